Source: an optimization exercise on an open RTL-to-GDS flow (aim: small area and few clock cycles per item). Production flows keep margins and buffers that such runs may drop. Where RTL was checked, it was by simulation tests only, not by an equivalence proof against the original. Order is by start time. A run may have started before the one above it ended, and the first run may already hold edits. Not every run is shown, and edits may drop behaviour that the tests do not exercise. Only the layout flow was run in run 19; the RTL was not checked for function there. The clock port is modelled as an ideal driver; clocking choices that lean on that would not hold on a real chip.

$ cat flow/run.sh
#!/bin/bash
# synth_recipe.tcl (not shown) runs the flow's synth.tcl, then flattens the netlist and writes it again
# the make line also repeats each setting of config.mk as NAME=value (left out here)
make -C /OpenROAD-flow-scripts/flow DESIGN_CONFIG=/design/flow/config.mk WORK_HOME=/design/flow/orfs CLKGATE_MAP_FILE= SYNTH_SCRIPT=/design/flow/synth_recipe.tcl finish
$ cat flow/config.mk
export PLATFORM = sky130hd
export DESIGN_NAME = banded_temperature_motor_regulator_core
export DESIGN_NICKNAME = banded_temperature_motor_regulator_core
export VERILOG_FILES = /design/flow/design.v
export SDC_FILE = /design/flow/constraint.sdc
export NUM_CORES = 4
export LEC_CHECK = 0
export CAP_MARGIN = 20
export CORE_MARGIN = 2
export CORE_UTILIZATION = 40
export PLACE_DENSITY = 0.6
export SLEW_MARGIN = 20
$ cat flow/constraint.sdc
create_clock -name core_clock -period 9.0 [get_ports {clk}]
set_input_delay 1.8000 -clock core_clock [delete_from_list [all_inputs] [get_ports {clk}]]
set_output_delay 1.8000 -clock core_clock [all_outputs]
set_load 0.01 [all_outputs]
$ cat flow/design.v
`default_nettype none
package brtm_pkg;
  localparam int SPEED_W    = 8;
  localparam int BAND_CFG_W = 8;
  localparam int IVAL_W     = 16;
  localparam int CFG_IDX_W  = 3;
  localparam int CFG_DATA_W = 16;
  localparam logic [CFG_IDX_W-1:0] REG_LIMIT_ONE = 3'd0;
  localparam logic [CFG_IDX_W-1:0] REG_LIMIT_TWO = 3'd1;
  localparam logic [CFG_IDX_W-1:0] REG_SETPOINT  = 3'd2;
  localparam logic [CFG_IDX_W-1:0] REG_BAND      = 3'd3;
  localparam logic [CFG_IDX_W-1:0] REG_INTERVAL  = 3'd4;
  localparam int BAND_CODE_W = 3;
  typedef logic [BAND_CODE_W-1:0] band_t;
  localparam band_t BAND_HOLD       = 3'd0;
  localparam band_t BAND_HOT_MAX    = 3'd1;
  localparam band_t BAND_HOT_BIG    = 3'd2;
  localparam band_t BAND_HOT_SMALL  = 3'd3;
  localparam band_t BAND_COLD_MAX   = 3'd4;
  localparam band_t BAND_COLD_BIG   = 3'd5;
  localparam band_t BAND_COLD_SMALL = 3'd6;
  localparam int QUEUE_DEPTH = 4;
  localparam int QUEUE_PTR_W = 2;
  localparam int STEP_W    = 32;
  localparam int VOL_W     = 48;
  localparam int ELAPSED_W = 32;
  localparam int PROD_W    = ELAPSED_W + SPEED_W;
  localparam int VOL_SHIFT = 11;
  localparam int SCALED_W  = PROD_W + VOL_SHIFT;
  localparam int DIV_W     = 19;
  localparam logic [DIV_W-1:0] VOL_DIV = 19'd266625;
  localparam int RECIP_W   = 34;
  localparam logic [RECIP_W-1:0] VOL_RECIP =
    RECIP_W'((64'd1 << (PROD_W + VOL_SHIFT)) / 64'd266625);
  localparam int P_LO_W    = 20;
  localparam int R_LO_W    = 17;
  localparam int PP_W      = 37;
  localparam int SB_W      = PP_W + 4;
  localparam int SUM_W     = PROD_W + RECIP_W;
  localparam int QE_W      = SUM_W - PROD_W;
  localparam int OUT_DW    = 104;
  typedef struct packed {
    logic [SPEED_W-1:0] applied;
    logic [SPEED_W-1:0] wanted;
    logic               changed;
  } res_info_t;
  typedef struct packed {
    logic [SPEED_W-1:0] limit_one;
    logic [SPEED_W-1:0] limit_two;
    logic [IVAL_W-1:0]  interval;
  } back_cfg_t;
endpackage
`default_nettype wire
`default_nettype none
import brtm_pkg::*;
module brtm_front #(
  parameter int TEMP_WIDTH = 12,
  parameter int TIME_WIDTH = 32
) (
  input  logic                                        clk,
  input  logic                                        rst_n,
  input  logic                                        in_valid,
  output logic                                        in_ready,
  input  logic signed [TEMP_WIDTH-1:0]                temperature,
  input  logic [TIME_WIDTH-1:0]                       time_ms,
  input  logic signed [TEMP_WIDTH-1:0]                setpoint,
  input  logic [brtm_pkg::BAND_CFG_W-1:0]             band_width,
  input  logic                                        q_full,
  output logic                                        q_push,
  output logic [TIME_WIDTH+brtm_pkg::BAND_CODE_W-1:0] q_data
);
  localparam int CW = TEMP_WIDTH + BAND_CFG_W + 3;
  logic signed [TEMP_WIDTH-1:0] prev_temp_r;
  logic signed [CW-1:0] t_x, s_x, g1, g2, g4;
  logic rising, falling;
  brtm_pkg::band_t code;
  assign in_ready = !q_full;
  assign q_push   = in_valid && in_ready;
  always_comb begin
    t_x = {{(CW-TEMP_WIDTH){temperature[TEMP_WIDTH-1]}}, temperature};
    s_x = {{(CW-TEMP_WIDTH){setpoint[TEMP_WIDTH-1]}}, setpoint};
    g1  = $signed({{(CW-BAND_CFG_W){1'b0}}, band_width});
    g2  = g1 <<< 1;
    g4  = g1 <<< 2;
    rising  = temperature > prev_temp_r;
    falling = temperature < prev_temp_r;
    code = BAND_HOLD;
    priority if (t_x > s_x + g4) begin
      code = BAND_HOT_MAX;
    end else if (t_x > s_x + g2) begin
      code = rising ? BAND_HOT_BIG : BAND_HOLD;
    end else if (t_x > s_x + g1) begin
      code = rising ? BAND_HOT_SMALL : BAND_HOLD;
    end else if (t_x < s_x - g4) begin
      code = BAND_COLD_MAX;
    end else if (t_x < s_x - g2) begin
      code = falling ? BAND_COLD_BIG : BAND_HOLD;
    end else if (t_x < s_x - g1) begin
      code = falling ? BAND_COLD_SMALL : BAND_HOLD;
    end else begin
      code = BAND_HOLD;
    end
  end
  assign q_data = {time_ms, code};
  always_ff @(posedge clk) begin
    if (!rst_n) begin
      prev_temp_r <= '0;
    end else if (q_push) begin
      prev_temp_r <= temperature;
    end
  end
endmodule
`default_nettype wire
`default_nettype none
import brtm_pkg::*;
module brtm_fifo #(
  parameter int WIDTH = 35
) (
  input  logic             clk,
  input  logic             rst_n,
  input  logic             push,
  input  logic [WIDTH-1:0] wr_data,
  output logic             full,
  input  logic             pop,
  output logic             rd_valid,
  output logic [WIDTH-1:0] rd_data
);
  localparam int CNT_W = QUEUE_PTR_W + 1;
  logic [WIDTH-1:0]       mem_r [QUEUE_DEPTH];
  logic [QUEUE_PTR_W-1:0] wr_ptr_r, rd_ptr_r;
  logic [CNT_W-1:0]       count_r, count_nxt;
  logic                   do_push, do_pop;
  assign full     = count_r == CNT_W'(QUEUE_DEPTH);
  assign rd_valid = count_r != '0;
  assign rd_data  = mem_r[rd_ptr_r];
  assign do_push  = push && !full;
  assign do_pop   = pop && rd_valid;
  always_comb begin
    count_nxt = count_r;
    if (do_push && !do_pop) begin
      count_nxt = count_r + CNT_W'(1);
    end else if (do_pop && !do_push) begin
      count_nxt = count_r - CNT_W'(1);
    end
  end
  always_ff @(posedge clk) begin
    if (!rst_n) begin
      wr_ptr_r <= '0;
      rd_ptr_r <= '0;
      count_r  <= '0;
    end else begin
      count_r <= count_nxt;
      if (do_push) begin
        wr_ptr_r <= wr_ptr_r + QUEUE_PTR_W'(1);
      end
      if (do_pop) begin
        rd_ptr_r <= rd_ptr_r + QUEUE_PTR_W'(1);
      end
    end
  end
  always_ff @(posedge clk) begin
    if (do_push) begin
      mem_r[wr_ptr_r] <= wr_data;
    end
  end
endmodule
`default_nettype wire
`default_nettype none
import brtm_pkg::*;
module brtm_volume (
  input  logic                          clk,
  input  logic                          rst_n,
  input  logic                          en,
  input  logic                          in_valid,
  input  brtm_pkg::res_info_t           in_info,
  input  logic [brtm_pkg::ELAPSED_W-1:0] in_elapsed,
  input  logic [brtm_pkg::SPEED_W-1:0]  in_speed,
  output logic                          out_valid,
  output brtm_pkg::res_info_t           out_info,
  output logic [brtm_pkg::STEP_W-1:0]   out_step
);
  localparam int NSTG = 6;
  logic [NSTG-1:0] vld_r;
  localparam int INFO_W = 2 * SPEED_W + 1;
  logic [INFO_W-1:0] info_r [NSTG];
  logic [PROD_W-1:0]   p1_r, p2_r, p3_r, p4_r, p5_r;
  logic [PP_W-1:0]     pp_hh_r, pp_hl_r, pp_lh_r, pp_ll_r;
  logic [SUM_W-1:0]    sa_r;
  logic [SB_W-1:0]     sb_r;
  logic [QE_W-1:0]     qe4_r;
  logic [SCALED_W-1:0] qd5_r;
  logic [STEP_W-1:0]   q5_r;
  logic                sat5_r;
  logic [STEP_W-1:0]   step6_r;
  logic [SUM_W-1:0]    total;
  logic [SCALED_W-1:0] rem;
  logic                sat4;
  always_comb begin
    total = sa_r + (SUM_W'(sb_r) << R_LO_W);
    sat4  = (|qe4_r[QE_W-1:STEP_W]) || (&qe4_r[STEP_W-1:0]);
    rem   = {p5_r, {VOL_SHIFT{1'b0}}} - qd5_r;
  end
  always_ff @(posedge clk) begin
    if (!rst_n) begin
      vld_r <= '0;
    end else if (en) begin
      vld_r <= {vld_r[NSTG-2:0], in_valid};
    end
  end
  always_ff @(posedge clk) begin
    if (en) begin
      info_r[0] <= in_info;
      for (int i = 1; i < NSTG; i++) begin
        info_r[i] <= info_r[i-1];
      end
      p1_r    <= PROD_W'(in_elapsed) * PROD_W'(in_speed);
      pp_hh_r <= PP_W'(p1_r[PROD_W-1:P_LO_W]) * PP_W'(VOL_RECIP[RECIP_W-1:R_LO_W]);
      pp_hl_r <= PP_W'(p1_r[PROD_W-1:P_LO_W]) * PP_W'(VOL_RECIP[R_LO_W-1:0]);
      pp_lh_r <= PP_W'(p1_r[P_LO_W-1:0]) * PP_W'(VOL_RECIP[RECIP_W-1:R_LO_W]);
      pp_ll_r <= PP_W'(p1_r[P_LO_W-1:0]) * PP_W'(VOL_RECIP[R_LO_W-1:0]);
      p2_r    <= p1_r;
      sa_r    <= {pp_hh_r, pp_ll_r};
      sb_r    <= SB_W'({pp_hl_r, 3'b000}) + SB_W'(pp_lh_r);
      p3_r    <= p2_r;
      qe4_r   <= total[SUM_W-1:PROD_W];
      p4_r    <= p3_r;
      qd5_r   <= SCALED_W'(qe4_r[STEP_W-1:0]) * SCALED_W'(VOL_DIV);
      q5_r    <= qe4_r[STEP_W-1:0];
      sat5_r  <= sat4;
      p5_r    <= p4_r;
      if (sat5_r) begin
        step6_r <= '1;
      end else begin
        step6_r <= q5_r + STEP_W'(rem >= SCALED_W'(VOL_DIV));
      end
    end
  end
  assign out_valid = vld_r[NSTG-1];
  assign out_info  = info_r[NSTG-1];
  assign out_step  = step6_r;
endmodule
`default_nettype wire
`default_nettype none
import brtm_pkg::*;
module brtm_back #(
  parameter int TIME_WIDTH = 32
) (
  input  logic                                        clk,
  input  logic                                        rst_n,
  input  brtm_pkg::back_cfg_t                         cfg,
  input  logic                                        q_valid,
  input  logic [TIME_WIDTH+brtm_pkg::BAND_CODE_W-1:0] q_data,
  output logic                                        q_pop,
  output logic                                        out_valid,
  input  logic                                        out_ready,
  output brtm_pkg::res_info_t                         out_info,
  output logic [brtm_pkg::STEP_W-1:0]                 out_step,
  output logic [brtm_pkg::VOL_W-1:0]                  out_total
);
  localparam int ENTRY_W = TIME_WIDTH + BAND_CODE_W;
  localparam int SX_W    = SPEED_W + 2;
  brtm_pkg::band_t                   ent_band;
  logic [TIME_WIDTH-1:0]   ent_time, elapsed;
  logic                    adv, chg;
  logic [SPEED_W-1:0]      cur_r, last_hi, last_lo, d_full, d_half, want;
  logic [TIME_WIDTH-1:0]   last_r;
  logic signed [SX_W-1:0]  cur_x, want_raw, hi_x, lo_x;
  logic                    s1_valid_r;
  brtm_pkg::res_info_t               s1_info_r;
  logic [ELAPSED_W-1:0]    s1_elapsed_r;
  logic [SPEED_W-1:0]      s1_speed_r;
  logic                    vol_valid;
  brtm_pkg::res_info_t               vol_info;
  logic [STEP_W-1:0]       vol_step;
  logic                    out_valid_r;
  brtm_pkg::res_info_t               out_info_r;
  logic [STEP_W-1:0]       out_step_r;
  logic [VOL_W-1:0]        acc_r, acc_nxt;
  logic [VOL_W:0]          acc_sum;
  assign ent_band = q_data[BAND_CODE_W-1:0];
  assign ent_time = q_data[ENTRY_W-1:BAND_CODE_W];
  assign adv   = !out_valid_r || out_ready;
  assign q_pop = adv && q_valid;
  always_comb begin
    last_hi = (cfg.limit_one > cfg.limit_two) ? cfg.limit_one : cfg.limit_two;
    last_lo = (cfg.limit_one > cfg.limit_two) ? cfg.limit_two : cfg.limit_one;
    d_full  = (last_hi - last_lo) >> 1;
    d_half  = d_full >> 1;
    cur_x   = $signed({2'b00, cur_r});
    hi_x    = $signed({2'b00, last_hi});
    lo_x    = $signed({2'b00, last_lo});
    unique case (ent_band)
      BAND_HOT_MAX:    want_raw = lo_x;
      BAND_HOT_BIG:    want_raw = cur_x - $signed({2'b00, d_full});
      BAND_HOT_SMALL:  want_raw = cur_x - $signed({2'b00, d_half});
      BAND_COLD_MAX:   want_raw = hi_x;
      BAND_COLD_BIG:   want_raw = cur_x + $signed({2'b00, d_full});
      BAND_COLD_SMALL: want_raw = cur_x + $signed({2'b00, d_half});
      default:         want_raw = cur_x;
    endcase
    if (want_raw > hi_x) begin
      want = last_hi;
    end else if (want_raw < lo_x) begin
      want = last_lo;
    end else begin
      want = want_raw[SPEED_W-1:0];
    end
    elapsed = ent_time - last_r;
    chg     = (want != cur_r) && (elapsed > TIME_WIDTH'(cfg.interval));
  end
  always_ff @(posedge clk) begin
    if (!rst_n) begin
      cur_r      <= '0;
      last_r     <= '0;
      s1_valid_r <= 1'b0;
    end else if (adv) begin
      s1_valid_r <= q_valid;
      if (q_valid && chg) begin
        cur_r  <= want;
        last_r <= ent_time;
      end
    end
  end
  always_ff @(posedge clk) begin
    if (adv) begin
      s1_info_r.applied <= chg ? want : cur_r;
      s1_info_r.wanted  <= want;
      s1_info_r.changed <= chg;
      s1_elapsed_r      <= ELAPSED_W'(elapsed);
      s1_speed_r        <= chg ? cur_r : '0;
    end
  end
  brtm_volume u_volume (
    .clk        (clk),
    .rst_n      (rst_n),
    .en         (adv),
    .in_valid   (s1_valid_r),
    .in_info    (s1_info_r),
    .in_elapsed (s1_elapsed_r),
    .in_speed   (s1_speed_r),
    .out_valid  (vol_valid),
    .out_info   (vol_info),
    .out_step   (vol_step)
  );
  always_comb begin
    acc_sum = {1'b0, acc_r} + (VOL_W+1)'(vol_step);
    acc_nxt = acc_sum[VOL_W] ? '1 : acc_sum[VOL_W-1:0];
  end
  always_ff @(posedge clk) begin
    if (!rst_n) begin
      out_valid_r <= 1'b0;
      acc_r       <= '0;
    end else if (adv) begin
      out_valid_r <= vol_valid;
      if (vol_valid) begin
        acc_r <= acc_nxt;
      end
    end
  end
  always_ff @(posedge clk) begin
    if (adv && vol_valid) begin
      out_info_r <= vol_info;
      out_step_r <= vol_step;
    end
  end
  always_comb begin
    out_total = acc_r;
    out_valid = out_valid_r;
    out_info  = out_info_r;
    out_step  = out_step_r;
  end
endmodule
`default_nettype wire
`default_nettype none
import brtm_pkg::*;
module banded_temperature_motor_regulator_core #(
  parameter int TEMP_WIDTH = 12,
  parameter int TIME_WIDTH = 32,
  localparam int IN_DW = ((TEMP_WIDTH + TIME_WIDTH + 7) / 8) * 8
) (
  input  logic                              clk,
  input  logic                              rst_n,
  input  logic                              in_tvalid,
  output logic                              in_tready,
  input  logic [IN_DW-1:0]                  in_tdata,
  output logic                              out_tvalid,
  input  logic                              out_tready,
  output logic [brtm_pkg::OUT_DW-1:0]       out_tdata,
  input  logic                              cfg_we,
  input  logic [brtm_pkg::CFG_IDX_W-1:0]    cfg_index,
  input  logic [brtm_pkg::CFG_DATA_W-1:0]   cfg_wdata
);
  localparam int ENTRY_W = TIME_WIDTH + BAND_CODE_W;
  localparam int PAD_W   = OUT_DW - (2 * SPEED_W + 1 + STEP_W + VOL_W);
  logic [SPEED_W-1:0]           lim_one_r, lim_two_r;
  logic signed [TEMP_WIDTH-1:0] setpoint_r;
  logic [BAND_CFG_W-1:0]        band_r;
  logic [IVAL_W-1:0]            interval_r;
  logic                         q_push, q_full, q_valid, q_pop;
  logic [ENTRY_W-1:0]           q_wdata, q_rdata;
  brtm_pkg::back_cfg_t                    back_cfg;
  brtm_pkg::res_info_t                    res_info;
  logic [STEP_W-1:0]            res_step;
  logic [VOL_W-1:0]             res_total;
  always_ff @(posedge clk) begin
    if (!rst_n) begin
      lim_one_r  <= 8'd255;
      lim_two_r  <= 8'd0;
      setpoint_r <= '0;
      band_r     <= 8'd1;
      interval_r <= 16'd10000;
    end else if (cfg_we) begin
      unique case (cfg_index)
        REG_LIMIT_ONE: lim_one_r  <= cfg_wdata[SPEED_W-1:0];
        REG_LIMIT_TWO: lim_two_r  <= cfg_wdata[SPEED_W-1:0];
        REG_SETPOINT:  setpoint_r <= $signed(cfg_wdata[TEMP_WIDTH-1:0]);
        REG_BAND:      band_r     <= cfg_wdata[BAND_CFG_W-1:0];
        REG_INTERVAL:  interval_r <= cfg_wdata[IVAL_W-1:0];
        default: ;
      endcase
    end
  end
  assign back_cfg.limit_one = lim_one_r;
  assign back_cfg.limit_two = lim_two_r;
  assign back_cfg.interval  = interval_r;
  brtm_front #(
    .TEMP_WIDTH (TEMP_WIDTH),
    .TIME_WIDTH (TIME_WIDTH)
  ) u_front (
    .clk         (clk),
    .rst_n       (rst_n),
    .in_valid    (in_tvalid),
    .in_ready    (in_tready),
    .temperature ($signed(in_tdata[TEMP_WIDTH-1:0])),
    .time_ms     (in_tdata[TEMP_WIDTH +: TIME_WIDTH]),
    .setpoint    (setpoint_r),
    .band_width  (band_r),
    .q_full      (q_full),
    .q_push      (q_push),
    .q_data      (q_wdata)
  );
  brtm_fifo #(
    .WIDTH (ENTRY_W)
  ) u_queue (
    .clk      (clk),
    .rst_n    (rst_n),
    .push     (q_push),
    .wr_data  (q_wdata),
    .full     (q_full),
    .pop      (q_pop),
    .rd_valid (q_valid),
    .rd_data  (q_rdata)
  );
  brtm_back #(
    .TIME_WIDTH (TIME_WIDTH)
  ) u_back (
    .clk       (clk),
    .rst_n     (rst_n),
    .cfg       (back_cfg),
    .q_valid   (q_valid),
    .q_data    (q_rdata),
    .q_pop     (q_pop),
    .out_valid (out_tvalid),
    .out_ready (out_tready),
    .out_info  (res_info),
    .out_step  (res_step),
    .out_total (res_total)
  );
  assign out_tdata = {{PAD_W{1'b0}}, res_total, res_step, res_info.changed,
                      res_info.wanted, res_info.applied};
endmodule
`default_nettype wire
==> summary.txt, run 1 <==
Routing
  – 1st-pass router iterations: 6
  – Antenna viol nets, final: 0
  – Remaining DRCs: 0
  – Wire length per cell: 18.8 um
  – Via count: approximately 55,000
  – DR vias/cell: around 5.1
  – Iteration-0 DRC Markers: around 3,200
  – Drt total wl: roughly 200,000 um

Worst hold path
  – Beginning of the worst hold path: u_back.s1_info_r[13]
  – Hold crit path type: flop to flop

Placed design
  – Inst Count DP: 10,527
  – Port Buffers: between 150 and 200
  – Gpl congestion: around 0.9
  – DP HPWL: 162,000 um

Timing
  – Worst Tran Pin Value: 1100 ps
  – Fin Setup TNS: 0 ps
  – Final hold vios: 0
  – Final critical-path share of the clock period: approximately 94%
  – Fin crit period: between 8000 and 9000 ps
  – Final setup viols: 0
  – Peak Freq: 0.119 GHz
  – Worst hold slack: 388 ps
  – Slew Limit Fails: 0
  – Slew margin rel.: between 20% and 30%
  – Skew final: approximately 73 ps

Final layout
  – Net count, final: approximately 9,800
  – Filler cells: slightly below 20,000
  – Area Overhead vs Synth: 11.7%
  – Finished Layout Cells: approximately 11,000
  – Fin util: a little under half
  – Fraction of layout cells with a size suffix above 1: around 5.7%
  – Register Area: 30,300 sq um
  – Multi-input combinational cell area: ~50,000 sq um

Logic synthesis
  – Synthesis-stage register bit count: between 1,000 and 1,500
  – Syn Inst Count: approximately 7,500
  – Register area share after synthesis: between 30% and 40%
  – Post-Synthesis Cell Area: around 85,000 sq um
  – FFs w/ async S/R, synth: 0%
  – Synth warn: 6
  – Netlist cell types: 98
  – Post-synth top flop: edfxtp_1
  – Avg Inst Size Synth: approximately 11 sq um
  – Post-synth EDFFs: approximately 900

Run status
  – Outcome: timing/DRC/antenna clean

Worst setup path
  – CP endpoint kind: flop
  – WP data arrival: about 9100 ps
  – Critical path's largest stage delay: slightly above 400 ps
  – R2R Path Start: lim_two_r[6]
  – WS Path Type: flop to flop
  – Cell family with most CP delay: compound AO/OA/AOI/OAI gates
  – Worst Path Max Fanout: 8
  – Critical path buffer and inverter count: 6
  – FF-to-FF setup slack: 560 ps
  – Slowest CP cell: a211oi_1
  – CP startpoint: lim_two_r[6]
  – Required time of the critical path: 9630 ps
  – Startpoint types: flop

GRT
  – Antenna violations before repair: 1
  – Vias in the first global route: 57,164
  – Met2 Resource Use GR: 32.9%
  – Met1 usage: 24.3%
  – Busiest grt layer: met2
  – Largest net degree at the start of global routing: roughly 150
  – Total track usage: 19.0%
  – Met3 usage: about 2.7%
  – Global route overflow: 0
  – First-pass GRT wire length: approximately 320,000 um

Clock tree
  – Root Buffer: clkbuf_16
  – Max H-tree Level: 3
  – Total CTS buffers: ~110
  – CTS tree: done
  – Worst-path clk slew: 60 ps
  – # clock sinks: about 1,100
  – Hold_buf cts: 0
  – Bufs on Longest Clock Path: 3
  – Latest clock arrival within the worst-skew pair: between 800 and 900 ps

Floorplanning
  – Core footprint: 210,000 sq um
  – Row count: between 150 and 200
  – Die ar.: 216,000 sq um
  – Die extent in x: 464 um
  – Initial Util: between 40% and 50%
  – Die Y: roughly 460 um
  – I/O Pins: approximately 180

Run
  – Max Cap Viol: 0
==> state kept, by name, indices dropped and copies added (netlist names), 34 cells and up, named ones only <==
name and count:
u_back.u_volume.p3_r 40, u_back.acc_r 48, u_back.u_volume.qd5_r 51, u_back.u_volume.p1_r 40, u_back.u_volume.p5_r 40, u_queue.mem_r 140, u_back.u_volume.sa_r 51, u_back.u_volume.pp_hl_r 34
u_back.u_volume.sb_r 38, u_back.u_volume.info_r 102, u_back.u_volume.p2_r 40, u_back.u_volume.qe4_r 34, u_back.u_volume.p4_r 40
==> per-stage QoR <==
| step | setup WS [ps] | instance area, sq um |
|---|---|---|
| 3_3_place_gp | -92.1 | 90500 |
| 4_1_cts | 5.47 | 94400 |
| 5_1_grt | -30.8 | 94700 |
| 3_5_place_dp | -64.5 | 90500 |
| 6_report | 562 | 94700 |
| 2_1_floorplan | 276 | 84800 |
==> path summary, 6_finish.rpt <==
kind                                         to  cells past startpoint
setup reg to reg                u_back.cur_r[2]                     42
setup / recovery                u_back.cur_r[2]                     42
hold / removal    u_back.u_volume.info_r[0][13]                      0
hold reg to reg   u_back.u_volume.info_r[0][13]                      0
==> cells in the final DEF (no fill, tap or decap), drive strengths merged, types with 14 or more instances in the layout <==
cell type	synthesis	routed
clkdlybuf4s50	0	165
nand3	100	100
fa	730	730
clkinv	1	40
nor4	30	30
mux2i	57	57
dfxtp	169	169
o21a	75	75
o2111ai	14	14
a31oi	28	28
nor3	102	102
clkbuf	109	142
nand4	56	56
a21o	120	120
nor2b	70	70
a21oi	449	449
ha	1177	1177
o21ai	258	258
a211oi	25	25
o31ai	14	14
xnor2	284	284
o211ai	35	35
inv	1072	1085
or2	23	23
nor2	318	318
buf	24	149
mux4	34	34
nand2	570	570
or3	37	37
and3	50	50
edfxtp	895	895
nand2b	70	70
o21bai	60	60
a21boi	16	16
xor2	113	113
and2	147	147
==> worst register-to-register path, delay by kind of cell (launching register included) <==
kind / cells / cell delay, ps
flops: 1 / 350
compound gates: 21 / 4150
fa+ha+maj: 3 / 950
buf+inv: 6 / 990
xor+xnor: 2 / 300
simple gates: 8 / 1090
mux: 2 / 410
==> layer usage <==
layer / up-vias / part of all wire (%)
li1: 26718 / -
met1: 27118 / 44
met2: 1125 / 49
met3: 316 / 4.1
met4: 0 / 3.4
met5: - / 0
==> timing repair <==
item | 4_1_cts | 5_1_grt
setup buffers | 0 | 8
setup endpoints to repair | 44 | 52
gates resized for setup | 4 | 42
pin swaps | 1 | 16
==> cell usage after synthesis (11+ instances only) <==
library cell | instances | share of area, %
or3_1 | 37 | 0.27
o31ai_1 | 14 | 0.12
a31oi_1 | 28 | 0.21
nand3_1 | 100 | 0.59
ha_1 | 1177 | 17
o2111ai_1 | 14 | 0.14
nor2_1 | 317 | 1.4
xor2_1 | 113 | 1.2
nor2b_1 | 70 | 0.52
clkbuf_1 | 109 | 0.48
a21oi_1 | 448 | 2.6
nand4_1 | 56 | 0.41
nand2_1 | 569 | 2.5
a2111oi_0 | 12 | 0.12
edfxtp_1 | 895 | 32
o21bai_1 | 60 | 0.53
o21ai_0 | 255 | 1.5
or2_2 | 22 | 0.16
and3_1 | 50 | 0.37
xnor2_1 | 284 | 2.9
nor3_1 | 101 | 0.60
nand2b_1 | 70 | 0.52
a21o_1 | 120 | 1.1
and2_1 | 147 | 1.1
dfxtp_1 | 169 | 4.0
a21boi_0 | 14 | 0.12
fa_1 | 730 | 17
o21a_1 | 75 | 0.66
a211oi_1 | 25 | 0.22
inv_1 | 1071 | 4.7
mux2i_1 | 57 | 0.67
nor4_1 | 29 | 0.21
mux4_2 | 34 | 0.90
o211ai_1 | 35 | 0.31
o41ai_1 | 11 | 0.11
==> logic make-up (layout without fill, tap and decap cells) <==
family | count (synthesis) | after routing | share of synthesized area (%)
AOI/OAI and AO/OA | 1244 | 1244 | 9.19
DFF | 1064 | 1064 | 35.7
xor gates and xnor gates | 399 | 399 | 4.16
muxes | 101 | 101 | 1.71
buffers and inverters | 1206 | 1601 | 5.42
adders and majority gates | 1907 | 1907 | 34.6
and+or+nand+nor | 1621 | 1621 | 9.19
other | 1 | 10 | 0.00443
==> layout make-up <==
class | count | area share [%]
Antenna cell | 3 | 0.00793
Clock buffer | 142 | 3.21
Multi-Input combinational cell | 5279 | 52.9
Tap cell | 2805 | 3.71
Sequential cell | 1064 | 32.0
Timing Repair Buffer | 314 | 2.96
Clock inverter | 72 | 0.949
Inverter | 1073 | 4.28
Testbench counts, summed over its fixed seeds: cycles 16,288, items 16,000.
Power of run 1 is left out: the tool's default activity adds up to more than one toggle a clock period on the data nets, which glitch-free logic cannot reach.
==> inputs of run 2 (changes only) <==
==> flow/design.v (replaced) <==
`default_nettype none
package brtm_pkg;
  localparam int SPEED_W    = 8;
  localparam int BAND_CFG_W = 8;
  localparam int IVAL_W     = 16;
  localparam int CFG_IDX_W  = 3;
  localparam int CFG_DATA_W = 16;
  localparam int STEP_W     = 32;
  localparam int VOL_W      = 48;
  localparam int OUT_DW     = 104;
  localparam logic [CFG_IDX_W-1:0] REG_LIMIT_ONE = 3'd0;
  localparam logic [CFG_IDX_W-1:0] REG_LIMIT_TWO = 3'd1;
  localparam logic [CFG_IDX_W-1:0] REG_SETPOINT  = 3'd2;
  localparam logic [CFG_IDX_W-1:0] REG_BAND      = 3'd3;
  localparam logic [CFG_IDX_W-1:0] REG_INTERVAL  = 3'd4;
endpackage
`default_nettype wire
`default_nettype none
module brtm_front (
  input  wire signed [11:0] t,
  input  wire signed [11:0] prev,
  input  wire signed [11:0] setpoint,
  input  wire [7:0]         band,
  output logic [2:0]        code
);
  logic [12:0] dt, x;
  logic        side, a1, a2, a4, slope;
  logic [13:0] c1, c2, c4;
  always_comb begin
    dt   = 13'(t) - 13'(setpoint);
    side = dt[12];
    x    = side ? ~dt : dt;
    c1   = {1'b0, x} + {1'b0, ~{5'd0, band}} + 14'(side);
    c2   = {1'b0, x} + {1'b0, ~{4'd0, band, 1'b0}} + 14'(side);
    c4   = {1'b0, x} + {1'b0, ~{3'd0, band, 2'b0}} + 14'(side);
    a1   = c1[13];
    a2   = c2[13];
    a4   = c4[13];
    slope = side ? (t < prev) : (t > prev);
    code = 3'b000;
    if (a4)                code = {side, 2'd1};
    else if (a2 && slope)  code = {side, 2'd2};
    else if (a1 && slope)  code = {side, 2'd3};
  end
endmodule
`default_nettype wire
`default_nettype none
module brtm_mul (
  input  wire [31:0] e,
  input  wire [7:0]  c,
  output wire [39:0] p
);
  wire pp0_0 = e[0] & c[0];
  wire pp0_1 = e[1] & c[0];
  wire pp0_2 = e[2] & c[0];
  wire pp0_3 = e[3] & c[0];
  wire pp0_4 = e[4] & c[0];
  wire pp0_5 = e[5] & c[0];
  wire pp0_6 = e[6] & c[0];
  wire pp0_7 = e[7] & c[0];
  wire pp0_8 = e[8] & c[0];
  wire pp0_9 = e[9] & c[0];
  wire pp0_10 = e[10] & c[0];
  wire pp0_11 = e[11] & c[0];
  wire pp0_12 = e[12] & c[0];
  wire pp0_13 = e[13] & c[0];
  wire pp0_14 = e[14] & c[0];
  wire pp0_15 = e[15] & c[0];
  wire pp0_16 = e[16] & c[0];
  wire pp0_17 = e[17] & c[0];
  wire pp0_18 = e[18] & c[0];
  wire pp0_19 = e[19] & c[0];
  wire pp0_20 = e[20] & c[0];
  wire pp0_21 = e[21] & c[0];
  wire pp0_22 = e[22] & c[0];
  wire pp0_23 = e[23] & c[0];
  wire pp0_24 = e[24] & c[0];
  wire pp0_25 = e[25] & c[0];
  wire pp0_26 = e[26] & c[0];
  wire pp0_27 = e[27] & c[0];
  wire pp0_28 = e[28] & c[0];
  wire pp0_29 = e[29] & c[0];
  wire pp0_30 = e[30] & c[0];
  wire pp0_31 = e[31] & c[0];
  wire pp1_0 = e[0] & c[1];
  wire pp1_1 = e[1] & c[1];
  wire pp1_2 = e[2] & c[1];
  wire pp1_3 = e[3] & c[1];
  wire pp1_4 = e[4] & c[1];
  wire pp1_5 = e[5] & c[1];
  wire pp1_6 = e[6] & c[1];
  wire pp1_7 = e[7] & c[1];
  wire pp1_8 = e[8] & c[1];
  wire pp1_9 = e[9] & c[1];
  wire pp1_10 = e[10] & c[1];
  wire pp1_11 = e[11] & c[1];
  wire pp1_12 = e[12] & c[1];
  wire pp1_13 = e[13] & c[1];
  wire pp1_14 = e[14] & c[1];
  wire pp1_15 = e[15] & c[1];
  wire pp1_16 = e[16] & c[1];
  wire pp1_17 = e[17] & c[1];
  wire pp1_18 = e[18] & c[1];
  wire pp1_19 = e[19] & c[1];
  wire pp1_20 = e[20] & c[1];
  wire pp1_21 = e[21] & c[1];
  wire pp1_22 = e[22] & c[1];
  wire pp1_23 = e[23] & c[1];
  wire pp1_24 = e[24] & c[1];
  wire pp1_25 = e[25] & c[1];
  wire pp1_26 = e[26] & c[1];
  wire pp1_27 = e[27] & c[1];
  wire pp1_28 = e[28] & c[1];
  wire pp1_29 = e[29] & c[1];
  wire pp1_30 = e[30] & c[1];
  wire pp1_31 = e[31] & c[1];
  wire pp2_0 = e[0] & c[2];
  wire pp2_1 = e[1] & c[2];
  wire pp2_2 = e[2] & c[2];
  wire pp2_3 = e[3] & c[2];
  wire pp2_4 = e[4] & c[2];
  wire pp2_5 = e[5] & c[2];
  wire pp2_6 = e[6] & c[2];
  wire pp2_7 = e[7] & c[2];
  wire pp2_8 = e[8] & c[2];
  wire pp2_9 = e[9] & c[2];
  wire pp2_10 = e[10] & c[2];
  wire pp2_11 = e[11] & c[2];
  wire pp2_12 = e[12] & c[2];
  wire pp2_13 = e[13] & c[2];
  wire pp2_14 = e[14] & c[2];
  wire pp2_15 = e[15] & c[2];
  wire pp2_16 = e[16] & c[2];
  wire pp2_17 = e[17] & c[2];
  wire pp2_18 = e[18] & c[2];
  wire pp2_19 = e[19] & c[2];
  wire pp2_20 = e[20] & c[2];
  wire pp2_21 = e[21] & c[2];
  wire pp2_22 = e[22] & c[2];
  wire pp2_23 = e[23] & c[2];
  wire pp2_24 = e[24] & c[2];
  wire pp2_25 = e[25] & c[2];
  wire pp2_26 = e[26] & c[2];
  wire pp2_27 = e[27] & c[2];
  wire pp2_28 = e[28] & c[2];
  wire pp2_29 = e[29] & c[2];
  wire pp2_30 = e[30] & c[2];
  wire pp2_31 = e[31] & c[2];
  wire pp3_0 = e[0] & c[3];
  wire pp3_1 = e[1] & c[3];
  wire pp3_2 = e[2] & c[3];
  wire pp3_3 = e[3] & c[3];
  wire pp3_4 = e[4] & c[3];
  wire pp3_5 = e[5] & c[3];
  wire pp3_6 = e[6] & c[3];
  wire pp3_7 = e[7] & c[3];
  wire pp3_8 = e[8] & c[3];
  wire pp3_9 = e[9] & c[3];
  wire pp3_10 = e[10] & c[3];
  wire pp3_11 = e[11] & c[3];
  wire pp3_12 = e[12] & c[3];
  wire pp3_13 = e[13] & c[3];
  wire pp3_14 = e[14] & c[3];
  wire pp3_15 = e[15] & c[3];
  wire pp3_16 = e[16] & c[3];
  wire pp3_17 = e[17] & c[3];
  wire pp3_18 = e[18] & c[3];
  wire pp3_19 = e[19] & c[3];
  wire pp3_20 = e[20] & c[3];
  wire pp3_21 = e[21] & c[3];
  wire pp3_22 = e[22] & c[3];
  wire pp3_23 = e[23] & c[3];
  wire pp3_24 = e[24] & c[3];
  wire pp3_25 = e[25] & c[3];
  wire pp3_26 = e[26] & c[3];
  wire pp3_27 = e[27] & c[3];
  wire pp3_28 = e[28] & c[3];
  wire pp3_29 = e[29] & c[3];
  wire pp3_30 = e[30] & c[3];
  wire pp3_31 = e[31] & c[3];
  wire pp4_0 = e[0] & c[4];
  wire pp4_1 = e[1] & c[4];
  wire pp4_2 = e[2] & c[4];
  wire pp4_3 = e[3] & c[4];
  wire pp4_4 = e[4] & c[4];
  wire pp4_5 = e[5] & c[4];
  wire pp4_6 = e[6] & c[4];
  wire pp4_7 = e[7] & c[4];
  wire pp4_8 = e[8] & c[4];
  wire pp4_9 = e[9] & c[4];
  wire pp4_10 = e[10] & c[4];
  wire pp4_11 = e[11] & c[4];
  wire pp4_12 = e[12] & c[4];
  wire pp4_13 = e[13] & c[4];
  wire pp4_14 = e[14] & c[4];
  wire pp4_15 = e[15] & c[4];
  wire pp4_16 = e[16] & c[4];
  wire pp4_17 = e[17] & c[4];
  wire pp4_18 = e[18] & c[4];
  wire pp4_19 = e[19] & c[4];
  wire pp4_20 = e[20] & c[4];
  wire pp4_21 = e[21] & c[4];
  wire pp4_22 = e[22] & c[4];
  wire pp4_23 = e[23] & c[4];
  wire pp4_24 = e[24] & c[4];
  wire pp4_25 = e[25] & c[4];
  wire pp4_26 = e[26] & c[4];
  wire pp4_27 = e[27] & c[4];
  wire pp4_28 = e[28] & c[4];
  wire pp4_29 = e[29] & c[4];
  wire pp4_30 = e[30] & c[4];
  wire pp4_31 = e[31] & c[4];
  wire pp5_0 = e[0] & c[5];
  wire pp5_1 = e[1] & c[5];
  wire pp5_2 = e[2] & c[5];
  wire pp5_3 = e[3] & c[5];
  wire pp5_4 = e[4] & c[5];
  wire pp5_5 = e[5] & c[5];
  wire pp5_6 = e[6] & c[5];
  wire pp5_7 = e[7] & c[5];
  wire pp5_8 = e[8] & c[5];
  wire pp5_9 = e[9] & c[5];
  wire pp5_10 = e[10] & c[5];
  wire pp5_11 = e[11] & c[5];
  wire pp5_12 = e[12] & c[5];
  wire pp5_13 = e[13] & c[5];
  wire pp5_14 = e[14] & c[5];
  wire pp5_15 = e[15] & c[5];
  wire pp5_16 = e[16] & c[5];
  wire pp5_17 = e[17] & c[5];
  wire pp5_18 = e[18] & c[5];
  wire pp5_19 = e[19] & c[5];
  wire pp5_20 = e[20] & c[5];
  wire pp5_21 = e[21] & c[5];
  wire pp5_22 = e[22] & c[5];
  wire pp5_23 = e[23] & c[5];
  wire pp5_24 = e[24] & c[5];
  wire pp5_25 = e[25] & c[5];
  wire pp5_26 = e[26] & c[5];
  wire pp5_27 = e[27] & c[5];
  wire pp5_28 = e[28] & c[5];
  wire pp5_29 = e[29] & c[5];
  wire pp5_30 = e[30] & c[5];
  wire pp5_31 = e[31] & c[5];
  wire pp6_0 = e[0] & c[6];
  wire pp6_1 = e[1] & c[6];
  wire pp6_2 = e[2] & c[6];
  wire pp6_3 = e[3] & c[6];
  wire pp6_4 = e[4] & c[6];
  wire pp6_5 = e[5] & c[6];
  wire pp6_6 = e[6] & c[6];
  wire pp6_7 = e[7] & c[6];
  wire pp6_8 = e[8] & c[6];
  wire pp6_9 = e[9] & c[6];
  wire pp6_10 = e[10] & c[6];
  wire pp6_11 = e[11] & c[6];
  wire pp6_12 = e[12] & c[6];
  wire pp6_13 = e[13] & c[6];
  wire pp6_14 = e[14] & c[6];
  wire pp6_15 = e[15] & c[6];
  wire pp6_16 = e[16] & c[6];
  wire pp6_17 = e[17] & c[6];
  wire pp6_18 = e[18] & c[6];
  wire pp6_19 = e[19] & c[6];
  wire pp6_20 = e[20] & c[6];
  wire pp6_21 = e[21] & c[6];
  wire pp6_22 = e[22] & c[6];
  wire pp6_23 = e[23] & c[6];
  wire pp6_24 = e[24] & c[6];
  wire pp6_25 = e[25] & c[6];
  wire pp6_26 = e[26] & c[6];
  wire pp6_27 = e[27] & c[6];
  wire pp6_28 = e[28] & c[6];
  wire pp6_29 = e[29] & c[6];
  wire pp6_30 = e[30] & c[6];
  wire pp6_31 = e[31] & c[6];
  wire pp7_0 = e[0] & c[7];
  wire pp7_1 = e[1] & c[7];
  wire pp7_2 = e[2] & c[7];
  wire pp7_3 = e[3] & c[7];
  wire pp7_4 = e[4] & c[7];
  wire pp7_5 = e[5] & c[7];
  wire pp7_6 = e[6] & c[7];
  wire pp7_7 = e[7] & c[7];
  wire pp7_8 = e[8] & c[7];
  wire pp7_9 = e[9] & c[7];
  wire pp7_10 = e[10] & c[7];
  wire pp7_11 = e[11] & c[7];
  wire pp7_12 = e[12] & c[7];
  wire pp7_13 = e[13] & c[7];
  wire pp7_14 = e[14] & c[7];
  wire pp7_15 = e[15] & c[7];
  wire pp7_16 = e[16] & c[7];
  wire pp7_17 = e[17] & c[7];
  wire pp7_18 = e[18] & c[7];
  wire pp7_19 = e[19] & c[7];
  wire pp7_20 = e[20] & c[7];
  wire pp7_21 = e[21] & c[7];
  wire pp7_22 = e[22] & c[7];
  wire pp7_23 = e[23] & c[7];
  wire pp7_24 = e[24] & c[7];
  wire pp7_25 = e[25] & c[7];
  wire pp7_26 = e[26] & c[7];
  wire pp7_27 = e[27] & c[7];
  wire pp7_28 = e[28] & c[7];
  wire pp7_29 = e[29] & c[7];
  wire pp7_30 = e[30] & c[7];
  wire pp7_31 = e[31] & c[7];
  wire mt_w1, mt_w2;
  brtm_ha mt_a3 (.a(pp0_6), .b(pp1_5), .s(mt_w1), .co(mt_w2));
  wire mt_w4, mt_w5;
  brtm_fa mt_a6 (.a(pp0_7), .b(pp1_6), .c(pp2_5), .s(mt_w4), .co(mt_w5));
  wire mt_w7, mt_w8;
  brtm_ha mt_a9 (.a(pp3_4), .b(pp4_3), .s(mt_w7), .co(mt_w8));
  wire mt_w10, mt_w11;
  brtm_fa mt_a12 (.a(pp0_8), .b(pp1_7), .c(pp2_6), .s(mt_w10), .co(mt_w11));
  wire mt_w13, mt_w14;
  brtm_fa mt_a15 (.a(pp3_5), .b(pp4_4), .c(pp5_3), .s(mt_w13), .co(mt_w14));
  wire mt_w16, mt_w17;
  brtm_fa mt_a18 (.a(pp0_9), .b(pp1_8), .c(pp2_7), .s(mt_w16), .co(mt_w17));
  wire mt_w19, mt_w20;
  brtm_fa mt_a21 (.a(pp3_6), .b(pp4_5), .c(pp5_4), .s(mt_w19), .co(mt_w20));
  wire mt_w22, mt_w23;
  brtm_fa mt_a24 (.a(pp0_10), .b(pp1_9), .c(pp2_8), .s(mt_w22), .co(mt_w23));
  wire mt_w25, mt_w26;
  brtm_fa mt_a27 (.a(pp3_7), .b(pp4_6), .c(pp5_5), .s(mt_w25), .co(mt_w26));
  wire mt_w28, mt_w29;
  brtm_fa mt_a30 (.a(pp0_11), .b(pp1_10), .c(pp2_9), .s(mt_w28), .co(mt_w29));
  wire mt_w31, mt_w32;
  brtm_fa mt_a33 (.a(pp3_8), .b(pp4_7), .c(pp5_6), .s(mt_w31), .co(mt_w32));
  wire mt_w34, mt_w35;
  brtm_fa mt_a36 (.a(pp0_12), .b(pp1_11), .c(pp2_10), .s(mt_w34), .co(mt_w35));
  wire mt_w37, mt_w38;
  brtm_fa mt_a39 (.a(pp3_9), .b(pp4_8), .c(pp5_7), .s(mt_w37), .co(mt_w38));
  wire mt_w40, mt_w41;
  brtm_fa mt_a42 (.a(pp0_13), .b(pp1_12), .c(pp2_11), .s(mt_w40), .co(mt_w41));
  wire mt_w43, mt_w44;
  brtm_fa mt_a45 (.a(pp3_10), .b(pp4_9), .c(pp5_8), .s(mt_w43), .co(mt_w44));
  wire mt_w46, mt_w47;
  brtm_fa mt_a48 (.a(pp0_14), .b(pp1_13), .c(pp2_12), .s(mt_w46), .co(mt_w47));
  wire mt_w49, mt_w50;
  brtm_fa mt_a51 (.a(pp3_11), .b(pp4_10), .c(pp5_9), .s(mt_w49), .co(mt_w50));
  wire mt_w52, mt_w53;
  brtm_fa mt_a54 (.a(pp0_15), .b(pp1_14), .c(pp2_13), .s(mt_w52), .co(mt_w53));
  wire mt_w55, mt_w56;
  brtm_fa mt_a57 (.a(pp3_12), .b(pp4_11), .c(pp5_10), .s(mt_w55), .co(mt_w56));
  wire mt_w58, mt_w59;
  brtm_fa mt_a60 (.a(pp0_16), .b(pp1_15), .c(pp2_14), .s(mt_w58), .co(mt_w59));
  wire mt_w61, mt_w62;
  brtm_fa mt_a63 (.a(pp3_13), .b(pp4_12), .c(pp5_11), .s(mt_w61), .co(mt_w62));
  wire mt_w64, mt_w65;
  brtm_fa mt_a66 (.a(pp0_17), .b(pp1_16), .c(pp2_15), .s(mt_w64), .co(mt_w65));
  wire mt_w67, mt_w68;
  brtm_fa mt_a69 (.a(pp3_14), .b(pp4_13), .c(pp5_12), .s(mt_w67), .co(mt_w68));
  wire mt_w70, mt_w71;
  brtm_fa mt_a72 (.a(pp0_18), .b(pp1_17), .c(pp2_16), .s(mt_w70), .co(mt_w71));
  wire mt_w73, mt_w74;
  brtm_fa mt_a75 (.a(pp3_15), .b(pp4_14), .c(pp5_13), .s(mt_w73), .co(mt_w74));
  wire mt_w76, mt_w77;
  brtm_fa mt_a78 (.a(pp0_19), .b(pp1_18), .c(pp2_17), .s(mt_w76), .co(mt_w77));
  wire mt_w79, mt_w80;
  brtm_fa mt_a81 (.a(pp3_16), .b(pp4_15), .c(pp5_14), .s(mt_w79), .co(mt_w80));
  wire mt_w82, mt_w83;
  brtm_fa mt_a84 (.a(pp0_20), .b(pp1_19), .c(pp2_18), .s(mt_w82), .co(mt_w83));
  wire mt_w85, mt_w86;
  brtm_fa mt_a87 (.a(pp3_17), .b(pp4_16), .c(pp5_15), .s(mt_w85), .co(mt_w86));
  wire mt_w88, mt_w89;
  brtm_fa mt_a90 (.a(pp0_21), .b(pp1_20), .c(pp2_19), .s(mt_w88), .co(mt_w89));
  wire mt_w91, mt_w92;
  brtm_fa mt_a93 (.a(pp3_18), .b(pp4_17), .c(pp5_16), .s(mt_w91), .co(mt_w92));
  wire mt_w94, mt_w95;
  brtm_fa mt_a96 (.a(pp0_22), .b(pp1_21), .c(pp2_20), .s(mt_w94), .co(mt_w95));
  wire mt_w97, mt_w98;
  brtm_fa mt_a99 (.a(pp3_19), .b(pp4_18), .c(pp5_17), .s(mt_w97), .co(mt_w98));
  wire mt_w100, mt_w101;
  brtm_fa mt_a102 (.a(pp0_23), .b(pp1_22), .c(pp2_21), .s(mt_w100), .co(mt_w101));
  wire mt_w103, mt_w104;
  brtm_fa mt_a105 (.a(pp3_20), .b(pp4_19), .c(pp5_18), .s(mt_w103), .co(mt_w104));
  wire mt_w106, mt_w107;
  brtm_fa mt_a108 (.a(pp0_24), .b(pp1_23), .c(pp2_22), .s(mt_w106), .co(mt_w107));
  wire mt_w109, mt_w110;
  brtm_fa mt_a111 (.a(pp3_21), .b(pp4_20), .c(pp5_19), .s(mt_w109), .co(mt_w110));
  wire mt_w112, mt_w113;
  brtm_fa mt_a114 (.a(pp0_25), .b(pp1_24), .c(pp2_23), .s(mt_w112), .co(mt_w113));
  wire mt_w115, mt_w116;
  brtm_fa mt_a117 (.a(pp3_22), .b(pp4_21), .c(pp5_20), .s(mt_w115), .co(mt_w116));
  wire mt_w118, mt_w119;
  brtm_fa mt_a120 (.a(pp0_26), .b(pp1_25), .c(pp2_24), .s(mt_w118), .co(mt_w119));
  wire mt_w121, mt_w122;
  brtm_fa mt_a123 (.a(pp3_23), .b(pp4_22), .c(pp5_21), .s(mt_w121), .co(mt_w122));
  wire mt_w124, mt_w125;
  brtm_fa mt_a126 (.a(pp0_27), .b(pp1_26), .c(pp2_25), .s(mt_w124), .co(mt_w125));
  wire mt_w127, mt_w128;
  brtm_fa mt_a129 (.a(pp3_24), .b(pp4_23), .c(pp5_22), .s(mt_w127), .co(mt_w128));
  wire mt_w130, mt_w131;
  brtm_fa mt_a132 (.a(pp0_28), .b(pp1_27), .c(pp2_26), .s(mt_w130), .co(mt_w131));
  wire mt_w133, mt_w134;
  brtm_fa mt_a135 (.a(pp3_25), .b(pp4_24), .c(pp5_23), .s(mt_w133), .co(mt_w134));
  wire mt_w136, mt_w137;
  brtm_fa mt_a138 (.a(pp0_29), .b(pp1_28), .c(pp2_27), .s(mt_w136), .co(mt_w137));
  wire mt_w139, mt_w140;
  brtm_fa mt_a141 (.a(pp3_26), .b(pp4_25), .c(pp5_24), .s(mt_w139), .co(mt_w140));
  wire mt_w142, mt_w143;
  brtm_fa mt_a144 (.a(pp0_30), .b(pp1_29), .c(pp2_28), .s(mt_w142), .co(mt_w143));
  wire mt_w145, mt_w146;
  brtm_fa mt_a147 (.a(pp3_27), .b(pp4_26), .c(pp5_25), .s(mt_w145), .co(mt_w146));
  wire mt_w148, mt_w149;
  brtm_fa mt_a150 (.a(pp0_31), .b(pp1_30), .c(pp2_29), .s(mt_w148), .co(mt_w149));
  wire mt_w151, mt_w152;
  brtm_fa mt_a153 (.a(pp3_28), .b(pp4_27), .c(pp5_26), .s(mt_w151), .co(mt_w152));
  wire mt_w154, mt_w155;
  brtm_fa mt_a156 (.a(pp1_31), .b(pp2_30), .c(pp3_29), .s(mt_w154), .co(mt_w155));
  wire mt_w157, mt_w158;
  brtm_ha mt_a159 (.a(pp4_28), .b(pp5_27), .s(mt_w157), .co(mt_w158));
  wire mt_w160, mt_w161;
  brtm_fa mt_a162 (.a(pp2_31), .b(pp3_30), .c(pp4_29), .s(mt_w160), .co(mt_w161));
  wire mt_w163, mt_w164;
  brtm_ha mt_a165 (.a(pp0_4), .b(pp1_3), .s(mt_w163), .co(mt_w164));
  wire mt_w166, mt_w167;
  brtm_fa mt_a168 (.a(pp0_5), .b(pp1_4), .c(pp2_3), .s(mt_w166), .co(mt_w167));
  wire mt_w169, mt_w170;
  brtm_ha mt_a171 (.a(pp3_2), .b(pp4_1), .s(mt_w169), .co(mt_w170));
  wire mt_w172, mt_w173;
  brtm_fa mt_a174 (.a(mt_w1), .b(pp2_4), .c(pp3_3), .s(mt_w172), .co(mt_w173));
  wire mt_w175, mt_w176;
  brtm_fa mt_a177 (.a(pp4_2), .b(pp5_1), .c(pp6_0), .s(mt_w175), .co(mt_w176));
  wire mt_w178, mt_w179;
  brtm_fa mt_a180 (.a(mt_w4), .b(mt_w7), .c(pp5_2), .s(mt_w178), .co(mt_w179));
  wire mt_w181, mt_w182;
  brtm_fa mt_a183 (.a(pp6_1), .b(pp7_0), .c(mt_w2), .s(mt_w181), .co(mt_w182));
  wire mt_w184, mt_w185;
  brtm_fa mt_a186 (.a(mt_w10), .b(mt_w13), .c(pp6_2), .s(mt_w184), .co(mt_w185));
  wire mt_w187, mt_w188;
  brtm_fa mt_a189 (.a(pp7_1), .b(mt_w5), .c(mt_w8), .s(mt_w187), .co(mt_w188));
  wire mt_w190, mt_w191;
  brtm_fa mt_a192 (.a(mt_w16), .b(mt_w19), .c(pp6_3), .s(mt_w190), .co(mt_w191));
  wire mt_w193, mt_w194;
  brtm_fa mt_a195 (.a(pp7_2), .b(mt_w11), .c(mt_w14), .s(mt_w193), .co(mt_w194));
  wire mt_w196, mt_w197;
  brtm_fa mt_a198 (.a(mt_w22), .b(mt_w25), .c(pp6_4), .s(mt_w196), .co(mt_w197));
  wire mt_w199, mt_w200;
  brtm_fa mt_a201 (.a(pp7_3), .b(mt_w17), .c(mt_w20), .s(mt_w199), .co(mt_w200));
  wire mt_w202, mt_w203;
  brtm_fa mt_a204 (.a(mt_w28), .b(mt_w31), .c(pp6_5), .s(mt_w202), .co(mt_w203));
  wire mt_w205, mt_w206;
  brtm_fa mt_a207 (.a(pp7_4), .b(mt_w23), .c(mt_w26), .s(mt_w205), .co(mt_w206));
  wire mt_w208, mt_w209;
  brtm_fa mt_a210 (.a(mt_w34), .b(mt_w37), .c(pp6_6), .s(mt_w208), .co(mt_w209));
  wire mt_w211, mt_w212;
  brtm_fa mt_a213 (.a(pp7_5), .b(mt_w29), .c(mt_w32), .s(mt_w211), .co(mt_w212));
  wire mt_w214, mt_w215;
  brtm_fa mt_a216 (.a(mt_w40), .b(mt_w43), .c(pp6_7), .s(mt_w214), .co(mt_w215));
  wire mt_w217, mt_w218;
  brtm_fa mt_a219 (.a(pp7_6), .b(mt_w35), .c(mt_w38), .s(mt_w217), .co(mt_w218));
  wire mt_w220, mt_w221;
  brtm_fa mt_a222 (.a(mt_w46), .b(mt_w49), .c(pp6_8), .s(mt_w220), .co(mt_w221));
  wire mt_w223, mt_w224;
  brtm_fa mt_a225 (.a(pp7_7), .b(mt_w41), .c(mt_w44), .s(mt_w223), .co(mt_w224));
  wire mt_w226, mt_w227;
  brtm_fa mt_a228 (.a(mt_w52), .b(mt_w55), .c(pp6_9), .s(mt_w226), .co(mt_w227));
  wire mt_w229, mt_w230;
  brtm_fa mt_a231 (.a(pp7_8), .b(mt_w47), .c(mt_w50), .s(mt_w229), .co(mt_w230));
  wire mt_w232, mt_w233;
  brtm_fa mt_a234 (.a(mt_w58), .b(mt_w61), .c(pp6_10), .s(mt_w232), .co(mt_w233));
  wire mt_w235, mt_w236;
  brtm_fa mt_a237 (.a(pp7_9), .b(mt_w53), .c(mt_w56), .s(mt_w235), .co(mt_w236));
  wire mt_w238, mt_w239;
  brtm_fa mt_a240 (.a(mt_w64), .b(mt_w67), .c(pp6_11), .s(mt_w238), .co(mt_w239));
  wire mt_w241, mt_w242;
  brtm_fa mt_a243 (.a(pp7_10), .b(mt_w59), .c(mt_w62), .s(mt_w241), .co(mt_w242));
  wire mt_w244, mt_w245;
  brtm_fa mt_a246 (.a(mt_w70), .b(mt_w73), .c(pp6_12), .s(mt_w244), .co(mt_w245));
  wire mt_w247, mt_w248;
  brtm_fa mt_a249 (.a(pp7_11), .b(mt_w65), .c(mt_w68), .s(mt_w247), .co(mt_w248));
  wire mt_w250, mt_w251;
  brtm_fa mt_a252 (.a(mt_w76), .b(mt_w79), .c(pp6_13), .s(mt_w250), .co(mt_w251));
  wire mt_w253, mt_w254;
  brtm_fa mt_a255 (.a(pp7_12), .b(mt_w71), .c(mt_w74), .s(mt_w253), .co(mt_w254));
  wire mt_w256, mt_w257;
  brtm_fa mt_a258 (.a(mt_w82), .b(mt_w85), .c(pp6_14), .s(mt_w256), .co(mt_w257));
  wire mt_w259, mt_w260;
  brtm_fa mt_a261 (.a(pp7_13), .b(mt_w77), .c(mt_w80), .s(mt_w259), .co(mt_w260));
  wire mt_w262, mt_w263;
  brtm_fa mt_a264 (.a(mt_w88), .b(mt_w91), .c(pp6_15), .s(mt_w262), .co(mt_w263));
  wire mt_w265, mt_w266;
  brtm_fa mt_a267 (.a(pp7_14), .b(mt_w83), .c(mt_w86), .s(mt_w265), .co(mt_w266));
  wire mt_w268, mt_w269;
  brtm_fa mt_a270 (.a(mt_w94), .b(mt_w97), .c(pp6_16), .s(mt_w268), .co(mt_w269));
  wire mt_w271, mt_w272;
  brtm_fa mt_a273 (.a(pp7_15), .b(mt_w89), .c(mt_w92), .s(mt_w271), .co(mt_w272));
  wire mt_w274, mt_w275;
  brtm_fa mt_a276 (.a(mt_w100), .b(mt_w103), .c(pp6_17), .s(mt_w274), .co(mt_w275));
  wire mt_w277, mt_w278;
  brtm_fa mt_a279 (.a(pp7_16), .b(mt_w95), .c(mt_w98), .s(mt_w277), .co(mt_w278));
  wire mt_w280, mt_w281;
  brtm_fa mt_a282 (.a(mt_w106), .b(mt_w109), .c(pp6_18), .s(mt_w280), .co(mt_w281));
  wire mt_w283, mt_w284;
  brtm_fa mt_a285 (.a(pp7_17), .b(mt_w101), .c(mt_w104), .s(mt_w283), .co(mt_w284));
  wire mt_w286, mt_w287;
  brtm_fa mt_a288 (.a(mt_w112), .b(mt_w115), .c(pp6_19), .s(mt_w286), .co(mt_w287));
  wire mt_w289, mt_w290;
  brtm_fa mt_a291 (.a(pp7_18), .b(mt_w107), .c(mt_w110), .s(mt_w289), .co(mt_w290));
  wire mt_w292, mt_w293;
  brtm_fa mt_a294 (.a(mt_w118), .b(mt_w121), .c(pp6_20), .s(mt_w292), .co(mt_w293));
  wire mt_w295, mt_w296;
  brtm_fa mt_a297 (.a(pp7_19), .b(mt_w113), .c(mt_w116), .s(mt_w295), .co(mt_w296));
  wire mt_w298, mt_w299;
  brtm_fa mt_a300 (.a(mt_w124), .b(mt_w127), .c(pp6_21), .s(mt_w298), .co(mt_w299));
  wire mt_w301, mt_w302;
  brtm_fa mt_a303 (.a(pp7_20), .b(mt_w119), .c(mt_w122), .s(mt_w301), .co(mt_w302));
  wire mt_w304, mt_w305;
  brtm_fa mt_a306 (.a(mt_w130), .b(mt_w133), .c(pp6_22), .s(mt_w304), .co(mt_w305));
  wire mt_w307, mt_w308;
  brtm_fa mt_a309 (.a(pp7_21), .b(mt_w125), .c(mt_w128), .s(mt_w307), .co(mt_w308));
  wire mt_w310, mt_w311;
  brtm_fa mt_a312 (.a(mt_w136), .b(mt_w139), .c(pp6_23), .s(mt_w310), .co(mt_w311));
  wire mt_w313, mt_w314;
  brtm_fa mt_a315 (.a(pp7_22), .b(mt_w131), .c(mt_w134), .s(mt_w313), .co(mt_w314));
  wire mt_w316, mt_w317;
  brtm_fa mt_a318 (.a(mt_w142), .b(mt_w145), .c(pp6_24), .s(mt_w316), .co(mt_w317));
  wire mt_w319, mt_w320;
  brtm_fa mt_a321 (.a(pp7_23), .b(mt_w137), .c(mt_w140), .s(mt_w319), .co(mt_w320));
  wire mt_w322, mt_w323;
  brtm_fa mt_a324 (.a(mt_w148), .b(mt_w151), .c(pp6_25), .s(mt_w322), .co(mt_w323));
  wire mt_w325, mt_w326;
  brtm_fa mt_a327 (.a(pp7_24), .b(mt_w143), .c(mt_w146), .s(mt_w325), .co(mt_w326));
  wire mt_w328, mt_w329;
  brtm_fa mt_a330 (.a(mt_w154), .b(mt_w157), .c(pp6_26), .s(mt_w328), .co(mt_w329));
  wire mt_w331, mt_w332;
  brtm_fa mt_a333 (.a(pp7_25), .b(mt_w149), .c(mt_w152), .s(mt_w331), .co(mt_w332));
  wire mt_w334, mt_w335;
  brtm_fa mt_a336 (.a(mt_w160), .b(pp5_28), .c(pp6_27), .s(mt_w334), .co(mt_w335));
  wire mt_w337, mt_w338;
  brtm_fa mt_a339 (.a(pp7_26), .b(mt_w155), .c(mt_w158), .s(mt_w337), .co(mt_w338));
  wire mt_w340, mt_w341;
  brtm_fa mt_a342 (.a(pp3_31), .b(pp4_30), .c(pp5_29), .s(mt_w340), .co(mt_w341));
  wire mt_w343, mt_w344;
  brtm_fa mt_a345 (.a(pp6_28), .b(pp7_27), .c(mt_w161), .s(mt_w343), .co(mt_w344));
  wire mt_w346, mt_w347;
  brtm_fa mt_a348 (.a(pp4_31), .b(pp5_30), .c(pp6_29), .s(mt_w346), .co(mt_w347));
  wire mt_w349, mt_w350;
  brtm_ha mt_a351 (.a(pp0_3), .b(pp1_2), .s(mt_w349), .co(mt_w350));
  wire mt_w352, mt_w353;
  brtm_fa mt_a354 (.a(mt_w163), .b(pp2_2), .c(pp3_1), .s(mt_w352), .co(mt_w353));
  wire mt_w355, mt_w356;
  brtm_fa mt_a357 (.a(mt_w166), .b(mt_w169), .c(pp5_0), .s(mt_w355), .co(mt_w356));
  wire mt_w358, mt_w359;
  brtm_fa mt_a360 (.a(mt_w172), .b(mt_w175), .c(mt_w167), .s(mt_w358), .co(mt_w359));
  wire mt_w361, mt_w362;
  brtm_fa mt_a363 (.a(mt_w178), .b(mt_w181), .c(mt_w173), .s(mt_w361), .co(mt_w362));
  wire mt_w364, mt_w365;
  brtm_fa mt_a366 (.a(mt_w184), .b(mt_w187), .c(mt_w179), .s(mt_w364), .co(mt_w365));
  wire mt_w367, mt_w368;
  brtm_fa mt_a369 (.a(mt_w190), .b(mt_w193), .c(mt_w185), .s(mt_w367), .co(mt_w368));
  wire mt_w370, mt_w371;
  brtm_fa mt_a372 (.a(mt_w196), .b(mt_w199), .c(mt_w191), .s(mt_w370), .co(mt_w371));
  wire mt_w373, mt_w374;
  brtm_fa mt_a375 (.a(mt_w202), .b(mt_w205), .c(mt_w197), .s(mt_w373), .co(mt_w374));
  wire mt_w376, mt_w377;
  brtm_fa mt_a378 (.a(mt_w208), .b(mt_w211), .c(mt_w203), .s(mt_w376), .co(mt_w377));
  wire mt_w379, mt_w380;
  brtm_fa mt_a381 (.a(mt_w214), .b(mt_w217), .c(mt_w209), .s(mt_w379), .co(mt_w380));
  wire mt_w382, mt_w383;
  brtm_fa mt_a384 (.a(mt_w220), .b(mt_w223), .c(mt_w215), .s(mt_w382), .co(mt_w383));
  wire mt_w385, mt_w386;
  brtm_fa mt_a387 (.a(mt_w226), .b(mt_w229), .c(mt_w221), .s(mt_w385), .co(mt_w386));
  wire mt_w388, mt_w389;
  brtm_fa mt_a390 (.a(mt_w232), .b(mt_w235), .c(mt_w227), .s(mt_w388), .co(mt_w389));
  wire mt_w391, mt_w392;
  brtm_fa mt_a393 (.a(mt_w238), .b(mt_w241), .c(mt_w233), .s(mt_w391), .co(mt_w392));
  wire mt_w394, mt_w395;
  brtm_fa mt_a396 (.a(mt_w244), .b(mt_w247), .c(mt_w239), .s(mt_w394), .co(mt_w395));
  wire mt_w397, mt_w398;
  brtm_fa mt_a399 (.a(mt_w250), .b(mt_w253), .c(mt_w245), .s(mt_w397), .co(mt_w398));
  wire mt_w400, mt_w401;
  brtm_fa mt_a402 (.a(mt_w256), .b(mt_w259), .c(mt_w251), .s(mt_w400), .co(mt_w401));
  wire mt_w403, mt_w404;
  brtm_fa mt_a405 (.a(mt_w262), .b(mt_w265), .c(mt_w257), .s(mt_w403), .co(mt_w404));
  wire mt_w406, mt_w407;
  brtm_fa mt_a408 (.a(mt_w268), .b(mt_w271), .c(mt_w263), .s(mt_w406), .co(mt_w407));
  wire mt_w409, mt_w410;
  brtm_fa mt_a411 (.a(mt_w274), .b(mt_w277), .c(mt_w269), .s(mt_w409), .co(mt_w410));
  wire mt_w412, mt_w413;
  brtm_fa mt_a414 (.a(mt_w280), .b(mt_w283), .c(mt_w275), .s(mt_w412), .co(mt_w413));
  wire mt_w415, mt_w416;
  brtm_fa mt_a417 (.a(mt_w286), .b(mt_w289), .c(mt_w281), .s(mt_w415), .co(mt_w416));
  wire mt_w418, mt_w419;
  brtm_fa mt_a420 (.a(mt_w292), .b(mt_w295), .c(mt_w287), .s(mt_w418), .co(mt_w419));
  wire mt_w421, mt_w422;
  brtm_fa mt_a423 (.a(mt_w298), .b(mt_w301), .c(mt_w293), .s(mt_w421), .co(mt_w422));
  wire mt_w424, mt_w425;
  brtm_fa mt_a426 (.a(mt_w304), .b(mt_w307), .c(mt_w299), .s(mt_w424), .co(mt_w425));
  wire mt_w427, mt_w428;
  brtm_fa mt_a429 (.a(mt_w310), .b(mt_w313), .c(mt_w305), .s(mt_w427), .co(mt_w428));
  wire mt_w430, mt_w431;
  brtm_fa mt_a432 (.a(mt_w316), .b(mt_w319), .c(mt_w311), .s(mt_w430), .co(mt_w431));
  wire mt_w433, mt_w434;
  brtm_fa mt_a435 (.a(mt_w322), .b(mt_w325), .c(mt_w317), .s(mt_w433), .co(mt_w434));
  wire mt_w436, mt_w437;
  brtm_fa mt_a438 (.a(mt_w328), .b(mt_w331), .c(mt_w323), .s(mt_w436), .co(mt_w437));
  wire mt_w439, mt_w440;
  brtm_fa mt_a441 (.a(mt_w334), .b(mt_w337), .c(mt_w329), .s(mt_w439), .co(mt_w440));
  wire mt_w442, mt_w443;
  brtm_fa mt_a444 (.a(mt_w340), .b(mt_w343), .c(mt_w335), .s(mt_w442), .co(mt_w443));
  wire mt_w445, mt_w446;
  brtm_fa mt_a447 (.a(mt_w346), .b(pp7_28), .c(mt_w341), .s(mt_w445), .co(mt_w446));
  wire mt_w448, mt_w449;
  brtm_fa mt_a450 (.a(pp5_31), .b(pp6_30), .c(pp7_29), .s(mt_w448), .co(mt_w449));
  wire mt_w451, mt_w452;
  brtm_ha mt_a453 (.a(pp0_2), .b(pp1_1), .s(mt_w451), .co(mt_w452));
  wire mt_w454, mt_w455;
  brtm_fa mt_a456 (.a(mt_w349), .b(pp2_1), .c(pp3_0), .s(mt_w454), .co(mt_w455));
  wire mt_w457, mt_w458;
  brtm_fa mt_a459 (.a(mt_w352), .b(pp4_0), .c(mt_w350), .s(mt_w457), .co(mt_w458));
  wire mt_w460, mt_w461;
  brtm_fa mt_a462 (.a(mt_w355), .b(mt_w164), .c(mt_w353), .s(mt_w460), .co(mt_w461));
  wire mt_w463, mt_w464;
  brtm_fa mt_a465 (.a(mt_w358), .b(mt_w170), .c(mt_w356), .s(mt_w463), .co(mt_w464));
  wire mt_w466, mt_w467;
  brtm_fa mt_a468 (.a(mt_w361), .b(mt_w176), .c(mt_w359), .s(mt_w466), .co(mt_w467));
  wire mt_w469, mt_w470;
  brtm_fa mt_a471 (.a(mt_w364), .b(mt_w182), .c(mt_w362), .s(mt_w469), .co(mt_w470));
  wire mt_w472, mt_w473;
  brtm_fa mt_a474 (.a(mt_w367), .b(mt_w188), .c(mt_w365), .s(mt_w472), .co(mt_w473));
  wire mt_w475, mt_w476;
  brtm_fa mt_a477 (.a(mt_w370), .b(mt_w194), .c(mt_w368), .s(mt_w475), .co(mt_w476));
  wire mt_w478, mt_w479;
  brtm_fa mt_a480 (.a(mt_w373), .b(mt_w200), .c(mt_w371), .s(mt_w478), .co(mt_w479));
  wire mt_w481, mt_w482;
  brtm_fa mt_a483 (.a(mt_w376), .b(mt_w206), .c(mt_w374), .s(mt_w481), .co(mt_w482));
  wire mt_w484, mt_w485;
  brtm_fa mt_a486 (.a(mt_w379), .b(mt_w212), .c(mt_w377), .s(mt_w484), .co(mt_w485));
  wire mt_w487, mt_w488;
  brtm_fa mt_a489 (.a(mt_w382), .b(mt_w218), .c(mt_w380), .s(mt_w487), .co(mt_w488));
  wire mt_w490, mt_w491;
  brtm_fa mt_a492 (.a(mt_w385), .b(mt_w224), .c(mt_w383), .s(mt_w490), .co(mt_w491));
  wire mt_w493, mt_w494;
  brtm_fa mt_a495 (.a(mt_w388), .b(mt_w230), .c(mt_w386), .s(mt_w493), .co(mt_w494));
  wire mt_w496, mt_w497;
  brtm_fa mt_a498 (.a(mt_w391), .b(mt_w236), .c(mt_w389), .s(mt_w496), .co(mt_w497));
  wire mt_w499, mt_w500;
  brtm_fa mt_a501 (.a(mt_w394), .b(mt_w242), .c(mt_w392), .s(mt_w499), .co(mt_w500));
  wire mt_w502, mt_w503;
  brtm_fa mt_a504 (.a(mt_w397), .b(mt_w248), .c(mt_w395), .s(mt_w502), .co(mt_w503));
  wire mt_w505, mt_w506;
  brtm_fa mt_a507 (.a(mt_w400), .b(mt_w254), .c(mt_w398), .s(mt_w505), .co(mt_w506));
  wire mt_w508, mt_w509;
  brtm_fa mt_a510 (.a(mt_w403), .b(mt_w260), .c(mt_w401), .s(mt_w508), .co(mt_w509));
  wire mt_w511, mt_w512;
  brtm_fa mt_a513 (.a(mt_w406), .b(mt_w266), .c(mt_w404), .s(mt_w511), .co(mt_w512));
  wire mt_w514, mt_w515;
  brtm_fa mt_a516 (.a(mt_w409), .b(mt_w272), .c(mt_w407), .s(mt_w514), .co(mt_w515));
  wire mt_w517, mt_w518;
  brtm_fa mt_a519 (.a(mt_w412), .b(mt_w278), .c(mt_w410), .s(mt_w517), .co(mt_w518));
  wire mt_w520, mt_w521;
  brtm_fa mt_a522 (.a(mt_w415), .b(mt_w284), .c(mt_w413), .s(mt_w520), .co(mt_w521));
  wire mt_w523, mt_w524;
  brtm_fa mt_a525 (.a(mt_w418), .b(mt_w290), .c(mt_w416), .s(mt_w523), .co(mt_w524));
  wire mt_w526, mt_w527;
  brtm_fa mt_a528 (.a(mt_w421), .b(mt_w296), .c(mt_w419), .s(mt_w526), .co(mt_w527));
  wire mt_w529, mt_w530;
  brtm_fa mt_a531 (.a(mt_w424), .b(mt_w302), .c(mt_w422), .s(mt_w529), .co(mt_w530));
  wire mt_w532, mt_w533;
  brtm_fa mt_a534 (.a(mt_w427), .b(mt_w308), .c(mt_w425), .s(mt_w532), .co(mt_w533));
  wire mt_w535, mt_w536;
  brtm_fa mt_a537 (.a(mt_w430), .b(mt_w314), .c(mt_w428), .s(mt_w535), .co(mt_w536));
  wire mt_w538, mt_w539;
  brtm_fa mt_a540 (.a(mt_w433), .b(mt_w320), .c(mt_w431), .s(mt_w538), .co(mt_w539));
  wire mt_w541, mt_w542;
  brtm_fa mt_a543 (.a(mt_w436), .b(mt_w326), .c(mt_w434), .s(mt_w541), .co(mt_w542));
  wire mt_w544, mt_w545;
  brtm_fa mt_a546 (.a(mt_w439), .b(mt_w332), .c(mt_w437), .s(mt_w544), .co(mt_w545));
  wire mt_w547, mt_w548;
  brtm_fa mt_a549 (.a(mt_w442), .b(mt_w338), .c(mt_w440), .s(mt_w547), .co(mt_w548));
  wire mt_w550, mt_w551;
  brtm_fa mt_a552 (.a(mt_w445), .b(mt_w344), .c(mt_w443), .s(mt_w550), .co(mt_w551));
  wire mt_w553, mt_w554;
  brtm_fa mt_a555 (.a(mt_w448), .b(mt_w347), .c(mt_w446), .s(mt_w553), .co(mt_w554));
  wire mt_w556, mt_w557;
  brtm_fa mt_a558 (.a(pp6_31), .b(pp7_30), .c(mt_w449), .s(mt_w556), .co(mt_w557));
  wire [39:0] ra = {1'b0, pp7_31, mt_w556, mt_w553, mt_w550, mt_w547, mt_w544, mt_w541, mt_w538, mt_w535, mt_w532, mt_w529, mt_w526, mt_w523, mt_w520, mt_w517, mt_w514, mt_w511, mt_w508, mt_w505, mt_w502, mt_w499, mt_w496, mt_w493, mt_w490, mt_w487, mt_w484, mt_w481, mt_w478, mt_w475, mt_w472, mt_w469, mt_w466, mt_w463, mt_w460, mt_w457, mt_w454, mt_w451, pp0_1, pp0_0};
  wire [39:0] rb = {1'b0, mt_w557, mt_w554, mt_w551, mt_w548, mt_w545, mt_w542, mt_w539, mt_w536, mt_w533, mt_w530, mt_w527, mt_w524, mt_w521, mt_w518, mt_w515, mt_w512, mt_w509, mt_w506, mt_w503, mt_w500, mt_w497, mt_w494, mt_w491, mt_w488, mt_w485, mt_w482, mt_w479, mt_w476, mt_w473, mt_w470, mt_w467, mt_w464, mt_w461, mt_w458, mt_w455, mt_w452, pp2_0, pp1_0, 1'b0};
  assign p = ra + rb;
endmodule
module brtm_qest (
  input  wire [39:0] p,
  output wire [31:0] q
);
  wire qt_w1, qt_w2;
  brtm_fa qt_a3 (.a(p[1]), .b(~p[7]), .c(~p[11]), .s(qt_w1), .co(qt_w2));
  wire qt_w4, qt_w5;
  brtm_fa qt_a6 (.a(p[2]), .b(~p[8]), .c(~p[12]), .s(qt_w4), .co(qt_w5));
  wire qt_w7, qt_w8;
  brtm_ha qt_a9 (.a(~p[14]), .b(p[17]), .s(qt_w7), .co(qt_w8));
  wire qt_w10, qt_w11;
  brtm_fa qt_a12 (.a(p[3]), .b(~p[9]), .c(~p[13]), .s(qt_w10), .co(qt_w11));
  wire qt_w13, qt_w14;
  brtm_fa qt_a15 (.a(~p[15]), .b(p[18]), .c(p[20]), .s(qt_w13), .co(qt_w14));
  wire qt_w16, qt_w17;
  brtm_fa qt_a18 (.a(p[4]), .b(~p[10]), .c(~p[14]), .s(qt_w16), .co(qt_w17));
  wire qt_w19, qt_w20;
  brtm_fa qt_a21 (.a(~p[16]), .b(p[19]), .c(p[21]), .s(qt_w19), .co(qt_w20));
  wire qt_w22, qt_w23;
  brtm_fa qt_a24 (.a(p[5]), .b(~p[11]), .c(~p[15]), .s(qt_w22), .co(qt_w23));
  wire qt_w25, qt_w26;
  brtm_fa qt_a27 (.a(~p[17]), .b(p[20]), .c(p[22]), .s(qt_w25), .co(qt_w26));
  wire qt_w28, qt_w29;
  brtm_fa qt_a30 (.a(p[6]), .b(~p[12]), .c(~p[16]), .s(qt_w28), .co(qt_w29));
  wire qt_w31, qt_w32;
  brtm_fa qt_a33 (.a(~p[18]), .b(p[21]), .c(p[23]), .s(qt_w31), .co(qt_w32));
  wire qt_w34, qt_w35;
  brtm_fa qt_a36 (.a(p[7]), .b(~p[13]), .c(~p[17]), .s(qt_w34), .co(qt_w35));
  wire qt_w37, qt_w38;
  brtm_fa qt_a39 (.a(~p[19]), .b(p[22]), .c(p[24]), .s(qt_w37), .co(qt_w38));
  wire qt_w40, qt_w41;
  brtm_fa qt_a42 (.a(p[8]), .b(~p[14]), .c(~p[18]), .s(qt_w40), .co(qt_w41));
  wire qt_w43, qt_w44;
  brtm_fa qt_a45 (.a(~p[20]), .b(p[23]), .c(p[25]), .s(qt_w43), .co(qt_w44));
  wire qt_w46, qt_w47;
  brtm_fa qt_a48 (.a(p[9]), .b(~p[15]), .c(~p[19]), .s(qt_w46), .co(qt_w47));
  wire qt_w49, qt_w50;
  brtm_fa qt_a51 (.a(~p[21]), .b(p[24]), .c(p[26]), .s(qt_w49), .co(qt_w50));
  wire qt_w52, qt_w53;
  brtm_fa qt_a54 (.a(p[10]), .b(~p[16]), .c(~p[20]), .s(qt_w52), .co(qt_w53));
  wire qt_w55, qt_w56;
  brtm_fa qt_a57 (.a(~p[22]), .b(p[25]), .c(p[27]), .s(qt_w55), .co(qt_w56));
  wire qt_w58, qt_w59;
  brtm_fa qt_a60 (.a(p[11]), .b(~p[17]), .c(~p[21]), .s(qt_w58), .co(qt_w59));
  wire qt_w61, qt_w62;
  brtm_fa qt_a63 (.a(~p[23]), .b(p[26]), .c(p[28]), .s(qt_w61), .co(qt_w62));
  wire qt_w64, qt_w65;
  brtm_fa qt_a66 (.a(p[12]), .b(~p[18]), .c(~p[22]), .s(qt_w64), .co(qt_w65));
  wire qt_w67, qt_w68;
  brtm_fa qt_a69 (.a(qt_w1), .b(~p[13]), .c(p[16]), .s(qt_w67), .co(qt_w68));
  wire qt_w70, qt_w71;
  brtm_ha qt_a72 (.a(p[18]), .b(p[21]), .s(qt_w70), .co(qt_w71));
  wire qt_w73, qt_w74;
  brtm_fa qt_a75 (.a(qt_w4), .b(qt_w7), .c(p[19]), .s(qt_w73), .co(qt_w74));
  wire qt_w76, qt_w77;
  brtm_fa qt_a78 (.a(p[22]), .b(p[24]), .c(~p[29]), .s(qt_w76), .co(qt_w77));
  wire qt_w79, qt_w80;
  brtm_ha qt_a81 (.a(~p[30]), .b(~p[32]), .s(qt_w79), .co(qt_w80));
  wire qt_w82, qt_w83;
  brtm_fa qt_a84 (.a(qt_w10), .b(qt_w13), .c(p[23]), .s(qt_w82), .co(qt_w83));
  wire qt_w85, qt_w86;
  brtm_fa qt_a87 (.a(p[25]), .b(~p[30]), .c(~p[31]), .s(qt_w85), .co(qt_w86));
  wire qt_w88, qt_w89;
  brtm_fa qt_a90 (.a(~p[33]), .b(qt_w5), .c(qt_w8), .s(qt_w88), .co(qt_w89));
  wire qt_w91, qt_w92;
  brtm_fa qt_a93 (.a(qt_w16), .b(qt_w19), .c(p[24]), .s(qt_w91), .co(qt_w92));
  wire qt_w94, qt_w95;
  brtm_fa qt_a96 (.a(p[26]), .b(~p[31]), .c(~p[32]), .s(qt_w94), .co(qt_w95));
  wire qt_w97, qt_w98;
  brtm_fa qt_a99 (.a(~p[34]), .b(qt_w11), .c(qt_w14), .s(qt_w97), .co(qt_w98));
  wire qt_w100, qt_w101;
  brtm_fa qt_a102 (.a(qt_w22), .b(qt_w25), .c(p[25]), .s(qt_w100), .co(qt_w101));
  wire qt_w103, qt_w104;
  brtm_fa qt_a105 (.a(p[27]), .b(~p[32]), .c(~p[33]), .s(qt_w103), .co(qt_w104));
  wire qt_w106, qt_w107;
  brtm_fa qt_a108 (.a(~p[35]), .b(qt_w17), .c(qt_w20), .s(qt_w106), .co(qt_w107));
  wire qt_w109, qt_w110;
  brtm_fa qt_a111 (.a(qt_w28), .b(qt_w31), .c(p[26]), .s(qt_w109), .co(qt_w110));
  wire qt_w112, qt_w113;
  brtm_fa qt_a114 (.a(p[28]), .b(~p[33]), .c(~p[34]), .s(qt_w112), .co(qt_w113));
  wire qt_w115, qt_w116;
  brtm_fa qt_a117 (.a(~p[36]), .b(qt_w23), .c(qt_w26), .s(qt_w115), .co(qt_w116));
  wire qt_w118, qt_w119;
  brtm_fa qt_a120 (.a(qt_w34), .b(qt_w37), .c(p[27]), .s(qt_w118), .co(qt_w119));
  wire qt_w121, qt_w122;
  brtm_fa qt_a123 (.a(p[29]), .b(~p[34]), .c(~p[35]), .s(qt_w121), .co(qt_w122));
  wire qt_w124, qt_w125;
  brtm_fa qt_a126 (.a(~p[37]), .b(qt_w29), .c(qt_w32), .s(qt_w124), .co(qt_w125));
  wire qt_w127, qt_w128;
  brtm_fa qt_a129 (.a(qt_w40), .b(qt_w43), .c(p[28]), .s(qt_w127), .co(qt_w128));
  wire qt_w130, qt_w131;
  brtm_fa qt_a132 (.a(p[30]), .b(~p[35]), .c(~p[36]), .s(qt_w130), .co(qt_w131));
  wire qt_w133, qt_w134;
  brtm_fa qt_a135 (.a(~p[38]), .b(qt_w35), .c(qt_w38), .s(qt_w133), .co(qt_w134));
  wire qt_w136, qt_w137;
  brtm_fa qt_a138 (.a(qt_w46), .b(qt_w49), .c(p[29]), .s(qt_w136), .co(qt_w137));
  wire qt_w139, qt_w140;
  brtm_fa qt_a141 (.a(p[31]), .b(~p[36]), .c(~p[37]), .s(qt_w139), .co(qt_w140));
  wire qt_w142, qt_w143;
  brtm_fa qt_a144 (.a(~p[39]), .b(qt_w41), .c(qt_w44), .s(qt_w142), .co(qt_w143));
  wire qt_w145, qt_w146;
  brtm_fa qt_a147 (.a(qt_w52), .b(qt_w55), .c(p[30]), .s(qt_w145), .co(qt_w146));
  wire qt_w148, qt_w149;
  brtm_fa qt_a150 (.a(p[32]), .b(~p[37]), .c(~p[38]), .s(qt_w148), .co(qt_w149));
  wire qt_w151, qt_w152;
  assign qt_w151 = ~(qt_w47 ^ qt_w50);
  assign qt_w152 = qt_w47 | qt_w50;
  wire qt_w153, qt_w154;
  brtm_fa qt_a155 (.a(qt_w58), .b(qt_w61), .c(p[31]), .s(qt_w153), .co(qt_w154));
  wire qt_w156, qt_w157;
  brtm_fa qt_a158 (.a(p[33]), .b(~p[38]), .c(~p[39]), .s(qt_w156), .co(qt_w157));
  wire qt_w159, qt_w160;
  assign qt_w159 = ~(qt_w53 ^ qt_w56);
  assign qt_w160 = qt_w53 | qt_w56;
  wire qt_w161, qt_w162;
  brtm_fa qt_a163 (.a(qt_w64), .b(~p[24]), .c(p[27]), .s(qt_w161), .co(qt_w162));
  wire qt_w164, qt_w165;
  brtm_fa qt_a166 (.a(p[29]), .b(p[32]), .c(p[34]), .s(qt_w164), .co(qt_w165));
  wire qt_w167, qt_w168;
  brtm_fa qt_a169 (.a(~p[39]), .b(qt_w59), .c(qt_w62), .s(qt_w167), .co(qt_w168));
  wire qt_w170, qt_w171;
  brtm_fa qt_a172 (.a(p[13]), .b(~p[19]), .c(~p[23]), .s(qt_w170), .co(qt_w171));
  wire qt_w173, qt_w174;
  brtm_fa qt_a175 (.a(~p[25]), .b(p[28]), .c(p[30]), .s(qt_w173), .co(qt_w174));
  wire qt_w176, qt_w177;
  brtm_fa qt_a178 (.a(p[33]), .b(p[35]), .c(qt_w65), .s(qt_w176), .co(qt_w177));
  wire qt_w179, qt_w180;
  brtm_fa qt_a181 (.a(p[14]), .b(~p[20]), .c(~p[24]), .s(qt_w179), .co(qt_w180));
  wire qt_w182, qt_w183;
  brtm_fa qt_a184 (.a(~p[26]), .b(p[29]), .c(p[31]), .s(qt_w182), .co(qt_w183));
  wire qt_w185, qt_w186;
  assign qt_w185 = ~(p[34] ^ p[36]);
  assign qt_w186 = p[34] | p[36];
  wire qt_w187, qt_w188;
  brtm_fa qt_a189 (.a(p[15]), .b(~p[21]), .c(~p[25]), .s(qt_w187), .co(qt_w188));
  wire qt_w190, qt_w191;
  brtm_fa qt_a192 (.a(~p[27]), .b(p[30]), .c(p[32]), .s(qt_w190), .co(qt_w191));
  wire qt_w193, qt_w194;
  assign qt_w193 = ~(p[35] ^ p[37]);
  assign qt_w194 = p[35] | p[37];
  wire qt_w195, qt_w196;
  brtm_fa qt_a197 (.a(p[16]), .b(~p[22]), .c(~p[26]), .s(qt_w195), .co(qt_w196));
  wire qt_w198, qt_w199;
  brtm_fa qt_a200 (.a(~p[28]), .b(p[31]), .c(p[33]), .s(qt_w198), .co(qt_w199));
  wire qt_w201, qt_w202;
  assign qt_w201 = ~(p[36] ^ p[38]);
  assign qt_w202 = p[36] | p[38];
  wire qt_w203, qt_w204;
  brtm_fa qt_a205 (.a(p[17]), .b(~p[23]), .c(~p[27]), .s(qt_w203), .co(qt_w204));
  wire qt_w206, qt_w207;
  brtm_fa qt_a208 (.a(~p[29]), .b(p[32]), .c(p[34]), .s(qt_w206), .co(qt_w207));
  wire qt_w209, qt_w210;
  assign qt_w209 = ~(p[37] ^ p[39]);
  assign qt_w210 = p[37] | p[39];
  wire qt_w211, qt_w212;
  brtm_fa qt_a213 (.a(p[18]), .b(~p[24]), .c(~p[28]), .s(qt_w211), .co(qt_w212));
  wire qt_w214, qt_w215;
  brtm_fa qt_a216 (.a(~p[30]), .b(p[33]), .c(p[35]), .s(qt_w214), .co(qt_w215));
  wire qt_w217, qt_w218;
  assign qt_w217 = ~p[38];
  assign qt_w218 = p[38];
  wire qt_w219, qt_w220;
  brtm_fa qt_a221 (.a(p[19]), .b(~p[25]), .c(~p[29]), .s(qt_w219), .co(qt_w220));
  wire qt_w222, qt_w223;
  brtm_fa qt_a224 (.a(~p[31]), .b(p[34]), .c(p[36]), .s(qt_w222), .co(qt_w223));
  wire qt_w225, qt_w226;
  assign qt_w225 = ~p[39];
  assign qt_w226 = p[39];
  wire qt_w227, qt_w228;
  brtm_fa qt_a229 (.a(p[20]), .b(~p[26]), .c(~p[30]), .s(qt_w227), .co(qt_w228));
  wire qt_w230, qt_w231;
  brtm_fa qt_a232 (.a(~p[32]), .b(p[35]), .c(p[37]), .s(qt_w230), .co(qt_w231));
  wire qt_w233, qt_w234;
  brtm_fa qt_a235 (.a(p[21]), .b(~p[27]), .c(~p[31]), .s(qt_w233), .co(qt_w234));
  wire qt_w236, qt_w237;
  brtm_ha qt_a238 (.a(~p[33]), .b(p[36]), .s(qt_w236), .co(qt_w237));
  wire qt_w239, qt_w240;
  brtm_fa qt_a241 (.a(p[22]), .b(~p[28]), .c(~p[32]), .s(qt_w239), .co(qt_w240));
  wire qt_w242, qt_w243;
  brtm_ha qt_a244 (.a(~p[34]), .b(p[37]), .s(qt_w242), .co(qt_w243));
  wire qt_w245, qt_w246;
  brtm_fa qt_a247 (.a(p[23]), .b(~p[29]), .c(~p[33]), .s(qt_w245), .co(qt_w246));
  wire qt_w248, qt_w249;
  brtm_ha qt_a250 (.a(p[24]), .b(~p[30]), .s(qt_w248), .co(qt_w249));
  wire qt_w251, qt_w252;
  brtm_fa qt_a253 (.a(qt_w67), .b(qt_w70), .c(p[23]), .s(qt_w251), .co(qt_w252));
  wire qt_w254, qt_w255;
  brtm_fa qt_a256 (.a(qt_w73), .b(qt_w76), .c(qt_w79), .s(qt_w254), .co(qt_w255));
  wire qt_w257, qt_w258;
  brtm_ha qt_a259 (.a(qt_w2), .b(qt_w68), .s(qt_w257), .co(qt_w258));
  wire qt_w260, qt_w261;
  brtm_fa qt_a262 (.a(qt_w82), .b(qt_w85), .c(qt_w88), .s(qt_w260), .co(qt_w261));
  wire qt_w263, qt_w264;
  brtm_fa qt_a265 (.a(qt_w74), .b(qt_w77), .c(qt_w80), .s(qt_w263), .co(qt_w264));
  wire qt_w266, qt_w267;
  brtm_fa qt_a268 (.a(qt_w91), .b(qt_w94), .c(qt_w97), .s(qt_w266), .co(qt_w267));
  wire qt_w269, qt_w270;
  brtm_fa qt_a271 (.a(qt_w83), .b(qt_w86), .c(qt_w89), .s(qt_w269), .co(qt_w270));
  wire qt_w272, qt_w273;
  brtm_fa qt_a274 (.a(qt_w100), .b(qt_w103), .c(qt_w106), .s(qt_w272), .co(qt_w273));
  wire qt_w275, qt_w276;
  brtm_fa qt_a277 (.a(qt_w92), .b(qt_w95), .c(qt_w98), .s(qt_w275), .co(qt_w276));
  wire qt_w278, qt_w279;
  brtm_fa qt_a280 (.a(qt_w109), .b(qt_w112), .c(qt_w115), .s(qt_w278), .co(qt_w279));
  wire qt_w281, qt_w282;
  brtm_fa qt_a283 (.a(qt_w101), .b(qt_w104), .c(qt_w107), .s(qt_w281), .co(qt_w282));
  wire qt_w284, qt_w285;
  brtm_fa qt_a286 (.a(qt_w118), .b(qt_w121), .c(qt_w124), .s(qt_w284), .co(qt_w285));
  wire qt_w287, qt_w288;
  brtm_fa qt_a289 (.a(qt_w110), .b(qt_w113), .c(qt_w116), .s(qt_w287), .co(qt_w288));
  wire qt_w290, qt_w291;
  brtm_fa qt_a292 (.a(qt_w127), .b(qt_w130), .c(qt_w133), .s(qt_w290), .co(qt_w291));
  wire qt_w293, qt_w294;
  brtm_fa qt_a295 (.a(qt_w119), .b(qt_w122), .c(qt_w125), .s(qt_w293), .co(qt_w294));
  wire qt_w296, qt_w297;
  brtm_fa qt_a298 (.a(qt_w136), .b(qt_w139), .c(qt_w142), .s(qt_w296), .co(qt_w297));
  wire qt_w299, qt_w300;
  brtm_fa qt_a301 (.a(qt_w128), .b(qt_w131), .c(qt_w134), .s(qt_w299), .co(qt_w300));
  wire qt_w302, qt_w303;
  brtm_fa qt_a304 (.a(qt_w145), .b(qt_w148), .c(qt_w151), .s(qt_w302), .co(qt_w303));
  wire qt_w305, qt_w306;
  brtm_fa qt_a307 (.a(qt_w137), .b(qt_w140), .c(qt_w143), .s(qt_w305), .co(qt_w306));
  wire qt_w308, qt_w309;
  brtm_fa qt_a310 (.a(qt_w153), .b(qt_w156), .c(qt_w159), .s(qt_w308), .co(qt_w309));
  wire qt_w311, qt_w312;
  brtm_fa qt_a313 (.a(qt_w146), .b(qt_w149), .c(qt_w152), .s(qt_w311), .co(qt_w312));
  wire qt_w314, qt_w315;
  brtm_fa qt_a316 (.a(qt_w161), .b(qt_w164), .c(qt_w167), .s(qt_w314), .co(qt_w315));
  wire qt_w317, qt_w318;
  brtm_fa qt_a319 (.a(qt_w154), .b(qt_w157), .c(qt_w160), .s(qt_w317), .co(qt_w318));
  wire qt_w320, qt_w321;
  brtm_fa qt_a322 (.a(qt_w170), .b(qt_w173), .c(qt_w176), .s(qt_w320), .co(qt_w321));
  wire qt_w323, qt_w324;
  brtm_fa qt_a325 (.a(qt_w162), .b(qt_w165), .c(qt_w168), .s(qt_w323), .co(qt_w324));
  wire qt_w326, qt_w327;
  brtm_fa qt_a328 (.a(qt_w179), .b(qt_w182), .c(qt_w185), .s(qt_w326), .co(qt_w327));
  wire qt_w329, qt_w330;
  brtm_fa qt_a331 (.a(qt_w171), .b(qt_w174), .c(qt_w177), .s(qt_w329), .co(qt_w330));
  wire qt_w332, qt_w333;
  brtm_fa qt_a334 (.a(qt_w187), .b(qt_w190), .c(qt_w193), .s(qt_w332), .co(qt_w333));
  wire qt_w335, qt_w336;
  brtm_fa qt_a337 (.a(qt_w180), .b(qt_w183), .c(qt_w186), .s(qt_w335), .co(qt_w336));
  wire qt_w338, qt_w339;
  brtm_fa qt_a340 (.a(qt_w195), .b(qt_w198), .c(qt_w201), .s(qt_w338), .co(qt_w339));
  wire qt_w341, qt_w342;
  brtm_fa qt_a343 (.a(qt_w188), .b(qt_w191), .c(qt_w194), .s(qt_w341), .co(qt_w342));
  wire qt_w344, qt_w345;
  brtm_fa qt_a346 (.a(qt_w203), .b(qt_w206), .c(qt_w209), .s(qt_w344), .co(qt_w345));
  wire qt_w347, qt_w348;
  brtm_fa qt_a349 (.a(qt_w196), .b(qt_w199), .c(qt_w202), .s(qt_w347), .co(qt_w348));
  wire qt_w350, qt_w351;
  brtm_fa qt_a352 (.a(qt_w211), .b(qt_w214), .c(qt_w217), .s(qt_w350), .co(qt_w351));
  wire qt_w353, qt_w354;
  brtm_fa qt_a355 (.a(qt_w204), .b(qt_w207), .c(qt_w210), .s(qt_w353), .co(qt_w354));
  wire qt_w356, qt_w357;
  brtm_fa qt_a358 (.a(qt_w219), .b(qt_w222), .c(qt_w225), .s(qt_w356), .co(qt_w357));
  wire qt_w359, qt_w360;
  brtm_fa qt_a361 (.a(qt_w212), .b(qt_w215), .c(qt_w218), .s(qt_w359), .co(qt_w360));
  wire qt_w362, qt_w363;
  assign qt_w362 = ~(qt_w227 ^ qt_w230);
  assign qt_w363 = qt_w227 | qt_w230;
  wire qt_w364, qt_w365;
  brtm_fa qt_a366 (.a(qt_w220), .b(qt_w223), .c(qt_w226), .s(qt_w364), .co(qt_w365));
  wire qt_w367, qt_w368;
  brtm_fa qt_a369 (.a(qt_w233), .b(qt_w236), .c(p[38]), .s(qt_w367), .co(qt_w368));
  wire qt_w370, qt_w371;
  assign qt_w370 = ~(qt_w228 ^ qt_w231);
  assign qt_w371 = qt_w228 | qt_w231;
  wire qt_w372, qt_w373;
  brtm_fa qt_a374 (.a(qt_w239), .b(qt_w242), .c(p[39]), .s(qt_w372), .co(qt_w373));
  wire qt_w375, qt_w376;
  assign qt_w375 = ~(qt_w234 ^ qt_w237);
  assign qt_w376 = qt_w234 | qt_w237;
  wire qt_w377, qt_w378;
  brtm_fa qt_a379 (.a(qt_w245), .b(~p[35]), .c(p[38]), .s(qt_w377), .co(qt_w378));
  wire qt_w380, qt_w381;
  assign qt_w380 = ~(qt_w240 ^ qt_w243);
  assign qt_w381 = qt_w240 | qt_w243;
  wire qt_w382, qt_w383;
  brtm_fa qt_a384 (.a(qt_w248), .b(~p[34]), .c(~p[36]), .s(qt_w382), .co(qt_w383));
  wire qt_w385, qt_w386;
  assign qt_w385 = ~(p[39] ^ qt_w246);
  assign qt_w386 = p[39] | qt_w246;
  wire qt_w387, qt_w388;
  brtm_fa qt_a389 (.a(p[25]), .b(~p[31]), .c(~p[35]), .s(qt_w387), .co(qt_w388));
  wire qt_w390, qt_w391;
  assign qt_w390 = ~(~p[37] ^ qt_w249);
  assign qt_w391 = ~p[37] | qt_w249;
  wire qt_w392, qt_w393;
  brtm_fa qt_a394 (.a(p[26]), .b(~p[32]), .c(~p[36]), .s(qt_w392), .co(qt_w393));
  wire qt_w395, qt_w396;
  assign qt_w395 = ~~p[38];
  assign qt_w396 = ~p[38];
  wire qt_w397, qt_w398;
  brtm_fa qt_a399 (.a(p[27]), .b(~p[33]), .c(~p[37]), .s(qt_w397), .co(qt_w398));
  wire qt_w400, qt_w401;
  assign qt_w400 = ~~p[39];
  assign qt_w401 = ~p[39];
  wire qt_w402, qt_w403;
  brtm_ha qt_a404 (.a(p[28]), .b(~p[34]), .s(qt_w402), .co(qt_w403));
  wire qt_w405, qt_w406;
  brtm_ha qt_a407 (.a(p[29]), .b(~p[35]), .s(qt_w405), .co(qt_w406));
  wire qt_w408, qt_w409;
  brtm_ha qt_a410 (.a(qt_w251), .b(~p[28]), .s(qt_w408), .co(qt_w409));
  wire qt_w411, qt_w412;
  brtm_fa qt_a413 (.a(qt_w254), .b(qt_w257), .c(qt_w71), .s(qt_w411), .co(qt_w412));
  wire qt_w414, qt_w415;
  brtm_fa qt_a416 (.a(qt_w260), .b(qt_w263), .c(qt_w255), .s(qt_w414), .co(qt_w415));
  wire qt_w417, qt_w418;
  brtm_fa qt_a419 (.a(qt_w266), .b(qt_w269), .c(qt_w261), .s(qt_w417), .co(qt_w418));
  wire qt_w420, qt_w421;
  brtm_fa qt_a422 (.a(qt_w272), .b(qt_w275), .c(qt_w267), .s(qt_w420), .co(qt_w421));
  wire qt_w423, qt_w424;
  brtm_fa qt_a425 (.a(qt_w278), .b(qt_w281), .c(qt_w273), .s(qt_w423), .co(qt_w424));
  wire qt_w426, qt_w427;
  brtm_fa qt_a428 (.a(qt_w284), .b(qt_w287), .c(qt_w279), .s(qt_w426), .co(qt_w427));
  wire qt_w429, qt_w430;
  brtm_fa qt_a431 (.a(qt_w290), .b(qt_w293), .c(qt_w285), .s(qt_w429), .co(qt_w430));
  wire qt_w432, qt_w433;
  brtm_fa qt_a434 (.a(qt_w296), .b(qt_w299), .c(qt_w291), .s(qt_w432), .co(qt_w433));
  wire qt_w435, qt_w436;
  brtm_fa qt_a437 (.a(qt_w302), .b(qt_w305), .c(qt_w297), .s(qt_w435), .co(qt_w436));
  wire qt_w438, qt_w439;
  brtm_fa qt_a440 (.a(qt_w308), .b(qt_w311), .c(qt_w303), .s(qt_w438), .co(qt_w439));
  wire qt_w441, qt_w442;
  brtm_fa qt_a443 (.a(qt_w314), .b(qt_w317), .c(qt_w309), .s(qt_w441), .co(qt_w442));
  wire qt_w444, qt_w445;
  brtm_fa qt_a446 (.a(qt_w320), .b(qt_w323), .c(qt_w315), .s(qt_w444), .co(qt_w445));
  wire qt_w447, qt_w448;
  brtm_fa qt_a449 (.a(qt_w326), .b(qt_w329), .c(qt_w321), .s(qt_w447), .co(qt_w448));
  wire qt_w450, qt_w451;
  brtm_fa qt_a452 (.a(qt_w332), .b(qt_w335), .c(qt_w327), .s(qt_w450), .co(qt_w451));
  wire qt_w453, qt_w454;
  brtm_fa qt_a455 (.a(qt_w338), .b(qt_w341), .c(qt_w333), .s(qt_w453), .co(qt_w454));
  wire qt_w456, qt_w457;
  brtm_fa qt_a458 (.a(qt_w344), .b(qt_w347), .c(qt_w339), .s(qt_w456), .co(qt_w457));
  wire qt_w459, qt_w460;
  brtm_fa qt_a461 (.a(qt_w350), .b(qt_w353), .c(qt_w345), .s(qt_w459), .co(qt_w460));
  wire qt_w462, qt_w463;
  brtm_fa qt_a464 (.a(qt_w356), .b(qt_w359), .c(qt_w351), .s(qt_w462), .co(qt_w463));
  wire qt_w465, qt_w466;
  brtm_fa qt_a467 (.a(qt_w362), .b(qt_w364), .c(qt_w357), .s(qt_w465), .co(qt_w466));
  wire qt_w468, qt_w469;
  brtm_fa qt_a470 (.a(qt_w367), .b(qt_w370), .c(qt_w363), .s(qt_w468), .co(qt_w469));
  wire qt_w471, qt_w472;
  brtm_fa qt_a473 (.a(qt_w372), .b(qt_w375), .c(qt_w368), .s(qt_w471), .co(qt_w472));
  wire qt_w474, qt_w475;
  brtm_fa qt_a476 (.a(qt_w377), .b(qt_w380), .c(qt_w373), .s(qt_w474), .co(qt_w475));
  wire qt_w477, qt_w478;
  brtm_fa qt_a479 (.a(qt_w382), .b(qt_w385), .c(qt_w378), .s(qt_w477), .co(qt_w478));
  wire qt_w480, qt_w481;
  brtm_fa qt_a482 (.a(qt_w387), .b(qt_w390), .c(qt_w383), .s(qt_w480), .co(qt_w481));
  wire qt_w483, qt_w484;
  brtm_fa qt_a485 (.a(qt_w392), .b(qt_w395), .c(qt_w388), .s(qt_w483), .co(qt_w484));
  wire qt_w486, qt_w487;
  brtm_fa qt_a488 (.a(qt_w397), .b(qt_w400), .c(qt_w393), .s(qt_w486), .co(qt_w487));
  wire qt_w489, qt_w490;
  brtm_fa qt_a491 (.a(qt_w402), .b(~p[38]), .c(qt_w398), .s(qt_w489), .co(qt_w490));
  wire qt_w492, qt_w493;
  assign qt_w492 = ~(qt_w405 ^ ~p[39]);
  assign qt_w493 = qt_w405 | ~p[39];
  wire qt_w494, qt_w495;
  brtm_ha qt_a496 (.a(p[30]), .b(~p[36]), .s(qt_w494), .co(qt_w495));
  wire qt_w497, qt_w498;
  brtm_ha qt_a499 (.a(p[31]), .b(~p[37]), .s(qt_w497), .co(qt_w498));
  wire qt_w500, qt_w501;
  brtm_ha qt_a502 (.a(p[32]), .b(~p[38]), .s(qt_w500), .co(qt_w501));
  wire qt_w503, qt_w504;
  brtm_ha qt_a505 (.a(p[33]), .b(~p[39]), .s(qt_w503), .co(qt_w504));
  wire qt_w506, qt_w507;
  brtm_ha qt_a508 (.a(qt_w408), .b(~p[29]), .s(qt_w506), .co(qt_w507));
  wire qt_w509, qt_w510;
  brtm_fa qt_a511 (.a(qt_w411), .b(qt_w252), .c(qt_w409), .s(qt_w509), .co(qt_w510));
  wire qt_w512, qt_w513;
  brtm_fa qt_a514 (.a(qt_w414), .b(qt_w258), .c(qt_w412), .s(qt_w512), .co(qt_w513));
  wire qt_w515, qt_w516;
  brtm_fa qt_a517 (.a(qt_w417), .b(qt_w264), .c(qt_w415), .s(qt_w515), .co(qt_w516));
  wire qt_w518, qt_w519;
  brtm_fa qt_a520 (.a(qt_w420), .b(qt_w270), .c(qt_w418), .s(qt_w518), .co(qt_w519));
  wire qt_w521, qt_w522;
  brtm_fa qt_a523 (.a(qt_w423), .b(qt_w276), .c(qt_w421), .s(qt_w521), .co(qt_w522));
  wire qt_w524, qt_w525;
  brtm_fa qt_a526 (.a(qt_w426), .b(qt_w282), .c(qt_w424), .s(qt_w524), .co(qt_w525));
  wire qt_w527, qt_w528;
  brtm_fa qt_a529 (.a(qt_w429), .b(qt_w288), .c(qt_w427), .s(qt_w527), .co(qt_w528));
  wire qt_w530, qt_w531;
  brtm_fa qt_a532 (.a(qt_w432), .b(qt_w294), .c(qt_w430), .s(qt_w530), .co(qt_w531));
  wire qt_w533, qt_w534;
  brtm_fa qt_a535 (.a(qt_w435), .b(qt_w300), .c(qt_w433), .s(qt_w533), .co(qt_w534));
  wire qt_w536, qt_w537;
  brtm_fa qt_a538 (.a(qt_w438), .b(qt_w306), .c(qt_w436), .s(qt_w536), .co(qt_w537));
  wire qt_w539, qt_w540;
  brtm_fa qt_a541 (.a(qt_w441), .b(qt_w312), .c(qt_w439), .s(qt_w539), .co(qt_w540));
  wire qt_w542, qt_w543;
  brtm_fa qt_a544 (.a(qt_w444), .b(qt_w318), .c(qt_w442), .s(qt_w542), .co(qt_w543));
  wire qt_w545, qt_w546;
  brtm_fa qt_a547 (.a(qt_w447), .b(qt_w324), .c(qt_w445), .s(qt_w545), .co(qt_w546));
  wire qt_w548, qt_w549;
  brtm_fa qt_a550 (.a(qt_w450), .b(qt_w330), .c(qt_w448), .s(qt_w548), .co(qt_w549));
  wire qt_w551, qt_w552;
  brtm_fa qt_a553 (.a(qt_w453), .b(qt_w336), .c(qt_w451), .s(qt_w551), .co(qt_w552));
  wire qt_w554, qt_w555;
  brtm_fa qt_a556 (.a(qt_w456), .b(qt_w342), .c(qt_w454), .s(qt_w554), .co(qt_w555));
  wire qt_w557, qt_w558;
  brtm_fa qt_a559 (.a(qt_w459), .b(qt_w348), .c(qt_w457), .s(qt_w557), .co(qt_w558));
  wire qt_w560, qt_w561;
  brtm_fa qt_a562 (.a(qt_w462), .b(qt_w354), .c(qt_w460), .s(qt_w560), .co(qt_w561));
  wire qt_w563, qt_w564;
  brtm_fa qt_a565 (.a(qt_w465), .b(qt_w360), .c(qt_w463), .s(qt_w563), .co(qt_w564));
  wire qt_w566, qt_w567;
  brtm_fa qt_a568 (.a(qt_w468), .b(qt_w365), .c(qt_w466), .s(qt_w566), .co(qt_w567));
  wire qt_w569, qt_w570;
  brtm_fa qt_a571 (.a(qt_w471), .b(qt_w371), .c(qt_w469), .s(qt_w569), .co(qt_w570));
  wire qt_w572, qt_w573;
  brtm_fa qt_a574 (.a(qt_w474), .b(qt_w376), .c(qt_w472), .s(qt_w572), .co(qt_w573));
  wire qt_w575, qt_w576;
  brtm_fa qt_a577 (.a(qt_w477), .b(qt_w381), .c(qt_w475), .s(qt_w575), .co(qt_w576));
  wire qt_w578, qt_w579;
  brtm_fa qt_a580 (.a(qt_w480), .b(qt_w386), .c(qt_w478), .s(qt_w578), .co(qt_w579));
  wire qt_w581, qt_w582;
  brtm_fa qt_a583 (.a(qt_w483), .b(qt_w391), .c(qt_w481), .s(qt_w581), .co(qt_w582));
  wire qt_w584, qt_w585;
  brtm_fa qt_a586 (.a(qt_w486), .b(qt_w396), .c(qt_w484), .s(qt_w584), .co(qt_w585));
  wire qt_w587, qt_w588;
  brtm_fa qt_a589 (.a(qt_w489), .b(qt_w401), .c(qt_w487), .s(qt_w587), .co(qt_w588));
  wire qt_w590, qt_w591;
  brtm_fa qt_a592 (.a(qt_w492), .b(qt_w403), .c(qt_w490), .s(qt_w590), .co(qt_w591));
  wire qt_w593, qt_w594;
  brtm_fa qt_a595 (.a(qt_w494), .b(qt_w406), .c(qt_w493), .s(qt_w593), .co(qt_w594));
  wire qt_w596, qt_w597;
  assign qt_w596 = ~(qt_w497 ^ qt_w495);
  assign qt_w597 = qt_w497 | qt_w495;
  wire qt_w598, qt_w599;
  assign qt_w598 = ~(qt_w500 ^ qt_w498);
  assign qt_w599 = qt_w500 | qt_w498;
  wire qt_w600, qt_w601;
  assign qt_w600 = ~(qt_w503 ^ qt_w501);
  assign qt_w601 = qt_w503 | qt_w501;
  wire qt_w602, qt_w603;
  brtm_ha qt_a604 (.a(p[34]), .b(qt_w504), .s(qt_w602), .co(qt_w603));
  wire qt_w605, qt_w606;
  assign qt_w605 = ~p[35];
  assign qt_w606 = p[35];
  wire qt_w607, qt_w608;
  assign qt_w607 = ~p[36];
  assign qt_w608 = p[36];
  wire qt_w609, qt_w610;
  assign qt_w609 = ~p[37];
  assign qt_w610 = p[37];
  wire qt_w611, qt_w612;
  assign qt_w611 = ~p[38];
  assign qt_w612 = p[38];
  wire [37:0] ra = {qt_w611, qt_w609, qt_w607, qt_w605, qt_w602, qt_w600, qt_w598, qt_w596, qt_w593, qt_w590, qt_w587, qt_w584, qt_w581, qt_w578, qt_w575, qt_w572, qt_w569, qt_w566, qt_w563, qt_w560, qt_w557, qt_w554, qt_w551, qt_w548, qt_w545, qt_w542, qt_w539, qt_w536, qt_w533, qt_w530, qt_w527, qt_w524, qt_w521, qt_w518, qt_w515, qt_w512, qt_w509, qt_w506};
  wire [37:0] rb = {qt_w610, qt_w608, qt_w606, qt_w603, qt_w601, qt_w599, qt_w597, qt_w594, qt_w591, qt_w588, qt_w585, qt_w582, qt_w579, qt_w576, qt_w573, qt_w570, qt_w567, qt_w564, qt_w561, qt_w558, qt_w555, qt_w552, qt_w549, qt_w546, qt_w543, qt_w540, qt_w537, qt_w534, qt_w531, qt_w528, qt_w525, qt_w522, qt_w519, qt_w516, qt_w513, qt_w510, qt_w507, ~p[31]};
  wire [37:0] sm = ra + rb;
  assign q = sm[37:6];
endmodule
module brtm_corr (
  input  wire [8:0]  p,
  input  wire [19:0] q,
  output wire        corr
);
  wire ct_w1, ct_w2;
  brtm_ha ct_a3 (.a(p[1]), .b(~q[12]), .s(ct_w1), .co(ct_w2));
  wire ct_w4, ct_w5;
  brtm_fa ct_a6 (.a(p[2]), .b(~q[13]), .c(~q[6]), .s(ct_w4), .co(ct_w5));
  wire ct_w7, ct_w8;
  brtm_fa ct_a9 (.a(p[3]), .b(~q[14]), .c(~q[7]), .s(ct_w7), .co(ct_w8));
  wire ct_w10, ct_w11;
  brtm_fa ct_a12 (.a(p[4]), .b(~q[15]), .c(~q[8]), .s(ct_w10), .co(ct_w11));
  wire ct_w13, ct_w14;
  brtm_fa ct_a15 (.a(p[5]), .b(~q[16]), .c(~q[9]), .s(ct_w13), .co(ct_w14));
  wire ct_w16, ct_w17;
  brtm_fa ct_a18 (.a(p[6]), .b(~q[17]), .c(~q[10]), .s(ct_w16), .co(ct_w17));
  wire ct_w19, ct_w20;
  brtm_fa ct_a21 (.a(p[7]), .b(~q[18]), .c(~q[11]), .s(ct_w19), .co(ct_w20));
  wire ct_w22, ct_w23;
  brtm_ha ct_a24 (.a(~q[10]), .b(~q[6]), .s(ct_w22), .co(ct_w23));
  wire ct_w25, ct_w26;
  brtm_fa ct_a27 (.a(p[8]), .b(~q[19]), .c(~q[12]), .s(ct_w25), .co(ct_w26));
  wire ct_w28, ct_w29;
  brtm_fa ct_a30 (.a(~q[11]), .b(~q[7]), .c(~q[1]), .s(ct_w28), .co(ct_w29));
  wire ct_w31, ct_w32;
  brtm_ha ct_a33 (.a(p[0]), .b(~q[11]), .s(ct_w31), .co(ct_w32));
  wire ct_w34, ct_w35;
  brtm_fa ct_a36 (.a(ct_w1), .b(~q[5]), .c(~q[4]), .s(ct_w34), .co(ct_w35));
  wire ct_w37, ct_w38;
  brtm_fa ct_a39 (.a(ct_w4), .b(~q[5]), .c(~q[1]), .s(ct_w37), .co(ct_w38));
  wire ct_w40, ct_w41;
  brtm_fa ct_a42 (.a(ct_w7), .b(~q[6]), .c(~q[2]), .s(ct_w40), .co(ct_w41));
  wire ct_w43, ct_w44;
  brtm_fa ct_a45 (.a(ct_w10), .b(~q[7]), .c(~q[3]), .s(ct_w43), .co(ct_w44));
  wire ct_w46, ct_w47;
  brtm_fa ct_a48 (.a(ct_w13), .b(~q[8]), .c(~q[4]), .s(ct_w46), .co(ct_w47));
  wire ct_w49, ct_w50;
  brtm_fa ct_a51 (.a(ct_w16), .b(~q[9]), .c(~q[5]), .s(ct_w49), .co(ct_w50));
  wire ct_w52, ct_w53;
  brtm_fa ct_a54 (.a(ct_w19), .b(ct_w22), .c(~q[0]), .s(ct_w52), .co(ct_w53));
  wire ct_w55, ct_w56;
  brtm_fa ct_a57 (.a(ct_w25), .b(ct_w28), .c(ct_w20), .s(ct_w55), .co(ct_w56));
  wire ct_w58, ct_w59;
  brtm_ha ct_a60 (.a(~q[8]), .b(~q[1]), .s(ct_w58), .co(ct_w59));
  wire ct_w61, ct_w62;
  brtm_fa ct_a63 (.a(~q[9]), .b(~q[2]), .c(~q[1]), .s(ct_w61), .co(ct_w62));
  wire ct_w64, ct_w65;
  brtm_fa ct_a66 (.a(~q[10]), .b(~q[3]), .c(~q[2]), .s(ct_w64), .co(ct_w65));
  wire ct_w67, ct_w68;
  brtm_fa ct_a69 (.a(ct_w31), .b(~q[4]), .c(~q[3]), .s(ct_w67), .co(ct_w68));
  wire ct_w70, ct_w71;
  brtm_fa ct_a72 (.a(ct_w34), .b(~q[0]), .c(ct_w32), .s(ct_w70), .co(ct_w71));
  wire ct_w73, ct_w74;
  brtm_fa ct_a75 (.a(ct_w37), .b(ct_w2), .c(ct_w35), .s(ct_w73), .co(ct_w74));
  wire ct_w76, ct_w77;
  brtm_fa ct_a78 (.a(ct_w40), .b(ct_w5), .c(ct_w38), .s(ct_w76), .co(ct_w77));
  wire ct_w79, ct_w80;
  brtm_fa ct_a81 (.a(ct_w43), .b(ct_w8), .c(ct_w41), .s(ct_w79), .co(ct_w80));
  wire ct_w82, ct_w83;
  brtm_fa ct_a84 (.a(ct_w46), .b(ct_w11), .c(ct_w44), .s(ct_w82), .co(ct_w83));
  wire ct_w85, ct_w86;
  brtm_fa ct_a87 (.a(ct_w49), .b(ct_w14), .c(ct_w47), .s(ct_w85), .co(ct_w86));
  wire ct_w88, ct_w89;
  brtm_fa ct_a90 (.a(ct_w52), .b(ct_w17), .c(ct_w50), .s(ct_w88), .co(ct_w89));
  wire ct_w91, ct_w92;
  brtm_fa ct_a93 (.a(ct_w55), .b(ct_w23), .c(ct_w53), .s(ct_w91), .co(ct_w92));
  wire [19:0] ra = {ct_w91, ct_w88, ct_w85, ct_w82, ct_w79, ct_w76, ct_w73, ct_w70, ct_w67, ct_w64, ct_w61, ct_w58, ~q[7], ~q[6], ~q[5], ~q[4], ~q[3], ~q[2], ~q[1], ~q[0]};
  wire [19:0] rb = {ct_w89, ct_w86, ct_w83, ct_w80, ct_w77, ct_w74, ct_w71, ct_w68, ct_w65, ct_w62, ct_w59, ~q[0], ~q[0], 1'b0, 1'b0, 1'b0, 1'b0, 1'b0, 1'b0, 1'b0};
  wire [19:0] sm = ra + rb;
  assign corr = ~sm[19];
endmodule
module brtm_fa (
  input  wire a,
  input  wire b,
  input  wire c,
  output wire s,
  output wire co
);
  assign s  = a ^ b ^ c;
  assign co = (a & b) | (a & c) | (b & c);
endmodule
module brtm_ha (
  input  wire a,
  input  wire b,
  output wire s,
  output wire co
);
  assign s  = a ^ b;
  assign co = a & b;
endmodule
`default_nettype wire
`default_nettype none
module banded_temperature_motor_regulator_core #(
  parameter int TEMP_WIDTH = 12,
  parameter int TIME_WIDTH = 32,
  localparam int IN_DW = ((TEMP_WIDTH + TIME_WIDTH + 7) / 8) * 8
) (
  input  logic                              clk,
  input  logic                              rst_n,
  input  logic                              in_tvalid,
  output logic                              in_tready,
  input  logic [IN_DW-1:0]                  in_tdata,
  output logic                              out_tvalid,
  input  logic                              out_tready,
  output logic [brtm_pkg::OUT_DW-1:0]       out_tdata,
  input  logic                              cfg_we,
  input  logic [brtm_pkg::CFG_IDX_W-1:0]    cfg_index,
  input  logic [brtm_pkg::CFG_DATA_W-1:0]   cfg_wdata
);
  logic [7:0]         lim_one_r, lim_two_r, band_r;
  logic signed [11:0] setpoint_r;
  logic [15:0]        interval_r;
  always_ff @(posedge clk) begin
    if (!rst_n) begin
      lim_one_r  <= 8'd255;
      lim_two_r  <= 8'd0;
      setpoint_r <= '0;
      band_r     <= 8'd1;
      interval_r <= 16'd10000;
    end else if (cfg_we) begin
      case (cfg_index)
        3'd0: lim_one_r  <= cfg_wdata[7:0];
        3'd1: lim_two_r  <= cfg_wdata[7:0];
        3'd2: setpoint_r <= cfg_wdata[11:0];
        3'd3: band_r     <= cfg_wdata[7:0];
        3'd4: interval_r <= cfg_wdata[15:0];
        default: ;
      endcase
    end
  end
  logic [7:0]         cur_r;
  logic [31:0]        last_r;
  logic signed [11:0] prev_r;
  logic [47:0]        total_r;
  logic        r0_v, r1_v, r2_v;
  logic [2:0]  r0_code;
  logic [31:0] r0_time;
  logic [39:0] r1_p;
  logic [7:0]  r1_want;
  logic        r1_chg;
  logic [31:0] r2_q;
  logic [8:0]  r2_plo;
  logic        r2_sat;
  logic [7:0]  r2_app, r2_want;
  logic        r2_chg;
  logic ld0, ld1, ld2;
  assign ld2 = !r2_v || out_tready;
  assign ld1 = !r1_v || ld2;
  assign ld0 = !r0_v || ld1;
  assign in_tready = ld0;
  logic [2:0] code;
  brtm_front u_front (
    .t        (in_tdata[11:0]),
    .prev     (prev_r),
    .setpoint (setpoint_r),
    .band     (band_r),
    .code     (code)
  );
  always_ff @(posedge clk) begin
    if (!rst_n) begin
      prev_r <= '0;
      r0_v   <= 1'b0;
    end else if (ld0) begin
      r0_v <= in_tvalid;
      if (in_tvalid) prev_r <= in_tdata[11:0];
    end
  end
  always_ff @(posedge clk) begin
    if (ld0) begin
      r0_code <= code;
      r0_time <= in_tdata[43:12];
    end
  end
  logic [7:0]  hi, lo, d, h, off, want;
  logic [9:0]  raw;
  logic [31:0] elapsed;
  logic        chg;
  logic [39:0] p;
  always_comb begin
    hi = (lim_one_r > lim_two_r) ? lim_one_r : lim_two_r;
    lo = (lim_one_r > lim_two_r) ? lim_two_r : lim_one_r;
    d  = (hi - lo) >> 1;
    h  = d >> 1;
    case (r0_code[1:0])
      2'd2:    off = d;
      2'd3:    off = h;
      default: off = 8'd0;
    endcase
    raw = r0_code[2] ? ({2'b00, cur_r} + {2'b00, off}) : ({2'b00, cur_r} - {2'b00, off});
    if (r0_code[1:0] == 2'd1)  want = r0_code[2] ? hi : lo;
    else if (!raw[9] && raw[8:0] > {1'b0, hi}) want = hi;
    else if (raw[9] || raw[8:0] < {1'b0, lo})  want = lo;
    else                                       want = raw[7:0];
    elapsed = r0_time - last_r;
    chg = (want != cur_r) && (elapsed > {16'd0, interval_r});
  end
  brtm_mul u_mul (
    .e (elapsed),
    .c (cur_r),
    .p (p)
  );
  always_ff @(posedge clk) begin
    if (!rst_n) begin
      cur_r  <= '0;
      last_r <= '0;
      r1_v   <= 1'b0;
    end else if (ld1) begin
      r1_v <= r0_v;
      if (r0_v && chg) begin
        cur_r  <= want;
        last_r <= r0_time;
      end
    end
  end
  always_ff @(posedge clk) begin
    if (ld1) begin
      r1_p    <= p;
      r1_want <= want;
      r1_chg  <= chg;
    end
  end
  localparam logic [39:0] PSAT = 40'h82301fff7e;
  logic [31:0] qe;
  brtm_qest u_qest (
    .p (r1_p),
    .q (qe)
  );
  always_ff @(posedge clk) begin
    if (!rst_n) r2_v <= 1'b0;
    else if (ld2) r2_v <= r1_v;
  end
  always_ff @(posedge clk) begin
    if (ld2) begin
      r2_q    <= (r1_chg && !(&qe)) ? qe : 32'd0;
      r2_plo  <= r1_chg ? r1_p[8:0] : 9'd0;
      r2_sat  <= r1_chg && (r1_p >= PSAT);
      r2_app  <= cur_r;
      r2_want <= r1_want;
      r2_chg  <= r1_chg;
    end
  end
  logic        corr;
  logic [31:0] step;
  logic [48:0] tsum;
  logic [47:0] total_out;
  brtm_corr u_corr (
    .p    (r2_plo),
    .q    (r2_q[19:0]),
    .corr (corr)
  );
  logic [31:0] stp;
  logic        cin;
  logic [49:0] tsum2;
  always_comb begin
    stp  = r2_sat ? 32'hffff_ffff : r2_q;
    cin  = !r2_sat && corr;
    step = stp + 32'(cin);
    tsum2 = {1'b0, total_r, 1'b1} + {17'd0, stp, cin};
    tsum  = tsum2[49:1];
    total_out = tsum[48] ? '1 : tsum[47:0];
  end
  always_ff @(posedge clk) begin
    if (!rst_n) total_r <= '0;
    else if (r2_v && out_tready) total_r <= total_out;
  end
  assign out_tvalid = r2_v;
  assign out_tdata  = {7'd0, total_out, step, r2_chg, r2_want, r2_app};
endmodule
`default_nettype wire
--- a/flow/config.mk
+++ b/flow/config.mk
@@ -10,3 +10,5 @@
 export CORE_UTILIZATION = 40
 export PLACE_DENSITY = 0.6
 export SLEW_MARGIN = 20
+export SYNTH_HIERARCHICAL = 1
+export SYNTH_MINIMUM_KEEP_SIZE = 0
==> run 2 against run 1 <==
First-iteration DRC count decreased by 44%. Worst hold slack improved by 32 ps. Area after synthesis decreased by 58%. Global-route usage increased by 2.6 points. Critical endpoint is now out_tdata[88]. Highest routed layer unchanged.
==> summary.txt, run 2 <==
Logic synthesis
  – Syn Inst Count: 3,790 (-50%)
  – Post-synth top flop: dfxtp_1
  – Post-Synthesis Cell Area: 35,300 sq um (-58%)
  – Netlist cell types: 117 (+19%)
  – Synth area leader: fa_1
  – FFs w/ async S/R, synth: 0% (unchanged)
  – Synth warn: 8 (+2)
  – Synthesis-stage register bit count: 298 (-72%)
  – Most common cell in the netlist: fa_1
  – Top cells by area, synth: fa_1, edfxtp_1, ha_1
  – Top cell type's share of synthesized area: 21.8% (-9.9 points)
  – Register area share after synthesis: 20.9% (-15 points)
  – Post-synth EDFFs: 143 (-84%)
  – Avg Inst Size Synth: 9.32 sq um (-17%)
  – Synth cell count leaders: fa_1, nand2_1, and2_1

Routing
  – Antenna viol nets, final: 0 (unchanged)
  – DR vias/cell: 5.50 (+6.9%)
  – Top Metal Used: met4
  – Wire length per cell: 19.4 um (+2.8%)
  – Met3 WL post-DR: 4660 um (-44%)
  – Met1 WL: 45,200 um (-49%)
  – Routed wl met2: 45,900 um (-54%)
  – Drt total wl: 98,000 um (-52%)
  – Via count: 27,816 (-50%)
  – Remaining DRCs: 0 (unchanged)
  – 1st-pass router iterations: 5 (-1)
  – Iteration-0 DRC Markers: 1,779 (-44%)

Clock tree
  – Worst-path clk slew: 50 ps (about the same)
  – Root Buffer: clkbuf_16
  – CTS tree: done
  – # clock sinks: 298 (-72%)
  – Bufs on Longest Clock Path: 3 (unchanged)
  – Max H-tree Level: 2 (-1)
  – Total CTS buffers: 36 (-68%)
  – Latest clock arrival within the worst-skew pair: 560 ps (-250 ps)

Worst setup path
  – Cell family with most CP delay: compound AO/OA/AOI/OAI gates
  – Startpoint types: flop
  – Most frequent CP cell: fa_1
  – Worst Path Max Fanout: 33 (+25)
  – WP data arrival: 6880 ps (-2190 ps)
  – Critical path buffer and inverter count: 4 (-2)
  – Slowest CP cell: fa_1
  – Critical path, cell by cell: inv_1 > fa_1 > fa_1 > fa_1 > ha_1 > and4_4 > nor2b_1 > o31a_1 > a211oi_2 > and3b_1 > o21ai_1 > a21oi_2 > o211ai_1 > or3_1 > a21oi_1 > o21ai_1 > a31oi_1 > buf_4 > nand3_2 > buf_4 > a21oi_1 > a21o_1 > clkdlybuf4s50_1
  – Crit path depth: 23 (-45%)
  – CP endpoint kind: output port
  – Required time of the critical path: 7200 ps (-2430 ps)
  – Worst r2r path cells: 34 (-19%)
  – Critical path's largest stage delay: 530 ps (+120 ps)
  – WS Path Type: flop to output port

Worst hold path
  – Cells on Worst Hold Path: 0 (unchanged)
  – Hold crit path type: flop to flop

Floorplanning
  – Initial Util: 40.5% (+0.15 points)
  – Row count: 108 (-36%)
  – Die Y: 301 um (-35%)
  – Die ar.: 90,700 sq um (-58%)
  – I/O Pins: 178 (unchanged)
  – Die extent in x: 301 um (-35%)
  – Core footprint: 87,200 sq um (-58%)

Timing
  – Final worst slack: 324 ps (-238 ps)
  – Slew Limit Fails: 0 (unchanged)
  – Final hold vios: 0 (unchanged)
  – Skew final: 30.5 ps (-42.6 ps)
  – Slew margin rel.: 27.9% (+1.3 points)
  – Peak Freq: 0.115 GHz (-2.7%)
  – Worst hold slack: 420 ps (+32.0 ps)
  – Final critical-path share of the clock period: 96.4% (+2.6 points)
  – Worst Tran Pin Value: 1080 ps (-19.6 ps)
  – Final setup viols: 0 (unchanged)
  – Fin crit period: 8680 ps (+238 ps)

Final layout
  – Most common cell after layout, fill and taps aside: fa_1
  – Filler cells: 8,506 (-56%)
  – Fraction of layout cells with a size suffix above 1: 5.66% (-0.067 points)
  – Layout Cell Area excl Fill: 39,200 sq um (-59%)
  – Most frequent cells in the layout: fa_1, nand2_1, and2_1
  – Reg with most FFs: total_r
  – Ant diodes: 0 (-3)
  – Net count, final: 4,627 (-53%)
  – Area Overhead vs Synth: 11.0%
  – Max FFs per register: 48 (-66%)
  – Biggest regs: total_r x48, r1_p x40

Run status
  – Outcome: timing/DRC/antenna clean

Placed design
  – Pre-CTS setup slack: 342 ps (+406 ps)
  – DP HPWL: 77,600 um (-52%)
  – Gpl congestion: 0.946 (+2.2%)
  – DP Area: 37,900 sq um (-58%)
  – Port Buffers: 166 (unchanged)

GRT
  – Total track usage: 21.6% (+2.6 points)
  – Largest net degree at the start of global routing: 75 (-51%)
  – Antenna violations before repair: 2 (+1)
  – Global route overflow: 0 (unchanged)
  – Vias in the first global route: 27,804 (-51%)
  – First-pass GRT wire length: 156,000 um (-51%)

Run
  – Max Cap Viol: 0 (unchanged)
==> run 2: kinds of logic after synthesis <==
kind of cell    synth area share, %
other cells                  0.0106
mux                            2.16
xor+xnor                       4.54
fa+ha+maj                      32.2
simple gates                   17.9
buf+inv                        5.40
compound gates                 16.8
flops                          20.9
==> run 2: area by class of cell <==
class | count | area (sq um) | area share [%]
clock buffer | 44 | 982 | 2.51
multi-input combinational | 3045 | 26100 | 66.7
clock inverter | 22 | 194 | 0.495
inverter | 293 | 1100 | 2.81
timing repair buffer | 202 | 1940 | 4.95
tap | 1155 | 1450 | 3.69
sequential | 298 | 7400 | 18.9
==> run 2: routing by layer <==
layer | vias to the layer above | GRT usage, %
li1 | 13346 | -
met1 | 13650 | 30.0
met2 | 702 | 35.8
met3 | 118 | 2.41
met4 | 0 | 5.29
met5 | - | 0
==> run 2: timing repair <==
item,CTS,global route
setup buffers,0,2
setup endpoints to repair,8,87
hold buffers,0,0
pin swaps,0,1
resized for setup,3,16
==> run 2: worst paths after layout <==
kind                     start       endpoint  slack, ps
hold reg to reg     r1_want[1]     r2_want[1]        420
setup / recovery      r2_q[11]  out_tdata[88]        320
hold / removal      r1_want[1]     r2_want[1]        420
setup reg to reg  lim_two_r[6]     last_r[26]        590
==> run 2: through the flow <==
step	TNS [ps]	utilization [%]	std cells
floorplan	0	-	3796
global placement	0	43.5	4991
detailed placement	0	43.5	4991
CTS	0	44.9	5057
global route	-5.31	45.0	5059
finish	0	45.0	5059
==> run 2: modules after synthesis (local to each module, per instance) <==
module | flip-flops and latches | cell area (sq um)
brtm_corr | 0 | 355
brtm_qest | 0 | 2700
brtm_ha | 0 | 12.5
brtm_mul | 0 | 3820
brtm_fa | 0 | 20.0
banded_temperature_motor_regulator_core | 298 | 18700
brtm_front | 0 | 1810
==> run 2: worst register-to-register path, delay by kind of cell, from the launching register on <==
kind                     cells  cell delay [ps]
buffers and inverters        6             1080
AO/OA/AOI/OAI               13             3310
multiplexers                 1              270
XOR/XNOR                     1              150
flip-flops                   1              420
AND/OR/NAND/NOR             10             1920
adder cells (fa/ha/maj)      3             1160
Testbench counts for the RTL of run 2, summed over its fixed seeds: cycles 16,096, items 16,000.
Power of run 2 is left out for the same reason.
==> inputs of run 3 (changes only) <==
--- a/flow/design.v
+++ b/flow/design.v
@@ -680,7 +680,9 @@
   brtm_fa mt_a558 (.a(pp6_31), .b(pp7_30), .c(mt_w449), .s(mt_w556), .co(mt_w557));
   wire [39:0] ra = {1'b0, pp7_31, mt_w556, mt_w553, mt_w550, mt_w547, mt_w544, mt_w541, mt_w538, mt_w535, mt_w532, mt_w529, mt_w526, mt_w523, mt_w520, mt_w517, mt_w514, mt_w511, mt_w508, mt_w505, mt_w502, mt_w499, mt_w496, mt_w493, mt_w490, mt_w487, mt_w484, mt_w481, mt_w478, mt_w475, mt_w472, mt_w469, mt_w466, mt_w463, mt_w460, mt_w457, mt_w454, mt_w451, pp0_1, pp0_0};
   wire [39:0] rb = {1'b0, mt_w557, mt_w554, mt_w551, mt_w548, mt_w545, mt_w542, mt_w539, mt_w536, mt_w533, mt_w530, mt_w527, mt_w524, mt_w521, mt_w518, mt_w515, mt_w512, mt_w509, mt_w506, mt_w503, mt_w500, mt_w497, mt_w494, mt_w491, mt_w488, mt_w485, mt_w482, mt_w479, mt_w476, mt_w473, mt_w470, mt_w467, mt_w464, mt_w461, mt_w458, mt_w455, mt_w452, pp2_0, pp1_0, 1'b0};
-  assign p = ra + rb;
+  wire [40:0] sm;
+  brtm_add40 u_add (.a(ra), .b(rb), .s(sm));
+  assign p = sm[39:0];
 endmodule
 module brtm_qest (
   input  wire [39:0] p,
@@ -841,14 +843,14 @@
   wire qt_w214, qt_w215;
   brtm_fa qt_a216 (.a(~p[30]), .b(p[33]), .c(p[35]), .s(qt_w214), .co(qt_w215));
   wire qt_w217, qt_w218;
-  assign qt_w217 = ~p[38];
+  assign qt_w217 = ~(p[38]);
   assign qt_w218 = p[38];
   wire qt_w219, qt_w220;
   brtm_fa qt_a221 (.a(p[19]), .b(~p[25]), .c(~p[29]), .s(qt_w219), .co(qt_w220));
   wire qt_w222, qt_w223;
   brtm_fa qt_a224 (.a(~p[31]), .b(p[34]), .c(p[36]), .s(qt_w222), .co(qt_w223));
   wire qt_w225, qt_w226;
-  assign qt_w225 = ~p[39];
+  assign qt_w225 = ~(p[39]);
   assign qt_w226 = p[39];
   wire qt_w227, qt_w228;
   brtm_fa qt_a229 (.a(p[20]), .b(~p[26]), .c(~p[30]), .s(qt_w227), .co(qt_w228));
@@ -973,12 +975,12 @@
   wire qt_w392, qt_w393;
   brtm_fa qt_a394 (.a(p[26]), .b(~p[32]), .c(~p[36]), .s(qt_w392), .co(qt_w393));
   wire qt_w395, qt_w396;
-  assign qt_w395 = ~~p[38];
+  assign qt_w395 = ~(~p[38]);
   assign qt_w396 = ~p[38];
   wire qt_w397, qt_w398;
   brtm_fa qt_a399 (.a(p[27]), .b(~p[33]), .c(~p[37]), .s(qt_w397), .co(qt_w398));
   wire qt_w400, qt_w401;
-  assign qt_w400 = ~~p[39];
+  assign qt_w400 = ~(~p[39]);
   assign qt_w401 = ~p[39];
   wire qt_w402, qt_w403;
   brtm_ha qt_a404 (.a(p[28]), .b(~p[34]), .s(qt_w402), .co(qt_w403));
@@ -1123,20 +1125,21 @@
   wire qt_w602, qt_w603;
   brtm_ha qt_a604 (.a(p[34]), .b(qt_w504), .s(qt_w602), .co(qt_w603));
   wire qt_w605, qt_w606;
-  assign qt_w605 = ~p[35];
+  assign qt_w605 = ~(p[35]);
   assign qt_w606 = p[35];
   wire qt_w607, qt_w608;
-  assign qt_w607 = ~p[36];
+  assign qt_w607 = ~(p[36]);
   assign qt_w608 = p[36];
   wire qt_w609, qt_w610;
-  assign qt_w609 = ~p[37];
+  assign qt_w609 = ~(p[37]);
   assign qt_w610 = p[37];
   wire qt_w611, qt_w612;
-  assign qt_w611 = ~p[38];
+  assign qt_w611 = ~(p[38]);
   assign qt_w612 = p[38];
   wire [37:0] ra = {qt_w611, qt_w609, qt_w607, qt_w605, qt_w602, qt_w600, qt_w598, qt_w596, qt_w593, qt_w590, qt_w587, qt_w584, qt_w581, qt_w578, qt_w575, qt_w572, qt_w569, qt_w566, qt_w563, qt_w560, qt_w557, qt_w554, qt_w551, qt_w548, qt_w545, qt_w542, qt_w539, qt_w536, qt_w533, qt_w530, qt_w527, qt_w524, qt_w521, qt_w518, qt_w515, qt_w512, qt_w509, qt_w506};
   wire [37:0] rb = {qt_w610, qt_w608, qt_w606, qt_w603, qt_w601, qt_w599, qt_w597, qt_w594, qt_w591, qt_w588, qt_w585, qt_w582, qt_w579, qt_w576, qt_w573, qt_w570, qt_w567, qt_w564, qt_w561, qt_w558, qt_w555, qt_w552, qt_w549, qt_w546, qt_w543, qt_w540, qt_w537, qt_w534, qt_w531, qt_w528, qt_w525, qt_w522, qt_w519, qt_w516, qt_w513, qt_w510, qt_w507, ~p[31]};
-  wire [37:0] sm = ra + rb;
+  wire [38:0] sm;
+  brtm_add38 u_add (.a(ra), .b(rb), .s(sm));
   assign q = sm[37:6];
 endmodule
 module brtm_corr (
@@ -1208,8 +1211,552 @@
   brtm_fa ct_a93 (.a(ct_w55), .b(ct_w23), .c(ct_w53), .s(ct_w91), .co(ct_w92));
   wire [19:0] ra = {ct_w91, ct_w88, ct_w85, ct_w82, ct_w79, ct_w76, ct_w73, ct_w70, ct_w67, ct_w64, ct_w61, ct_w58, ~q[7], ~q[6], ~q[5], ~q[4], ~q[3], ~q[2], ~q[1], ~q[0]};
   wire [19:0] rb = {ct_w89, ct_w86, ct_w83, ct_w80, ct_w77, ct_w74, ct_w71, ct_w68, ct_w65, ct_w62, ct_w59, ~q[0], ~q[0], 1'b0, 1'b0, 1'b0, 1'b0, 1'b0, 1'b0, 1'b0};
-  wire [19:0] sm = ra + rb;
-  assign corr = ~sm[19];
+  wire msb;
+  brtm_msb20 u_msb (.a(ra), .b(rb), .msb(msb));
+  assign corr = ~msb;
+endmodule
+module brtm_add40 (input wire [39:0] a, input wire [39:0] b, output wire [40:0] s);
+  wire [39:0] p0 = a ^ b;
+  wire [39:0] g0 = a & b;
+  wire gg1 = g0[1] | (p0[1] & g0[0]);
+  wire gg2 = g0[3] | (p0[3] & g0[2]);
+  wire pp2 = p0[3] & p0[2];
+  wire gg3 = g0[5] | (p0[5] & g0[4]);
+  wire pp3 = p0[5] & p0[4];
+  wire gg4 = g0[7] | (p0[7] & g0[6]);
+  wire pp4 = p0[7] & p0[6];
+  wire gg5 = g0[9] | (p0[9] & g0[8]);
+  wire pp5 = p0[9] & p0[8];
+  wire gg6 = g0[11] | (p0[11] & g0[10]);
+  wire pp6 = p0[11] & p0[10];
+  wire gg7 = g0[13] | (p0[13] & g0[12]);
+  wire pp7 = p0[13] & p0[12];
+  wire gg8 = g0[15] | (p0[15] & g0[14]);
+  wire pp8 = p0[15] & p0[14];
+  wire gg9 = g0[17] | (p0[17] & g0[16]);
+  wire pp9 = p0[17] & p0[16];
+  wire gg10 = g0[19] | (p0[19] & g0[18]);
+  wire pp10 = p0[19] & p0[18];
+  wire gg11 = g0[21] | (p0[21] & g0[20]);
+  wire pp11 = p0[21] & p0[20];
+  wire gg12 = g0[23] | (p0[23] & g0[22]);
+  wire pp12 = p0[23] & p0[22];
+  wire gg13 = g0[25] | (p0[25] & g0[24]);
+  wire pp13 = p0[25] & p0[24];
+  wire gg14 = g0[27] | (p0[27] & g0[26]);
+  wire pp14 = p0[27] & p0[26];
+  wire gg15 = g0[29] | (p0[29] & g0[28]);
+  wire pp15 = p0[29] & p0[28];
+  wire gg16 = g0[31] | (p0[31] & g0[30]);
+  wire pp16 = p0[31] & p0[30];
+  wire gg17 = g0[33] | (p0[33] & g0[32]);
+  wire pp17 = p0[33] & p0[32];
+  wire gg18 = g0[35] | (p0[35] & g0[34]);
+  wire pp18 = p0[35] & p0[34];
+  wire gg19 = g0[37] | (p0[37] & g0[36]);
+  wire pp19 = p0[37] & p0[36];
+  wire gg20 = g0[39] | (p0[39] & g0[38]);
+  wire pp20 = p0[39] & p0[38];
+  wire gg21 = gg2 | (pp2 & gg1);
+  wire gg22 = gg4 | (pp4 & gg3);
+  wire pp22 = pp4 & pp3;
+  wire gg23 = gg6 | (pp6 & gg5);
+  wire pp23 = pp6 & pp5;
+  wire gg24 = gg8 | (pp8 & gg7);
+  wire pp24 = pp8 & pp7;
+  wire gg25 = gg10 | (pp10 & gg9);
+  wire pp25 = pp10 & pp9;
+  wire gg26 = gg12 | (pp12 & gg11);
+  wire pp26 = pp12 & pp11;
+  wire gg27 = gg14 | (pp14 & gg13);
+  wire pp27 = pp14 & pp13;
+  wire gg28 = gg16 | (pp16 & gg15);
+  wire pp28 = pp16 & pp15;
+  wire gg29 = gg18 | (pp18 & gg17);
+  wire pp29 = pp18 & pp17;
+  wire gg30 = gg20 | (pp20 & gg19);
+  wire pp30 = pp20 & pp19;
+  wire gg31 = gg22 | (pp22 & gg21);
+  wire gg32 = gg24 | (pp24 & gg23);
+  wire pp32 = pp24 & pp23;
+  wire gg33 = gg26 | (pp26 & gg25);
+  wire pp33 = pp26 & pp25;
+  wire gg34 = gg28 | (pp28 & gg27);
+  wire pp34 = pp28 & pp27;
+  wire gg35 = gg30 | (pp30 & gg29);
+  wire pp35 = pp30 & pp29;
+  wire gg36 = gg32 | (pp32 & gg31);
+  wire gg37 = gg34 | (pp34 & gg33);
+  wire pp37 = pp34 & pp33;
+  wire gg38 = gg37 | (pp37 & gg36);
+  wire gg39 = gg33 | (pp33 & gg36);
+  wire gg40 = gg35 | (pp35 & gg38);
+  wire gg41 = gg23 | (pp23 & gg31);
+  wire gg42 = gg25 | (pp25 & gg36);
+  wire gg43 = gg27 | (pp27 & gg39);
+  wire gg44 = gg29 | (pp29 & gg38);
+  wire gg45 = gg3 | (pp3 & gg21);
+  wire gg46 = gg5 | (pp5 & gg31);
+  wire gg47 = gg7 | (pp7 & gg41);
+  wire gg48 = gg9 | (pp9 & gg36);
+  wire gg49 = gg11 | (pp11 & gg42);
+  wire gg50 = gg13 | (pp13 & gg39);
+  wire gg51 = gg15 | (pp15 & gg43);
+  wire gg52 = gg17 | (pp17 & gg38);
+  wire gg53 = gg19 | (pp19 & gg44);
+  wire gg54 = g0[2] | (p0[2] & gg1);
+  wire gg55 = g0[4] | (p0[4] & gg21);
+  wire gg56 = g0[6] | (p0[6] & gg45);
+  wire gg57 = g0[8] | (p0[8] & gg31);
+  wire gg58 = g0[10] | (p0[10] & gg46);
+  wire gg59 = g0[12] | (p0[12] & gg41);
+  wire gg60 = g0[14] | (p0[14] & gg47);
+  wire gg61 = g0[16] | (p0[16] & gg36);
+  wire gg62 = g0[18] | (p0[18] & gg48);
+  wire gg63 = g0[20] | (p0[20] & gg42);
+  wire gg64 = g0[22] | (p0[22] & gg49);
+  wire gg65 = g0[24] | (p0[24] & gg39);
+  wire gg66 = g0[26] | (p0[26] & gg50);
+  wire gg67 = g0[28] | (p0[28] & gg43);
+  wire gg68 = g0[30] | (p0[30] & gg51);
+  wire gg69 = g0[32] | (p0[32] & gg38);
+  wire gg70 = g0[34] | (p0[34] & gg52);
+  wire gg71 = g0[36] | (p0[36] & gg44);
+  wire gg72 = g0[38] | (p0[38] & gg53);
+  assign s[0] = p0[0] ^ 1'b0;
+  assign s[1] = p0[1] ^ g0[0];
+  assign s[2] = p0[2] ^ gg1;
+  assign s[3] = p0[3] ^ gg54;
+  assign s[4] = p0[4] ^ gg21;
+  assign s[5] = p0[5] ^ gg55;
+  assign s[6] = p0[6] ^ gg45;
+  assign s[7] = p0[7] ^ gg56;
+  assign s[8] = p0[8] ^ gg31;
+  assign s[9] = p0[9] ^ gg57;
+  assign s[10] = p0[10] ^ gg46;
+  assign s[11] = p0[11] ^ gg58;
+  assign s[12] = p0[12] ^ gg41;
+  assign s[13] = p0[13] ^ gg59;
+  assign s[14] = p0[14] ^ gg47;
+  assign s[15] = p0[15] ^ gg60;
+  assign s[16] = p0[16] ^ gg36;
+  assign s[17] = p0[17] ^ gg61;
+  assign s[18] = p0[18] ^ gg48;
+  assign s[19] = p0[19] ^ gg62;
+  assign s[20] = p0[20] ^ gg42;
+  assign s[21] = p0[21] ^ gg63;
+  assign s[22] = p0[22] ^ gg49;
+  assign s[23] = p0[23] ^ gg64;
+  assign s[24] = p0[24] ^ gg39;
+  assign s[25] = p0[25] ^ gg65;
+  assign s[26] = p0[26] ^ gg50;
+  assign s[27] = p0[27] ^ gg66;
+  assign s[28] = p0[28] ^ gg43;
+  assign s[29] = p0[29] ^ gg67;
+  assign s[30] = p0[30] ^ gg51;
+  assign s[31] = p0[31] ^ gg68;
+  assign s[32] = p0[32] ^ gg38;
+  assign s[33] = p0[33] ^ gg69;
+  assign s[34] = p0[34] ^ gg52;
+  assign s[35] = p0[35] ^ gg70;
+  assign s[36] = p0[36] ^ gg44;
+  assign s[37] = p0[37] ^ gg71;
+  assign s[38] = p0[38] ^ gg53;
+  assign s[39] = p0[39] ^ gg72;
+  assign s[40] = gg40;
+endmodule
+module brtm_add38 (input wire [37:0] a, input wire [37:0] b, output wire [38:0] s);
+  wire [37:0] p0 = a ^ b;
+  wire [37:0] g0 = a & b;
+  wire gg1 = g0[1] | (p0[1] & g0[0]);
+  wire gg2 = g0[3] | (p0[3] & g0[2]);
+  wire pp2 = p0[3] & p0[2];
+  wire gg3 = g0[5] | (p0[5] & g0[4]);
+  wire pp3 = p0[5] & p0[4];
+  wire gg4 = g0[7] | (p0[7] & g0[6]);
+  wire pp4 = p0[7] & p0[6];
+  wire gg5 = g0[9] | (p0[9] & g0[8]);
+  wire pp5 = p0[9] & p0[8];
+  wire gg6 = g0[11] | (p0[11] & g0[10]);
+  wire pp6 = p0[11] & p0[10];
+  wire gg7 = g0[13] | (p0[13] & g0[12]);
+  wire pp7 = p0[13] & p0[12];
+  wire gg8 = g0[15] | (p0[15] & g0[14]);
+  wire pp8 = p0[15] & p0[14];
+  wire gg9 = g0[17] | (p0[17] & g0[16]);
+  wire pp9 = p0[17] & p0[16];
+  wire gg10 = g0[19] | (p0[19] & g0[18]);
+  wire pp10 = p0[19] & p0[18];
+  wire gg11 = g0[21] | (p0[21] & g0[20]);
+  wire pp11 = p0[21] & p0[20];
+  wire gg12 = g0[23] | (p0[23] & g0[22]);
+  wire pp12 = p0[23] & p0[22];
+  wire gg13 = g0[25] | (p0[25] & g0[24]);
+  wire pp13 = p0[25] & p0[24];
+  wire gg14 = g0[27] | (p0[27] & g0[26]);
+  wire pp14 = p0[27] & p0[26];
+  wire gg15 = g0[29] | (p0[29] & g0[28]);
+  wire pp15 = p0[29] & p0[28];
+  wire gg16 = g0[31] | (p0[31] & g0[30]);
+  wire pp16 = p0[31] & p0[30];
+  wire gg17 = g0[33] | (p0[33] & g0[32]);
+  wire pp17 = p0[33] & p0[32];
+  wire gg18 = g0[35] | (p0[35] & g0[34]);
+  wire pp18 = p0[35] & p0[34];
+  wire gg19 = g0[37] | (p0[37] & g0[36]);
+  wire pp19 = p0[37] & p0[36];
+  wire gg20 = gg2 | (pp2 & gg1);
+  wire gg21 = gg4 | (pp4 & gg3);
+  wire pp21 = pp4 & pp3;
+  wire gg22 = gg6 | (pp6 & gg5);
+  wire pp22 = pp6 & pp5;
+  wire gg23 = gg8 | (pp8 & gg7);
+  wire pp23 = pp8 & pp7;
+  wire gg24 = gg10 | (pp10 & gg9);
+  wire pp24 = pp10 & pp9;
+  wire gg25 = gg12 | (pp12 & gg11);
+  wire pp25 = pp12 & pp11;
+  wire gg26 = gg14 | (pp14 & gg13);
+  wire pp26 = pp14 & pp13;
+  wire gg27 = gg16 | (pp16 & gg15);
+  wire pp27 = pp16 & pp15;
+  wire gg28 = gg18 | (pp18 & gg17);
+  wire pp28 = pp18 & pp17;
+  wire gg29 = gg21 | (pp21 & gg20);
+  wire gg30 = gg23 | (pp23 & gg22);
+  wire pp30 = pp23 & pp22;
+  wire gg31 = gg25 | (pp25 & gg24);
+  wire pp31 = pp25 & pp24;
+  wire gg32 = gg27 | (pp27 & gg26);
+  wire pp32 = pp27 & pp26;
+  wire gg33 = gg30 | (pp30 & gg29);
+  wire gg34 = gg32 | (pp32 & gg31);
+  wire pp34 = pp32 & pp31;
+  wire gg35 = gg34 | (pp34 & gg33);
+  wire gg36 = gg31 | (pp31 & gg33);
+  wire gg37 = gg22 | (pp22 & gg29);
+  wire gg38 = gg24 | (pp24 & gg33);
+  wire gg39 = gg26 | (pp26 & gg36);
+  wire gg40 = gg28 | (pp28 & gg35);
+  wire gg41 = gg3 | (pp3 & gg20);
+  wire gg42 = gg5 | (pp5 & gg29);
+  wire gg43 = gg7 | (pp7 & gg37);
+  wire gg44 = gg9 | (pp9 & gg33);
+  wire gg45 = gg11 | (pp11 & gg38);
+  wire gg46 = gg13 | (pp13 & gg36);
+  wire gg47 = gg15 | (pp15 & gg39);
+  wire gg48 = gg17 | (pp17 & gg35);
+  wire gg49 = gg19 | (pp19 & gg40);
+  wire gg50 = g0[2] | (p0[2] & gg1);
+  wire gg51 = g0[4] | (p0[4] & gg20);
+  wire gg52 = g0[6] | (p0[6] & gg41);
+  wire gg53 = g0[8] | (p0[8] & gg29);
+  wire gg54 = g0[10] | (p0[10] & gg42);
+  wire gg55 = g0[12] | (p0[12] & gg37);
+  wire gg56 = g0[14] | (p0[14] & gg43);
+  wire gg57 = g0[16] | (p0[16] & gg33);
+  wire gg58 = g0[18] | (p0[18] & gg44);
+  wire gg59 = g0[20] | (p0[20] & gg38);
+  wire gg60 = g0[22] | (p0[22] & gg45);
+  wire gg61 = g0[24] | (p0[24] & gg36);
+  wire gg62 = g0[26] | (p0[26] & gg46);
+  wire gg63 = g0[28] | (p0[28] & gg39);
+  wire gg64 = g0[30] | (p0[30] & gg47);
+  wire gg65 = g0[32] | (p0[32] & gg35);
+  wire gg66 = g0[34] | (p0[34] & gg48);
+  wire gg67 = g0[36] | (p0[36] & gg40);
+  assign s[0] = p0[0] ^ 1'b0;
+  assign s[1] = p0[1] ^ g0[0];
+  assign s[2] = p0[2] ^ gg1;
+  assign s[3] = p0[3] ^ gg50;
+  assign s[4] = p0[4] ^ gg20;
+  assign s[5] = p0[5] ^ gg51;
+  assign s[6] = p0[6] ^ gg41;
+  assign s[7] = p0[7] ^ gg52;
+  assign s[8] = p0[8] ^ gg29;
+  assign s[9] = p0[9] ^ gg53;
+  assign s[10] = p0[10] ^ gg42;
+  assign s[11] = p0[11] ^ gg54;
+  assign s[12] = p0[12] ^ gg37;
+  assign s[13] = p0[13] ^ gg55;
+  assign s[14] = p0[14] ^ gg43;
+  assign s[15] = p0[15] ^ gg56;
+  assign s[16] = p0[16] ^ gg33;
+  assign s[17] = p0[17] ^ gg57;
+  assign s[18] = p0[18] ^ gg44;
+  assign s[19] = p0[19] ^ gg58;
+  assign s[20] = p0[20] ^ gg38;
+  assign s[21] = p0[21] ^ gg59;
+  assign s[22] = p0[22] ^ gg45;
+  assign s[23] = p0[23] ^ gg60;
+  assign s[24] = p0[24] ^ gg36;
+  assign s[25] = p0[25] ^ gg61;
+  assign s[26] = p0[26] ^ gg46;
+  assign s[27] = p0[27] ^ gg62;
+  assign s[28] = p0[28] ^ gg39;
+  assign s[29] = p0[29] ^ gg63;
+  assign s[30] = p0[30] ^ gg47;
+  assign s[31] = p0[31] ^ gg64;
+  assign s[32] = p0[32] ^ gg35;
+  assign s[33] = p0[33] ^ gg65;
+  assign s[34] = p0[34] ^ gg48;
+  assign s[35] = p0[35] ^ gg66;
+  assign s[36] = p0[36] ^ gg40;
+  assign s[37] = p0[37] ^ gg67;
+  assign s[38] = gg49;
+endmodule
+module brtm_msb20 (input wire [19:0] a, input wire [19:0] b, output wire msb);
+  wire [19:0] p0 = a ^ b;
+  wire [19:0] g0 = a & b;
+  wire gg1 = g0[1] | (p0[1] & g0[0]);
+  wire pp1 = p0[1] & p0[0];
+  wire gg2 = g0[3] | (p0[3] & g0[2]);
+  wire pp2 = p0[3] & p0[2];
+  wire gg3 = g0[5] | (p0[5] & g0[4]);
+  wire pp3 = p0[5] & p0[4];
+  wire gg4 = g0[7] | (p0[7] & g0[6]);
+  wire pp4 = p0[7] & p0[6];
+  wire gg5 = g0[9] | (p0[9] & g0[8]);
+  wire pp5 = p0[9] & p0[8];
+  wire gg6 = g0[11] | (p0[11] & g0[10]);
+  wire pp6 = p0[11] & p0[10];
+  wire gg7 = g0[13] | (p0[13] & g0[12]);
+  wire pp7 = p0[13] & p0[12];
+  wire gg8 = g0[15] | (p0[15] & g0[14]);
+  wire pp8 = p0[15] & p0[14];
+  wire gg9 = g0[17] | (p0[17] & g0[16]);
+  wire pp9 = p0[17] & p0[16];
+  wire gg10 = gg2 | (pp2 & gg1);
+  wire pp10 = pp2 & pp1;
+  wire gg11 = gg4 | (pp4 & gg3);
+  wire pp11 = pp4 & pp3;
+  wire gg12 = gg6 | (pp6 & gg5);
+  wire pp12 = pp6 & pp5;
+  wire gg13 = gg8 | (pp8 & gg7);
+  wire pp13 = pp8 & pp7;
+  wire gg14 = g0[18] | (p0[18] & gg9);
+  wire pp14 = p0[18] & pp9;
+  wire gg15 = gg11 | (pp11 & gg10);
+  wire pp15 = pp11 & pp10;
+  wire gg16 = gg13 | (pp13 & gg12);
+  wire pp16 = pp13 & pp12;
+  wire gg17 = gg16 | (pp16 & gg15);
+  wire pp17 = pp16 & pp15;
+  wire gg18 = gg14 | (pp14 & gg17);
+  wire pp18 = pp14 & pp17;
+  assign msb = p0[19] ^ gg18;
+endmodule
+module brtm_add32c (input wire [31:0] a, input wire [31:0] b, input wire ci, output wire [32:0] s);
+  wire [31:0] p0 = a ^ b;
+  wire [31:0] g0 = a & b;
+  wire gi0 = g0[0] | (p0[0] & ci);
+  wire gg1 = g0[1] | (p0[1] & gi0);
+  wire gg2 = g0[3] | (p0[3] & g0[2]);
+  wire pp2 = p0[3] & p0[2];
+  wire gg3 = g0[5] | (p0[5] & g0[4]);
+  wire pp3 = p0[5] & p0[4];
+  wire gg4 = g0[7] | (p0[7] & g0[6]);
+  wire pp4 = p0[7] & p0[6];
+  wire gg5 = g0[9] | (p0[9] & g0[8]);
+  wire pp5 = p0[9] & p0[8];
+  wire gg6 = g0[11] | (p0[11] & g0[10]);
+  wire pp6 = p0[11] & p0[10];
+  wire gg7 = g0[13] | (p0[13] & g0[12]);
+  wire pp7 = p0[13] & p0[12];
+  wire gg8 = g0[15] | (p0[15] & g0[14]);
+  wire pp8 = p0[15] & p0[14];
+  wire gg9 = g0[17] | (p0[17] & g0[16]);
+  wire pp9 = p0[17] & p0[16];
+  wire gg10 = g0[19] | (p0[19] & g0[18]);
+  wire pp10 = p0[19] & p0[18];
+  wire gg11 = g0[21] | (p0[21] & g0[20]);
+  wire pp11 = p0[21] & p0[20];
+  wire gg12 = g0[23] | (p0[23] & g0[22]);
+  wire pp12 = p0[23] & p0[22];
+  wire gg13 = g0[25] | (p0[25] & g0[24]);
+  wire pp13 = p0[25] & p0[24];
+  wire gg14 = g0[27] | (p0[27] & g0[26]);
+  wire pp14 = p0[27] & p0[26];
+  wire gg15 = g0[29] | (p0[29] & g0[28]);
+  wire pp15 = p0[29] & p0[28];
+  wire gg16 = g0[31] | (p0[31] & g0[30]);
+  wire pp16 = p0[31] & p0[30];
+  wire gg17 = gg2 | (pp2 & gg1);
+  wire gg18 = gg4 | (pp4 & gg3);
+  wire pp18 = pp4 & pp3;
+  wire gg19 = gg6 | (pp6 & gg5);
+  wire pp19 = pp6 & pp5;
+  wire gg20 = gg8 | (pp8 & gg7);
+  wire pp20 = pp8 & pp7;
+  wire gg21 = gg10 | (pp10 & gg9);
+  wire pp21 = pp10 & pp9;
+  wire gg22 = gg12 | (pp12 & gg11);
+  wire pp22 = pp12 & pp11;
+  wire gg23 = gg14 | (pp14 & gg13);
+  wire pp23 = pp14 & pp13;
+  wire gg24 = gg16 | (pp16 & gg15);
+  wire pp24 = pp16 & pp15;
+  wire gg25 = gg18 | (pp18 & gg17);
+  wire gg26 = gg20 | (pp20 & gg19);
+  wire pp26 = pp20 & pp19;
+  wire gg27 = gg22 | (pp22 & gg21);
+  wire pp27 = pp22 & pp21;
+  wire gg28 = gg24 | (pp24 & gg23);
+  wire pp28 = pp24 & pp23;
+  wire gg29 = gg26 | (pp26 & gg25);
+  wire gg30 = gg28 | (pp28 & gg27);
+  wire pp30 = pp28 & pp27;
+  wire gg31 = gg30 | (pp30 & gg29);
+  wire gg32 = gg27 | (pp27 & gg29);
+  wire gg33 = gg19 | (pp19 & gg25);
+  wire gg34 = gg21 | (pp21 & gg29);
+  wire gg35 = gg23 | (pp23 & gg32);
+  wire gg36 = gg3 | (pp3 & gg17);
+  wire gg37 = gg5 | (pp5 & gg25);
+  wire gg38 = gg7 | (pp7 & gg33);
+  wire gg39 = gg9 | (pp9 & gg29);
+  wire gg40 = gg11 | (pp11 & gg34);
+  wire gg41 = gg13 | (pp13 & gg32);
+  wire gg42 = gg15 | (pp15 & gg35);
+  wire gg43 = g0[2] | (p0[2] & gg1);
+  wire gg44 = g0[4] | (p0[4] & gg17);
+  wire gg45 = g0[6] | (p0[6] & gg36);
+  wire gg46 = g0[8] | (p0[8] & gg25);
+  wire gg47 = g0[10] | (p0[10] & gg37);
+  wire gg48 = g0[12] | (p0[12] & gg33);
+  wire gg49 = g0[14] | (p0[14] & gg38);
+  wire gg50 = g0[16] | (p0[16] & gg29);
+  wire gg51 = g0[18] | (p0[18] & gg39);
+  wire gg52 = g0[20] | (p0[20] & gg34);
+  wire gg53 = g0[22] | (p0[22] & gg40);
+  wire gg54 = g0[24] | (p0[24] & gg32);
+  wire gg55 = g0[26] | (p0[26] & gg41);
+  wire gg56 = g0[28] | (p0[28] & gg35);
+  wire gg57 = g0[30] | (p0[30] & gg42);
+  assign s[0] = p0[0] ^ ci;
+  assign s[1] = p0[1] ^ gi0;
+  assign s[2] = p0[2] ^ gg1;
+  assign s[3] = p0[3] ^ gg43;
+  assign s[4] = p0[4] ^ gg17;
+  assign s[5] = p0[5] ^ gg44;
+  assign s[6] = p0[6] ^ gg36;
+  assign s[7] = p0[7] ^ gg45;
+  assign s[8] = p0[8] ^ gg25;
+  assign s[9] = p0[9] ^ gg46;
+  assign s[10] = p0[10] ^ gg37;
+  assign s[11] = p0[11] ^ gg47;
+  assign s[12] = p0[12] ^ gg33;
+  assign s[13] = p0[13] ^ gg48;
+  assign s[14] = p0[14] ^ gg38;
+  assign s[15] = p0[15] ^ gg49;
+  assign s[16] = p0[16] ^ gg29;
+  assign s[17] = p0[17] ^ gg50;
+  assign s[18] = p0[18] ^ gg39;
+  assign s[19] = p0[19] ^ gg51;
+  assign s[20] = p0[20] ^ gg34;
+  assign s[21] = p0[21] ^ gg52;
+  assign s[22] = p0[22] ^ gg40;
+  assign s[23] = p0[23] ^ gg53;
+  assign s[24] = p0[24] ^ gg32;
+  assign s[25] = p0[25] ^ gg54;
+  assign s[26] = p0[26] ^ gg41;
+  assign s[27] = p0[27] ^ gg55;
+  assign s[28] = p0[28] ^ gg35;
+  assign s[29] = p0[29] ^ gg56;
+  assign s[30] = p0[30] ^ gg42;
+  assign s[31] = p0[31] ^ gg57;
+  assign s[32] = gg31;
+endmodule
+module brtm_inc32 (input wire [31:0] a, input wire ci, output wire [31:0] s);
+  wire pa1 = a[1] & a[0];
+  wire pa2 = a[3] & a[2];
+  wire pa3 = a[5] & a[4];
+  wire pa4 = a[7] & a[6];
+  wire pa5 = a[9] & a[8];
+  wire pa6 = a[11] & a[10];
+  wire pa7 = a[13] & a[12];
+  wire pa8 = a[15] & a[14];
+  wire pa9 = a[17] & a[16];
+  wire pa10 = a[19] & a[18];
+  wire pa11 = a[21] & a[20];
+  wire pa12 = a[23] & a[22];
+  wire pa13 = a[25] & a[24];
+  wire pa14 = a[27] & a[26];
+  wire pa15 = a[29] & a[28];
+  wire pa16 = a[31] & a[30];
+  wire pa17 = pa2 & pa1;
+  wire pa18 = pa4 & pa3;
+  wire pa19 = pa6 & pa5;
+  wire pa20 = pa8 & pa7;
+  wire pa21 = pa10 & pa9;
+  wire pa22 = pa12 & pa11;
+  wire pa23 = pa14 & pa13;
+  wire pa24 = pa16 & pa15;
+  wire pa25 = pa18 & pa17;
+  wire pa26 = pa20 & pa19;
+  wire pa27 = pa22 & pa21;
+  wire pa28 = pa24 & pa23;
+  wire pa29 = pa26 & pa25;
+  wire pa30 = pa28 & pa27;
+  wire pa31 = pa30 & pa29;
+  wire pa32 = pa27 & pa29;
+  wire pa33 = pa19 & pa25;
+  wire pa34 = pa21 & pa29;
+  wire pa35 = pa23 & pa32;
+  wire pa36 = pa3 & pa17;
+  wire pa37 = pa5 & pa25;
+  wire pa38 = pa7 & pa33;
+  wire pa39 = pa9 & pa29;
+  wire pa40 = pa11 & pa34;
+  wire pa41 = pa13 & pa32;
+  wire pa42 = pa15 & pa35;
+  wire pa43 = a[2] & pa1;
+  wire pa44 = a[4] & pa17;
+  wire pa45 = a[6] & pa36;
+  wire pa46 = a[8] & pa25;
+  wire pa47 = a[10] & pa37;
+  wire pa48 = a[12] & pa33;
+  wire pa49 = a[14] & pa38;
+  wire pa50 = a[16] & pa29;
+  wire pa51 = a[18] & pa39;
+  wire pa52 = a[20] & pa34;
+  wire pa53 = a[22] & pa40;
+  wire pa54 = a[24] & pa32;
+  wire pa55 = a[26] & pa41;
+  wire pa56 = a[28] & pa35;
+  wire pa57 = a[30] & pa42;
+  assign s[0] = a[0] ^ ci;
+  assign s[1] = a[1] ^ (ci & a[0]);
+  assign s[2] = a[2] ^ (ci & pa1);
+  assign s[3] = a[3] ^ (ci & pa43);
+  assign s[4] = a[4] ^ (ci & pa17);
+  assign s[5] = a[5] ^ (ci & pa44);
+  assign s[6] = a[6] ^ (ci & pa36);
+  assign s[7] = a[7] ^ (ci & pa45);
+  assign s[8] = a[8] ^ (ci & pa25);
+  assign s[9] = a[9] ^ (ci & pa46);
+  assign s[10] = a[10] ^ (ci & pa37);
+  assign s[11] = a[11] ^ (ci & pa47);
+  assign s[12] = a[12] ^ (ci & pa33);
+  assign s[13] = a[13] ^ (ci & pa48);
+  assign s[14] = a[14] ^ (ci & pa38);
+  assign s[15] = a[15] ^ (ci & pa49);
+  assign s[16] = a[16] ^ (ci & pa29);
+  assign s[17] = a[17] ^ (ci & pa50);
+  assign s[18] = a[18] ^ (ci & pa39);
+  assign s[19] = a[19] ^ (ci & pa51);
+  assign s[20] = a[20] ^ (ci & pa34);
+  assign s[21] = a[21] ^ (ci & pa52);
+  assign s[22] = a[22] ^ (ci & pa40);
+  assign s[23] = a[23] ^ (ci & pa53);
+  assign s[24] = a[24] ^ (ci & pa32);
+  assign s[25] = a[25] ^ (ci & pa54);
+  assign s[26] = a[26] ^ (ci & pa41);
+  assign s[27] = a[27] ^ (ci & pa55);
+  assign s[28] = a[28] ^ (ci & pa35);
+  assign s[29] = a[29] ^ (ci & pa56);
+  assign s[30] = a[30] ^ (ci & pa42);
+  assign s[31] = a[31] ^ (ci & pa57);
 endmodule
 module brtm_fa (
   input  wire a,
@@ -1231,6 +1778,26 @@
   assign co = a & b;
 endmodule
 `default_nettype wire
+module brtm_decide(input wire [7:0] lim_one, lim_two, input wire [2:0] code, input wire [7:0] cur, output logic [7:0] want);
+  logic [7:0]  hi, lo, d, h, off;
+  logic [9:0]  raw;
+  always_comb begin
+    hi = (lim_one > lim_two) ? lim_one : lim_two;
+    lo = (lim_one > lim_two) ? lim_two : lim_one;
+    d  = (hi - lo) >> 1;
+    h  = d >> 1;
+    case (code[1:0])
+      2'd2:    off = d;
+      2'd3:    off = h;
+      default: off = 8'd0;
+    endcase
+    raw = code[2] ? ({2'b00, cur} + {2'b00, off}) : ({2'b00, cur} - {2'b00, off});
+    if (code[1:0] == 2'd1)  want = code[2] ? hi : lo;
+    else if (!raw[9] && raw[8:0] > {1'b0, hi}) want = hi;
+    else if (raw[9] || raw[8:0] < {1'b0, lo})  want = lo;
+    else                                       want = raw[7:0];
+  end
+endmodule
 `default_nettype none
 module banded_temperature_motor_regulator_core #(
   parameter int TEMP_WIDTH = 12,
@@ -1313,29 +1880,20 @@
       r0_time <= in_tdata[43:12];
     end
   end
-  logic [7:0]  hi, lo, d, h, off, want;
-  logic [9:0]  raw;
+  logic [7:0]  want;
   logic [31:0] elapsed;
   logic        chg;
   logic [39:0] p;
-  always_comb begin
-    hi = (lim_one_r > lim_two_r) ? lim_one_r : lim_two_r;
-    lo = (lim_one_r > lim_two_r) ? lim_two_r : lim_one_r;
-    d  = (hi - lo) >> 1;
-    h  = d >> 1;
-    case (r0_code[1:0])
-      2'd2:    off = d;
-      2'd3:    off = h;
-      default: off = 8'd0;
-    endcase
-    raw = r0_code[2] ? ({2'b00, cur_r} + {2'b00, off}) : ({2'b00, cur_r} - {2'b00, off});
-    if (r0_code[1:0] == 2'd1)  want = r0_code[2] ? hi : lo;
-    else if (!raw[9] && raw[8:0] > {1'b0, hi}) want = hi;
-    else if (raw[9] || raw[8:0] < {1'b0, lo})  want = lo;
-    else                                       want = raw[7:0];
-    elapsed = r0_time - last_r;
-    chg = (want != cur_r) && (elapsed > {16'd0, interval_r});
-  end
+  assign chg = (want != cur_r) && ((|elapsed[31:16]) || (elapsed[15:0] > interval_r));
+  brtm_decide u_dec (.lim_one(lim_one_r), .lim_two(lim_two_r), .code(r0_code), .cur(cur_r), .want(want));
+  logic [32:0] esum;
+  brtm_add32c u_esub (
+    .a  (r0_time),
+    .b  (~last_r),
+    .ci (1'b1),
+    .s  (esum)
+  );
+  assign elapsed = esum[31:0];
   brtm_mul u_mul (
     .e (elapsed),
     .c (cur_r),
@@ -1363,44 +1921,52 @@
   end
   localparam logic [39:0] PSAT = 40'h82301fff7e;
   logic [31:0] qe;
+  logic        qneg, sat;
   brtm_qest u_qest (
     .p (r1_p),
     .q (qe)
   );
+  assign qneg = &qe;
+  assign sat  = r1_p >= PSAT;
   always_ff @(posedge clk) begin
     if (!rst_n) r2_v <= 1'b0;
     else if (ld2) r2_v <= r1_v;
   end
   always_ff @(posedge clk) begin
     if (ld2) begin
-      r2_q    <= (r1_chg && !(&qe)) ? qe : 32'd0;
+      r2_q    <= !r1_chg ? 32'd0 : sat ? 32'hffff_ffff : qneg ? 32'd0 : qe;
       r2_plo  <= r1_chg ? r1_p[8:0] : 9'd0;
-      r2_sat  <= r1_chg && (r1_p >= PSAT);
+      r2_sat  <= r1_chg && sat;
       r2_app  <= cur_r;
       r2_want <= r1_want;
       r2_chg  <= r1_chg;
     end
   end
-  logic        corr;
-  logic [31:0] step;
-  logic [48:0] tsum;
-  logic [47:0] total_out;
+  logic corr, cin;
   brtm_corr u_corr (
     .p    (r2_plo),
     .q    (r2_q[19:0]),
     .corr (corr)
   );
-  logic [31:0] stp;
-  logic        cin;
-  logic [49:0] tsum2;
-  always_comb begin
-    stp  = r2_sat ? 32'hffff_ffff : r2_q;
-    cin  = !r2_sat && corr;
-    step = stp + 32'(cin);
-    tsum2 = {1'b0, total_r, 1'b1} + {17'd0, stp, cin};
-    tsum  = tsum2[49:1];
-    total_out = tsum[48] ? '1 : tsum[47:0];
-  end
+  assign cin = corr && !r2_sat;
+  logic [31:0] step;
+  logic [32:0] lsum;
+  logic [15:0] hi_inc, hi_sum;
+  logic [47:0] total_out;
+  brtm_inc32 u_inc (
+    .a  (r2_q),
+    .ci (cin),
+    .s  (step)
+  );
+  brtm_add32c u_tadd (
+    .a  (total_r[31:0]),
+    .b  (r2_q),
+    .ci (cin),
+    .s  (lsum)
+  );
+  assign hi_inc    = total_r[47:32] + 16'd1;
+  assign hi_sum    = lsum[32] ? hi_inc : total_r[47:32];
+  assign total_out = (lsum[32] && (&total_r[47:32])) ? 48'hffff_ffff_ffff : {hi_sum, lsum[31:0]};
   always_ff @(posedge clk) begin
     if (!rst_n) total_r <= '0;
     else if (r2_v && out_tready) total_r <= total_out;
==> run 3 against run 2 <==
Still clean. Synthesized cell count decreased by 13%. Sequential share of layout area increased by 0.64 points. Clock skew decreased by 7.0 ps. Worst setup slack got worse by 23 ps. Worst hold slack improved by 7.0 ps. Critical path depth increased by 6. Critical path type unchanged. Largest cell class unchanged.
==> summary.txt, run 3 <==
Run status
  – Outcome: timing/DRC/antenna clean

Final layout
  – Area Overhead vs Synth: 13.9%
  – Register Area: 7410 sq um (about the same)
  – Filler cells: 7,840 (-7.8%)
  – Ant diodes: 0 (unchanged)
  – Net count, final: 4,310 (-6.9%)
  – Max FFs per register: 48 (unchanged)
  – Reg with most FFs: total_r
  – Biggest regs: total_r x48, r1_p x40
  – Fraction of layout cells with a size suffix above 1: 13.5% (+7.8 points)
  – Most common cell after layout, fill and taps aside: fa_1
  – Multi-input combinational cell area: 24,200 sq um (-7.5%)
  – Most frequent cells in the layout: fa_1, inv_1, nand2_1

Routing
  – 1st-pass router iterations: 5 (unchanged)
  – Antenna viol nets, final: 0 (unchanged)
  – Via count: 23,876 (-14%)
  – Wire length per cell: 18.4 um (-5.2%)
  – Drt total wl: 84,200 um (-14%)
  – DR vias/cell: 5.21 (-5.3%)
  – Iteration-0 DRC Markers: 1,210 (-32%)
  – Remaining DRCs: 0 (unchanged)

Clock tree
  – Worst-path clk slew: 60 ps (about the same)
  – Total CTS buffers: 37 (+2.8%)
  – Bufs on Longest Clock Path: 3 (unchanged)
  – CTS tree: done
  – Max H-tree Level: 2 (unchanged)
  – Latest clock arrival within the worst-skew pair: 570 ps (about the same)
  – Root Buffer: clkbuf_16
  – Hold_buf cts: 0 (unchanged)
  – # clock sinks: 298 (unchanged)

Timing
  – Worst hold slack: 427 ps (+6.95 ps)
  – RSZ-0062 raised after global routing: true
  – Fin crit period: 8700 ps (+23.2 ps)
  – Final critical-path share of the clock period: 96.7% (+0.26 points)
  – Fin Setup TNS: 0 ps (unchanged)
  – Final hold vios: 0 (unchanged)
  – Peak Freq: 0.115 GHz (-0.27%)
  – Slew Limit Fails: 0 (unchanged)
  – Slew margin rel.: 35.4% (+7.5 points)
  – Worst Tran Pin Value: 970 ps (-112 ps)
  – Final setup viols: 0 (unchanged)
  – Skew final: 23.5 ps (-7.01 ps)

Logic synthesis
  – Syn Inst Count: 3,298 (-13%)
  – Synth warn: 9 (+1)
  – Avg Inst Size Synth: 10.1 sq um (+8.5%)
  – Post-Synthesis Cell Area: 33,300 sq um (-5.6%)

Floorplanning
  – Die extent in x: 293 um (-2.8%)
  – Core footprint: 82,200 sq um (-5.6%)
  – Die ar.: 85,700 sq um (-5.5%)
  – Die Y: 293 um (-2.8%)
  – Initial Util: 40.5% (about the same)
  – Row count: 105 (-2.8%)
  – I/O Pins: 178 (unchanged)

GRT
  – Vias in the first global route: 24,933 (-10%)
  – First-pass GRT wire length: 137,000 um (-13%)
  – Global route overflow: 0 (unchanged)
  – Largest net degree at the start of global routing: 98 (+31%)
  – Antenna violations before repair: 0 (-2)
  – Total track usage: 19.9% (-1.6 points)

Placed design
  – Port Buffers: 166 (unchanged)
  – Gpl congestion: 0.903 (-4.6%)
  – DP HPWL: 65,100 um (-16%)

Worst setup path
  – WS Path Type: flop to output port
  – Worst Path Max Fanout: 5 (-85%)
  – CP endpoint kind: output port
  – Slowest CP cell: clkdlybuf4s50_1
  – R2R Path Start: lim_two_r[5]
  – Startpoint types: flop
  – WP data arrival: 6900 ps (+20 ps)
  – Critical path buffer and inverter count: 6 (+2)
  – Cell family with most CP delay: adder cells
  – Required time of the critical path: 7200 ps (about the same)
  – Critical path's largest stage delay: 530 ps (about the same)
  – CP startpoint: r2_q[6]
  – Most frequent CP cell: fa_1

Worst hold path
  – Hold crit path type: flop to flop
  – Beginning of the worst hold path: r1_want[7]

Run
  – Max Cap Viol: 0 (unchanged)
## run 3: repair_timing
action | 4_1_cts | 5_1_grt
endpoints found under the setup margin | 46 | 88
setup buffers | 0 | 21
pin swaps | 1 | 10
cloned | 0 | 1
endpoints found under the hold margin | 0 | 0
gates resized for setup | 33 | 55
## run 3: final cells by class
type                    count  share of cell area, %
well taps                1070                   3.53
clock inverters            18                  0.676
flip-flops and latches    298                   19.5
inverters                 342                   3.39
clock buffers              50                   2.92
multi-input cells        2560                   63.7
repair buffers            249                   6.27
## run 3: per-layer routing
metal | track usage (%) | vias up | share of wire, %
li1 | - | 11459 | -
met1 | 26.9 | 11778 | 46
met2 | 33.6 | 536 | 48
met3 | 3.01 | 103 | 4.5
met4 | 4.92 | 0 | 2.2
met5 | 0 | - | 0
## run 3: final timing paths
kind,to,slack [ps],depth (start not counted)
min reg2reg,r2_want[7],430,0
max reg2reg,last_r[14],550,36
max,out_tdata[91],300,29
min,r2_want[7],430,0
## run 3: per-stage QoR
stage | setup slack [ps] | util [%] | area [sq um] | cells
after CTS | 0.675 | 45.8 | 37600 | 4565
after detailed placement | 200 | 44.1 | 36300 | 4497
after global placement | 245 | 44.1 | 36300 | 4497
after global routing | -128 | 46.1 | 38000 | 4587
final | 301 | 46.1 | 38000 | 4587
after floorplan | 1090 | - | 33400 | 3312
## run 3: worst register-to-register path, delay by kind of cell, from the launching register on
kind | cells | cell delay, ps
multiplexers | 2 | 280
adder cells (fa/ha/maj) | 4 | 1260
XOR/XNOR | 3 | 620
flip-flops | 1 | 390
AND/OR/NAND/NOR | 9 | 2290
buffers and inverters | 3 | 420
AO/OA/AOI/OAI | 15 | 3070
Testbench counts for the RTL of run 3, summed over its fixed seeds: cycles 16,096, items 16,000.
Power of run 3 is left out for the same reason.
==> inputs of run 4 (changes only) <==
--- a/flow/design.v
+++ b/flow/design.v
@@ -17,31 +17,46 @@
 `default_nettype wire
 `default_nettype none
 module brtm_front (
-  input  wire signed [11:0] t,
-  input  wire signed [11:0] prev,
-  input  wire signed [11:0] setpoint,
-  input  wire [7:0]         band,
-  output logic [2:0]        code
+  input  wire [11:0] t,
+  input  wire [11:0] prev,
+  input  wire [11:0] setpoint,
+  input  wire [7:0]  band,
+  output wire [2:0]  code
 );
-  logic [12:0] dt, x;
-  logic        side, a1, a2, a4, slope;
-  logic [13:0] c1, c2, c4;
-  always_comb begin
-    dt   = 13'(t) - 13'(setpoint);
-    side = dt[12];
-    x    = side ? ~dt : dt;
-    c1   = {1'b0, x} + {1'b0, ~{5'd0, band}} + 14'(side);
-    c2   = {1'b0, x} + {1'b0, ~{4'd0, band, 1'b0}} + 14'(side);
-    c4   = {1'b0, x} + {1'b0, ~{3'd0, band, 2'b0}} + 14'(side);
-    a1   = c1[13];
-    a2   = c2[13];
-    a4   = c4[13];
-    slope = side ? (t < prev) : (t > prev);
-    code = 3'b000;
-    if (a4)                code = {side, 2'd1};
-    else if (a2 && slope)  code = {side, 2'd2};
-    else if (a1 && slope)  code = {side, 2'd3};
+  wire [13:0] dsum;
+  brtm_sub13 u_sub (
+    .a ({t[11], t}),
+    .b ({setpoint[11], setpoint}),
+    .s (dsum)
+  );
+  wire        side = dsum[12];
+  wire [11:0] x    = dsum[11:0] ^ {12{side}};
+  wire [8:0] c1, c2, c4;
+  assign c1[0] = side;
+  assign c2[0] = side | x[0];
+  assign c4[0] = side | x[0] | x[1];
+  genvar i;
+  for (i = 0; i < 8; i++) begin : g_cmp
+    brtm_majn u_m1 (.a(x[i]),   .bn(band[i]), .c(c1[i]), .y(c1[i+1]));
+    brtm_majn u_m2 (.a(x[i+1]), .bn(band[i]), .c(c2[i]), .y(c2[i+1]));
+    brtm_majn u_m4 (.a(x[i+2]), .bn(band[i]), .c(c4[i]), .y(c4[i+1]));
+  end
+  wire a1 = c1[8] | (|x[11:8]);
+  wire a2 = c2[8] | (|x[11:9]);
+  wire a4 = c4[8] | (|x[11:10]);
+  wire [11:0] tu = {~t[11], t[10:0]};
+  wire [11:0] pu = {~prev[11], prev[10:0]};
+  wire [12:0] cr, cf;
+  assign cr[0] = 1'b0;
+  assign cf[0] = 1'b0;
+  for (i = 0; i < 12; i++) begin : g_slope
+    brtm_majn u_r (.a(tu[i]), .bn(pu[i]), .c(cr[i]), .y(cr[i+1]));
+    brtm_majn u_f (.a(pu[i]), .bn(tu[i]), .c(cf[i]), .y(cf[i+1]));
   end
+  wire slope = side ? cf[12] : cr[12];
+  assign code = a4                ? {side, 2'd1} :
+                (a2 && slope)     ? {side, 2'd2} :
+                (a1 && slope)     ? {side, 2'd3} : 3'b000;
 endmodule
 `default_nettype wire
 `default_nettype none
@@ -1546,6 +1561,209 @@
   wire pp18 = pp14 & pp17;
   assign msb = p0[19] ^ gg18;
 endmodule
+module brtm_gt16 (input wire [15:0] a, input wire [15:0] b, output wire gt);
+  wire [15:0] p0 = a ^ ~b;
+  wire [15:0] g0 = a & ~b;
+  wire gg1 = g0[1] | (p0[1] & g0[0]);
+  wire pp1 = p0[1] & p0[0];
+  wire gg2 = g0[3] | (p0[3] & g0[2]);
+  wire pp2 = p0[3] & p0[2];
+  wire gg3 = g0[5] | (p0[5] & g0[4]);
+  wire pp3 = p0[5] & p0[4];
+  wire gg4 = g0[7] | (p0[7] & g0[6]);
+  wire pp4 = p0[7] & p0[6];
+  wire gg5 = g0[9] | (p0[9] & g0[8]);
+  wire pp5 = p0[9] & p0[8];
+  wire gg6 = g0[11] | (p0[11] & g0[10]);
+  wire pp6 = p0[11] & p0[10];
+  wire gg7 = g0[13] | (p0[13] & g0[12]);
+  wire pp7 = p0[13] & p0[12];
+  wire gg8 = g0[15] | (p0[15] & g0[14]);
+  wire pp8 = p0[15] & p0[14];
+  wire gg9 = gg2 | (pp2 & gg1);
+  wire pp9 = pp2 & pp1;
+  wire gg10 = gg4 | (pp4 & gg3);
+  wire pp10 = pp4 & pp3;
+  wire gg11 = gg6 | (pp6 & gg5);
+  wire pp11 = pp6 & pp5;
+  wire gg12 = gg8 | (pp8 & gg7);
+  wire pp12 = pp8 & pp7;
+  wire gg13 = gg10 | (pp10 & gg9);
+  wire pp13 = pp10 & pp9;
+  wire gg14 = gg12 | (pp12 & gg11);
+  wire pp14 = pp12 & pp11;
+  wire gg15 = gg14 | (pp14 & gg13);
+  wire pp15 = pp14 & pp13;
+  assign gt = gg15;
+endmodule
+module brtm_sub32 (input wire [31:0] a, input wire [31:0] b, output wire [32:0] s);
+  wire ci = 1'b1;
+  wire [31:0] p0 = a ^ ~b;
+  wire [31:0] g0 = a & ~b;
+  wire gi0 = g0[0] | (p0[0] & ci);
+  wire gg1 = g0[1] | (p0[1] & gi0);
+  wire gg2 = g0[3] | (p0[3] & g0[2]);
+  wire pp2 = p0[3] & p0[2];
+  wire gg3 = g0[5] | (p0[5] & g0[4]);
+  wire pp3 = p0[5] & p0[4];
+  wire gg4 = g0[7] | (p0[7] & g0[6]);
+  wire pp4 = p0[7] & p0[6];
+  wire gg5 = g0[9] | (p0[9] & g0[8]);
+  wire pp5 = p0[9] & p0[8];
+  wire gg6 = g0[11] | (p0[11] & g0[10]);
+  wire pp6 = p0[11] & p0[10];
+  wire gg7 = g0[13] | (p0[13] & g0[12]);
+  wire pp7 = p0[13] & p0[12];
+  wire gg8 = g0[15] | (p0[15] & g0[14]);
+  wire pp8 = p0[15] & p0[14];
+  wire gg9 = g0[17] | (p0[17] & g0[16]);
+  wire pp9 = p0[17] & p0[16];
+  wire gg10 = g0[19] | (p0[19] & g0[18]);
+  wire pp10 = p0[19] & p0[18];
+  wire gg11 = g0[21] | (p0[21] & g0[20]);
+  wire pp11 = p0[21] & p0[20];
+  wire gg12 = g0[23] | (p0[23] & g0[22]);
+  wire pp12 = p0[23] & p0[22];
+  wire gg13 = g0[25] | (p0[25] & g0[24]);
+  wire pp13 = p0[25] & p0[24];
+  wire gg14 = g0[27] | (p0[27] & g0[26]);
+  wire pp14 = p0[27] & p0[26];
+  wire gg15 = g0[29] | (p0[29] & g0[28]);
+  wire pp15 = p0[29] & p0[28];
+  wire gg16 = g0[31] | (p0[31] & g0[30]);
+  wire pp16 = p0[31] & p0[30];
+  wire gg17 = gg2 | (pp2 & gg1);
+  wire gg18 = gg4 | (pp4 & gg3);
+  wire pp18 = pp4 & pp3;
+  wire gg19 = gg6 | (pp6 & gg5);
+  wire pp19 = pp6 & pp5;
+  wire gg20 = gg8 | (pp8 & gg7);
+  wire pp20 = pp8 & pp7;
+  wire gg21 = gg10 | (pp10 & gg9);
+  wire pp21 = pp10 & pp9;
+  wire gg22 = gg12 | (pp12 & gg11);
+  wire pp22 = pp12 & pp11;
+  wire gg23 = gg14 | (pp14 & gg13);
+  wire pp23 = pp14 & pp13;
+  wire gg24 = gg16 | (pp16 & gg15);
+  wire pp24 = pp16 & pp15;
+  wire gg25 = gg18 | (pp18 & gg17);
+  wire gg26 = gg20 | (pp20 & gg19);
+  wire pp26 = pp20 & pp19;
+  wire gg27 = gg22 | (pp22 & gg21);
+  wire pp27 = pp22 & pp21;
+  wire gg28 = gg24 | (pp24 & gg23);
+  wire pp28 = pp24 & pp23;
+  wire gg29 = gg26 | (pp26 & gg25);
+  wire gg30 = gg28 | (pp28 & gg27);
+  wire pp30 = pp28 & pp27;
+  wire gg31 = gg30 | (pp30 & gg29);
+  wire gg32 = gg27 | (pp27 & gg29);
+  wire gg33 = gg19 | (pp19 & gg25);
+  wire gg34 = gg21 | (pp21 & gg29);
+  wire gg35 = gg23 | (pp23 & gg32);
+  wire gg36 = gg3 | (pp3 & gg17);
+  wire gg37 = gg5 | (pp5 & gg25);
+  wire gg38 = gg7 | (pp7 & gg33);
+  wire gg39 = gg9 | (pp9 & gg29);
+  wire gg40 = gg11 | (pp11 & gg34);
+  wire gg41 = gg13 | (pp13 & gg32);
+  wire gg42 = gg15 | (pp15 & gg35);
+  wire gg43 = g0[2] | (p0[2] & gg1);
+  wire gg44 = g0[4] | (p0[4] & gg17);
+  wire gg45 = g0[6] | (p0[6] & gg36);
+  wire gg46 = g0[8] | (p0[8] & gg25);
+  wire gg47 = g0[10] | (p0[10] & gg37);
+  wire gg48 = g0[12] | (p0[12] & gg33);
+  wire gg49 = g0[14] | (p0[14] & gg38);
+  wire gg50 = g0[16] | (p0[16] & gg29);
+  wire gg51 = g0[18] | (p0[18] & gg39);
+  wire gg52 = g0[20] | (p0[20] & gg34);
+  wire gg53 = g0[22] | (p0[22] & gg40);
+  wire gg54 = g0[24] | (p0[24] & gg32);
+  wire gg55 = g0[26] | (p0[26] & gg41);
+  wire gg56 = g0[28] | (p0[28] & gg35);
+  wire gg57 = g0[30] | (p0[30] & gg42);
+  assign s[0] = p0[0] ^ ci;
+  assign s[1] = p0[1] ^ gi0;
+  assign s[2] = p0[2] ^ gg1;
+  assign s[3] = p0[3] ^ gg43;
+  assign s[4] = p0[4] ^ gg17;
+  assign s[5] = p0[5] ^ gg44;
+  assign s[6] = p0[6] ^ gg36;
+  assign s[7] = p0[7] ^ gg45;
+  assign s[8] = p0[8] ^ gg25;
+  assign s[9] = p0[9] ^ gg46;
+  assign s[10] = p0[10] ^ gg37;
+  assign s[11] = p0[11] ^ gg47;
+  assign s[12] = p0[12] ^ gg33;
+  assign s[13] = p0[13] ^ gg48;
+  assign s[14] = p0[14] ^ gg38;
+  assign s[15] = p0[15] ^ gg49;
+  assign s[16] = p0[16] ^ gg29;
+  assign s[17] = p0[17] ^ gg50;
+  assign s[18] = p0[18] ^ gg39;
+  assign s[19] = p0[19] ^ gg51;
+  assign s[20] = p0[20] ^ gg34;
+  assign s[21] = p0[21] ^ gg52;
+  assign s[22] = p0[22] ^ gg40;
+  assign s[23] = p0[23] ^ gg53;
+  assign s[24] = p0[24] ^ gg32;
+  assign s[25] = p0[25] ^ gg54;
+  assign s[26] = p0[26] ^ gg41;
+  assign s[27] = p0[27] ^ gg55;
+  assign s[28] = p0[28] ^ gg35;
+  assign s[29] = p0[29] ^ gg56;
+  assign s[30] = p0[30] ^ gg42;
+  assign s[31] = p0[31] ^ gg57;
+  assign s[32] = gg31;
+endmodule
+module brtm_sub13 (input wire [12:0] a, input wire [12:0] b, output wire [13:0] s);
+  wire ci = 1'b1;
+  wire [12:0] p0 = a ^ ~b;
+  wire [12:0] g0 = a & ~b;
+  wire gi0 = g0[0] | (p0[0] & ci);
+  wire gg1 = g0[1] | (p0[1] & gi0);
+  wire gg2 = g0[3] | (p0[3] & g0[2]);
+  wire pp2 = p0[3] & p0[2];
+  wire gg3 = g0[5] | (p0[5] & g0[4]);
+  wire pp3 = p0[5] & p0[4];
+  wire gg4 = g0[7] | (p0[7] & g0[6]);
+  wire pp4 = p0[7] & p0[6];
+  wire gg5 = g0[9] | (p0[9] & g0[8]);
+  wire pp5 = p0[9] & p0[8];
+  wire gg6 = g0[11] | (p0[11] & g0[10]);
+  wire pp6 = p0[11] & p0[10];
+  wire gg7 = gg2 | (pp2 & gg1);
+  wire gg8 = gg4 | (pp4 & gg3);
+  wire pp8 = pp4 & pp3;
+  wire gg9 = gg6 | (pp6 & gg5);
+  wire pp9 = pp6 & pp5;
+  wire gg10 = gg8 | (pp8 & gg7);
+  wire gg11 = gg9 | (pp9 & gg10);
+  wire gg12 = gg3 | (pp3 & gg7);
+  wire gg13 = gg5 | (pp5 & gg10);
+  wire gg14 = g0[2] | (p0[2] & gg1);
+  wire gg15 = g0[4] | (p0[4] & gg7);
+  wire gg16 = g0[6] | (p0[6] & gg12);
+  wire gg17 = g0[8] | (p0[8] & gg10);
+  wire gg18 = g0[10] | (p0[10] & gg13);
+  wire gg19 = g0[12] | (p0[12] & gg11);
+  assign s[0] = p0[0] ^ ci;
+  assign s[1] = p0[1] ^ gi0;
+  assign s[2] = p0[2] ^ gg1;
+  assign s[3] = p0[3] ^ gg14;
+  assign s[4] = p0[4] ^ gg7;
+  assign s[5] = p0[5] ^ gg15;
+  assign s[6] = p0[6] ^ gg12;
+  assign s[7] = p0[7] ^ gg16;
+  assign s[8] = p0[8] ^ gg10;
+  assign s[9] = p0[9] ^ gg17;
+  assign s[10] = p0[10] ^ gg13;
+  assign s[11] = p0[11] ^ gg18;
+  assign s[12] = p0[12] ^ gg11;
+  assign s[13] = gg19;
+endmodule
 module brtm_add32c (input wire [31:0] a, input wire [31:0] b, input wire ci, output wire [32:0] s);
   wire [31:0] p0 = a ^ b;
   wire [31:0] g0 = a & b;
@@ -1768,6 +1986,22 @@
   assign s  = a ^ b ^ c;
   assign co = (a & b) | (a & c) | (b & c);
 endmodule
+module brtm_maj (
+  input  wire a,
+  input  wire b,
+  input  wire c,
+  output wire y
+);
+  assign y = (a & b) | (a & c) | (b & c);
+endmodule
+module brtm_majn (
+  input  wire a,
+  input  wire bn,
+  input  wire c,
+  output wire y
+);
+  assign y = (a & ~bn) | (a & c) | (~bn & c);
+endmodule
 module brtm_ha (
   input  wire a,
   input  wire b,
@@ -1778,26 +2012,45 @@
   assign co = a & b;
 endmodule
 `default_nettype wire
-module brtm_decide(input wire [7:0] lim_one, lim_two, input wire [2:0] code, input wire [7:0] cur, output logic [7:0] want);
-  logic [7:0]  hi, lo, d, h, off;
-  logic [9:0]  raw;
-  always_comb begin
-    hi = (lim_one > lim_two) ? lim_one : lim_two;
-    lo = (lim_one > lim_two) ? lim_two : lim_one;
-    d  = (hi - lo) >> 1;
-    h  = d >> 1;
-    case (code[1:0])
-      2'd2:    off = d;
-      2'd3:    off = h;
-      default: off = 8'd0;
-    endcase
-    raw = code[2] ? ({2'b00, cur} + {2'b00, off}) : ({2'b00, cur} - {2'b00, off});
-    if (code[1:0] == 2'd1)  want = code[2] ? hi : lo;
-    else if (!raw[9] && raw[8:0] > {1'b0, hi}) want = hi;
-    else if (raw[9] || raw[8:0] < {1'b0, lo})  want = lo;
-    else                                       want = raw[7:0];
+`default_nettype none
+module brtm_decide (
+  input  wire [7:0] hi,
+  input  wire [7:0] lo,
+  input  wire [6:0] d,
+  input  wire [2:0] code,
+  input  wire [7:0] cur,
+  output wire [7:0] want,
+  output wire       neq
+);
+  wire       s   = !code[2];           
+  wire [7:0] off = (code[1:0] == 2'd2) ? {1'b0, d} :
+                   (code[1:0] == 2'd3) ? {2'b0, d[6:1]} : 8'd0;
+  wire [7:0] b = off ^ {8{s}};
+  wire [8:0] c;
+  wire [7:0] raw;
+  assign c[0] = s;
+  genvar i;
+  for (i = 0; i < 8; i++) begin : g_raw
+    brtm_fa u_fa (.a(cur[i]), .b(b[i]), .c(c[i]), .s(raw[i]), .co(c[i+1]));
   end
+  wire raw8 = s ^ c[8];                
+  wire neg  = s & ~c[8];               
+  wire [8:0] gh, gl;
+  assign gh[0] = 1'b0;
+  assign gl[0] = 1'b0;
+  for (i = 0; i < 8; i++) begin : g_cmp
+    brtm_majn u_h (.a(raw[i]), .bn(hi[i]), .c(gh[i]), .y(gh[i+1]));
+    brtm_majn u_l (.a(lo[i]), .bn(raw[i]), .c(gl[i]), .y(gl[i+1]));
+  end
+  wire above = !neg && (raw8 || gh[8]);
+  wire below = neg || (!raw8 && gl[8]);
+  wire mx     = code[1:0] == 2'd1;
+  wire sel_hi = mx ? code[2] : above;
+  wire sel_lo = mx ? !code[2] : (!above && below);
+  assign want = sel_hi ? hi : sel_lo ? lo : raw;
+  assign neq  = sel_hi ? (hi != cur) : sel_lo ? (lo != cur) : (|off);
 endmodule
+`default_nettype wire
 `default_nettype none
 module banded_temperature_motor_regulator_core #(
   parameter int TEMP_WIDTH = 12,
@@ -1816,20 +2069,36 @@
   input  logic [brtm_pkg::CFG_IDX_W-1:0]    cfg_index,
   input  logic [brtm_pkg::CFG_DATA_W-1:0]   cfg_wdata
 );
-  logic [7:0]         lim_one_r, lim_two_r, band_r;
-  logic signed [11:0] setpoint_r;
-  logic [15:0]        interval_r;
+  logic [7:0]  hi_r, lo_r, band_r;
+  logic        one_hi_r;
+  logic [11:0] setpoint_r;
+  logic [15:0] interval_r;
+  logic        wr_two, ge;
+  logic [7:0]  wv, other;
+  logic [8:0]  gc;
+  assign wr_two = cfg_index[0];
+  assign wv     = cfg_wdata[7:0];
+  assign other  = (one_hi_r ^ wr_two) ? lo_r : hi_r;
+  assign gc[0] = 1'b0;
+  for (genvar i = 0; i < 8; i++) begin : g_ge
+    brtm_majn u_m (.a(other[i]), .bn(wv[i]), .c(gc[i]), .y(gc[i+1]));
+  end
+  assign ge = !gc[8];
   always_ff @(posedge clk) begin
     if (!rst_n) begin
-      lim_one_r  <= 8'd255;
-      lim_two_r  <= 8'd0;
+      hi_r       <= 8'd255;
+      lo_r       <= 8'd0;
+      one_hi_r   <= 1'b1;
       setpoint_r <= '0;
       band_r     <= 8'd1;
       interval_r <= 16'd10000;
     end else if (cfg_we) begin
       case (cfg_index)
-        3'd0: lim_one_r  <= cfg_wdata[7:0];
-        3'd1: lim_two_r  <= cfg_wdata[7:0];
+        3'd0, 3'd1: begin
+          hi_r     <= ge ? wv : other;
+          lo_r     <= ge ? other : wv;
+          one_hi_r <= ge ^ wr_two;
+        end
         3'd2: setpoint_r <= cfg_wdata[11:0];
         3'd3: band_r     <= cfg_wdata[7:0];
         3'd4: interval_r <= cfg_wdata[15:0];
@@ -1837,10 +2106,18 @@
       endcase
     end
   end
-  logic [7:0]         cur_r;
-  logic [31:0]        last_r;
-  logic signed [11:0] prev_r;
-  logic [47:0]        total_r;
+  logic [6:0] d_r;
+  logic [7:0] dd;
+  logic [8:0] dc;
+  assign dc[0] = 1'b1;
+  for (genvar i = 0; i < 8; i++) begin : g_d
+    brtm_fa u_fa (.a(hi_r[i]), .b(~lo_r[i]), .c(dc[i]), .s(dd[i]), .co(dc[i+1]));
+  end
+  always_ff @(posedge clk) d_r <= dd[7:1];
+  logic [7:0]  cur_r;
+  logic [31:0] last_r;
+  logic [11:0] prev_r;
+  logic [47:0] total_r;
   logic        r0_v, r1_v, r2_v;
   logic [2:0]  r0_code;
   logic [31:0] r0_time;
@@ -1881,19 +2158,31 @@
     end
   end
   logic [7:0]  want;
+  logic        neq, igt, chg;
+  logic [32:0] esum;
   logic [31:0] elapsed;
-  logic        chg;
   logic [39:0] p;
-  assign chg = (want != cur_r) && ((|elapsed[31:16]) || (elapsed[15:0] > interval_r));
-  brtm_decide u_dec (.lim_one(lim_one_r), .lim_two(lim_two_r), .code(r0_code), .cur(cur_r), .want(want));
-  logic [32:0] esum;
-  brtm_add32c u_esub (
-    .a  (r0_time),
-    .b  (~last_r),
-    .ci (1'b1),
-    .s  (esum)
+  brtm_decide u_dec (
+    .hi   (hi_r),
+    .lo   (lo_r),
+    .d    (d_r),
+    .code (r0_code),
+    .cur  (cur_r),
+    .want (want),
+    .neq  (neq)
+  );
+  brtm_sub32 u_esub (
+    .a (r0_time),
+    .b (last_r),
+    .s (esum)
   );
   assign elapsed = esum[31:0];
+  brtm_gt16 u_igt (
+    .a  (elapsed[15:0]),
+    .b  (interval_r),
+    .gt (igt)
+  );
+  assign chg = neq && ((|elapsed[31:16]) || igt);
   brtm_mul u_mul (
     .e (elapsed),
     .c (cur_r),
@@ -1942,17 +2231,17 @@
       r2_chg  <= r1_chg;
     end
   end
-  logic corr, cin;
+  logic        corr, cin;
+  logic [31:0] step;
+  logic [32:0] lsum;
+  logic [15:0] hi_inc, hi_sum;
+  logic [47:0] total_out;
   brtm_corr u_corr (
     .p    (r2_plo),
     .q    (r2_q[19:0]),
     .corr (corr)
   );
   assign cin = corr && !r2_sat;
-  logic [31:0] step;
-  logic [32:0] lsum;
-  logic [15:0] hi_inc, hi_sum;
-  logic [47:0] total_out;
   brtm_inc32 u_inc (
     .a  (r2_q),
     .ci (cin),
==> run 4 against run 3 <==
Still clean. Worst hold slack got worse by 9.6 ps. Register-to-register slack improved by 540 ps. Die area decreased by 1.6%. Critical path type unchanged. Critical endpoint is now out_tdata[96]. Largest cell class unchanged.
==> summary.txt, run 4 <==
Run status
  – Outcome: timing/DRC/antenna clean

Timing
  – RSZ-0062 raised after global routing: true
  – Slew Limit Fails: 0 (unchanged)
  – Fin Setup TNS: 0 ps (unchanged)
  – Final critical-path share of the clock period: 97.4% (+0.77 points)
  – Worst Tran Pin Value: 1050 ps (+78.5 ps)
  – Skew final: 29.9 ps (+6.36 ps)
  – Final hold vios: 0 (unchanged)
  – Slew margin rel.: 30.0% (-5.3 points)
  – Peak Freq: 0.114 GHz (-0.79%)
  – Worst hold slack: 418 ps (-9.60 ps)
  – Final setup viols: 0 (unchanged)
  – Fin crit period: 8770 ps (+69.4 ps)

Clock tree
  – CTS tree: done
  – Bufs on Longest Clock Path: 3 (unchanged)
  – Worst-path clk slew: 60 ps (about the same)
  – Root Buffer: clkbuf_16
  – Latest clock arrival within the worst-skew pair: 570 ps (about the same)
  – Total CTS buffers: 40 (+8.1%)
  – Hold_buf cts: 0 (unchanged)
  – Max H-tree Level: 2 (unchanged)
  – # clock sinks: 306 (+2.7%)

Worst setup path
  – WP data arrival: 6970 ps (+70 ps)
  – FF-to-FF setup slack: 1090 ps (+540 ps)
  – CP endpoint kind: output port
  – WS Path Type: flop to output port
  – R2r endpoint: r1_p[36]
  – Worst r2r path cells: 25 (-31%)
  – Slowest CP cell: fa_1
  – Critical path's largest stage delay: 570 ps (+40 ps)
  – Startpoint types: flop
  – R2R Path Start: r0_time[0]
  – Most frequent CP cell: fa_1
  – Worst Path Max Fanout: 9 (+4)
  – Required time of the critical path: 7200 ps (about the same)

Final layout
  – Reg with most FFs: total_r
  – Most common cell after layout, fill and taps aside: fa_1
  – Biggest regs: total_r x48, r1_p x40
  – Fraction of layout cells with a size suffix above 1: 15.8% (+2.4 points)
  – Filler cells: 7,658 (-2.3%)
  – Area Overhead vs Synth: 14.1%
  – Net count, final: 4,107 (-4.7%)
  – Most frequent cells in the layout: fa_1, inv_1, nand2_1
  – Max FFs per register: 48 (unchanged)

GRT
  – First-pass GRT wire length: 131,000 um (-4.1%)
  – Vias in the first global route: 23,657 (-5.1%)
  – Global route overflow: 0 (unchanged)
  – Total track usage: 19.3% (-0.63 points)
  – Antenna violations before repair: 0 (unchanged)
  – Largest net degree at the start of global routing: 73 (-26%)

Logic synthesis
  – Post-Synthesis Cell Area: 32,800 sq um (-1.6%)
  – Synth warn: 7 (-2)
  – Avg Inst Size Synth: 10.4 sq um (+2.7%)
  – Syn Inst Count: 3,161 (-4.2%)

Floorplanning
  – Row count: 105 (unchanged)
  – Die Y: 290 um (-0.80%)
  – Initial Util: 40.2% (-0.33 points)
  – Die ar.: 84,300 sq um (-1.6%)
  – Core footprint: 81,600 sq um (-0.80%)
  – Die extent in x: 290 um (-0.80%)
  – I/O Pins: 178 (unchanged)

Routing
  – Iteration-0 DRC Markers: 1,002 (-17%)
  – Wire length per cell: 18.1 um (-1.4%)
  – DR vias/cell: 5.08 (-2.4%)
  – Via count: 22,561 (-5.5%)
  – Remaining DRCs: 0 (unchanged)
  – Drt total wl: 80,400 um (-4.5%)
  – 1st-pass router iterations: 5 (unchanged)
  – Antenna viol nets, final: 0 (unchanged)

Worst hold path
  – Hold crit path type: flop to flop
  – Beginning of the worst hold path: r1_want[1]
  – Cells on Worst Hold Path: 0 (unchanged)
  – Hold EP: r2_want[1]

Placed design
  – Port Buffers: 166 (unchanged)
  – Gpl congestion: 0.897 (-0.61%)
  – DP HPWL: 62,800 um (-3.5%)

Run
  – Max Cap Viol: 0 (unchanged)
-- run 4: cell count changes in the layout (fill, tap and decap cells not counted), sizes merged, moves of 34 or more --
cell,before,now
nor2,134,75
ha,298,225
a21oi,179,130
maj3,0,72
inv,344,378
a21o,78,31
-- run 4: worst max path at each step --
stage | start | end
floorplan | r2_q[6] | out_tdata[83]
global placement | r2_q[6] | out_tdata[95]
detailed placement | r2_q[11] | out_tdata[95]
CTS | r2_plo[2] | out_tdata[94]
global route | r2_plo[2] | out_tdata[80]
finish | r2_plo[2] | out_tdata[96]
-- run 4: metrics by stage --
step / std cells / setup WS, ps / instance area [sq um] / util, %
3_5_place_dp: 4363 / 287 / 35800 / 43.9
5_1_grt: 4441 / -194 / 37400 / 45.9
4_1_cts: 4437 / 5.29 / 37200 / 45.6
2_1_floorplan: 3178 / 927 / 32900 / -
3_3_place_gp: 4363 / 316 / 35800 / 43.9
6_report: 4442 / 231 / 37400 / 45.9
-- run 4: final cells by class --
| type | count | area, sq um | share of cell area [%] |
|---|---|---|---|
| clock inverters | 20 | 223 | 0.595 |
| clock buffers | 54 | 1130 | 3.01 |
| well taps | 1070 | 1340 | 3.58 |
| diodes | 1 | 2.50 | 0.00669 |
| repair buffers | 243 | 2380 | 6.36 |
| inverters | 377 | 1420 | 3.78 |
| flip-flops and latches | 306 | 7560 | 20.2 |
| multi-input cells | 2371 | 23400 | 62.5 |
-- run 4: critical path, delay by kind of cell, from the launching register on --
family,cells,cell delay [ps]
adders and majority gates,6,2440
xor gates and xnor gates,2,240
DFF,1,410
and+or+nand+nor,7,1340
buffers and inverters,6,1120
AOI/OAI and AO/OA,6,890
-- run 4: routing by layer --
layer	share of wire, %	global-route usage, %	vias up
met5	0	0	-
met4	2.0	4.33	0
met3	3.8	2.39	116
met2	49	33.7	461
met1	45	25.6	11201
li1	-	-	10783
-- run 4: repair_timing --
action,in CTS,in global routing
gates resized for setup,12,59
setup buffers,0,3
endpoints found under the setup margin,47,48
pin swaps,4,11
gates cloned,0,1
Testbench counts for the RTL of run 4, summed over its fixed seeds: cycles 16,096, items 16,000.
Power of run 4 is left out for the same reason.
==> inputs of run 5 (changes only) <==
--- a/flow/config.mk
+++ b/flow/config.mk
@@ -8,6 +8,8 @@
 export CAP_MARGIN = 20
 export CORE_MARGIN = 2
 export CORE_UTILIZATION = 40
+export CTS_BUF_LIST = sky130_fd_sc_hd__clkbuf_8
+export CTS_CLUSTER_SIZE = 30
 export PLACE_DENSITY = 0.6
 export SLEW_MARGIN = 20
 export SYNTH_HIERARCHICAL = 1
==> run 5 against run 4 <==
Final cell count rose by 1.0%. Highest routed layer unchanged. Sequential cell count is the same. Critical path type unchanged. Die area is the same. Area after synthesis unchanged. Design area increased by 0.26%. Core utilization is 0.12 points higher.
==> summary.txt, run 5 <==
Run status
  – Outcome: timing/DRC/antenna clean

Worst setup path
  – WS Path Type: flop to output port
  – Required time of the critical path: 7200 ps (about the same)
  – R2R Path Start: r0_time[0]
  – CP endpoint kind: output port
  – WP data arrival: 6810 ps (-160 ps)
  – Most frequent CP cell: fa_1
  – Slowest CP cell: fa_1
  – Worst Path Max Fanout: 9 (unchanged)
  – Startpoint types: flop
  – Critical path's largest stage delay: 580 ps (about the same)
  – CP startpoint: r2_q[6]

Worst hold path
  – Hold crit path type: flop to flop
  – Beginning of the worst hold path: r1_want[6]

Final layout
  – Max FFs per register: 48 (unchanged)
  – Fraction of layout cells with a size suffix above 1: 16.9% (+1.1 points)
  – Reg with most FFs: total_r
  – Net count, final: 4,133 (+0.63%)
  – Biggest regs: total_r x48, r1_p x40
  – Area Overhead vs Synth: 14.4%
  – Most frequent cells in the layout: fa_1, inv_1, nand2_1
  – Most common cell after layout, fill and taps aside: fa_1
  – Fin util: 46.0% (+0.12 points)

Placed design
  – Gpl congestion: 0.897 (unchanged)
  – Port Buffers: 166 (unchanged)
  – DP HPWL: 62,800 um (unchanged)

Timing
  – Fin Setup TNS: 0 ps (unchanged)
  – Fin crit period: 8610 ps (-158 ps)
  – Worst Tran Pin Value: 1040 ps (-12.9 ps)
  – Slew margin rel.: 30.9% (+0.86 points)
  – Skew final: 47.7 ps (+17.9 ps)
  – Slew Limit Fails: 0 (unchanged)
  – Peak Freq: 0.116 GHz (+1.8%)
  – Final critical-path share of the clock period: 95.7% (-1.8 points)
  – Final hold vios: 0 (unchanged)
  – Final setup viols: 0 (unchanged)

Routing
  – DR vias/cell: 5.08 (about the same)
  – Drt total wl: 81,100 um (+0.84%)
  – Via count: 22,791 (+1.0%)
  – Wire length per cell: 18.1 um (-0.17%)
  – Iteration-0 DRC Markers: 1,064 (+6.2%)
  – Remaining DRCs: 0 (unchanged)
  – Antenna viol nets, final: 0 (unchanged)
  – 1st-pass router iterations: 5 (unchanged)

Logic synthesis
  – Post-Synthesis Cell Area: 32,800 sq um (unchanged)
  – Avg Inst Size Synth: 10.4 sq um (unchanged)
  – Synth warn: 7 (unchanged)
  – Syn Inst Count: 3,161 (unchanged)

GRT
  – Antenna violations before repair: 1 (+1)
  – Largest net degree at the start of global routing: 73 (unchanged)
  – Global route overflow: 0 (unchanged)
  – First-pass GRT wire length: 131,000 um (+0.22%)
  – Total track usage: 19.4% (+0.065 points)
  – Vias in the first global route: 23,809 (+0.64%)

Clock tree
  – Latest clock arrival within the worst-skew pair: 680 ps (+110 ps)
  – Bufs on Longest Clock Path: 3 (unchanged)
  – Root Buffer: clkbuf_8
  – Total CTS buffers: 58 (+45%)
  – Hold_buf cts: 0 (unchanged)
  – # clock sinks: 306 (unchanged)
  – Worst-path clk slew: 60 ps (about the same)
  – Max H-tree Level: 2 (unchanged)
  – CTS tree: done

Floorplanning
  – Core footprint: 81,600 sq um (unchanged)
  – I/O Pins: 178 (unchanged)
  – Die ar.: 84,300 sq um (unchanged)
  – Initial Util: 40.2% (unchanged)
  – Die extent in x: 290 um (unchanged)
  – Row count: 105 (unchanged)
  – Die Y: 290 um (unchanged)

Run
  – Max Cap Viol: 0 (unchanged)
## run 5: final timing paths
kind         cells after the start  slack (ps)       endpoint
min reg2reg                      0         420     r2_want[6]
min                              0         420     r2_want[6]
max                             28         390  out_tdata[50]
max reg2reg                     25        1080       r1_p[36]
## run 5: area by class of cell
cell class	count	area (sq um)
inverters	377	1420
well taps	1070	1340
diodes	2	5.00
repair buffers	251	2480
clock buffers	62	853
multi-input cells	2371	23500
clock inverters	48	409
flip-flops and latches	306	7560
fillers	7667	44100
## run 5: metal layers
layer	track usage [%]	vias to the layer above	part of all wire (%)	routed length [um]
li1	-	10853	-	-
met1	25.6	11367	45	36500
met2	33.6	445	49	39700
met3	2.51	126	3.8	3110
met4	4.79	0	2.1	1740
met5	0	-	0	0
## run 5: stage by stage
step	std cells	area (sq um)	hold slack [ps]	worst slack (ps)
2_1_floorplan	3178	32900	400	927
3_3_place_gp	4363	35800	402	316
3_5_place_dp	4363	35800	406	287
4_1_cts	4475	37100	420	-1.92
5_1_grt	4486	37500	438	-27.1
6_report	4487	37500	419	390
## run 5: timing repair
item / CTS / global route
setup buffers: 2 / 8
pin swaps: 5 / 17
resized for setup: 20 / 82
cloned: 0 / 2
endpoints found under the setup margin: 48 / 48
## run 5: critical path, delay by kind of cell (launching register included)
kind,cells,cell delay [ps]
compound gates,6,880
xor+xnor,1,130
fa+ha+maj,6,2290
buf+inv,8,910
flops,1,400
simple gates,7,1550
Power of run 5 is left out for the same reason.
==> inputs of run 6 (changes only) <==
--- a/flow/design.v
+++ b/flow/design.v
@@ -30,36 +30,76 @@
     .s (dsum)
   );
   wire        side = dsum[12];
-  wire [11:0] x    = dsum[11:0] ^ {12{side}};
-  wire [8:0] c1, c2, c4;
-  assign c1[0] = side;
-  assign c2[0] = side | x[0];
-  assign c4[0] = side | x[0] | x[1];
+  wire [11:0] nx   = dsum[11:0] ^ {12{!side}};
+  wire [8:0] n1, n2, n4;
+  assign n1[0] = !side;
+  assign n2[0] = !side & nx[0];
+  assign n4[0] = !side & nx[0] & nx[1];
   genvar i;
   for (i = 0; i < 8; i++) begin : g_cmp
-    brtm_majn u_m1 (.a(x[i]),   .bn(band[i]), .c(c1[i]), .y(c1[i+1]));
-    brtm_majn u_m2 (.a(x[i+1]), .bn(band[i]), .c(c2[i]), .y(c2[i+1]));
-    brtm_majn u_m4 (.a(x[i+2]), .bn(band[i]), .c(c4[i]), .y(c4[i+1]));
+    brtm_maj u_m1 (.a(nx[i]),   .b(band[i]), .c(n1[i]), .y(n1[i+1]));
+    brtm_maj u_m2 (.a(nx[i+1]), .b(band[i]), .c(n2[i]), .y(n2[i+1]));
+    brtm_maj u_m4 (.a(nx[i+2]), .b(band[i]), .c(n4[i]), .y(n4[i+1]));
   end
-  wire a1 = c1[8] | (|x[11:8]);
-  wire a2 = c2[8] | (|x[11:9]);
-  wire a4 = c4[8] | (|x[11:10]);
-  wire [11:0] tu = {~t[11], t[10:0]};
-  wire [11:0] pu = {~prev[11], prev[10:0]};
+  wire a1 = !(n1[8] & (&nx[11:8]));
+  wire a2 = !(n2[8] & (&nx[11:9]));
+  wire a4 = !(n4[8] & (&nx[11:10]));
+  wire [11:0] ntu = {t[11], ~t[10:0]};
+  wire [11:0] pu  = {~prev[11], prev[10:0]};
   wire [12:0] cr, cf;
-  assign cr[0] = 1'b0;
+  assign cr[0] = 1'b1;
   assign cf[0] = 1'b0;
   for (i = 0; i < 12; i++) begin : g_slope
-    brtm_majn u_r (.a(tu[i]), .bn(pu[i]), .c(cr[i]), .y(cr[i+1]));
-    brtm_majn u_f (.a(pu[i]), .bn(tu[i]), .c(cf[i]), .y(cf[i+1]));
+    brtm_maj u_r (.a(pu[i]), .b(ntu[i]), .c(cr[i]), .y(cr[i+1]));
+    brtm_maj u_f (.a(pu[i]), .b(ntu[i]), .c(cf[i]), .y(cf[i+1]));
   end
-  wire slope = side ? cf[12] : cr[12];
+  wire slope = side ? cf[12] : !cr[12];
   assign code = a4                ? {side, 2'd1} :
                 (a2 && slope)     ? {side, 2'd2} :
                 (a1 && slope)     ? {side, 2'd3} : 3'b000;
 endmodule
 `default_nettype wire
 `default_nettype none
+module brtm_sel (
+  input  wire [39:0] p,
+  input  wire        chg,
+  input  wire [31:0] qe,
+  output wire [31:0] q,
+  output wire [8:0]  plo
+);
+  localparam logic [39:0] PSAT = 40'h82301fff7e;
+  wire [40:0] ge;
+  assign ge[0] = 1'b1;
+  for (genvar i = 0; i < 40; i++) begin : g_ge
+    if (PSAT[i]) begin : g1
+      assign ge[i+1] = p[i] & ge[i];
+    end else begin : g0
+      assign ge[i+1] = p[i] | ge[i];
+    end
+  end
+  wire sat    = chg & ge[40];
+  wire keep   = chg & ~ge[40] & (|p[39:7]);
+  assign q   = ({32{keep}} & qe) | {32{sat}};
+  assign plo = ({9{chg}} & p[8:0]) | {9{sat}};
+endmodule
+module brtm_hi (
+  input  wire [15:0] hi,
+  input  wire        c,
+  input  wire [31:0] lo,
+  output wire [47:0] total
+);
+  wire [16:0] k;
+  wire [15:0] inc;
+  assign k[0] = 1'b1;
+  for (genvar i = 0; i < 16; i++) begin : g_inc
+    brtm_ha u_ha (.a(hi[i]), .b(k[i]), .s(inc[i]), .co(k[i+1]));
+  end
+  wire [15:0] inc_sat = inc | {16{k[16]}};
+  wire        ovf     = c & k[16];
+  assign total = {c ? inc_sat : hi, lo | {32{ovf}}};
+endmodule
+`default_nettype wire
+`default_nettype none
 module brtm_mul (
   input  wire [31:0] e,
   input  wire [7:0]  c,
@@ -2035,14 +2075,15 @@
   end
   wire raw8 = s ^ c[8];                
   wire neg  = s & ~c[8];               
-  wire [8:0] gh, gl;
-  assign gh[0] = 1'b0;
+  wire [7:0] nraw = ~raw;
+  wire [8:0] nh, gl;
+  assign nh[0] = 1'b1;
   assign gl[0] = 1'b0;
   for (i = 0; i < 8; i++) begin : g_cmp
-    brtm_majn u_h (.a(raw[i]), .bn(hi[i]), .c(gh[i]), .y(gh[i+1]));
-    brtm_majn u_l (.a(lo[i]), .bn(raw[i]), .c(gl[i]), .y(gl[i+1]));
+    brtm_maj u_h (.a(nraw[i]), .b(hi[i]), .c(nh[i]), .y(nh[i+1]));
+    brtm_maj u_l (.a(lo[i]), .b(nraw[i]), .c(gl[i]), .y(gl[i+1]));
   end
-  wire above = !neg && (raw8 || gh[8]);
+  wire above = !neg && (raw8 || !nh[8]);
   wire below = neg || (!raw8 && gl[8]);
   wire mx     = code[1:0] == 2'd1;
   wire sel_hi = mx ? code[2] : above;
@@ -2079,11 +2120,11 @@
   assign wr_two = cfg_index[0];
   assign wv     = cfg_wdata[7:0];
   assign other  = (one_hi_r ^ wr_two) ? lo_r : hi_r;
-  assign gc[0] = 1'b0;
+  assign gc[0] = 1'b1;
   for (genvar i = 0; i < 8; i++) begin : g_ge
-    brtm_majn u_m (.a(other[i]), .bn(wv[i]), .c(gc[i]), .y(gc[i+1]));
+    brtm_maj u_m (.a(wv[i]), .b(~other[i]), .c(gc[i]), .y(gc[i+1]));
   end
-  assign ge = !gc[8];
+  assign ge = gc[8];
   always_ff @(posedge clk) begin
     if (!rst_n) begin
       hi_r       <= 8'd255;
@@ -2126,7 +2167,6 @@
   logic        r1_chg;
   logic [31:0] r2_q;
   logic [8:0]  r2_plo;
-  logic        r2_sat;
   logic [7:0]  r2_app, r2_want;
   logic        r2_chg;
   logic ld0, ld1, ld2;
@@ -2208,24 +2248,28 @@
       r1_chg  <= chg;
     end
   end
-  localparam logic [39:0] PSAT = 40'h82301fff7e;
   logic [31:0] qe;
-  logic        qneg, sat;
   brtm_qest u_qest (
     .p (r1_p),
     .q (qe)
   );
-  assign qneg = &qe;
-  assign sat  = r1_p >= PSAT;
+  logic [31:0] q_nx;
+  logic [8:0]  plo_nx;
+  brtm_sel u_sel (
+    .p   (r1_p),
+    .chg (r1_chg),
+    .qe  (qe),
+    .q   (q_nx),
+    .plo (plo_nx)
+  );
   always_ff @(posedge clk) begin
     if (!rst_n) r2_v <= 1'b0;
     else if (ld2) r2_v <= r1_v;
   end
   always_ff @(posedge clk) begin
     if (ld2) begin
-      r2_q    <= !r1_chg ? 32'd0 : sat ? 32'hffff_ffff : qneg ? 32'd0 : qe;
-      r2_plo  <= r1_chg ? r1_p[8:0] : 9'd0;
-      r2_sat  <= r1_chg && sat;
+      r2_q    <= q_nx;
+      r2_plo  <= plo_nx;
       r2_app  <= cur_r;
       r2_want <= r1_want;
       r2_chg  <= r1_chg;
@@ -2234,14 +2278,13 @@
   logic        corr, cin;
   logic [31:0] step;
   logic [32:0] lsum;
-  logic [15:0] hi_inc, hi_sum;
   logic [47:0] total_out;
   brtm_corr u_corr (
     .p    (r2_plo),
     .q    (r2_q[19:0]),
     .corr (corr)
   );
-  assign cin = corr && !r2_sat;
+  assign cin = corr;
   brtm_inc32 u_inc (
     .a  (r2_q),
     .ci (cin),
@@ -2253,9 +2296,12 @@
     .ci (cin),
     .s  (lsum)
   );
-  assign hi_inc    = total_r[47:32] + 16'd1;
-  assign hi_sum    = lsum[32] ? hi_inc : total_r[47:32];
-  assign total_out = (lsum[32] && (&total_r[47:32])) ? 48'hffff_ffff_ffff : {hi_sum, lsum[31:0]};
+  brtm_hi u_hi (
+    .hi    (total_r[47:32]),
+    .c     (lsum[32]),
+    .lo    (lsum[31:0]),
+    .total (total_out)
+  );
   always_ff @(posedge clk) begin
     if (!rst_n) total_r <= '0;
     else if (r2_v && out_tready) total_r <= total_out;
--- a/flow/config.mk
+++ b/flow/config.mk
@@ -8,8 +8,8 @@
 export CAP_MARGIN = 20
 export CORE_MARGIN = 2
 export CORE_UTILIZATION = 40
-export CTS_BUF_LIST = sky130_fd_sc_hd__clkbuf_8
-export CTS_CLUSTER_SIZE = 30
+export CTS_CLUSTER_DIAMETER = 120
+export CTS_CLUSTER_SIZE = 25
 export PLACE_DENSITY = 0.6
 export SLEW_MARGIN = 20
 export SYNTH_HIERARCHICAL = 1
==> run 6 against run 5 <==
Largest cell class unchanged. Critical path type unchanged. Clock skew shrank 15 ps. Design area shrank 4.2%. Synthesized cell count shrank 2.7%.
==> summary.txt, run 6 <==
Timing
  – Fin crit period: 8530 ps (-83.6 ps)
  – Fin Setup TNS: 0 ps (unchanged)
  – Worst hold slack: 416 ps (-2.64 ps)
  – RSZ-0062 raised after global routing: false
  – Slew Limit Fails: 0 (unchanged)
  – Final critical-path share of the clock period: 94.7% (-0.93 points)
  – Peak Freq: 0.117 GHz (+0.98%)
  – Final hold vios: 0 (unchanged)
  – Worst Tran Pin Value: 1040 ps (+8.86 ps)
  – Skew final: 32.6 ps (-15.1 ps)
  – Final setup viols: 0 (unchanged)
  – Slew margin rel.: 30.4% (-0.50 points)

Floorplanning
  – Row count: 104 (-0.95%)
  – Die extent in x: 290 um (-0.26%)
  – Die Y: 290 um (-0.26%)
  – Die ar.: 83,900 sq um (-0.53%)
  – Initial Util: 40.4% (+0.23 points)
  – I/O Pins: 178 (unchanged)
  – Core footprint: 80,700 sq um (-1.1%)

Routing
  – Drt total wl: 75,000 um (-7.4%)
  – 1st-pass router iterations: 5 (unchanged)
  – Remaining DRCs: 0 (unchanged)
  – Antenna viol nets, final: 0 (unchanged)
  – Wire length per cell: 17.6 um (-2.8%)
  – Iteration-0 DRC Markers: 890 (-16%)
  – Via count: 21,425 (-6.0%)
  – DR vias/cell: 5.02 (-1.3%)

Placed design
  – DP Area: 35,300 sq um (-1.3%)
  – DP HPWL: 59,300 um (-5.6%)
  – Port Buffers: 166 (unchanged)
  – Inst Count DP: 4,240 (-2.8%)
  – Gpl congestion: 0.898 (+0.16%)

Final layout
  – Net count, final: 3,985 (-3.6%)
  – Max FFs per register: 48 (unchanged)
  – Reg with most FFs: total_r
  – Filler cells: 7,727 (+0.78%)
  – Area Overhead vs Synth: 10.2%
  – Layout Cell Area excl Fill: 35,900 sq um (-4.2%)
  – Most common cell after layout, fill and taps aside: fa_1
  – Ant diodes: 0 (-2)
  – Fraction of layout cells with a size suffix above 1: 13.5% (-3.4 points)
  – Most frequent cells in the layout: fa_1, inv_1, nand2_1
  – Biggest regs: total_r x48, r1_p x40
  – Finished Layout Cells: 4,272 (-4.8%)

Worst hold path
  – Cells on Worst Hold Path: 0 (unchanged)
  – Hold crit path type: flop to flop
  – Beginning of the worst hold path: r1_want[3]
  – Hold EP: r2_want[3]

Worst setup path
  – Most frequent CP cell: fa_1
  – Cell family with most CP delay: adder cells
  – Worst r2r path cells: 24 (-4.0%)
  – Critical path's largest stage delay: 540 ps (-40 ps)
  – Required time of the critical path: 7200 ps (about the same)
  – WP data arrival: 6730 ps (-80 ps)
  – Worst Path Max Fanout: 6 (-3)
  – Startpoint types: flop
  – FF-to-FF setup slack: 1050 ps (-30 ps)
  – CP endpoint kind: output port
  – Slowest CP cell: clkdlybuf4s50_1
  – R2R Path Start: r0_time[0]
  – R2r endpoint: r1_p[36]
  – Critical path buffer and inverter count: 6 (-2)
  – WS Path Type: flop to output port

Clock tree
  – Hold_buf cts: 0 (unchanged)
  – Bufs on Longest Clock Path: 3 (unchanged)
  – # clock sinks: 305 (-0.33%)
  – CTS tree: done
  – Max H-tree Level: 1 (-1)
  – Total CTS buffers: 17 (-71%)
  – Latest clock arrival within the worst-skew pair: 570 ps (-110 ps)
  – Worst-path clk slew: 110 ps (+50 ps)
  – Root Buffer: clkbuf_16

Logic synthesis
  – Post-Synthesis Cell Area: 32,600 sq um (-0.53%)
  – Syn Inst Count: 3,075 (-2.7%)
  – Synth warn: 7 (unchanged)
  – Avg Inst Size Synth: 10.6 sq um (+2.2%)

GRT
  – Antenna violations before repair: 0 (-1)
  – Largest net degree at the start of global routing: 125 (+71%)
  – Total track usage: 18.3% (-1.1 points)
  – Global route overflow: 0 (unchanged)
  – First-pass GRT wire length: 122,000 um (-6.9%)
  – Vias in the first global route: 22,289 (-6.4%)

Run
  – Max Cap Viol: 0 (unchanged)

Run status
  – Outcome: timing/DRC/antenna clean
-- run 6: what timing repair did --
action | 4_1_cts | 5_1_grt
setup buffers | 0 | 3
gates resized for setup | 0 | 21
endpoints found under the hold margin | 0 | 0
endpoints found under the setup margin | 0 | 42
-- run 6: final cells by class --
class                      count  area, sq um  share of cell area (%)
clock inverter                 4         47.5                   0.132
clock buffer                  25          508                    1.41
inverter                     364         1370                    3.80
multi-input combinational   2311        23200                    64.5
sequential                   305         7530                    20.9
tap                         1060         1330                    3.69
timing repair buffer         203         1970                    5.49
-- run 6: worst max-delay path by stage --
stage                          endpoint  slack (ps)  startpoint  cells past startpoint
after global routing      out_tdata[62]          30    r2_q[13]                     25
after detailed placement  out_tdata[80]         730     r2_q[7]                     24
after floorplan           out_tdata[70]        1790     r2_q[6]                     23
final                     out_tdata[74]         470    r2_q[13]                     25
after CTS                 out_tdata[80]         130     r2_q[7]                     24
after global placement    out_tdata[76]         740     r2_q[7]                     24
-- run 6: layer usage --
layer / wire [um] / part of all wire, % / GRT usage, %
met1: 35100 / 47 / 25.5
met2: 36000 / 48 / 31.2
met3: 2120 / 2.8 / 1.31
met4: 1720 / 2.3 / 4.06
met5: 0 / 0 / 0
-- run 6: stage by stage --
stage	utilization (%)	setup WS, ps
final	44.6	473
after CTS	44.5	128
after global placement	43.8	737
after floorplan	-	1790
after detailed placement	43.8	733
after global routing	44.6	31.4
Testbench counts for the RTL of run 6, summed over its fixed seeds: cycles 16,096, items 16,000.
Power of run 6 is left out for the same reason.
==> inputs of run 7 (changes only) <==
--- a/flow/config.mk
+++ b/flow/config.mk
@@ -8,8 +8,8 @@
 export CAP_MARGIN = 20
 export CORE_MARGIN = 2
 export CORE_UTILIZATION = 40
-export CTS_CLUSTER_DIAMETER = 120
-export CTS_CLUSTER_SIZE = 25
+export CTS_CLUSTER_DIAMETER = 150
+export CTS_CLUSTER_SIZE = 18
 export PLACE_DENSITY = 0.6
 export SLEW_MARGIN = 20
 export SYNTH_HIERARCHICAL = 1
==> run 7 against run 6 <==
Still clean on timing, DRC and antenna. First-iteration DRC count is 3.0% higher. Design area hardly changed. Die area did not move. Synthesized cell count did not move. Worst setup slack lost 25 ps. Via count is 0.21% higher. Critical path depth did not move. Count of clock-buffer cells in the layout increased by 10. Critical endpoint is now out_tdata[76]. Largest cell class unchanged.
==> summary.txt, run 7 <==
Clock tree
  – CTS tree: done
  – Root Buffer: clkbuf_16
  – Latest clock arrival within the worst-skew pair: 590 ps (+20 ps)
  – Worst-path clk slew: 80 ps (-30 ps)
  – Total CTS buffers: 20 (+3)
  – Max H-tree Level: 1 (unchanged)
  – # clock sinks: 305 (unchanged)
  – Bufs on Longest Clock Path: 3 (unchanged)

Timing
  – Peak Freq: 0.117 GHz (-0.29%)
  – Final worst slack: 449 ps (-24.6 ps)
  – Final hold vios: 0 (unchanged)
  – Final critical-path share of the clock period: 95.0% (+0.27 points)
  – Worst Tran Pin Value: 1040 ps (-1.47 ps)
  – Worst hold slack: 426 ps (+10.4 ps)
  – Slew margin rel.: 30.5% (+0.098 points)
  – Fin Setup TNS: 0 ps (unchanged)
  – Fin crit period: 8550 ps (+24.6 ps)
  – Skew final: 53.0 ps (+20.4 ps)
  – Slew Limit Fails: 0 (unchanged)
  – Final setup viols: 0 (unchanged)

Worst setup path
  – WP data arrival: 6750 ps (+20 ps)
  – Required time of the critical path: 7200 ps (about the same)
  – FF-to-FF setup slack: 1050 ps (about the same)
  – CP endpoint kind: output port
  – Worst Path Max Fanout: 6 (unchanged)
  – WS Path Type: flop to output port
  – R2r endpoint: r1_p[36]
  – R2R Path Start: r0_time[0]
  – Worst r2r path cells: 24 (unchanged)
  – Startpoint types: flop

Logic synthesis
  – Syn Inst Count: 3,075 (unchanged)
  – Synth warn: 7 (unchanged)
  – Post-Synthesis Cell Area: 32,600 sq um (unchanged)
  – Avg Inst Size Synth: 10.6 sq um (unchanged)

Worst hold path
  – Cells on Worst Hold Path: 0 (unchanged)
  – Beginning of the worst hold path: r1_want[4]
  – Hold crit path type: flop to flop
  – Hold EP: r2_want[4]

Floorplanning
  – Core footprint: 80,700 sq um (unchanged)
  – Die extent in x: 290 um (unchanged)
  – Die Y: 290 um (unchanged)
  – Initial Util: 40.4% (unchanged)
  – Die ar.: 83,900 sq um (unchanged)
  – I/O Pins: 178 (unchanged)
  – Row count: 104 (unchanged)

Placed design
  – Port Buffers: 166 (unchanged)
  – Gpl congestion: 0.898 (unchanged)
  – DP HPWL: 59,300 um (unchanged)
  – Pre-CTS setup slack: 733 ps (unchanged)

GRT
  – Largest net degree at the start of global routing: 125 (unchanged)
  – First-pass GRT wire length: 123,000 um (+0.37%)
  – Vias in the first global route: 22,329 (+0.18%)
  – Global route overflow: 0 (unchanged)
  – Total track usage: 18.3% (+0.070 points)
  – Antenna violations before repair: 0 (unchanged)

Routing
  – Via count: 21,469 (+0.21%)
  – Drt total wl: 75,100 um (+0.11%)
  – Antenna viol nets, final: 0 (unchanged)
  – 1st-pass router iterations: 5 (unchanged)
  – Iteration-0 DRC Markers: 917 (+3.0%)
  – Remaining DRCs: 0 (unchanged)
  – DR vias/cell: 5.02 (about the same)
  – Wire length per cell: 17.6 um (about the same)

Run
  – Max Cap Viol: 0 (unchanged)

Final layout
  – Most frequent cells in the layout: fa_1, inv_1, nand2_1
  – Reg with most FFs: total_r
  – Biggest regs: total_r x48, r1_p x40
  – Ant diodes: 0 (unchanged)
  – Fraction of layout cells with a size suffix above 1: 13.4% (-0.087 points)
  – Net count, final: 3,987 (+0.050%)
  – Fin util: 44.6% (about the same)
  – Max FFs per register: 48 (unchanged)
  – Most common cell after layout, fill and taps aside: fa_1
  – Area Overhead vs Synth: 10.2% (about the same)

Run status
  – Outcome: timing/DRC/antenna clean
run 7: repair_timing:
action | in CTS | in global routing
endpoints found under the setup margin | 0 | 43
hold buffers | 0 | 0
setup buffers | 0 | 2
gates resized for setup | 0 | 17
run 7: area by class of cell:
class | count | area [sq um]
clock buffer | 35 | 558
tap | 1060 | 1330
sequential | 305 | 7530
multi-input combinational | 2311 | 23200
fill | 7732 | 44700
timing repair buffer | 202 | 1960
clock inverter | 1 | 16.3
inverter | 364 | 1370
run 7: worst max-delay path, stage by stage, from the launching register on:
cell	delay, ps
edfxtp_1	360
buf_4	170
inv_1	110
fa_1	450
fa_1	520
fa_1	490
ha_1	330
a21oi_1	150
o21ai_1	90
nor4_2	200
a31oi_1	140
xnor2_1	150
inv_1	120
inv_1	90
fa_1	150
inv_1	50
fa_1	420
a211oi_2	220
o211ai_1	190
and3_4	260
o21ai_1	190
a21oi_1	120
fa_1	380
xor2_1	150
nand2b_1	140
clkdlybuf4s50_1	550
run 7: how the worst max path moves through the flow:
stage	start	to	slack [ps]	cells past startpoint
4_1_cts	r2_q[7]	out_tdata[80]	120	24
2_1_floorplan	r2_q[6]	out_tdata[70]	1790	23
3_5_place_dp	r2_q[7]	out_tdata[80]	730	24
6_report	r2_q[13]	out_tdata[76]	450	25
3_3_place_gp	r2_q[7]	out_tdata[76]	740	24
5_1_grt	r2_q[13]	out_tdata[76]	-30	25
run 7: per-layer routing:
layer / part of all wire, % / global-route usage [%] / up-vias
li1: - / - / 10359
met1: 46 / 25.5 / 10655
met2: 48 / 31.4 / 377
met3: 3.5 / 1.45 / 78
met4: 2.2 / 4.01 / 0
met5: 0 / 0 / -
run 7: through the flow:
stage	cells	instance area, sq um
after floorplan	3090	32700
after global placement	4240	35300
after detailed placement	4240	35300
after CTS	4276	35900
after global routing	4278	35900
final	4278	35900
Power of run 7 is left out for the same reason.
==> inputs of run 8 (changes only) <==
==> flow/flow/run.sh (new file) <==
#!/bin/bash
# Layout flow: the standard flow (standard.sh, synthesis unchanged) with
# smaller port buffers, a clock tree without dummy loads, and power
# recovery. The make output goes to standard.log here; ORFS keeps each
# tool's log under orfs/logs.
export BUFFER_PORTS_ARGS="-buffer_cell sky130_fd_sc_hd__buf_1"
export CTS_ARGS="-sink_clustering_enable -repair_clock_nets -sink_clustering_size 18 -sink_clustering_max_diameter 150 -dont_use_dummy_load"
export RECOVER_POWER=100
export REMOVE_ABC_BUFFERS=1
bash standard.sh > standard.log 2>&1
==> flow/standard.sh (new file) <==
#!/bin/bash
# synth_recipe.tcl (not shown) runs the flow's synth.tcl, then flattens the netlist and writes it again
# the make line also repeats each setting of config.mk as NAME=value (left out here)
make -C /OpenROAD-flow-scripts/flow DESIGN_CONFIG=/design/flow/config.mk WORK_HOME=/design/flow/orfs CLKGATE_MAP_FILE= SYNTH_SCRIPT=/design/flow/synth_recipe.tcl "${@:-finish}"
removed: flow/run.sh
==> run 8 against run 7 <==
Now fails the layout checks on max-capacitance violations, max-slew violations. First-iteration DRC count decreased by 0.76%. Routed wire length decreased by 1.9%. Via count decreased by 1.4%. Area after synthesis unchanged. Clock skew decreased by 5.9 ps. Core utilization decreased by 1.8 points. Count of clock-buffer cells in the layout decreased by 14. Worst setup slack improved by 50 ps. Largest cell class unchanged. Highest routed layer unchanged.
==> summary.txt, run 8 <==
Run status
  – Outcome: complete, but fails checks
  – Failed Checks: max-capacitance violations, max-slew violations

Floorplanning
  – Core footprint: 80,700 sq um (unchanged)
  – Die extent in x: 290 um (unchanged)
  – Die ar.: 83,900 sq um (unchanged)
  – Initial Util: 40.4% (unchanged)
  – Row count: 104 (unchanged)
  – I/O Pins: 178 (unchanged)
  – Die Y: 290 um (unchanged)

Clock tree
  – Total CTS buffers: 21 (+5.0%)
  – Root Buffer: clkbuf_16
  – # clock sinks: 305 (unchanged)
  – Max H-tree Level: 1 (unchanged)
  – Worst-path clk slew: 80 ps (about the same)
  – Latest clock arrival within the worst-skew pair: 580 ps (about the same)
  – Bufs on Longest Clock Path: 3 (unchanged)
  – Post-CTS setup buffers: 0 (unchanged)
  – Hold_buf cts: 0 (unchanged)
  – CTS tree: done

Final layout
  – Biggest regs: total_r x48, r1_p x40
  – Most common cell after layout, fill and taps aside: fa_1
  – Multi-input combinational cell area: 23,000 sq um (-0.92%)
  – Max FFs per register: 48 (unchanged)
  – Fin util: 42.8% (-1.8 points)
  – Layout Cell Area excl Fill: 34,500 sq um (-4.0%)
  – Area Overhead vs Synth: 5.78%
  – Register Area: 7530 sq um (about the same)
  – Ant diodes: 0 (unchanged)
  – Net count, final: 3,978 (-0.23%)
  – Filler cells: 7,867 (+1.7%)
  – Most frequent cells in the layout: fa_1, inv_1, nand2_1
  – Reg with most FFs: total_r
  – Fraction of layout cells with a size suffix above 1: 11.6% (-1.8 points)

Timing
  – Fin Setup TNS: 0 ps (unchanged)
  – Peak Freq: 0.118 GHz (+0.59%)
  – Slew Limit Fails: 489 (+489)
  – Slew margin rel.: -159% (-190 points)
  – Skew final: 47.1 ps (-5.92 ps)
  – Final setup viols: 0 (unchanged)
  – Final critical-path share of the clock period: 94.5% (-0.56 points)
  – Fin crit period: 8500 ps (-50.1 ps)
  – Worst Tran Pin Value: 3890 ps (+2840 ps)
  – Final hold vios: 0 (unchanged)
  – RSZ-0062 raised after global routing: false

Routing
  – 1st-pass router iterations: 7 (+2)
  – Iteration-0 DRC Markers: 910 (-0.76%)
  – Remaining DRCs: 0 (unchanged)
  – Antenna viol nets, final: 0 (unchanged)
  – DR vias/cell: 4.98 (-0.86%)
  – Drt total wl: 73,700 um (-1.9%)
  – Via count: 21,159 (-1.4%)
  – Wire length per cell: 17.3 um (-1.3%)

Worst setup path
  – Slowest CP cell: fa_1
  – Cell family with most CP delay: adder cells
  – Most frequent CP cell: fa_1
  – CP endpoint kind: output port
  – Startpoint types: flop
  – Required time of the critical path: 7200 ps (about the same)
  – Critical path, cell by cell: inv_1 > fa_1 > fa_1 > fa_1 > ha_1 > a21oi_1 > o21ai_1 > nor4_2 > a31oi_1 > xnor2_1 > inv_1 > inv_1 > fa_1 > inv_1 > fa_1 > a211oi_2 > o211ai_1 > and3_1 > o21ai_1 > a311oi_1 > fa_1 > nand2b_1 > buf_1
  – WS Path Type: flop to output port
  – Worst Path Max Fanout: 7 (+1)
  – WP data arrival: 6700 ps (-50 ps)
  – Critical path buffer and inverter count: 5 (-1)
  – Critical path's largest stage delay: 530 ps (-20 ps)

GRT
  – Largest net degree at the start of global routing: 100 (-20%)
  – Total track usage: 17.9% (-0.46 points)
  – First-pass GRT wire length: 120,000 um (-2.4%)
  – Vias in the first global route: 21,688 (-2.9%)
  – Antenna violations before repair: 0 (unchanged)
  – Global route overflow: 0 (unchanged)

Placed design
  – Gpl congestion: 0.892 (-0.69%)
  – DP HPWL: 58,000 um (-2.2%)
  – Port Buffers: 166 (unchanged)
  – DP Area: 34,200 sq um (-3.1%)

Worst hold path
  – Hold crit path type: flop to flop

Logic synthesis
  – Syn Inst Count: 3,075 (unchanged)
  – Avg Inst Size Synth: 10.6 sq um (unchanged)
  – Synth warn: 7 (unchanged)
  – Post-Synthesis Cell Area: 32,600 sq um (unchanged)

Run
  – Max Cap Viol: 10 (+10)
[run 8: cell types whose count changed in the layout (fill, tap and decap cells not counted), moves of 8 or more]
cell             delta
and2_0              +8
and2_1              -8
buf_1             +163
buf_4              -22
clkdlybuf4s50_1   -156
dlymetal6s2s_1      -9
maj3_1              +9
maj3_2              -9
o21ai_0             +8
[run 8: layout make-up]
class / count / area share [%]
tap: 1060 / 3.84
multi-input combinational: 2311 / 66.6
sequential: 305 / 21.8
inverter: 364 / 3.96
timing repair buffer: 192 / 2.24
clock buffer: 21 / 1.52
[run 8: final timing paths]
path                            startpoint       endpoint  slack, ps  cells after the start
worst max register to register  r0_code[0]      last_r[1]        760                     20
worst max-delay path               r2_q[6]  out_tdata[79]        500                     23
worst min-delay path            r1_want[0]     r2_want[0]        420                      0
worst min register to register  r1_want[0]     r2_want[0]        420                      0
[run 8: per-stage QoR]
step / instances / setup WS (ps) / hold WS, ps
finish: 4253 / 499 / 424
global route: 4253 / 43.0 / 431
CTS: 4253 / 292 / 427
detailed placement: 4232 / 890 / 408
global placement: 4232 / 918 / 404
floorplan: 2980 / 1520 / 400
[run 8: per-layer routing]
| layer | routed length (um) | GRT usage [%] | vias to the layer above |
|---|---|---|---|
| met5 | 0 | 0 | - |
| met4 | 1360 | 3.18 | 0 |
| met3 | 2480 | 1.84 | 61 |
| met2 | 34900 | 30.0 | 340 |
| met1 | 35000 | 25.3 | 10431 |
| li1 | - | - | 10327 |
[run 8: repair_timing]
| item | CTS | global route |
|---|---|---|
| hold endpoints to repair | 0 | 0 |
| gates resized for setup | 0 | 1 |
| endpoints found under the setup margin | 0 | 5 |
[run 8: worst reg2reg max path, stage by stage, from the launching register on]
cell and delay [ps]:
edfxtp_1 570, mux2_2 380, nand2_1 80, xnor2_1 90
fa_1 420, fa_1 410, fa_1 410, fa_1 400
fa_1 400, fa_1 400, fa_1 390, fa_1 520
inv_1 60, maj3_1 340, or3_1 590, or3b_1 460
a31oi_1 250, and3_1 190, o21a_1 500, clkbuf_2 960
mux2i_1 330
Power of run 8 is left out for the same reason.
==> inputs of run 9 (changes only) <==
--- a/flow/design.v
+++ b/flow/design.v
@@ -1423,142 +1423,157 @@
 module brtm_add38 (input wire [37:0] a, input wire [37:0] b, output wire [38:0] s);
   wire [37:0] p0 = a ^ b;
   wire [37:0] g0 = a & b;
-  wire gg1 = g0[1] | (p0[1] & g0[0]);
-  wire gg2 = g0[3] | (p0[3] & g0[2]);
-  wire pp2 = p0[3] & p0[2];
-  wire gg3 = g0[5] | (p0[5] & g0[4]);
-  wire pp3 = p0[5] & p0[4];
-  wire gg4 = g0[7] | (p0[7] & g0[6]);
-  wire pp4 = p0[7] & p0[6];
-  wire gg5 = g0[9] | (p0[9] & g0[8]);
-  wire pp5 = p0[9] & p0[8];
-  wire gg6 = g0[11] | (p0[11] & g0[10]);
-  wire pp6 = p0[11] & p0[10];
-  wire gg7 = g0[13] | (p0[13] & g0[12]);
-  wire pp7 = p0[13] & p0[12];
-  wire gg8 = g0[15] | (p0[15] & g0[14]);
-  wire pp8 = p0[15] & p0[14];
-  wire gg9 = g0[17] | (p0[17] & g0[16]);
-  wire pp9 = p0[17] & p0[16];
-  wire gg10 = g0[19] | (p0[19] & g0[18]);
-  wire pp10 = p0[19] & p0[18];
-  wire gg11 = g0[21] | (p0[21] & g0[20]);
-  wire pp11 = p0[21] & p0[20];
-  wire gg12 = g0[23] | (p0[23] & g0[22]);
-  wire pp12 = p0[23] & p0[22];
-  wire gg13 = g0[25] | (p0[25] & g0[24]);
-  wire pp13 = p0[25] & p0[24];
-  wire gg14 = g0[27] | (p0[27] & g0[26]);
-  wire pp14 = p0[27] & p0[26];
-  wire gg15 = g0[29] | (p0[29] & g0[28]);
-  wire pp15 = p0[29] & p0[28];
-  wire gg16 = g0[31] | (p0[31] & g0[30]);
-  wire pp16 = p0[31] & p0[30];
-  wire gg17 = g0[33] | (p0[33] & g0[32]);
-  wire pp17 = p0[33] & p0[32];
-  wire gg18 = g0[35] | (p0[35] & g0[34]);
-  wire pp18 = p0[35] & p0[34];
-  wire gg19 = g0[37] | (p0[37] & g0[36]);
-  wire pp19 = p0[37] & p0[36];
-  wire gg20 = gg2 | (pp2 & gg1);
-  wire gg21 = gg4 | (pp4 & gg3);
-  wire pp21 = pp4 & pp3;
-  wire gg22 = gg6 | (pp6 & gg5);
-  wire pp22 = pp6 & pp5;
-  wire gg23 = gg8 | (pp8 & gg7);
-  wire pp23 = pp8 & pp7;
-  wire gg24 = gg10 | (pp10 & gg9);
-  wire pp24 = pp10 & pp9;
-  wire gg25 = gg12 | (pp12 & gg11);
-  wire pp25 = pp12 & pp11;
-  wire gg26 = gg14 | (pp14 & gg13);
-  wire pp26 = pp14 & pp13;
-  wire gg27 = gg16 | (pp16 & gg15);
-  wire pp27 = pp16 & pp15;
-  wire gg28 = gg18 | (pp18 & gg17);
-  wire pp28 = pp18 & pp17;
-  wire gg29 = gg21 | (pp21 & gg20);
-  wire gg30 = gg23 | (pp23 & gg22);
-  wire pp30 = pp23 & pp22;
-  wire gg31 = gg25 | (pp25 & gg24);
-  wire pp31 = pp25 & pp24;
-  wire gg32 = gg27 | (pp27 & gg26);
-  wire pp32 = pp27 & pp26;
-  wire gg33 = gg30 | (pp30 & gg29);
-  wire gg34 = gg32 | (pp32 & gg31);
-  wire pp34 = pp32 & pp31;
-  wire gg35 = gg34 | (pp34 & gg33);
-  wire gg36 = gg31 | (pp31 & gg33);
-  wire gg37 = gg22 | (pp22 & gg29);
-  wire gg38 = gg24 | (pp24 & gg33);
-  wire gg39 = gg26 | (pp26 & gg36);
-  wire gg40 = gg28 | (pp28 & gg35);
-  wire gg41 = gg3 | (pp3 & gg20);
-  wire gg42 = gg5 | (pp5 & gg29);
-  wire gg43 = gg7 | (pp7 & gg37);
-  wire gg44 = gg9 | (pp9 & gg33);
-  wire gg45 = gg11 | (pp11 & gg38);
-  wire gg46 = gg13 | (pp13 & gg36);
-  wire gg47 = gg15 | (pp15 & gg39);
-  wire gg48 = gg17 | (pp17 & gg35);
-  wire gg49 = gg19 | (pp19 & gg40);
-  wire gg50 = g0[2] | (p0[2] & gg1);
-  wire gg51 = g0[4] | (p0[4] & gg20);
-  wire gg52 = g0[6] | (p0[6] & gg41);
-  wire gg53 = g0[8] | (p0[8] & gg29);
-  wire gg54 = g0[10] | (p0[10] & gg42);
-  wire gg55 = g0[12] | (p0[12] & gg37);
-  wire gg56 = g0[14] | (p0[14] & gg43);
-  wire gg57 = g0[16] | (p0[16] & gg33);
-  wire gg58 = g0[18] | (p0[18] & gg44);
-  wire gg59 = g0[20] | (p0[20] & gg38);
-  wire gg60 = g0[22] | (p0[22] & gg45);
-  wire gg61 = g0[24] | (p0[24] & gg36);
-  wire gg62 = g0[26] | (p0[26] & gg46);
-  wire gg63 = g0[28] | (p0[28] & gg39);
-  wire gg64 = g0[30] | (p0[30] & gg47);
-  wire gg65 = g0[32] | (p0[32] & gg35);
-  wire gg66 = g0[34] | (p0[34] & gg48);
-  wire gg67 = g0[36] | (p0[36] & gg40);
+  wire gr0_0 = g0[1] | (p0[1] & g0[0]);
+  wire pr0_0 = p0[1] & p0[0];
+  wire gr0_1 = g0[2] | (p0[2] & gr0_0);
+  wire pr0_1 = p0[2] & pr0_0;
+  wire gr0_2 = g0[3] | (p0[3] & gr0_1);
+  wire pr0_2 = p0[3] & pr0_1;
+  wire gr1_0 = g0[5] | (p0[5] & g0[4]);
+  wire pr1_0 = p0[5] & p0[4];
+  wire gr1_1 = g0[6] | (p0[6] & gr1_0);
+  wire pr1_1 = p0[6] & pr1_0;
+  wire gr1_2 = g0[7] | (p0[7] & gr1_1);
+  wire pr1_2 = p0[7] & pr1_1;
+  wire gr2_0 = g0[9] | (p0[9] & g0[8]);
+  wire pr2_0 = p0[9] & p0[8];
+  wire gr2_1 = g0[10] | (p0[10] & gr2_0);
+  wire pr2_1 = p0[10] & pr2_0;
+  wire gr2_2 = g0[11] | (p0[11] & gr2_1);
+  wire pr2_2 = p0[11] & pr2_1;
+  wire gr3_0 = g0[13] | (p0[13] & g0[12]);
+  wire pr3_0 = p0[13] & p0[12];
+  wire gr3_1 = g0[14] | (p0[14] & gr3_0);
+  wire pr3_1 = p0[14] & pr3_0;
+  wire gr3_2 = g0[15] | (p0[15] & gr3_1);
+  wire pr3_2 = p0[15] & pr3_1;
+  wire gr4_0 = g0[17] | (p0[17] & g0[16]);
+  wire pr4_0 = p0[17] & p0[16];
+  wire gr4_1 = g0[18] | (p0[18] & gr4_0);
+  wire pr4_1 = p0[18] & pr4_0;
+  wire gr4_2 = g0[19] | (p0[19] & gr4_1);
+  wire pr4_2 = p0[19] & pr4_1;
+  wire gr5_0 = g0[21] | (p0[21] & g0[20]);
+  wire pr5_0 = p0[21] & p0[20];
+  wire gr5_1 = g0[22] | (p0[22] & gr5_0);
+  wire pr5_1 = p0[22] & pr5_0;
+  wire gr5_2 = g0[23] | (p0[23] & gr5_1);
+  wire pr5_2 = p0[23] & pr5_1;
+  wire gr6_0 = g0[25] | (p0[25] & g0[24]);
+  wire pr6_0 = p0[25] & p0[24];
+  wire gr6_1 = g0[26] | (p0[26] & gr6_0);
+  wire pr6_1 = p0[26] & pr6_0;
+  wire gr6_2 = g0[27] | (p0[27] & gr6_1);
+  wire pr6_2 = p0[27] & pr6_1;
+  wire gr7_0 = g0[29] | (p0[29] & g0[28]);
+  wire pr7_0 = p0[29] & p0[28];
+  wire gr7_1 = g0[30] | (p0[30] & gr7_0);
+  wire pr7_1 = p0[30] & pr7_0;
+  wire gr7_2 = g0[31] | (p0[31] & gr7_1);
+  wire pr7_2 = p0[31] & pr7_1;
+  wire gr8_0 = g0[33] | (p0[33] & g0[32]);
+  wire pr8_0 = p0[33] & p0[32];
+  wire gr8_1 = g0[34] | (p0[34] & gr8_0);
+  wire pr8_1 = p0[34] & pr8_0;
+  wire gr8_2 = g0[35] | (p0[35] & gr8_1);
+  wire pr8_2 = p0[35] & pr8_1;
+  wire gr9_0 = g0[37] | (p0[37] & g0[36]);
+  wire pr9_0 = p0[37] & p0[36];
+  wire cg1 = gr1_2 | (pr1_2 & gr0_2);
+  wire cp1 = pr1_2 & pr0_2;
+  wire cg2 = gr3_2 | (pr3_2 & gr2_2);
+  wire cp2 = pr3_2 & pr2_2;
+  wire cg3 = gr5_2 | (pr5_2 & gr4_2);
+  wire cp3 = pr5_2 & pr4_2;
+  wire cg4 = gr7_2 | (pr7_2 & gr6_2);
+  wire cp4 = pr7_2 & pr6_2;
+  wire cg5 = gr9_0 | (pr9_0 & gr8_2);
+  wire cp5 = pr9_0 & pr8_2;
+  wire cg6 = cg2 | (cp2 & cg1);
+  wire cp6 = cp2 & cp1;
+  wire cg7 = cg4 | (cp4 & cg3);
+  wire cp7 = cp4 & cp3;
+  wire cg8 = cg7 | (cp7 & cg6);
+  wire cp8 = cp7 & cp6;
+  wire cg9 = cg3 | (cp3 & cg6);
+  wire cp9 = cp3 & cp6;
+  wire cg10 = cg5 | (cp5 & cg8);
+  wire cp10 = cp5 & cp8;
+  wire cg11 = gr2_2 | (pr2_2 & cg1);
+  wire cp11 = pr2_2 & cp1;
+  wire cg12 = gr4_2 | (pr4_2 & cg6);
+  wire cp12 = pr4_2 & cp6;
+  wire cg13 = gr6_2 | (pr6_2 & cg9);
+  wire cp13 = pr6_2 & cp9;
+  wire cg14 = gr8_2 | (pr8_2 & cg8);
+  wire cp14 = pr8_2 & cp8;
   assign s[0] = p0[0] ^ 1'b0;
-  assign s[1] = p0[1] ^ g0[0];
-  assign s[2] = p0[2] ^ gg1;
-  assign s[3] = p0[3] ^ gg50;
-  assign s[4] = p0[4] ^ gg20;
-  assign s[5] = p0[5] ^ gg51;
-  assign s[6] = p0[6] ^ gg41;
-  assign s[7] = p0[7] ^ gg52;
-  assign s[8] = p0[8] ^ gg29;
-  assign s[9] = p0[9] ^ gg53;
-  assign s[10] = p0[10] ^ gg42;
-  assign s[11] = p0[11] ^ gg54;
-  assign s[12] = p0[12] ^ gg37;
-  assign s[13] = p0[13] ^ gg55;
-  assign s[14] = p0[14] ^ gg43;
-  assign s[15] = p0[15] ^ gg56;
-  assign s[16] = p0[16] ^ gg33;
-  assign s[17] = p0[17] ^ gg57;
-  assign s[18] = p0[18] ^ gg44;
-  assign s[19] = p0[19] ^ gg58;
-  assign s[20] = p0[20] ^ gg38;
-  assign s[21] = p0[21] ^ gg59;
-  assign s[22] = p0[22] ^ gg45;
-  assign s[23] = p0[23] ^ gg60;
-  assign s[24] = p0[24] ^ gg36;
-  assign s[25] = p0[25] ^ gg61;
-  assign s[26] = p0[26] ^ gg46;
-  assign s[27] = p0[27] ^ gg62;
-  assign s[28] = p0[28] ^ gg39;
-  assign s[29] = p0[29] ^ gg63;
-  assign s[30] = p0[30] ^ gg47;
-  assign s[31] = p0[31] ^ gg64;
-  assign s[32] = p0[32] ^ gg35;
-  assign s[33] = p0[33] ^ gg65;
-  assign s[34] = p0[34] ^ gg48;
-  assign s[35] = p0[35] ^ gg66;
-  assign s[36] = p0[36] ^ gg40;
-  assign s[37] = p0[37] ^ gg67;
-  assign s[38] = gg49;
+  wire rc0 = g0[0] | (p0[0] & 1'b0);
+  assign s[1] = p0[1] ^ rc0;
+  wire rc1 = g0[1] | (p0[1] & rc0);
+  assign s[2] = p0[2] ^ rc1;
+  wire rc2 = g0[2] | (p0[2] & rc1);
+  assign s[3] = p0[3] ^ rc2;
+  assign s[4] = p0[4] ^ gr0_2;
+  wire rc4 = g0[4] | (p0[4] & gr0_2);
+  assign s[5] = p0[5] ^ rc4;
+  wire rc5 = g0[5] | (p0[5] & rc4);
+  assign s[6] = p0[6] ^ rc5;
+  wire rc6 = g0[6] | (p0[6] & rc5);
+  assign s[7] = p0[7] ^ rc6;
+  assign s[8] = p0[8] ^ cg1;
+  wire rc8 = g0[8] | (p0[8] & cg1);
+  assign s[9] = p0[9] ^ rc8;
+  wire rc9 = g0[9] | (p0[9] & rc8);
+  assign s[10] = p0[10] ^ rc9;
+  wire rc10 = g0[10] | (p0[10] & rc9);
+  assign s[11] = p0[11] ^ rc10;
+  assign s[12] = p0[12] ^ cg11;
+  wire rc12 = g0[12] | (p0[12] & cg11);
+  assign s[13] = p0[13] ^ rc12;
+  wire rc13 = g0[13] | (p0[13] & rc12);
+  assign s[14] = p0[14] ^ rc13;
+  wire rc14 = g0[14] | (p0[14] & rc13);
+  assign s[15] = p0[15] ^ rc14;
+  assign s[16] = p0[16] ^ cg6;
+  wire rc16 = g0[16] | (p0[16] & cg6);
+  assign s[17] = p0[17] ^ rc16;
+  wire rc17 = g0[17] | (p0[17] & rc16);
+  assign s[18] = p0[18] ^ rc17;
+  wire rc18 = g0[18] | (p0[18] & rc17);
+  assign s[19] = p0[19] ^ rc18;
+  assign s[20] = p0[20] ^ cg12;
+  wire rc20 = g0[20] | (p0[20] & cg12);
+  assign s[21] = p0[21] ^ rc20;
+  wire rc21 = g0[21] | (p0[21] & rc20);
+  assign s[22] = p0[22] ^ rc21;
+  wire rc22 = g0[22] | (p0[22] & rc21);
+  assign s[23] = p0[23] ^ rc22;
+  assign s[24] = p0[24] ^ cg9;
+  wire rc24 = g0[24] | (p0[24] & cg9);
+  assign s[25] = p0[25] ^ rc24;
+  wire rc25 = g0[25] | (p0[25] & rc24);
+  assign s[26] = p0[26] ^ rc25;
+  wire rc26 = g0[26] | (p0[26] & rc25);
+  assign s[27] = p0[27] ^ rc26;
+  assign s[28] = p0[28] ^ cg13;
+  wire rc28 = g0[28] | (p0[28] & cg13);
+  assign s[29] = p0[29] ^ rc28;
+  wire rc29 = g0[29] | (p0[29] & rc28);
+  assign s[30] = p0[30] ^ rc29;
+  wire rc30 = g0[30] | (p0[30] & rc29);
+  assign s[31] = p0[31] ^ rc30;
+  assign s[32] = p0[32] ^ cg8;
+  wire rc32 = g0[32] | (p0[32] & cg8);
+  assign s[33] = p0[33] ^ rc32;
+  wire rc33 = g0[33] | (p0[33] & rc32);
+  assign s[34] = p0[34] ^ rc33;
+  wire rc34 = g0[34] | (p0[34] & rc33);
+  assign s[35] = p0[35] ^ rc34;
+  assign s[36] = p0[36] ^ cg14;
+  wire rc36 = g0[36] | (p0[36] & cg14);
+  assign s[37] = p0[37] ^ rc36;
+  assign s[38] = cg10;
 endmodule
 module brtm_msb20 (input wire [19:0] a, input wire [19:0] b, output wire msb);
   wire [19:0] p0 = a ^ b;
==> flow/flow/run.sh (replaced) <==
#!/bin/bash
# Layout flow: the standard flow (standard.sh, synthesis unchanged) with
# smaller port buffers and a clock tree without dummy loads. The make output
# goes to standard.log here; ORFS keeps each tool's log under orfs/logs.
export BUFFER_PORTS_ARGS="-buffer_cell sky130_fd_sc_hd__buf_1"
export CTS_ARGS="-sink_clustering_enable -repair_clock_nets -sink_clustering_size 18 -sink_clustering_max_diameter 150 -dont_use_dummy_load"
export REMOVE_ABC_BUFFERS=1
bash standard.sh > standard.log 2>&1
==> run 9 against run 8 <==
Now clean on timing, DRC and antenna. Worst setup slack worse by 40 ps. Sequential share of layout area shrank 0.16 points. Register-to-register slack improved by 300 ps. First-iteration DRC count decreased by 10%. Final cell count shrank 0.63%. Non-clock buffer count grew 3. Global-route usage rose by 0.30 points. Design area rose by 0.75%. Highest routed layer unchanged.
==> summary.txt, run 9 <==
Clock tree
  – Latest clock arrival within the worst-skew pair: 580 ps (about the same)
  – Bufs on Longest Clock Path: 3 (unchanged)
  – Max H-tree Level: 1 (unchanged)
  – Total CTS buffers: 21 (unchanged)
  – Hold_buf cts: 0 (unchanged)
  – CTS tree: done
  – Gates resized, CTS repair: 0 (unchanged)
  – # clock sinks: 305 (unchanged)
  – Root Buffer: clkbuf_16
  – Worst-path clk slew: 80 ps (about the same)
  – Post-CTS setup buffers: 0 (unchanged)

Worst setup path
  – WP data arrival: 6740 ps (+40 ps)
  – Critical path, cell by cell: inv_1 > fa_1 > fa_1 > fa_1 > ha_1 > a21oi_1 > o21ai_1 > nor4_1 > a31oi_1 > xnor2_1 > inv_1 > inv_1 > fa_1 > inv_1 > fa_1 > a211oi_2 > o211ai_1 > and3_1 > or2_1 > o21a_1 > fa_1 > xor2_1 > nand2b_1 > buf_1
  – Cell family with most CP delay: adder cells
  – R2r endpoint: r1_p[35]
  – Worst Path Max Fanout: 7 (unchanged)
  – Critical path's largest stage delay: 540 ps (about the same)
  – R2R Path Start: r0_time[0]
  – Critical path buffer and inverter count: 5 (unchanged)
  – FF-to-FF setup slack: 1060 ps (+300 ps)
  – Startpoint types: flop
  – Slowest CP cell: edfxtp_1
  – WS Path Type: flop to output port
  – Most frequent CP cell: fa_1
  – CP endpoint kind: output port
  – Required time of the critical path: 7200 ps (about the same)
  – Worst r2r path cells: 23 (+15%)

Worst hold path
  – Hold crit path type: flop to flop
  – Beginning of the worst hold path: r1_want[3]
  – Cells on Worst Hold Path: 0 (unchanged)
  – Hold EP: r2_want[3]

Routing
  – Met1 WL: 34,800 um (-0.52%)
  – Top Metal Used: met4
  – Routed wl met2: 35,500 um (+1.8%)
  – Drt total wl: 74,100 um (+0.64%)
  – Via count: 21,132 (-0.13%)
  – Remaining DRCs: 0 (unchanged)
  – Iteration-0 DRC Markers: 818 (-10%)
  – 1st-pass router iterations: 5 (-2)
  – DR vias/cell: 5.00 (+0.51%)
  – Met3 WL post-DR: 2520 um (+1.9%)
  – Wire length per cell: 17.5 um (+1.3%)
  – Antenna viol nets, final: 0 (unchanged)

Timing
  – Worst Tran Pin Value: 1100 ps (-2780 ps)
  – Final critical-path share of the clock period: 94.9% (+0.45 points)
  – Final hold vios: 0 (unchanged)
  – Slew Limit Fails: 0 (-100%)
  – Final setup viols: 0 (unchanged)
  – Fin crit period: 8540 ps (+40.1 ps)
  – RSZ-0062 raised after global routing: false
  – Skew final: 48.5 ps (+1.36 ps)
  – Peak Freq: 0.117 GHz (-0.47%)
  – Fin Setup TNS: 0 ps (unchanged)
  – Slew margin rel.: 26.4% (+190 points)

Final layout
  – Register Area: 7530 sq um (unchanged)
  – Biggest regs: total_r x48, r1_p x40
  – Reg with most FFs: total_r
  – Filler cells: 7,793 (-0.94%)
  – Net count, final: 3,958 (-0.50%)
  – Fraction of layout cells with a size suffix above 1: 13.3% (+1.7 points)
  – Max FFs per register: 48 (unchanged)
  – Most common cell after layout, fill and taps aside: fa_1
  – Area Overhead vs Synth: 6.66%
  – Multi-input combinational cell area: 23,200 sq um (+1.1%)
  – Most frequent cells in the layout: fa_1, nand2_1, inv_1

Floorplanning
  – Core footprint: 80,500 sq um (-0.16%)
  – Row count: 104 (unchanged)
  – I/O Pins: 178 (unchanged)
  – Die ar.: 83,800 sq um (about the same)
  – Die Y: 289 um (about the same)
  – Die extent in x: 289 um (about the same)
  – Initial Util: 40.5% (about the same)

Placed design
  – Gpl congestion: 0.889 (-0.41%)
  – DP HPWL: 58,300 um (+0.46%)
  – Port Buffers: 166 (unchanged)

GRT
  – Global route overflow: 0 (unchanged)
  – Antenna violations before repair: 0 (unchanged)
  – Total track usage: 18.2% (+0.30 points)
  – First-pass GRT wire length: 121,000 um (+1.2%)
  – Largest net degree at the start of global routing: 99 (-1.0%)
  – Vias in the first global route: 22,006 (+1.5%)

Logic synthesis
  – Avg Inst Size Synth: 10.7 sq um (+0.97%)
  – Post-Synthesis Cell Area: 32,600 sq um (about the same)
  – Syn Inst Count: 3,043 (-1.0%)
  – Synth warn: 7 (unchanged)

Run
  – Max Cap Viol: 0 (-10)

Run status
  – Outcome: timing/DRC/antenna clean
==> run 9: how the worst max path moves through the flow <==
stage	start	endpoint	slack [ps]	cells past startpoint
finish	r2_q[6]	out_tdata[70]	460	24
global route	r2_q[6]	out_tdata[76]	50	24
CTS	r2_q[6]	out_tdata[70]	340	24
detailed placement	r2_q[6]	out_tdata[70]	970	24
global placement	r2_q[6]	out_tdata[70]	1020	24
floorplan	r2_q[6]	out_tdata[49]	1520	22
==> run 9: stage by stage <==
stage               std cells  utilization, %  hold slack, ps  setup slack, ps  cell area, sq um
floorplan                2948               -             400             1520             32000
global placement         4202            42.5             402             1020             34200
detailed placement       4202            42.5             405              968             34200
CTS                      4223            43.1             419              337             34700
global route             4224            43.2             434             50.2             34800
finish                   4226            43.2             423              459             34800
==> run 9: layer usage <==
metal	up-vias	global-route usage [%]
met3	51	2.06
met1	10512	25.2
met2	327	30.9
met4	0	3.32
li1	10242	-
met5	-	0
==> run 9: area by class of cell <==
class | count | share of cell area [%]
antenna | 2 | 0.0144
clock buffer | 21 | 1.51
sequential | 305 | 21.7
inverter | 341 | 3.68
tap | 1060 | 3.82
timing repair buffer | 195 | 2.47
multi-input combinational | 2302 | 66.9
Testbench counts for the RTL of run 9, summed over its fixed seeds: cycles 16,096, items 16,000.
Power of run 9 is left out for the same reason.
==> inputs of run 10 (changes only) <==
--- a/flow/flow/run.sh
+++ b/flow/flow/run.sh
@@ -4,5 +4,4 @@
 # goes to standard.log here; ORFS keeps each tool's log under orfs/logs.
 export BUFFER_PORTS_ARGS="-buffer_cell sky130_fd_sc_hd__buf_1"
 export CTS_ARGS="-sink_clustering_enable -repair_clock_nets -sink_clustering_size 18 -sink_clustering_max_diameter 150 -dont_use_dummy_load"
-export REMOVE_ABC_BUFFERS=1
 bash standard.sh > standard.log 2>&1
--- a/flow/config.mk
+++ b/flow/config.mk
@@ -5,12 +5,12 @@
 export SDC_FILE = /design/flow/constraint.sdc
 export NUM_CORES = 4
 export LEC_CHECK = 0
-export CAP_MARGIN = 20
+export CAP_MARGIN = 5
 export CORE_MARGIN = 2
-export CORE_UTILIZATION = 40
+export CORE_UTILIZATION = 55
 export CTS_CLUSTER_DIAMETER = 150
 export CTS_CLUSTER_SIZE = 18
-export PLACE_DENSITY = 0.6
-export SLEW_MARGIN = 20
+export PLACE_DENSITY = 0.7
+export SLEW_MARGIN = 5
 export SYNTH_HIERARCHICAL = 1
 export SYNTH_MINIMUM_KEEP_SIZE = 0
==> run 10 against run 9 <==
Still clean. Count of clock-buffer cells in the layout is 1 lower. Non-clock buffer count is 3 lower. Synthesized cell count stayed put. Register-to-register slack worse by 180 ps. Worst hold slack hardly changed. Largest cell class unchanged.
==> summary.txt, run 10 <==
Final layout
  – Most common cell after layout, fill and taps aside: fa_1
  – Reg with most FFs: total_r
  – Biggest regs: total_r x48, r1_p x40
  – Fraction of layout cells with a size suffix above 1: 13.2% (-0.14 points)
  – Max FFs per register: 48 (unchanged)
  – Area Overhead vs Synth: 5.35%
  – Net count, final: 3,954 (-0.10%)
  – Ant diodes: 0 (-2)
  – Most frequent cells in the layout: fa_1, nand2_1, inv_1
  – Fin util: 58.4% (+15 points)

Logic synthesis
  – Synth warn: 7 (unchanged)
  – Post-Synthesis Cell Area: 32,600 sq um (unchanged)
  – Avg Inst Size Synth: 10.7 sq um (unchanged)
  – Syn Inst Count: 3,043 (unchanged)

GRT
  – First-pass GRT wire length: 124,000 um (+2.0%)
  – Total track usage: 25.4% (+7.3 points)
  – Antenna violations before repair: 0 (unchanged)
  – Vias in the first global route: 23,831 (+8.3%)
  – Global route overflow: 0 (unchanged)
  – Largest net degree at the start of global routing: 96 (-3.0%)

Timing
  – Final critical-path share of the clock period: 94.2% (-0.74 points)
  – Final hold vios: 0 (unchanged)
  – Fin Setup TNS: 0 ps (unchanged)
  – Fin crit period: 8470 ps (-66.4 ps)
  – Skew final: 41.8 ps (-6.69 ps)
  – RSZ-0062 raised after global routing: false
  – Peak Freq: 0.118 GHz (+0.78%)
  – Worst Tran Pin Value: 1010 ps (-92.6 ps)
  – Final setup viols: 0 (unchanged)
  – Slew margin rel.: 32.4% (+6.0 points)
  – Final worst slack: 525 ps (+66.4 ps)
  – Slew Limit Fails: 0 (unchanged)

Worst hold path
  – Hold crit path type: flop to flop

Clock tree
  – Max H-tree Level: 1 (unchanged)
  – Worst-path clk slew: 80 ps (about the same)
  – Root Buffer: clkbuf_16
  – Hold_buf cts: 0 (unchanged)
  – # clock sinks: 305 (unchanged)
  – Latest clock arrival within the worst-skew pair: 560 ps (-20 ps)
  – Bufs on Longest Clock Path: 3 (unchanged)
  – Total CTS buffers: 20 (-4.8%)
  – CTS tree: done

Run
  – Max Cap Viol: 0 (unchanged)

Routing
  – Wire length per cell: 19.4 um (+10%)
  – Antenna viol nets, final: 0 (unchanged)
  – DR vias/cell: 5.62 (+12%)
  – 1st-pass router iterations: 5 (unchanged)
  – Remaining DRCs: 0 (unchanged)
  – Via count: 22,109 (+4.6%)
  – Drt total wl: 76,100 um (+2.6%)
  – Iteration-0 DRC Markers: 1,171 (+43%)

Worst setup path
  – Worst Path Max Fanout: 7 (unchanged)
  – Critical path, cell by cell: inv_2 > fa_1 > fa_1 > fa_1 > ha_1 > a21oi_1 > o21ai_1 > nor4_1 > a31oi_1 > xnor2_1 > inv_1 > inv_1 > fa_1 > inv_1 > fa_1 > a211oi_2 > o211ai_1 > and3_1 > or2_1 > o21a_1 > fa_1 > xor2_1 > nand2b_1 > buf_1
  – WP data arrival: 6670 ps (-70 ps)
  – Critical path buffer and inverter count: 5 (unchanged)
  – WS Path Type: flop to output port
  – Most frequent CP cell: fa_1
  – Critical path's largest stage delay: 540 ps (about the same)
  – Cell family with most CP delay: adder cells
  – Required time of the critical path: 7200 ps (about the same)
  – Startpoint types: flop
  – Slowest CP cell: edfxtp_1
  – CP endpoint kind: output port

Floorplanning
  – Row count: 89 (-14%)
  – Initial Util: 55.4% (+15 points)
  – I/O Pins: 178 (unchanged)
  – Die extent in x: 247 um (-15%)
  – Die Y: 247 um (-15%)
  – Core footprint: 58,800 sq um (-27%)
  – Die ar.: 61,200 sq um (-27%)

Placed design
  – Port Buffers: 166 (unchanged)
  – DP HPWL: 59,900 um (+2.8%)
  – Gpl congestion: 0.957 (+7.7%)
  – Pre-CTS setup slack: 898 ps (-70.6 ps)

Run status
  – Outcome: timing/DRC/antenna clean
==> run 10: stage by stage <==
step / instance area (sq um) / hold slack [ps] / cells
2_1_floorplan: 32700 / 400 / 3058
3_3_place_gp: 33800 / 406 / 3913
3_5_place_dp: 33800 / 405 / 3913
4_1_cts: 34300 / 423 / 3933
5_1_grt: 34300 / 442 / 3933
6_report: 34300 / 424 / 3933
==> run 10: final timing paths <==
path,from,end,slack (ps),cells after the start
max,r2_q[6],out_tdata[70],530,24
min,r1_want[1],r2_want[1],420,0
max reg2reg,r0_time[0],r1_p[35],880,25
min reg2reg,r1_want[1],r2_want[1],420,0
==> run 10: area by class of cell <==
cell class                      instances  area [sq um]
Sequential cell                       305          7530
Multi-Input combinational cell       2302         23200
Fill cell                            4984         24500
Timing Repair Buffer                  192           826
Clock buffer                           20           500
Inverter                              341          1280
Tap cell                              773           967
==> run 10: timing repair <==
item	in CTS	in global routing
gates resized for setup	0	3
setup buffers	0	0
setup endpoints to repair	0	32
==> run 10: routing by layer <==
layer | GRT usage [%] | up-vias | wire length (um)
li1 | - | 10245 | -
met1 | 32.0 | 11162 | 31100
met2 | 45.4 | 544 | 38800
met3 | 2.72 | 158 | 3350
met4 | 9.26 | 0 | 2780
met5 | 0 | - | 0
Power of run 10 is left out for the same reason.
==> inputs of run 11 (changes only) <==
--- a/flow/config.mk
+++ b/flow/config.mk
@@ -5,12 +5,12 @@
 export SDC_FILE = /design/flow/constraint.sdc
 export NUM_CORES = 4
 export LEC_CHECK = 0
-export CAP_MARGIN = 5
+export CAP_MARGIN = 20
 export CORE_MARGIN = 2
-export CORE_UTILIZATION = 55
+export CORE_UTILIZATION = 40
 export CTS_CLUSTER_DIAMETER = 150
 export CTS_CLUSTER_SIZE = 18
-export PLACE_DENSITY = 0.7
-export SLEW_MARGIN = 5
+export PLACE_DENSITY = 0.6
+export SLEW_MARGIN = 20
 export SYNTH_HIERARCHICAL = 1
 export SYNTH_MINIMUM_KEEP_SIZE = 0
==> run 11 against run 10 <==
Highest routed layer unchanged. Critical endpoint unchanged. Core utilization shrank 15 points. Synthesized cell count is the same. Design area grew 1.1%. Still clean. Count of clock-buffer cells in the layout grew 1. Worst setup slack lost 30 ps.
==> summary.txt, run 11 <==
Floorplanning
  – Core footprint: 80,500 sq um (+37%)
  – Die Y: 289 um (+17%)
  – Initial Util: 40.5% (-15 points)
  – I/O Pins: 178 (unchanged)
  – Die ar.: 83,800 sq um (+37%)
  – Die extent in x: 289 um (+17%)
  – Row count: 104 (+17%)

Clock tree
  – # clock sinks: 305 (unchanged)
  – Total CTS buffers: 21 (+5.0%)
  – Hold_buf cts: 0 (unchanged)
  – Max H-tree Level: 1 (unchanged)
  – CTS tree: done
  – Post-CTS setup buffers: 0 (unchanged)
  – Bufs on Longest Clock Path: 3 (unchanged)
  – Gates resized, CTS repair: 0 (unchanged)
  – Latest clock arrival within the worst-skew pair: 570 ps (about the same)
  – Root Buffer: clkbuf_16
  – Worst-path clk slew: 90 ps (about the same)

Timing
  – Final critical-path share of the clock period: 94.5% (+0.33 points)
  – Skew final: 47.5 ps (+5.75 ps)
  – Worst Tran Pin Value: 1050 ps (+42.2 ps)
  – Fin crit period: 8500 ps (+29.9 ps)
  – RSZ-0062 raised after global routing: false
  – Slew Limit Fails: 0 (unchanged)
  – Fin Setup TNS: 0 ps (unchanged)
  – Slew margin rel.: 29.8% (-2.6 points)
  – Final setup viols: 0 (unchanged)
  – Final hold vios: 0 (unchanged)
  – Peak Freq: 0.118 GHz (-0.35%)

Final layout
  – Net count, final: 3,956 (+0.051%)
  – Most frequent cells in the layout: fa_1, nand2_1, inv_1
  – Ant diodes: 0 (unchanged)
  – Most common cell after layout, fill and taps aside: fa_1
  – Reg with most FFs: total_r
  – Area Overhead vs Synth: 6.55%
  – Fraction of layout cells with a size suffix above 1: 13.3% (+0.087 points)
  – Biggest regs: total_r x48, r1_p x40
  – Max FFs per register: 48 (unchanged)

Worst setup path
  – Slowest CP cell: fa_1
  – Most frequent CP cell: fa_1
  – Worst Path Max Fanout: 7 (unchanged)
  – Cell family with most CP delay: adder cells
  – Critical path's largest stage delay: 530 ps (about the same)
  – Critical path buffer and inverter count: 5 (unchanged)
  – Startpoint types: flop
  – WS Path Type: flop to output port
  – WP data arrival: 6700 ps (+30 ps)
  – CP endpoint kind: output port
  – Critical path, cell by cell: inv_1 > fa_1 > fa_1 > fa_1 > ha_1 > a21oi_1 > o21ai_1 > nor4_1 > a31oi_1 > xnor2_1 > inv_1 > inv_1 > fa_1 > inv_1 > fa_1 > a211oi_2 > o211ai_1 > and3_1 > or2_1 > o21a_1 > fa_1 > xor2_1 > nand2b_1 > buf_1
  – Required time of the critical path: 7200 ps (about the same)

Routing
  – 1st-pass router iterations: 5 (unchanged)
  – Drt total wl: 74,700 um (-1.8%)
  – Iteration-0 DRC Markers: 954 (-19%)
  – Antenna viol nets, final: 0 (unchanged)
  – Via count: 21,213 (-4.1%)
  – DR vias/cell: 5.02 (-11%)
  – Remaining DRCs: 0 (unchanged)
  – Wire length per cell: 17.7 um (-8.5%)

Logic synthesis
  – Syn Inst Count: 3,043 (unchanged)
  – Post-Synthesis Cell Area: 32,600 sq um (unchanged)
  – Avg Inst Size Synth: 10.7 sq um (unchanged)
  – Synth warn: 7 (unchanged)

GRT
  – Largest net degree at the start of global routing: 71 (-26%)
  – First-pass GRT wire length: 122,000 um (-1.6%)
  – Antenna violations before repair: 0 (unchanged)
  – Total track usage: 18.2% (-7.2 points)
  – Vias in the first global route: 22,121 (-7.2%)
  – Global route overflow: 0 (unchanged)

Run status
  – Outcome: timing/DRC/antenna clean

Placed design
  – DP HPWL: 58,400 um (-2.5%)
  – Gpl congestion: 0.885 (-7.6%)
  – Port Buffers: 166 (unchanged)

Run
  – Max Cap Viol: 0 (unchanged)

Worst hold path
  – Hold crit path type: flop to flop
run 11: layer usage:
layer,part of all wire [%],track usage (%),routed length [um]
met1,47,25.3,35000
met3,3.9,2.03,2880
met2,47,31.0,35500
met5,0,0,0
met4,1.8,3.30,1330
run 11: layout make-up:
cell class,instances,area (sq um)
tap,1060,1330
inverter,341,1280
fill,7736,45800
timing repair buffer,193,830
multi-input combinational,2302,23200
sequential,305,7530
clock buffer,21,526
run 11: path summary, 6_finish.rpt:
| kind | start | endpoint | slack, ps | cells past startpoint |
|---|---|---|---|---|
| worst max-delay path | r2_q[6] | out_tdata[70] | 500 | 24 |
| worst min-delay path | r1_want[0] | r2_want[0] | 420 | 0 |
| worst max register to register | r0_time[0] | r1_p[36] | 1090 | 24 |
| worst min register to register | r1_want[0] | r2_want[0] | 420 | 0 |
run 11: metrics by stage:
stage / hold slack, ps / cell area [sq um] / worst slack, ps / cells / util, %
after floorplan: 400 / 32700 / 1790 / 3058 / -
after global placement: 404 / 34200 / 999 / 4201 / 42.5
after detailed placement: 405 / 34200 / 1020 / 4201 / 42.5
after CTS: 422 / 34700 / 375 / 4222 / 43.1
after global routing: 440 / 34700 / 16.9 / 4222 / 43.1
final: 420 / 34700 / 495 / 4222 / 43.1
Power of run 11 is left out for the same reason.
==> run 12: too many edits to list; what changed since run 11 <==
flow/design.v: 2327 -> 2355 lines; modules unchanged: 18
  brtm_mul: edited, 639 -> 651 lines, shown in part
  brtm_aoi22: new, 9 lines
  brtm_xnor2: new, 7 lines
  brtm_decide: edited, 38 -> 38 lines
==> module brtm_mul as of run 12, first 38 of 651 lines <==
module brtm_mul (
  input  wire [31:0] e,
  input  wire [7:0]  c,
  output wire [39:0] p
);
  wire b0_neg = c[1];
  wire b0_one = c[0] ^ 1'b0;
  wire b0_two = (c[1] & ~c[0] & ~1'b0) | (~c[1] & c[0] & 1'b0);
  wire b0_pp0 = (b0_one & e[0]) ^ b0_neg;
  wire b0_pp1, b0_ns1;
  brtm_aoi22 ma0_1 (.a(b0_one), .b(e[1]), .c(b0_two), .d(e[0]), .y(b0_ns1));
  brtm_xnor2 mx0_1 (.a(b0_ns1), .b(b0_neg), .y(b0_pp1));
  wire b0_pp2, b0_ns2;
  brtm_aoi22 ma0_2 (.a(b0_one), .b(e[2]), .c(b0_two), .d(e[1]), .y(b0_ns2));
  brtm_xnor2 mx0_2 (.a(b0_ns2), .b(b0_neg), .y(b0_pp2));
  wire b0_pp3, b0_ns3;
  brtm_aoi22 ma0_3 (.a(b0_one), .b(e[3]), .c(b0_two), .d(e[2]), .y(b0_ns3));
  brtm_xnor2 mx0_3 (.a(b0_ns3), .b(b0_neg), .y(b0_pp3));
  wire b0_pp4, b0_ns4;
  brtm_aoi22 ma0_4 (.a(b0_one), .b(e[4]), .c(b0_two), .d(e[3]), .y(b0_ns4));
  brtm_xnor2 mx0_4 (.a(b0_ns4), .b(b0_neg), .y(b0_pp4));
  wire b0_pp5, b0_ns5;
  brtm_aoi22 ma0_5 (.a(b0_one), .b(e[5]), .c(b0_two), .d(e[4]), .y(b0_ns5));
  brtm_xnor2 mx0_5 (.a(b0_ns5), .b(b0_neg), .y(b0_pp5));
  wire b0_pp6, b0_ns6;
  brtm_aoi22 ma0_6 (.a(b0_one), .b(e[6]), .c(b0_two), .d(e[5]), .y(b0_ns6));
  brtm_xnor2 mx0_6 (.a(b0_ns6), .b(b0_neg), .y(b0_pp6));
  wire b0_pp7, b0_ns7;
  brtm_aoi22 ma0_7 (.a(b0_one), .b(e[7]), .c(b0_two), .d(e[6]), .y(b0_ns7));
  brtm_xnor2 mx0_7 (.a(b0_ns7), .b(b0_neg), .y(b0_pp7));
  wire b0_pp8, b0_ns8;
  brtm_aoi22 ma0_8 (.a(b0_one), .b(e[8]), .c(b0_two), .d(e[7]), .y(b0_ns8));
  brtm_xnor2 mx0_8 (.a(b0_ns8), .b(b0_neg), .y(b0_pp8));
  wire b0_pp9, b0_ns9;
  brtm_aoi22 ma0_9 (.a(b0_one), .b(e[9]), .c(b0_two), .d(e[8]), .y(b0_ns9));
  brtm_xnor2 mx0_9 (.a(b0_ns9), .b(b0_neg), .y(b0_pp9));
  wire b0_pp10, b0_ns10;
  brtm_aoi22 ma0_10 (.a(b0_one), .b(e[10]), .c(b0_two), .d(e[9]), .y(b0_ns10));
==> module brtm_aoi22 as of run 12 <==
module brtm_aoi22 (
  input  wire a,
  input  wire b,
  input  wire c,
  input  wire d,
  output wire y
);
  assign y = ~((a & b) | (c & d));
endmodule
==> module brtm_xnor2 as of run 12 <==
module brtm_xnor2 (
  input  wire a,
  input  wire b,
  output wire y
);
  assign y = ~(a ^ b);
endmodule
==> module brtm_decide, changes in run 12 <==
@@ -34,5 +34,5 @@
   wire sel_hi = mx ? code[2] : above;
   wire sel_lo = mx ? !code[2] : (!above && below);
   assign want = sel_hi ? hi : sel_lo ? lo : raw;
-  assign neq  = sel_hi ? (hi != cur) : sel_lo ? (lo != cur) : (|off);
+  assign neq  = want != cur;
 endmodule
==> run 12 against run 11 <==
Synthesized cell count decreased by 0.99%. Die area shrank 1.8%. Design area shrank 0.74%. Global-route usage up 1.2 points. Sequential share of layout area is 0.18 points higher. Count of clock-buffer cells in the layout unchanged. First-iteration DRC count grew 29%. Final cell count hardly changed. Largest cell class unchanged. Highest routed layer unchanged.
==> summary.txt, run 12 <==
Worst setup path
  – Worst r2r path cells: 23 (-4.2%)
  – Required time of the critical path: 7200 ps (about the same)
  – Startpoint types: flop
  – CP endpoint kind: output port
  – WS Path Type: flop to output port
  – WP data arrival: 6770 ps (+70 ps)
  – Worst Path Max Fanout: 14 (+7)

Floorplanning
  – Row count: 103 (-0.96%)
  – I/O Pins: 178 (unchanged)
  – Die extent in x: 287 um (-0.88%)
  – Die ar.: 82,300 sq um (-1.8%)
  – Die Y: 287 um (-0.88%)
  – Initial Util: 40.5% (about the same)
  – Core footprint: 79,100 sq um (-1.8%)

Clock tree
  – Latest clock arrival within the worst-skew pair: 570 ps (about the same)
  – Worst-path clk slew: 80 ps (about the same)
  – Post-CTS setup buffers: 0 (unchanged)
  – Gates resized, CTS repair: 0 (unchanged)
  – CTS tree: done
  – Total CTS buffers: 21 (unchanged)
  – Hold_buf cts: 0 (unchanged)
  – # clock sinks: 305 (unchanged)
  – Bufs on Longest Clock Path: 3 (unchanged)
  – Root Buffer: clkbuf_16
  – Max H-tree Level: 1 (unchanged)

Placed design
  – DP HPWL: 60,700 um (+3.9%)
  – Port Buffers: 166 (unchanged)
  – Gpl congestion: 0.925 (+4.6%)

Timing
  – Peak Freq: 0.117 GHz (-0.77%)
  – Slew margin rel.: 27.8% (-2.0 points)
  – Final critical-path share of the clock period: 95.2% (+0.74 points)
  – Final hold vios: 0 (unchanged)
  – Skew final: 47.4 ps (-0.131 ps)
  – Worst Tran Pin Value: 1080 ps (+26.6 ps)
  – RSZ-0062 raised after global routing: false
  – Fin crit period: 8570 ps (+66.2 ps)
  – Final setup viols: 0 (unchanged)
  – Fin Setup TNS: 0 ps (unchanged)
  – Slew Limit Fails: 0 (unchanged)

Logic synthesis
  – Post-Synthesis Cell Area: 32,000 sq um (-1.8%)
  – Syn Inst Count: 3,013 (-0.99%)
  – Synth warn: 7 (unchanged)
  – Avg Inst Size Synth: 10.6 sq um (-0.80%)

GRT
  – Vias in the first global route: 22,339 (+0.99%)
  – Largest net degree at the start of global routing: 82 (+15%)
  – Global route overflow: 0 (unchanged)
  – Total track usage: 19.4% (+1.2 points)
  – First-pass GRT wire length: 127,000 um (+4.2%)
  – Antenna violations before repair: 0 (unchanged)

Final layout
  – Fraction of layout cells with a size suffix above 1: 11.5% (-1.7 points)
  – Max FFs per register: 48 (unchanged)
  – Biggest regs: total_r x48, r1_p x40
  – Register Area: 7530 sq um (about the same)
  – Ant diodes: 0 (unchanged)
  – Multi-input combinational cell area: 22,800 sq um (-2.0%)
  – Reg with most FFs: total_r
  – Net count, final: 3,881 (-1.9%)
  – Most common cell after layout, fill and taps aside: fa_1
  – Area Overhead vs Synth: 7.68%
  – Most frequent cells in the layout: fa_1, nand2_1, inv_1
  – Filler cells: 7,725 (-0.14%)

Routing
  – Remaining DRCs: 0 (unchanged)
  – Via count: 21,963 (+3.5%)
  – 1st-pass router iterations: 6 (+1)
  – DR vias/cell: 5.21 (+3.6%)
  – Iteration-0 DRC Markers: 1,227 (+29%)
  – Antenna viol nets, final: 0 (unchanged)
  – Wire length per cell: 18.6 um (+5.1%)
  – Drt total wl: 78,500 um (+5.0%)

Run
  – Max Cap Viol: 0 (unchanged)

Worst hold path
  – Hold crit path type: flop to flop
  – Cells on Worst Hold Path: 0 (unchanged)

Run status
  – Outcome: timing/DRC/antenna clean
## run 12: worst max-delay path, stage by stage (launching register included)
cell and delay (ps):
edfxtp_1 510, inv_1 100, fa_1 500, fa_1 540, fa_1 500, ha_1 330, a21oi_1 150, o21ai_1 80
nor4_1 260, a31oi_1 190, xnor2_1 150, inv_1 170, inv_1 80, fa_1 350, inv_1 70, fa_1 230
a211oi_2 90, o211ai_1 310, and3_1 330, o211ai_1 120, nand2_1 370, buf_4 260, nand2b_4 140, o22a_1 240
buf_1 130
## run 12: per-stage QoR
step	hold WS, ps	std cells	util, %	setup slack [ps]	area (sq um)
floorplan	400	3026	-	109	32100
global placement	402	4197	42.9	1080	33900
detailed placement	405	4197	42.9	1050	33900
CTS	426	4218	43.6	410	34500
global route	434	4218	43.6	16.4	34500
finish	422	4218	43.6	429	34500
## run 12: final cells by class
cell class	count	share of cell area, %
inverters	355	3.87
flip-flops and latches	305	21.9
clock buffers	21	1.52
repair buffers	214	2.87
multi-input cells	2273	66.1
well taps	1050	3.81
## run 12: worst paths after layout
| path | slack (ps) | from | endpoint |
|---|---|---|---|
| max reg2reg | 1390 | r0_code[0] | last_r[25] |
| min | 420 | r1_want[2] | r2_want[2] |
| min reg2reg | 420 | r1_want[2] | r2_want[2] |
| max | 430 | r2_q[13] | out_tdata[93] |
## run 12: per-layer routing
layer  GRT usage, %  up-vias  share of wire, %
li1               -    10495                 -
met1           26.8    10914                46
met2           31.8      477                46
met3           3.49       77               5.8
met4           4.14        0               2.0
met5              0        -                 0
Testbench counts for the RTL of run 12, summed over its fixed seeds: cycles 16,096, items 16,000.
Power of run 12 is left out for the same reason.
==> inputs of run 13 (changes only) <==
--- a/flow/flow/run.sh
+++ b/flow/flow/run.sh
@@ -4,4 +4,5 @@
 # goes to standard.log here; ORFS keeps each tool's log under orfs/logs.
 export BUFFER_PORTS_ARGS="-buffer_cell sky130_fd_sc_hd__buf_1"
 export CTS_ARGS="-sink_clustering_enable -repair_clock_nets -sink_clustering_size 18 -sink_clustering_max_diameter 150 -dont_use_dummy_load"
+export RECOVER_POWER=100
 bash standard.sh > standard.log 2>&1
==> run 13 against run 12 <==
Worst hold slack better by 2.1 ps. Via count is 0.24% lower. Core utilization is 0.31 points lower. Die area stayed put. Now fails the layout checks on max-capacitance violations, max-slew violations.
==> summary.txt, run 13 <==
Logic synthesis
  – Post-Synthesis Cell Area: 32,000 sq um (unchanged)
  – Avg Inst Size Synth: 10.6 sq um (unchanged)
  – Syn Inst Count: 3,013 (unchanged)
  – Synth warn: 7 (unchanged)

Worst setup path
  – WP data arrival: 6760 ps (about the same)
  – Critical path's largest stage delay: 540 ps (about the same)
  – WS Path Type: flop to output port
  – CP startpoint: r2_q[13]
  – CP endpoint kind: output port
  – Critical path, cell by cell: inv_1 > fa_1 > fa_1 > fa_1 > ha_1 > a21oi_1 > o21ai_1 > nor4_1 > a31oi_1 > xnor2_1 > inv_1 > inv_1 > fa_1 > inv_1 > fa_1 > a211oi_2 > o211ai_1 > and3_1 > o211ai_1 > nand2_1 > buf_4 > nand2b_4 > o22a_1 > buf_1
  – R2R Path Start: r0_code[0]
  – Required time of the critical path: 7200 ps (about the same)
  – Startpoint types: flop
  – Cell family with most CP delay: adder cells
  – Most frequent CP cell: fa_1
  – Worst Path Max Fanout: 14 (unchanged)
  – Slowest CP cell: fa_1
  – Critical path buffer and inverter count: 6 (unchanged)

Timing
  – Fin Setup TNS: 0 ps (unchanged)
  – Final hold vios: 0 (unchanged)
  – Fin crit period: 8560 ps (-6.53 ps)
  – Final setup viols: 0 (unchanged)
  – Slew Limit Fails: 472 (+472)
  – Skew final: 48.4 ps (+0.996 ps)
  – RSZ-0062 raised after global routing: false
  – Peak Freq: 0.117 GHz (about the same)
  – Final critical-path share of the clock period: 95.2% (about the same)
  – Slew margin rel.: -125% (-150 points)
  – Worst Tran Pin Value: 3370 ps (+2300 ps)
  – Final worst slack: 436 ps (+6.53 ps)

Placed design
  – Gpl congestion: 0.925 (unchanged)
  – Pre-CTS setup slack: 1050 ps (unchanged)
  – DP HPWL: 60,700 um (unchanged)
  – Port Buffers: 166 (unchanged)

Routing
  – 1st-pass router iterations: 5 (-1)
  – DR vias/cell: 5.19 (-0.24%)
  – Antenna viol nets, final: 0 (unchanged)
  – Via count: 21,910 (-0.24%)
  – Wire length per cell: 18.6 um (+0.10%)
  – Drt total wl: 78,600 um (+0.10%)
  – Remaining DRCs: 0 (unchanged)
  – Iteration-0 DRC Markers: 1,247 (+1.6%)

Worst hold path
  – Hold crit path type: flop to flop
  – Beginning of the worst hold path: r1_want[2]

Clock tree
  – Latest clock arrival within the worst-skew pair: 570 ps (about the same)
  – CTS tree: done
  – Total CTS buffers: 21 (unchanged)
  – Max H-tree Level: 1 (unchanged)
  – # clock sinks: 305 (unchanged)
  – Bufs on Longest Clock Path: 3 (unchanged)
  – Worst-path clk slew: 80 ps (about the same)
  – Post-CTS setup buffers: 0 (unchanged)
  – Root Buffer: clkbuf_16

Final layout
  – Fraction of layout cells with a size suffix above 1: 9.79% (-1.7 points)
  – Max FFs per register: 48 (unchanged)
  – Reg with most FFs: total_r
  – Filler cells: 7,786 (+0.79%)
  – Biggest regs: total_r x48, r1_p x40
  – Ant diodes: 0 (unchanged)
  – Most frequent cells in the layout: fa_1, nand2_1, inv_1
  – Net count, final: 3,881 (unchanged)
  – Area Overhead vs Synth: 6.92%
  – Most common cell after layout, fill and taps aside: fa_1

Floorplanning
  – Die ar.: 82,300 sq um (unchanged)
  – Die extent in x: 287 um (unchanged)
  – I/O Pins: 178 (unchanged)
  – Die Y: 287 um (unchanged)
  – Row count: 103 (unchanged)
  – Initial Util: 40.5% (unchanged)
  – Core footprint: 79,100 sq um (unchanged)

Run status
  – Outcome: complete, but fails checks
  – Failed Checks: max-capacitance violations, max-slew violations

GRT
  – Vias in the first global route: 22,339 (unchanged)
  – First-pass GRT wire length: 127,000 um (unchanged)
  – Largest net degree at the start of global routing: 82 (unchanged)
  – Antenna violations before repair: 0 (unchanged)
  – Global route overflow: 0 (unchanged)
  – Total track usage: 19.4% (unchanged)

Run
  – Max Cap Viol: 9 (+9)
## run 13: layout make-up
| type | instances | area [sq um] | area share [%] |
|---|---|---|---|
| inverter | 355 | 1330 | 3.89 |
| timing repair buffer | 214 | 943 | 2.76 |
| tap | 1050 | 1310 | 3.84 |
| sequential | 305 | 7530 | 22.0 |
| multi-input combinational | 2273 | 22600 | 66.0 |
| clock buffer | 21 | 526 | 1.54 |
## run 13: per-layer routing
metal,up-vias,share of wire [%],GRT usage [%]
met5,-,0,0
met4,0,2.0,4.14
met3,75,5.9,3.49
met2,472,46,31.8
met1,10861,46,26.8
li1,10502,-,-
## run 13: worst reg2reg max path: cells and delay by family, from the launching register on
| family | cells | cell delay (ps) |
|---|---|---|
| compound gates | 4 | 1480 |
| buf+inv | 2 | 800 |
| flops | 1 | 580 |
| simple gates | 4 | 910 |
| mux | 2 | 850 |
| xor+xnor | 2 | 220 |
| fa+ha+maj | 9 | 3440 |
## run 13: repair_timing
item | in CTS | in global routing
endpoints found under the setup margin | 0 | 22
hold buffers | 0 | 0
resized for setup | 0 | 1
## run 13: worst paths after layout
path                                       to  slack, ps  cells past startpoint
worst max register to register     last_r[25]        630                     23
worst max-delay path            out_tdata[96]        440                     24
worst min-delay path               r2_want[2]        420                      0
worst min register to register     r2_want[2]        420                      0
## run 13: per-stage QoR
step | util [%] | instances | hold slack [ps] | instance area (sq um)
2_1_floorplan | - | 3026 | 400 | 32100
3_3_place_gp | 42.9 | 4197 | 402 | 33900
3_5_place_dp | 42.9 | 4197 | 405 | 33900
4_1_cts | 43.6 | 4218 | 426 | 34500
5_1_grt | 43.3 | 4218 | 434 | 34200
6_report | 43.3 | 4218 | 424 | 34200
Power of run 13 is left out for the same reason.
==> inputs of run 14 (changes only) <==
==> flow/flow/run.sh (replaced) <==
#!/bin/bash
# Layout flow: the standard flow (standard.sh, synthesis unchanged) with
# smaller port buffers and a clock tree without dummy loads. The make output
# goes to standard.log here; ORFS keeps each tool's log under orfs/logs.
export BUFFER_PORTS_ARGS="-buffer_cell sky130_fd_sc_hd__buf_1"
export CTS_ARGS="-sink_clustering_enable -repair_clock_nets -sink_clustering_size 14 -sink_clustering_max_diameter 120 -dont_use_dummy_load -buf_list sky130_fd_sc_hd__clkbuf_8"
bash standard.sh > standard.log 2>&1
==> run 14 against run 13 <==
Now clean on timing, DRC and antenna. Routed wire length is 0.15% higher. Worst setup slack better by 13 ps. Fmax is 0.15% higher. Global-route usage hardly changed. Non-clock buffer count stayed put. Register-to-register slack better by 760 ps. First-iteration DRC count stayed put. Worst hold slack worse by 5.8 ps. Die area stayed put. Synthesized cell count stayed put. Clock skew is 9.0 ps lower.
==> summary.txt, run 14 <==
Floorplanning
  – Die ar.: 82,300 sq um (unchanged)
  – Die extent in x: 287 um (unchanged)
  – Core footprint: 79,100 sq um (unchanged)
  – Initial Util: 40.5% (unchanged)
  – I/O Pins: 178 (unchanged)
  – Die Y: 287 um (unchanged)
  – Row count: 103 (unchanged)

Routing
  – Drt total wl: 78,700 um (+0.15%)
  – Via count: 21,954 (+0.20%)
  – Wire length per cell: 18.6 um (about the same)
  – Remaining DRCs: 0 (unchanged)
  – 1st-pass router iterations: 5 (unchanged)
  – Antenna viol nets, final: 0 (unchanged)
  – DR vias/cell: 5.20 (about the same)
  – Iteration-0 DRC Markers: 1,247 (unchanged)

Worst hold path
  – Beginning of the worst hold path: r1_want[7]
  – Hold crit path type: flop to flop

Worst setup path
  – CP startpoint: r2_q[13]
  – R2R Path Start: r0_code[0]
  – Critical path buffer and inverter count: 5 (-1)
  – Critical path endpoint: out_tdata[68]
  – Required time of the critical path: 7200 ps (about the same)
  – Crit path depth: 24 (unchanged)
  – Most frequent CP cell: fa_1
  – Critical path's largest stage delay: 540 ps (about the same)
  – Worst Path Max Fanout: 6 (-8)
  – CP endpoint kind: output port
  – Startpoint types: flop
  – FF-to-FF setup slack: 1390 ps (+760 ps)
  – WS Path Type: flop to output port
  – Cell family with most CP delay: adder cells
  – Critical path, cell by cell: inv_1 > fa_1 > fa_1 > fa_1 > ha_1 > a21oi_1 > o21ai_1 > nor4_1 > a31oi_1 > xnor2_1 > inv_1 > inv_1 > fa_1 > inv_1 > fa_1 > a211oi_2 > o211ai_1 > and3_1 > or2_1 > nand2b_1 > fa_1 > xor2_1 > nand2b_1 > buf_1
  – WP data arrival: 6750 ps (about the same)
  – Slowest CP cell: fa_1
  – R2r endpoint: last_r[25]
  – Worst r2r path cells: 23 (unchanged)

Timing
  – Slew Limit Fails: 0 (-100%)
  – Final setup viols: 0 (unchanged)
  – Final hold vios: 0 (unchanged)
  – Worst Tran Pin Value: 1070 ps (-2310 ps)
  – Fin Setup TNS: 0 ps (unchanged)
  – Slew margin rel.: 28.4% (+150 points)
  – Final critical-path share of the clock period: 95.0% (-0.14 points)
  – Peak Freq: 0.117 GHz (+0.15%)
  – RSZ-0062 raised after global routing: false
  – Fin crit period: 8550 ps (-12.5 ps)
  – Skew final: 39.4 ps (-8.98 ps)

Final layout
  – Biggest regs: total_r x48, r1_p x40
  – Fraction of layout cells with a size suffix above 1: 11.7% (+1.9 points)
  – Most common cell after layout, fill and taps aside: fa_1
  – Layout Cell Area excl Fill: 34,300 sq um (+0.23%)
  – Max FFs per register: 48 (unchanged)
  – Reg with most FFs: total_r
  – Area Overhead vs Synth: 7.17%
  – Fin util: 43.4% (+0.10 points)
  – Net count, final: 3,886 (+0.13%)
  – Filler cells: 7,736 (-0.64%)
  – Most frequent cells in the layout: fa_1, nand2_1, inv_1

Logic synthesis
  – Post-Synthesis Cell Area: 32,000 sq um (unchanged)
  – Avg Inst Size Synth: 10.6 sq um (unchanged)
  – Syn Inst Count: 3,013 (unchanged)
  – Synth warn: 7 (unchanged)

GRT
  – Largest net degree at the start of global routing: 82 (unchanged)
  – Met2 Resource Use GR: 31.5% (-0.23 points)
  – Global route overflow: 0 (unchanged)
  – Total track usage: 19.4% (about the same)
  – Met3 usage: 3.82% (+0.33 points)
  – First-pass GRT wire length: 126,000 um (-0.28%)
  – Met1 usage: 26.7% (-0.13 points)
  – Vias in the first global route: 22,318 (-0.094%)
  – Antenna violations before repair: 1 (+1)
  – Busiest grt layer: met2

Clock tree
  – Worst-path clk slew: 100 ps (+20 ps)
  – Gates resized, CTS repair: 0 (unchanged)
  – # clock sinks: 305 (unchanged)
  – Bufs on Longest Clock Path: 3 (unchanged)
  – Max H-tree Level: 1 (unchanged)
  – Latest clock arrival within the worst-skew pair: 650 ps (+80 ps)
  – CTS tree: done
  – Post-CTS setup buffers: 0 (unchanged)
  – Total CTS buffers: 26 (+24%)
  – Hold_buf cts: 0 (unchanged)
  – Root Buffer: clkbuf_8

Placed design
  – Port Buffers: 166 (unchanged)
  – DP Area: 33,900 sq um (unchanged)
  – Gpl congestion: 0.925 (unchanged)
  – DP HPWL: 60,700 um (unchanged)

Run
  – Max Cap Viol: 0 (-9)

Run status
  – Outcome: timing/DRC/antenna clean
## run 14: changes by cell type in the layout (fill, tap and decap cells not counted), sizes merged
cell and delta:
diode +1, buf +13, clkbuf -8
## run 14: how the worst min path moves through the flow
stage / cells past startpoint / to
floorplan: 0 / r2_want[0]
global placement: 0 / r2_want[1]
detailed placement: 0 / r2_want[1]
CTS: 0 / r2_want[1]
global route: 0 / r2_want[4]
finish: 0 / r2_want[7]
## run 14: per-stage QoR
| stage | hold WS [ps] | cells | worst slack, ps |
|---|---|---|---|
| 4_1_cts | 420 | 4223 | 295 |
| 6_report | 418 | 4224 | 448 |
| 3_5_place_dp | 405 | 4197 | 1050 |
| 3_3_place_gp | 402 | 4197 | 1080 |
| 2_1_floorplan | 400 | 3026 | 109 |
| 5_1_grt | 438 | 4224 | 7.87 |
## run 14: final cells by class
type	count	area [sq um]	share of cell area [%]
sequential	305	7530	22.0
antenna	1	2.50	0.00729
tap	1050	1310	3.83
inverter	355	1330	3.88
multi-input combinational	2273	22800	66.4
clock buffer	26	358	1.04
timing repair buffer	214	991	2.89
## run 14: per-layer routing
| metal | wire length, um | vias up |
|---|---|---|
| met2 | 36300 | 488 |
| met3 | 4800 | 93 |
| met5 | 0 | - |
| li1 | - | 10483 |
| met1 | 35700 | 10890 |
| met4 | 1840 | 0 |
Power of run 14 is left out for the same reason.
==> inputs of run 15 (changes only) <==
--- a/flow/design.v
+++ b/flow/design.v
@@ -80,7 +80,7 @@
   wire sat    = chg & ge[40];
   wire keep   = chg & ~ge[40] & (|p[39:7]);
   assign q   = ({32{keep}} & qe) | {32{sat}};
-  assign plo = ({9{chg}} & p[8:0]) | {9{sat}};
+  assign plo = {chg & p[8], p[7:0]} | {9{sat}};
 endmodule
 module brtm_hi (
   input  wire [15:0] hi,
@@ -2206,11 +2206,10 @@
   logic [2:0]  r0_code;
   logic [31:0] r0_time;
   logic [39:0] r1_p;
-  logic [7:0]  r1_want;
   logic        r1_chg;
   logic [31:0] r2_q;
   logic [8:0]  r2_plo;
-  logic [7:0]  r2_app, r2_want;
+  logic [7:0]  r2_app;
   logic        r2_chg;
   logic ld0, ld1, ld2;
   assign ld2 = !r2_v || out_tready;
@@ -2286,9 +2285,8 @@
   end
   always_ff @(posedge clk) begin
     if (ld1) begin
-      r1_p    <= p;
-      r1_want <= want;
-      r1_chg  <= chg;
+      r1_p   <= {p[39:8], chg ? p[7:0] : want};
+      r1_chg <= chg;
     end
   end
   logic [31:0] qe;
@@ -2314,7 +2312,6 @@
       r2_q    <= q_nx;
       r2_plo  <= plo_nx;
       r2_app  <= cur_r;
-      r2_want <= r1_want;
       r2_chg  <= r1_chg;
     end
   end
@@ -2327,7 +2324,7 @@
     .q    (r2_q[19:0]),
     .corr (corr)
   );
-  assign cin = corr;
+  assign cin = corr && r2_chg;
   brtm_inc32 u_inc (
     .a  (r2_q),
     .ci (cin),
@@ -2350,6 +2347,6 @@
     else if (r2_v && out_tready) total_r <= total_out;
   end
   assign out_tvalid = r2_v;
-  assign out_tdata  = {7'd0, total_out, step, r2_chg, r2_want, r2_app};
+  assign out_tdata  = {7'd0, total_out, step, r2_chg, r2_chg ? r2_app : r2_plo[7:0], r2_app};
 endmodule
 `default_nettype wire
==> run 15 against run 14 <==
Global-route usage shrank 0.21 points. Sequential share of layout area shrank 1.1 points. First-iteration DRC count shrank 6.7%. Worst hold slack gained 42 ps. Area after synthesis shrank 1.7%. Register-to-register slack lost 100 ps. Clock skew grew 100 ps. Sequential cell count shrank 16. Critical endpoint is now out_tdata[70].
==> summary.txt, run 15 <==
GRT
  – First-pass GRT wire length: 125,000 um (-1.1%)
  – Vias in the first global route: 22,250 (-0.30%)
  – Global route overflow: 0 (unchanged)
  – Antenna violations before repair: 1 (unchanged)
  – Total track usage: 19.2% (-0.21 points)
  – Largest net degree at the start of global routing: 74 (-9.8%)

Floorplanning
  – Die ar.: 81,000 sq um (-1.7%)
  – Die extent in x: 285 um (-0.83%)
  – Row count: 102 (-0.97%)
  – Die Y: 285 um (-0.83%)
  – Core footprint: 77,700 sq um (-1.8%)
  – I/O Pins: 178 (unchanged)
  – Initial Util: 40.5% (+0.041 points)

Worst setup path
  – WP data arrival: 6740 ps (about the same)
  – R2R Path Start: r0_code[0]
  – CP startpoint: r2_q[7]
  – Worst Path Max Fanout: 5 (-1)
  – CP endpoint kind: output port
  – Required time of the critical path: 7200 ps (about the same)
  – WS Path Type: flop to output port
  – Startpoint types: flop

Final layout
  – Max FFs per register: 48 (unchanged)
  – Net count, final: 3,888 (+0.051%)
  – Finished Layout Cells: 4,216 (-0.19%)
  – Biggest regs: total_r x48, r1_p x40
  – Most common cell after layout, fill and taps aside: fa_1
  – Register Area: 7050 sq um (-6.4%)
  – Fraction of layout cells with a size suffix above 1: 12.4% (+0.72 points)
  – Fin util: 43.5% (+0.11 points)
  – Filler cells: 7,558 (-2.3%)
  – Area Overhead vs Synth: 7.32%
  – Most frequent cells in the layout: fa_1, nand2_1, inv_1
  – Multi-input combinational cell area: 22,700 sq um (-0.27%)
  – Reg with most FFs: total_r

Placed design
  – Port Buffers: 166 (unchanged)
  – Inst Count DP: 4,188 (-0.21%)
  – Pre-CTS setup slack: 929 ps (-124 ps)
  – DP HPWL: 59,600 um (-1.8%)
  – Gpl congestion: 0.886 (-4.3%)

Timing
  – Skew final: 140 ps (+100 ps)
  – Slew margin rel.: 23.5% (-4.9 points)
  – Final setup viols: 0 (unchanged)
  – Peak Freq: 0.117 GHz (+0.19%)
  – Fin Setup TNS: 0 ps (unchanged)
  – Worst Tran Pin Value: 1150 ps (+78.0 ps)
  – Final critical-path share of the clock period: 94.8% (-0.18 points)
  – Fin crit period: 8540 ps (-16.4 ps)
  – Final hold vios: 0 (unchanged)
  – Slew Limit Fails: 0 (unchanged)
  – RSZ-0062 raised after global routing: false
  – Final worst slack: 465 ps (+16.4 ps)

Clock tree
  – Root Buffer: clkbuf_8
  – Worst-path clk slew: 90 ps (about the same)
  – Latest clock arrival within the worst-skew pair: 670 ps (+20 ps)
  – CTS tree: done
  – Total CTS buffers: 25 (-3.8%)
  – Max H-tree Level: 1 (unchanged)
  – # clock sinks: 289 (-5.2%)
  – Bufs on Longest Clock Path: 3 (unchanged)

Routing
  – Wire length per cell: 18.5 um (-0.88%)
  – DR vias/cell: 5.18 (-0.27%)
  – Remaining DRCs: 0 (unchanged)
  – Via count: 21,854 (-0.46%)
  – 1st-pass router iterations: 5 (unchanged)
  – Antenna viol nets, final: 0 (unchanged)
  – Drt total wl: 77,800 um (-1.1%)
  – Iteration-0 DRC Markers: 1,163 (-6.7%)

Worst hold path
  – Hold crit path type: flop to flop
  – Beginning of the worst hold path: interval_r[14]

Logic synthesis
  – Post-Synthesis Cell Area: 31,500 sq um (-1.7%)
  – Syn Inst Count: 3,015 (+0.066%)
  – Avg Inst Size Synth: 10.4 sq um (-1.7%)
  – Synth warn: 7 (unchanged)

Run status
  – Outcome: timing/DRC/antenna clean

Run
  – Max Cap Viol: 0 (unchanged)
[run 15: repair_timing]
action,CTS,global route
setup endpoints to repair,0,46
setup buffers,0,1
resized for setup,0,4
hold buffers,0,0
[run 15: final timing paths]
| path | end | slack, ps | cells after the start |
|---|---|---|---|
| worst max-delay path | out_tdata[70] | 460 | 25 |
| worst min-delay path | interval_r[14] | 460 | 2 |
| worst max register to register | last_r[24] | 1290 | 23 |
| worst min register to register | interval_r[14] | 460 | 2 |
[run 15: layer usage]
metal / vias to the layer above / routed length [um] / track usage [%]
met4: 0 / 1240 / 3.24
li1: 10490 / - / -
met3: 64 / 2980 / 2.06
met2: 419 / 37700 / 32.9
met5: - / 0 / 0
met1: 10881 / 35900 / 26.5
[run 15: layout make-up]
class                   instances  area share [%]
clock buffers                  25            1.02
multi-input cells            2289            67.2
flip-flops and latches        289            20.9
diodes                          1         0.00741
inverters                     356            3.96
well taps                    1040            3.85
repair buffers                216            3.04
[run 15: metrics by stage]
step                      hold slack, ps  instance area, sq um
after floorplan                      434                 31500
after global placement               443                 33400
after detailed placement             448                 33400
after CTS                            462                 33700
after global routing                 482                 33800
final                                460                 33800
[run 15: critical path: stages, from the launching register on]
cell	delay, ps
edfxtp_1	500
inv_1	230
fa_1	480
fa_1	530
fa_1	510
ha_1	340
nand2_1	70
o21ai_1	70
nor4_1	220
a31oi_1	160
xnor2_1	160
inv_1	50
and2_1	220
inv_1	90
fa_1	160
inv_1	50
fa_1	410
a211oi_2	220
o211ai_1	160
and3_2	280
or2_1	220
o21a_1	210
fa_1	370
xor2_1	140
nand2b_1	160
buf_1	140
Testbench counts for the RTL of run 15, summed over its fixed seeds: cycles 16,096, items 16,000.
Power of run 15 is left out for the same reason.
==> inputs of run 16 (changes only) <==
--- a/flow/flow/run.sh
+++ b/flow/flow/run.sh
@@ -4,4 +4,5 @@
 # goes to standard.log here; ORFS keeps each tool's log under orfs/logs.
 export BUFFER_PORTS_ARGS="-buffer_cell sky130_fd_sc_hd__buf_1"
 export CTS_ARGS="-sink_clustering_enable -repair_clock_nets -sink_clustering_size 14 -sink_clustering_max_diameter 120 -dont_use_dummy_load -buf_list sky130_fd_sc_hd__clkbuf_8"
+export POST_CTS_TCL="$PWD/flow/post_cts.tcl"
 bash standard.sh > standard.log 2>&1
==> flow/flow/post_cts.tcl (new file) <==
# After clock tree synthesis and its timing repair: downsize gates on paths
# with positive slack; global route then repairs slew, capacitance and
# timing with its own parasitics.
repair_timing -recover_power 100 -verbose
detailed_placement
check_placement -verbose
==> run 16 against run 15 <==
Die area stayed put. First-iteration DRC count is 6.6% higher. Area after synthesis stayed put. Routed wire length is 0.12% higher. Sequential cell count stayed put. Register-to-register slack worse by 260 ps. Non-clock buffer count is 20 higher. Final cell count is 0.47% higher. Highest routed layer unchanged. Fmax hardly changed.
==> summary.txt, run 16 <==
Routing
  – Wire length per cell: 18.4 um (-0.35%)
  – Via count: 21,950 (+0.44%)
  – Drt total wl: 77,900 um (+0.12%)
  – DR vias/cell: 5.18 (about the same)
  – Iteration-0 DRC Markers: 1,240 (+6.6%)
  – 1st-pass router iterations: 5 (unchanged)
  – Remaining DRCs: 0 (unchanged)
  – Antenna viol nets, final: 0 (unchanged)

Floorplanning
  – Die extent in x: 285 um (unchanged)
  – Row count: 102 (unchanged)
  – Core footprint: 77,700 sq um (unchanged)
  – I/O Pins: 178 (unchanged)
  – Die Y: 285 um (unchanged)
  – Die ar.: 81,000 sq um (unchanged)
  – Initial Util: 40.5% (unchanged)

Timing
  – RSZ-0062 raised after global routing: false
  – Fin crit period: 8530 ps (-1.52 ps)
  – Slew Limit Fails: 0 (unchanged)
  – Worst Tran Pin Value: 1150 ps (+7.06 ps)
  – Final hold vios: 0 (unchanged)
  – Final critical-path share of the clock period: 94.8% (about the same)
  – Skew final: 142 ps (+2.63 ps)
  – Slew margin rel.: 23.0% (-0.47 points)
  – Fin Setup TNS: 0 ps (unchanged)
  – Final setup viols: 0 (unchanged)
  – Peak Freq: 0.117 GHz (about the same)

Worst setup path
  – Most frequent CP cell: fa_1
  – Critical path's largest stage delay: 530 ps (about the same)
  – Startpoint types: flop
  – Worst Path Max Fanout: 5 (unchanged)
  – CP endpoint kind: output port
  – Required time of the critical path: 7200 ps (about the same)
  – WS Path Type: flop to output port
  – WP data arrival: 6730 ps (about the same)
  – Slowest CP cell: fa_1

GRT
  – Total track usage: 19.2% (about the same)
  – Antenna violations before repair: 1 (unchanged)
  – Largest net degree at the start of global routing: 74 (unchanged)
  – Vias in the first global route: 22,246 (-0.018%)
  – First-pass GRT wire length: 125,000 um (about the same)
  – Global route overflow: 0 (unchanged)

Final layout
  – Most frequent cells in the layout: fa_1, nand2_1, inv_1
  – Max FFs per register: 48 (unchanged)
  – Biggest regs: total_r x48, r1_p x40
  – Fraction of layout cells with a size suffix above 1: 11.9% (-0.55 points)
  – Net count, final: 3,908 (+0.51%)
  – Most common cell after layout, fill and taps aside: fa_1
  – Reg with most FFs: total_r
  – Area Overhead vs Synth: 7.56%

Logic synthesis
  – Avg Inst Size Synth: 10.4 sq um (unchanged)
  – Syn Inst Count: 3,015 (unchanged)
  – Synth warn: 7 (unchanged)
  – Post-Synthesis Cell Area: 31,500 sq um (unchanged)

Placed design
  – DP HPWL: 59,600 um (unchanged)
  – Gpl congestion: 0.886 (unchanged)
  – Port Buffers: 166 (unchanged)

Clock tree
  – Worst-path clk slew: 90 ps (about the same)
  – Latest clock arrival within the worst-skew pair: 670 ps (about the same)
  – CTS tree: done
  – # clock sinks: 289 (unchanged)

Worst hold path
  – Hold crit path type: flop to flop

Run
  – Max Cap Viol: 0 (unchanged)

Run status
  – Outcome: timing/DRC/antenna clean
==> run 16: routing by layer <==
layer	global-route usage [%]	up-vias	routed length, um	part of all wire [%]
li1	-	10546	-	-
met4	3.11	0	1140	1.5
met2	33.0	453	37600	48
met5	0	-	0	0
met1	26.5	10891	36000	46
met3	2.01	60	3120	4.0
==> run 16: worst max-delay path: cells and delay by family, from the launching register on <==
family	cells	cell delay, ps
buffers and inverters	5	450
adder cells (fa/ha/maj)	7	2800
flip-flops	1	510
XOR/XNOR	2	300
AND/OR/NAND/NOR	6	1200
AO/OA/AOI/OAI	5	890
==> run 16: cell type report <==
type | count | area [sq um]
Antenna cell | 1 | 2.50
Clock buffer | 25 | 344
Fill cell | 7569 | 43900
Inverter | 356 | 1340
Multi-Input combinational cell | 2289 | 22600
Sequential cell | 289 | 7050
Tap cell | 1040 | 1300
Timing Repair Buffer | 236 | 1260
==> run 16: stage by stage <==
step | util (%) | std cells | hold slack [ps] | setup WS [ps] | area (sq um)
after floorplan | - | 3028 | 434 | 109 | 31500
after global placement | 43.0 | 4188 | 443 | 939 | 33400
after detailed placement | 43.0 | 4188 | 448 | 929 | 33400
after global routing | 43.6 | 4236 | 482 | 24.6 | 33900
final | 43.6 | 4236 | 460 | 466 | 33900
==> run 16: final timing paths <==
check | from | endpoint | slack (ps) | cells after the start
max | r2_q[14] | out_tdata[70] | 470 | 25
min | interval_r[14] | interval_r[14] | 460 | 2
max reg2reg | r0_code[0] | last_r[24] | 1030 | 23
min reg2reg | interval_r[14] | interval_r[14] | 460 | 2
Power of run 16 is left out for the same reason.
==> inputs of run 17 (changes only) <==
==> flow/flow/run.sh (replaced) <==
#!/bin/bash
# Layout flow: the standard flow (standard.sh, synthesis unchanged) with
# smaller port buffers and a clock tree without dummy loads. The make output
# goes to standard.log here; ORFS keeps each tool's log under orfs/logs.
export BUFFER_PORTS_ARGS="-buffer_cell sky130_fd_sc_hd__buf_1"
export CTS_ARGS="-sink_clustering_enable -repair_clock_nets -sink_clustering_size 10 -sink_clustering_max_diameter 100 -dont_use_dummy_load -buf_list {sky130_fd_sc_hd__clkbuf_4 sky130_fd_sc_hd__clkbuf_8}"
bash standard.sh > standard.log 2>&1
removed: flow/flow/post_cts.tcl
==> run 17 against run 16 <==
Area after synthesis unchanged. Synthesized cell count unchanged. Die area unchanged. Critical path type unchanged. Register-to-register slack improved by 290 ps. Largest cell class unchanged. Via count about the same. Count of clock-buffer cells in the layout increased by 11. Still clean on timing, DRC and antenna. Critical endpoint unchanged. Sequential cell count unchanged.
==> summary.txt, run 17 <==
Logic synthesis
  – Syn Inst Count: 3,015 (unchanged)
  – Avg Inst Size Synth: 10.4 sq um (unchanged)
  – Synth warn: 7 (unchanged)
  – Post-Synthesis Cell Area: 31,500 sq um (unchanged)

Routing
  – Wire length per cell: 18.5 um (+0.39%)
  – Iteration-0 DRC Markers: 1,151 (-7.2%)
  – DR vias/cell: 5.19 (+0.24%)
  – Antenna viol nets, final: 0 (unchanged)
  – Remaining DRCs: 0 (unchanged)
  – 1st-pass router iterations: 5 (unchanged)
  – Drt total wl: 78,100 um (+0.18%)
  – Via count: 21,956 (+0.027%)

Floorplanning
  – Core footprint: 77,700 sq um (unchanged)
  – Row count: 102 (unchanged)
  – I/O Pins: 178 (unchanged)
  – Die Y: 285 um (unchanged)
  – Die ar.: 81,000 sq um (unchanged)
  – Die extent in x: 285 um (unchanged)
  – Initial Util: 40.5% (unchanged)

Final layout
  – Fraction of layout cells with a size suffix above 1: 12.7% (+0.82 points)
  – Max FFs per register: 48 (unchanged)
  – Multi-input combinational cell area: 22,700 sq um (+0.70%)
  – Most frequent cells in the layout: fa_1, nand2_1, inv_1
  – Fin util: 43.7% (+0.095 points)
  – Most common cell after layout, fill and taps aside: fa_1
  – Net count, final: 3,899 (-0.23%)
  – Filler cells: 7,535 (-0.45%)
  – Register Area: 7050 sq um (about the same)
  – Reg with most FFs: total_r
  – Area Overhead vs Synth: 7.79%
  – Biggest regs: total_r x48, r1_p x40

Timing
  – Worst Tran Pin Value: 1160 ps (+10.0 ps)
  – Final setup viols: 0 (unchanged)
  – Slew margin rel.: 22.2% (-0.85 points)
  – Final hold vios: 0 (unchanged)
  – RSZ-0062 raised after global routing: false
  – Final critical-path share of the clock period: 94.6% (-0.26 points)
  – Slew Limit Fails: 0 (unchanged)
  – Peak Freq: 0.118 GHz (+0.27%)
  – Skew final: 72.2 ps (-70.1 ps)
  – Fin Setup TNS: 0 ps (unchanged)
  – Fin crit period: 8510 ps (-23.3 ps)

Worst setup path
  – Worst r2r path cells: 23 (unchanged)
  – WP data arrival: 6710 ps (-20 ps)
  – Startpoint types: flop
  – CP endpoint kind: output port
  – R2R Path Start: r0_code[0]
  – WS Path Type: flop to output port
  – Required time of the critical path: 7200 ps (about the same)
  – Worst Path Max Fanout: 5 (unchanged)
  – FF-to-FF setup slack: 1320 ps (+290 ps)
  – R2r endpoint: last_r[24]

Clock tree
  – # clock sinks: 289 (unchanged)
  – Worst-path clk slew: 80 ps (about the same)
  – Max H-tree Level: 2
  – Root Buffer: clkbuf_8
  – Latest clock arrival within the worst-skew pair: 610 ps (-60 ps)
  – Hold_buf cts: 0
  – CTS tree: done
  – Bufs on Longest Clock Path: 3
  – Total CTS buffers: 36

Worst hold path
  – Beginning of the worst hold path: interval_r[6]
  – Cells on Worst Hold Path: 2 (unchanged)
  – Hold crit path type: flop to flop
  – Hold EP: interval_r[6]

Placed design
  – Gpl congestion: 0.886 (unchanged)
  – Port Buffers: 166 (unchanged)
  – DP HPWL: 59,600 um (unchanged)

Run status
  – Outcome: timing/DRC/antenna clean

GRT
  – Vias in the first global route: 22,313 (+0.30%)
  – Largest net degree at the start of global routing: 74 (unchanged)
  – First-pass GRT wire length: 125,000 um (+0.24%)
  – Global route overflow: 0 (unchanged)
  – Antenna violations before repair: 1 (unchanged)
  – Total track usage: 19.4% (+0.15 points)

Run
  – Max Cap Viol: 0 (unchanged)
run 17: stage by stage:
step                hold WS [ps]  instances  setup WS, ps  instance area [sq um]
finish                       455       4227           489                  33900
global placement             443       4188           939                  33400
CTS                          458       4224           289                  33900
floorplan                    434       3028           109                  31500
detailed placement           448       4188           929                  33400
global route                 478       4227          35.0                  33900
run 17: how the worst max path moves through the flow:
stage	startpoint	endpoint	slack (ps)	cells past startpoint
3_3_place_gp	r2_q[13]	out_tdata[76]	940	25
5_1_grt	r2_q[7]	out_tdata[76]	40	25
2_1_floorplan	cur_r[3]	r1_p[36]	110	16
6_report	r2_q[7]	out_tdata[70]	490	25
3_5_place_dp	r2_q[13]	out_tdata[76]	930	25
4_1_cts	r2_q[13]	out_tdata[76]	290	25
run 17: routing by layer:
metal / track usage (%) / share of wire [%] / routed length [um]
met1: 26.5 / 46 / 36000
met2: 32.8 / 48 / 37500
met3: 2.38 / 4.0 / 3100
met4: 4.20 / 1.9 / 1450
met5: 0 / 0 / 0
run 17: cell type report:
cell class / instances / area share (%)
clock buffer: 36 / 1.46
sequential: 289 / 20.8
tap: 1040 / 3.83
timing repair buffer: 216 / 3.02
inverter: 356 / 3.94
antenna: 1 / 0.00737
multi-input combinational: 2289 / 66.9
run 17: repair_timing:
| action | 4_1_cts | 5_1_grt |
|---|---|---|
| resized for setup | 0 | 3 |
| setup buffers | 0 | 1 |
| setup endpoints to repair | 0 | 46 |
run 17: worst max-delay path: stages (launching register included):
cell,delay (ps)
edfxtp_1,490
inv_1,230
fa_1,480
fa_1,530
fa_1,510
ha_1,330
nand2_1,70
o21ai_1,70
nor4_1,220
a31oi_1,160
xnor2_1,150
inv_1,40
and2_1,220
inv_1,90
fa_1,160
inv_1,50
fa_1,410
a211oi_2,220
o211ai_1,160
and3_1,270
or2_1,230
o21a_1,210
fa_1,370
xor2_1,140
nand2b_1,160
buf_1,140
Power of run 17 is left out for the same reason.
==> inputs of run 18 (changes only) <==
==> flow/flow/run.sh (replaced) <==
#!/bin/bash
# Layout flow: the standard flow (standard.sh, synthesis unchanged) with
# smaller port buffers and a clock tree without dummy loads. The make output
# goes to standard.log here; ORFS keeps each tool's log under orfs/logs.
export BUFFER_PORTS_ARGS="-buffer_cell sky130_fd_sc_hd__buf_1"
export CTS_ARGS="-sink_clustering_enable -repair_clock_nets -sink_clustering_size 14 -sink_clustering_max_diameter 120 -dont_use_dummy_load -buf_list sky130_fd_sc_hd__clkbuf_8"
bash standard.sh > standard.log 2>&1
--- a/flow/config.mk
+++ b/flow/config.mk
@@ -7,10 +7,10 @@
 export LEC_CHECK = 0
 export CAP_MARGIN = 20
 export CORE_MARGIN = 2
-export CORE_UTILIZATION = 40
+export CORE_UTILIZATION = 60
 export CTS_CLUSTER_DIAMETER = 150
 export CTS_CLUSTER_SIZE = 18
-export PLACE_DENSITY = 0.6
+export PLACE_DENSITY = 0.75
 export SLEW_MARGIN = 20
 export SYNTH_HIERARCHICAL = 1
 export SYNTH_MINIMUM_KEEP_SIZE = 0
==> run 18 against run 17 <==
Highest routed layer unchanged. Area after synthesis unchanged. Sequential cell count unchanged. Worst hold slack improved by 2.6 ps. Fmax down 1.9%. Final cell count down 8.8%. Design area fell by 1.7%.
==> summary.txt, run 18 <==
Final layout
  – Reg with most FFs: total_r
  – Register Area: 7050 sq um (unchanged)
  – Net count, final: 3,889 (-0.26%)
  – Filler cells: 4,077 (-46%)
  – Biggest regs: total_r x48, r1_p x40
  – Most frequent cells in the layout: fa_1, nand2_1, inv_1
  – Fraction of layout cells with a size suffix above 1: 12.7% (about the same)
  – Layout Cell Area excl Fill: 33,400 sq um (-1.7%)
  – Most common cell after layout, fill and taps aside: fa_1
  – Multi-input combinational cell area: 22,800 sq um (+0.15%)
  – Area Overhead vs Synth: 5.95%
  – Max FFs per register: 48 (unchanged)

Routing
  – Drt total wl: 75,300 um (-3.5%)
  – DR vias/cell: 5.87 (+13%)
  – Remaining DRCs: 0 (unchanged)
  – Via count: 22,649 (+3.2%)
  – Antenna viol nets, final: 0 (unchanged)
  – 1st-pass router iterations: 5 (unchanged)
  – Iteration-0 DRC Markers: 1,379 (+20%)
  – Wire length per cell: 19.5 um (+5.7%)

Timing
  – Slew margin rel.: 28.8% (+6.6 points)
  – Final hold vios: 0 (unchanged)
  – Fin crit period: 8670 ps (+162 ps)
  – Skew final: 114 ps (+42.1 ps)
  – Worst Tran Pin Value: 1070 ps (-96.9 ps)
  – Final setup viols: 0 (unchanged)
  – Final worst slack: 327 ps (-162 ps)
  – Slew Limit Fails: 0 (unchanged)
  – Final critical-path share of the clock period: 96.4% (+1.8 points)
  – Peak Freq: 0.115 GHz (-1.9%)

Clock tree
  – Worst-path clk slew: 90 ps (about the same)
  – Total CTS buffers: 25 (-31%)
  – Bufs on Longest Clock Path: 3 (unchanged)
  – Root Buffer: clkbuf_8
  – Latest clock arrival within the worst-skew pair: 660 ps (+50 ps)
  – Hold_buf cts: 0 (unchanged)
  – CTS tree: done
  – # clock sinks: 289 (unchanged)
  – Max H-tree Level: 1 (-1)

Floorplanning
  – Die extent in x: 233 um (-18%)
  – Row count: 83 (-19%)
  – Die ar.: 54,300 sq um (-33%)
  – Die Y: 233 um (-18%)
  – I/O Pins: 178 (unchanged)
  – Core footprint: 51,600 sq um (-34%)
  – Initial Util: 61.0% (+20 points)

Logic synthesis
  – Post-Synthesis Cell Area: 31,500 sq um (unchanged)
  – Synth warn: 7 (unchanged)
  – Syn Inst Count: 3,015 (unchanged)
  – Avg Inst Size Synth: 10.4 sq um (unchanged)

Worst hold path
  – Beginning of the worst hold path: last_r[13]
  – Hold EP: last_r[13]
  – Cells on Worst Hold Path: 2 (unchanged)
  – Hold crit path type: flop to flop

Placed design
  – Pre-CTS setup slack: 895 ps (-34.6 ps)
  – Port Buffers: 166 (unchanged)
  – Gpl congestion: 0.960 (+8.4%)
  – DP HPWL: 59,000 um (-1.0%)
  – DP Area: 32,900 sq um (-1.5%)

GRT
  – Global route overflow: 0 (unchanged)
  – Antenna violations before repair: 1 (unchanged)
  – Total track usage: 28.3% (+8.9 points)
  – Largest net degree at the start of global routing: 97 (+31%)
  – Met3 usage: 2.97% (+0.59 points)
  – First-pass GRT wire length: 123,000 um (-2.1%)
  – Vias in the first global route: 23,960 (+7.4%)
  – Busiest grt layer: met2
  – Met2 Resource Use GR: 50.4% (+18 points)
  – Met1 usage: 35.7% (+9.2 points)

Worst setup path
  – CP startpoint: r2_q[14]
  – FF-to-FF setup slack: 1160 ps (-160 ps)
  – Worst Path Max Fanout: 6 (+1)
  – R2R Path Start: r0_code[0]
  – CP endpoint kind: output port
  – WS Path Type: flop to output port
  – R2r endpoint: last_r[20]
  – Worst r2r path cells: 23 (unchanged)
  – WP data arrival: 6870 ps (+160 ps)
  – Startpoint types: flop
  – Required time of the critical path: 7200 ps (about the same)

Run status
  – Outcome: timing/DRC/antenna clean

Run
  – Max Cap Viol: 0 (unchanged)
## run 18: worst max-delay path by stage
stage                     slack, ps            end  cells after the start
after CTS                       120  out_tdata[61]                     26
after global routing            -20  out_tdata[70]                     25
after global placement          970  out_tdata[64]                     26
final                           330  out_tdata[70]                     25
after detailed placement        890  out_tdata[61]                     26
after floorplan                 110       r1_p[36]                     16
## run 18: layout make-up
type                    instances  share of cell area, %
flip-flops and latches        289                   21.1
multi-input cells            2289                   68.2
inverters                     356                   4.02
clock buffers                  25                   1.03
well taps                     680                   2.55
repair buffers                217                   3.03
diodes                          1                0.00750
## run 18: per-stage QoR
step                      hold slack, ps  instances  TNS (ps)  util (%)
after CTS                            462       3848         0      64.4
after detailed placement             448       3823         0      63.8
after floorplan                      434       3028         0         -
final                                458       3857         0      64.6
after global routing                 487       3857     -41.7      64.6
after global placement               442       3823         0      63.7
## run 18: what timing repair did
action | CTS | global route
endpoints found under the setup margin | 0 | 45
setup buffers | 0 | 8
resized for setup | 0 | 9
## run 18: critical path, stage by stage (launching register included)
cell and delay, ps:
edfxtp_1 520, inv_1 150, fa_1 500, fa_1 520, fa_1 520, ha_1 340, nand2_1 70, o21ai_1 80
nor4_2 250, a31oi_1 140, xnor2_1 170, inv_1 50, and2_1 200, inv_1 90, fa_1 170, inv_1 50
fa_1 440, a211oi_2 300, o211ai_1 160, and3_2 270, or2_1 220, o21a_1 200, fa_1 390, xor2_1 150
nand2b_1 150, buf_1 140
## run 18: routing by layer
| metal | wire length (um) | part of all wire (%) |
|---|---|---|
| met2 | 38100 | 51 |
| met5 | 0 | 0 |
| met3 | 3010 | 4.0 |
| met4 | 2780 | 3.7 |
| met1 | 31400 | 42 |
Power of run 18 is left out for the same reason.
==> inputs of run 19 (changes only) <==
--- a/flow/design.v
+++ b/flow/design.v
@@ -98,6 +98,21 @@
   wire        ovf     = c & k[16];
   assign total = {c ? inc_sat : hi, lo | {32{ovf}}};
 endmodule
+module brtm_igt (
+  input  wire [15:0] e,
+  input  wire [15:0] ivn,
+  output wire        gt
+);
+  wire [8:0] cl, ch;
+  assign cl[0] = 1'b0;
+  assign ch[0] = 1'b0;
+  for (genvar i = 0; i < 8; i++) begin : g_c
+    brtm_maj u_l (.a(e[i]),   .b(ivn[i]),   .c(cl[i]), .y(cl[i+1]));
+    brtm_maj u_h (.a(e[i+8]), .b(ivn[i+8]), .c(ch[i]), .y(ch[i+1]));
+  end
+  wire ph = &(e[15:8] ^ ivn[15:8]);
+  assign gt = ch[8] | (ph & cl[8]);
+endmodule
 `default_nettype wire
 `default_nettype none
 module brtm_mul (
@@ -1285,152 +1300,165 @@
 module brtm_add40 (input wire [39:0] a, input wire [39:0] b, output wire [40:0] s);
   wire [39:0] p0 = a ^ b;
   wire [39:0] g0 = a & b;
-  wire gg1 = g0[1] | (p0[1] & g0[0]);
-  wire gg2 = g0[3] | (p0[3] & g0[2]);
-  wire pp2 = p0[3] & p0[2];
-  wire gg3 = g0[5] | (p0[5] & g0[4]);
-  wire pp3 = p0[5] & p0[4];
-  wire gg4 = g0[7] | (p0[7] & g0[6]);
-  wire pp4 = p0[7] & p0[6];
-  wire gg5 = g0[9] | (p0[9] & g0[8]);
-  wire pp5 = p0[9] & p0[8];
-  wire gg6 = g0[11] | (p0[11] & g0[10]);
-  wire pp6 = p0[11] & p0[10];
-  wire gg7 = g0[13] | (p0[13] & g0[12]);
-  wire pp7 = p0[13] & p0[12];
-  wire gg8 = g0[15] | (p0[15] & g0[14]);
-  wire pp8 = p0[15] & p0[14];
-  wire gg9 = g0[17] | (p0[17] & g0[16]);
-  wire pp9 = p0[17] & p0[16];
-  wire gg10 = g0[19] | (p0[19] & g0[18]);
-  wire pp10 = p0[19] & p0[18];
-  wire gg11 = g0[21] | (p0[21] & g0[20]);
-  wire pp11 = p0[21] & p0[20];
-  wire gg12 = g0[23] | (p0[23] & g0[22]);
-  wire pp12 = p0[23] & p0[22];
-  wire gg13 = g0[25] | (p0[25] & g0[24]);
-  wire pp13 = p0[25] & p0[24];
-  wire gg14 = g0[27] | (p0[27] & g0[26]);
-  wire pp14 = p0[27] & p0[26];
-  wire gg15 = g0[29] | (p0[29] & g0[28]);
-  wire pp15 = p0[29] & p0[28];
-  wire gg16 = g0[31] | (p0[31] & g0[30]);
-  wire pp16 = p0[31] & p0[30];
-  wire gg17 = g0[33] | (p0[33] & g0[32]);
-  wire pp17 = p0[33] & p0[32];
-  wire gg18 = g0[35] | (p0[35] & g0[34]);
-  wire pp18 = p0[35] & p0[34];
-  wire gg19 = g0[37] | (p0[37] & g0[36]);
-  wire pp19 = p0[37] & p0[36];
-  wire gg20 = g0[39] | (p0[39] & g0[38]);
-  wire pp20 = p0[39] & p0[38];
-  wire gg21 = gg2 | (pp2 & gg1);
-  wire gg22 = gg4 | (pp4 & gg3);
-  wire pp22 = pp4 & pp3;
-  wire gg23 = gg6 | (pp6 & gg5);
-  wire pp23 = pp6 & pp5;
-  wire gg24 = gg8 | (pp8 & gg7);
-  wire pp24 = pp8 & pp7;
-  wire gg25 = gg10 | (pp10 & gg9);
-  wire pp25 = pp10 & pp9;
-  wire gg26 = gg12 | (pp12 & gg11);
-  wire pp26 = pp12 & pp11;
-  wire gg27 = gg14 | (pp14 & gg13);
-  wire pp27 = pp14 & pp13;
-  wire gg28 = gg16 | (pp16 & gg15);
-  wire pp28 = pp16 & pp15;
-  wire gg29 = gg18 | (pp18 & gg17);
-  wire pp29 = pp18 & pp17;
-  wire gg30 = gg20 | (pp20 & gg19);
-  wire pp30 = pp20 & pp19;
-  wire gg31 = gg22 | (pp22 & gg21);
-  wire gg32 = gg24 | (pp24 & gg23);
-  wire pp32 = pp24 & pp23;
-  wire gg33 = gg26 | (pp26 & gg25);
-  wire pp33 = pp26 & pp25;
-  wire gg34 = gg28 | (pp28 & gg27);
-  wire pp34 = pp28 & pp27;
-  wire gg35 = gg30 | (pp30 & gg29);
-  wire pp35 = pp30 & pp29;
-  wire gg36 = gg32 | (pp32 & gg31);
-  wire gg37 = gg34 | (pp34 & gg33);
-  wire pp37 = pp34 & pp33;
-  wire gg38 = gg37 | (pp37 & gg36);
-  wire gg39 = gg33 | (pp33 & gg36);
-  wire gg40 = gg35 | (pp35 & gg38);
-  wire gg41 = gg23 | (pp23 & gg31);
-  wire gg42 = gg25 | (pp25 & gg36);
-  wire gg43 = gg27 | (pp27 & gg39);
-  wire gg44 = gg29 | (pp29 & gg38);
-  wire gg45 = gg3 | (pp3 & gg21);
-  wire gg46 = gg5 | (pp5 & gg31);
-  wire gg47 = gg7 | (pp7 & gg41);
-  wire gg48 = gg9 | (pp9 & gg36);
-  wire gg49 = gg11 | (pp11 & gg42);
-  wire gg50 = gg13 | (pp13 & gg39);
-  wire gg51 = gg15 | (pp15 & gg43);
-  wire gg52 = gg17 | (pp17 & gg38);
-  wire gg53 = gg19 | (pp19 & gg44);
-  wire gg54 = g0[2] | (p0[2] & gg1);
-  wire gg55 = g0[4] | (p0[4] & gg21);
-  wire gg56 = g0[6] | (p0[6] & gg45);
-  wire gg57 = g0[8] | (p0[8] & gg31);
-  wire gg58 = g0[10] | (p0[10] & gg46);
-  wire gg59 = g0[12] | (p0[12] & gg41);
-  wire gg60 = g0[14] | (p0[14] & gg47);
-  wire gg61 = g0[16] | (p0[16] & gg36);
-  wire gg62 = g0[18] | (p0[18] & gg48);
-  wire gg63 = g0[20] | (p0[20] & gg42);
-  wire gg64 = g0[22] | (p0[22] & gg49);
-  wire gg65 = g0[24] | (p0[24] & gg39);
-  wire gg66 = g0[26] | (p0[26] & gg50);
-  wire gg67 = g0[28] | (p0[28] & gg43);
-  wire gg68 = g0[30] | (p0[30] & gg51);
-  wire gg69 = g0[32] | (p0[32] & gg38);
-  wire gg70 = g0[34] | (p0[34] & gg52);
-  wire gg71 = g0[36] | (p0[36] & gg44);
-  wire gg72 = g0[38] | (p0[38] & gg53);
+  wire gr0_0 = g0[1] | (p0[1] & g0[0]);
+  wire pr0_0 = p0[1] & p0[0];
+  wire gr0_1 = g0[2] | (p0[2] & gr0_0);
+  wire pr0_1 = p0[2] & pr0_0;
+  wire gr0_2 = g0[3] | (p0[3] & gr0_1);
+  wire pr0_2 = p0[3] & pr0_1;
+  wire gr1_0 = g0[5] | (p0[5] & g0[4]);
+  wire pr1_0 = p0[5] & p0[4];
+  wire gr1_1 = g0[6] | (p0[6] & gr1_0);
+  wire pr1_1 = p0[6] & pr1_0;
+  wire gr1_2 = g0[7] | (p0[7] & gr1_1);
+  wire pr1_2 = p0[7] & pr1_1;
+  wire gr2_0 = g0[9] | (p0[9] & g0[8]);
+  wire pr2_0 = p0[9] & p0[8];
+  wire gr2_1 = g0[10] | (p0[10] & gr2_0);
+  wire pr2_1 = p0[10] & pr2_0;
+  wire gr2_2 = g0[11] | (p0[11] & gr2_1);
+  wire pr2_2 = p0[11] & pr2_1;
+  wire gr3_0 = g0[13] | (p0[13] & g0[12]);
+  wire pr3_0 = p0[13] & p0[12];
+  wire gr3_1 = g0[14] | (p0[14] & gr3_0);
+  wire pr3_1 = p0[14] & pr3_0;
+  wire gr3_2 = g0[15] | (p0[15] & gr3_1);
+  wire pr3_2 = p0[15] & pr3_1;
+  wire gr4_0 = g0[17] | (p0[17] & g0[16]);
+  wire pr4_0 = p0[17] & p0[16];
+  wire gr4_1 = g0[18] | (p0[18] & gr4_0);
+  wire pr4_1 = p0[18] & pr4_0;
+  wire gr4_2 = g0[19] | (p0[19] & gr4_1);
+  wire pr4_2 = p0[19] & pr4_1;
+  wire gr5_0 = g0[21] | (p0[21] & g0[20]);
+  wire pr5_0 = p0[21] & p0[20];
+  wire gr5_1 = g0[22] | (p0[22] & gr5_0);
+  wire pr5_1 = p0[22] & pr5_0;
+  wire gr5_2 = g0[23] | (p0[23] & gr5_1);
+  wire pr5_2 = p0[23] & pr5_1;
+  wire gr6_0 = g0[25] | (p0[25] & g0[24]);
+  wire pr6_0 = p0[25] & p0[24];
+  wire gr6_1 = g0[26] | (p0[26] & gr6_0);
+  wire pr6_1 = p0[26] & pr6_0;
+  wire gr6_2 = g0[27] | (p0[27] & gr6_1);
+  wire pr6_2 = p0[27] & pr6_1;
+  wire gr7_0 = g0[29] | (p0[29] & g0[28]);
+  wire pr7_0 = p0[29] & p0[28];
+  wire gr7_1 = g0[30] | (p0[30] & gr7_0);
+  wire pr7_1 = p0[30] & pr7_0;
+  wire gr7_2 = g0[31] | (p0[31] & gr7_1);
+  wire pr7_2 = p0[31] & pr7_1;
+  wire gr8_0 = g0[33] | (p0[33] & g0[32]);
+  wire pr8_0 = p0[33] & p0[32];
+  wire gr8_1 = g0[34] | (p0[34] & gr8_0);
+  wire pr8_1 = p0[34] & pr8_0;
+  wire gr8_2 = g0[35] | (p0[35] & gr8_1);
+  wire pr8_2 = p0[35] & pr8_1;
+  wire gr9_0 = g0[37] | (p0[37] & g0[36]);
+  wire pr9_0 = p0[37] & p0[36];
+  wire gr9_1 = g0[38] | (p0[38] & gr9_0);
+  wire pr9_1 = p0[38] & pr9_0;
+  wire gr9_2 = g0[39] | (p0[39] & gr9_1);
+  wire pr9_2 = p0[39] & pr9_1;
+  wire cg1 = gr1_2 | (pr1_2 & gr0_2);
+  wire cp1 = pr1_2 & pr0_2;
+  wire cg2 = gr3_2 | (pr3_2 & gr2_2);
+  wire cp2 = pr3_2 & pr2_2;
+  wire cg3 = gr5_2 | (pr5_2 & gr4_2);
+  wire cp3 = pr5_2 & pr4_2;
+  wire cg4 = gr7_2 | (pr7_2 & gr6_2);
+  wire cp4 = pr7_2 & pr6_2;
+  wire cg5 = gr9_2 | (pr9_2 & gr8_2);
+  wire cp5 = pr9_2 & pr8_2;
+  wire cg6 = cg2 | (cp2 & cg1);
+  wire cp6 = cp2 & cp1;
+  wire cg7 = cg4 | (cp4 & cg3);
+  wire cp7 = cp4 & cp3;
+  wire cg8 = cg7 | (cp7 & cg6);
+  wire cp8 = cp7 & cp6;
+  wire cg9 = cg3 | (cp3 & cg6);
+  wire cp9 = cp3 & cp6;
+  wire cg10 = cg5 | (cp5 & cg8);
+  wire cp10 = cp5 & cp8;
+  wire cg11 = gr2_2 | (pr2_2 & cg1);
+  wire cp11 = pr2_2 & cp1;
+  wire cg12 = gr4_2 | (pr4_2 & cg6);
+  wire cp12 = pr4_2 & cp6;
+  wire cg13 = gr6_2 | (pr6_2 & cg9);
+  wire cp13 = pr6_2 & cp9;
+  wire cg14 = gr8_2 | (pr8_2 & cg8);
+  wire cp14 = pr8_2 & cp8;
   assign s[0] = p0[0] ^ 1'b0;
-  assign s[1] = p0[1] ^ g0[0];
-  assign s[2] = p0[2] ^ gg1;
-  assign s[3] = p0[3] ^ gg54;
-  assign s[4] = p0[4] ^ gg21;
-  assign s[5] = p0[5] ^ gg55;
-  assign s[6] = p0[6] ^ gg45;
-  assign s[7] = p0[7] ^ gg56;
-  assign s[8] = p0[8] ^ gg31;
-  assign s[9] = p0[9] ^ gg57;
-  assign s[10] = p0[10] ^ gg46;
-  assign s[11] = p0[11] ^ gg58;
-  assign s[12] = p0[12] ^ gg41;
-  assign s[13] = p0[13] ^ gg59;
-  assign s[14] = p0[14] ^ gg47;
-  assign s[15] = p0[15] ^ gg60;
-  assign s[16] = p0[16] ^ gg36;
-  assign s[17] = p0[17] ^ gg61;
-  assign s[18] = p0[18] ^ gg48;
-  assign s[19] = p0[19] ^ gg62;
-  assign s[20] = p0[20] ^ gg42;
-  assign s[21] = p0[21] ^ gg63;
-  assign s[22] = p0[22] ^ gg49;
-  assign s[23] = p0[23] ^ gg64;
-  assign s[24] = p0[24] ^ gg39;
-  assign s[25] = p0[25] ^ gg65;
-  assign s[26] = p0[26] ^ gg50;
-  assign s[27] = p0[27] ^ gg66;
-  assign s[28] = p0[28] ^ gg43;
-  assign s[29] = p0[29] ^ gg67;
-  assign s[30] = p0[30] ^ gg51;
-  assign s[31] = p0[31] ^ gg68;
-  assign s[32] = p0[32] ^ gg38;
-  assign s[33] = p0[33] ^ gg69;
-  assign s[34] = p0[34] ^ gg52;
-  assign s[35] = p0[35] ^ gg70;
-  assign s[36] = p0[36] ^ gg44;
-  assign s[37] = p0[37] ^ gg71;
-  assign s[38] = p0[38] ^ gg53;
-  assign s[39] = p0[39] ^ gg72;
-  assign s[40] = gg40;
+  wire rc0 = g0[0] | (p0[0] & 1'b0);
+  assign s[1] = p0[1] ^ rc0;
+  wire rc1 = g0[1] | (p0[1] & rc0);
+  assign s[2] = p0[2] ^ rc1;
+  wire rc2 = g0[2] | (p0[2] & rc1);
+  assign s[3] = p0[3] ^ rc2;
+  assign s[4] = p0[4] ^ gr0_2;
+  wire rc4 = g0[4] | (p0[4] & gr0_2);
+  assign s[5] = p0[5] ^ rc4;
+  wire rc5 = g0[5] | (p0[5] & rc4);
+  assign s[6] = p0[6] ^ rc5;
+  wire rc6 = g0[6] | (p0[6] & rc5);
+  assign s[7] = p0[7] ^ rc6;
+  assign s[8] = p0[8] ^ cg1;
+  wire rc8 = g0[8] | (p0[8] & cg1);
+  assign s[9] = p0[9] ^ rc8;
+  wire rc9 = g0[9] | (p0[9] & rc8);
+  assign s[10] = p0[10] ^ rc9;
+  wire rc10 = g0[10] | (p0[10] & rc9);
+  assign s[11] = p0[11] ^ rc10;
+  assign s[12] = p0[12] ^ cg11;
+  wire rc12 = g0[12] | (p0[12] & cg11);
+  assign s[13] = p0[13] ^ rc12;
+  wire rc13 = g0[13] | (p0[13] & rc12);
+  assign s[14] = p0[14] ^ rc13;
+  wire rc14 = g0[14] | (p0[14] & rc13);
+  assign s[15] = p0[15] ^ rc14;
+  assign s[16] = p0[16] ^ cg6;
+  wire rc16 = g0[16] | (p0[16] & cg6);
+  assign s[17] = p0[17] ^ rc16;
+  wire rc17 = g0[17] | (p0[17] & rc16);
+  assign s[18] = p0[18] ^ rc17;
+  wire rc18 = g0[18] | (p0[18] & rc17);
+  assign s[19] = p0[19] ^ rc18;
+  assign s[20] = p0[20] ^ cg12;
+  wire rc20 = g0[20] | (p0[20] & cg12);
+  assign s[21] = p0[21] ^ rc20;
+  wire rc21 = g0[21] | (p0[21] & rc20);
+  assign s[22] = p0[22] ^ rc21;
+  wire rc22 = g0[22] | (p0[22] & rc21);
+  assign s[23] = p0[23] ^ rc22;
+  assign s[24] = p0[24] ^ cg9;
+  wire rc24 = g0[24] | (p0[24] & cg9);
+  assign s[25] = p0[25] ^ rc24;
+  wire rc25 = g0[25] | (p0[25] & rc24);
+  assign s[26] = p0[26] ^ rc25;
+  wire rc26 = g0[26] | (p0[26] & rc25);
+  assign s[27] = p0[27] ^ rc26;
+  assign s[28] = p0[28] ^ cg13;
+  wire rc28 = g0[28] | (p0[28] & cg13);
+  assign s[29] = p0[29] ^ rc28;
+  wire rc29 = g0[29] | (p0[29] & rc28);
+  assign s[30] = p0[30] ^ rc29;
+  wire rc30 = g0[30] | (p0[30] & rc29);
+  assign s[31] = p0[31] ^ rc30;
+  assign s[32] = p0[32] ^ cg8;
+  wire rc32 = g0[32] | (p0[32] & cg8);
+  assign s[33] = p0[33] ^ rc32;
+  wire rc33 = g0[33] | (p0[33] & rc32);
+  assign s[34] = p0[34] ^ rc33;
+  wire rc34 = g0[34] | (p0[34] & rc33);
+  assign s[35] = p0[35] ^ rc34;
+  assign s[36] = p0[36] ^ cg14;
+  wire rc36 = g0[36] | (p0[36] & cg14);
+  assign s[37] = p0[37] ^ rc36;
+  wire rc37 = g0[37] | (p0[37] & rc36);
+  assign s[38] = p0[38] ^ rc37;
+  wire rc38 = g0[38] | (p0[38] & rc37);
+  assign s[39] = p0[39] ^ rc38;
+  assign s[40] = cg10;
 endmodule
 module brtm_add38 (input wire [37:0] a, input wire [37:0] b, output wire [38:0] s);
   wire [37:0] p0 = a ^ b;
@@ -1628,41 +1656,6 @@
   wire pp18 = pp14 & pp17;
   assign msb = p0[19] ^ gg18;
 endmodule
-module brtm_gt16 (input wire [15:0] a, input wire [15:0] b, output wire gt);
-  wire [15:0] p0 = a ^ ~b;
-  wire [15:0] g0 = a & ~b;
-  wire gg1 = g0[1] | (p0[1] & g0[0]);
-  wire pp1 = p0[1] & p0[0];
-  wire gg2 = g0[3] | (p0[3] & g0[2]);
-  wire pp2 = p0[3] & p0[2];
-  wire gg3 = g0[5] | (p0[5] & g0[4]);
-  wire pp3 = p0[5] & p0[4];
-  wire gg4 = g0[7] | (p0[7] & g0[6]);
-  wire pp4 = p0[7] & p0[6];
-  wire gg5 = g0[9] | (p0[9] & g0[8]);
-  wire pp5 = p0[9] & p0[8];
-  wire gg6 = g0[11] | (p0[11] & g0[10]);
-  wire pp6 = p0[11] & p0[10];
-  wire gg7 = g0[13] | (p0[13] & g0[12]);
-  wire pp7 = p0[13] & p0[12];
-  wire gg8 = g0[15] | (p0[15] & g0[14]);
-  wire pp8 = p0[15] & p0[14];
-  wire gg9 = gg2 | (pp2 & gg1);
-  wire pp9 = pp2 & pp1;
-  wire gg10 = gg4 | (pp4 & gg3);
-  wire pp10 = pp4 & pp3;
-  wire gg11 = gg6 | (pp6 & gg5);
-  wire pp11 = pp6 & pp5;
-  wire gg12 = gg8 | (pp8 & gg7);
-  wire pp12 = pp8 & pp7;
-  wire gg13 = gg10 | (pp10 & gg9);
-  wire pp13 = pp10 & pp9;
-  wire gg14 = gg12 | (pp12 & gg11);
-  wire pp14 = pp12 & pp11;
-  wire gg15 = gg14 | (pp14 & gg13);
-  wire pp15 = pp14 & pp13;
-  assign gt = gg15;
-endmodule
 module brtm_sub32 (input wire [31:0] a, input wire [31:0] b, output wire [32:0] s);
   wire ci = 1'b1;
   wire [31:0] p0 = a ^ ~b;
@@ -1786,50 +1779,57 @@
   assign s[32] = gg31;
 endmodule
 module brtm_sub13 (input wire [12:0] a, input wire [12:0] b, output wire [13:0] s);
-  wire ci = 1'b1;
   wire [12:0] p0 = a ^ ~b;
   wire [12:0] g0 = a & ~b;
-  wire gi0 = g0[0] | (p0[0] & ci);
-  wire gg1 = g0[1] | (p0[1] & gi0);
-  wire gg2 = g0[3] | (p0[3] & g0[2]);
-  wire pp2 = p0[3] & p0[2];
-  wire gg3 = g0[5] | (p0[5] & g0[4]);
-  wire pp3 = p0[5] & p0[4];
-  wire gg4 = g0[7] | (p0[7] & g0[6]);
-  wire pp4 = p0[7] & p0[6];
-  wire gg5 = g0[9] | (p0[9] & g0[8]);
-  wire pp5 = p0[9] & p0[8];
-  wire gg6 = g0[11] | (p0[11] & g0[10]);
-  wire pp6 = p0[11] & p0[10];
-  wire gg7 = gg2 | (pp2 & gg1);
-  wire gg8 = gg4 | (pp4 & gg3);
-  wire pp8 = pp4 & pp3;
-  wire gg9 = gg6 | (pp6 & gg5);
-  wire pp9 = pp6 & pp5;
-  wire gg10 = gg8 | (pp8 & gg7);
-  wire gg11 = gg9 | (pp9 & gg10);
-  wire gg12 = gg3 | (pp3 & gg7);
-  wire gg13 = gg5 | (pp5 & gg10);
-  wire gg14 = g0[2] | (p0[2] & gg1);
-  wire gg15 = g0[4] | (p0[4] & gg7);
-  wire gg16 = g0[6] | (p0[6] & gg12);
-  wire gg17 = g0[8] | (p0[8] & gg10);
-  wire gg18 = g0[10] | (p0[10] & gg13);
-  wire gg19 = g0[12] | (p0[12] & gg11);
-  assign s[0] = p0[0] ^ ci;
-  assign s[1] = p0[1] ^ gi0;
-  assign s[2] = p0[2] ^ gg1;
-  assign s[3] = p0[3] ^ gg14;
-  assign s[4] = p0[4] ^ gg7;
-  assign s[5] = p0[5] ^ gg15;
-  assign s[6] = p0[6] ^ gg12;
-  assign s[7] = p0[7] ^ gg16;
-  assign s[8] = p0[8] ^ gg10;
-  assign s[9] = p0[9] ^ gg17;
-  assign s[10] = p0[10] ^ gg13;
-  assign s[11] = p0[11] ^ gg18;
-  assign s[12] = p0[12] ^ gg11;
-  assign s[13] = gg19;
+  wire gr0_0 = g0[1] | (p0[1] & (g0[0] | p0[0]));
+  wire pr0_0 = p0[1] & p0[0];
+  wire gr0_1 = g0[2] | (p0[2] & gr0_0);
+  wire pr0_1 = p0[2] & pr0_0;
+  wire gr0_2 = g0[3] | (p0[3] & gr0_1);
+  wire pr0_2 = p0[3] & pr0_1;
+  wire gr1_0 = g0[5] | (p0[5] & g0[4]);
+  wire pr1_0 = p0[5] & p0[4];
+  wire gr1_1 = g0[6] | (p0[6] & gr1_0);
+  wire pr1_1 = p0[6] & pr1_0;
+  wire gr1_2 = g0[7] | (p0[7] & gr1_1);
+  wire pr1_2 = p0[7] & pr1_1;
+  wire gr2_0 = g0[9] | (p0[9] & g0[8]);
+  wire pr2_0 = p0[9] & p0[8];
+  wire gr2_1 = g0[10] | (p0[10] & gr2_0);
+  wire pr2_1 = p0[10] & pr2_0;
+  wire gr2_2 = g0[11] | (p0[11] & gr2_1);
+  wire pr2_2 = p0[11] & pr2_1;
+  wire cg1 = gr1_2 | (pr1_2 & gr0_2);
+  wire cp1 = pr1_2 & pr0_2;
+  wire cg2 = g0[12] | (p0[12] & gr2_2);
+  wire cp2 = p0[12] & pr2_2;
+  wire cg3 = cg2 | (cp2 & cg1);
+  wire cp3 = cp2 & cp1;
+  wire cg4 = gr2_2 | (pr2_2 & cg1);
+  wire cp4 = pr2_2 & cp1;
+  assign s[0] = ~p0[0];
+  wire rc0 = g0[0] | p0[0];
+  assign s[1] = p0[1] ^ rc0;
+  wire rc1 = g0[1] | (p0[1] & rc0);
+  assign s[2] = p0[2] ^ rc1;
+  wire rc2 = g0[2] | (p0[2] & rc1);
+  assign s[3] = p0[3] ^ rc2;
+  assign s[4] = p0[4] ^ gr0_2;
+  wire rc4 = g0[4] | (p0[4] & gr0_2);
+  assign s[5] = p0[5] ^ rc4;
+  wire rc5 = g0[5] | (p0[5] & rc4);
+  assign s[6] = p0[6] ^ rc5;
+  wire rc6 = g0[6] | (p0[6] & rc5);
+  assign s[7] = p0[7] ^ rc6;
+  assign s[8] = p0[8] ^ cg1;
+  wire rc8 = g0[8] | (p0[8] & cg1);
+  assign s[9] = p0[9] ^ rc8;
+  wire rc9 = g0[9] | (p0[9] & rc8);
+  assign s[10] = p0[10] ^ rc9;
+  wire rc10 = g0[10] | (p0[10] & rc9);
+  assign s[11] = p0[11] ^ rc10;
+  assign s[12] = p0[12] ^ cg4;
+  assign s[13] = cg3;
 endmodule
 module brtm_add32c (input wire [31:0] a, input wire [31:0] b, input wire ci, output wire [32:0] s);
   wire [31:0] p0 = a ^ b;
@@ -2156,7 +2156,7 @@
   logic [7:0]  hi_r, lo_r, band_r;
   logic        one_hi_r;
   logic [11:0] setpoint_r;
-  logic [15:0] interval_r;
+  logic [15:0] interval_n_r;    
   logic        wr_two, ge;
   logic [7:0]  wv, other;
   logic [8:0]  gc;
@@ -2175,7 +2175,7 @@
       one_hi_r   <= 1'b1;
       setpoint_r <= '0;
       band_r     <= 8'd1;
-      interval_r <= 16'd10000;
+      interval_n_r <= ~16'd10000;
     end else if (cfg_we) begin
       case (cfg_index)
         3'd0, 3'd1: begin
@@ -2185,7 +2185,7 @@
         end
         3'd2: setpoint_r <= cfg_wdata[11:0];
         3'd3: band_r     <= cfg_wdata[7:0];
-        3'd4: interval_r <= cfg_wdata[15:0];
+        3'd4: interval_n_r <= ~cfg_wdata[15:0];
         default: ;
       endcase
     end
@@ -2259,10 +2259,10 @@
     .s (esum)
   );
   assign elapsed = esum[31:0];
-  brtm_gt16 u_igt (
-    .a  (elapsed[15:0]),
-    .b  (interval_r),
-    .gt (igt)
+  brtm_igt u_igt (
+    .e   (elapsed[15:0]),
+    .ivn (interval_n_r),
+    .gt  (igt)
   );
   assign chg = neq && ((|elapsed[31:16]) || igt);
   brtm_mul u_mul (
--- a/flow/config.mk
+++ b/flow/config.mk
@@ -7,10 +7,10 @@
 export LEC_CHECK = 0
 export CAP_MARGIN = 20
 export CORE_MARGIN = 2
-export CORE_UTILIZATION = 60
+export CORE_UTILIZATION = 40
 export CTS_CLUSTER_DIAMETER = 150
 export CTS_CLUSTER_SIZE = 18
-export PLACE_DENSITY = 0.75
+export PLACE_DENSITY = 0.6
 export SLEW_MARGIN = 20
 export SYNTH_HIERARCHICAL = 1
 export SYNTH_MINIMUM_KEEP_SIZE = 0
==> run 19 against run 18 <==
Clock skew is 35 ps lower. Register-to-register slack worse by 240 ps. Count of clock-buffer cells in the layout stayed put. Non-clock buffer count is 1 lower. Final cell count is 6.4% higher. Largest cell class unchanged. Critical path depth stayed put. Routed wire length is 2.4% higher. Worst setup slack better by 200 ps. Sequential share of layout area hardly changed.
==> summary.txt, run 19 <==
Clock tree
  – Hold_buf cts: 0 (unchanged)
  – Latest clock arrival within the worst-skew pair: 650 ps (about the same)
  – Total CTS buffers: 25 (unchanged)
  – # clock sinks: 289 (unchanged)
  – Root Buffer: clkbuf_8
  – Max H-tree Level: 1 (unchanged)
  – Post-CTS setup buffers: 0 (unchanged)
  – CTS tree: done
  – Worst-path clk slew: 100 ps (about the same)
  – Gates resized, CTS repair: 0 (unchanged)
  – Bufs on Longest Clock Path: 3 (unchanged)

Floorplanning
  – I/O Pins: 178 (unchanged)
  – Core footprint: 77,200 sq um (+50%)
  – Row count: 102 (+23%)
  – Die extent in x: 283 um (+21%)
  – Initial Util: 40.3% (-21 points)
  – Die ar.: 80,100 sq um (+47%)
  – Die Y: 283 um (+21%)

Timing
  – Final setup viols: 0 (unchanged)
  – Final hold vios: 0 (unchanged)
  – RSZ-0062 raised after global routing: false
  – Fin Setup TNS: 0 ps (unchanged)
  – Worst Tran Pin Value: 1110 ps (+37.6 ps)
  – Peak Freq: 0.118 GHz (+2.4%)
  – Slew Limit Fails: 0 (unchanged)
  – Slew margin rel.: 25.8% (-3.0 points)
  – Fin crit period: 8470 ps (-203 ps)
  – Skew final: 79.7 ps (-34.6 ps)
  – Final critical-path share of the clock period: 94.1% (-2.3 points)

Run
  – Max Cap Viol: 0 (unchanged)

Final layout
  – Finished Layout Cells: 4,104 (+6.4%)
  – Max FFs per register: 48 (unchanged)
  – Most frequent cells in the layout: fa_1, nand2_1, inv_1
  – Net count, final: 3,768 (-3.1%)
  – Reg with most FFs: total_r
  – Fraction of layout cells with a size suffix above 1: 13.5% (+0.83 points)
  – Fin util: 43.3% (-21 points)
  – Biggest regs: total_r x48, r1_p x40
  – Most common cell after layout, fill and taps aside: fa_1
  – Area Overhead vs Synth: 7.38%

Logic synthesis
  – Synth warn: 7 (unchanged)
  – Syn Inst Count: 2,901 (-3.8%)
  – Avg Inst Size Synth: 10.7 sq um (+2.8%)
  – Post-Synthesis Cell Area: 31,100 sq um (-1.1%)

GRT
  – Global route overflow: 0 (unchanged)
  – First-pass GRT wire length: 124,000 um (+0.93%)
  – Largest net degree at the start of global routing: 83 (-14%)
  – Total track usage: 19.2% (-9.1 points)
  – Met3 usage: 2.19% (-0.78 points)
  – Met1 usage: 27.3% (-8.5 points)
  – Busiest grt layer: met2
  – Vias in the first global route: 21,834 (-8.9%)
  – Met2 Resource Use GR: 31.5% (-19 points)
  – Antenna violations before repair: 1 (unchanged)

Run status
  – Outcome: timing/DRC/antenna clean

Worst setup path
  – Slowest CP cell: fa_1
  – Startpoint types: flop
  – Required time of the critical path: 7200 ps (about the same)
  – CP endpoint kind: output port
  – WS Path Type: flop to output port
  – Critical path's largest stage delay: 530 ps (about the same)
  – WP data arrival: 6670 ps (-200 ps)
  – Worst Path Max Fanout: 6 (unchanged)
  – Most frequent CP cell: fa_1

Routing
  – Iteration-0 DRC Markers: 1,141 (-17%)
  – Antenna viol nets, final: 0 (unchanged)
  – Drt total wl: 77,100 um (+2.4%)
  – 1st-pass router iterations: 5 (unchanged)
  – Via count: 21,351 (-5.7%)
  – Remaining DRCs: 0 (unchanged)
  – Wire length per cell: 18.8 um (-3.7%)
  – DR vias/cell: 5.20 (-11%)

Placed design
  – Inst Count DP: 4,078 (+6.7%)
  – Gpl congestion: 0.873 (-9.1%)
  – DP HPWL: 59,900 um (+1.5%)
  – Port Buffers: 166 (unchanged)

Worst hold path
  – Hold crit path type: flop to flop
[run 19: worst paths after layout]
path	from	to	slack [ps]	depth (start not counted)
setup / recovery	r2_q[13]	out_tdata[66]	530	25
hold reg to reg	last_r[19]	last_r[19]	460	2
setup reg to reg	r0_time[0]	r1_p[39]	920	26
hold / removal	last_r[19]	last_r[19]	460	2
[run 19: worst max-delay path: cells and delay by family (launching register included)]
kind	cells	cell delay, ps
fa+ha+maj	7	2840
compound gates	8	1350
simple gates	3	600
flops	1	520
buf+inv	5	460
xor+xnor	2	290
[run 19: per-layer routing]
| layer | share of wire, % | vias to the layer above |
|---|---|---|
| li1 | - | 10141 |
| met1 | 47 | 10675 |
| met2 | 47 | 451 |
| met3 | 4.2 | 84 |
| met4 | 2.0 | 0 |
| met5 | 0 | - |
[run 19: final cells by class]
cell class              instances  area, sq um
multi-input cells            2219        22500
repair buffers                216         1000
flip-flops and latches        289         7060
inverters                     314         1180
well taps                    1040         1300
diodes                          1         2.50
clock buffers                  25          344
fillers                      7447        43800
[run 19: through the flow]
step | setup slack [ps] | area, sq um | hold WS [ps]
global placement | 981 | 33100 | 443
CTS | 451 | 33400 | 462
floorplan | 151 | 31200 | 434
global route | 65.1 | 33400 | 476
detailed placement | 891 | 33100 | 449
finish | 530 | 33400 | 457
Power of run 19 is left out for the same reason.
==> inputs of run 20 (changes only) <==
--- a/flow/design.v
+++ b/flow/design.v
@@ -1220,7 +1220,7 @@
   assign qt_w612 = p[38];
   wire [37:0] ra = {qt_w611, qt_w609, qt_w607, qt_w605, qt_w602, qt_w600, qt_w598, qt_w596, qt_w593, qt_w590, qt_w587, qt_w584, qt_w581, qt_w578, qt_w575, qt_w572, qt_w569, qt_w566, qt_w563, qt_w560, qt_w557, qt_w554, qt_w551, qt_w548, qt_w545, qt_w542, qt_w539, qt_w536, qt_w533, qt_w530, qt_w527, qt_w524, qt_w521, qt_w518, qt_w515, qt_w512, qt_w509, qt_w506};
   wire [37:0] rb = {qt_w610, qt_w608, qt_w606, qt_w603, qt_w601, qt_w599, qt_w597, qt_w594, qt_w591, qt_w588, qt_w585, qt_w582, qt_w579, qt_w576, qt_w573, qt_w570, qt_w567, qt_w564, qt_w561, qt_w558, qt_w555, qt_w552, qt_w549, qt_w546, qt_w543, qt_w540, qt_w537, qt_w534, qt_w531, qt_w528, qt_w525, qt_w522, qt_w519, qt_w516, qt_w513, qt_w510, qt_w507, ~p[31]};
-  wire [38:0] sm;
+  wire [38:6] sm;
   brtm_add38 u_add (.a(ra), .b(rb), .s(sm));
   assign q = sm[37:6];
 endmodule
@@ -1460,7 +1460,7 @@
   assign s[39] = p0[39] ^ rc38;
   assign s[40] = cg10;
 endmodule
-module brtm_add38 (input wire [37:0] a, input wire [37:0] b, output wire [38:0] s);
+module brtm_add38 (input wire [37:0] a, input wire [37:0] b, output wire [38:6] s);
   wire [37:0] p0 = a ^ b;
   wire [37:0] g0 = a & b;
   wire gr0_0 = g0[1] | (p0[1] & g0[0]);
@@ -1547,16 +1547,10 @@
   wire cp13 = pr6_2 & cp9;
   wire cg14 = gr8_2 | (pr8_2 & cg8);
   wire cp14 = pr8_2 & cp8;
-  assign s[0] = p0[0] ^ 1'b0;
   wire rc0 = g0[0] | (p0[0] & 1'b0);
-  assign s[1] = p0[1] ^ rc0;
   wire rc1 = g0[1] | (p0[1] & rc0);
-  assign s[2] = p0[2] ^ rc1;
   wire rc2 = g0[2] | (p0[2] & rc1);
-  assign s[3] = p0[3] ^ rc2;
-  assign s[4] = p0[4] ^ gr0_2;
   wire rc4 = g0[4] | (p0[4] & gr0_2);
-  assign s[5] = p0[5] ^ rc4;
   wire rc5 = g0[5] | (p0[5] & rc4);
   assign s[6] = p0[6] ^ rc5;
   wire rc6 = g0[6] | (p0[6] & rc5);
==> run 20 against run 19 <==
Global-route usage is 0.36 points higher. Register-to-register slack improved by 220 ps. Sequential share of layout area about the same. Final cell count is 0.44% higher. Non-clock buffer count grew 5. Count of clock-buffer cells in the layout stayed put. Area after synthesis is 0.21% lower. Critical path type unchanged. Critical endpoint is now out_tdata[72].
==> summary.txt, run 20 <==
Run status
  – Outcome: timing/DRC/antenna clean

Routing
  – Wire length per cell: 18.7 um (-0.72%)
  – DR vias/cell: 5.23 (+0.56%)
  – 1st-pass router iterations: 5 (unchanged)
  – Iteration-0 DRC Markers: 1,289 (+13%)
  – Via count: 21,565 (+1.0%)
  – Drt total wl: 76,900 um (-0.29%)
  – Remaining DRCs: 0 (unchanged)
  – Antenna viol nets, final: 0 (unchanged)

Worst setup path
  – Required time of the critical path: 7200 ps (about the same)
  – WP data arrival: 6790 ps (+120 ps)
  – Most frequent CP cell: fa_1
  – Cell family with most CP delay: adder cells
  – Slowest CP cell: edfxtp_1
  – WS Path Type: flop to output port
  – Startpoint types: flop
  – Critical path buffer and inverter count: 5 (unchanged)
  – Critical path's largest stage delay: 580 ps (+50 ps)
  – FF-to-FF setup slack: 1140 ps (+220 ps)
  – CP endpoint kind: output port
  – Worst Path Max Fanout: 7 (+1)

Final layout
  – Reg with most FFs: total_r
  – Biggest regs: total_r x48, r1_p x40
  – Area Overhead vs Synth: 7.52%
  – Fraction of layout cells with a size suffix above 1: 13.3% (-0.24 points)
  – Fin util: 43.3% (about the same)
  – Most frequent cells in the layout: fa_1, nand2_1, inv_1
  – Filler cells: 7,479 (+0.43%)
  – Most common cell after layout, fill and taps aside: fa_1
  – Net count, final: 3,783 (+0.40%)
  – Finished Layout Cells: 4,122 (+0.44%)
  – Layout Cell Area excl Fill: 33,400 sq um (about the same)
  – Max FFs per register: 48 (unchanged)

Placed design
  – DP Area: 33,000 sq um (-0.13%)
  – DP HPWL: 59,700 um (-0.40%)
  – Pre-CTS setup slack: 961 ps (+69.6 ps)
  – Inst Count DP: 4,094 (+0.39%)
  – Gpl congestion: 0.907 (+3.9%)
  – Port Buffers: 166 (unchanged)

Logic synthesis
  – Synth warn: 7 (unchanged)
  – Syn Inst Count: 2,914 (+0.45%)
  – Avg Inst Size Synth: 10.7 sq um (-0.65%)
  – Post-Synthesis Cell Area: 31,100 sq um (-0.21%)

GRT
  – Largest net degree at the start of global routing: 103 (+24%)
  – Total track usage: 19.5% (+0.36 points)
  – First-pass GRT wire length: 123,000 um (-0.64%)
  – Global route overflow: 0 (unchanged)
  – Antenna violations before repair: 1 (unchanged)
  – Vias in the first global route: 21,983 (+0.68%)

Timing
  – Final critical-path share of the clock period: 95.5% (+1.4 points)
  – Final setup viols: 0 (unchanged)
  – Slew margin rel.: 30.7% (+4.9 points)
  – RSZ-0062 raised after global routing: true
  – Skew final: 58.8 ps (-20.9 ps)
  – Peak Freq: 0.116 GHz (-1.5%)
  – Final hold vios: 0 (unchanged)
  – Fin crit period: 8590 ps (+125 ps)
  – Final worst slack: 405 ps (-125 ps)
  – Worst Tran Pin Value: 1040 ps (-66.2 ps)
  – Slew Limit Fails: 0 (unchanged)

Floorplanning
  – Initial Util: 40.2% (-0.084 points)
  – Die Y: 283 um (-0.10%)
  – I/O Pins: 178 (unchanged)
  – Die ar.: 79,900 sq um (-0.20%)
  – Die extent in x: 283 um (-0.10%)
  – Core footprint: 77,200 sq um (unchanged)
  – Row count: 102 (unchanged)

Clock tree
  – # clock sinks: 289 (unchanged)
  – Max H-tree Level: 1 (unchanged)
  – Latest clock arrival within the worst-skew pair: 650 ps (about the same)
  – Root Buffer: clkbuf_8
  – Bufs on Longest Clock Path: 3 (unchanged)
  – Total CTS buffers: 25 (unchanged)
  – Worst-path clk slew: 100 ps (about the same)
  – CTS tree: done

Run
  – Max Cap Viol: 0 (unchanged)

Worst hold path
  – Hold crit path type: flop to flop
==> run 20: cell types whose count changed in the layout (fill, tap and decap cells not counted), sizes merged, moves of 2 or more <==
cell and delta:
buf +5, fa -5, nand3 +5, a21oi +4, nand4 +4, nand2 +3
a211o -2, ha +2, inv +2, nor2b -2, o21a +2
==> run 20: through the flow <==
stage | TNS (ps) | hold WS (ps)
finish | 0 | 460
global placement | 0 | 443
CTS | 0 | 459
floorplan | 0 | 434
global route | -18.4 | 478
detailed placement | 0 | 446
==> run 20: metal layers <==
layer	share of wire, %	global-route usage (%)	vias up	routed length, um
met5	0	0	-	0
met4	2.5	4.61	0	1900
met3	4.7	2.43	95	3610
met2	47	32.7	510	36100
met1	46	27.0	10739	35300
li1	-	-	10221	-
==> run 20: worst paths after layout <==
path	endpoint	start	cells after the start
worst max-delay path	out_tdata[72]	r2_q[15]	25
worst min-delay path	last_r[2]	last_r[2]	2
worst max register to register	r1_p[35]	r0_time[0]	26
worst min register to register	last_r[2]	last_r[2]	2
==> run 20: worst min-delay path, stage by stage, from the launching register on <==
cell and delay (ps):
dfxtp_1 320, nand2_1 50, mux2i_1 50
==> run 20: final cells by class <==
| cell class | instances | area [sq um] | area share [%] |
|---|---|---|---|
| antenna | 1 | 2.50 | 0.00749 |
| multi-input combinational | 2230 | 22500 | 67.3 |
| tap | 1040 | 1300 | 3.90 |
| inverter | 316 | 1190 | 3.55 |
| clock buffer | 25 | 344 | 1.03 |
| timing repair buffer | 221 | 1040 | 3.12 |
| sequential | 289 | 7060 | 21.1 |
==> run 20: repair_timing <==
action | 4_1_cts | 5_1_grt
hold buffers | 0 | 0
setup buffers | 0 | 2
endpoints found under the hold margin | 0 | 0
endpoints found under the setup margin | 0 | 46
gates resized for setup | 0 | 2
Testbench counts for the RTL of run 20, summed over its fixed seeds: cycles 16,096, items 16,000.
Power of run 20 is left out for the same reason.
==> inputs of run 21 (changes only) <==
--- a/flow/config.mk
+++ b/flow/config.mk
@@ -10,6 +10,8 @@
 export CORE_UTILIZATION = 40
 export CTS_CLUSTER_DIAMETER = 150
 export CTS_CLUSTER_SIZE = 18
+export GPL_ROUTABILITY_DRIVEN = 0
+export GPL_TIMING_DRIVEN = 0
 export PLACE_DENSITY = 0.6
 export SLEW_MARGIN = 20
 export SYNTH_HIERARCHICAL = 1
==> run 21 against run 20 <==
First-iteration DRC count down 9.9%. Die area unchanged. Area after synthesis unchanged. Worst hold slack worse by 11 ps. Final cell count up 1.7%. Non-clock buffer count up 71. Largest cell class unchanged. Register-to-register slack worse by 310 ps. Synthesized cell count unchanged. Worst setup slack worse by 26 ps. Sequential cell count unchanged.
==> summary.txt, run 21 <==
GRT
  – Largest net degree at the start of global routing: 52 (-50%)
  – Global route overflow: 0 (unchanged)
  – First-pass GRT wire length: 126,000 um (+2.5%)
  – Total track usage: 20.2% (+0.66 points)
  – Vias in the first global route: 22,318 (+1.5%)
  – Antenna violations before repair: 1 (unchanged)

Worst setup path
  – FF-to-FF setup slack: 830 ps (-310 ps)
  – R2r endpoint: r1_p[39]
  – CP endpoint kind: output port
  – Worst r2r path cells: 26 (unchanged)
  – Required time of the critical path: 7200 ps (about the same)
  – Most frequent CP cell: fa_1
  – WP data arrival: 6820 ps (+30 ps)
  – R2R Path Start: r0_time[0]
  – Worst Path Max Fanout: 5 (-2)
  – Startpoint types: flop
  – Critical path's largest stage delay: 530 ps (-50 ps)
  – Slowest CP cell: fa_1
  – CP startpoint: r2_q[9]
  – WS Path Type: flop to output port

Worst hold path
  – Hold crit path type: flop to flop
  – Hold EP: r2_v
  – Beginning of the worst hold path: r1_v
  – Cells on Worst Hold Path: 2 (unchanged)

Routing
  – Drt total wl: 79,900 um (+3.8%)
  – Antenna viol nets, final: 0 (unchanged)
  – Iteration-0 DRC Markers: 1,161 (-9.9%)
  – DR vias/cell: 5.20 (-0.58%)
  – 1st-pass router iterations: 5 (unchanged)
  – Wire length per cell: 19.0 um (+2.1%)
  – Remaining DRCs: 0 (unchanged)
  – Via count: 21,810 (+1.1%)

Placed design
  – DP HPWL: 64,200 um (+7.6%)
  – Pre-CTS setup slack: 813 ps (-148 ps)
  – Port Buffers: 166 (unchanged)

Logic synthesis
  – Post-Synthesis Cell Area: 31,100 sq um (unchanged)
  – Syn Inst Count: 2,914 (unchanged)
  – Synth warn: 7 (unchanged)
  – Avg Inst Size Synth: 10.7 sq um (unchanged)

Floorplanning
  – Core footprint: 77,200 sq um (unchanged)
  – Die ar.: 79,900 sq um (unchanged)
  – Die extent in x: 283 um (unchanged)
  – I/O Pins: 178 (unchanged)
  – Initial Util: 40.2% (unchanged)
  – Row count: 102 (unchanged)
  – Die Y: 283 um (unchanged)

Timing
  – Fin crit period: 8620 ps (+26.4 ps)
  – Final critical-path share of the clock period: 95.8% (+0.29 points)
  – Worst Tran Pin Value: 1150 ps (+110 ps)
  – Final hold vios: 0 (unchanged)
  – Fin Setup TNS: 0 ps (unchanged)
  – Skew final: 42.7 ps (-16.1 ps)
  – Slew Limit Fails: 0 (unchanged)
  – Slew margin rel.: 23.1% (-7.6 points)
  – Final setup viols: 0 (unchanged)
  – Peak Freq: 0.116 GHz (-0.31%)
  – RSZ-0062 raised after global routing: false
  – Final worst slack: 379 ps (-26.4 ps)

Final layout
  – Net count, final: 3,853 (+1.9%)
  – Reg with most FFs: total_r
  – Most common cell after layout, fill and taps aside: fa_1
  – Fraction of layout cells with a size suffix above 1: 14.0% (+0.69 points)
  – Filler cells: 7,404 (-1.0%)
  – Biggest regs: total_r x48, r1_p x40
  – Max FFs per register: 48 (unchanged)
  – Area Overhead vs Synth: 9.87%
  – Most frequent cells in the layout: fa_1, nand2_1, inv_1

Clock tree
  – CTS tree: done
  – # clock sinks: 289 (unchanged)
  – Hold_buf cts: 0 (unchanged)
  – Worst-path clk slew: 110 ps (about the same)
  – Latest clock arrival within the worst-skew pair: 630 ps (-20 ps)
  – Max H-tree Level: 1 (unchanged)
  – Root Buffer: clkbuf_8
  – Bufs on Longest Clock Path: 3 (unchanged)
  – Total CTS buffers: 24 (-4.0%)

Run
  – Max Cap Viol: 0 (unchanged)

Run status
  – Outcome: timing/DRC/antenna clean
## run 21: changes by cell type in the layout (fill, tap and decap cells not counted), moves of 6 or more
cell / before / now
buf_1: 165 / 173
buf_16: 0 / 13
buf_2: 0 / 11
buf_4: 54 / 31
buf_6: 1 / 18
clkbuf_1: 0 / 44
xnor2_1: 190 / 184
xnor2_2: 0 / 6
xor2_1: 61 / 54
xor2_2: 0 / 7
## run 21: layout make-up
class	instances	area, sq um	share of cell area (%)
diodes	2	5.00	0.0147
plain buffers	93	539	1.58
clock buffers	24	330	0.968
inverters	316	1190	3.47
multi-input cells	2230	22600	66.1
flip-flops and latches	289	7070	20.7
well taps	1040	1300	3.81
repair buffers	199	1150	3.36
## run 21: worst max-delay path by stage
stage | to | slack (ps) | depth (start not counted)
floorplan | r1_p[39] | 130 | 18
global placement | r1_p[39] | -2310 | 18
detailed placement | r1_p[39] | 810 | 26
CTS | out_tdata[70] | 160 | 25
global route | out_tdata[80] | 0.9 | 25
finish | out_tdata[70] | 380 | 25
## run 21: metrics by stage
stage | util (%) | area [sq um] | hold WS (ps) | std cells
after floorplan | - | 31100 | 434 | 2928
after CTS | 44.0 | 34000 | 465 | 4174
after detailed placement | 43.6 | 33700 | 447 | 4150
after global placement | 42.8 | 33100 | 444 | 4134
after global routing | 44.2 | 34100 | 486 | 4192
final | 44.2 | 34100 | 449 | 4193
## run 21: repair_timing
action / 4_1_cts / 5_1_grt
resized for setup: 0 / 4
endpoints found under the setup margin: 0 / 37
setup buffers: 0 / 17
## run 21: metal layers
metal / part of all wire, % / up-vias / global-route usage, %
met3: 4.6 / 105 / 2.41
li1: - / 10355 / -
met4: 2.7 / 0 / 5.45
met1: 46 / 10804 / 28.3
met2: 47 / 546 / 33.0
met5: 0 / - / 0
## run 21: worst max-delay path, delay by kind of cell (launching register included)
family	cells	cell delay (ps)
adders and majority gates	7	2720
xor gates and xnor gates	2	300
buffers and inverters	5	580
and+or+nand+nor	6	1150
AOI/OAI and AO/OA	5	930
DFF	1	520
Power of run 21 is left out for the same reason.
==> inputs of run 22 (changes only) <==
--- a/flow/design.v
+++ b/flow/design.v
@@ -18,7 +18,7 @@
 `default_nettype none
 module brtm_front (
   input  wire [11:0] t,
-  input  wire [11:0] prev,
+  input  wire [11:0] pn,
   input  wire [11:0] setpoint,
   input  wire [7:0]  band,
   output wire [2:0]  code
@@ -44,16 +44,13 @@
   wire a1 = !(n1[8] & (&nx[11:8]));
   wire a2 = !(n2[8] & (&nx[11:9]));
   wire a4 = !(n4[8] & (&nx[11:10]));
-  wire [11:0] ntu = {t[11], ~t[10:0]};
-  wire [11:0] pu  = {~prev[11], prev[10:0]};
-  wire [12:0] cr, cf;
-  assign cr[0] = 1'b1;
-  assign cf[0] = 1'b0;
+  wire [11:0] tu = {~t[11], t[10:0]};
+  wire [12:0] cs;
+  assign cs[0] = side;
   for (i = 0; i < 12; i++) begin : g_slope
-    brtm_maj u_r (.a(pu[i]), .b(ntu[i]), .c(cr[i]), .y(cr[i+1]));
-    brtm_maj u_f (.a(pu[i]), .b(ntu[i]), .c(cf[i]), .y(cf[i+1]));
+    brtm_maj u_s (.a(tu[i]), .b(pn[i]), .c(cs[i]), .y(cs[i+1]));
   end
-  wire slope = side ? cf[12] : !cr[12];
+  wire slope = cs[12] ^ side;
   assign code = a4                ? {side, 2'd1} :
                 (a2 && slope)     ? {side, 2'd2} :
                 (a1 && slope)     ? {side, 2'd3} : 3'b000;
@@ -2194,7 +2191,7 @@
   always_ff @(posedge clk) d_r <= dd[7:1];
   logic [7:0]  cur_r;
   logic [31:0] last_r;
-  logic [11:0] prev_r;
+  logic [11:0] prev_r;         
   logic [47:0] total_r;
   logic        r0_v, r1_v, r2_v;
   logic [2:0]  r0_code;
@@ -2213,18 +2210,18 @@
   logic [2:0] code;
   brtm_front u_front (
     .t        (in_tdata[11:0]),
-    .prev     (prev_r),
+    .pn       (prev_r),
     .setpoint (setpoint_r),
     .band     (band_r),
     .code     (code)
   );
   always_ff @(posedge clk) begin
     if (!rst_n) begin
-      prev_r <= '0;
+      prev_r <= 12'h7ff;
       r0_v   <= 1'b0;
     end else if (ld0) begin
       r0_v <= in_tvalid;
-      if (in_tvalid) prev_r <= in_tdata[11:0];
+      if (in_tvalid) prev_r <= {in_tdata[11], ~in_tdata[10:0]};
     end
   end
   always_ff @(posedge clk) begin
--- a/flow/config.mk
+++ b/flow/config.mk
@@ -10,8 +10,6 @@
 export CORE_UTILIZATION = 40
 export CTS_CLUSTER_DIAMETER = 150
 export CTS_CLUSTER_SIZE = 18
-export GPL_ROUTABILITY_DRIVEN = 0
-export GPL_TIMING_DRIVEN = 0
 export PLACE_DENSITY = 0.6
 export SLEW_MARGIN = 20
 export SYNTH_HIERARCHICAL = 1
==> run 22 against run 21 <==
Clock skew increased by 67 ps. Critical endpoint is now out_tdata[68]. Via count decreased by 2.9%. Routed wire length decreased by 4.4%. Fmax decreased by 0.39%. Final cell count decreased by 2.8%. Non-clock buffer count decreased by 73. Global-route usage decreased by 0.81 points. Sequential share of layout area increased by 0.54 points.
==> summary.txt, run 22 <==
Final layout
  – Max FFs per register: 48 (unchanged)
  – Most frequent cells in the layout: fa_1, nand2_1, inv_1
  – Register Area: 7060 sq um (-0.14%)
  – Reg with most FFs: total_r
  – Multi-input combinational cell area: 22,300 sq um (-0.98%)
  – Biggest regs: total_r x48, r1_p x40
  – Area Overhead vs Synth: 7.53%
  – Net count, final: 3,745 (-2.8%)
  – Most common cell after layout, fill and taps aside: fa_1
  – Fraction of layout cells with a size suffix above 1: 13.3% (-0.69 points)
  – Filler cells: 7,367 (-0.50%)

Floorplanning
  – Die ar.: 79,500 sq um (-0.57%)
  – I/O Pins: 178 (unchanged)
  – Initial Util: 40.5% (+0.30 points)
  – Row count: 101 (-0.98%)
  – Die extent in x: 282 um (-0.29%)
  – Core footprint: 76,200 sq um (-1.3%)
  – Die Y: 282 um (-0.29%)

Placed design
  – Port Buffers: 166 (unchanged)
  – DP HPWL: 58,800 um (-8.4%)
  – Gpl congestion: ~0.92

GRT
  – Global route overflow: 0 (unchanged)
  – Antenna violations before repair: 1 (unchanged)
  – Largest net degree at the start of global routing: 73 (+40%)
  – First-pass GRT wire length: 122,000 um (-3.3%)
  – Total track usage: 19.4% (-0.81 points)
  – Vias in the first global route: 21,233 (-4.9%)

Logic synthesis
  – Avg Inst Size Synth: 10.7 sq um (+0.66%)
  – Synth warn: 7 (unchanged)
  – Post-Synthesis Cell Area: 30,900 sq um (-0.58%)
  – Syn Inst Count: 2,878 (-1.2%)

Timing
  – Slew margin rel.: 32.8% (+9.6 points)
  – Slew Limit Fails: 0 (unchanged)
  – Worst Tran Pin Value: 1010 ps (-140 ps)
  – Final critical-path share of the clock period: 96.2% (+0.38 points)
  – Fin Setup TNS: 0 ps (unchanged)
  – Final setup viols: 0 (unchanged)
  – Fin crit period: 8650 ps (+33.8 ps)
  – Skew final: 110 ps (+67.2 ps)
  – RSZ-0062 raised after global routing: false
  – Peak Freq: 0.116 GHz (-0.39%)
  – Final hold vios: 0 (unchanged)

Clock tree
  – Latest clock arrival within the worst-skew pair: 680 ps (+50 ps)
  – Hold_buf cts: 0 (unchanged)
  – Root Buffer: clkbuf_8
  – # clock sinks: 289 (unchanged)
  – Max H-tree Level: 1 (unchanged)
  – Total CTS buffers: 25 (+4.2%)
  – Worst-path clk slew: 110 ps (about the same)
  – Bufs on Longest Clock Path: 3 (unchanged)
  – CTS tree: done

Routing
  – Routed wl met2: 35,000 um (-5.7%)
  – Iteration-0 DRC Markers: 1,175 (+1.2%)
  – Top Metal Used: met4
  – Antenna viol nets, final: 0 (unchanged)
  – Wire length per cell: 18.7 um (-1.6%)
  – DR vias/cell: 5.20 (about the same)
  – Remaining DRCs: 0 (unchanged)
  – 1st-pass router iterations: 5 (unchanged)
  – Via count: 21,187 (-2.9%)
  – Drt total wl: 76,300 um (-4.4%)
  – Met3 WL post-DR: 3860 um (+5.1%)
  – Met1 WL: 36,100 um (-2.1%)

Worst setup path
  – R2r endpoint: r1_p[39]
  – WS Path Type: flop to output port
  – WP data arrival: 6850 ps (+30 ps)
  – Startpoint types: flop
  – Critical path buffer and inverter count: 5 (unchanged)
  – Required time of the critical path: 7200 ps (about the same)
  – Worst Path Max Fanout: 5 (unchanged)
  – FF-to-FF setup slack: 1130 ps (+300 ps)
  – Most frequent CP cell: fa_1
  – CP endpoint kind: output port
  – Cell family with most CP delay: adder cells
  – Slowest CP cell: edfxtp_1
  – R2R Path Start: r0_time[0]
  – Critical path's largest stage delay: 540 ps (about the same)
  – Worst r2r path cells: 26 (unchanged)

Worst hold path
  – Hold EP: last_r[23]
  – Cells on Worst Hold Path: 2 (unchanged)
  – Beginning of the worst hold path: last_r[23]
  – Hold crit path type: flop to flop

Run status
  – Outcome: timing/DRC/antenna clean

Run
  – Max Cap Viol: 0 (unchanged)
==> run 22: cell types whose count changed in the layout (fill, tap and decap cells not counted), moves of 8 or more <==
cell      before  now
clkbuf_1      44    0
buf_4         31   52
o211ai_1      19   32
buf_2         11    0
maj3_2        88   76
a21oi_1      156  140
buf_6         18    1
nand3_1       46   30
buf_1        173  165
buf_16        13    0
==> run 22: per-stage QoR <==
| step | hold WS (ps) | setup WS, ps | instances | utilization (%) | cell area, sq um |
|---|---|---|---|---|---|
| floorplan | 434 | 133 | 2892 | - | 30900 |
| global placement | 443 | 438 | 4045 | 43.1 | 32800 |
| detailed placement | 447 | 442 | 4045 | 43.1 | 32800 |
| CTS | 464 | 180 | 4070 | 43.5 | 33200 |
| global route | 477 | 3.50 | 4074 | 43.6 | 33200 |
| finish | 460 | 345 | 4075 | 43.6 | 33200 |
==> run 22: worst register-to-register path: cells and delay by family, from the launching register on <==
kind	cells	cell delay, ps
fa+ha+maj	10	4130
flops	1	360
compound gates	8	1400
simple gates	4	940
buf+inv	2	430
xor+xnor	2	360
==> run 22: timing repair <==
action	CTS	global route
endpoints found under the setup margin	0	47
setup buffers	0	3
hold endpoints to repair	0	0
gates resized for setup	0	4
==> run 22: how the worst max path moves through the flow <==
stage                     cells after the start             to  slack [ps]        start
after floorplan                              18       r1_p[39]         130     cur_r[3]
after global placement                       25     r0_code[0]         440  in_tdata[0]
after detailed placement                     25     r0_code[0]         440  in_tdata[0]
after CTS                                    25  out_tdata[96]         180      r2_q[7]
after global routing                         25  out_tdata[70]           4     r2_q[10]
final                                        25  out_tdata[68]         350     r2_q[10]
==> run 22: routing by layer <==
layer  up-vias  GRT usage, %
met1     10490          27.8
met4         0          3.71
met2       489          31.4
met3        89          2.61
met5         -             0
li1      10119             -
==> run 22: area by class of cell <==
class / instances / share of cell area (%)
antenna: 2 / 0.0151
clock buffer: 25 / 1.04
inverter: 307 / 3.47
multi-input combinational: 2203 / 67.3
sequential: 289 / 21.2
tap: 1030 / 3.88
timing repair buffer: 219 / 3.10
Testbench counts for the RTL of run 22, summed over its fixed seeds: cycles 16,096, items 16,000.
Power of run 22 is left out for the same reason.
==> inputs of run 23 (changes only) <==
--- a/flow/flow/run.sh
+++ b/flow/flow/run.sh
@@ -4,4 +4,5 @@
 # goes to standard.log here; ORFS keeps each tool's log under orfs/logs.
 export BUFFER_PORTS_ARGS="-buffer_cell sky130_fd_sc_hd__buf_1"
 export CTS_ARGS="-sink_clustering_enable -repair_clock_nets -sink_clustering_size 14 -sink_clustering_max_diameter 120 -dont_use_dummy_load -buf_list sky130_fd_sc_hd__clkbuf_8"
+export POST_FLOORPLAN_TCL="$PWD/flow/downsize.tcl"
 bash standard.sh > standard.log 2>&1
==> flow/flow/downsize.tcl (new file) <==
# Before placement: logic gates that synthesis upsized (its timing target is
# far below the clock period) go back to drive strength 1; placement, repair
# and timing repair then size up again only what timing needs.
set db [ord::get_db]
set block [ord::get_db_block]
set n 0
foreach inst [$block getInsts] {
  set master [$inst getMaster]
  set name [$master getName]
  if {![regexp {^(sky130_fd_sc_hd__(a22oi|maj3|a21oi|o21ai|nand2|nor2|xor2|xnor2|a211oi|o211ai|and2|or2|and3|nand3|nor3|a21o|o21a|a31oi|mux2i|o22ai|a22o))_([248])$} $name -> base cell size]} {
    continue
  }
  set small [$db findMaster "${base}_1"]
  if {$small eq "NULL" || $small eq ""} { continue }
  $inst swapMaster $small
  incr n
}
puts "downsize: $n gates set to drive strength 1"
==> run 23 against run 22 <==
Routed wire length about the same. Worst setup slack improved by 110 ps. Sequential cell count is the same. Synthesized cell count stayed put. Via count hardly changed. Non-clock buffer count increased by 2.
==> summary.txt, run 23 <==
Final layout
  – Most frequent cells in the layout: fa_1, nand2_1, inv_1
  – Area Overhead vs Synth: 4.72%
  – Most common cell after layout, fill and taps aside: fa_1
  – Biggest regs: total_r x48, r1_p x40
  – Fraction of layout cells with a size suffix above 1: 5.58% (-7.7 points)
  – Max FFs per register: 48 (unchanged)
  – Reg with most FFs: total_r
  – Net count, final: 3,747 (+0.053%)
  – Finished Layout Cells: 4,077 (+0.049%)

Worst hold path
  – Cells on Worst Hold Path: 2 (unchanged)
  – Beginning of the worst hold path: last_r[11]
  – Hold crit path type: flop to flop
  – Hold EP: last_r[11]

Timing
  – Final critical-path share of the clock period: 95.0% (-1.2 points)
  – Worst Tran Pin Value: 1090 ps (+84.3 ps)
  – Fin crit period: 8550 ps (-106 ps)
  – Slew Limit Fails: 0 (unchanged)
  – Slew margin rel.: 26.9% (-5.9 points)
  – RSZ-0062 raised after global routing: false
  – Worst hold slack: 460 ps (+0.265 ps)
  – Skew final: 120 ps (+9.78 ps)
  – Peak Freq: 0.117 GHz (+1.2%)
  – Final setup viols: 0 (unchanged)
  – Final hold vios: 0 (unchanged)

GRT
  – Total track usage: 19.3% (-0.059 points)
  – Vias in the first global route: 21,336 (+0.49%)
  – Antenna violations before repair: 1 (unchanged)
  – Global route overflow: 0 (unchanged)
  – Largest net degree at the start of global routing: 75 (+2.7%)
  – First-pass GRT wire length: 121,000 um (-0.95%)

Clock tree
  – # clock sinks: 289 (unchanged)
  – Latest clock arrival within the worst-skew pair: 670 ps (about the same)
  – Max H-tree Level: 1 (unchanged)
  – Hold_buf cts: 0 (unchanged)
  – Root Buffer: clkbuf_8
  – Bufs on Longest Clock Path: 3 (unchanged)
  – Worst-path clk slew: 90 ps (-20 ps)
  – CTS tree: done
  – Total CTS buffers: 25 (unchanged)

Logic synthesis
  – Avg Inst Size Synth: 10.7 sq um (unchanged)
  – Syn Inst Count: 2,878 (unchanged)
  – Post-Synthesis Cell Area: 30,900 sq um (unchanged)
  – Synth warn: 7 (unchanged)

Worst setup path
  – Startpoint types: flop
  – Cell family with most CP delay: adder cells
  – Required time of the critical path: 7200 ps (about the same)
  – Critical path buffer and inverter count: 5 (unchanged)
  – R2R Path Start: r0_time[0]
  – CP startpoint: r2_q[13]
  – FF-to-FF setup slack: 620 ps (-510 ps)
  – Worst Path Max Fanout: 5 (unchanged)
  – WP data arrival: 6750 ps (-100 ps)
  – WS Path Type: flop to output port
  – CP endpoint kind: output port
  – Worst r2r path cells: 25 (-3.8%)
  – Most frequent CP cell: fa_1
  – R2r endpoint: r1_p[35]
  – Critical path's largest stage delay: 530 ps (about the same)
  – Slowest CP cell: fa_1

Run status
  – Outcome: timing/DRC/antenna clean

Routing
  – DR vias/cell: 5.20 (about the same)
  – Remaining DRCs: 0 (unchanged)
  – 1st-pass router iterations: 7 (+2)
  – Iteration-0 DRC Markers: 1,469 (+25%)
  – Antenna viol nets, final: 0 (unchanged)
  – Wire length per cell: 18.7 um (-0.13%)
  – Drt total wl: 76,300 um (about the same)
  – Via count: 21,205 (+0.085%)

Placed design
  – Gpl congestion: 0.877 (-4.2%)
  – DP HPWL: 58,300 um (-0.84%)
  – Port Buffers: 166 (unchanged)
  – Inst Count DP: 4,044 (-0.025%)

Floorplanning
  – I/O Pins: 178 (unchanged)
  – Die extent in x: 282 um (unchanged)
  – Row count: 101 (unchanged)
  – Core footprint: 76,200 sq um (unchanged)
  – Die ar.: 79,500 sq um (unchanged)
  – Die Y: 282 um (unchanged)
  – Initial Util: 40.5% (unchanged)

Run
  – Max Cap Viol: 0 (unchanged)
-- run 23: timing repair --
| item | in CTS | in global routing |
|---|---|---|
| endpoints found under the setup margin | 0 | 20 |
| endpoints found under the hold margin | 0 | 0 |
| resized for setup | 0 | 5 |
| setup buffers | 0 | 6 |
-- run 23: cell type report --
| cell class | instances | area [sq um] |
|---|---|---|
| Antenna cell | 2 | 5.00 |
| Clock buffer | 25 | 344 |
| Fill cell | 7396 | 43900 |
| Inverter | 307 | 1150 |
| Multi-Input combinational cell | 2203 | 21500 |
| Sequential cell | 289 | 7050 |
| Tap cell | 1030 | 1290 |
| Timing Repair Buffer | 221 | 1040 |
-- run 23: layer usage --
layer | part of all wire, % | routed length, um | GRT usage, %
met3 | 5.0 | 3850 | 2.61
met4 | 2.3 | 1770 | 4.64
met5 | 0 | 0 | 0
met1 | 46 | 35300 | 27.1
met2 | 46 | 35400 | 31.6
-- run 23: worst max path at each step --
stage | endpoint | slack [ps] | cells past startpoint
final | out_tdata[72] | 450 | 25
after global routing | out_tdata[72] | 50 | 25
after CTS | out_tdata[72] | 190 | 25
after detailed placement | r0_code[0] | -120 | 25
after global placement | r0_code[0] | -100 | 25
after floorplan | r1_p[39] | 130 | 18
-- run 23: through the flow --
stage | utilization, % | area (sq um) | TNS (ps) | worst slack (ps)
global placement | 41.9 | 31900 | -197 | -104
CTS | 42.3 | 32300 | 0 | 188
finish | 42.4 | 32300 | 0 | 451
global route | 42.4 | 32300 | 0 | 51.0
floorplan | - | 30900 | 0 | 133
detailed placement | 41.9 | 31900 | -232 | -122
-- run 23: worst register-to-register path: stages, from the launching register on --
cell and delay [ps]:
edfxtp_1 350, inv_1 50, ha_1 200, fa_1 390, nand2b_1 170, a21oi_1 290
nand2b_1 200, and3_1 160, nand2b_1 110, fa_1 180, xor2_1 790, a22oi_1 180
xnor2_1 210, fa_1 530, fa_1 520, fa_1 580, ha_1 380, a21o_1 220
a211oi_1 420, a2111oi_2 130, nor4_2 450, nor2_1 140, fa_1 400, fa_1 400
fa_1 400, xor2_1 150
Power of run 23 is left out for the same reason.
==> inputs of run 24 (changes only) <==
==> flow/flow/run.sh (replaced) <==
#!/bin/bash
# Layout flow: the standard flow (standard.sh, synthesis unchanged) with
# smaller port buffers, a clock tree without dummy loads and the logic gates
# put back to drive strength 1 before placement (flow/downsize.tcl). The make output
# goes to standard.log here; ORFS keeps each tool's log under orfs/logs.
export BUFFER_PORTS_ARGS="-buffer_cell sky130_fd_sc_hd__buf_1"
export CTS_ARGS="-sink_clustering_enable -repair_clock_nets -sink_clustering_size 14 -sink_clustering_max_diameter 120 -dont_use_dummy_load -buf_list sky130_fd_sc_hd__clkbuf_8"
export POST_FLOORPLAN_TCL="$PWD/flow/downsize.tcl"
bash standard.sh > standard.log 2>&1
==> run 24 against run 23 <==
Still clean on timing, DRC and antenna. Register-to-register slack barely moved. Fmax stayed put. Routed wire length is the same. Area after synthesis unchanged. Sequential share of layout area did not move. Worst hold slack unchanged. Die area unchanged. Clock skew unchanged. Critical path depth unchanged. Critical path type unchanged.
==> summary.txt, run 24 <==
Floorplanning
  – Die Y: 282 um (unchanged)
  – Die extent in x: 282 um (unchanged)
  – I/O Pins: 178 (unchanged)
  – Die ar.: 79,500 sq um (unchanged)
  – Row count: 101 (unchanged)
  – Initial Util: 40.5% (unchanged)
  – Core footprint: 76,200 sq um (unchanged)

Timing
  – Fin crit period: 8550 ps (unchanged)
  – Slew margin rel.: 26.9% (unchanged)
  – Final worst slack: 451 ps (unchanged)
  – Final hold vios: 0 (unchanged)
  – Peak Freq: 0.117 GHz (unchanged)
  – Final setup viols: 0 (unchanged)
  – Final critical-path share of the clock period: 95.0% (unchanged)
  – Skew final: 120 ps (unchanged)
  – Worst Tran Pin Value: 1090 ps (unchanged)
  – Slew Limit Fails: 0 (unchanged)
  – RSZ-0062 raised after global routing: false

GRT
  – Largest net degree at the start of global routing: 75 (unchanged)
  – Total track usage: 19.3% (unchanged)
  – First-pass GRT wire length: 121,000 um (unchanged)
  – Vias in the first global route: 21,336 (unchanged)
  – Global route overflow: 0 (unchanged)
  – Antenna violations before repair: 1 (unchanged)

Clock tree
  – Bufs on Longest Clock Path: 3 (unchanged)
  – Worst-path clk slew: 90 ps (about the same)
  – Hold_buf cts: 0 (unchanged)
  – CTS tree: done
  – # clock sinks: 289 (unchanged)
  – Total CTS buffers: 25 (unchanged)
  – Root Buffer: clkbuf_8
  – Max H-tree Level: 1 (unchanged)
  – Latest clock arrival within the worst-skew pair: 670 ps (about the same)

Final layout
  – Multi-input combinational cell area: 21,500 sq um (unchanged)
  – Biggest regs: total_r x48, r1_p x40
  – Filler cells: 7,396 (unchanged)
  – Net count, final: 3,747 (unchanged)
  – Most frequent cells in the layout: fa_1, nand2_1, inv_1
  – Register Area: 7050 sq um (unchanged)
  – Area Overhead vs Synth: 4.72% (unchanged)
  – Most common cell after layout, fill and taps aside: fa_1
  – Max FFs per register: 48 (unchanged)
  – Reg with most FFs: total_r
  – Fraction of layout cells with a size suffix above 1: 5.58% (unchanged)

Routing
  – Iteration-0 DRC Markers: 1,469 (unchanged)
  – Wire length per cell: 18.7 um (unchanged)
  – Drt total wl: 76,300 um (unchanged)
  – Remaining DRCs: 0 (unchanged)
  – DR vias/cell: 5.20 (unchanged)
  – Antenna viol nets, final: 0 (unchanged)
  – 1st-pass router iterations: 7 (unchanged)
  – Via count: 21,205 (unchanged)

Placed design
  – Port Buffers: 166 (unchanged)
  – DP HPWL: 58,300 um (unchanged)
  – Pre-CTS setup slack: -122 ps (unchanged)
  – Gpl congestion: 0.877 (unchanged)

Logic synthesis
  – Post-Synthesis Cell Area: 30,900 sq um (unchanged)
  – Avg Inst Size Synth: 10.7 sq um (unchanged)
  – Synth warn: 7 (unchanged)
  – Syn Inst Count: 2,878 (unchanged)

Worst setup path
  – Critical path buffer and inverter count: 5 (unchanged)
  – CP endpoint kind: output port
  – Required time of the critical path: 7200 ps (about the same)
  – WS Path Type: flop to output port
  – Slowest CP cell: fa_1
  – Worst Path Max Fanout: 5 (unchanged)
  – Startpoint types: flop
  – Cell family with most CP delay: adder cells
  – WP data arrival: 6750 ps (about the same)
  – Critical path's largest stage delay: 530 ps (about the same)
  – Most frequent CP cell: fa_1

Worst hold path
  – Hold crit path type: flop to flop

Run
  – Max Cap Viol: 0 (unchanged)

Run status
  – Outcome: timing/DRC/antenna clean
## run 24: cell type report
type	count	share of cell area (%)
clock buffers	25	1.06
repair buffers	221	3.21
multi-input cells	2203	66.4
inverters	307	3.56
well taps	1030	3.98
flip-flops and latches	289	21.8
diodes	2	0.0155
## run 24: tightest hold or removal path: cells and delay by family, from the launching register on
family           cells  cell delay (ps)
multiplexers         1               50
AND/OR/NAND/NOR      1               50
flip-flops           1              320
## run 24: metal layers
metal,vias up,wire length [um],GRT usage (%)
li1,10135,-,-
met5,-,0,0
met4,0,1770,4.64
met3,98,3850,2.61
met1,10443,35300,27.1
met2,529,35400,31.6
## run 24: stage by stage
step	setup TNS [ps]	utilization (%)	cells	hold WS [ps]	instance area [sq um]
floorplan	0	-	2892	434	30900
global placement	-197	41.9	4044	442	31900
detailed placement	-232	41.9	4044	447	31900
CTS	0	42.3	4069	464	32300
global route	0	42.4	4077	476	32300
finish	0	42.4	4077	460	32300
## run 24: path summary, 6_finish.rpt
check	startpoint	end	slack [ps]	cells after the start
setup / recovery	r2_q[13]	out_tdata[72]	450	25
setup reg to reg	r0_time[0]	r1_p[35]	620	25
hold reg to reg	last_r[11]	last_r[11]	460	2
hold / removal	last_r[11]	last_r[11]	460	2
## run 24: timing repair
action / 4_1_cts / 5_1_grt
setup buffers: 0 / 6
setup endpoints to repair: 0 / 20
gates resized for setup: 0 / 5
Power of run 24 is left out for the same reason.
==> inputs of run 25 (changes only) <==
==> flow/flow/downsize.tcl (replaced) <==
# Before placement: logic gates that synthesis upsized (its timing target is
# far below the clock period) go back to drive strength 1; placement, repair
# and timing repair then size up again only what timing needs.
set db [ord::get_db]
set block [ord::get_db_block]
set n 0
foreach inst [$block getInsts] {
  set name [[$inst getMaster] getName]
  if {![regexp {^(sky130_fd_sc_hd__([a-z0-9]+))_([0-9]+)$} $name -> base cell size]} { continue }
  if {$size < 2} { continue }
  if {[regexp {^(df|edf|sdf|dl|clk|conb|tap|fill|decap|diode|probe|lpflow)} $cell]} { continue }
  set small [$db findMaster "${base}_1"]
  if {$small eq "NULL" || $small eq ""} { continue }
  $inst swapMaster $small
  incr n
}
puts "downsize: $n gates set to drive strength 1"
==> run 25 against run 24 <==
Highest routed layer unchanged. Count of clock-buffer cells in the layout unchanged. Area after synthesis stayed put. Routed wire length is 1.2% lower. First-iteration DRC count increased by 6.0%. Fmax decreased by 0.91%. Sequential cell count did not move. Clock skew decreased by 4.7 ps. Core utilization fell by 0.27 points. Critical endpoint unchanged. Still clean. Global-route usage is essentially flat.
==> summary.txt, run 25 <==
Run status
  – Outcome: timing/DRC/antenna clean

Worst setup path
  – FF-to-FF setup slack: 710 ps (+90 ps)
  – Worst Path Max Fanout: 5 (unchanged)
  – Startpoint types: flop
  – Required time of the critical path: 7200 ps (about the same)
  – Slowest CP cell: fa_1
  – Worst r2r path cells: 28 (+12%)
  – WP data arrival: 6830 ps (+80 ps)
  – CP endpoint kind: output port
  – R2R Path Start: r0_time[0]
  – Most frequent CP cell: fa_1
  – WS Path Type: flop to output port
  – R2r endpoint: r1_p[39]
  – Critical path's largest stage delay: 530 ps (about the same)

Worst hold path
  – Beginning of the worst hold path: last_r[8]
  – Hold crit path type: flop to flop
  – Hold EP: last_r[8]
  – Cells on Worst Hold Path: 2 (unchanged)

Final layout
  – Area Overhead vs Synth: 4.05%
  – Biggest regs: total_r x48, r1_p x40
  – Reg with most FFs: total_r
  – Finished Layout Cells: 4,081 (+0.098%)
  – Max FFs per register: 48 (unchanged)
  – Most common cell after layout, fill and taps aside: fa_1
  – Net count, final: 3,752 (+0.13%)
  – Most frequent cells in the layout: fa_1, nand2_1, inv_1
  – Fraction of layout cells with a size suffix above 1: 3.48% (-2.1 points)

GRT
  – Largest net degree at the start of global routing: 75 (unchanged)
  – Antenna violations before repair: 1 (unchanged)
  – First-pass GRT wire length: 122,000 um (+0.84%)
  – Global route overflow: 0 (unchanged)
  – Total track usage: 19.3% (-0.020 points)
  – Vias in the first global route: 21,791 (+2.1%)

Timing
  – Slew Limit Fails: 0 (unchanged)
  – RSZ-0062 raised after global routing: false
  – Fin Setup TNS: 0 ps (unchanged)
  – Fin crit period: 8630 ps (+78.8 ps)
  – Worst Tran Pin Value: 1080 ps (-16.8 ps)
  – Skew final: 115 ps (-4.72 ps)
  – Final hold vios: 0 (unchanged)
  – Final critical-path share of the clock period: 95.9% (+0.88 points)
  – Slew margin rel.: 28.0% (+1.1 points)
  – Peak Freq: 0.116 GHz (-0.91%)
  – Final setup viols: 0 (unchanged)

Floorplanning
  – Die extent in x: 282 um (unchanged)
  – Die ar.: 79,500 sq um (unchanged)
  – Die Y: 282 um (unchanged)
  – Core footprint: 76,200 sq um (unchanged)
  – Initial Util: 40.5% (unchanged)
  – Row count: 101 (unchanged)
  – I/O Pins: 178 (unchanged)

Routing
  – Via count: 21,370 (+0.78%)
  – 1st-pass router iterations: 7 (unchanged)
  – DR vias/cell: 5.24 (+0.68%)
  – Antenna viol nets, final: 0 (unchanged)
  – Remaining DRCs: 0 (unchanged)
  – Drt total wl: 75,400 um (-1.2%)
  – Wire length per cell: 18.5 um (-1.3%)
  – Iteration-0 DRC Markers: 1,557 (+6.0%)

Logic synthesis
  – Avg Inst Size Synth: 10.7 sq um (unchanged)
  – Post-Synthesis Cell Area: 30,900 sq um (unchanged)
  – Syn Inst Count: 2,878 (unchanged)
  – Synth warn: 7 (unchanged)

Clock tree
  – Root Buffer: clkbuf_8
  – CTS tree: done
  – Max H-tree Level: 1 (unchanged)
  – # clock sinks: 289 (unchanged)
  – Total CTS buffers: 25 (unchanged)
  – Latest clock arrival within the worst-skew pair: 660 ps (about the same)
  – Worst-path clk slew: 100 ps (about the same)
  – Bufs on Longest Clock Path: 3 (unchanged)

Placed design
  – Inst Count DP: 4,052 (+0.20%)
  – Gpl congestion: 0.858 (-2.1%)
  – Port Buffers: 166 (unchanged)
  – DP HPWL: 57,900 um (-0.61%)

Run
  – Max Cap Viol: 0 (unchanged)
==> run 25: stage by stage <==
stage	util [%]	setup WS, ps	cell area (sq um)	hold slack [ps]
after floorplan	-	133	30900	434
after global placement	41.7	-116	31800	443
after detailed placement	41.7	-127	31800	447
after CTS	42.1	228	32100	462
after global routing	42.2	12.6	32100	485
final	42.2	372	32100	459
==> run 25: what timing repair did <==
action | in CTS | in global routing
endpoints found under the hold margin | 0 | 0
setup buffers | 0 | 3
gates resized for setup | 0 | 1
endpoints found under the setup margin | 0 | 16
hold buffers | 0 | 0
==> run 25: critical path: cells and delay by family (launching register included) <==
family,cells,cell delay [ps]
adder cells (fa/ha/maj),7,2820
AND/OR/NAND/NOR,6,1120
AO/OA/AOI/OAI,5,900
buffers and inverters,5,540
flip-flops,1,510
XOR/XNOR,2,310
==> run 25: layer usage <==
metal | global-route usage (%) | part of all wire [%] | up-vias
li1 | - | - | 10122
met1 | 27.2 | 46 | 10572
met2 | 31.9 | 46 | 576
met3 | 2.49 | 5.3 | 100
met4 | 3.83 | 1.9 | 0
met5 | 0 | 0 | -
==> run 25: layout make-up <==
cell class / instances / area, sq um
Fill cell: 7484 / 44100
Multi-Input combinational cell: 2203 / 21200
Sequential cell: 289 / 7050
Tap cell: 1030 / 1290
Inverter: 307 / 1150
Timing Repair Buffer: 226 / 1080
Clock buffer: 25 / 344
Antenna cell: 1 / 2.50
==> run 25: worst max-delay path by stage <==
stage	end	startpoint	slack, ps	cells past startpoint
floorplan	r1_p[39]	cur_r[3]	130	18
global placement	r0_code[0]	in_tdata[0]	-120	25
detailed placement	r0_code[0]	in_tdata[0]	-130	25
CTS	out_tdata[72]	r2_q[15]	230	25
global route	out_tdata[72]	r2_q[10]	10	25
finish	out_tdata[72]	r2_q[10]	370	25
Power of run 25 is left out for the same reason.
==> inputs of run 26 (changes only) <==
--- a/flow/design.v
+++ b/flow/design.v
@@ -411,9 +411,9 @@
   brtm_aoi22 ma2_31 (.a(b2_one), .b(e[31]), .c(b2_two), .d(e[30]), .y(b2_ns31));
   brtm_xnor2 mx2_31 (.a(b2_ns31), .b(b2_neg), .y(b2_pp31));
   wire b2_pp32 = (b2_two & e[31]) ^ b2_neg;
-  wire b3_neg = c[7];
+  wire b3_neg = ~c[7];
   wire b3_one = c[6] ^ c[5];
-  wire b3_two = (c[7] & ~c[6] & ~c[5]) | (~c[7] & c[6] & c[5]);
+  wire b3_two = (~c[7] & ~c[6] & ~c[5]) | (~~c[7] & c[6] & c[5]);
   wire b3_pp0 = (b3_one & e[0]) ^ b3_neg;
   wire b3_pp1, b3_ns1;
   brtm_aoi22 ma3_1 (.a(b3_one), .b(e[1]), .c(b3_two), .d(e[0]), .y(b3_ns1));
@@ -509,42 +509,10 @@
   brtm_aoi22 ma3_31 (.a(b3_one), .b(e[31]), .c(b3_two), .d(e[30]), .y(b3_ns31));
   brtm_xnor2 mx3_31 (.a(b3_ns31), .b(b3_neg), .y(b3_pp31));
   wire b3_pp32 = (b3_two & e[31]) ^ b3_neg;
-  wire b4_pp0 = e[0] & c[7];
-  wire b4_pp1 = e[1] & c[7];
-  wire b4_pp2 = e[2] & c[7];
-  wire b4_pp3 = e[3] & c[7];
-  wire b4_pp4 = e[4] & c[7];
-  wire b4_pp5 = e[5] & c[7];
-  wire b4_pp6 = e[6] & c[7];
-  wire b4_pp7 = e[7] & c[7];
-  wire b4_pp8 = e[8] & c[7];
-  wire b4_pp9 = e[9] & c[7];
-  wire b4_pp10 = e[10] & c[7];
-  wire b4_pp11 = e[11] & c[7];
-  wire b4_pp12 = e[12] & c[7];
-  wire b4_pp13 = e[13] & c[7];
-  wire b4_pp14 = e[14] & c[7];
-  wire b4_pp15 = e[15] & c[7];
-  wire b4_pp16 = e[16] & c[7];
-  wire b4_pp17 = e[17] & c[7];
-  wire b4_pp18 = e[18] & c[7];
-  wire b4_pp19 = e[19] & c[7];
-  wire b4_pp20 = e[20] & c[7];
-  wire b4_pp21 = e[21] & c[7];
-  wire b4_pp22 = e[22] & c[7];
-  wire b4_pp23 = e[23] & c[7];
-  wire b4_pp24 = e[24] & c[7];
-  wire b4_pp25 = e[25] & c[7];
-  wire b4_pp26 = e[26] & c[7];
-  wire b4_pp27 = e[27] & c[7];
-  wire b4_pp28 = e[28] & c[7];
-  wire b4_pp29 = e[29] & c[7];
-  wire b4_pp30 = e[30] & c[7];
-  wire b4_pp31 = e[31] & c[7];
   wire mt_w1, mt_w2;
   brtm_ha mt_a3 (.a(b0_pp6), .b(b1_pp4), .s(mt_w1), .co(mt_w2));
   wire mt_w4, mt_w5;
-  brtm_ha mt_a6 (.a(b0_pp7), .b(b1_pp5), .s(mt_w4), .co(mt_w5));
+  brtm_fa mt_a6 (.a(b0_pp7), .b(b1_pp5), .c(b2_pp3), .s(mt_w4), .co(mt_w5));
   wire mt_w7, mt_w8;
   brtm_fa mt_a9 (.a(b0_pp8), .b(b1_pp6), .c(b2_pp4), .s(mt_w7), .co(mt_w8));
   wire mt_w10, mt_w11;
@@ -598,12 +566,12 @@
   wire mt_w82, mt_w83;
   brtm_fa mt_a84 (.a(~b0_neg), .b(b1_pp31), .c(b2_pp29), .s(mt_w82), .co(mt_w83));
   wire mt_w85, mt_w86;
-  brtm_ha mt_a87 (.a(b3_pp27), .b(b4_pp25), .s(mt_w85), .co(mt_w86));
+  brtm_ha mt_a87 (.a(b3_pp27), .b(e[26]), .s(mt_w85), .co(mt_w86));
   wire mt_w88, mt_w89;
   brtm_fa mt_a90 (.a(b1_pp32), .b(b2_pp30), .c(b3_pp28), .s(mt_w88), .co(mt_w89));
   wire mt_w91, mt_w92;
-  assign mt_w91 = ~(b4_pp26);
-  assign mt_w92 = b4_pp26;
+  assign mt_w91 = ~(e[27]);
+  assign mt_w92 = e[27];
   wire mt_w93, mt_w94;
   brtm_fa mt_a95 (.a(~b1_neg), .b(b2_pp31), .c(b3_pp29), .s(mt_w93), .co(mt_w94));
   wire mt_w96, mt_w97;
@@ -615,71 +583,71 @@
   wire mt_w105, mt_w106;
   brtm_fa mt_a107 (.a(mt_w1), .b(b2_pp2), .c(b3_pp0), .s(mt_w105), .co(mt_w106));
   wire mt_w108, mt_w109;
-  brtm_fa mt_a110 (.a(mt_w4), .b(b2_pp3), .c(b3_pp1), .s(mt_w108), .co(mt_w109));
+  brtm_fa mt_a110 (.a(mt_w4), .b(b3_pp1), .c(e[0]), .s(mt_w108), .co(mt_w109));
   wire mt_w111, mt_w112;
-  brtm_fa mt_a113 (.a(mt_w7), .b(b3_pp2), .c(b4_pp0), .s(mt_w111), .co(mt_w112));
+  brtm_fa mt_a113 (.a(mt_w7), .b(b3_pp2), .c(e[1]), .s(mt_w111), .co(mt_w112));
   wire mt_w114, mt_w115;
-  brtm_fa mt_a116 (.a(mt_w10), .b(b3_pp3), .c(b4_pp1), .s(mt_w114), .co(mt_w115));
+  brtm_fa mt_a116 (.a(mt_w10), .b(b3_pp3), .c(e[2]), .s(mt_w114), .co(mt_w115));
   wire mt_w117, mt_w118;
-  brtm_fa mt_a119 (.a(mt_w13), .b(b3_pp4), .c(b4_pp2), .s(mt_w117), .co(mt_w118));
+  brtm_fa mt_a119 (.a(mt_w13), .b(b3_pp4), .c(e[3]), .s(mt_w117), .co(mt_w118));
   wire mt_w120, mt_w121;
-  brtm_fa mt_a122 (.a(mt_w16), .b(b3_pp5), .c(b4_pp3), .s(mt_w120), .co(mt_w121));
+  brtm_fa mt_a122 (.a(mt_w16), .b(b3_pp5), .c(e[4]), .s(mt_w120), .co(mt_w121));
   wire mt_w123, mt_w124;
-  brtm_fa mt_a125 (.a(mt_w19), .b(b3_pp6), .c(b4_pp4), .s(mt_w123), .co(mt_w124));
+  brtm_fa mt_a125 (.a(mt_w19), .b(b3_pp6), .c(e[5]), .s(mt_w123), .co(mt_w124));
   wire mt_w126, mt_w127;
-  brtm_fa mt_a128 (.a(mt_w22), .b(b3_pp7), .c(b4_pp5), .s(mt_w126), .co(mt_w127));
+  brtm_fa mt_a128 (.a(mt_w22), .b(b3_pp7), .c(e[6]), .s(mt_w126), .co(mt_w127));
   wire mt_w129, mt_w130;
-  brtm_fa mt_a131 (.a(mt_w25), .b(b3_pp8), .c(b4_pp6), .s(mt_w129), .co(mt_w130));
+  brtm_fa mt_a131 (.a(mt_w25), .b(b3_pp8), .c(e[7]), .s(mt_w129), .co(mt_w130));
   wire mt_w132, mt_w133;
-  brtm_fa mt_a134 (.a(mt_w28), .b(b3_pp9), .c(b4_pp7), .s(mt_w132), .co(mt_w133));
+  brtm_fa mt_a134 (.a(mt_w28), .b(b3_pp9), .c(e[8]), .s(mt_w132), .co(mt_w133));
   wire mt_w135, mt_w136;
-  brtm_fa mt_a137 (.a(mt_w31), .b(b3_pp10), .c(b4_pp8), .s(mt_w135), .co(mt_w136));
+  brtm_fa mt_a137 (.a(mt_w31), .b(b3_pp10), .c(e[9]), .s(mt_w135), .co(mt_w136));
   wire mt_w138, mt_w139;
-  brtm_fa mt_a140 (.a(mt_w34), .b(b3_pp11), .c(b4_pp9), .s(mt_w138), .co(mt_w139));
+  brtm_fa mt_a140 (.a(mt_w34), .b(b3_pp11), .c(e[10]), .s(mt_w138), .co(mt_w139));
   wire mt_w141, mt_w142;
-  brtm_fa mt_a143 (.a(mt_w37), .b(b3_pp12), .c(b4_pp10), .s(mt_w141), .co(mt_w142));
+  brtm_fa mt_a143 (.a(mt_w37), .b(b3_pp12), .c(e[11]), .s(mt_w141), .co(mt_w142));
   wire mt_w144, mt_w145;
-  brtm_fa mt_a146 (.a(mt_w40), .b(b3_pp13), .c(b4_pp11), .s(mt_w144), .co(mt_w145));
+  brtm_fa mt_a146 (.a(mt_w40), .b(b3_pp13), .c(e[12]), .s(mt_w144), .co(mt_w145));
   wire mt_w147, mt_w148;
-  brtm_fa mt_a149 (.a(mt_w43), .b(b3_pp14), .c(b4_pp12), .s(mt_w147), .co(mt_w148));
+  brtm_fa mt_a149 (.a(mt_w43), .b(b3_pp14), .c(e[13]), .s(mt_w147), .co(mt_w148));
   wire mt_w150, mt_w151;
-  brtm_fa mt_a152 (.a(mt_w46), .b(b3_pp15), .c(b4_pp13), .s(mt_w150), .co(mt_w151));
+  brtm_fa mt_a152 (.a(mt_w46), .b(b3_pp15), .c(e[14]), .s(mt_w150), .co(mt_w151));
   wire mt_w153, mt_w154;
-  brtm_fa mt_a155 (.a(mt_w49), .b(b3_pp16), .c(b4_pp14), .s(mt_w153), .co(mt_w154));
+  brtm_fa mt_a155 (.a(mt_w49), .b(b3_pp16), .c(e[15]), .s(mt_w153), .co(mt_w154));
   wire mt_w156, mt_w157;
-  brtm_fa mt_a158 (.a(mt_w52), .b(b3_pp17), .c(b4_pp15), .s(mt_w156), .co(mt_w157));
+  brtm_fa mt_a158 (.a(mt_w52), .b(b3_pp17), .c(e[16]), .s(mt_w156), .co(mt_w157));
   wire mt_w159, mt_w160;
-  brtm_fa mt_a161 (.a(mt_w55), .b(b3_pp18), .c(b4_pp16), .s(mt_w159), .co(mt_w160));
+  brtm_fa mt_a161 (.a(mt_w55), .b(b3_pp18), .c(e[17]), .s(mt_w159), .co(mt_w160));
   wire mt_w162, mt_w163;
-  brtm_fa mt_a164 (.a(mt_w58), .b(b3_pp19), .c(b4_pp17), .s(mt_w162), .co(mt_w163));
+  brtm_fa mt_a164 (.a(mt_w58), .b(b3_pp19), .c(e[18]), .s(mt_w162), .co(mt_w163));
   wire mt_w165, mt_w166;
-  brtm_fa mt_a167 (.a(mt_w61), .b(b3_pp20), .c(b4_pp18), .s(mt_w165), .co(mt_w166));
+  brtm_fa mt_a167 (.a(mt_w61), .b(b3_pp20), .c(e[19]), .s(mt_w165), .co(mt_w166));
   wire mt_w168, mt_w169;
-  brtm_fa mt_a170 (.a(mt_w64), .b(b3_pp21), .c(b4_pp19), .s(mt_w168), .co(mt_w169));
+  brtm_fa mt_a170 (.a(mt_w64), .b(b3_pp21), .c(e[20]), .s(mt_w168), .co(mt_w169));
   wire mt_w171, mt_w172;
-  brtm_fa mt_a173 (.a(mt_w67), .b(b3_pp22), .c(b4_pp20), .s(mt_w171), .co(mt_w172));
+  brtm_fa mt_a173 (.a(mt_w67), .b(b3_pp22), .c(e[21]), .s(mt_w171), .co(mt_w172));
   wire mt_w174, mt_w175;
-  brtm_fa mt_a176 (.a(mt_w70), .b(b3_pp23), .c(b4_pp21), .s(mt_w174), .co(mt_w175));
+  brtm_fa mt_a176 (.a(mt_w70), .b(b3_pp23), .c(e[22]), .s(mt_w174), .co(mt_w175));
   wire mt_w177, mt_w178;
-  brtm_fa mt_a179 (.a(mt_w73), .b(b3_pp24), .c(b4_pp22), .s(mt_w177), .co(mt_w178));
+  brtm_fa mt_a179 (.a(mt_w73), .b(b3_pp24), .c(e[23]), .s(mt_w177), .co(mt_w178));
   wire mt_w180, mt_w181;
-  brtm_fa mt_a182 (.a(mt_w76), .b(b3_pp25), .c(b4_pp23), .s(mt_w180), .co(mt_w181));
+  brtm_fa mt_a182 (.a(mt_w76), .b(b3_pp25), .c(e[24]), .s(mt_w180), .co(mt_w181));
   wire mt_w183, mt_w184;
-  brtm_fa mt_a185 (.a(mt_w79), .b(b3_pp26), .c(b4_pp24), .s(mt_w183), .co(mt_w184));
+  brtm_fa mt_a185 (.a(mt_w79), .b(b3_pp26), .c(e[25]), .s(mt_w183), .co(mt_w184));
   wire mt_w186, mt_w187;
   assign mt_w186 = ~(mt_w82 ^ mt_w85);
   assign mt_w187 = mt_w82 | mt_w85;
   wire mt_w188, mt_w189;
   brtm_fa mt_a190 (.a(mt_w88), .b(mt_w91), .c(mt_w83), .s(mt_w188), .co(mt_w189));
   wire mt_w191, mt_w192;
-  brtm_fa mt_a193 (.a(mt_w93), .b(b4_pp27), .c(mt_w89), .s(mt_w191), .co(mt_w192));
+  brtm_fa mt_a193 (.a(mt_w93), .b(e[28]), .c(mt_w89), .s(mt_w191), .co(mt_w192));
   wire mt_w194, mt_w195;
-  assign mt_w194 = ~(mt_w96 ^ b4_pp28);
-  assign mt_w195 = mt_w96 | b4_pp28;
+  assign mt_w194 = ~(mt_w96 ^ e[29]);
+  assign mt_w195 = mt_w96 | e[29];
   wire mt_w196, mt_w197;
-  brtm_fa mt_a198 (.a(~b2_neg), .b(b3_pp31), .c(b4_pp29), .s(mt_w196), .co(mt_w197));
+  brtm_fa mt_a198 (.a(~b2_neg), .b(b3_pp31), .c(e[30]), .s(mt_w196), .co(mt_w197));
   wire mt_w199, mt_w200;
-  brtm_ha mt_a201 (.a(b3_pp32), .b(b4_pp30), .s(mt_w199), .co(mt_w200));
+  brtm_ha mt_a201 (.a(b3_pp32), .b(e[31]), .s(mt_w199), .co(mt_w200));
   wire mt_w202, mt_w203;
   brtm_ha mt_a204 (.a(b0_pp2), .b(b1_pp0), .s(mt_w202), .co(mt_w203));
   wire mt_w205, mt_w206;
@@ -756,7 +724,7 @@
   assign mt_w310 = ~(mt_w199 ^ mt_w197);
   assign mt_w311 = mt_w199 | mt_w197;
   wire mt_w312, mt_w313;
-  brtm_fa mt_a314 (.a(~b3_neg), .b(b4_pp31), .c(mt_w200), .s(mt_w312), .co(mt_w313));
+  brtm_ha mt_a314 (.a(~b3_neg), .b(mt_w200), .s(mt_w312), .co(mt_w313));
   wire [39:0] ra = {mt_w312, mt_w310, mt_w307, mt_w304, mt_w301, mt_w298, mt_w295, mt_w292, mt_w289, mt_w286, mt_w283, mt_w280, mt_w277, mt_w274, mt_w271, mt_w268, mt_w265, mt_w262, mt_w259, mt_w256, mt_w253, mt_w250, mt_w247, mt_w244, mt_w241, mt_w238, mt_w235, mt_w232, mt_w229, mt_w226, mt_w223, mt_w220, mt_w217, mt_w214, mt_w211, mt_w208, mt_w205, mt_w202, b0_pp1, b0_pp0};
   wire [39:0] rb = {mt_w311, mt_w308, mt_w305, mt_w302, mt_w299, mt_w296, mt_w293, mt_w290, mt_w287, mt_w284, mt_w281, mt_w278, mt_w275, mt_w272, mt_w269, mt_w266, mt_w263, mt_w260, mt_w257, mt_w254, mt_w251, mt_w248, mt_w245, mt_w242, mt_w239, mt_w236, mt_w233, mt_w230, mt_w227, mt_w224, mt_w221, mt_w218, mt_w215, mt_w212, mt_w209, mt_w206, mt_w203, b1_neg, 1'b0, b0_neg};
   wire [40:0] sm;
==> run 26 against run 25 <==
Still clean. Worst setup slack improved by 25 ps. Register-to-register slack got worse by 210 ps. First-iteration DRC count decreased by 5.7%. Global-route usage about the same. Area after synthesis decreased by 0.63%. Sequential cell count unchanged.
==> summary.txt, run 26 <==
Final layout
  – Most common cell after layout, fill and taps aside: fa_1
  – Biggest regs: total_r x48, r1_p x40
  – Fin util: 42.0% (-0.13 points)
  – Most frequent cells in the layout: fa_1, nand2_1, inv_1
  – Reg with most FFs: total_r
  – Max FFs per register: 48 (unchanged)
  – Area Overhead vs Synth: 4.05% (about the same)
  – Finished Layout Cells: 4,056 (-0.61%)
  – Fraction of layout cells with a size suffix above 1: 3.54% (+0.062 points)
  – Net count, final: 3,727 (-0.67%)

Routing
  – 1st-pass router iterations: 5 (-2)
  – Iteration-0 DRC Markers: 1,469 (-5.7%)
  – Antenna viol nets, final: 0 (unchanged)
  – Remaining DRCs: 0 (unchanged)
  – Via count: 21,083 (-1.3%)
  – Wire length per cell: 18.5 um (+0.33%)
  – Drt total wl: 75,200 um (-0.29%)
  – DR vias/cell: 5.20 (-0.73%)

Clock tree
  – Hold_buf cts: 0 (unchanged)
  – Latest clock arrival within the worst-skew pair: 670 ps (about the same)
  – Bufs on Longest Clock Path: 3 (unchanged)
  – CTS tree: done
  – Total CTS buffers: 25 (unchanged)
  – Worst-path clk slew: 90 ps (about the same)
  – Max H-tree Level: 1 (unchanged)
  – # clock sinks: 289 (unchanged)
  – Root Buffer: clkbuf_8

GRT
  – Total track usage: 19.3% (about the same)
  – First-pass GRT wire length: 121,000 um (-1.0%)
  – Antenna violations before repair: 1 (unchanged)
  – Global route overflow: 0 (unchanged)
  – Largest net degree at the start of global routing: 68 (-9.3%)
  – Vias in the first global route: 21,360 (-2.0%)

Timing
  – Worst hold slack: 460 ps (+1.14 ps)
  – Fin crit period: 8600 ps (-25.3 ps)
  – Slew Limit Fails: 0 (unchanged)
  – Final hold vios: 0 (unchanged)
  – Worst Tran Pin Value: 1120 ps (+42.8 ps)
  – RSZ-0062 raised after global routing: false
  – Skew final: 85.3 ps (-29.7 ps)
  – Final setup viols: 0 (unchanged)
  – Peak Freq: 0.116 GHz (+0.29%)
  – Slew margin rel.: 25.1% (-2.9 points)
  – Final critical-path share of the clock period: 95.6% (-0.28 points)

Worst setup path
  – Most frequent CP cell: fa_1
  – Critical path, cell by cell: fa_1 > fa_1 > fa_1 > ha_1 > a21oi_1 > o21ai_1 > nor4_1 > a31oi_1 > xnor2_1 > inv_1 > and2_1 > inv_1 > fa_1 > inv_1 > fa_1 > a211oi_2 > o211ai_1 > and3_2 > or2_1 > o21a_1 > fa_1 > xor2_1 > nand2b_1 > buf_1
  – Critical path's largest stage delay: 550 ps (+20 ps)
  – Worst Path Max Fanout: 5 (unchanged)
  – Slowest CP cell: fa_1
  – Startpoint types: flop
  – WP data arrival: 6800 ps (-30 ps)
  – WS Path Type: flop to output port
  – Required time of the critical path: 7200 ps (about the same)
  – CP endpoint kind: output port

Floorplanning
  – Row count: 101 (unchanged)
  – Die extent in x: 281 um (-0.31%)
  – Die ar.: 79,000 sq um (-0.62%)
  – Core footprint: 75,900 sq um (-0.33%)
  – I/O Pins: 178 (unchanged)
  – Die Y: 281 um (-0.31%)
  – Initial Util: 40.4% (-0.12 points)

Placed design
  – DP HPWL: 57,900 um (-0.11%)
  – Gpl congestion: 0.900 (+4.9%)
  – Port Buffers: 166 (unchanged)
  – Inst Count DP: 4,022 (-0.74%)

Logic synthesis
  – Avg Inst Size Synth: 10.8 sq um (+0.31%)
  – Syn Inst Count: 2,851 (-0.94%)
  – Post-Synthesis Cell Area: 30,700 sq um (-0.63%)
  – Synth warn: 7 (unchanged)

Worst hold path
  – Hold crit path type: flop to flop

Run status
  – Outcome: timing/DRC/antenna clean

Run
  – Max Cap Viol: 0 (unchanged)
run 26: changes by cell type in the layout (fill, tap and decap cells not counted), sizes merged, moves of 4 or more:
cell and change:
a21o -4, nand2b +4, and2 -30, nand2 +6
a21oi +4
run 26: metrics by stage:
stage	worst slack, ps	TNS, ps	instance area (sq um)
after global routing	6.02	0	31900
final	397	0	31900
after floorplan	133	0	30800
after CTS	104	0	31900
after global placement	-89.2	-89.2	31500
after detailed placement	-72.3	-87.2	31500
run 26: per-layer routing:
metal	routed length (um)	global-route usage, %
met2	34700	31.5
met1	34300	26.8
met5	0	0
met3	4060	2.78
met4	2100	5.40
run 26: path summary, 6_finish.rpt:
kind	from	depth (start not counted)	slack, ps	endpoint
setup reg to reg	r0_time[0]	25	500	r1_p[39]
hold / removal	last_r[18]	2	460	last_r[18]
hold reg to reg	last_r[18]	2	460	last_r[18]
setup / recovery	r2_plo[2]	24	400	out_tdata[70]
run 26: what timing repair did:
item / in CTS / in global routing
gates resized for setup: 0 / 7
setup buffers: 0 / 8
setup endpoints to repair: 0 / 46
run 26: area by class of cell:
cell class | count | area, sq um
fill | 7466 | 44000
multi-input combinational | 2179 | 21000
sequential | 289 | 7050
tap | 1030 | 1290
inverter | 308 | 1160
timing repair buffer | 224 | 1060
clock buffer | 25 | 344
antenna | 1 | 2.50
run 26: worst max-delay path: cells and delay by family, from the launching register on:
| family | cells | cell delay (ps) |
|---|---|---|
| adder cells (fa/ha/maj) | 7 | 2860 |
| AO/OA/AOI/OAI | 6 | 1020 |
| buffers and inverters | 4 | 350 |
| XOR/XNOR | 2 | 300 |
| flip-flops | 1 | 530 |
| AND/OR/NAND/NOR | 5 | 1160 |
Testbench counts for the RTL of run 26, summed over its fixed seeds: cycles 16,096, items 16,000.
Power of run 26 is left out for the same reason.

-- static timing again, ports no longer ideal --
In the flow no input, the clock included, has a driving cell. The finished layouts below were timed again as built, in two steps.
Step 1 (the two cells are an assumption about what drives the block):
set clk [get_ports {clk}]
set_driving_cell -lib_cell sky130_fd_sc_hd__clkbuf_16 $clk
set_driving_cell -lib_cell sky130_fd_sc_hd__buf_2 [delete_from_list [all_inputs] $clk]
Step 2 times the ports against the registers' clock, not the clock port: input delays grow and output delays shrink by t, the midpoint of the rising clock arrivals with the driver on.
Slacks: ideal ports / drivers / drivers and shift; pairs: ideal ports / drivers.
| run | t, ns | setup slack, ns | hold WS [ns] | slew at the worst register clock pin (ns) | cell pins on the clock port's net |
|---|---|---|---|---|---|
| run 1 | 0.855 | 0.562 / 0.562 / 0.562 | 0.388 / 0.388 / 0.388 | 0.08 / 0.08 | 1 |
| run 2 | 0.611 | 0.324 / 0.257 / 0.594 | 0.420 / 0.420 / 0.420 | 0.07 / 0.07 | 1 |
| run 3 | 0.629 | 0.301 / 0.229 / 0.550 | 0.427 / 0.427 / 0.427 | 0.07 / 0.07 | 1 |
| run 4 | 0.621 | 0.231 / 0.166 / 0.548 | 0.418 / 0.418 / 0.418 | 0.07 / 0.07 | 1 |
| run 5 | 0.718 | 0.390 / 0.331 / 0.532 | 0.419 / 0.419 / 0.419 | 0.07 / 0.07 | 1 |
| run 6 | 0.614 | 0.473 / 0.410 / 1.024 | 0.416 / 0.416 / 0.416 | 0.12 / 0.12 | 1 |
| run 7 | 0.628 | 0.449 / 0.382 / 1.010 | 0.426 / 0.426 / 0.426 | 0.10 / 0.10 | 1 |
| run 8 | 0.625 | 0.499 / 0.429 / 0.712 | 0.424 / 0.424 / 0.424 | 0.09 / 0.09 | 1 |
| run 9 | 0.625 | 0.459 / 0.391 / 1.016 | 0.423 / 0.423 / 0.423 | 0.09 / 0.09 | 1 |
| run 10 | 0.597 | 0.525 / 0.466 / 0.877 | 0.424 / 0.424 / 0.424 | 0.09 / 0.09 | 1 |
| run 11 | 0.609 | 0.495 / 0.432 / 1.042 | 0.420 / 0.420 / 0.420 | 0.09 / 0.09 | 1 |
| run 12 | 0.618 | 0.429 / 0.357 / 0.975 | 0.422 / 0.422 / 0.422 | 0.10 / 0.10 | 1 |
| run 13 | 0.619 | 0.436 / 0.363 / 0.630 | 0.424 / 0.424 / 0.424 | 0.10 / 0.10 | 1 |
| run 14 | 0.698 | 0.448 / 0.383 / 1.080 | 0.418 / 0.418 / 0.418 | 0.11 / 0.11 | 1 |
| run 15 | 0.661 | 0.465 / 0.406 / 1.067 | 0.460 / 0.460 / 0.460 | 0.11 / 0.11 | 1 |
| run 16 | 0.662 | 0.466 / 0.407 / 0.913 | 0.460 / 0.460 / 0.460 | 0.11 / 0.11 | 1 |
| run 17 | 0.635 | 0.489 / 0.435 / 1.069 | 0.455 / 0.455 / 0.455 | 0.08 / 0.08 | 1 |
| run 18 | 0.658 | 0.327 / 0.274 / 0.932 | 0.458 / 0.458 / 0.458 | 0.11 / 0.11 | 1 |
| run 19 | 0.671 | 0.530 / 0.472 / 0.918 | 0.457 / 0.457 / 0.457 | 0.11 / 0.11 | 1 |
| run 20 | 0.674 | 0.405 / 0.349 / 1.024 | 0.460 / 0.460 / 0.460 | 0.11 / 0.11 | 1 |
| run 21 | 0.664 | 0.379 / 0.321 / 0.830 | 0.449 / 0.449 / 0.449 | 0.11 / 0.11 | 1 |
| run 22 | 0.683 | 0.345 / 0.284 / 0.443 | 0.460 / 0.460 / 0.460 | 0.12 / 0.12 | 1 |
| run 23 | 0.669 | 0.451 / 0.392 / -0.093 | 0.460 / 0.460 / 0.460 | 0.11 / 0.11 | 1 |
| run 24 | 0.669 | 0.451 / 0.392 / -0.093 | 0.460 / 0.460 / 0.460 | 0.11 / 0.11 | 1 |
| run 25 | 0.666 | 0.372 / 0.313 / -0.088 | 0.459 / 0.459 / 0.459 | 0.11 / 0.11 | 1 |
| run 26 | 0.687 | 0.397 / 0.338 / -0.185 | 0.460 / 0.460 / 0.460 | 0.11 / 0.11 | 1 |
With both steps, setup timing fails in run 23, run 24, run 25 and run 26, where it was met with ideal ports. The setup slack of run 26, which loses most, moves by -0.059 ns with the drivers and by -0.582 ns with both steps.
